Background: an optimization exercise with open tools, aiming at small area and a short achievable clock period. Do not read the settings as production practice.
RTL that was checked went through simulation tests only; none was proved equivalent to the original.
The runs stand in the order in which they began. Some may have run side by side, so a run need not build on the results above it, and the first need not be the original design.
Not every run is shown, and edits may drop behaviour that the tests do not exercise.
The RTL of runs 2 to 4, 7 to 10, 14, 23 and 25 was laid out without a check of its function.
Power and IR drop assume default switching activity.

File: run.sh
#!/bin/bash
# synth_recipe.tcl (not shown) runs the flow's synth.tcl, then flattens the netlist and writes it again
# the make line also repeats each setting of config.mk as NAME=value (left out here)
make -C /OpenROAD-flow-scripts/flow DESIGN_CONFIG=/design/flow/config.mk WORK_HOME=/design/flow/orfs CLKGATE_MAP_FILE= SYNTH_SCRIPT=/design/flow/synth_recipe.tcl finish
File: config.mk
export PLATFORM = sky130hd
export DESIGN_NAME = mipsExecUnit
export DESIGN_NICKNAME = mipsExecUnit
export VERILOG_FILES = /design/flow/design.v
export SDC_FILE = /design/flow/constraint.sdc
export NUM_CORES = 4
export LEC_CHECK = 0
export CAP_MARGIN = 20
export CORE_MARGIN = 2
export CORE_UTILIZATION = 40
export SLEW_MARGIN = 20
File: constraint.sdc
create_clock -name core_clock -period 9.0 [get_ports {clk}]
set_input_delay 1.8000 -clock core_clock [delete_from_list [all_inputs] [get_ports {clk}]]
set_output_delay 1.8000 -clock core_clock [all_outputs]
set_load 0.01 [all_outputs]
File: design.v
`timescale 1ns/1ps
package mipsIsaPkg;
localparam int WORD_W    = 32;
localparam int OPCODE_W  = 6;
localparam int FUNCT_W   = 6;
localparam int REG_IDX_W = 5;    
localparam int IMM_W     = 16;
typedef logic [WORD_W-1:0]    wordT;
typedef logic [OPCODE_W-1:0]  opcodeT;
typedef logic [FUNCT_W-1:0]   functT;
typedef logic [REG_IDX_W-1:0] regIdxT;
typedef logic [IMM_W-1:0]     immT;
typedef struct packed {
    regIdxT rd;
    regIdxT shamt;
    functT  funct;
} rTailT;
typedef union packed {
    rTailT r;
    immT   imm;
} instrTailT;
typedef struct packed {
    opcodeT    opcode;   
    regIdxT    rs;       
    regIdxT    rt;       
    instrTailT tail;     
} instrFieldsT;
localparam opcodeT OP_RTYPE  = 6'b000000;
localparam opcodeT OP_REGIMM = 6'b000001;   
localparam opcodeT OP_J      = 6'b000010;
localparam opcodeT OP_JAL    = 6'b000011;
localparam opcodeT OP_BEQ    = 6'b000100;
localparam opcodeT OP_BNE    = 6'b000101;
localparam opcodeT OP_BLEZ   = 6'b000110;
localparam opcodeT OP_BGTZ   = 6'b000111;
localparam opcodeT OP_ADDI   = 6'b001000;
localparam opcodeT OP_SLTI   = 6'b001010;
localparam opcodeT OP_ANDI   = 6'b001100;
localparam opcodeT OP_ORI    = 6'b001101;
localparam opcodeT OP_XORI   = 6'b001110;
localparam opcodeT OP_MUL    = 6'b011100;
localparam opcodeT OP_LB     = 6'b100000;
localparam opcodeT OP_LH     = 6'b100001;
localparam opcodeT OP_LW     = 6'b100011;
localparam opcodeT OP_SB     = 6'b101000;
localparam opcodeT OP_SH     = 6'b101001;
localparam opcodeT OP_SW     = 6'b101011;
localparam functT FN_SLL = 6'b000000;
localparam functT FN_SRL = 6'b000010;
localparam functT FN_JR  = 6'b001000;
localparam functT FN_ADD = 6'b100000;
localparam functT FN_SUB = 6'b100010;
localparam functT FN_AND = 6'b100100;
localparam functT FN_OR  = 6'b100101;
localparam functT FN_XOR = 6'b100110;
localparam functT FN_NOR = 6'b100111;
localparam functT FN_SLT = 6'b101010;
endpackage
`timescale 1ns/1ps
package execPkg;
localparam int ALU_OP_W  = 4;
localparam int BR_KIND_W = 3;
typedef enum logic [ALU_OP_W-1:0] {
    ALU_ADD = 4'd0,
    ALU_SUB = 4'd1,
    ALU_MUL = 4'd2,     
    ALU_AND = 4'd3,
    ALU_OR  = 4'd4,
    ALU_NOR = 4'd5,
    ALU_XOR = 4'd6,
    ALU_SLL = 4'd7,
    ALU_SRL = 4'd8,
    ALU_SLT = 4'd9,     
    ALU_NOP = 4'd10     
} aluOpT;
typedef enum logic [BR_KIND_W-1:0] {
    BR_NONE = 3'd0,
    BR_EQ   = 3'd1,
    BR_NE   = 3'd2,
    BR_GTZ  = 3'd3,
    BR_LEZ  = 3'd4,
    BR_LTZ  = 3'd5,
    BR_GEZ  = 3'd6
} branchKindT;
typedef struct packed {
    aluOpT      aluOp;
    branchKindT branchKind;
    logic [31:0]       operandA;
    logic [31:0]       operandB;
    logic [4:0]     shamt;
} decodedT;
typedef struct packed {
    logic [31:0]       result;
    branchKindT branchKind;
    logic       isZero;
    logic       isNegative;    
} aluOutT;
typedef struct packed {
    logic [31:0] result;
    logic branchTaken;
} execResultT;
endpackage
`timescale 1ns/1ps
module aluControl
(
    input  mipsIsaPkg::opcodeT     opcode,
    input  mipsIsaPkg::functT      funct,
    input  mipsIsaPkg::regIdxT     rtField,       
    output execPkg::aluOpT      aluOp,
    output execPkg::branchKindT branchKind
);
    always_comb begin
        aluOp      = execPkg::ALU_NOP;    
        branchKind = execPkg::BR_NONE;
        case (opcode)
            mipsIsaPkg::OP_RTYPE: begin
                case (funct)
                    mipsIsaPkg::FN_ADD:  aluOp = execPkg::ALU_ADD;
                    mipsIsaPkg::FN_SUB:  aluOp = execPkg::ALU_SUB;
                    mipsIsaPkg::FN_JR:   aluOp = execPkg::ALU_ADD;    
                    mipsIsaPkg::FN_AND:  aluOp = execPkg::ALU_AND;
                    mipsIsaPkg::FN_OR:   aluOp = execPkg::ALU_OR;
                    mipsIsaPkg::FN_NOR:  aluOp = execPkg::ALU_NOR;
                    mipsIsaPkg::FN_XOR:  aluOp = execPkg::ALU_XOR;
                    mipsIsaPkg::FN_SLL:  aluOp = execPkg::ALU_SLL;
                    mipsIsaPkg::FN_SRL:  aluOp = execPkg::ALU_SRL;
                    mipsIsaPkg::FN_SLT:  aluOp = execPkg::ALU_SLT;
                    default: aluOp = execPkg::ALU_NOP;
                endcase
            end
            mipsIsaPkg::OP_ADDI: aluOp = execPkg::ALU_ADD;
            mipsIsaPkg::OP_MUL:  aluOp = execPkg::ALU_MUL;
            mipsIsaPkg::OP_LW, mipsIsaPkg::OP_LH, mipsIsaPkg::OP_LB: aluOp = execPkg::ALU_ADD;
            mipsIsaPkg::OP_SW, mipsIsaPkg::OP_SH, mipsIsaPkg::OP_SB: aluOp = execPkg::ALU_ADD;
            mipsIsaPkg::OP_REGIMM: begin
                case (rtField)
                    5'd0: begin
                        aluOp      = execPkg::ALU_SUB;
                        branchKind = execPkg::BR_LTZ;    
                    end
                    5'd1: begin
                        aluOp      = execPkg::ALU_SUB;
                        branchKind = execPkg::BR_GEZ;    
                    end
                    default: begin
                        aluOp      = execPkg::ALU_NOP;
                        branchKind = execPkg::BR_NONE;
                    end
                endcase
            end
            mipsIsaPkg::OP_BEQ: begin
                aluOp      = execPkg::ALU_SUB;    
                branchKind = execPkg::BR_EQ;
            end
            mipsIsaPkg::OP_BNE: begin
                aluOp      = execPkg::ALU_SUB;
                branchKind = execPkg::BR_NE;
            end
            mipsIsaPkg::OP_BGTZ: begin
                aluOp      = execPkg::ALU_SUB;    
                branchKind = execPkg::BR_GTZ;
            end
            mipsIsaPkg::OP_BLEZ: begin
                aluOp      = execPkg::ALU_SUB;
                branchKind = execPkg::BR_LEZ;
            end
            mipsIsaPkg::OP_J, mipsIsaPkg::OP_JAL: aluOp = execPkg::ALU_NOP;
            mipsIsaPkg::OP_ANDI: aluOp = execPkg::ALU_AND;
            mipsIsaPkg::OP_ORI:  aluOp = execPkg::ALU_OR;
            mipsIsaPkg::OP_XORI: aluOp = execPkg::ALU_XOR;
            mipsIsaPkg::OP_SLTI: aluOp = execPkg::ALU_SLT;
            default: begin
                aluOp      = execPkg::ALU_NOP;
                branchKind = execPkg::BR_NONE;
            end
        endcase
    end
endmodule
`timescale 1ns/1ps
module instrDecode
(
    input  logic        clk,
    input  logic        rstN,
    input  logic        instrValid,
    input  mipsIsaPkg::wordT        instrWord,
    input  mipsIsaPkg::wordT        rsValue,
    input  mipsIsaPkg::wordT        rtValue,
    input  execPkg::aluOpT       aluOp,         
    input  execPkg::branchKindT  branchKind,    
    output mipsIsaPkg::instrFieldsT fields,
    output logic        decValid,
    output execPkg::decodedT     decoded
);
    mipsIsaPkg::wordT immExt;
    mipsIsaPkg::wordT operandA;
    mipsIsaPkg::wordT operandB;
    logic useImm;      
    logic zeroExt;     
    logic isJr;
    logic isShift;
    logic cmpZero;     
    assign fields = instrWord;
    always_comb begin
        useImm  = 1'b0;
        zeroExt = 1'b0;
        case (fields.opcode)
            mipsIsaPkg::OP_ADDI, mipsIsaPkg::OP_SLTI: useImm = 1'b1;
            mipsIsaPkg::OP_ANDI, mipsIsaPkg::OP_ORI, mipsIsaPkg::OP_XORI: begin
                useImm  = 1'b1;
                zeroExt = 1'b1;    
            end
            mipsIsaPkg::OP_LW, mipsIsaPkg::OP_LH, mipsIsaPkg::OP_LB,
            mipsIsaPkg::OP_SW, mipsIsaPkg::OP_SH, mipsIsaPkg::OP_SB: useImm = 1'b1;    
            default: useImm = 1'b0;
        endcase
    end
    assign immExt = zeroExt ? {{(mipsIsaPkg::WORD_W-mipsIsaPkg::IMM_W){1'b0}}, fields.tail.imm}
                            : {{(mipsIsaPkg::WORD_W-mipsIsaPkg::IMM_W){fields.tail.imm[mipsIsaPkg::IMM_W-1]}}, fields.tail.imm};
    assign isJr    = (fields.opcode == mipsIsaPkg::OP_RTYPE) && (fields.tail.r.funct == mipsIsaPkg::FN_JR);
    assign isShift = (aluOp == execPkg::ALU_SLL) || (aluOp == execPkg::ALU_SRL);
    assign cmpZero = (branchKind == execPkg::BR_GTZ) || (branchKind == execPkg::BR_LEZ) ||
                     (branchKind == execPkg::BR_LTZ) || (branchKind == execPkg::BR_GEZ);
    assign operandA = isShift ? rtValue : rsValue;    
    always_comb begin
        if (useImm)
            operandB = immExt;
        else if (isJr || cmpZero)
            operandB = '0;    
        else
            operandB = rtValue;
    end
    always_ff @(posedge clk) begin
        if (!rstN) begin
            decValid <= 1'b0;
            decoded  <= '0;
        end else begin
            decValid <= instrValid;
            if (instrValid) begin
                decoded.aluOp      <= aluOp;
                decoded.branchKind <= branchKind;
                decoded.operandA   <= operandA;
                decoded.operandB   <= operandB;
                decoded.shamt      <= fields.tail.r.shamt;
            end
        end
    end
endmodule
`timescale 1ns/1ps
module aluCore
(
    input  logic    clk,
    input  logic    rstN,
    input  logic    decValid,
    input  execPkg::decodedT decoded,
    output logic    aluValid,
    output execPkg::aluOutT  aluOut
);
    mipsIsaPkg::wordT opA;
    mipsIsaPkg::wordT opB;
    mipsIsaPkg::wordT result;
    logic sltBit;
    assign opA = decoded.operandA;
    assign opB = decoded.operandB;
    assign sltBit = $signed(opA) < $signed(opB);    
    always_comb begin
        case (decoded.aluOp)
            execPkg::ALU_ADD: result = opA + opB;
            execPkg::ALU_SUB: result = opA - opB;    
            execPkg::ALU_MUL: result = opA * opB;    
            execPkg::ALU_AND: result = opA & opB;
            execPkg::ALU_OR:  result = opA | opB;
            execPkg::ALU_NOR: result = ~(opA | opB);
            execPkg::ALU_XOR: result = opA ^ opB;
            execPkg::ALU_SLL: result = opA << decoded.shamt;    
            execPkg::ALU_SRL: result = opA >> decoded.shamt;    
            execPkg::ALU_SLT: result = {{(mipsIsaPkg::WORD_W-1){1'b0}}, sltBit};
            execPkg::ALU_NOP: result = '0;
            default: result = '0;
        endcase
    end
    always_ff @(posedge clk) begin
        if (!rstN) begin
            aluValid <= 1'b0;
            aluOut   <= '0;
        end else begin
            aluValid <= decValid;
            if (decValid) begin
                aluOut.result     <= result;
                aluOut.branchKind <= decoded.branchKind;    
                aluOut.isZero     <= (result == '0);
                aluOut.isNegative <= result[mipsIsaPkg::WORD_W-1];
            end
        end
    end
endmodule
`timescale 1ns/1ps
module branchResolve
(
    input  logic       clk,
    input  logic       rstN,
    input  logic       aluValid,
    input  execPkg::aluOutT     aluOut,
    output logic       resultValid,
    output execPkg::execResultT execOut
);
    logic taken;
    always_comb begin
        case (aluOut.branchKind)
            execPkg::BR_EQ:   taken = aluOut.isZero;
            execPkg::BR_NE:   taken = !aluOut.isZero;
            execPkg::BR_GTZ:  taken = !aluOut.isNegative && !aluOut.isZero;
            execPkg::BR_LEZ:  taken = aluOut.isNegative || aluOut.isZero;
            execPkg::BR_LTZ:  taken = aluOut.isNegative;
            execPkg::BR_GEZ:  taken = !aluOut.isNegative;
            execPkg::BR_NONE: taken = 1'b0;    
            default: taken = 1'b0;
        endcase
    end
    always_ff @(posedge clk) begin
        if (!rstN) begin
            resultValid <= 1'b0;
            execOut     <= '0;
        end else begin
            resultValid <= aluValid;
            if (aluValid) begin
                execOut.result      <= aluOut.result;
                execOut.branchTaken <= taken;
            end
        end
    end
endmodule
`timescale 1ns/1ps
module mipsExecUnit
(
    input  logic       clk,
    input  logic       rstN,
    input  logic       instrValid,
    input  logic [31:0] instrWord,
    input  logic [31:0] rsValue,
    input  logic [31:0] rtValue,
    output logic        resultValid,    
    output logic [32:0] execOut         
);
    mipsIsaPkg::instrFieldsT fields;
    execPkg::aluOpT       aluOp;
    execPkg::branchKindT  branchKind;
    logic        decValid;
    execPkg::decodedT     decoded;
    logic        aluValid;
    execPkg::aluOutT      aluOut;
    instrDecode decode0 (
        .clk        (clk),
        .rstN       (rstN),
        .instrValid (instrValid),
        .instrWord  (instrWord),
        .rsValue    (rsValue),
        .rtValue    (rtValue),
        .aluOp      (aluOp),
        .branchKind (branchKind),
        .fields     (fields),
        .decValid   (decValid),
        .decoded    (decoded)
    );
    aluControl aluCtrl0 (
        .opcode     (fields.opcode),
        .funct      (fields.tail.r.funct),
        .rtField    (fields.rt),
        .aluOp      (aluOp),
        .branchKind (branchKind)
    );
    aluCore alu0 (
        .clk      (clk),
        .rstN     (rstN),
        .decValid (decValid),
        .decoded  (decoded),
        .aluValid (aluValid),
        .aluOut   (aluOut)
    );
    branchResolve branch0 (
        .clk         (clk),
        .rstN        (rstN),
        .aluValid    (aluValid),
        .aluOut      (aluOut),
        .resultValid (resultValid),
        .execOut     (execOut)
    );
endmodule
==> results.yml, run 1 <==
sta:
  relSlewSlack_pct: 26.26
  fin_crit_ns: 8.623
  setup_viol: 0
  tns_ns: 0
  rsz0062_at_grt: "no"
  timing.final.crit_share_pct: 95.81
  fin_skew_ns: 0.04337
  finalMaxSlewViolations: 0
  hold_viol: 0
  tightest_slew_ns: 1.105
  timing.fmax_mhz: 116.0
global_routing:
  first_global_vias: 29470
  grt_max_degree: 70
  antenna_found_initial: 5
  grt-ovfl-total: 0
  grt_pass1_wl_um: 206300
  gr-usage-all-layers_pct: 35.24
place:
  io_buffers: 127
  place_area_um2: 33940
  place_hpwl_um: 111600
  gp_congestion: 1.072
synth:
  synth_edf_count: 0
  synthFlopType: "dfxtp_1"
  synthArstFlopShare_pct: 0
  ys_ff_latch: 148
  synth_nets: 4558
  avgSynthCellArea_um2: 8.125
  synth_cell_type_count: 102
  syn_area_um2: 31120
  synth_cells: 3830
  seq_area_frac_synth_pct: 9.521
  ys_warn_count: 4
route:
  wire_per_inst_um: 28.90
  num_vias: 30130
  finalWirelength_um: 142600
  drt_iter0_drc: 3957
  drt-vias-per-instance: 6.105
  ant_nets: 0
  drc: 0
  drt-pass1-iter-count: 8
floorplanning:
  fp.dieW_um: 282.9
  core_area_um2: 77210
  io_pins: 133
  num_rows: 102
  die_area_um2: 80040
  die_h_um: 282.9
  initial_core_util_pct: 40.30
clocking:
  postCtsHoldBufs: 0
  cts_root_buf: "clkbuf_16"
  cts_buffers: 17
  cts.clk_slew.worst_paths_ns: 0.08
  clockBufferDepth: 2
  cts_tree: "built"
  clock_sinks: 148
  htreeDepth: 4
  insertion_delay_ns: 0.49
worst_setup_path:
  cp-startpoint: "decode0.decoded[14]$_SDFFE_PN0P_"
  critPathCapture: "alu0.aluOut[1]$_SDFFE_PN0P_"
  worst_setup_path_start_kind: "flip-flop"
  r2r_start: "decode0.decoded[14]$_SDFFE_PN0P_"
  arrival_ns: 9.00
  worstSetupEndpointType: "flip-flop"
  cp_max_fo: 10
  cp.required_ns: 9.38
  r2r-end: "alu0.aluOut[1]$_SDFFE_PN0P_"
  r2r_cells: 26
  criticalPathCategory: "flip-flop to flip-flop"
  r2r_slack_ns: 0.38
pwr:
  peakVddDrop_mv: 0.1878
  p_total_w: 0.005967
  leakage_nw: 15.01
  p_per_area_nw_per_um2: 172.5
layout:
  fin_util_pct: 44.80
  nets: 4605
  post-route-cell-area_um2: 34590
  layout_commonest_cell: "nor2_1"
  drive_gt1_share_pct: 8.715
  areaGrowthSynthToFinish_pct: 11.15
  final_cell_mix: "nor2_1, inv_1, fa_1"
outcome:
  status: "finished clean"
hold_path:
  hold_path.class: "flip-flop to flip-flop"
job:
  cap_violations: 0
[cell usage after synthesis, drive strengths merged, types with 13 or more instances]
| cell | number | area share [%] |
|---|---|---|
| nand4 | 18 | 0.36 |
| dfxtp | 148 | 9.5 |
| mux2 | 20 | 0.72 |
| o21ai | 134 | 2.2 |
| nor4 | 14 | 0.35 |
| inv | 478 | 5.8 |
| nor2 | 575 | 6.9 |
| buf | 77 | 1.3 |
| a31oi | 23 | 0.46 |
| nor2b | 42 | 0.84 |
| o221ai | 25 | 0.70 |
| xnor2 | 69 | 1.9 |
| xor2 | 20 | 0.56 |
| a211o | 18 | 0.51 |
| a21o | 32 | 0.77 |
| ha | 219 | 8.8 |
| a22o | 24 | 0.68 |
| fa | 410 | 26 |
| a22oi | 37 | 0.89 |
| o31ai | 13 | 0.33 |
| nand2 | 376 | 4.5 |
| a211oi | 114 | 2.8 |
| nand3 | 41 | 0.66 |
| o22ai | 26 | 0.52 |
| and2 | 17 | 0.34 |
| mux2i | 158 | 5.1 |
| clkinv | 13 | 0.16 |
| nor3 | 43 | 0.69 |
| o211ai | 22 | 0.53 |
| nand2b | 33 | 0.66 |
| clkbuf | 198 | 2.4 |
| a21oi | 145 | 2.3 |
| mux4 | 52 | 3.8 |
| o21a | 14 | 0.34 |
[timing repair]
action                     CTS  global route
resized for setup            0            10
hold endpoints to repair     0             0
setup endpoints to repair    0             2
setup buffers                0             2
[per-stage QoR]
step           cells  worst slack (ns)  hold WS (ns)
6_report        4936            0.3774        0.4804
5_1_grt         4930           0.05433        0.4970
4_1_cts         4928            0.2615        0.4876
3_5_place_dp    4896            0.3301        0.4711
3_3_place_gp    4896            0.3991        0.4638
2_1_floorplan   3830             1.140        0.4450
[per-layer routing]
| layer | global-route usage, % | share of wire (%) | vias up |
|---|---|---|---|
| met5 | 0 | 0.020 | - |
| met4 | 22.30 | 7.6 | 4 |
| met3 | 9.863 | 12 | 426 |
| met2 | 51.19 | 41 | 1946 |
| met1 | 46.06 | 39 | 14840 |
| li1 | - | - | 12910 |
[power by group]
group          internal (W)  switching, W  total (W)
logic               0.00165       0.00280    0.00445
registers          0.000700     0.0000763   0.000776
clock network      0.000397      0.000349   0.000746
[cells by family (layout without fill, tap and decap cells)]
kind of cell,count (synthesis),count (layout),synth area share (%)
buf+inv,766,826,9.610
mux,230,230,9.622
other cells,0,6,0
fa+ha+maj,630,630,35.21
compound gates,743,743,16.52
simple gates,1224,1224,17.01
xor+xnor,89,89,2.505
flops,148,148,9.521
[worst max-delay path, stage by stage, from the launching register on]
cell        delay, ns
dfxtp_1          0.73
clkinvlp_4       0.58
nor2_1           0.27
fa_1             0.47
fa_1             0.45
fa_1             0.49
inv_1            0.05
fa_1             0.48
inv_1            0.04
ha_1             0.26
ha_1             0.30
fa_1             0.52
fa_1             0.42
ha_1             0.41
o21a_1           0.21
o211ai_1         0.37
nor3_1           0.13
o21ai_1          0.18
o21ai_1          0.12
a31o_1           0.30
a21o_1           0.23
a311oi_1         0.34
xnor2_1          0.22
a2111oi_0        0.46
buf_4            0.20
nand4_1          0.09
o22ai_1          0.19
[state kept, by name, indices dropped and copies added, names as in the netlist]
name	flops
decode0.decoded	76
alu0.aluOut	36
branch0.execOut	33
alu0.aluValid	1
branch0.resultValid	1
decode0.decValid	1
[worst min path at each step]
stage,cells past startpoint,slack [ns],endpoint,startpoint
floorplan,2,0.45,alu0.aluOut[15]$_SDFFE_PN0P_,alu0.aluOut[15]$_SDFFE_PN0P_
global placement,2,0.46,alu0.aluOut[24]$_SDFFE_PN0P_,alu0.aluOut[24]$_SDFFE_PN0P_
detailed placement,2,0.47,alu0.aluOut[24]$_SDFFE_PN0P_,alu0.aluOut[24]$_SDFFE_PN0P_
CTS,2,0.49,alu0.aluOut[24]$_SDFFE_PN0P_,alu0.aluOut[24]$_SDFFE_PN0P_
global route,2,0.50,alu0.aluOut[24]$_SDFFE_PN0P_,alu0.aluOut[24]$_SDFFE_PN0P_
finish,2,0.48,alu0.aluOut[24]$_SDFFE_PN0P_,alu0.aluOut[24]$_SDFFE_PN0P_
[layout make-up]
| class | instances | area [um^2] |
|---|---|---|
| diodes | 6 | 15.01 |
| clock buffers | 18 | 439.2 |
| clock inverters | 14 | 145.1 |
| fillers | 7792 | 42620 |
| inverters | 491 | 1857 |
| multi-input cells | 2916 | 25220 |
| flip-flops and latches | 148 | 2980 |
| well taps | 1040 | 1301 |
| repair buffers | 303 | 2628 |
==> run 2, diff against run 1 <==
==> design.v (replaced) <==
`timescale 1ns/1ps
package mipsIsaPkg;
localparam int WORD_W    = 32;
localparam int OPCODE_W  = 6;
localparam int FUNCT_W   = 6;
localparam int REG_IDX_W = 5;    
localparam int IMM_W     = 16;
typedef logic [WORD_W-1:0]    wordT;
typedef logic [OPCODE_W-1:0]  opcodeT;
typedef logic [FUNCT_W-1:0]   functT;
typedef logic [REG_IDX_W-1:0] regIdxT;
typedef logic [IMM_W-1:0]     immT;
typedef struct packed {
    regIdxT rd;
    regIdxT shamt;
    functT  funct;
} rTailT;
typedef union packed {
    rTailT r;
    immT   imm;
} instrTailT;
typedef struct packed {
    opcodeT    opcode;   
    regIdxT    rs;       
    regIdxT    rt;       
    instrTailT tail;     
} instrFieldsT;
localparam opcodeT OP_RTYPE  = 6'b000000;
localparam opcodeT OP_REGIMM = 6'b000001;   
localparam opcodeT OP_J      = 6'b000010;
localparam opcodeT OP_JAL    = 6'b000011;
localparam opcodeT OP_BEQ    = 6'b000100;
localparam opcodeT OP_BNE    = 6'b000101;
localparam opcodeT OP_BLEZ   = 6'b000110;
localparam opcodeT OP_BGTZ   = 6'b000111;
localparam opcodeT OP_ADDI   = 6'b001000;
localparam opcodeT OP_SLTI   = 6'b001010;
localparam opcodeT OP_ANDI   = 6'b001100;
localparam opcodeT OP_ORI    = 6'b001101;
localparam opcodeT OP_XORI   = 6'b001110;
localparam opcodeT OP_MUL    = 6'b011100;
localparam opcodeT OP_LB     = 6'b100000;
localparam opcodeT OP_LH     = 6'b100001;
localparam opcodeT OP_LW     = 6'b100011;
localparam opcodeT OP_SB     = 6'b101000;
localparam opcodeT OP_SH     = 6'b101001;
localparam opcodeT OP_SW     = 6'b101011;
localparam functT FN_SLL = 6'b000000;
localparam functT FN_SRL = 6'b000010;
localparam functT FN_JR  = 6'b001000;
localparam functT FN_ADD = 6'b100000;
localparam functT FN_SUB = 6'b100010;
localparam functT FN_AND = 6'b100100;
localparam functT FN_OR  = 6'b100101;
localparam functT FN_XOR = 6'b100110;
localparam functT FN_NOR = 6'b100111;
localparam functT FN_SLT = 6'b101010;
endpackage
`timescale 1ns/1ps
package execPkg;
localparam int ALU_OP_W  = 4;
localparam int BR_KIND_W = 3;
typedef enum logic [ALU_OP_W-1:0] {
    ALU_ADD = 4'd0,
    ALU_SUB = 4'd1,
    ALU_MUL = 4'd2,     
    ALU_AND = 4'd3,
    ALU_OR  = 4'd4,
    ALU_NOR = 4'd5,
    ALU_XOR = 4'd6,
    ALU_SLL = 4'd7,
    ALU_SRL = 4'd8,
    ALU_SLT = 4'd9,     
    ALU_NOP = 4'd10     
} aluOpT;
typedef enum logic [BR_KIND_W-1:0] {
    BR_NONE = 3'd0,
    BR_EQ   = 3'd1,
    BR_NE   = 3'd2,
    BR_GTZ  = 3'd3,
    BR_LEZ  = 3'd4,
    BR_LTZ  = 3'd5,
    BR_GEZ  = 3'd6
} branchKindT;
typedef struct packed {
    aluOpT      aluOp;
    branchKindT branchKind;
    logic [31:0]       operandA;
    logic [31:0]       operandB;
    logic [4:0]     shamt;
} decodedT;
typedef struct packed {
    logic [31:0]       result;
    branchKindT branchKind;
    logic       isZero;
    logic       isNegative;    
} aluOutT;
typedef struct packed {
    logic [31:0] result;
    logic branchTaken;
} execResultT;
endpackage
`timescale 1ns/1ps
module mipsExecUnit
(
    input  logic        clk,
    input  logic        rstN,
    input  logic        instrValid,
    input  logic [31:0] instrWord,
    input  logic [31:0] rsValue,
    input  logic [31:0] rtValue,
    output logic        resultValid,
    output logic [32:0] execOut
);
    logic [5:0] op, fn;
    logic [4:0] rtSel, sh;
    logic [15:0] imm;
    assign op    = instrWord[31:26];
    assign fn    = instrWord[5:0];
    assign rtSel = instrWord[20:16];
    assign sh    = instrWord[10:6];
    assign imm   = instrWord[15:0];
    logic rtype, fAdd, fSub, fAnd, fOr, fNor, fXor, fSlt, fSll, fSrl, fJr;
    logic oAddi, oSlti, oAndi, oOri, oXori, oMul, oMem;
    logic oBeq, oBne, oBlez, oBgtz, oBltz, oBgez;
    assign rtype = (op == 6'b000000);
    assign fAdd  = rtype & (fn == 6'b100000);
    assign fSub  = rtype & (fn == 6'b100010);
    assign fAnd  = rtype & (fn == 6'b100100);
    assign fOr   = rtype & (fn == 6'b100101);
    assign fNor  = rtype & (fn == 6'b100111);
    assign fXor  = rtype & (fn == 6'b100110);
    assign fSlt  = rtype & (fn == 6'b101010);
    assign fSll  = rtype & (fn == 6'b000000);
    assign fSrl  = rtype & (fn == 6'b000010);
    assign fJr   = rtype & (fn == 6'b001000);
    assign oAddi = (op == 6'b001000);
    assign oSlti = (op == 6'b001010);
    assign oAndi = (op == 6'b001100);
    assign oOri  = (op == 6'b001101);
    assign oXori = (op == 6'b001110);
    assign oMul  = (op == 6'b011100);
    assign oMem  = (op == 6'b100000) | (op == 6'b100001) | (op == 6'b100011) |
                   (op == 6'b101000) | (op == 6'b101001) | (op == 6'b101011);
    assign oBeq  = (op == 6'b000100);
    assign oBne  = (op == 6'b000101);
    assign oBlez = (op == 6'b000110);
    assign oBgtz = (op == 6'b000111);
    assign oBltz = (op == 6'b000001) & (rtSel == 5'd0);
    assign oBgez = (op == 6'b000001) & (rtSel == 5'd1);
    logic kAddB, kSubB, kAnd, kOr, kXor, kNor, kPassA, kSlt, kImm, kZext, kShift, kMulX;
    assign kAddB  = fAdd | oAddi | oMem;                  
    assign kSubB  = fSub | fSlt | oSlti | oBeq | oBne;    
    assign kAnd   = fAnd | oAndi;
    assign kOr    = fOr  | oOri;
    assign kXor   = fXor | oXori;
    assign kNor   = fNor;
    assign kPassA = fJr | oBlez | oBgtz | oBltz | oBgez;  
    assign kSlt   = fSlt | oSlti;
    assign kImm   = oAddi | oSlti | oAndi | oOri | oXori | oMem;
    assign kZext  = oAndi | oOri | oXori;
    assign kShift = fSll | fSrl;
    assign kMulX  = oMul | kShift;                        
    logic [31:0] bSel, rtRev;
    always_comb begin
        for (int i = 0; i < 32; i++) rtRev[i] = rtValue[31-i];
    end
    always_comb begin
        if (kImm)      bSel = {{16{imm[15] & ~kZext}}, imm};
        else if (fSrl) bSel = rtRev;
        else           bSel = rtValue;
    end
    logic [3:0] tt;
    always_comb begin
        tt = 4'b0000;                             
        if (kAddB | kMulX) tt = 4'b1010;          
        if (kSubB)         tt = 4'b0101;          
        if (kAnd)          tt = 4'b1000;
        if (kOr)           tt = 4'b1110;
        if (kXor)          tt = 4'b0110;
        if (kNor)          tt = 4'b0001;
    end
    logic [31:0] xSel, aSel, shOne;
    always_comb begin
        for (int i = 0; i < 32; i++) xSel[i] = tt[{rsValue[i], bSel[i]}];
    end
    assign shOne = 32'd1 << sh;
    assign aSel  = kShift ? shOne : rsValue;
    logic sgnDiff;
    assign sgnDiff = rsValue[31] ^ bSel[31];
    logic rsZero, rsEq, takenSel;
    assign rsZero = (rsValue == 32'd0);
    assign rsEq   = (rsValue == rtValue);
    assign takenSel = (oBeq & rsEq) | (oBne & ~rsEq) |
                      (oBgtz & ~rsValue[31] & ~rsZero) | (oBlez & (rsValue[31] | rsZero)) |
                      (oBltz & rsValue[31]) | (oBgez & ~rsValue[31]);
    logic [32:0] xe0;
    assign xe0 = {{xSel, 1'b0}};
    logic [15:0] esgl, edbl, eneg;
    always_comb begin
        for (int i = 0; i < 16; i++) begin
            esgl[i] = xe0[2*i+1] ^ xe0[2*i];
            edbl[i] = (xe0[2*i+2] & ~xe0[2*i+1] & ~xe0[2*i]) | (~xe0[2*i+2] & xe0[2*i+1] & xe0[2*i]);
            eneg[i] = xe0[2*i+2];
        end
    end
    logic [47:0] fSel;
    assign fSel = kMulX ? {{eneg, edbl, esgl}} : {{16'd0, xSel}};
    logic        v1;
    logic [31:0] a1;
    logic [47:0] f1;
    logic        mm1, one1, cin1, srl1, slt1, sltK1, sltS1, tk1;
    always_ff @(posedge clk) begin
        if (!rstN) v1 <= 1'b0;
        else       v1 <= instrValid;
        a1    <= aSel;
        f1    <= fSel;
        mm1   <= kMulX;
        one1  <= kAddB | kSubB | kPassA;
        cin1  <= kSubB;
        srl1  <= fSrl;
        slt1  <= kSlt;
        sltK1 <= kSlt & sgnDiff & rsValue[31];
        sltS1 <= kSlt & ~sgnDiff;
        tk1   <= takenSel;
    end
    logic [15:0] bsgl, bdbl, bneg;
    assign bsgl = (f1[15:0] & {{16{{mm1}}}}) | {{15'd0, one1}};
    assign bdbl = f1[31:16] & {{16{{mm1}}}};
    assign bneg = f1[47:32];
    logic [31:0] crow;
    assign crow = f1[31:0] & {{32{{~mm1}}}};
    logic [32:0] ae;
    assign ae = {a1, 1'b0};
    logic [31:0] pp0;
    logic [29:0] pp1;
    logic [27:0] pp2;
    logic [25:0] pp3;
    logic [23:0] pp4;
    logic [21:0] pp5;
    logic [19:0] pp6;
    logic [17:0] pp7;
    logic [15:0] pp8;
    logic [13:0] pp9;
    logic [11:0] pp10;
    logic [9:0] pp11;
    logic [7:0] pp12;
    logic [5:0] pp13;
    logic [3:0] pp14;
    logic [1:0] pp15;
    always_comb begin
        for (int j = 0; j < 32; j++) pp0[j] = ((bsgl[0] & ae[j+1]) | (bdbl[0] & ae[j])) ^ bneg[0];
        for (int j = 0; j < 30; j++) pp1[j] = ((bsgl[1] & ae[j+1]) | (bdbl[1] & ae[j])) ^ bneg[1];
        for (int j = 0; j < 28; j++) pp2[j] = ((bsgl[2] & ae[j+1]) | (bdbl[2] & ae[j])) ^ bneg[2];
        for (int j = 0; j < 26; j++) pp3[j] = ((bsgl[3] & ae[j+1]) | (bdbl[3] & ae[j])) ^ bneg[3];
        for (int j = 0; j < 24; j++) pp4[j] = ((bsgl[4] & ae[j+1]) | (bdbl[4] & ae[j])) ^ bneg[4];
        for (int j = 0; j < 22; j++) pp5[j] = ((bsgl[5] & ae[j+1]) | (bdbl[5] & ae[j])) ^ bneg[5];
        for (int j = 0; j < 20; j++) pp6[j] = ((bsgl[6] & ae[j+1]) | (bdbl[6] & ae[j])) ^ bneg[6];
        for (int j = 0; j < 18; j++) pp7[j] = ((bsgl[7] & ae[j+1]) | (bdbl[7] & ae[j])) ^ bneg[7];
        for (int j = 0; j < 16; j++) pp8[j] = ((bsgl[8] & ae[j+1]) | (bdbl[8] & ae[j])) ^ bneg[8];
        for (int j = 0; j < 14; j++) pp9[j] = ((bsgl[9] & ae[j+1]) | (bdbl[9] & ae[j])) ^ bneg[9];
        for (int j = 0; j < 12; j++) pp10[j] = ((bsgl[10] & ae[j+1]) | (bdbl[10] & ae[j])) ^ bneg[10];
        for (int j = 0; j < 10; j++) pp11[j] = ((bsgl[11] & ae[j+1]) | (bdbl[11] & ae[j])) ^ bneg[11];
        for (int j = 0; j < 8; j++) pp12[j] = ((bsgl[12] & ae[j+1]) | (bdbl[12] & ae[j])) ^ bneg[12];
        for (int j = 0; j < 6; j++) pp13[j] = ((bsgl[13] & ae[j+1]) | (bdbl[13] & ae[j])) ^ bneg[13];
        for (int j = 0; j < 4; j++) pp14[j] = ((bsgl[14] & ae[j+1]) | (bdbl[14] & ae[j])) ^ bneg[14];
        for (int j = 0; j < 2; j++) pp15[j] = ((bsgl[15] & ae[j+1]) | (bdbl[15] & ae[j])) ^ bneg[15];
    end
    logic x31l0;
    assign x31l0 = pp0[31] ^ pp1[29] ^ pp2[27] ^ pp3[25] ^ pp4[23] ^ pp5[21] ^ pp6[19] ^ pp7[17] ^ pp8[15] ^ pp9[13] ^ pp10[11] ^ pp11[9] ^ pp12[7] ^ pp13[5] ^ pp14[3] ^ pp15[1] ^ crow[31];
    logic hs0, hc0;
    logic hs1, hc1;
    logic fs0, fc0;
    logic hs2, hc2;
    logic fs1, fc1;
    logic hs3, hc3;
    logic fs2, fc2;
    logic fs3, fc3;
    logic hs4, hc4;
    logic fs4, fc4;
    logic fs5, fc5;
    logic hs5, hc5;
    logic fs6, fc6;
    logic fs7, fc7;
    logic fs8, fc8;
    logic hs6, hc6;
    logic fs9, fc9;
    logic fs10, fc10;
    logic fs11, fc11;
    logic hs7, hc7;
    logic fs12, fc12;
    logic fs13, fc13;
    logic fs14, fc14;
    logic fs15, fc15;
    logic hs8, hc8;
    logic hs9, hc9;
    logic hs10, hc10;
    logic fs16, fc16;
    logic hs11, hc11;
    logic fs17, fc17;
    logic hs12, hc12;
    logic fs18, fc18;
    logic fs19, fc19;
    logic hs13, hc13;
    logic fs20, fc20;
    logic fs21, fc21;
    logic hs14, hc14;
    logic fs22, fc22;
    logic fs23, fc23;
    logic fs24, fc24;
    logic hs15, hc15;
    logic fs25, fc25;
    logic fs26, fc26;
    logic fs27, fc27;
    logic hs16, hc16;
    logic fs28, fc28;
    logic fs29, fc29;
    logic fs30, fc30;
    logic fs31, fc31;
    logic fs32, fc32;
    logic fs33, fc33;
    logic fs34, fc34;
    logic fs35, fc35;
    logic fs36, fc36;
    logic fs37, fc37;
    logic fs38, fc38;
    logic fs39, fc39;
    logic fs40, fc40;
    logic fs41, fc41;
    logic fs42, fc42;
    logic fs43, fc43;
    logic fs44, fc44;
    logic fs45, fc45;
    logic fs46, fc46;
    logic fs47, fc47;
    logic fs48, fc48;
    logic fs49, fc49;
    logic fs50, fc50;
    logic fs51, fc51;
    logic fs52, fc52;
    logic fs53, fc53;
    logic fs54, fc54;
    logic fs55, fc55;
    logic fs56, fc56;
    logic fs57, fc57;
    logic fs58, fc58;
    logic fs59, fc59;
    logic fs60, fc60;
    logic fs61, fc61;
    logic fs62, fc62;
    logic fs63, fc63;
    logic hs17, hc17;
    logic hs18, hc18;
    logic fs64, fc64;
    logic hs19, hc19;
    logic fs65, fc65;
    logic hs20, hc20;
    logic fs66, fc66;
    logic fs67, fc67;
    logic hs21, hc21;
    logic fs68, fc68;
    logic fs69, fc69;
    logic hs22, hc22;
    logic fs70, fc70;
    logic fs71, fc71;
    logic fs72, fc72;
    logic fs73, fc73;
    logic fs74, fc74;
    logic fs75, fc75;
    logic fs76, fc76;
    logic fs77, fc77;
    logic fs78, fc78;
    logic fs79, fc79;
    logic fs80, fc80;
    logic fs81, fc81;
    logic fs82, fc82;
    logic fs83, fc83;
    logic fs84, fc84;
    logic fs85, fc85;
    logic fs86, fc86;
    logic fs87, fc87;
    logic fs88, fc88;
    logic fs89, fc89;
    logic fs90, fc90;
    logic fs91, fc91;
    logic fs92, fc92;
    logic fs93, fc93;
    logic fs94, fc94;
    logic fs95, fc95;
    logic fs96, fc96;
    logic fs97, fc97;
    logic fs98, fc98;
    logic fs99, fc99;
    logic fs100, fc100;
    logic fs101, fc101;
    logic fs102, fc102;
    logic fs103, fc103;
    logic fs104, fc104;
    logic fs105, fc105;
    logic fs106, fc106;
    logic fs107, fc107;
    logic fs108, fc108;
    logic fs109, fc109;
    logic fs110, fc110;
    logic fs111, fc111;
    logic fs112, fc112;
    logic fs113, fc113;
    logic fs114, fc114;
    logic fs115, fc115;
    logic fs116, fc116;
    logic fs117, fc117;
    logic fs118, fc118;
    logic fs119, fc119;
    logic fs120, fc120;
    logic hs23, hc23;
    logic hs24, hc24;
    logic fs121, fc121;
    logic hs25, hc25;
    logic fs122, fc122;
    logic hs26, hc26;
    logic fs123, fc123;
    logic fs124, fc124;
    logic fs125, fc125;
    logic fs126, fc126;
    logic fs127, fc127;
    logic fs128, fc128;
    logic fs129, fc129;
    logic fs130, fc130;
    logic fs131, fc131;
    logic fs132, fc132;
    logic fs133, fc133;
    logic fs134, fc134;
    logic fs135, fc135;
    logic fs136, fc136;
    logic fs137, fc137;
    logic fs138, fc138;
    logic fs139, fc139;
    logic fs140, fc140;
    logic fs141, fc141;
    logic fs142, fc142;
    logic fs143, fc143;
    logic fs144, fc144;
    logic fs145, fc145;
    logic fs146, fc146;
    logic fs147, fc147;
    logic fs148, fc148;
    logic fs149, fc149;
    logic fs150, fc150;
    logic fs151, fc151;
    logic fs152, fc152;
    logic fs153, fc153;
    logic fs154, fc154;
    logic fs155, fc155;
    logic fs156, fc156;
    logic fs157, fc157;
    logic fs158, fc158;
    logic fs159, fc159;
    logic fs160, fc160;
    logic fs161, fc161;
    logic fs162, fc162;
    logic fs163, fc163;
    logic fs164, fc164;
    logic fs165, fc165;
    logic fs166, fc166;
    logic fs167, fc167;
    logic fs168, fc168;
    assign hs0 = pp0[22] ^ pp1[20];
    assign hc0 = pp0[22] & pp1[20];
    assign hs1 = pp0[23] ^ pp1[21];
    assign hc1 = pp0[23] & pp1[21];
    assign fs0 = pp0[24] ^ pp1[22] ^ pp2[20];
    assign fc0 = (pp0[24] & pp1[22]) | (pp0[24] & pp2[20]) | (pp1[22] & pp2[20]);
    assign hs2 = pp3[18] ^ pp4[16];
    assign hc2 = pp3[18] & pp4[16];
    assign fs1 = pp0[25] ^ pp1[23] ^ pp2[21];
    assign fc1 = (pp0[25] & pp1[23]) | (pp0[25] & pp2[21]) | (pp1[23] & pp2[21]);
    assign hs3 = pp3[19] ^ pp4[17];
    assign hc3 = pp3[19] & pp4[17];
    assign fs2 = pp0[26] ^ pp1[24] ^ pp2[22];
    assign fc2 = (pp0[26] & pp1[24]) | (pp0[26] & pp2[22]) | (pp1[24] & pp2[22]);
    assign fs3 = pp3[20] ^ pp4[18] ^ pp5[16];
    assign fc3 = (pp3[20] & pp4[18]) | (pp3[20] & pp5[16]) | (pp4[18] & pp5[16]);
    assign hs4 = pp6[14] ^ pp7[12];
    assign hc4 = pp6[14] & pp7[12];
    assign fs4 = pp0[27] ^ pp1[25] ^ pp2[23];
    assign fc4 = (pp0[27] & pp1[25]) | (pp0[27] & pp2[23]) | (pp1[25] & pp2[23]);
    assign fs5 = pp3[21] ^ pp4[19] ^ pp5[17];
    assign fc5 = (pp3[21] & pp4[19]) | (pp3[21] & pp5[17]) | (pp4[19] & pp5[17]);
    assign hs5 = pp6[15] ^ pp7[13];
    assign hc5 = pp6[15] & pp7[13];
    assign fs6 = pp0[28] ^ pp1[26] ^ pp2[24];
    assign fc6 = (pp0[28] & pp1[26]) | (pp0[28] & pp2[24]) | (pp1[26] & pp2[24]);
    assign fs7 = pp3[22] ^ pp4[20] ^ pp5[18];
    assign fc7 = (pp3[22] & pp4[20]) | (pp3[22] & pp5[18]) | (pp4[20] & pp5[18]);
    assign fs8 = pp6[16] ^ pp7[14] ^ pp8[12];
    assign fc8 = (pp6[16] & pp7[14]) | (pp6[16] & pp8[12]) | (pp7[14] & pp8[12]);
    assign hs6 = pp9[10] ^ pp10[8];
    assign hc6 = pp9[10] & pp10[8];
    assign fs9 = pp0[29] ^ pp1[27] ^ pp2[25];
    assign fc9 = (pp0[29] & pp1[27]) | (pp0[29] & pp2[25]) | (pp1[27] & pp2[25]);
    assign fs10 = pp3[23] ^ pp4[21] ^ pp5[19];
    assign fc10 = (pp3[23] & pp4[21]) | (pp3[23] & pp5[19]) | (pp4[21] & pp5[19]);
    assign fs11 = pp6[17] ^ pp7[15] ^ pp8[13];
    assign fc11 = (pp6[17] & pp7[15]) | (pp6[17] & pp8[13]) | (pp7[15] & pp8[13]);
    assign hs7 = pp9[11] ^ pp10[9];
    assign hc7 = pp9[11] & pp10[9];
    assign fs12 = pp0[30] ^ pp1[28] ^ pp2[26];
    assign fc12 = (pp0[30] & pp1[28]) | (pp0[30] & pp2[26]) | (pp1[28] & pp2[26]);
    assign fs13 = pp3[24] ^ pp4[22] ^ pp5[20];
    assign fc13 = (pp3[24] & pp4[22]) | (pp3[24] & pp5[20]) | (pp4[22] & pp5[20]);
    assign fs14 = pp6[18] ^ pp7[16] ^ pp8[14];
    assign fc14 = (pp6[18] & pp7[16]) | (pp6[18] & pp8[14]) | (pp7[16] & pp8[14]);
    assign fs15 = pp9[12] ^ pp10[10] ^ pp11[8];
    assign fc15 = (pp9[12] & pp10[10]) | (pp9[12] & pp11[8]) | (pp10[10] & pp11[8]);
    assign hs8 = pp12[6] ^ pp13[4];
    assign hc8 = pp12[6] & pp13[4];
    assign hs9 = pp0[14] ^ pp1[12];
    assign hc9 = pp0[14] & pp1[12];
    assign hs10 = pp0[15] ^ pp1[13];
    assign hc10 = pp0[15] & pp1[13];
    assign fs16 = pp0[16] ^ pp1[14] ^ pp2[12];
    assign fc16 = (pp0[16] & pp1[14]) | (pp0[16] & pp2[12]) | (pp1[14] & pp2[12]);
    assign hs11 = pp3[10] ^ pp4[8];
    assign hc11 = pp3[10] & pp4[8];
    assign fs17 = pp0[17] ^ pp1[15] ^ pp2[13];
    assign fc17 = (pp0[17] & pp1[15]) | (pp0[17] & pp2[13]) | (pp1[15] & pp2[13]);
    assign hs12 = pp3[11] ^ pp4[9];
    assign hc12 = pp3[11] & pp4[9];
    assign fs18 = pp0[18] ^ pp1[16] ^ pp2[14];
    assign fc18 = (pp0[18] & pp1[16]) | (pp0[18] & pp2[14]) | (pp1[16] & pp2[14]);
    assign fs19 = pp3[12] ^ pp4[10] ^ pp5[8];
    assign fc19 = (pp3[12] & pp4[10]) | (pp3[12] & pp5[8]) | (pp4[10] & pp5[8]);
    assign hs13 = pp6[6] ^ pp7[4];
    assign hc13 = pp6[6] & pp7[4];
    assign fs20 = pp0[19] ^ pp1[17] ^ pp2[15];
    assign fc20 = (pp0[19] & pp1[17]) | (pp0[19] & pp2[15]) | (pp1[17] & pp2[15]);
    assign fs21 = pp3[13] ^ pp4[11] ^ pp5[9];
    assign fc21 = (pp3[13] & pp4[11]) | (pp3[13] & pp5[9]) | (pp4[11] & pp5[9]);
    assign hs14 = pp6[7] ^ pp7[5];
    assign hc14 = pp6[7] & pp7[5];
    assign fs22 = pp0[20] ^ pp1[18] ^ pp2[16];
    assign fc22 = (pp0[20] & pp1[18]) | (pp0[20] & pp2[16]) | (pp1[18] & pp2[16]);
    assign fs23 = pp3[14] ^ pp4[12] ^ pp5[10];
    assign fc23 = (pp3[14] & pp4[12]) | (pp3[14] & pp5[10]) | (pp4[12] & pp5[10]);
    assign fs24 = pp6[8] ^ pp7[6] ^ pp8[4];
    assign fc24 = (pp6[8] & pp7[6]) | (pp6[8] & pp8[4]) | (pp7[6] & pp8[4]);
    assign hs15 = pp9[2] ^ pp10[0];
    assign hc15 = pp9[2] & pp10[0];
    assign fs25 = pp0[21] ^ pp1[19] ^ pp2[17];
    assign fc25 = (pp0[21] & pp1[19]) | (pp0[21] & pp2[17]) | (pp1[19] & pp2[17]);
    assign fs26 = pp3[15] ^ pp4[13] ^ pp5[11];
    assign fc26 = (pp3[15] & pp4[13]) | (pp3[15] & pp5[11]) | (pp4[13] & pp5[11]);
    assign fs27 = pp6[9] ^ pp7[7] ^ pp8[5];
    assign fc27 = (pp6[9] & pp7[7]) | (pp6[9] & pp8[5]) | (pp7[7] & pp8[5]);
    assign hs16 = pp9[3] ^ pp10[1];
    assign hc16 = pp9[3] & pp10[1];
    assign fs28 = hs0 ^ pp2[18] ^ pp3[16];
    assign fc28 = (hs0 & pp2[18]) | (hs0 & pp3[16]) | (pp2[18] & pp3[16]);
    assign fs29 = pp4[14] ^ pp5[12] ^ pp6[10];
    assign fc29 = (pp4[14] & pp5[12]) | (pp4[14] & pp6[10]) | (pp5[12] & pp6[10]);
    assign fs30 = pp7[8] ^ pp8[6] ^ pp9[4];
    assign fc30 = (pp7[8] & pp8[6]) | (pp7[8] & pp9[4]) | (pp8[6] & pp9[4]);
    assign fs31 = pp10[2] ^ pp11[0] ^ bneg[11];
    assign fc31 = (pp10[2] & pp11[0]) | (pp10[2] & bneg[11]) | (pp11[0] & bneg[11]);
    assign fs32 = hs1 ^ pp2[19] ^ pp3[17];
    assign fc32 = (hs1 & pp2[19]) | (hs1 & pp3[17]) | (pp2[19] & pp3[17]);
    assign fs33 = pp4[15] ^ pp5[13] ^ pp6[11];
    assign fc33 = (pp4[15] & pp5[13]) | (pp4[15] & pp6[11]) | (pp5[13] & pp6[11]);
    assign fs34 = pp7[9] ^ pp8[7] ^ pp9[5];
    assign fc34 = (pp7[9] & pp8[7]) | (pp7[9] & pp9[5]) | (pp8[7] & pp9[5]);
    assign fs35 = pp10[3] ^ pp11[1] ^ crow[23];
    assign fc35 = (pp10[3] & pp11[1]) | (pp10[3] & crow[23]) | (pp11[1] & crow[23]);
    assign fs36 = fs0 ^ hs2 ^ pp5[14];
    assign fc36 = (fs0 & hs2) | (fs0 & pp5[14]) | (hs2 & pp5[14]);
    assign fs37 = pp6[12] ^ pp7[10] ^ pp8[8];
    assign fc37 = (pp6[12] & pp7[10]) | (pp6[12] & pp8[8]) | (pp7[10] & pp8[8]);
    assign fs38 = pp9[6] ^ pp10[4] ^ pp11[2];
    assign fc38 = (pp9[6] & pp10[4]) | (pp9[6] & pp11[2]) | (pp10[4] & pp11[2]);
    assign fs39 = pp12[0] ^ bneg[12] ^ crow[24];
    assign fc39 = (pp12[0] & bneg[12]) | (pp12[0] & crow[24]) | (bneg[12] & crow[24]);
    assign fs40 = fs1 ^ hs3 ^ pp5[15];
    assign fc40 = (fs1 & hs3) | (fs1 & pp5[15]) | (hs3 & pp5[15]);
    assign fs41 = pp6[13] ^ pp7[11] ^ pp8[9];
    assign fc41 = (pp6[13] & pp7[11]) | (pp6[13] & pp8[9]) | (pp7[11] & pp8[9]);
    assign fs42 = pp9[7] ^ pp10[5] ^ pp11[3];
    assign fc42 = (pp9[7] & pp10[5]) | (pp9[7] & pp11[3]) | (pp10[5] & pp11[3]);
    assign fs43 = pp12[1] ^ crow[25] ^ fc0;
    assign fc43 = (pp12[1] & crow[25]) | (pp12[1] & fc0) | (crow[25] & fc0);
    assign fs44 = fs2 ^ fs3 ^ hs4;
    assign fc44 = (fs2 & fs3) | (fs2 & hs4) | (fs3 & hs4);
    assign fs45 = pp8[10] ^ pp9[8] ^ pp10[6];
    assign fc45 = (pp8[10] & pp9[8]) | (pp8[10] & pp10[6]) | (pp9[8] & pp10[6]);
    assign fs46 = pp11[4] ^ pp12[2] ^ pp13[0];
    assign fc46 = (pp11[4] & pp12[2]) | (pp11[4] & pp13[0]) | (pp12[2] & pp13[0]);
    assign fs47 = bneg[13] ^ crow[26] ^ fc1;
    assign fc47 = (bneg[13] & crow[26]) | (bneg[13] & fc1) | (crow[26] & fc1);
    assign fs48 = fs4 ^ fs5 ^ hs5;
    assign fc48 = (fs4 & fs5) | (fs4 & hs5) | (fs5 & hs5);
    assign fs49 = pp8[11] ^ pp9[9] ^ pp10[7];
    assign fc49 = (pp8[11] & pp9[9]) | (pp8[11] & pp10[7]) | (pp9[9] & pp10[7]);
    assign fs50 = pp11[5] ^ pp12[3] ^ pp13[1];
    assign fc50 = (pp11[5] & pp12[3]) | (pp11[5] & pp13[1]) | (pp12[3] & pp13[1]);
    assign fs51 = crow[27] ^ fc2 ^ fc3;
    assign fc51 = (crow[27] & fc2) | (crow[27] & fc3) | (fc2 & fc3);
    assign fs52 = fs6 ^ fs7 ^ fs8;
    assign fc52 = (fs6 & fs7) | (fs6 & fs8) | (fs7 & fs8);
    assign fs53 = hs6 ^ pp11[6] ^ pp12[4];
    assign fc53 = (hs6 & pp11[6]) | (hs6 & pp12[4]) | (pp11[6] & pp12[4]);
    assign fs54 = pp13[2] ^ pp14[0] ^ bneg[14];
    assign fc54 = (pp13[2] & pp14[0]) | (pp13[2] & bneg[14]) | (pp14[0] & bneg[14]);
    assign fs55 = crow[28] ^ fc4 ^ fc5;
    assign fc55 = (crow[28] & fc4) | (crow[28] & fc5) | (fc4 & fc5);
    assign fs56 = fs9 ^ fs10 ^ fs11;
    assign fc56 = (fs9 & fs10) | (fs9 & fs11) | (fs10 & fs11);
    assign fs57 = hs7 ^ pp11[7] ^ pp12[5];
    assign fc57 = (hs7 & pp11[7]) | (hs7 & pp12[5]) | (pp11[7] & pp12[5]);
    assign fs58 = pp13[3] ^ pp14[1] ^ crow[29];
    assign fc58 = (pp13[3] & pp14[1]) | (pp13[3] & crow[29]) | (pp14[1] & crow[29]);
    assign fs59 = fc6 ^ fc7 ^ fc8;
    assign fc59 = (fc6 & fc7) | (fc6 & fc8) | (fc7 & fc8);
    assign fs60 = fs12 ^ fs13 ^ fs14;
    assign fc60 = (fs12 & fs13) | (fs12 & fs14) | (fs13 & fs14);
    assign fs61 = fs15 ^ hs8 ^ pp14[2];
    assign fc61 = (fs15 & hs8) | (fs15 & pp14[2]) | (hs8 & pp14[2]);
    assign fs62 = pp15[0] ^ bneg[15] ^ crow[30];
    assign fc62 = (pp15[0] & bneg[15]) | (pp15[0] & crow[30]) | (bneg[15] & crow[30]);
    assign fs63 = fc9 ^ fc10 ^ fc11;
    assign fc63 = (fc9 & fc10) | (fc9 & fc11) | (fc10 & fc11);
    assign hs17 = pp0[8] ^ pp1[6];
    assign hc17 = pp0[8] & pp1[6];
    assign hs18 = pp0[9] ^ pp1[7];
    assign hc18 = pp0[9] & pp1[7];
    assign fs64 = pp0[10] ^ pp1[8] ^ pp2[6];
    assign fc64 = (pp0[10] & pp1[8]) | (pp0[10] & pp2[6]) | (pp1[8] & pp2[6]);
    assign hs19 = pp3[4] ^ pp4[2];
    assign hc19 = pp3[4] & pp4[2];
    assign fs65 = pp0[11] ^ pp1[9] ^ pp2[7];
    assign fc65 = (pp0[11] & pp1[9]) | (pp0[11] & pp2[7]) | (pp1[9] & pp2[7]);
    assign hs20 = pp3[5] ^ pp4[3];
    assign hc20 = pp3[5] & pp4[3];
    assign fs66 = pp0[12] ^ pp1[10] ^ pp2[8];
    assign fc66 = (pp0[12] & pp1[10]) | (pp0[12] & pp2[8]) | (pp1[10] & pp2[8]);
    assign fs67 = pp3[6] ^ pp4[4] ^ pp5[2];
    assign fc67 = (pp3[6] & pp4[4]) | (pp3[6] & pp5[2]) | (pp4[4] & pp5[2]);
    assign hs21 = pp6[0] ^ bneg[6];
    assign hc21 = pp6[0] & bneg[6];
    assign fs68 = pp0[13] ^ pp1[11] ^ pp2[9];
    assign fc68 = (pp0[13] & pp1[11]) | (pp0[13] & pp2[9]) | (pp1[11] & pp2[9]);
    assign fs69 = pp3[7] ^ pp4[5] ^ pp5[3];
    assign fc69 = (pp3[7] & pp4[5]) | (pp3[7] & pp5[3]) | (pp4[5] & pp5[3]);
    assign hs22 = pp6[1] ^ crow[13];
    assign hc22 = pp6[1] & crow[13];
    assign fs70 = hs9 ^ pp2[10] ^ pp3[8];
    assign fc70 = (hs9 & pp2[10]) | (hs9 & pp3[8]) | (pp2[10] & pp3[8]);
    assign fs71 = pp4[6] ^ pp5[4] ^ pp6[2];
    assign fc71 = (pp4[6] & pp5[4]) | (pp4[6] & pp6[2]) | (pp5[4] & pp6[2]);
    assign fs72 = pp7[0] ^ bneg[7] ^ crow[14];
    assign fc72 = (pp7[0] & bneg[7]) | (pp7[0] & crow[14]) | (bneg[7] & crow[14]);
    assign fs73 = hs10 ^ pp2[11] ^ pp3[9];
    assign fc73 = (hs10 & pp2[11]) | (hs10 & pp3[9]) | (pp2[11] & pp3[9]);
    assign fs74 = pp4[7] ^ pp5[5] ^ pp6[3];
    assign fc74 = (pp4[7] & pp5[5]) | (pp4[7] & pp6[3]) | (pp5[5] & pp6[3]);
    assign fs75 = pp7[1] ^ crow[15] ^ hc9;
    assign fc75 = (pp7[1] & crow[15]) | (pp7[1] & hc9) | (crow[15] & hc9);
    assign fs76 = fs16 ^ hs11 ^ pp5[6];
    assign fc76 = (fs16 & hs11) | (fs16 & pp5[6]) | (hs11 & pp5[6]);
    assign fs77 = pp6[4] ^ pp7[2] ^ pp8[0];
    assign fc77 = (pp6[4] & pp7[2]) | (pp6[4] & pp8[0]) | (pp7[2] & pp8[0]);
    assign fs78 = bneg[8] ^ crow[16] ^ hc10;
    assign fc78 = (bneg[8] & crow[16]) | (bneg[8] & hc10) | (crow[16] & hc10);
    assign fs79 = fs17 ^ hs12 ^ pp5[7];
    assign fc79 = (fs17 & hs12) | (fs17 & pp5[7]) | (hs12 & pp5[7]);
    assign fs80 = pp6[5] ^ pp7[3] ^ pp8[1];
    assign fc80 = (pp6[5] & pp7[3]) | (pp6[5] & pp8[1]) | (pp7[3] & pp8[1]);
    assign fs81 = crow[17] ^ fc16 ^ hc11;
    assign fc81 = (crow[17] & fc16) | (crow[17] & hc11) | (fc16 & hc11);
    assign fs82 = fs18 ^ fs19 ^ hs13;
    assign fc82 = (fs18 & fs19) | (fs18 & hs13) | (fs19 & hs13);
    assign fs83 = pp8[2] ^ pp9[0] ^ bneg[9];
    assign fc83 = (pp8[2] & pp9[0]) | (pp8[2] & bneg[9]) | (pp9[0] & bneg[9]);
    assign fs84 = crow[18] ^ fc17 ^ hc12;
    assign fc84 = (crow[18] & fc17) | (crow[18] & hc12) | (fc17 & hc12);
    assign fs85 = fs20 ^ fs21 ^ hs14;
    assign fc85 = (fs20 & fs21) | (fs20 & hs14) | (fs21 & hs14);
    assign fs86 = pp8[3] ^ pp9[1] ^ crow[19];
    assign fc86 = (pp8[3] & pp9[1]) | (pp8[3] & crow[19]) | (pp9[1] & crow[19]);
    assign fs87 = fc18 ^ fc19 ^ hc13;
    assign fc87 = (fc18 & fc19) | (fc18 & hc13) | (fc19 & hc13);
    assign fs88 = fs22 ^ fs23 ^ fs24;
    assign fc88 = (fs22 & fs23) | (fs22 & fs24) | (fs23 & fs24);
    assign fs89 = hs15 ^ bneg[10] ^ crow[20];
    assign fc89 = (hs15 & bneg[10]) | (hs15 & crow[20]) | (bneg[10] & crow[20]);
    assign fs90 = fc20 ^ fc21 ^ hc14;
    assign fc90 = (fc20 & fc21) | (fc20 & hc14) | (fc21 & hc14);
    assign fs91 = fs25 ^ fs26 ^ fs27;
    assign fc91 = (fs25 & fs26) | (fs25 & fs27) | (fs26 & fs27);
    assign fs92 = hs16 ^ crow[21] ^ fc22;
    assign fc92 = (hs16 & crow[21]) | (hs16 & fc22) | (crow[21] & fc22);
    assign fs93 = fc23 ^ fc24 ^ hc15;
    assign fc93 = (fc23 & fc24) | (fc23 & hc15) | (fc24 & hc15);
    assign fs94 = fs28 ^ fs29 ^ fs30;
    assign fc94 = (fs28 & fs29) | (fs28 & fs30) | (fs29 & fs30);
    assign fs95 = fs31 ^ crow[22] ^ fc25;
    assign fc95 = (fs31 & crow[22]) | (fs31 & fc25) | (crow[22] & fc25);
    assign fs96 = fc26 ^ fc27 ^ hc16;
    assign fc96 = (fc26 & fc27) | (fc26 & hc16) | (fc27 & hc16);
    assign fs97 = fs32 ^ fs33 ^ fs34;
    assign fc97 = (fs32 & fs33) | (fs32 & fs34) | (fs33 & fs34);
    assign fs98 = fs35 ^ hc0 ^ fc28;
    assign fc98 = (fs35 & hc0) | (fs35 & fc28) | (hc0 & fc28);
    assign fs99 = fc29 ^ fc30 ^ fc31;
    assign fc99 = (fc29 & fc30) | (fc29 & fc31) | (fc30 & fc31);
    assign fs100 = fs36 ^ fs37 ^ fs38;
    assign fc100 = (fs36 & fs37) | (fs36 & fs38) | (fs37 & fs38);
    assign fs101 = fs39 ^ hc1 ^ fc32;
    assign fc101 = (fs39 & hc1) | (fs39 & fc32) | (hc1 & fc32);
    assign fs102 = fc33 ^ fc34 ^ fc35;
    assign fc102 = (fc33 & fc34) | (fc33 & fc35) | (fc34 & fc35);
    assign fs103 = fs40 ^ fs41 ^ fs42;
    assign fc103 = (fs40 & fs41) | (fs40 & fs42) | (fs41 & fs42);
    assign fs104 = fs43 ^ hc2 ^ fc36;
    assign fc104 = (fs43 & hc2) | (fs43 & fc36) | (hc2 & fc36);
    assign fs105 = fc37 ^ fc38 ^ fc39;
    assign fc105 = (fc37 & fc38) | (fc37 & fc39) | (fc38 & fc39);
    assign fs106 = fs44 ^ fs45 ^ fs46;
    assign fc106 = (fs44 & fs45) | (fs44 & fs46) | (fs45 & fs46);
    assign fs107 = fs47 ^ hc3 ^ fc40;
    assign fc107 = (fs47 & hc3) | (fs47 & fc40) | (hc3 & fc40);
    assign fs108 = fc41 ^ fc42 ^ fc43;
    assign fc108 = (fc41 & fc42) | (fc41 & fc43) | (fc42 & fc43);
    assign fs109 = fs48 ^ fs49 ^ fs50;
    assign fc109 = (fs48 & fs49) | (fs48 & fs50) | (fs49 & fs50);
    assign fs110 = fs51 ^ hc4 ^ fc44;
    assign fc110 = (fs51 & hc4) | (fs51 & fc44) | (hc4 & fc44);
    assign fs111 = fc45 ^ fc46 ^ fc47;
    assign fc111 = (fc45 & fc46) | (fc45 & fc47) | (fc46 & fc47);
    assign fs112 = fs52 ^ fs53 ^ fs54;
    assign fc112 = (fs52 & fs53) | (fs52 & fs54) | (fs53 & fs54);
    assign fs113 = fs55 ^ hc5 ^ fc48;
    assign fc113 = (fs55 & hc5) | (fs55 & fc48) | (hc5 & fc48);
    assign fs114 = fc49 ^ fc50 ^ fc51;
    assign fc114 = (fc49 & fc50) | (fc49 & fc51) | (fc50 & fc51);
    assign fs115 = fs56 ^ fs57 ^ fs58;
    assign fc115 = (fs56 & fs57) | (fs56 & fs58) | (fs57 & fs58);
    assign fs116 = fs59 ^ hc6 ^ fc52;
    assign fc116 = (fs59 & hc6) | (fs59 & fc52) | (hc6 & fc52);
    assign fs117 = fc53 ^ fc54 ^ fc55;
    assign fc117 = (fc53 & fc54) | (fc53 & fc55) | (fc54 & fc55);
    assign fs118 = fs60 ^ fs61 ^ fs62;
    assign fc118 = (fs60 & fs61) | (fs60 & fs62) | (fs61 & fs62);
    assign fs119 = fs63 ^ hc7 ^ fc56;
    assign fc119 = (fs63 & hc7) | (fs63 & fc56) | (hc7 & fc56);
    assign fs120 = fc57 ^ fc58 ^ fc59;
    assign fc120 = (fc57 & fc58) | (fc57 & fc59) | (fc58 & fc59);
    assign hs23 = pp0[4] ^ pp1[2];
    assign hc23 = pp0[4] & pp1[2];
    assign hs24 = pp0[5] ^ pp1[3];
    assign hc24 = pp0[5] & pp1[3];
    assign fs121 = pp0[6] ^ pp1[4] ^ pp2[2];
    assign fc121 = (pp0[6] & pp1[4]) | (pp0[6] & pp2[2]) | (pp1[4] & pp2[2]);
    assign hs25 = pp3[0] ^ bneg[3];
    assign hc25 = pp3[0] & bneg[3];
    assign fs122 = pp0[7] ^ pp1[5] ^ pp2[3];
    assign fc122 = (pp0[7] & pp1[5]) | (pp0[7] & pp2[3]) | (pp1[5] & pp2[3]);
    assign hs26 = pp3[1] ^ crow[7];
    assign hc26 = pp3[1] & crow[7];
    assign fs123 = hs17 ^ pp2[4] ^ pp3[2];
    assign fc123 = (hs17 & pp2[4]) | (hs17 & pp3[2]) | (pp2[4] & pp3[2]);
    assign fs124 = pp4[0] ^ bneg[4] ^ crow[8];
    assign fc124 = (pp4[0] & bneg[4]) | (pp4[0] & crow[8]) | (bneg[4] & crow[8]);
    assign fs125 = hs18 ^ pp2[5] ^ pp3[3];
    assign fc125 = (hs18 & pp2[5]) | (hs18 & pp3[3]) | (pp2[5] & pp3[3]);
    assign fs126 = pp4[1] ^ crow[9] ^ hc17;
    assign fc126 = (pp4[1] & crow[9]) | (pp4[1] & hc17) | (crow[9] & hc17);
    assign fs127 = fs64 ^ hs19 ^ pp5[0];
    assign fc127 = (fs64 & hs19) | (fs64 & pp5[0]) | (hs19 & pp5[0]);
    assign fs128 = bneg[5] ^ crow[10] ^ hc18;
    assign fc128 = (bneg[5] & crow[10]) | (bneg[5] & hc18) | (crow[10] & hc18);
    assign fs129 = fs65 ^ hs20 ^ pp5[1];
    assign fc129 = (fs65 & hs20) | (fs65 & pp5[1]) | (hs20 & pp5[1]);
    assign fs130 = crow[11] ^ fc64 ^ hc19;
    assign fc130 = (crow[11] & fc64) | (crow[11] & hc19) | (fc64 & hc19);
    assign fs131 = fs66 ^ fs67 ^ hs21;
    assign fc131 = (fs66 & fs67) | (fs66 & hs21) | (fs67 & hs21);
    assign fs132 = crow[12] ^ fc65 ^ hc20;
    assign fc132 = (crow[12] & fc65) | (crow[12] & hc20) | (fc65 & hc20);
    assign fs133 = fs68 ^ fs69 ^ hs22;
    assign fc133 = (fs68 & fs69) | (fs68 & hs22) | (fs69 & hs22);
    assign fs134 = fc66 ^ fc67 ^ hc21;
    assign fc134 = (fc66 & fc67) | (fc66 & hc21) | (fc67 & hc21);
    assign fs135 = fs70 ^ fs71 ^ fs72;
    assign fc135 = (fs70 & fs71) | (fs70 & fs72) | (fs71 & fs72);
    assign fs136 = fc68 ^ fc69 ^ hc22;
    assign fc136 = (fc68 & fc69) | (fc68 & hc22) | (fc69 & hc22);
    assign fs137 = fs73 ^ fs74 ^ fs75;
    assign fc137 = (fs73 & fs74) | (fs73 & fs75) | (fs74 & fs75);
    assign fs138 = fc70 ^ fc71 ^ fc72;
    assign fc138 = (fc70 & fc71) | (fc70 & fc72) | (fc71 & fc72);
    assign fs139 = fs76 ^ fs77 ^ fs78;
    assign fc139 = (fs76 & fs77) | (fs76 & fs78) | (fs77 & fs78);
    assign fs140 = fc73 ^ fc74 ^ fc75;
    assign fc140 = (fc73 & fc74) | (fc73 & fc75) | (fc74 & fc75);
    assign fs141 = fs79 ^ fs80 ^ fs81;
    assign fc141 = (fs79 & fs80) | (fs79 & fs81) | (fs80 & fs81);
    assign fs142 = fc76 ^ fc77 ^ fc78;
    assign fc142 = (fc76 & fc77) | (fc76 & fc78) | (fc77 & fc78);
    assign fs143 = fs82 ^ fs83 ^ fs84;
    assign fc143 = (fs82 & fs83) | (fs82 & fs84) | (fs83 & fs84);
    assign fs144 = fc79 ^ fc80 ^ fc81;
    assign fc144 = (fc79 & fc80) | (fc79 & fc81) | (fc80 & fc81);
    assign fs145 = fs85 ^ fs86 ^ fs87;
    assign fc145 = (fs85 & fs86) | (fs85 & fs87) | (fs86 & fs87);
    assign fs146 = fc82 ^ fc83 ^ fc84;
    assign fc146 = (fc82 & fc83) | (fc82 & fc84) | (fc83 & fc84);
    assign fs147 = fs88 ^ fs89 ^ fs90;
    assign fc147 = (fs88 & fs89) | (fs88 & fs90) | (fs89 & fs90);
    assign fs148 = fc85 ^ fc86 ^ fc87;
    assign fc148 = (fc85 & fc86) | (fc85 & fc87) | (fc86 & fc87);
    assign fs149 = fs91 ^ fs92 ^ fs93;
    assign fc149 = (fs91 & fs92) | (fs91 & fs93) | (fs92 & fs93);
    assign fs150 = fc88 ^ fc89 ^ fc90;
    assign fc150 = (fc88 & fc89) | (fc88 & fc90) | (fc89 & fc90);
    assign fs151 = fs94 ^ fs95 ^ fs96;
    assign fc151 = (fs94 & fs95) | (fs94 & fs96) | (fs95 & fs96);
    assign fs152 = fc91 ^ fc92 ^ fc93;
    assign fc152 = (fc91 & fc92) | (fc91 & fc93) | (fc92 & fc93);
    assign fs153 = fs97 ^ fs98 ^ fs99;
    assign fc153 = (fs97 & fs98) | (fs97 & fs99) | (fs98 & fs99);
    assign fs154 = fc94 ^ fc95 ^ fc96;
    assign fc154 = (fc94 & fc95) | (fc94 & fc96) | (fc95 & fc96);
    assign fs155 = fs100 ^ fs101 ^ fs102;
    assign fc155 = (fs100 & fs101) | (fs100 & fs102) | (fs101 & fs102);
    assign fs156 = fc97 ^ fc98 ^ fc99;
    assign fc156 = (fc97 & fc98) | (fc97 & fc99) | (fc98 & fc99);
    assign fs157 = fs103 ^ fs104 ^ fs105;
    assign fc157 = (fs103 & fs104) | (fs103 & fs105) | (fs104 & fs105);
    assign fs158 = fc100 ^ fc101 ^ fc102;
    assign fc158 = (fc100 & fc101) | (fc100 & fc102) | (fc101 & fc102);
    assign fs159 = fs106 ^ fs107 ^ fs108;
    assign fc159 = (fs106 & fs107) | (fs106 & fs108) | (fs107 & fs108);
    assign fs160 = fc103 ^ fc104 ^ fc105;
    assign fc160 = (fc103 & fc104) | (fc103 & fc105) | (fc104 & fc105);
    assign fs161 = fs109 ^ fs110 ^ fs111;
    assign fc161 = (fs109 & fs110) | (fs109 & fs111) | (fs110 & fs111);
    assign fs162 = fc106 ^ fc107 ^ fc108;
    assign fc162 = (fc106 & fc107) | (fc106 & fc108) | (fc107 & fc108);
    assign fs163 = fs112 ^ fs113 ^ fs114;
    assign fc163 = (fs112 & fs113) | (fs112 & fs114) | (fs113 & fs114);
    assign fs164 = fc109 ^ fc110 ^ fc111;
    assign fc164 = (fc109 & fc110) | (fc109 & fc111) | (fc110 & fc111);
    assign fs165 = fs115 ^ fs116 ^ fs117;
    assign fc165 = (fs115 & fs116) | (fs115 & fs117) | (fs116 & fs117);
    assign fs166 = fc112 ^ fc113 ^ fc114;
    assign fc166 = (fc112 & fc113) | (fc112 & fc114) | (fc113 & fc114);
    assign fs167 = fs118 ^ fs119 ^ fs120;
    assign fc167 = (fs118 & fs119) | (fs118 & fs120) | (fs119 & fs120);
    assign fs168 = fc115 ^ fc116 ^ fc117;
    assign fc168 = (fc115 & fc116) | (fc115 & fc117) | (fc116 & fc117);
    logic x31f;
    assign x31f = x31l0 ^ fc12 ^ fc13 ^ fc14 ^ fc15 ^ hc8 ^ fc60 ^ fc61 ^ fc62 ^ fc63 ^ fc118 ^ fc119 ^ fc120 ^ fc167;
    logic [122:0] r2t, r2d;
    assign r2d[0] = pp0[0];
    assign r2d[1] = bneg[0];
    assign r2d[2] = crow[0];
    assign r2d[3] = cin1;
    assign r2d[4] = pp0[1];
    assign r2d[5] = crow[1];
    assign r2d[6] = pp0[2];
    assign r2d[7] = pp1[0];
    assign r2d[8] = bneg[1];
    assign r2d[9] = crow[2];
    assign r2d[10] = pp0[3];
    assign r2d[11] = pp1[1];
    assign r2d[12] = crow[3];
    assign r2d[13] = hs23;
    assign r2d[14] = pp2[0];
    assign r2d[15] = bneg[2];
    assign r2d[16] = crow[4];
    assign r2d[17] = hs24;
    assign r2d[18] = pp2[1];
    assign r2d[19] = crow[5];
    assign r2d[20] = hc23;
    assign r2d[21] = fs121;
    assign r2d[22] = hs25;
    assign r2d[23] = crow[6];
    assign r2d[24] = hc24;
    assign r2d[25] = fs122;
    assign r2d[26] = hs26;
    assign r2d[27] = fc121;
    assign r2d[28] = hc25;
    assign r2d[29] = fs123;
    assign r2d[30] = fs124;
    assign r2d[31] = fc122;
    assign r2d[32] = hc26;
    assign r2d[33] = fs125;
    assign r2d[34] = fs126;
    assign r2d[35] = fc123;
    assign r2d[36] = fc124;
    assign r2d[37] = fs127;
    assign r2d[38] = fs128;
    assign r2d[39] = fc125;
    assign r2d[40] = fc126;
    assign r2d[41] = fs129;
    assign r2d[42] = fs130;
    assign r2d[43] = fc127;
    assign r2d[44] = fc128;
    assign r2d[45] = fs131;
    assign r2d[46] = fs132;
    assign r2d[47] = fc129;
    assign r2d[48] = fc130;
    assign r2d[49] = fs133;
    assign r2d[50] = fs134;
    assign r2d[51] = fc131;
    assign r2d[52] = fc132;
    assign r2d[53] = fs135;
    assign r2d[54] = fs136;
    assign r2d[55] = fc133;
    assign r2d[56] = fc134;
    assign r2d[57] = fs137;
    assign r2d[58] = fs138;
    assign r2d[59] = fc135;
    assign r2d[60] = fc136;
    assign r2d[61] = fs139;
    assign r2d[62] = fs140;
    assign r2d[63] = fc137;
    assign r2d[64] = fc138;
    assign r2d[65] = fs141;
    assign r2d[66] = fs142;
    assign r2d[67] = fc139;
    assign r2d[68] = fc140;
    assign r2d[69] = fs143;
    assign r2d[70] = fs144;
    assign r2d[71] = fc141;
    assign r2d[72] = fc142;
    assign r2d[73] = fs145;
    assign r2d[74] = fs146;
    assign r2d[75] = fc143;
    assign r2d[76] = fc144;
    assign r2d[77] = fs147;
    assign r2d[78] = fs148;
    assign r2d[79] = fc145;
    assign r2d[80] = fc146;
    assign r2d[81] = fs149;
    assign r2d[82] = fs150;
    assign r2d[83] = fc147;
    assign r2d[84] = fc148;
    assign r2d[85] = fs151;
    assign r2d[86] = fs152;
    assign r2d[87] = fc149;
    assign r2d[88] = fc150;
    assign r2d[89] = fs153;
    assign r2d[90] = fs154;
    assign r2d[91] = fc151;
    assign r2d[92] = fc152;
    assign r2d[93] = fs155;
    assign r2d[94] = fs156;
    assign r2d[95] = fc153;
    assign r2d[96] = fc154;
    assign r2d[97] = fs157;
    assign r2d[98] = fs158;
    assign r2d[99] = fc155;
    assign r2d[100] = fc156;
    assign r2d[101] = fs159;
    assign r2d[102] = fs160;
    assign r2d[103] = fc157;
    assign r2d[104] = fc158;
    assign r2d[105] = fs161;
    assign r2d[106] = fs162;
    assign r2d[107] = fc159;
    assign r2d[108] = fc160;
    assign r2d[109] = fs163;
    assign r2d[110] = fs164;
    assign r2d[111] = fc161;
    assign r2d[112] = fc162;
    assign r2d[113] = fs165;
    assign r2d[114] = fs166;
    assign r2d[115] = fc163;
    assign r2d[116] = fc164;
    assign r2d[117] = fs167;
    assign r2d[118] = fs168;
    assign r2d[119] = fc165;
    assign r2d[120] = fc166;
    assign r2d[121] = x31f;
    assign r2d[122] = fc168;
    logic        v2, srl2, slt2, sltK2, sltS2, tk2;
    always_ff @(posedge clk) begin
        if (!rstN) v2 <= 1'b0;
        else       v2 <= v1;
        r2t   <= r2d;
        srl2  <= srl1;
        slt2  <= slt1;
        sltK2 <= sltK1;
        sltS2 <= sltS1;
        tk2   <= tk1;
    end
    logic hs27, hc27;
    logic hs28, hc28;
    logic hs29, hc29;
    logic fs169, fc169;
    logic fs170, fc170;
    logic fs171, fc171;
    logic fs172, fc172;
    logic fs173, fc173;
    logic fs174, fc174;
    logic fs175, fc175;
    logic fs176, fc176;
    logic fs177, fc177;
    logic fs178, fc178;
    logic fs179, fc179;
    logic fs180, fc180;
    logic fs181, fc181;
    logic fs182, fc182;
    logic fs183, fc183;
    logic fs184, fc184;
    logic fs185, fc185;
    logic fs186, fc186;
    logic fs187, fc187;
    logic fs188, fc188;
    logic fs189, fc189;
    logic fs190, fc190;
    logic fs191, fc191;
    logic fs192, fc192;
    logic fs193, fc193;
    logic fs194, fc194;
    logic fs195, fc195;
    logic hs30, hc30;
    logic fs196, fc196;
    logic fs197, fc197;
    logic fs198, fc198;
    logic fs199, fc199;
    logic fs200, fc200;
    logic fs201, fc201;
    logic fs202, fc202;
    logic fs203, fc203;
    logic fs204, fc204;
    logic fs205, fc205;
    logic fs206, fc206;
    logic fs207, fc207;
    logic fs208, fc208;
    logic fs209, fc209;
    logic fs210, fc210;
    logic fs211, fc211;
    logic fs212, fc212;
    logic fs213, fc213;
    logic fs214, fc214;
    logic fs215, fc215;
    logic fs216, fc216;
    logic fs217, fc217;
    logic fs218, fc218;
    logic fs219, fc219;
    logic fs220, fc220;
    logic fs221, fc221;
    logic fs222, fc222;
    logic fs223, fc223;
    logic fs224, fc224;
    logic fs225, fc225;
    assign hs27 = r2t[0] ^ r2t[1];
    assign hc27 = r2t[0] & r2t[1];
    assign hs28 = r2t[6] ^ r2t[7];
    assign hc28 = r2t[6] & r2t[7];
    assign hs29 = r2t[10] ^ r2t[11];
    assign hc29 = r2t[10] & r2t[11];
    assign fs169 = r2t[13] ^ r2t[14] ^ r2t[15];
    assign fc169 = (r2t[13] & r2t[14]) | (r2t[13] & r2t[15]) | (r2t[14] & r2t[15]);
    assign fs170 = r2t[17] ^ r2t[18] ^ r2t[19];
    assign fc170 = (r2t[17] & r2t[18]) | (r2t[17] & r2t[19]) | (r2t[18] & r2t[19]);
    assign fs171 = r2t[21] ^ r2t[22] ^ r2t[23];
    assign fc171 = (r2t[21] & r2t[22]) | (r2t[21] & r2t[23]) | (r2t[22] & r2t[23]);
    assign fs172 = r2t[25] ^ r2t[26] ^ r2t[27];
    assign fc172 = (r2t[25] & r2t[26]) | (r2t[25] & r2t[27]) | (r2t[26] & r2t[27]);
    assign fs173 = r2t[29] ^ r2t[30] ^ r2t[31];
    assign fc173 = (r2t[29] & r2t[30]) | (r2t[29] & r2t[31]) | (r2t[30] & r2t[31]);
    assign fs174 = r2t[33] ^ r2t[34] ^ r2t[35];
    assign fc174 = (r2t[33] & r2t[34]) | (r2t[33] & r2t[35]) | (r2t[34] & r2t[35]);
    assign fs175 = r2t[37] ^ r2t[38] ^ r2t[39];
    assign fc175 = (r2t[37] & r2t[38]) | (r2t[37] & r2t[39]) | (r2t[38] & r2t[39]);
    assign fs176 = r2t[41] ^ r2t[42] ^ r2t[43];
    assign fc176 = (r2t[41] & r2t[42]) | (r2t[41] & r2t[43]) | (r2t[42] & r2t[43]);
    assign fs177 = r2t[45] ^ r2t[46] ^ r2t[47];
    assign fc177 = (r2t[45] & r2t[46]) | (r2t[45] & r2t[47]) | (r2t[46] & r2t[47]);
    assign fs178 = r2t[49] ^ r2t[50] ^ r2t[51];
    assign fc178 = (r2t[49] & r2t[50]) | (r2t[49] & r2t[51]) | (r2t[50] & r2t[51]);
    assign fs179 = r2t[53] ^ r2t[54] ^ r2t[55];
    assign fc179 = (r2t[53] & r2t[54]) | (r2t[53] & r2t[55]) | (r2t[54] & r2t[55]);
    assign fs180 = r2t[57] ^ r2t[58] ^ r2t[59];
    assign fc180 = (r2t[57] & r2t[58]) | (r2t[57] & r2t[59]) | (r2t[58] & r2t[59]);
    assign fs181 = r2t[61] ^ r2t[62] ^ r2t[63];
    assign fc181 = (r2t[61] & r2t[62]) | (r2t[61] & r2t[63]) | (r2t[62] & r2t[63]);
    assign fs182 = r2t[65] ^ r2t[66] ^ r2t[67];
    assign fc182 = (r2t[65] & r2t[66]) | (r2t[65] & r2t[67]) | (r2t[66] & r2t[67]);
    assign fs183 = r2t[69] ^ r2t[70] ^ r2t[71];
    assign fc183 = (r2t[69] & r2t[70]) | (r2t[69] & r2t[71]) | (r2t[70] & r2t[71]);
    assign fs184 = r2t[73] ^ r2t[74] ^ r2t[75];
    assign fc184 = (r2t[73] & r2t[74]) | (r2t[73] & r2t[75]) | (r2t[74] & r2t[75]);
    assign fs185 = r2t[77] ^ r2t[78] ^ r2t[79];
    assign fc185 = (r2t[77] & r2t[78]) | (r2t[77] & r2t[79]) | (r2t[78] & r2t[79]);
    assign fs186 = r2t[81] ^ r2t[82] ^ r2t[83];
    assign fc186 = (r2t[81] & r2t[82]) | (r2t[81] & r2t[83]) | (r2t[82] & r2t[83]);
    assign fs187 = r2t[85] ^ r2t[86] ^ r2t[87];
    assign fc187 = (r2t[85] & r2t[86]) | (r2t[85] & r2t[87]) | (r2t[86] & r2t[87]);
    assign fs188 = r2t[89] ^ r2t[90] ^ r2t[91];
    assign fc188 = (r2t[89] & r2t[90]) | (r2t[89] & r2t[91]) | (r2t[90] & r2t[91]);
    assign fs189 = r2t[93] ^ r2t[94] ^ r2t[95];
    assign fc189 = (r2t[93] & r2t[94]) | (r2t[93] & r2t[95]) | (r2t[94] & r2t[95]);
    assign fs190 = r2t[97] ^ r2t[98] ^ r2t[99];
    assign fc190 = (r2t[97] & r2t[98]) | (r2t[97] & r2t[99]) | (r2t[98] & r2t[99]);
    assign fs191 = r2t[101] ^ r2t[102] ^ r2t[103];
    assign fc191 = (r2t[101] & r2t[102]) | (r2t[101] & r2t[103]) | (r2t[102] & r2t[103]);
    assign fs192 = r2t[105] ^ r2t[106] ^ r2t[107];
    assign fc192 = (r2t[105] & r2t[106]) | (r2t[105] & r2t[107]) | (r2t[106] & r2t[107]);
    assign fs193 = r2t[109] ^ r2t[110] ^ r2t[111];
    assign fc193 = (r2t[109] & r2t[110]) | (r2t[109] & r2t[111]) | (r2t[110] & r2t[111]);
    assign fs194 = r2t[113] ^ r2t[114] ^ r2t[115];
    assign fc194 = (r2t[113] & r2t[114]) | (r2t[113] & r2t[115]) | (r2t[114] & r2t[115]);
    assign fs195 = r2t[117] ^ r2t[118] ^ r2t[119];
    assign fc195 = (r2t[117] & r2t[118]) | (r2t[117] & r2t[119]) | (r2t[118] & r2t[119]);
    assign hs30 = hs27 ^ r2t[2];
    assign hc30 = hs27 & r2t[2];
    assign fs196 = r2t[4] ^ r2t[5] ^ hc27;
    assign fc196 = (r2t[4] & r2t[5]) | (r2t[4] & hc27) | (r2t[5] & hc27);
    assign fs197 = hs28 ^ r2t[8] ^ r2t[9];
    assign fc197 = (hs28 & r2t[8]) | (hs28 & r2t[9]) | (r2t[8] & r2t[9]);
    assign fs198 = hs29 ^ r2t[12] ^ hc28;
    assign fc198 = (hs29 & r2t[12]) | (hs29 & hc28) | (r2t[12] & hc28);
    assign fs199 = fs169 ^ r2t[16] ^ hc29;
    assign fc199 = (fs169 & r2t[16]) | (fs169 & hc29) | (r2t[16] & hc29);
    assign fs200 = fs170 ^ r2t[20] ^ fc169;
    assign fc200 = (fs170 & r2t[20]) | (fs170 & fc169) | (r2t[20] & fc169);
    assign fs201 = fs171 ^ r2t[24] ^ fc170;
    assign fc201 = (fs171 & r2t[24]) | (fs171 & fc170) | (r2t[24] & fc170);
    assign fs202 = fs172 ^ r2t[28] ^ fc171;
    assign fc202 = (fs172 & r2t[28]) | (fs172 & fc171) | (r2t[28] & fc171);
    assign fs203 = fs173 ^ r2t[32] ^ fc172;
    assign fc203 = (fs173 & r2t[32]) | (fs173 & fc172) | (r2t[32] & fc172);
    assign fs204 = fs174 ^ r2t[36] ^ fc173;
    assign fc204 = (fs174 & r2t[36]) | (fs174 & fc173) | (r2t[36] & fc173);
    assign fs205 = fs175 ^ r2t[40] ^ fc174;
    assign fc205 = (fs175 & r2t[40]) | (fs175 & fc174) | (r2t[40] & fc174);
    assign fs206 = fs176 ^ r2t[44] ^ fc175;
    assign fc206 = (fs176 & r2t[44]) | (fs176 & fc175) | (r2t[44] & fc175);
    assign fs207 = fs177 ^ r2t[48] ^ fc176;
    assign fc207 = (fs177 & r2t[48]) | (fs177 & fc176) | (r2t[48] & fc176);
    assign fs208 = fs178 ^ r2t[52] ^ fc177;
    assign fc208 = (fs178 & r2t[52]) | (fs178 & fc177) | (r2t[52] & fc177);
    assign fs209 = fs179 ^ r2t[56] ^ fc178;
    assign fc209 = (fs179 & r2t[56]) | (fs179 & fc178) | (r2t[56] & fc178);
    assign fs210 = fs180 ^ r2t[60] ^ fc179;
    assign fc210 = (fs180 & r2t[60]) | (fs180 & fc179) | (r2t[60] & fc179);
    assign fs211 = fs181 ^ r2t[64] ^ fc180;
    assign fc211 = (fs181 & r2t[64]) | (fs181 & fc180) | (r2t[64] & fc180);
    assign fs212 = fs182 ^ r2t[68] ^ fc181;
    assign fc212 = (fs182 & r2t[68]) | (fs182 & fc181) | (r2t[68] & fc181);
    assign fs213 = fs183 ^ r2t[72] ^ fc182;
    assign fc213 = (fs183 & r2t[72]) | (fs183 & fc182) | (r2t[72] & fc182);
    assign fs214 = fs184 ^ r2t[76] ^ fc183;
    assign fc214 = (fs184 & r2t[76]) | (fs184 & fc183) | (r2t[76] & fc183);
    assign fs215 = fs185 ^ r2t[80] ^ fc184;
    assign fc215 = (fs185 & r2t[80]) | (fs185 & fc184) | (r2t[80] & fc184);
    assign fs216 = fs186 ^ r2t[84] ^ fc185;
    assign fc216 = (fs186 & r2t[84]) | (fs186 & fc185) | (r2t[84] & fc185);
    assign fs217 = fs187 ^ r2t[88] ^ fc186;
    assign fc217 = (fs187 & r2t[88]) | (fs187 & fc186) | (r2t[88] & fc186);
    assign fs218 = fs188 ^ r2t[92] ^ fc187;
    assign fc218 = (fs188 & r2t[92]) | (fs188 & fc187) | (r2t[92] & fc187);
    assign fs219 = fs189 ^ r2t[96] ^ fc188;
    assign fc219 = (fs189 & r2t[96]) | (fs189 & fc188) | (r2t[96] & fc188);
    assign fs220 = fs190 ^ r2t[100] ^ fc189;
    assign fc220 = (fs190 & r2t[100]) | (fs190 & fc189) | (r2t[100] & fc189);
    assign fs221 = fs191 ^ r2t[104] ^ fc190;
    assign fc221 = (fs191 & r2t[104]) | (fs191 & fc190) | (r2t[104] & fc190);
    assign fs222 = fs192 ^ r2t[108] ^ fc191;
    assign fc222 = (fs192 & r2t[108]) | (fs192 & fc191) | (r2t[108] & fc191);
    assign fs223 = fs193 ^ r2t[112] ^ fc192;
    assign fc223 = (fs193 & r2t[112]) | (fs193 & fc192) | (r2t[112] & fc192);
    assign fs224 = fs194 ^ r2t[116] ^ fc193;
    assign fc224 = (fs194 & r2t[116]) | (fs194 & fc193) | (r2t[116] & fc193);
    assign fs225 = fs195 ^ r2t[120] ^ fc194;
    assign fc225 = (fs195 & r2t[120]) | (fs195 & fc194) | (r2t[120] & fc194);
    logic [31:0] rowA, rowB;
    assign rowA = {(r2t[121] ^ r2t[122] ^ fc195 ^ fc225), fs225, fs224, fs223, fs222, fs221, fs220, fs219, fs218, fs217, fs216, fs215, fs214, fs213, fs212, fs211, fs210, fs209, fs208, fs207, fs206, fs205, fs204, fs203, fs202, fs201, fs200, fs199, fs198, fs197, fs196, hs30};
    assign rowB = {1'b0, fc224, fc223, fc222, fc221, fc220, fc219, fc218, fc217, fc216, fc215, fc214, fc213, fc212, fc211, fc210, fc209, fc208, fc207, fc206, fc205, fc204, fc203, fc202, fc201, fc200, fc199, fc198, fc197, fc196, hc30, r2t[3]};
    logic [31:0] sum;
    assign sum = rowA + rowB;
    logic [31:0] res;
    logic        pass2;
    assign pass2 = ~srl2 & ~slt2;
    always_comb begin
        for (int i = 1; i < 32; i++) res[i] = (pass2 & sum[i]) | (srl2 & sum[31-i]);
        res[0] = (pass2 & sum[0]) | ((srl2 | sltS2) & sum[31]) | sltK2;
    end
    logic [31:0] res3;
    logic        tk3;
    always_ff @(posedge clk) begin
        if (!rstN) resultValid <= 1'b0;
        else       resultValid <= v2;
        res3 <= res;
        tk3  <= tk2;
    end
    assign execOut = {res3, tk3};
endmodule
--- a/config.mk
+++ b/config.mk
@@ -8,4 +8,5 @@
 export CAP_MARGIN = 20
 export CORE_MARGIN = 2
 export CORE_UTILIZATION = 40
+export SETUP_SLACK_MARGIN = 5
 export SLEW_MARGIN = 20
==> results.yml, run 2 <==
floorplanning:
  die_h_um: 235.0
  die_area_um2: 55220
  initial_core_util_pct: 40.53
  core_area_um2: 52660
  io_pins: 133
  num_rows: 84
  fp.dieW_um: 235.0
pwr:
  swShare_pct: 28.93
  peakVddDrop_mv: 0.1314
  pwr-share-comb_pct: 20.9
  p_per_area_nw_per_um2: 128.8
  leakage_nw: 10.52
  seqPwrFrac_pct: 38.8
  power_switching_w: 0.0009563
  p_int_w: 0.002350
  p_total_w: 0.003306
  clockPowerShare_pct: 40.3
route:
  finalWirelength_um: 77650
  ant_nets: 0
  drt-vias-per-instance: 6.034
  drt-pass1-iter-count: 6
  wire_per_inst_um: 26.19
  drt_iter0_drc: 1913
  num_vias: 17890
  drc: 0
layout:
  fillers: 4790
  reg_top3: "r2t: 123 flops, f1: 48 flops"
  areaGrowthSynthToFinish_pct: 20.31
  drive_gt1_share_pct: 15.37
  largest_register: "r2t"
  antenna_cells: 0
  layout_commonest_cell: "a22oi_1"
  final_cell_mix: "a22oi_1, dfxtp_1, xnor2_1"
  regArea_um2: 5077
  nets: 2636
  largest_reg_flops: 123
  multiInputGateArea_um2: 15470
synth:
  syn_area_um2: 21340
  synth_nets: 2544
  synth_cells: 2163
  ys_warn_count: 1
  synth_cell_type_count: 75
  yosys-top-cells-count: "a22oi_1, dfxtp_1, xnor2_1"
  netlist.area_leader.share_pct: 23.64
  seq_area_frac_synth_pct: 23.64
  synth_area_leaders: "dfxtp_1, fa_1, xnor2_1"
  synth_top_area_cell: "dfxtp_1"
  avgSynthCellArea_um2: 9.866
  synthArstFlopShare_pct: 0
  ys_ff_latch: 252
  synthFlopType: "dfxtp_1"
  yosysMostFrequentCell: "a22oi_1"
  synth_edf_count: 0
worst_setup_path:
  cp_max_fo: 24
  crit_chain: "buf_4 > a22oi_1 > nor2_2 > xnor2_1 > fa_1 > fa_1 > fa_1 > inv_1 > fa_2 > xnor2_2 > xnor2_1 > xnor2_1 > xnor2_1 > xnor2_1 > xnor2_2 > xnor2_1"
  critPathMaxStageDelay_ns: 0.56
  r2r_cells: 16
  cpMaxStageDelayCell: "fa_1"
  crit_top_cell: "xnor2_1"
  worstSetupEndpointType: "flip-flop"
  r2r_slack_ns: 4.39
  criticalPathCategory: "flip-flop to flip-flop"
  arrival_ns: 5.11
  cp.required_ns: 9.50
  r2r-end: "r2t[121]$_DFF_P_"
  worst_setup_path_start_kind: "flip-flop"
  r2r_start: "a1[8]$_DFF_P_"
global_routing:
  first_global_vias: 18360
  met1_usage_pct: 33.87
  grt_pass1_wl_um: 114900
  grt-ovfl-total: 0
  gr-usage-all-layers_pct: 27.42
  use_met3_pct: 6.332
  met2_usage_pct: 43.47
  gr-max-usage-layer: "met2"
  grt_max_degree: 53
  antenna_found_initial: 2
sta:
  setup_viol: 0
  fin_skew_ns: 0.03457
  timing.fmax_mhz: 217.0
  tightest_slew_ns: 0.8892
  finalMaxSlewViolations: 0
  relSlewSlack_pct: 40.72
  hold_viol: 0
  timing.final.crit_share_pct: 51.20
  fin_crit_ns: 4.608
  rsz0062_at_grt: "yes"
  tns_ns: 0
hold_path:
  hold_depth: 0
  hold_end: "tk3$_DFF_P_"
  min_from: "tk2$_DFF_P_"
  hold_path.class: "flip-flop to flip-flop"
clocking:
  clockBufferDepth: 3
  clock_sinks: 252
  htreeDepth: 1
  insertion_delay_ns: 0.60
  cts.clk_slew.worst_paths_ns: 0.06
  cts_tree: "built"
  cts_root_buf: "clkbuf_16"
  cts_buffers: 29
place:
  io_buffers: 127
  gp_congestion: 0.9762
  place_hpwl_um: 49840
job:
  cap_violations: 0
outcome:
  status: "finished clean"
run 2: cell count changes in the layout (fill, tap and decap cells not counted), sizes merged, moves of 142 or more:
cell | before | now
fa | 410 | 220
mux2i | 158 | 16
nor2 | 575 | 83
ha | 219 | 62
a22oi | 37 | 257
xnor2 | 69 | 230
inv | 484 | 134
nand2 | 376 | 115
run 2: routing by layer:
layer / part of all wire [%] / up-vias
met5: 0.036 / -
met4: 7.3 / 4
met3: 10 / 350
met2: 45 / 1210
met1: 37 / 8675
li1: - / 7652
run 2: critical path, delay by kind of cell, from the launching register on:
| kind | cells | cell delay [ns] |
|---|---|---|
| xor+xnor | 8 | 1.51 |
| compound gates | 1 | 0.19 |
| simple gates | 1 | 0.13 |
| fa+ha+maj | 4 | 1.92 |
| buf+inv | 2 | 0.46 |
| flops | 1 | 0.31 |
run 2: metrics by stage:
| step | util (%) | hold WS, ns | cells | setup WS (ns) | instance area (um^2) |
|---|---|---|---|---|---|
| after floorplan | - | 0.3096 | 2163 | 4.712 | 21440 |
| after global placement | 43.85 | 0.3119 | 2824 | 2.431 | 23090 |
| after detailed placement | 43.85 | 0.3121 | 2824 | 2.344 | 23090 |
| after CTS | 48.46 | 0.3263 | 2957 | 4.534 | 25520 |
| after global routing | 48.76 | 0.3346 | 2965 | 4.234 | 25670 |
| final | 48.76 | 0.3257 | 2965 | 4.392 | 25670 |
run 2: what timing repair did:
item / 4_1_cts / 5_1_grt
resized for setup: 168 / 49
setup buffers: 59 / 8
hold buffers: 0 / 0
gates cloned: 21 / 0
pin swaps: 30 / 13
endpoints found under the setup margin: 79 / 39
run 2: worst max path at each step:
stage                             to  slack (ns)     startpoint  cells after the start
floorplan           r2t[121]$_DFF_P_        4.71    mm1$_DFF_P_                     17
global placement      f1[22]$_DFF_P_        2.43  instrWord[27]                     10
detailed placement    f1[22]$_DFF_P_        2.34  instrWord[27]                     10
CTS                 r2t[121]$_DFF_P_        4.53    mm1$_DFF_P_                     17
global route        r2t[121]$_DFF_P_        4.23    mm1$_DFF_P_                     17
finish              r2t[121]$_DFF_P_        4.39  a1[8]$_DFF_P_                     16
run 2: power by group through the flow:
stage | Combinational [W] | Clock (W) | Sequential [W]
global route | 0.000739 | 0.00140 | 0.00129
finish | 0.000690 | 0.00133 | 0.00128
CTS | 0.000672 | 0.00135 | 0.00128
global placement | 0.000640 | 0 | 0.00130
floorplan | 0.000387 | 0 | 0.00127
detailed placement | 0.000649 | 0 | 0.00130
run 2: kinds of logic (layout without fill, tap and decap cells):
logic type / after synthesis / count (layout) / share of synthesized area, %
adder cells (fa/ha/maj): 282 / 282 / 24.27
XOR/XNOR: 378 / 378 / 15.51
AND/OR/NAND/NOR: 364 / 372 / 8.537
multiplexers: 75 / 75 / 5.552
buffers and inverters: 331 / 435 / 5.963
AO/OA/AOI/OAI: 481 / 483 / 16.52
flip-flops: 252 / 252 / 23.64
run 2: final cells by class:
class	count	share of cell area, %
clock inverters	14	1.072
flip-flops and latches	252	19.78
inverters	133	1.983
well taps	688	3.353
clock buffers	39	3.168
repair buffers	249	10.38
multi-input cells	1590	60.27
==> run 3, diff against run 2 <==
--- a/design.v
+++ b/design.v
@@ -194,27 +194,14 @@
     assign takenSel = (oBeq & rsEq) | (oBne & ~rsEq) |
                       (oBgtz & ~rsValue[31] & ~rsZero) | (oBlez & (rsValue[31] | rsZero)) |
                       (oBltz & rsValue[31]) | (oBgez & ~rsValue[31]);
-    logic [32:0] xe0;
-    assign xe0 = {{xSel, 1'b0}};
-    logic [15:0] esgl, edbl, eneg;
-    always_comb begin
-        for (int i = 0; i < 16; i++) begin
-            esgl[i] = xe0[2*i+1] ^ xe0[2*i];
-            edbl[i] = (xe0[2*i+2] & ~xe0[2*i+1] & ~xe0[2*i]) | (~xe0[2*i+2] & xe0[2*i+1] & xe0[2*i]);
-            eneg[i] = xe0[2*i+2];
-        end
-    end
-    logic [47:0] fSel;
-    assign fSel = kMulX ? {{eneg, edbl, esgl}} : {{16'd0, xSel}};
     logic        v1;
-    logic [31:0] a1;
-    logic [47:0] f1;
+    logic [31:0] a1, x1;
     logic        mm1, one1, cin1, srl1, slt1, sltK1, sltS1, tk1;
     always_ff @(posedge clk) begin
         if (!rstN) v1 <= 1'b0;
         else       v1 <= instrValid;
         a1    <= aSel;
-        f1    <= fSel;
+        x1    <= xSel;
         mm1   <= kMulX;
         one1  <= kAddB | kSubB | kPassA;
         cin1  <= kSubB;
@@ -224,14 +211,21 @@
         sltS1 <= kSlt & ~sgnDiff;
         tk1   <= takenSel;
     end
+    logic [32:0] xe;
+    assign xe = {{x1, 1'b0}};
     logic [15:0] bsgl, bdbl, bneg;
-    assign bsgl = (f1[15:0] & {{16{{mm1}}}}) | {{15'd0, one1}};
-    assign bdbl = f1[31:16] & {{16{{mm1}}}};
-    assign bneg = f1[47:32];
-    logic [31:0] crow;
-    assign crow = f1[31:0] & {{32{{~mm1}}}};
+    always_comb begin
+        for (int i = 0; i < 16; i++) begin
+            bsgl[i] = mm1 & (xe[2*i+1] ^ xe[2*i]);
+            bdbl[i] = mm1 & ((xe[2*i+2] & ~xe[2*i+1] & ~xe[2*i]) | (~xe[2*i+2] & xe[2*i+1] & xe[2*i]));
+            bneg[i] = mm1 & xe[2*i+2];
+        end
+        bsgl[0] = bsgl[0] | one1;
+    end
     logic [32:0] ae;
     assign ae = {a1, 1'b0};
+    logic [31:0] crow;
+    assign crow = x1 & {32{~mm1}};
     logic [31:0] pp0;
     logic [29:0] pp1;
     logic [27:0] pp2;
==> results.yml, run 3 <==
global_routing:
  gr-usage-all-layers_pct: 27.72
  gr-max-usage-layer: "met2"
  antenna_found_initial: 2
  grt_max_degree: 73
  grt-ovfl-total: 0
  grt_pass1_wl_um: 127400
  met2_usage_pct: 42.47
  use_met3_pct: 4.627
  first_global_vias: 20650
  met1_usage_pct: 37.69
clocking:
  cts_buffers: 28
  cts.clk_slew.worst_paths_ns: 0.06
  insertion_delay_ns: 0.58
  cts_tree: "built"
  clock_sinks: 236
  clockBufferDepth: 3
  htreeDepth: 1
  cts_root_buf: "clkbuf_16"
layout:
  nets: 3175
  largest_reg_flops: 123
  layout_commonest_cell: "nand2_1"
  final_cell_mix: "nand2_1, o21ai_0, dfxtp_1"
  largest_register: "r2t"
  drive_gt1_share_pct: 13.13
  fin_util_pct: 48.64
  antenna_cells: 0
  instances_no_fill: 3574
  areaGrowthSynthToFinish_pct: 19.83
route:
  drc: 0
  drt-pass1-iter-count: 6
  wire_per_inst_um: 23.98
  finalWirelength_um: 85700
  drt_iter0_drc: 3015
  drt-vias-per-instance: 6.127
  num_vias: 21900
  ant_nets: 0
worst_setup_path:
  cp_max_fo: 13
  r2r_cells: 18
  criticalPathCategory: "flip-flop to flip-flop"
  worst_setup_path_start_kind: "flip-flop"
  r2r_start: "x1[11]$_DFF_P_"
  cp.required_ns: 9.50
  worstSetupEndpointType: "flip-flop"
  arrival_ns: 5.00
  r2r_slack_ns: 4.51
  r2r-end: "r2t[121]$_DFF_P_"
hold_path:
  hold_end: "tk3$_DFF_P_"
  hold_path.class: "flip-flop to flip-flop"
  min_from: "tk2$_DFF_P_"
  hold_depth: 0
sta:
  tightest_slew_ns: 0.7814
  timing.fmax_mhz: 222.5
  finalMaxSlewViolations: 0
  hold_viol: 0
  rsz0062_at_grt: "yes"
  holdWs_ns: 0.3294
  tns_ns: 0
  setup_viol: 0
  fin_skew_ns: 0.02076
  fin_crit_ns: 4.494
  relSlewSlack_pct: 47.88
  timing.final.crit_share_pct: 49.93
synth:
  ys_warn_count: 1
  synth_nets: 3148
  seq_area_frac_synth_pct: 20.56
  netlist.area_leader.share_pct: 20.56
  synth_edf_count: 0
  avgSynthCellArea_um2: 8.295
  yosysMostFrequentCell: "nand2_1"
  synth_cells: 2770
  ys_ff_latch: 236
  synthArstFlopShare_pct: 0
  yosys-top-cells-count: "nand2_1, o21ai_0, clkbuf_1"
  synth_area_leaders: "dfxtp_1, fa_1, a22oi_1"
  synth_top_area_cell: "dfxtp_1"
  synth_cell_type_count: 79
  syn_area_um2: 22980
  synthFlopType: "dfxtp_1"
floorplanning:
  core_area_um2: 56600
  initial_core_util_pct: 40.59
  die_h_um: 243.7
  io_pins: 133
  fp.dieW_um: 243.7
  die_area_um2: 59380
  num_rows: 87
outcome:
  status: "finished clean"
place:
  io_buffers: 127
  place_hpwl_um: 55990
  dp_cells: 3422
  gp_congestion: 0.9468
job:
  cap_violations: 0
pwr:
  leakage_nw: 11.73
  p_per_area_nw_per_um2: 126.5
  peakVddDrop_mv: 0.1451
run 3: cell count changes in the layout (fill, tap and decap cells not counted), sizes merged, moves of 17 or more:
| cell | change |
|---|---|
| a22oi | -63 |
| a21o | +21 |
| a31oi | +23 |
| xor2 | -90 |
| xnor2 | -79 |
| nor2 | +120 |
| a222oi | +17 |
| and2 | -21 |
| a221oi | +36 |
| mux2 | -26 |
| o21ai | +238 |
| nand2 | +228 |
| a21oi | +68 |
run 3: report_power, final:
| group | internal, W | switching (W) |
|---|---|---|
| clock | 0.000669 | 0.000487 |
| combinational | 0.000489 | 0.000640 |
| sequential | 0.00112 | 0.0000743 |
run 3: worst max-delay path by stage:
stage,slack [ns],cells past startpoint,startpoint,to
CTS,4.51,18,a1[12]$_DFF_P_,r2t[121]$_DFF_P_
global placement,3.58,9,instrWord[26],x1[31]$_DFF_P_
detailed placement,3.54,18,x1[11]$_DFF_P_,r2t[121]$_DFF_P_
finish,4.51,18,x1[11]$_DFF_P_,r2t[121]$_DFF_P_
global route,4.34,18,x1[9]$_DFF_P_,r2t[121]$_DFF_P_
floorplan,4.79,19,x1[19]$_DFF_P_,r2t[121]$_DFF_P_
run 3: per-stage QoR:
step / area [um^2] / worst slack [ns] / total power (W)
2_1_floorplan: 23300 / 4.790 / 0.001850
3_3_place_gp: 24640 / 3.577 / 0.002172
3_5_place_dp: 24640 / 3.543 / 0.002190
4_1_cts: 27120 / 4.507 / 0.003451
5_1_grt: 27530 / 4.339 / 0.003629
6_report: 27530 / 4.506 / 0.003483
run 3: final cells by class:
type,instances,area [um^2]
fill,5340,29070
multi-input combinational,2107,17160
sequential,236,4788
timing repair buffer,271,3075
tap,756,945.9
clock buffer,35,767.0
inverter,151,606.8
clock inverter,16,178.9
timing repair inverter,2,13.76
run 3: routing by layer:
layer | wire (um) | up-vias
met3 | 8982 | 260
met4 | 5099 | 2
li1 | - | 9671
met2 | 37450 | 1425
met1 | 34150 | 10540
met5 | 13 | -
run 3: worst max-delay path: stages (launching register included):
cell and delay (ns):
dfxtp_4 0.43, buf_12 0.19, xnor2_1 0.14, nor2_4 0.18, a22oi_1 0.08, nand2_1 0.09
nand2_1 0.08, fa_2 0.69, fa_1 0.47, fa_1 0.52, inv_1 0.05, fa_2 0.36
xnor2_2 0.14, xnor2_1 0.13, xnor2_1 0.25, xnor2_1 0.17, xnor2_1 0.16, xnor2_1 0.15
xnor2_1 0.13
run 3: cell families (layout without fill, tap and decap cells):
group / Yosys count / count (layout) / share of synthesized area, %
mux: 42 / 42 / 3.577
simple gates: 743 / 747 / 14.46
flops: 236 / 236 / 20.56
buf+inv: 432 / 475 / 7.128
compound gates: 816 / 817 / 23.40
fa+ha+maj: 291 / 291 / 22.80
xor+xnor: 210 / 210 / 8.064
run 3: timing repair:
item                       in CTS  in global routing
resized for setup             153                 56
setup endpoints to repair      69                 44
pin swaps                      28                 24
cloned                         20                  5
setup buffers                  58                 18
hold buffers                    0                  0
==> run 4, diff against run 3 <==
--- a/design.v
+++ b/design.v
@@ -194,14 +194,27 @@
     assign takenSel = (oBeq & rsEq) | (oBne & ~rsEq) |
                       (oBgtz & ~rsValue[31] & ~rsZero) | (oBlez & (rsValue[31] | rsZero)) |
                       (oBltz & rsValue[31]) | (oBgez & ~rsValue[31]);
+    logic [32:0] xe0;
+    assign xe0 = {{xSel, 1'b0}};
+    logic [15:0] esgl, edbl, eneg;
+    always_comb begin
+        for (int i = 0; i < 16; i++) begin
+            esgl[i] = xe0[2*i+1] ^ xe0[2*i];
+            edbl[i] = (xe0[2*i+2] & ~xe0[2*i+1] & ~xe0[2*i]) | (~xe0[2*i+2] & xe0[2*i+1] & xe0[2*i]);
+            eneg[i] = xe0[2*i+2];
+        end
+    end
+    logic [47:0] fSel;
+    assign fSel = kMulX ? {{eneg, edbl, esgl}} : {{16'd0, xSel}};
     logic        v1;
-    logic [31:0] a1, x1;
+    logic [31:0] a1;
+    logic [47:0] f1;
     logic        mm1, one1, cin1, srl1, slt1, sltK1, sltS1, tk1;
     always_ff @(posedge clk) begin
         if (!rstN) v1 <= 1'b0;
         else       v1 <= instrValid;
         a1    <= aSel;
-        x1    <= xSel;
+        f1    <= fSel;
         mm1   <= kMulX;
         one1  <= kAddB | kSubB | kPassA;
         cin1  <= kSubB;
@@ -211,21 +224,14 @@
         sltS1 <= kSlt & ~sgnDiff;
         tk1   <= takenSel;
     end
-    logic [32:0] xe;
-    assign xe = {{x1, 1'b0}};
     logic [15:0] bsgl, bdbl, bneg;
-    always_comb begin
-        for (int i = 0; i < 16; i++) begin
-            bsgl[i] = mm1 & (xe[2*i+1] ^ xe[2*i]);
-            bdbl[i] = mm1 & ((xe[2*i+2] & ~xe[2*i+1] & ~xe[2*i]) | (~xe[2*i+2] & xe[2*i+1] & xe[2*i]));
-            bneg[i] = mm1 & xe[2*i+2];
-        end
-        bsgl[0] = bsgl[0] | one1;
-    end
+    assign bsgl = (f1[15:0] & {{16{{mm1}}}}) | {{15'd0, one1}};
+    assign bdbl = f1[31:16] & {{16{{mm1}}}};
+    assign bneg = f1[47:32];
+    logic [31:0] crow;
+    assign crow = f1[31:0] & {{32{{~mm1}}}};
     logic [32:0] ae;
     assign ae = {a1, 1'b0};
-    logic [31:0] crow;
-    assign crow = x1 & {32{~mm1}};
     logic [31:0] pp0;
     logic [29:0] pp1;
     logic [27:0] pp2;
@@ -458,6 +464,36 @@
     logic fs166, fc166;
     logic fs167, fc167;
     logic fs168, fc168;
+    logic hs27, hc27;
+    logic hs28, hc28;
+    logic hs29, hc29;
+    logic fs169, fc169;
+    logic fs170, fc170;
+    logic fs171, fc171;
+    logic fs172, fc172;
+    logic fs173, fc173;
+    logic fs174, fc174;
+    logic fs175, fc175;
+    logic fs176, fc176;
+    logic fs177, fc177;
+    logic fs178, fc178;
+    logic fs179, fc179;
+    logic fs180, fc180;
+    logic fs181, fc181;
+    logic fs182, fc182;
+    logic fs183, fc183;
+    logic fs184, fc184;
+    logic fs185, fc185;
+    logic fs186, fc186;
+    logic fs187, fc187;
+    logic fs188, fc188;
+    logic fs189, fc189;
+    logic fs190, fc190;
+    logic fs191, fc191;
+    logic fs192, fc192;
+    logic fs193, fc193;
+    logic fs194, fc194;
+    logic fs195, fc195;
     assign hs0 = pp0[22] ^ pp1[20];
     assign hc0 = pp0[22] & pp1[20];
     assign hs1 = pp0[23] ^ pp1[21];
@@ -850,132 +886,176 @@
     assign fc167 = (fs118 & fs119) | (fs118 & fs120) | (fs119 & fs120);
     assign fs168 = fc115 ^ fc116 ^ fc117;
     assign fc168 = (fc115 & fc116) | (fc115 & fc117) | (fc116 & fc117);
-    logic x31f;
-    assign x31f = x31l0 ^ fc12 ^ fc13 ^ fc14 ^ fc15 ^ hc8 ^ fc60 ^ fc61 ^ fc62 ^ fc63 ^ fc118 ^ fc119 ^ fc120 ^ fc167;
-    logic [122:0] r2t, r2d;
-    assign r2d[0] = pp0[0];
-    assign r2d[1] = bneg[0];
-    assign r2d[2] = crow[0];
-    assign r2d[3] = cin1;
-    assign r2d[4] = pp0[1];
-    assign r2d[5] = crow[1];
-    assign r2d[6] = pp0[2];
-    assign r2d[7] = pp1[0];
-    assign r2d[8] = bneg[1];
-    assign r2d[9] = crow[2];
-    assign r2d[10] = pp0[3];
-    assign r2d[11] = pp1[1];
-    assign r2d[12] = crow[3];
-    assign r2d[13] = hs23;
-    assign r2d[14] = pp2[0];
-    assign r2d[15] = bneg[2];
-    assign r2d[16] = crow[4];
-    assign r2d[17] = hs24;
-    assign r2d[18] = pp2[1];
-    assign r2d[19] = crow[5];
-    assign r2d[20] = hc23;
-    assign r2d[21] = fs121;
-    assign r2d[22] = hs25;
-    assign r2d[23] = crow[6];
-    assign r2d[24] = hc24;
-    assign r2d[25] = fs122;
-    assign r2d[26] = hs26;
-    assign r2d[27] = fc121;
-    assign r2d[28] = hc25;
-    assign r2d[29] = fs123;
-    assign r2d[30] = fs124;
-    assign r2d[31] = fc122;
-    assign r2d[32] = hc26;
-    assign r2d[33] = fs125;
-    assign r2d[34] = fs126;
-    assign r2d[35] = fc123;
-    assign r2d[36] = fc124;
-    assign r2d[37] = fs127;
-    assign r2d[38] = fs128;
-    assign r2d[39] = fc125;
-    assign r2d[40] = fc126;
-    assign r2d[41] = fs129;
-    assign r2d[42] = fs130;
-    assign r2d[43] = fc127;
-    assign r2d[44] = fc128;
-    assign r2d[45] = fs131;
-    assign r2d[46] = fs132;
-    assign r2d[47] = fc129;
-    assign r2d[48] = fc130;
-    assign r2d[49] = fs133;
-    assign r2d[50] = fs134;
-    assign r2d[51] = fc131;
-    assign r2d[52] = fc132;
-    assign r2d[53] = fs135;
-    assign r2d[54] = fs136;
-    assign r2d[55] = fc133;
-    assign r2d[56] = fc134;
-    assign r2d[57] = fs137;
-    assign r2d[58] = fs138;
-    assign r2d[59] = fc135;
-    assign r2d[60] = fc136;
-    assign r2d[61] = fs139;
-    assign r2d[62] = fs140;
-    assign r2d[63] = fc137;
-    assign r2d[64] = fc138;
-    assign r2d[65] = fs141;
-    assign r2d[66] = fs142;
-    assign r2d[67] = fc139;
-    assign r2d[68] = fc140;
-    assign r2d[69] = fs143;
-    assign r2d[70] = fs144;
-    assign r2d[71] = fc141;
-    assign r2d[72] = fc142;
-    assign r2d[73] = fs145;
-    assign r2d[74] = fs146;
-    assign r2d[75] = fc143;
-    assign r2d[76] = fc144;
-    assign r2d[77] = fs147;
-    assign r2d[78] = fs148;
-    assign r2d[79] = fc145;
-    assign r2d[80] = fc146;
-    assign r2d[81] = fs149;
-    assign r2d[82] = fs150;
-    assign r2d[83] = fc147;
-    assign r2d[84] = fc148;
-    assign r2d[85] = fs151;
-    assign r2d[86] = fs152;
-    assign r2d[87] = fc149;
-    assign r2d[88] = fc150;
-    assign r2d[89] = fs153;
-    assign r2d[90] = fs154;
-    assign r2d[91] = fc151;
-    assign r2d[92] = fc152;
-    assign r2d[93] = fs155;
-    assign r2d[94] = fs156;
-    assign r2d[95] = fc153;
-    assign r2d[96] = fc154;
-    assign r2d[97] = fs157;
-    assign r2d[98] = fs158;
-    assign r2d[99] = fc155;
-    assign r2d[100] = fc156;
-    assign r2d[101] = fs159;
-    assign r2d[102] = fs160;
-    assign r2d[103] = fc157;
-    assign r2d[104] = fc158;
-    assign r2d[105] = fs161;
-    assign r2d[106] = fs162;
-    assign r2d[107] = fc159;
-    assign r2d[108] = fc160;
-    assign r2d[109] = fs163;
-    assign r2d[110] = fs164;
-    assign r2d[111] = fc161;
-    assign r2d[112] = fc162;
-    assign r2d[113] = fs165;
-    assign r2d[114] = fs166;
-    assign r2d[115] = fc163;
-    assign r2d[116] = fc164;
-    assign r2d[117] = fs167;
-    assign r2d[118] = fs168;
-    assign r2d[119] = fc165;
-    assign r2d[120] = fc166;
-    assign r2d[121] = x31f;
-    assign r2d[122] = fc168;
+    assign hs27 = pp0[0] ^ bneg[0];
+    assign hc27 = pp0[0] & bneg[0];
+    assign hs28 = pp0[2] ^ pp1[0];
+    assign hc28 = pp0[2] & pp1[0];
+    assign hs29 = pp0[3] ^ pp1[1];
+    assign hc29 = pp0[3] & pp1[1];
+    assign fs169 = hs23 ^ pp2[0] ^ bneg[2];
+    assign fc169 = (hs23 & pp2[0]) | (hs23 & bneg[2]) | (pp2[0] & bneg[2]);
+    assign fs170 = hs24 ^ pp2[1] ^ crow[5];
+    assign fc170 = (hs24 & pp2[1]) | (hs24 & crow[5]) | (pp2[1] & crow[5]);
+    assign fs171 = fs121 ^ hs25 ^ crow[6];
+    assign fc171 = (fs121 & hs25) | (fs121 & crow[6]) | (hs25 & crow[6]);
+    assign fs172 = fs122 ^ hs26 ^ fc121;
+    assign fc172 = (fs122 & hs26) | (fs122 & fc121) | (hs26 & fc121);
+    assign fs173 = fs123 ^ fs124 ^ fc122;
+    assign fc173 = (fs123 & fs124) | (fs123 & fc122) | (fs124 & fc122);
+    assign fs174 = fs125 ^ fs126 ^ fc123;
+    assign fc174 = (fs125 & fs126) | (fs125 & fc123) | (fs126 & fc123);
+    assign fs175 = fs127 ^ fs128 ^ fc125;
+    assign fc175 = (fs127 & fs128) | (fs127 & fc125) | (fs128 & fc125);
+    assign fs176 = fs129 ^ fs130 ^ fc127;
+    assign fc176 = (fs129 & fs130) | (fs129 & fc127) | (fs130 & fc127);
+    assign fs177 = fs131 ^ fs132 ^ fc129;
+    assign fc177 = (fs131 & fs132) | (fs131 & fc129) | (fs132 & fc129);
+    assign fs178 = fs133 ^ fs134 ^ fc131;
+    assign fc178 = (fs133 & fs134) | (fs133 & fc131) | (fs134 & fc131);
+    assign fs179 = fs135 ^ fs136 ^ fc133;
+    assign fc179 = (fs135 & fs136) | (fs135 & fc133) | (fs136 & fc133);
+    assign fs180 = fs137 ^ fs138 ^ fc135;
+    assign fc180 = (fs137 & fs138) | (fs137 & fc135) | (fs138 & fc135);
+    assign fs181 = fs139 ^ fs140 ^ fc137;
+    assign fc181 = (fs139 & fs140) | (fs139 & fc137) | (fs140 & fc137);
+    assign fs182 = fs141 ^ fs142 ^ fc139;
+    assign fc182 = (fs141 & fs142) | (fs141 & fc139) | (fs142 & fc139);
+    assign fs183 = fs143 ^ fs144 ^ fc141;
+    assign fc183 = (fs143 & fs144) | (fs143 & fc141) | (fs144 & fc141);
+    assign fs184 = fs145 ^ fs146 ^ fc143;
+    assign fc184 = (fs145 & fs146) | (fs145 & fc143) | (fs146 & fc143);
+    assign fs185 = fs147 ^ fs148 ^ fc145;
+    assign fc185 = (fs147 & fs148) | (fs147 & fc145) | (fs148 & fc145);
+    assign fs186 = fs149 ^ fs150 ^ fc147;
+    assign fc186 = (fs149 & fs150) | (fs149 & fc147) | (fs150 & fc147);
+    assign fs187 = fs151 ^ fs152 ^ fc149;
+    assign fc187 = (fs151 & fs152) | (fs151 & fc149) | (fs152 & fc149);
+    assign fs188 = fs153 ^ fs154 ^ fc151;
+    assign fc188 = (fs153 & fs154) | (fs153 & fc151) | (fs154 & fc151);
+    assign fs189 = fs155 ^ fs156 ^ fc153;
+    assign fc189 = (fs155 & fs156) | (fs155 & fc153) | (fs156 & fc153);
+    assign fs190 = fs157 ^ fs158 ^ fc155;
+    assign fc190 = (fs157 & fs158) | (fs157 & fc155) | (fs158 & fc155);
+    assign fs191 = fs159 ^ fs160 ^ fc157;
+    assign fc191 = (fs159 & fs160) | (fs159 & fc157) | (fs160 & fc157);
+    assign fs192 = fs161 ^ fs162 ^ fc159;
+    assign fc192 = (fs161 & fs162) | (fs161 & fc159) | (fs162 & fc159);
+    assign fs193 = fs163 ^ fs164 ^ fc161;
+    assign fc193 = (fs163 & fs164) | (fs163 & fc161) | (fs164 & fc161);
+    assign fs194 = fs165 ^ fs166 ^ fc163;
+    assign fc194 = (fs165 & fs166) | (fs165 & fc163) | (fs166 & fc163);
+    assign fs195 = fs167 ^ fs168 ^ fc165;
+    assign fc195 = (fs167 & fs168) | (fs167 & fc165) | (fs168 & fc165);
+    logic [108:0] r2t, r2d;
+    assign r2d[0] = hs27;
+    assign r2d[1] = crow[0];
+    assign r2d[2] = cin1;
+    assign r2d[3] = pp0[1];
+    assign r2d[4] = crow[1];
+    assign r2d[5] = hc27;
+    assign r2d[6] = hs28;
+    assign r2d[7] = bneg[1];
+    assign r2d[8] = crow[2];
+    assign r2d[9] = hs29;
+    assign r2d[10] = crow[3];
+    assign r2d[11] = hc28;
+    assign r2d[12] = fs169;
+    assign r2d[13] = crow[4];
+    assign r2d[14] = hc29;
+    assign r2d[15] = fs170;
+    assign r2d[16] = hc23;
+    assign r2d[17] = fc169;
+    assign r2d[18] = fs171;
+    assign r2d[19] = hc24;
+    assign r2d[20] = fc170;
+    assign r2d[21] = fs172;
+    assign r2d[22] = hc25;
+    assign r2d[23] = fc171;
+    assign r2d[24] = fs173;
+    assign r2d[25] = hc26;
+    assign r2d[26] = fc172;
+    assign r2d[27] = fs174;
+    assign r2d[28] = fc124;
+    assign r2d[29] = fc173;
+    assign r2d[30] = fs175;
+    assign r2d[31] = fc126;
+    assign r2d[32] = fc174;
+    assign r2d[33] = fs176;
+    assign r2d[34] = fc128;
+    assign r2d[35] = fc175;
+    assign r2d[36] = fs177;
+    assign r2d[37] = fc130;
+    assign r2d[38] = fc176;
+    assign r2d[39] = fs178;
+    assign r2d[40] = fc132;
+    assign r2d[41] = fc177;
+    assign r2d[42] = fs179;
+    assign r2d[43] = fc134;
+    assign r2d[44] = fc178;
+    assign r2d[45] = fs180;
+    assign r2d[46] = fc136;
+    assign r2d[47] = fc179;
+    assign r2d[48] = fs181;
+    assign r2d[49] = fc138;
+    assign r2d[50] = fc180;
+    assign r2d[51] = fs182;
+    assign r2d[52] = fc140;
+    assign r2d[53] = fc181;
+    assign r2d[54] = fs183;
+    assign r2d[55] = fc142;
+    assign r2d[56] = fc182;
+    assign r2d[57] = fs184;
+    assign r2d[58] = fc144;
+    assign r2d[59] = fc183;
+    assign r2d[60] = fs185;
+    assign r2d[61] = fc146;
+    assign r2d[62] = fc184;
+    assign r2d[63] = fs186;
+    assign r2d[64] = fc148;
+    assign r2d[65] = fc185;
+    assign r2d[66] = fs187;
+    assign r2d[67] = fc150;
+    assign r2d[68] = fc186;
+    assign r2d[69] = fs188;
+    assign r2d[70] = fc152;
+    assign r2d[71] = fc187;
+    assign r2d[72] = fs189;
+    assign r2d[73] = fc154;
+    assign r2d[74] = fc188;
+    assign r2d[75] = fs190;
+    assign r2d[76] = fc156;
+    assign r2d[77] = fc189;
+    assign r2d[78] = fs191;
+    assign r2d[79] = fc158;
+    assign r2d[80] = fc190;
+    assign r2d[81] = fs192;
+    assign r2d[82] = fc160;
+    assign r2d[83] = fc191;
+    assign r2d[84] = fs193;
+    assign r2d[85] = fc162;
+    assign r2d[86] = fc192;
+    assign r2d[87] = fs194;
+    assign r2d[88] = fc164;
+    assign r2d[89] = fc193;
+    assign r2d[90] = fs195;
+    assign r2d[91] = fc166;
+    assign r2d[92] = fc194;
+    assign r2d[93] = x31l0;
+    assign r2d[94] = fc12;
+    assign r2d[95] = fc13;
+    assign r2d[96] = fc14;
+    assign r2d[97] = fc15;
+    assign r2d[98] = hc8;
+    assign r2d[99] = fc60;
+    assign r2d[100] = fc61;
+    assign r2d[101] = fc62;
+    assign r2d[102] = fc63;
+    assign r2d[103] = fc118;
+    assign r2d[104] = fc119;
+    assign r2d[105] = fc120;
+    assign r2d[106] = fc167;
+    assign r2d[107] = fc168;
+    assign r2d[108] = fc195;
     logic        v2, srl2, slt2, sltK2, sltS2, tk2;
     always_ff @(posedge clk) begin
         if (!rstN) v2 <= 1'b0;
@@ -987,36 +1067,6 @@
         sltS2 <= sltS1;
         tk2   <= tk1;
     end
-    logic hs27, hc27;
-    logic hs28, hc28;
-    logic hs29, hc29;
-    logic fs169, fc169;
-    logic fs170, fc170;
-    logic fs171, fc171;
-    logic fs172, fc172;
-    logic fs173, fc173;
-    logic fs174, fc174;
-    logic fs175, fc175;
-    logic fs176, fc176;
-    logic fs177, fc177;
-    logic fs178, fc178;
-    logic fs179, fc179;
-    logic fs180, fc180;
-    logic fs181, fc181;
-    logic fs182, fc182;
-    logic fs183, fc183;
-    logic fs184, fc184;
-    logic fs185, fc185;
-    logic fs186, fc186;
-    logic fs187, fc187;
-    logic fs188, fc188;
-    logic fs189, fc189;
-    logic fs190, fc190;
-    logic fs191, fc191;
-    logic fs192, fc192;
-    logic fs193, fc193;
-    logic fs194, fc194;
-    logic fs195, fc195;
     logic hs30, hc30;
     logic fs196, fc196;
     logic fs197, fc197;
@@ -1048,131 +1098,71 @@
     logic fs223, fc223;
     logic fs224, fc224;
     logic fs225, fc225;
-    assign hs27 = r2t[0] ^ r2t[1];
-    assign hc27 = r2t[0] & r2t[1];
-    assign hs28 = r2t[6] ^ r2t[7];
-    assign hc28 = r2t[6] & r2t[7];
-    assign hs29 = r2t[10] ^ r2t[11];
-    assign hc29 = r2t[10] & r2t[11];
-    assign fs169 = r2t[13] ^ r2t[14] ^ r2t[15];
-    assign fc169 = (r2t[13] & r2t[14]) | (r2t[13] & r2t[15]) | (r2t[14] & r2t[15]);
-    assign fs170 = r2t[17] ^ r2t[18] ^ r2t[19];
-    assign fc170 = (r2t[17] & r2t[18]) | (r2t[17] & r2t[19]) | (r2t[18] & r2t[19]);
-    assign fs171 = r2t[21] ^ r2t[22] ^ r2t[23];
-    assign fc171 = (r2t[21] & r2t[22]) | (r2t[21] & r2t[23]) | (r2t[22] & r2t[23]);
-    assign fs172 = r2t[25] ^ r2t[26] ^ r2t[27];
-    assign fc172 = (r2t[25] & r2t[26]) | (r2t[25] & r2t[27]) | (r2t[26] & r2t[27]);
-    assign fs173 = r2t[29] ^ r2t[30] ^ r2t[31];
-    assign fc173 = (r2t[29] & r2t[30]) | (r2t[29] & r2t[31]) | (r2t[30] & r2t[31]);
-    assign fs174 = r2t[33] ^ r2t[34] ^ r2t[35];
-    assign fc174 = (r2t[33] & r2t[34]) | (r2t[33] & r2t[35]) | (r2t[34] & r2t[35]);
-    assign fs175 = r2t[37] ^ r2t[38] ^ r2t[39];
-    assign fc175 = (r2t[37] & r2t[38]) | (r2t[37] & r2t[39]) | (r2t[38] & r2t[39]);
-    assign fs176 = r2t[41] ^ r2t[42] ^ r2t[43];
-    assign fc176 = (r2t[41] & r2t[42]) | (r2t[41] & r2t[43]) | (r2t[42] & r2t[43]);
-    assign fs177 = r2t[45] ^ r2t[46] ^ r2t[47];
-    assign fc177 = (r2t[45] & r2t[46]) | (r2t[45] & r2t[47]) | (r2t[46] & r2t[47]);
-    assign fs178 = r2t[49] ^ r2t[50] ^ r2t[51];
-    assign fc178 = (r2t[49] & r2t[50]) | (r2t[49] & r2t[51]) | (r2t[50] & r2t[51]);
-    assign fs179 = r2t[53] ^ r2t[54] ^ r2t[55];
-    assign fc179 = (r2t[53] & r2t[54]) | (r2t[53] & r2t[55]) | (r2t[54] & r2t[55]);
-    assign fs180 = r2t[57] ^ r2t[58] ^ r2t[59];
-    assign fc180 = (r2t[57] & r2t[58]) | (r2t[57] & r2t[59]) | (r2t[58] & r2t[59]);
-    assign fs181 = r2t[61] ^ r2t[62] ^ r2t[63];
-    assign fc181 = (r2t[61] & r2t[62]) | (r2t[61] & r2t[63]) | (r2t[62] & r2t[63]);
-    assign fs182 = r2t[65] ^ r2t[66] ^ r2t[67];
-    assign fc182 = (r2t[65] & r2t[66]) | (r2t[65] & r2t[67]) | (r2t[66] & r2t[67]);
-    assign fs183 = r2t[69] ^ r2t[70] ^ r2t[71];
-    assign fc183 = (r2t[69] & r2t[70]) | (r2t[69] & r2t[71]) | (r2t[70] & r2t[71]);
-    assign fs184 = r2t[73] ^ r2t[74] ^ r2t[75];
-    assign fc184 = (r2t[73] & r2t[74]) | (r2t[73] & r2t[75]) | (r2t[74] & r2t[75]);
-    assign fs185 = r2t[77] ^ r2t[78] ^ r2t[79];
-    assign fc185 = (r2t[77] & r2t[78]) | (r2t[77] & r2t[79]) | (r2t[78] & r2t[79]);
-    assign fs186 = r2t[81] ^ r2t[82] ^ r2t[83];
-    assign fc186 = (r2t[81] & r2t[82]) | (r2t[81] & r2t[83]) | (r2t[82] & r2t[83]);
-    assign fs187 = r2t[85] ^ r2t[86] ^ r2t[87];
-    assign fc187 = (r2t[85] & r2t[86]) | (r2t[85] & r2t[87]) | (r2t[86] & r2t[87]);
-    assign fs188 = r2t[89] ^ r2t[90] ^ r2t[91];
-    assign fc188 = (r2t[89] & r2t[90]) | (r2t[89] & r2t[91]) | (r2t[90] & r2t[91]);
-    assign fs189 = r2t[93] ^ r2t[94] ^ r2t[95];
-    assign fc189 = (r2t[93] & r2t[94]) | (r2t[93] & r2t[95]) | (r2t[94] & r2t[95]);
-    assign fs190 = r2t[97] ^ r2t[98] ^ r2t[99];
-    assign fc190 = (r2t[97] & r2t[98]) | (r2t[97] & r2t[99]) | (r2t[98] & r2t[99]);
-    assign fs191 = r2t[101] ^ r2t[102] ^ r2t[103];
-    assign fc191 = (r2t[101] & r2t[102]) | (r2t[101] & r2t[103]) | (r2t[102] & r2t[103]);
-    assign fs192 = r2t[105] ^ r2t[106] ^ r2t[107];
-    assign fc192 = (r2t[105] & r2t[106]) | (r2t[105] & r2t[107]) | (r2t[106] & r2t[107]);
-    assign fs193 = r2t[109] ^ r2t[110] ^ r2t[111];
-    assign fc193 = (r2t[109] & r2t[110]) | (r2t[109] & r2t[111]) | (r2t[110] & r2t[111]);
-    assign fs194 = r2t[113] ^ r2t[114] ^ r2t[115];
-    assign fc194 = (r2t[113] & r2t[114]) | (r2t[113] & r2t[115]) | (r2t[114] & r2t[115]);
-    assign fs195 = r2t[117] ^ r2t[118] ^ r2t[119];
-    assign fc195 = (r2t[117] & r2t[118]) | (r2t[117] & r2t[119]) | (r2t[118] & r2t[119]);
-    assign hs30 = hs27 ^ r2t[2];
-    assign hc30 = hs27 & r2t[2];
-    assign fs196 = r2t[4] ^ r2t[5] ^ hc27;
-    assign fc196 = (r2t[4] & r2t[5]) | (r2t[4] & hc27) | (r2t[5] & hc27);
-    assign fs197 = hs28 ^ r2t[8] ^ r2t[9];
-    assign fc197 = (hs28 & r2t[8]) | (hs28 & r2t[9]) | (r2t[8] & r2t[9]);
-    assign fs198 = hs29 ^ r2t[12] ^ hc28;
-    assign fc198 = (hs29 & r2t[12]) | (hs29 & hc28) | (r2t[12] & hc28);
-    assign fs199 = fs169 ^ r2t[16] ^ hc29;
-    assign fc199 = (fs169 & r2t[16]) | (fs169 & hc29) | (r2t[16] & hc29);
-    assign fs200 = fs170 ^ r2t[20] ^ fc169;
-    assign fc200 = (fs170 & r2t[20]) | (fs170 & fc169) | (r2t[20] & fc169);
-    assign fs201 = fs171 ^ r2t[24] ^ fc170;
-    assign fc201 = (fs171 & r2t[24]) | (fs171 & fc170) | (r2t[24] & fc170);
-    assign fs202 = fs172 ^ r2t[28] ^ fc171;
-    assign fc202 = (fs172 & r2t[28]) | (fs172 & fc171) | (r2t[28] & fc171);
-    assign fs203 = fs173 ^ r2t[32] ^ fc172;
-    assign fc203 = (fs173 & r2t[32]) | (fs173 & fc172) | (r2t[32] & fc172);
-    assign fs204 = fs174 ^ r2t[36] ^ fc173;
-    assign fc204 = (fs174 & r2t[36]) | (fs174 & fc173) | (r2t[36] & fc173);
-    assign fs205 = fs175 ^ r2t[40] ^ fc174;
-    assign fc205 = (fs175 & r2t[40]) | (fs175 & fc174) | (r2t[40] & fc174);
-    assign fs206 = fs176 ^ r2t[44] ^ fc175;
-    assign fc206 = (fs176 & r2t[44]) | (fs176 & fc175) | (r2t[44] & fc175);
-    assign fs207 = fs177 ^ r2t[48] ^ fc176;
-    assign fc207 = (fs177 & r2t[48]) | (fs177 & fc176) | (r2t[48] & fc176);
-    assign fs208 = fs178 ^ r2t[52] ^ fc177;
-    assign fc208 = (fs178 & r2t[52]) | (fs178 & fc177) | (r2t[52] & fc177);
-    assign fs209 = fs179 ^ r2t[56] ^ fc178;
-    assign fc209 = (fs179 & r2t[56]) | (fs179 & fc178) | (r2t[56] & fc178);
-    assign fs210 = fs180 ^ r2t[60] ^ fc179;
-    assign fc210 = (fs180 & r2t[60]) | (fs180 & fc179) | (r2t[60] & fc179);
-    assign fs211 = fs181 ^ r2t[64] ^ fc180;
-    assign fc211 = (fs181 & r2t[64]) | (fs181 & fc180) | (r2t[64] & fc180);
-    assign fs212 = fs182 ^ r2t[68] ^ fc181;
-    assign fc212 = (fs182 & r2t[68]) | (fs182 & fc181) | (r2t[68] & fc181);
-    assign fs213 = fs183 ^ r2t[72] ^ fc182;
-    assign fc213 = (fs183 & r2t[72]) | (fs183 & fc182) | (r2t[72] & fc182);
-    assign fs214 = fs184 ^ r2t[76] ^ fc183;
-    assign fc214 = (fs184 & r2t[76]) | (fs184 & fc183) | (r2t[76] & fc183);
-    assign fs215 = fs185 ^ r2t[80] ^ fc184;
-    assign fc215 = (fs185 & r2t[80]) | (fs185 & fc184) | (r2t[80] & fc184);
-    assign fs216 = fs186 ^ r2t[84] ^ fc185;
-    assign fc216 = (fs186 & r2t[84]) | (fs186 & fc185) | (r2t[84] & fc185);
-    assign fs217 = fs187 ^ r2t[88] ^ fc186;
-    assign fc217 = (fs187 & r2t[88]) | (fs187 & fc186) | (r2t[88] & fc186);
-    assign fs218 = fs188 ^ r2t[92] ^ fc187;
-    assign fc218 = (fs188 & r2t[92]) | (fs188 & fc187) | (r2t[92] & fc187);
-    assign fs219 = fs189 ^ r2t[96] ^ fc188;
-    assign fc219 = (fs189 & r2t[96]) | (fs189 & fc188) | (r2t[96] & fc188);
-    assign fs220 = fs190 ^ r2t[100] ^ fc189;
-    assign fc220 = (fs190 & r2t[100]) | (fs190 & fc189) | (r2t[100] & fc189);
-    assign fs221 = fs191 ^ r2t[104] ^ fc190;
-    assign fc221 = (fs191 & r2t[104]) | (fs191 & fc190) | (r2t[104] & fc190);
-    assign fs222 = fs192 ^ r2t[108] ^ fc191;
-    assign fc222 = (fs192 & r2t[108]) | (fs192 & fc191) | (r2t[108] & fc191);
-    assign fs223 = fs193 ^ r2t[112] ^ fc192;
-    assign fc223 = (fs193 & r2t[112]) | (fs193 & fc192) | (r2t[112] & fc192);
-    assign fs224 = fs194 ^ r2t[116] ^ fc193;
-    assign fc224 = (fs194 & r2t[116]) | (fs194 & fc193) | (r2t[116] & fc193);
-    assign fs225 = fs195 ^ r2t[120] ^ fc194;
-    assign fc225 = (fs195 & r2t[120]) | (fs195 & fc194) | (r2t[120] & fc194);
+    assign hs30 = r2t[0] ^ r2t[1];
+    assign hc30 = r2t[0] & r2t[1];
+    assign fs196 = r2t[3] ^ r2t[4] ^ r2t[5];
+    assign fc196 = (r2t[3] & r2t[4]) | (r2t[3] & r2t[5]) | (r2t[4] & r2t[5]);
+    assign fs197 = r2t[6] ^ r2t[7] ^ r2t[8];
+    assign fc197 = (r2t[6] & r2t[7]) | (r2t[6] & r2t[8]) | (r2t[7] & r2t[8]);
+    assign fs198 = r2t[9] ^ r2t[10] ^ r2t[11];
+    assign fc198 = (r2t[9] & r2t[10]) | (r2t[9] & r2t[11]) | (r2t[10] & r2t[11]);
+    assign fs199 = r2t[12] ^ r2t[13] ^ r2t[14];
+    assign fc199 = (r2t[12] & r2t[13]) | (r2t[12] & r2t[14]) | (r2t[13] & r2t[14]);
+    assign fs200 = r2t[15] ^ r2t[16] ^ r2t[17];
+    assign fc200 = (r2t[15] & r2t[16]) | (r2t[15] & r2t[17]) | (r2t[16] & r2t[17]);
+    assign fs201 = r2t[18] ^ r2t[19] ^ r2t[20];
+    assign fc201 = (r2t[18] & r2t[19]) | (r2t[18] & r2t[20]) | (r2t[19] & r2t[20]);
+    assign fs202 = r2t[21] ^ r2t[22] ^ r2t[23];
+    assign fc202 = (r2t[21] & r2t[22]) | (r2t[21] & r2t[23]) | (r2t[22] & r2t[23]);
+    assign fs203 = r2t[24] ^ r2t[25] ^ r2t[26];
+    assign fc203 = (r2t[24] & r2t[25]) | (r2t[24] & r2t[26]) | (r2t[25] & r2t[26]);
+    assign fs204 = r2t[27] ^ r2t[28] ^ r2t[29];
+    assign fc204 = (r2t[27] & r2t[28]) | (r2t[27] & r2t[29]) | (r2t[28] & r2t[29]);
+    assign fs205 = r2t[30] ^ r2t[31] ^ r2t[32];
+    assign fc205 = (r2t[30] & r2t[31]) | (r2t[30] & r2t[32]) | (r2t[31] & r2t[32]);
+    assign fs206 = r2t[33] ^ r2t[34] ^ r2t[35];
+    assign fc206 = (r2t[33] & r2t[34]) | (r2t[33] & r2t[35]) | (r2t[34] & r2t[35]);
+    assign fs207 = r2t[36] ^ r2t[37] ^ r2t[38];
+    assign fc207 = (r2t[36] & r2t[37]) | (r2t[36] & r2t[38]) | (r2t[37] & r2t[38]);
+    assign fs208 = r2t[39] ^ r2t[40] ^ r2t[41];
+    assign fc208 = (r2t[39] & r2t[40]) | (r2t[39] & r2t[41]) | (r2t[40] & r2t[41]);
+    assign fs209 = r2t[42] ^ r2t[43] ^ r2t[44];
+    assign fc209 = (r2t[42] & r2t[43]) | (r2t[42] & r2t[44]) | (r2t[43] & r2t[44]);
+    assign fs210 = r2t[45] ^ r2t[46] ^ r2t[47];
+    assign fc210 = (r2t[45] & r2t[46]) | (r2t[45] & r2t[47]) | (r2t[46] & r2t[47]);
+    assign fs211 = r2t[48] ^ r2t[49] ^ r2t[50];
+    assign fc211 = (r2t[48] & r2t[49]) | (r2t[48] & r2t[50]) | (r2t[49] & r2t[50]);
+    assign fs212 = r2t[51] ^ r2t[52] ^ r2t[53];
+    assign fc212 = (r2t[51] & r2t[52]) | (r2t[51] & r2t[53]) | (r2t[52] & r2t[53]);
+    assign fs213 = r2t[54] ^ r2t[55] ^ r2t[56];
+    assign fc213 = (r2t[54] & r2t[55]) | (r2t[54] & r2t[56]) | (r2t[55] & r2t[56]);
+    assign fs214 = r2t[57] ^ r2t[58] ^ r2t[59];
+    assign fc214 = (r2t[57] & r2t[58]) | (r2t[57] & r2t[59]) | (r2t[58] & r2t[59]);
+    assign fs215 = r2t[60] ^ r2t[61] ^ r2t[62];
+    assign fc215 = (r2t[60] & r2t[61]) | (r2t[60] & r2t[62]) | (r2t[61] & r2t[62]);
+    assign fs216 = r2t[63] ^ r2t[64] ^ r2t[65];
+    assign fc216 = (r2t[63] & r2t[64]) | (r2t[63] & r2t[65]) | (r2t[64] & r2t[65]);
+    assign fs217 = r2t[66] ^ r2t[67] ^ r2t[68];
+    assign fc217 = (r2t[66] & r2t[67]) | (r2t[66] & r2t[68]) | (r2t[67] & r2t[68]);
+    assign fs218 = r2t[69] ^ r2t[70] ^ r2t[71];
+    assign fc218 = (r2t[69] & r2t[70]) | (r2t[69] & r2t[71]) | (r2t[70] & r2t[71]);
+    assign fs219 = r2t[72] ^ r2t[73] ^ r2t[74];
+    assign fc219 = (r2t[72] & r2t[73]) | (r2t[72] & r2t[74]) | (r2t[73] & r2t[74]);
+    assign fs220 = r2t[75] ^ r2t[76] ^ r2t[77];
+    assign fc220 = (r2t[75] & r2t[76]) | (r2t[75] & r2t[77]) | (r2t[76] & r2t[77]);
+    assign fs221 = r2t[78] ^ r2t[79] ^ r2t[80];
+    assign fc221 = (r2t[78] & r2t[79]) | (r2t[78] & r2t[80]) | (r2t[79] & r2t[80]);
+    assign fs222 = r2t[81] ^ r2t[82] ^ r2t[83];
+    assign fc222 = (r2t[81] & r2t[82]) | (r2t[81] & r2t[83]) | (r2t[82] & r2t[83]);
+    assign fs223 = r2t[84] ^ r2t[85] ^ r2t[86];
+    assign fc223 = (r2t[84] & r2t[85]) | (r2t[84] & r2t[86]) | (r2t[85] & r2t[86]);
+    assign fs224 = r2t[87] ^ r2t[88] ^ r2t[89];
+    assign fc224 = (r2t[87] & r2t[88]) | (r2t[87] & r2t[89]) | (r2t[88] & r2t[89]);
+    assign fs225 = r2t[90] ^ r2t[91] ^ r2t[92];
+    assign fc225 = (r2t[90] & r2t[91]) | (r2t[90] & r2t[92]) | (r2t[91] & r2t[92]);
     logic [31:0] rowA, rowB;
-    assign rowA = {(r2t[121] ^ r2t[122] ^ fc195 ^ fc225), fs225, fs224, fs223, fs222, fs221, fs220, fs219, fs218, fs217, fs216, fs215, fs214, fs213, fs212, fs211, fs210, fs209, fs208, fs207, fs206, fs205, fs204, fs203, fs202, fs201, fs200, fs199, fs198, fs197, fs196, hs30};
-    assign rowB = {1'b0, fc224, fc223, fc222, fc221, fc220, fc219, fc218, fc217, fc216, fc215, fc214, fc213, fc212, fc211, fc210, fc209, fc208, fc207, fc206, fc205, fc204, fc203, fc202, fc201, fc200, fc199, fc198, fc197, fc196, hc30, r2t[3]};
+    assign rowA = {(r2t[93] ^ r2t[94] ^ r2t[95] ^ r2t[96] ^ r2t[97] ^ r2t[98] ^ r2t[99] ^ r2t[100] ^ r2t[101] ^ r2t[102] ^ r2t[103] ^ r2t[104] ^ r2t[105] ^ r2t[106] ^ r2t[107] ^ r2t[108] ^ fc225), fs225, fs224, fs223, fs222, fs221, fs220, fs219, fs218, fs217, fs216, fs215, fs214, fs213, fs212, fs211, fs210, fs209, fs208, fs207, fs206, fs205, fs204, fs203, fs202, fs201, fs200, fs199, fs198, fs197, fs196, hs30};
+    assign rowB = {1'b0, fc224, fc223, fc222, fc221, fc220, fc219, fc218, fc217, fc216, fc215, fc214, fc213, fc212, fc211, fc210, fc209, fc208, fc207, fc206, fc205, fc204, fc203, fc202, fc201, fc200, fc199, fc198, fc197, fc196, hc30, r2t[2]};
     logic [31:0] sum;
     assign sum = rowA + rowB;
     logic [31:0] res;
==> results.yml, run 4 <==
sta:
  setup_viol: 0
  fin_skew_ns: 0.01531
  finalMaxSlewViolations: 0
  timing.final.crit_share_pct: 48.12
  timing.fmax_mhz: 230.9
  hold_viol: 0
  tightest_slew_ns: 0.9191
  tns_ns: 0
  relSlewSlack_pct: 38.64
  fin_crit_ns: 4.331
  rsz0062_at_grt: "yes"
worst_setup_path:
  path_buf_inv: 8
  cpMaxStageDelayCell: "fa_1"
  cp.required_ns: 9.52
  worstSetupEndpointType: "flip-flop"
  cp_max_fo: 7
  criticalPathCategory: "flip-flop to flip-flop"
  critPathMaxStageDelay_ns: 0.59
  crit_chain: "buf_12 > buf_16 > and2_4 > buf_12 > buf_8 > a22oi_2 > xnor2_2 > fa_1 > inv_2 > fa_1 > inv_1 > fa_1 > inv_1 > fa_1 > inv_2 > fa_2"
  crit_family: "adder cells"
  worst_setup_path_start_kind: "flip-flop"
  arrival_ns: 4.85
  crit_top_cell: "fa_1"
clocking:
  htreeDepth: 1
  cts.clk_slew.worst_paths_ns: 0.06
  clock_sinks: 238
  cts_buffers: 29
  insertion_delay_ns: 0.58
  clockBufferDepth: 3
  cts_root_buf: "clkbuf_16"
  cts_tree: "built"
outcome:
  status: "finished clean"
floorplanning:
  die_area_um2: 55680
  die_h_um: 236.0
  core_area_um2: 53500
  fp.dieW_um: 236.0
  io_pins: 133
  num_rows: 85
  initial_core_util_pct: 40.24
hold_path:
  hold_path.class: "flip-flop to flip-flop"
synth:
  ys_ff_latch: 238
  ys_warn_count: 1
  synthFlopType: "dfxtp_1"
  netlist.area_leader.share_pct: 22.14
  seq_area_frac_synth_pct: 22.14
  synth_cells: 2252
  syn_area_um2: 21520
  synth_nets: 2632
  synth_edf_count: 0
  yosysMostFrequentCell: "dfxtp_1"
  yosys-top-cells-count: "dfxtp_1, inv_1, xnor2_1"
  synthArstFlopShare_pct: 0
  avgSynthCellArea_um2: 9.558
  synth_top_area_cell: "dfxtp_1"
  synth_area_leaders: "dfxtp_1, fa_1, xnor2_1"
  synth_cell_type_count: 72
pwr:
  seqPwrFrac_pct: 39.1
  peakVddDrop_mv: 0.1009
  swShare_pct: 30.59
  pwr-share-comb_pct: 22.3
  p_per_area_nw_per_um2: 121.1
  clockPowerShare_pct: 38.5
  p_int_w: 0.002203
  power_switching_w: 0.0009711
  leakage_nw: 10.66
layout:
  multiInputGateArea_um2: 15810
  instances_no_fill: 3076
  nets: 2734
  fillers: 4916
  areaGrowthSynthToFinish_pct: 21.80
  largest_reg_flops: 109
  drive_gt1_share_pct: 17.93
  largest_register: "r2t"
  final_cell_mix: "dfxtp_1, xnor2_1, inv_1"
  reg_top3: "r2t: 109 flops, f1: 48 flops"
  layout_commonest_cell: "dfxtp_1"
  fin_util_pct: 49.01
  regArea_um2: 4787
route:
  finalWirelength_um: 77750
  ant_nets: 0
  drc: 0
  drt-pass1-iter-count: 8
  drt-vias-per-instance: 6.000
  drt_iter0_drc: 1789
  num_vias: 18460
  wire_per_inst_um: 25.28
job:
  cap_violations: 0
place:
  place_hpwl_um: 51150
  dp_cells: 2915
  gp_congestion: 0.9440
  io_buffers: 127
global_routing:
  antenna_found_initial: 5
  gr-usage-all-layers_pct: 27.09
  grt_max_degree: 70
  first_global_vias: 18870
  grt-ovfl-total: 0
  grt_pass1_wl_um: 114600
## run 4: cell types whose count changed after synthesis, moves of 41 or more
cell and change:
nand2_1 -203, a22o_1 +41, clkbuf_1 -82, xor2_1 +87
a21oi_1 -62, xnor2_1 +79, o21ai_0 -236, inv_1 +88
nor2_1 -152
## run 4: final cells by class
cell class                 count  share of cell area, %
tap                          696                  3.322
antenna                        4                0.03818
clock buffer                  34                  2.916
multi-input combinational   1590                  60.31
clock inverter                19                 0.9402
timing repair buffer         258                  10.70
sequential                   238                  18.26
inverter                     236                  3.479
timing repair inverter         1                0.04295
## run 4: worst paths after layout
kind	start	to	slack [ns]	depth (start not counted)
max	mm1$_DFF_P_	r2t[81]$_DFF_P_	4.67	16
min	tk1$_DFF_P_	tk2$_DFF_P_	0.33	0
max reg2reg	mm1$_DFF_P_	r2t[81]$_DFF_P_	4.67	16
min reg2reg	tk1$_DFF_P_	tk2$_DFF_P_	0.33	0
## run 4: stage by stage
stage                     hold WS [ns]  power, W  worst slack [ns]  area (um^2)
after floorplan                 0.3096  0.001615             4.692        21670
after global placement          0.3160  0.001902             1.913        23210
after detailed placement        0.3121  0.001914             2.158        23230
after CTS                       0.3264  0.003171             4.694        25690
after global routing            0.3327  0.003297             4.593        26210
final                           0.3266  0.003174             4.669        26220
## run 4: logic make-up after synthesis
family	share of synthesized area, %
flip-flops	22.14
multiplexers	5.615
AO/OA/AOI/OAI	16.76
XOR/XNOR	15.26
buffers and inverters	7.772
AND/OR/NAND/NOR	8.481
adder cells (fa/ha/maj)	23.97
## run 4: timing repair
| action | in CTS | in global routing |
|---|---|---|
| gates cloned | 20 | 5 |
| hold buffers | 0 | 0 |
| setup buffers | 53 | 26 |
| pin swaps | 45 | 53 |
| endpoints found under the setup margin | 100 | 68 |
| resized for setup | 186 | 93 |
## run 4: worst register-to-register path, delay by kind of cell (launching register included)
| family | cells | cell delay, ns |
|---|---|---|
| and+or+nand+nor | 1 | 0.15 |
| DFF | 1 | 0.39 |
| AOI/OAI and AO/OA | 1 | 0.21 |
| adders and majority gates | 5 | 2.65 |
| xor gates and xnor gates | 1 | 0.14 |
| buffers and inverters | 8 | 0.72 |
## run 4: power by group through the flow
stage,Combinational [W],Sequential (W),Clock (W)
2_1_floorplan,0.000405,0.00121,0
3_3_place_gp,0.000648,0.00125,0
3_5_place_dp,0.000659,0.00126,0
4_1_cts,0.000689,0.00124,0.00125
5_1_grt,0.000762,0.00125,0.00129
6_report,0.000709,0.00124,0.00122
## run 4: per-layer routing
layer	GRT usage, %	part of all wire, %	vias to the layer above
met5	0	0.036	-
met4	15.98	7.1	4
met3	5.723	9.9	336
met2	43.93	46	1143
met1	33.29	37	9128
li1	-	-	7845
==> run 5, diff against run 4 <==
--- a/design.v
+++ b/design.v
@@ -464,36 +464,6 @@
     logic fs166, fc166;
     logic fs167, fc167;
     logic fs168, fc168;
-    logic hs27, hc27;
-    logic hs28, hc28;
-    logic hs29, hc29;
-    logic fs169, fc169;
-    logic fs170, fc170;
-    logic fs171, fc171;
-    logic fs172, fc172;
-    logic fs173, fc173;
-    logic fs174, fc174;
-    logic fs175, fc175;
-    logic fs176, fc176;
-    logic fs177, fc177;
-    logic fs178, fc178;
-    logic fs179, fc179;
-    logic fs180, fc180;
-    logic fs181, fc181;
-    logic fs182, fc182;
-    logic fs183, fc183;
-    logic fs184, fc184;
-    logic fs185, fc185;
-    logic fs186, fc186;
-    logic fs187, fc187;
-    logic fs188, fc188;
-    logic fs189, fc189;
-    logic fs190, fc190;
-    logic fs191, fc191;
-    logic fs192, fc192;
-    logic fs193, fc193;
-    logic fs194, fc194;
-    logic fs195, fc195;
     assign hs0 = pp0[22] ^ pp1[20];
     assign hc0 = pp0[22] & pp1[20];
     assign hs1 = pp0[23] ^ pp1[21];
@@ -886,176 +856,143 @@
     assign fc167 = (fs118 & fs119) | (fs118 & fs120) | (fs119 & fs120);
     assign fs168 = fc115 ^ fc116 ^ fc117;
     assign fc168 = (fc115 & fc116) | (fc115 & fc117) | (fc116 & fc117);
-    assign hs27 = pp0[0] ^ bneg[0];
-    assign hc27 = pp0[0] & bneg[0];
-    assign hs28 = pp0[2] ^ pp1[0];
-    assign hc28 = pp0[2] & pp1[0];
-    assign hs29 = pp0[3] ^ pp1[1];
-    assign hc29 = pp0[3] & pp1[1];
-    assign fs169 = hs23 ^ pp2[0] ^ bneg[2];
-    assign fc169 = (hs23 & pp2[0]) | (hs23 & bneg[2]) | (pp2[0] & bneg[2]);
-    assign fs170 = hs24 ^ pp2[1] ^ crow[5];
-    assign fc170 = (hs24 & pp2[1]) | (hs24 & crow[5]) | (pp2[1] & crow[5]);
-    assign fs171 = fs121 ^ hs25 ^ crow[6];
-    assign fc171 = (fs121 & hs25) | (fs121 & crow[6]) | (hs25 & crow[6]);
-    assign fs172 = fs122 ^ hs26 ^ fc121;
-    assign fc172 = (fs122 & hs26) | (fs122 & fc121) | (hs26 & fc121);
-    assign fs173 = fs123 ^ fs124 ^ fc122;
-    assign fc173 = (fs123 & fs124) | (fs123 & fc122) | (fs124 & fc122);
-    assign fs174 = fs125 ^ fs126 ^ fc123;
-    assign fc174 = (fs125 & fs126) | (fs125 & fc123) | (fs126 & fc123);
-    assign fs175 = fs127 ^ fs128 ^ fc125;
-    assign fc175 = (fs127 & fs128) | (fs127 & fc125) | (fs128 & fc125);
-    assign fs176 = fs129 ^ fs130 ^ fc127;
-    assign fc176 = (fs129 & fs130) | (fs129 & fc127) | (fs130 & fc127);
-    assign fs177 = fs131 ^ fs132 ^ fc129;
-    assign fc177 = (fs131 & fs132) | (fs131 & fc129) | (fs132 & fc129);
-    assign fs178 = fs133 ^ fs134 ^ fc131;
-    assign fc178 = (fs133 & fs134) | (fs133 & fc131) | (fs134 & fc131);
-    assign fs179 = fs135 ^ fs136 ^ fc133;
-    assign fc179 = (fs135 & fs136) | (fs135 & fc133) | (fs136 & fc133);
-    assign fs180 = fs137 ^ fs138 ^ fc135;
-    assign fc180 = (fs137 & fs138) | (fs137 & fc135) | (fs138 & fc135);
-    assign fs181 = fs139 ^ fs140 ^ fc137;
-    assign fc181 = (fs139 & fs140) | (fs139 & fc137) | (fs140 & fc137);
-    assign fs182 = fs141 ^ fs142 ^ fc139;
-    assign fc182 = (fs141 & fs142) | (fs141 & fc139) | (fs142 & fc139);
-    assign fs183 = fs143 ^ fs144 ^ fc141;
-    assign fc183 = (fs143 & fs144) | (fs143 & fc141) | (fs144 & fc141);
-    assign fs184 = fs145 ^ fs146 ^ fc143;
-    assign fc184 = (fs145 & fs146) | (fs145 & fc143) | (fs146 & fc143);
-    assign fs185 = fs147 ^ fs148 ^ fc145;
-    assign fc185 = (fs147 & fs148) | (fs147 & fc145) | (fs148 & fc145);
-    assign fs186 = fs149 ^ fs150 ^ fc147;
-    assign fc186 = (fs149 & fs150) | (fs149 & fc147) | (fs150 & fc147);
-    assign fs187 = fs151 ^ fs152 ^ fc149;
-    assign fc187 = (fs151 & fs152) | (fs151 & fc149) | (fs152 & fc149);
-    assign fs188 = fs153 ^ fs154 ^ fc151;
-    assign fc188 = (fs153 & fs154) | (fs153 & fc151) | (fs154 & fc151);
-    assign fs189 = fs155 ^ fs156 ^ fc153;
-    assign fc189 = (fs155 & fs156) | (fs155 & fc153) | (fs156 & fc153);
-    assign fs190 = fs157 ^ fs158 ^ fc155;
-    assign fc190 = (fs157 & fs158) | (fs157 & fc155) | (fs158 & fc155);
-    assign fs191 = fs159 ^ fs160 ^ fc157;
-    assign fc191 = (fs159 & fs160) | (fs159 & fc157) | (fs160 & fc157);
-    assign fs192 = fs161 ^ fs162 ^ fc159;
-    assign fc192 = (fs161 & fs162) | (fs161 & fc159) | (fs162 & fc159);
-    assign fs193 = fs163 ^ fs164 ^ fc161;
-    assign fc193 = (fs163 & fs164) | (fs163 & fc161) | (fs164 & fc161);
-    assign fs194 = fs165 ^ fs166 ^ fc163;
-    assign fc194 = (fs165 & fs166) | (fs165 & fc163) | (fs166 & fc163);
-    assign fs195 = fs167 ^ fs168 ^ fc165;
-    assign fc195 = (fs167 & fs168) | (fs167 & fc165) | (fs168 & fc165);
-    logic [108:0] r2t, r2d;
-    assign r2d[0] = hs27;
-    assign r2d[1] = crow[0];
-    assign r2d[2] = cin1;
-    assign r2d[3] = pp0[1];
-    assign r2d[4] = crow[1];
-    assign r2d[5] = hc27;
-    assign r2d[6] = hs28;
-    assign r2d[7] = bneg[1];
-    assign r2d[8] = crow[2];
-    assign r2d[9] = hs29;
-    assign r2d[10] = crow[3];
-    assign r2d[11] = hc28;
-    assign r2d[12] = fs169;
-    assign r2d[13] = crow[4];
-    assign r2d[14] = hc29;
-    assign r2d[15] = fs170;
-    assign r2d[16] = hc23;
-    assign r2d[17] = fc169;
-    assign r2d[18] = fs171;
-    assign r2d[19] = hc24;
-    assign r2d[20] = fc170;
-    assign r2d[21] = fs172;
-    assign r2d[22] = hc25;
-    assign r2d[23] = fc171;
-    assign r2d[24] = fs173;
-    assign r2d[25] = hc26;
-    assign r2d[26] = fc172;
-    assign r2d[27] = fs174;
-    assign r2d[28] = fc124;
-    assign r2d[29] = fc173;
-    assign r2d[30] = fs175;
-    assign r2d[31] = fc126;
-    assign r2d[32] = fc174;
-    assign r2d[33] = fs176;
-    assign r2d[34] = fc128;
-    assign r2d[35] = fc175;
-    assign r2d[36] = fs177;
-    assign r2d[37] = fc130;
-    assign r2d[38] = fc176;
-    assign r2d[39] = fs178;
-    assign r2d[40] = fc132;
-    assign r2d[41] = fc177;
-    assign r2d[42] = fs179;
-    assign r2d[43] = fc134;
-    assign r2d[44] = fc178;
-    assign r2d[45] = fs180;
-    assign r2d[46] = fc136;
-    assign r2d[47] = fc179;
-    assign r2d[48] = fs181;
-    assign r2d[49] = fc138;
-    assign r2d[50] = fc180;
-    assign r2d[51] = fs182;
-    assign r2d[52] = fc140;
-    assign r2d[53] = fc181;
-    assign r2d[54] = fs183;
-    assign r2d[55] = fc142;
-    assign r2d[56] = fc182;
-    assign r2d[57] = fs184;
-    assign r2d[58] = fc144;
-    assign r2d[59] = fc183;
-    assign r2d[60] = fs185;
-    assign r2d[61] = fc146;
-    assign r2d[62] = fc184;
-    assign r2d[63] = fs186;
-    assign r2d[64] = fc148;
-    assign r2d[65] = fc185;
-    assign r2d[66] = fs187;
-    assign r2d[67] = fc150;
-    assign r2d[68] = fc186;
-    assign r2d[69] = fs188;
-    assign r2d[70] = fc152;
-    assign r2d[71] = fc187;
-    assign r2d[72] = fs189;
-    assign r2d[73] = fc154;
-    assign r2d[74] = fc188;
-    assign r2d[75] = fs190;
-    assign r2d[76] = fc156;
-    assign r2d[77] = fc189;
-    assign r2d[78] = fs191;
-    assign r2d[79] = fc158;
-    assign r2d[80] = fc190;
-    assign r2d[81] = fs192;
-    assign r2d[82] = fc160;
-    assign r2d[83] = fc191;
-    assign r2d[84] = fs193;
-    assign r2d[85] = fc162;
-    assign r2d[86] = fc192;
-    assign r2d[87] = fs194;
-    assign r2d[88] = fc164;
-    assign r2d[89] = fc193;
-    assign r2d[90] = fs195;
-    assign r2d[91] = fc166;
-    assign r2d[92] = fc194;
-    assign r2d[93] = x31l0;
-    assign r2d[94] = fc12;
-    assign r2d[95] = fc13;
-    assign r2d[96] = fc14;
-    assign r2d[97] = fc15;
-    assign r2d[98] = hc8;
-    assign r2d[99] = fc60;
-    assign r2d[100] = fc61;
-    assign r2d[101] = fc62;
-    assign r2d[102] = fc63;
-    assign r2d[103] = fc118;
-    assign r2d[104] = fc119;
-    assign r2d[105] = fc120;
-    assign r2d[106] = fc167;
-    assign r2d[107] = fc168;
-    assign r2d[108] = fc195;
+    logic [135:0] r2t, r2d;
+    assign r2d[0] = pp0[0];
+    assign r2d[1] = bneg[0];
+    assign r2d[2] = crow[0];
+    assign r2d[3] = cin1;
+    assign r2d[4] = pp0[1];
+    assign r2d[5] = crow[1];
+    assign r2d[6] = pp0[2];
+    assign r2d[7] = pp1[0];
+    assign r2d[8] = bneg[1];
+    assign r2d[9] = crow[2];
+    assign r2d[10] = pp0[3];
+    assign r2d[11] = pp1[1];
+    assign r2d[12] = crow[3];
+    assign r2d[13] = hs23;
+    assign r2d[14] = pp2[0];
+    assign r2d[15] = bneg[2];
+    assign r2d[16] = crow[4];
+    assign r2d[17] = hs24;
+    assign r2d[18] = pp2[1];
+    assign r2d[19] = crow[5];
+    assign r2d[20] = hc23;
+    assign r2d[21] = fs121;
+    assign r2d[22] = hs25;
+    assign r2d[23] = crow[6];
+    assign r2d[24] = hc24;
+    assign r2d[25] = fs122;
+    assign r2d[26] = hs26;
+    assign r2d[27] = fc121;
+    assign r2d[28] = hc25;
+    assign r2d[29] = fs123;
+    assign r2d[30] = fs124;
+    assign r2d[31] = fc122;
+    assign r2d[32] = hc26;
+    assign r2d[33] = fs125;
+    assign r2d[34] = fs126;
+    assign r2d[35] = fc123;
+    assign r2d[36] = fc124;
+    assign r2d[37] = fs127;
+    assign r2d[38] = fs128;
+    assign r2d[39] = fc125;
+    assign r2d[40] = fc126;
+    assign r2d[41] = fs129;
+    assign r2d[42] = fs130;
+    assign r2d[43] = fc127;
+    assign r2d[44] = fc128;
+    assign r2d[45] = fs131;
+    assign r2d[46] = fs132;
+    assign r2d[47] = fc129;
+    assign r2d[48] = fc130;
+    assign r2d[49] = fs133;
+    assign r2d[50] = fs134;
+    assign r2d[51] = fc131;
+    assign r2d[52] = fc132;
+    assign r2d[53] = fs135;
+    assign r2d[54] = fs136;
+    assign r2d[55] = fc133;
+    assign r2d[56] = fc134;
+    assign r2d[57] = fs137;
+    assign r2d[58] = fs138;
+    assign r2d[59] = fc135;
+    assign r2d[60] = fc136;
+    assign r2d[61] = fs139;
+    assign r2d[62] = fs140;
+    assign r2d[63] = fc137;
+    assign r2d[64] = fc138;
+    assign r2d[65] = fs141;
+    assign r2d[66] = fs142;
+    assign r2d[67] = fc139;
+    assign r2d[68] = fc140;
+    assign r2d[69] = fs143;
+    assign r2d[70] = fs144;
+    assign r2d[71] = fc141;
+    assign r2d[72] = fc142;
+    assign r2d[73] = fs145;
+    assign r2d[74] = fs146;
+    assign r2d[75] = fc143;
+    assign r2d[76] = fc144;
+    assign r2d[77] = fs147;
+    assign r2d[78] = fs148;
+    assign r2d[79] = fc145;
+    assign r2d[80] = fc146;
+    assign r2d[81] = fs149;
+    assign r2d[82] = fs150;
+    assign r2d[83] = fc147;
+    assign r2d[84] = fc148;
+    assign r2d[85] = fs151;
+    assign r2d[86] = fs152;
+    assign r2d[87] = fc149;
+    assign r2d[88] = fc150;
+    assign r2d[89] = fs153;
+    assign r2d[90] = fs154;
+    assign r2d[91] = fc151;
+    assign r2d[92] = fc152;
+    assign r2d[93] = fs155;
+    assign r2d[94] = fs156;
+    assign r2d[95] = fc153;
+    assign r2d[96] = fc154;
+    assign r2d[97] = fs157;
+    assign r2d[98] = fs158;
+    assign r2d[99] = fc155;
+    assign r2d[100] = fc156;
+    assign r2d[101] = fs159;
+    assign r2d[102] = fs160;
+    assign r2d[103] = fc157;
+    assign r2d[104] = fc158;
+    assign r2d[105] = fs161;
+    assign r2d[106] = fs162;
+    assign r2d[107] = fc159;
+    assign r2d[108] = fc160;
+    assign r2d[109] = fs163;
+    assign r2d[110] = fs164;
+    assign r2d[111] = fc161;
+    assign r2d[112] = fc162;
+    assign r2d[113] = fs165;
+    assign r2d[114] = fs166;
+    assign r2d[115] = fc163;
+    assign r2d[116] = fc164;
+    assign r2d[117] = fs167;
+    assign r2d[118] = fs168;
+    assign r2d[119] = fc165;
+    assign r2d[120] = fc166;
+    assign r2d[121] = x31l0;
+    assign r2d[122] = fc12;
+    assign r2d[123] = fc13;
+    assign r2d[124] = fc14;
+    assign r2d[125] = fc15;
+    assign r2d[126] = hc8;
+    assign r2d[127] = fc60;
+    assign r2d[128] = fc61;
+    assign r2d[129] = fc62;
+    assign r2d[130] = fc63;
+    assign r2d[131] = fc118;
+    assign r2d[132] = fc119;
+    assign r2d[133] = fc120;
+    assign r2d[134] = fc167;
+    assign r2d[135] = fc168;
     logic        v2, srl2, slt2, sltK2, sltS2, tk2;
     always_ff @(posedge clk) begin
         if (!rstN) v2 <= 1'b0;
@@ -1067,6 +1004,36 @@
         sltS2 <= sltS1;
         tk2   <= tk1;
     end
+    logic hs27, hc27;
+    logic hs28, hc28;
+    logic hs29, hc29;
+    logic fs169, fc169;
+    logic fs170, fc170;
+    logic fs171, fc171;
+    logic fs172, fc172;
+    logic fs173, fc173;
+    logic fs174, fc174;
+    logic fs175, fc175;
+    logic fs176, fc176;
+    logic fs177, fc177;
+    logic fs178, fc178;
+    logic fs179, fc179;
+    logic fs180, fc180;
+    logic fs181, fc181;
+    logic fs182, fc182;
+    logic fs183, fc183;
+    logic fs184, fc184;
+    logic fs185, fc185;
+    logic fs186, fc186;
+    logic fs187, fc187;
+    logic fs188, fc188;
+    logic fs189, fc189;
+    logic fs190, fc190;
+    logic fs191, fc191;
+    logic fs192, fc192;
+    logic fs193, fc193;
+    logic fs194, fc194;
+    logic fs195, fc195;
     logic hs30, hc30;
     logic fs196, fc196;
     logic fs197, fc197;
@@ -1098,71 +1065,131 @@
     logic fs223, fc223;
     logic fs224, fc224;
     logic fs225, fc225;
-    assign hs30 = r2t[0] ^ r2t[1];
-    assign hc30 = r2t[0] & r2t[1];
-    assign fs196 = r2t[3] ^ r2t[4] ^ r2t[5];
-    assign fc196 = (r2t[3] & r2t[4]) | (r2t[3] & r2t[5]) | (r2t[4] & r2t[5]);
-    assign fs197 = r2t[6] ^ r2t[7] ^ r2t[8];
-    assign fc197 = (r2t[6] & r2t[7]) | (r2t[6] & r2t[8]) | (r2t[7] & r2t[8]);
-    assign fs198 = r2t[9] ^ r2t[10] ^ r2t[11];
-    assign fc198 = (r2t[9] & r2t[10]) | (r2t[9] & r2t[11]) | (r2t[10] & r2t[11]);
-    assign fs199 = r2t[12] ^ r2t[13] ^ r2t[14];
-    assign fc199 = (r2t[12] & r2t[13]) | (r2t[12] & r2t[14]) | (r2t[13] & r2t[14]);
-    assign fs200 = r2t[15] ^ r2t[16] ^ r2t[17];
-    assign fc200 = (r2t[15] & r2t[16]) | (r2t[15] & r2t[17]) | (r2t[16] & r2t[17]);
-    assign fs201 = r2t[18] ^ r2t[19] ^ r2t[20];
-    assign fc201 = (r2t[18] & r2t[19]) | (r2t[18] & r2t[20]) | (r2t[19] & r2t[20]);
-    assign fs202 = r2t[21] ^ r2t[22] ^ r2t[23];
-    assign fc202 = (r2t[21] & r2t[22]) | (r2t[21] & r2t[23]) | (r2t[22] & r2t[23]);
-    assign fs203 = r2t[24] ^ r2t[25] ^ r2t[26];
-    assign fc203 = (r2t[24] & r2t[25]) | (r2t[24] & r2t[26]) | (r2t[25] & r2t[26]);
-    assign fs204 = r2t[27] ^ r2t[28] ^ r2t[29];
-    assign fc204 = (r2t[27] & r2t[28]) | (r2t[27] & r2t[29]) | (r2t[28] & r2t[29]);
-    assign fs205 = r2t[30] ^ r2t[31] ^ r2t[32];
-    assign fc205 = (r2t[30] & r2t[31]) | (r2t[30] & r2t[32]) | (r2t[31] & r2t[32]);
-    assign fs206 = r2t[33] ^ r2t[34] ^ r2t[35];
-    assign fc206 = (r2t[33] & r2t[34]) | (r2t[33] & r2t[35]) | (r2t[34] & r2t[35]);
-    assign fs207 = r2t[36] ^ r2t[37] ^ r2t[38];
-    assign fc207 = (r2t[36] & r2t[37]) | (r2t[36] & r2t[38]) | (r2t[37] & r2t[38]);
-    assign fs208 = r2t[39] ^ r2t[40] ^ r2t[41];
-    assign fc208 = (r2t[39] & r2t[40]) | (r2t[39] & r2t[41]) | (r2t[40] & r2t[41]);
-    assign fs209 = r2t[42] ^ r2t[43] ^ r2t[44];
-    assign fc209 = (r2t[42] & r2t[43]) | (r2t[42] & r2t[44]) | (r2t[43] & r2t[44]);
-    assign fs210 = r2t[45] ^ r2t[46] ^ r2t[47];
-    assign fc210 = (r2t[45] & r2t[46]) | (r2t[45] & r2t[47]) | (r2t[46] & r2t[47]);
-    assign fs211 = r2t[48] ^ r2t[49] ^ r2t[50];
-    assign fc211 = (r2t[48] & r2t[49]) | (r2t[48] & r2t[50]) | (r2t[49] & r2t[50]);
-    assign fs212 = r2t[51] ^ r2t[52] ^ r2t[53];
-    assign fc212 = (r2t[51] & r2t[52]) | (r2t[51] & r2t[53]) | (r2t[52] & r2t[53]);
-    assign fs213 = r2t[54] ^ r2t[55] ^ r2t[56];
-    assign fc213 = (r2t[54] & r2t[55]) | (r2t[54] & r2t[56]) | (r2t[55] & r2t[56]);
-    assign fs214 = r2t[57] ^ r2t[58] ^ r2t[59];
-    assign fc214 = (r2t[57] & r2t[58]) | (r2t[57] & r2t[59]) | (r2t[58] & r2t[59]);
-    assign fs215 = r2t[60] ^ r2t[61] ^ r2t[62];
-    assign fc215 = (r2t[60] & r2t[61]) | (r2t[60] & r2t[62]) | (r2t[61] & r2t[62]);
-    assign fs216 = r2t[63] ^ r2t[64] ^ r2t[65];
-    assign fc216 = (r2t[63] & r2t[64]) | (r2t[63] & r2t[65]) | (r2t[64] & r2t[65]);
-    assign fs217 = r2t[66] ^ r2t[67] ^ r2t[68];
-    assign fc217 = (r2t[66] & r2t[67]) | (r2t[66] & r2t[68]) | (r2t[67] & r2t[68]);
-    assign fs218 = r2t[69] ^ r2t[70] ^ r2t[71];
-    assign fc218 = (r2t[69] & r2t[70]) | (r2t[69] & r2t[71]) | (r2t[70] & r2t[71]);
-    assign fs219 = r2t[72] ^ r2t[73] ^ r2t[74];
-    assign fc219 = (r2t[72] & r2t[73]) | (r2t[72] & r2t[74]) | (r2t[73] & r2t[74]);
-    assign fs220 = r2t[75] ^ r2t[76] ^ r2t[77];
-    assign fc220 = (r2t[75] & r2t[76]) | (r2t[75] & r2t[77]) | (r2t[76] & r2t[77]);
-    assign fs221 = r2t[78] ^ r2t[79] ^ r2t[80];
-    assign fc221 = (r2t[78] & r2t[79]) | (r2t[78] & r2t[80]) | (r2t[79] & r2t[80]);
-    assign fs222 = r2t[81] ^ r2t[82] ^ r2t[83];
-    assign fc222 = (r2t[81] & r2t[82]) | (r2t[81] & r2t[83]) | (r2t[82] & r2t[83]);
-    assign fs223 = r2t[84] ^ r2t[85] ^ r2t[86];
-    assign fc223 = (r2t[84] & r2t[85]) | (r2t[84] & r2t[86]) | (r2t[85] & r2t[86]);
-    assign fs224 = r2t[87] ^ r2t[88] ^ r2t[89];
-    assign fc224 = (r2t[87] & r2t[88]) | (r2t[87] & r2t[89]) | (r2t[88] & r2t[89]);
-    assign fs225 = r2t[90] ^ r2t[91] ^ r2t[92];
-    assign fc225 = (r2t[90] & r2t[91]) | (r2t[90] & r2t[92]) | (r2t[91] & r2t[92]);
+    assign hs27 = r2t[0] ^ r2t[1];
+    assign hc27 = r2t[0] & r2t[1];
+    assign hs28 = r2t[6] ^ r2t[7];
+    assign hc28 = r2t[6] & r2t[7];
+    assign hs29 = r2t[10] ^ r2t[11];
+    assign hc29 = r2t[10] & r2t[11];
+    assign fs169 = r2t[13] ^ r2t[14] ^ r2t[15];
+    assign fc169 = (r2t[13] & r2t[14]) | (r2t[13] & r2t[15]) | (r2t[14] & r2t[15]);
+    assign fs170 = r2t[17] ^ r2t[18] ^ r2t[19];
+    assign fc170 = (r2t[17] & r2t[18]) | (r2t[17] & r2t[19]) | (r2t[18] & r2t[19]);
+    assign fs171 = r2t[21] ^ r2t[22] ^ r2t[23];
+    assign fc171 = (r2t[21] & r2t[22]) | (r2t[21] & r2t[23]) | (r2t[22] & r2t[23]);
+    assign fs172 = r2t[25] ^ r2t[26] ^ r2t[27];
+    assign fc172 = (r2t[25] & r2t[26]) | (r2t[25] & r2t[27]) | (r2t[26] & r2t[27]);
+    assign fs173 = r2t[29] ^ r2t[30] ^ r2t[31];
+    assign fc173 = (r2t[29] & r2t[30]) | (r2t[29] & r2t[31]) | (r2t[30] & r2t[31]);
+    assign fs174 = r2t[33] ^ r2t[34] ^ r2t[35];
+    assign fc174 = (r2t[33] & r2t[34]) | (r2t[33] & r2t[35]) | (r2t[34] & r2t[35]);
+    assign fs175 = r2t[37] ^ r2t[38] ^ r2t[39];
+    assign fc175 = (r2t[37] & r2t[38]) | (r2t[37] & r2t[39]) | (r2t[38] & r2t[39]);
+    assign fs176 = r2t[41] ^ r2t[42] ^ r2t[43];
+    assign fc176 = (r2t[41] & r2t[42]) | (r2t[41] & r2t[43]) | (r2t[42] & r2t[43]);
+    assign fs177 = r2t[45] ^ r2t[46] ^ r2t[47];
+    assign fc177 = (r2t[45] & r2t[46]) | (r2t[45] & r2t[47]) | (r2t[46] & r2t[47]);
+    assign fs178 = r2t[49] ^ r2t[50] ^ r2t[51];
+    assign fc178 = (r2t[49] & r2t[50]) | (r2t[49] & r2t[51]) | (r2t[50] & r2t[51]);
+    assign fs179 = r2t[53] ^ r2t[54] ^ r2t[55];
+    assign fc179 = (r2t[53] & r2t[54]) | (r2t[53] & r2t[55]) | (r2t[54] & r2t[55]);
+    assign fs180 = r2t[57] ^ r2t[58] ^ r2t[59];
+    assign fc180 = (r2t[57] & r2t[58]) | (r2t[57] & r2t[59]) | (r2t[58] & r2t[59]);
+    assign fs181 = r2t[61] ^ r2t[62] ^ r2t[63];
+    assign fc181 = (r2t[61] & r2t[62]) | (r2t[61] & r2t[63]) | (r2t[62] & r2t[63]);
+    assign fs182 = r2t[65] ^ r2t[66] ^ r2t[67];
+    assign fc182 = (r2t[65] & r2t[66]) | (r2t[65] & r2t[67]) | (r2t[66] & r2t[67]);
+    assign fs183 = r2t[69] ^ r2t[70] ^ r2t[71];
+    assign fc183 = (r2t[69] & r2t[70]) | (r2t[69] & r2t[71]) | (r2t[70] & r2t[71]);
+    assign fs184 = r2t[73] ^ r2t[74] ^ r2t[75];
+    assign fc184 = (r2t[73] & r2t[74]) | (r2t[73] & r2t[75]) | (r2t[74] & r2t[75]);
+    assign fs185 = r2t[77] ^ r2t[78] ^ r2t[79];
+    assign fc185 = (r2t[77] & r2t[78]) | (r2t[77] & r2t[79]) | (r2t[78] & r2t[79]);
+    assign fs186 = r2t[81] ^ r2t[82] ^ r2t[83];
+    assign fc186 = (r2t[81] & r2t[82]) | (r2t[81] & r2t[83]) | (r2t[82] & r2t[83]);
+    assign fs187 = r2t[85] ^ r2t[86] ^ r2t[87];
+    assign fc187 = (r2t[85] & r2t[86]) | (r2t[85] & r2t[87]) | (r2t[86] & r2t[87]);
+    assign fs188 = r2t[89] ^ r2t[90] ^ r2t[91];
+    assign fc188 = (r2t[89] & r2t[90]) | (r2t[89] & r2t[91]) | (r2t[90] & r2t[91]);
+    assign fs189 = r2t[93] ^ r2t[94] ^ r2t[95];
+    assign fc189 = (r2t[93] & r2t[94]) | (r2t[93] & r2t[95]) | (r2t[94] & r2t[95]);
+    assign fs190 = r2t[97] ^ r2t[98] ^ r2t[99];
+    assign fc190 = (r2t[97] & r2t[98]) | (r2t[97] & r2t[99]) | (r2t[98] & r2t[99]);
+    assign fs191 = r2t[101] ^ r2t[102] ^ r2t[103];
+    assign fc191 = (r2t[101] & r2t[102]) | (r2t[101] & r2t[103]) | (r2t[102] & r2t[103]);
+    assign fs192 = r2t[105] ^ r2t[106] ^ r2t[107];
+    assign fc192 = (r2t[105] & r2t[106]) | (r2t[105] & r2t[107]) | (r2t[106] & r2t[107]);
+    assign fs193 = r2t[109] ^ r2t[110] ^ r2t[111];
+    assign fc193 = (r2t[109] & r2t[110]) | (r2t[109] & r2t[111]) | (r2t[110] & r2t[111]);
+    assign fs194 = r2t[113] ^ r2t[114] ^ r2t[115];
+    assign fc194 = (r2t[113] & r2t[114]) | (r2t[113] & r2t[115]) | (r2t[114] & r2t[115]);
+    assign fs195 = r2t[117] ^ r2t[118] ^ r2t[119];
+    assign fc195 = (r2t[117] & r2t[118]) | (r2t[117] & r2t[119]) | (r2t[118] & r2t[119]);
+    assign hs30 = hs27 ^ r2t[2];
+    assign hc30 = hs27 & r2t[2];
+    assign fs196 = r2t[4] ^ r2t[5] ^ hc27;
+    assign fc196 = (r2t[4] & r2t[5]) | (r2t[4] & hc27) | (r2t[5] & hc27);
+    assign fs197 = hs28 ^ r2t[8] ^ r2t[9];
+    assign fc197 = (hs28 & r2t[8]) | (hs28 & r2t[9]) | (r2t[8] & r2t[9]);
+    assign fs198 = hs29 ^ r2t[12] ^ hc28;
+    assign fc198 = (hs29 & r2t[12]) | (hs29 & hc28) | (r2t[12] & hc28);
+    assign fs199 = fs169 ^ r2t[16] ^ hc29;
+    assign fc199 = (fs169 & r2t[16]) | (fs169 & hc29) | (r2t[16] & hc29);
+    assign fs200 = fs170 ^ r2t[20] ^ fc169;
+    assign fc200 = (fs170 & r2t[20]) | (fs170 & fc169) | (r2t[20] & fc169);
+    assign fs201 = fs171 ^ r2t[24] ^ fc170;
+    assign fc201 = (fs171 & r2t[24]) | (fs171 & fc170) | (r2t[24] & fc170);
+    assign fs202 = fs172 ^ r2t[28] ^ fc171;
+    assign fc202 = (fs172 & r2t[28]) | (fs172 & fc171) | (r2t[28] & fc171);
+    assign fs203 = fs173 ^ r2t[32] ^ fc172;
+    assign fc203 = (fs173 & r2t[32]) | (fs173 & fc172) | (r2t[32] & fc172);
+    assign fs204 = fs174 ^ r2t[36] ^ fc173;
+    assign fc204 = (fs174 & r2t[36]) | (fs174 & fc173) | (r2t[36] & fc173);
+    assign fs205 = fs175 ^ r2t[40] ^ fc174;
+    assign fc205 = (fs175 & r2t[40]) | (fs175 & fc174) | (r2t[40] & fc174);
+    assign fs206 = fs176 ^ r2t[44] ^ fc175;
+    assign fc206 = (fs176 & r2t[44]) | (fs176 & fc175) | (r2t[44] & fc175);
+    assign fs207 = fs177 ^ r2t[48] ^ fc176;
+    assign fc207 = (fs177 & r2t[48]) | (fs177 & fc176) | (r2t[48] & fc176);
+    assign fs208 = fs178 ^ r2t[52] ^ fc177;
+    assign fc208 = (fs178 & r2t[52]) | (fs178 & fc177) | (r2t[52] & fc177);
+    assign fs209 = fs179 ^ r2t[56] ^ fc178;
+    assign fc209 = (fs179 & r2t[56]) | (fs179 & fc178) | (r2t[56] & fc178);
+    assign fs210 = fs180 ^ r2t[60] ^ fc179;
+    assign fc210 = (fs180 & r2t[60]) | (fs180 & fc179) | (r2t[60] & fc179);
+    assign fs211 = fs181 ^ r2t[64] ^ fc180;
+    assign fc211 = (fs181 & r2t[64]) | (fs181 & fc180) | (r2t[64] & fc180);
+    assign fs212 = fs182 ^ r2t[68] ^ fc181;
+    assign fc212 = (fs182 & r2t[68]) | (fs182 & fc181) | (r2t[68] & fc181);
+    assign fs213 = fs183 ^ r2t[72] ^ fc182;
+    assign fc213 = (fs183 & r2t[72]) | (fs183 & fc182) | (r2t[72] & fc182);
+    assign fs214 = fs184 ^ r2t[76] ^ fc183;
+    assign fc214 = (fs184 & r2t[76]) | (fs184 & fc183) | (r2t[76] & fc183);
+    assign fs215 = fs185 ^ r2t[80] ^ fc184;
+    assign fc215 = (fs185 & r2t[80]) | (fs185 & fc184) | (r2t[80] & fc184);
+    assign fs216 = fs186 ^ r2t[84] ^ fc185;
+    assign fc216 = (fs186 & r2t[84]) | (fs186 & fc185) | (r2t[84] & fc185);
+    assign fs217 = fs187 ^ r2t[88] ^ fc186;
+    assign fc217 = (fs187 & r2t[88]) | (fs187 & fc186) | (r2t[88] & fc186);
+    assign fs218 = fs188 ^ r2t[92] ^ fc187;
+    assign fc218 = (fs188 & r2t[92]) | (fs188 & fc187) | (r2t[92] & fc187);
+    assign fs219 = fs189 ^ r2t[96] ^ fc188;
+    assign fc219 = (fs189 & r2t[96]) | (fs189 & fc188) | (r2t[96] & fc188);
+    assign fs220 = fs190 ^ r2t[100] ^ fc189;
+    assign fc220 = (fs190 & r2t[100]) | (fs190 & fc189) | (r2t[100] & fc189);
+    assign fs221 = fs191 ^ r2t[104] ^ fc190;
+    assign fc221 = (fs191 & r2t[104]) | (fs191 & fc190) | (r2t[104] & fc190);
+    assign fs222 = fs192 ^ r2t[108] ^ fc191;
+    assign fc222 = (fs192 & r2t[108]) | (fs192 & fc191) | (r2t[108] & fc191);
+    assign fs223 = fs193 ^ r2t[112] ^ fc192;
+    assign fc223 = (fs193 & r2t[112]) | (fs193 & fc192) | (r2t[112] & fc192);
+    assign fs224 = fs194 ^ r2t[116] ^ fc193;
+    assign fc224 = (fs194 & r2t[116]) | (fs194 & fc193) | (r2t[116] & fc193);
+    assign fs225 = fs195 ^ r2t[120] ^ fc194;
+    assign fc225 = (fs195 & r2t[120]) | (fs195 & fc194) | (r2t[120] & fc194);
     logic [31:0] rowA, rowB;
-    assign rowA = {(r2t[93] ^ r2t[94] ^ r2t[95] ^ r2t[96] ^ r2t[97] ^ r2t[98] ^ r2t[99] ^ r2t[100] ^ r2t[101] ^ r2t[102] ^ r2t[103] ^ r2t[104] ^ r2t[105] ^ r2t[106] ^ r2t[107] ^ r2t[108] ^ fc225), fs225, fs224, fs223, fs222, fs221, fs220, fs219, fs218, fs217, fs216, fs215, fs214, fs213, fs212, fs211, fs210, fs209, fs208, fs207, fs206, fs205, fs204, fs203, fs202, fs201, fs200, fs199, fs198, fs197, fs196, hs30};
-    assign rowB = {1'b0, fc224, fc223, fc222, fc221, fc220, fc219, fc218, fc217, fc216, fc215, fc214, fc213, fc212, fc211, fc210, fc209, fc208, fc207, fc206, fc205, fc204, fc203, fc202, fc201, fc200, fc199, fc198, fc197, fc196, hc30, r2t[2]};
+    assign rowA = {(r2t[121] ^ r2t[122] ^ r2t[123] ^ r2t[124] ^ r2t[125] ^ r2t[126] ^ r2t[127] ^ r2t[128] ^ r2t[129] ^ r2t[130] ^ r2t[131] ^ r2t[132] ^ r2t[133] ^ r2t[134] ^ r2t[135] ^ fc195 ^ fc225), fs225, fs224, fs223, fs222, fs221, fs220, fs219, fs218, fs217, fs216, fs215, fs214, fs213, fs212, fs211, fs210, fs209, fs208, fs207, fs206, fs205, fs204, fs203, fs202, fs201, fs200, fs199, fs198, fs197, fs196, hs30};
+    assign rowB = {1'b0, fc224, fc223, fc222, fc221, fc220, fc219, fc218, fc217, fc216, fc215, fc214, fc213, fc212, fc211, fc210, fc209, fc208, fc207, fc206, fc205, fc204, fc203, fc202, fc201, fc200, fc199, fc198, fc197, fc196, hc30, r2t[3]};
     logic [31:0] sum;
     assign sum = rowA + rowB;
     logic [31:0] res;
==> results.yml, run 5 <==
synth:
  synth_area_leaders: "dfxtp_1, fa_1, xnor2_1"
  syn_area_um2: 22080
  yosys-top-cells-count: "dfxtp_1, xnor2_1, fa_1"
  synth_top_area_cell: "dfxtp_1"
  ys_warn_count: 1
  synthFlopType: "dfxtp_1"
  seq_area_frac_synth_pct: 24.03
  synth-compound-area-share_pct: 16.60
  synth_cell_type_count: 76
  synth.area.mux_share_pct: 4.460
  yosysMostFrequentCell: "dfxtp_1"
  synth_comb_area_leader: "adder cells"
  netlist.area_leader.share_pct: 24.03
  ys_ff_latch: 265
  synth_edf_count: 0
  synth_cells: 2288
  synthSimpleGateAreaFrac_pct: 9.560
  synth_adder_area_share_pct: 23.46
  synth_nets: 2669
  synthArstFlopShare_pct: 0
  avgSynthCellArea_um2: 9.650
  synth_xor_area_share_pct: 14.68
layout:
  drive_gt1_share_pct: 11.80
  instances_no_fill: 3044
  largest_register: "r2t"
  nets: 2699
  fin_util_pct: 46.39
  reg_top3: "r2t: 136 flops, f1: 48 flops"
  areaGrowthSynthToFinish_pct: 15.31
  fillers: 5219
  largest_reg_flops: 136
  multiInputGateArea_um2: 15560
  regArea_um2: 5321
  final_cell_mix: "dfxtp_1, xnor2_1, fa_1"
  layout_commonest_cell: "dfxtp_1"
route:
  drt-vias-per-instance: 5.885
  wire_per_inst_um: 24.99
  finalWirelength_um: 76070
  drt_iter0_drc: 1801
  ant_nets: 0
  num_vias: 17920
  drc: 0
  drt-pass1-iter-count: 5
worst_setup_path:
  criticalPathCategory: "primary input to flip-flop"
  cp_max_fo: 12
  arrival_ns: 4.48
  worst_setup_path_start_kind: "primary input"
  worstSetupEndpointType: "flip-flop"
  cp.required_ns: 9.54
clocking:
  clockBufferDepth: 3
  clock_sinks: 265
  insertion_delay_ns: 0.61
  cts.clk_slew.worst_paths_ns: 0.06
  cts_tree: "built"
  postCtsHoldBufs: 0
  htreeDepth: 1
  cts_buffers: 30
  cts_root_buf: "clkbuf_16"
floorplanning:
  die_area_um2: 57090
  fp.dieW_um: 238.9
  initial_core_util_pct: 40.23
  core_area_um2: 54880
  die_h_um: 238.9
  io_pins: 133
  num_rows: 86
sta:
  fin_ws_ns: 5.051
  timing.fmax_mhz: 253.2
  rsz0062_at_grt: "yes"
  hold_viol: 0
  setup_viol: 0
  fin_crit_ns: 3.949
  relSlewSlack_pct: 28.73
  timing.final.crit_share_pct: 43.87
  finalMaxSlewViolations: 0
  fin_skew_ns: 0.03571
  tns_ns: 0
  tightest_slew_ns: 1.068
global_routing:
  first_global_vias: 18510
  gr-max-usage-layer: "met2"
  met1_usage_pct: 34.65
  met2_usage_pct: 41.85
  use_met3_pct: 5.242
  antenna_found_initial: 1
  gr-usage-all-layers_pct: 26.62
  grt_pass1_wl_um: 114700
  grt-ovfl-total: 0
  grt_max_degree: 54
place:
  gp_congestion: 0.9068
  dp_cells: 2951
  io_buffers: 127
  dp_slack_ns: 2.207
  place_hpwl_um: 51690
pwr:
  p_total_w: 0.003298
  p_per_area_nw_per_um2: 129.5
  peakVddDrop_mv: 0.1456
  leakage_nw: 10.44
job:
  cap_violations: 0
hold_path:
  hold_path.class: "flip-flop to flip-flop"
outcome:
  status: "finished clean"
==> run 5: cell count changes after synthesis, sizes merged, moves of 19 or more <==
cell,delta
buf,+20
nand2,+59
o211ai,-22
dfxtp,+27
a21oi,+22
mux2,-19
inv,-44
==> run 5: per-stage QoR <==
step / hold slack [ns] / instance area (um^2)
floorplan: 0.3096 / 22210
global placement: 0.3135 / 23800
detailed placement: 0.3121 / 23800
CTS: 0.3261 / 25250
global route: 0.3290 / 25460
finish: 0.3252 / 25460
==> run 5: layer usage <==
layer / part of all wire [%] / vias up / wire (um)
li1: - / 7822 / -
met1: 40 / 8855 / 30560
met2: 45 / 1000 / 33890
met3: 9.3 / 238 / 7080
met4: 6.0 / 0 / 4539
met5: 0 / - / 0
==> run 5: kinds of logic after synthesis <==
family          count (synthesis)
flops                         265
compound gates                490
simple gates                  426
xor+xnor                      370
buf+inv                       398
fa+ha+maj                     282
mux                            57
==> run 5: timing repair <==
action / in CTS / in global routing
setup buffers: 16 / 13
cloned: 9 / 1
gates resized for setup: 79 / 44
setup endpoints to repair: 78 / 36
pin swaps: 9 / 12
==> run 5: final timing paths <==
path / from / end / slack [ns] / cells after the start
worst max-delay path: instrWord[29] / f1[23]$_DFF_P_ / 5.05 / 9
worst min-delay path: sltS1$_DFF_P_ / sltS2$_DFF_P_ / 0.33 / 0
worst max register to register: mm1$_DFF_P_ / r2t[109]$_DFF_P_ / 5.07 / 10
worst min register to register: sltS1$_DFF_P_ / sltS2$_DFF_P_ / 0.33 / 0
==> run 5: final cells by class <==
class / instances / area share (%)
repair buffers: 199 / 7.755
flip-flops and latches: 265 / 20.90
inverters: 192 / 2.860
clock buffers: 38 / 3.145
diodes: 1 / 0.009829
multi-input cells: 1630 / 61.12
well taps: 704 / 3.460
clock inverters: 15 / 0.7470
==> run 5: worst max-delay path: stages <==
cell and delay (ns):
buf_2 0.16, nor4_4 0.36, and4_4 0.31, buf_12 0.14, mux2_1 0.34, mux2i_2 0.21
mux4_2 0.60, or3_1 0.39, a31oi_1 0.17
==> run 5: power breakdown <==
group,total [W],switching (W),internal (W)
logic,0.000708,0.000378,0.000330
clock network,0.00123,0.000515,0.000717
registers,0.00136,0.000101,0.00126
total,0.00330,0.000994,0.00230
==> run 6, diff against run 5 <==
==> flow/run.sh (new file) <==
#!/bin/bash
bash standard.sh SETUP_SLACK_MARGIN=6 finish > standard.log 2>&1
==> standard.sh (new file) <==
#!/bin/bash
# synth_recipe.tcl (not shown) runs the flow's synth.tcl, then flattens the netlist and writes it again
# the make line also repeats each setting of config.mk as NAME=value (left out here)
make -C /OpenROAD-flow-scripts/flow DESIGN_CONFIG=/design/flow/config.mk WORK_HOME=/design/flow/orfs CLKGATE_MAP_FILE= SYNTH_SCRIPT=/design/flow/synth_recipe.tcl "${@:-finish}"
removed: run.sh
==> results.yml, run 6 <==
route:
  drt-vias-per-instance: 5.992
  met3_length_um: 8045
  top_layer: "met5"
  routed-wl-met2_um: 39580
  ant_nets: 0
  drt_iter0_drc: 2144
  drt-pass1-iter-count: 6
  met1_length_um: 32830
  finalWirelength_um: 85730
  drc: 0
  wire_per_inst_um: 26.49
  num_vias: 19390
synth:
  netlist.area_leader.share_pct: 24.03
  syn_area_um2: 22080
  ys_warn_count: 1
  synth_nets: 2669
  yosys-top-cells-count: "dfxtp_1, xnor2_1, fa_1"
  seq_area_frac_synth_pct: 24.03
  synthArstFlopShare_pct: 0
  synth_edf_count: 0
  synth_area_leaders: "dfxtp_1, fa_1, xnor2_1"
  ys_ff_latch: 265
  synthFlopType: "dfxtp_1"
  synth_top_area_cell: "dfxtp_1"
  yosysMostFrequentCell: "dfxtp_1"
  synth_cell_type_count: 76
  avgSynthCellArea_um2: 9.650
  synth_cells: 2288
layout:
  areaGrowthSynthToFinish_pct: 33.83
  drive_gt1_share_pct: 34.24
  largest_register: "r2t"
  layout_commonest_cell: "dfxtp_1"
  antenna_cells: 0
  fillers: 4758
  reg_top3: "r2t: 136 flops, f1: 48 flops"
  nets: 2890
  post-route-cell-area_um2: 29550
  final_cell_mix: "dfxtp_1, xnor2_1, nand2_1, inv_1, fa_1"
  largest_reg_flops: 136
pwr:
  p_per_area_nw_per_um2: 116.9
  peakVddDrop_mv: 0.1346
  leakage_nw: 12.14
worst_setup_path:
  worst_setup_path_start_kind: "primary input"
  cpMaxStageDelayCell: "mux4_2"
  criticalPathCategory: "primary input to flip-flop"
  critPathMaxStageDelay_ns: 0.57
  worstSetupEndpointType: "flip-flop"
  crit_chain: "buf_12 > nor4_4 > buf_4 > buf_6 > buf_6 > nand4_1 > buf_4 > o22ai_4 > buf_12 > nor3_4 > mux4_2 > xor2_2 > nor2_1 > a21oi_1"
  r2r_slack_ns: 5.39
  cp.required_ns: 9.41
  path_buf_inv: 6
  arrival_ns: 4.33
  crit_family: "buffers and inverters"
  cp_max_fo: 6
clocking:
  insertion_delay_ns: 0.58
  cts_buffers: 30
  clockBufferDepth: 3
  cts_root_buf: "clkbuf_16"
  clock_sinks: 265
  cts_tree: "built"
  cts.clk_slew.worst_paths_ns: 0.06
  htreeDepth: 1
global_routing:
  grt_pass1_wl_um: 125900
  gr-usage-all-layers_pct: 29.46
  grt-ovfl-total: 0
  first_global_vias: 20040
  grt_max_degree: 37
  antenna_found_initial: 1
sta:
  rsz0062_at_grt: "yes"
  hold_viol: 0
  timing.final.crit_share_pct: 43.51
  tns_ns: 0
  timing.fmax_mhz: 255.4
  tightest_slew_ns: 0.9858
  relSlewSlack_pct: 34.28
  fin_skew_ns: 0.03234
  finalMaxSlewViolations: 0
  setup_viol: 0
  fin_crit_ns: 3.915
place:
  gp_congestion: 0.9102
  io_buffers: 127
  place_area_um2: 24330
  place_hpwl_um: 51860
floorplanning:
  die_area_um2: 57090
  fp.dieW_um: 238.9
  core_area_um2: 54880
  initial_core_util_pct: 40.23
  num_rows: 86
  die_h_um: 238.9
  io_pins: 133
hold_path:
  hold_path.class: "flip-flop to flip-flop"
job:
  cap_violations: 0
outcome:
  status: "finished clean"
run 6: cell type report:
type | instances | area, um^2 | area share (%)
multi-input cells | 1638 | 17650 | 59.75
flip-flops and latches | 265 | 5351 | 18.11
repair buffers | 380 | 3913 | 13.24
clock buffers | 41 | 883.3 | 2.990
well taps | 704 | 880.8 | 2.981
inverters | 192 | 735.7 | 2.490
clock inverters | 14 | 111.4 | 0.3769
repair inverters | 2 | 17.52 | 0.05928
run 6: stage by stage:
stage / util [%] / hold WS [ns] / cells / setup WS [ns] / total power (W)
floorplan: - / 0.3096 / 2288 / 4.768 / 0.001788
global placement: 44.32 / 0.3120 / 2950 / 2.338 / 0.002085
detailed placement: 44.33 / 0.3121 / 2950 / 2.187 / 0.002096
CTS: 51.60 / 0.3223 / 3175 / 5.186 / 0.003395
global route: 53.84 / 0.3261 / 3236 / 4.972 / 0.003584
finish: 53.84 / 0.3233 / 3236 / 5.085 / 0.003455
run 6: path summary, 6_finish.rpt:
| check | startpoint | to | cells after the start |
|---|---|---|---|
| min reg2reg | sltK1$_DFF_P_ | sltK2$_DFF_P_ | 0 |
| min | sltK1$_DFF_P_ | sltK2$_DFF_P_ | 0 |
| max | instrWord[30] | f1[5]$_DFF_P_ | 14 |
| max reg2reg | r2t[53]$_DFF_P_ | res3[28]$_DFF_P_ | 13 |
run 6: worst reg2reg max path: stages (launching register included):
cell	delay, ns
dfxtp_1	0.32
fa_1	0.57
fa_1	0.47
ha_4	0.32
and4_4	0.26
nand3_4	0.08
o21ai_4	0.18
nor4b_4	0.06
buf_4	0.16
nor4_4	0.38
buf_4	0.20
nor4_2	0.04
nand3b_1	0.23
a22o_1	0.23
run 6: cells by family (layout without fill, tap and decap cells):
| logic type | count (synthesis) | in the layout | synth area share (%) |
|---|---|---|---|
| muxes | 57 | 57 | 4.460 |
| DFF | 265 | 265 | 24.03 |
| buffers and inverters | 398 | 629 | 7.208 |
| AOI/OAI and AO/OA | 490 | 490 | 16.60 |
| adders and majority gates | 282 | 282 | 23.46 |
| xor gates and xnor gates | 370 | 370 | 14.68 |
| and+or+nand+nor | 426 | 439 | 9.560 |
run 6: what timing repair did:
action | in CTS | in global routing
setup endpoints to repair | 249 | 164
gates cloned | 31 | 1
setup buffers | 139 | 60
gates resized for setup | 567 | 279
pin swaps | 129 | 142
hold buffers | 0 | 0
run 6: per-layer routing:
| layer | global-route usage [%] | up-vias |
|---|---|---|
| li1 | - | 8211 |
| met1 | 36.97 | 9651 |
| met2 | 47.67 | 1218 |
| met3 | 5.958 | 307 |
| met4 | 15.93 | 2 |
| met5 | 0 | - |
run 6: power breakdown:
group          switching (W)  internal, W  total, W  leakage, nW
clock network       0.000510     0.000713   0.00122        0.494
logic               0.000473     0.000410  0.000883         9.46
registers          0.0000912      0.00126   0.00135         2.18
==> run 7, diff against run 6 <==
--- a/design.v
+++ b/design.v
@@ -167,7 +167,6 @@
     end
     always_comb begin
         if (kImm)      bSel = {{16{imm[15] & ~kZext}}, imm};
-        else if (fSrl) bSel = rtRev;
         else           bSel = rtValue;
     end
     logic [3:0] tt;
@@ -184,8 +183,11 @@
     always_comb begin
         for (int i = 0; i < 32; i++) xSel[i] = tt[{rsValue[i], bSel[i]}];
     end
-    assign shOne = 32'd1 << sh;
-    assign aSel  = kShift ? shOne : rsValue;
+    always_comb begin
+        if (fSrl)      aSel = rtRev;
+        else if (fSll) aSel = rtValue;
+        else           aSel = rsValue;
+    end
     logic sgnDiff;
     assign sgnDiff = rsValue[31] ^ bSel[31];
     logic rsZero, rsEq, takenSel;
@@ -195,7 +197,7 @@
                       (oBgtz & ~rsValue[31] & ~rsZero) | (oBlez & (rsValue[31] | rsZero)) |
                       (oBltz & rsValue[31]) | (oBgez & ~rsValue[31]);
     logic [32:0] xe0;
-    assign xe0 = {{xSel, 1'b0}};
+    assign xe0 = {rtValue, 1'b0};
     logic [15:0] esgl, edbl, eneg;
     always_comb begin
         for (int i = 0; i < 16; i++) begin
@@ -204,8 +206,19 @@
             eneg[i] = xe0[2*i+2];
         end
     end
+    logic [15:0] hsgl, hdbl;
+    always_comb begin
+        for (int i = 0; i < 16; i++) begin
+            hsgl[i] = (sh == 5'(2*i)) | ((i > 0) && (sh == 5'(2*i-1)));
+            hdbl[i] = (sh == 5'(2*i+1));                
+        end
+    end
     logic [47:0] fSel;
-    assign fSel = kMulX ? {{eneg, edbl, esgl}} : {{16'd0, xSel}};
+    always_comb begin
+        if (oMul)        fSel = {eneg, edbl, esgl};
+        else if (kShift) fSel = {hdbl, hdbl, hsgl};
+        else             fSel = {16'd0, xSel};
+    end
     logic        v1;
     logic [31:0] a1;
     logic [47:0] f1;
@@ -225,11 +238,11 @@
         tk1   <= takenSel;
     end
     logic [15:0] bsgl, bdbl, bneg;
-    assign bsgl = (f1[15:0] & {{16{{mm1}}}}) | {{15'd0, one1}};
-    assign bdbl = f1[31:16] & {{16{{mm1}}}};
+    assign bsgl = (f1[15:0] & {16{mm1}}) | {15'd0, one1};
+    assign bdbl = f1[31:16] & {16{mm1}};
     assign bneg = f1[47:32];
     logic [31:0] crow;
-    assign crow = f1[31:0] & {{32{{~mm1}}}};
+    assign crow = f1[31:0] & {32{~mm1}};
     logic [32:0] ae;
     assign ae = {a1, 1'b0};
     logic [31:0] pp0;
==> results.yml, run 7 <==
layout:
  antenna_cells: 0
  largest_reg_flops: 136
  reg_top3: "r2t: 136 flops, f1: 48 flops"
  drive_gt1_share_pct: 29.17
  largest_register: "r2t"
  nets: 2898
  areaGrowthSynthToFinish_pct: 32.68
  final_cell_mix: "dfxtp_1, xnor2_1, inv_1"
  instances_no_fill: 3288
  layout_commonest_cell: "dfxtp_1"
synth:
  ys_ff_latch: 265
  synth_cell_type_count: 68
  avgSynthCellArea_um2: 9.431
  yosys-top-cells-count: "dfxtp_1, xnor2_1, a22oi_1"
  yosysMostFrequentCell: "dfxtp_1"
  ys_warn_count: 1
  synth_cells: 2362
  synth_area_leaders: "dfxtp_1, fa_1, xnor2_1"
  seq_area_frac_synth_pct: 23.81
  synthFlopType: "dfxtp_1"
  synthArstFlopShare_pct: 0
  netlist.area_leader.share_pct: 23.81
  syn_area_um2: 22280
  synth_edf_count: 0
  synth_top_area_cell: "dfxtp_1"
  synth_nets: 2743
sta:
  timing.fmax_mhz: 259.1
  rsz0062_at_grt: "yes"
  tightest_slew_ns: 0.9400
  timing.final.crit_share_pct: 42.88
  tns_ns: 0
  holdWs_ns: 0.3259
  finalMaxSlewViolations: 0
  fin_crit_ns: 3.859
  setup_viol: 0
  fin_skew_ns: 0.02900
  relSlewSlack_pct: 37.33
  hold_viol: 0
global_routing:
  grt_pass1_wl_um: 129700
  gr-usage-all-layers_pct: 30.47
  met1_usage_pct: 36.31
  grt-ovfl-total: 0
  met2_usage_pct: 48.54
  gr-max-usage-layer: "met2"
  grt_max_degree: 43
  use_met3_pct: 7.945
  first_global_vias: 20480
  antenna_found_initial: 2
route:
  drt_iter0_drc: 2339
  drt-vias-per-instance: 6.055
  wire_per_inst_um: 27.37
  ant_nets: 0
  finalWirelength_um: 89980
  drt-pass1-iter-count: 6
  num_vias: 19910
  drc: 0
worst_setup_path:
  cp.required_ns: 9.49
  worstSetupEndpointType: "flip-flop"
  r2r_slack_ns: 5.14
  worst_setup_path_start_kind: "flip-flop"
  criticalPathCategory: "flip-flop to flip-flop"
  path_buf_inv: 2
  r2r-end: "res3[0]$_DFF_P_"
  crit_chain: "inv_2 > fa_2 > fa_1 > inv_2 > ha_4 > a2111oi_4 > o21ai_4 > a21o_1 > o311a_1 > o32a_1 > a21boi_4 > xnor2_2 > a221o_1"
  r2r_cells: 13
  cp_max_fo: 5
  arrival_ns: 4.35
  r2r_start: "r2t[15]$_DFF_P_"
  cpMaxStageDelayCell: "fa_2"
  crit_family: "compound AO/OA/AOI/OAI gates"
  crit_top_cell: "inv_2"
  critPathMaxStageDelay_ns: 0.56
pwr:
  peakVddDrop_mv: 0.1168
  seqPwrFrac_pct: 37.7
  p_per_area_nw_per_um2: 122.3
  clockPowerShare_pct: 35.4
  p_int_w: 0.002456
  p_total_w: 0.003615
  pwr-share-comb_pct: 26.9
  leakage_nw: 12.22
  swShare_pct: 32.08
  power_switching_w: 0.001160
floorplanning:
  num_rows: 86
  die_h_um: 240.0
  io_pins: 133
  die_area_um2: 57600
  core_area_um2: 55090
  fp.dieW_um: 240.0
  initial_core_util_pct: 40.43
hold_path:
  hold_end: "tk3$_DFF_P_"
  hold_path.class: "flip-flop to flip-flop"
  min_from: "tk2$_DFF_P_"
  hold_depth: 0
job:
  cap_violations: 0
clocking:
  clock_sinks: 265
  cts.clk_slew.worst_paths_ns: 0.06
  insertion_delay_ns: 0.61
  clockBufferDepth: 3
  htreeDepth: 1
  cts_root_buf: "clkbuf_16"
  cts_tree: "built"
  cts_buffers: 30
  postCtsHoldBufs: 0
place:
  place_hpwl_um: 54700
  io_buffers: 127
  dp_cells: 3055
  gp_congestion: 0.9105
outcome:
  status: "finished clean"
## run 7: changes by cell type in the layout (fill, tap and decap cells not counted), sizes merged, moves of 23 or more
cell and delta:
xnor2 +28, o21ai +63, xor2 -23, buf -60, mux2i +35, nand2 -43
o31ai -36
## run 7: power by group through the flow
| stage | Sequential (W) | Clock, W | Combinational [W] |
|---|---|---|---|
| detailed placement | 0.00138 | 0 | 0.000831 |
| CTS | 0.00136 | 0.00130 | 0.000889 |
| global placement | 0.00138 | 0 | 0.000819 |
| global route | 0.00137 | 0.00134 | 0.00103 |
| finish | 0.00136 | 0.00128 | 0.000972 |
| floorplan | 0.00135 | 0 | 0.000511 |
## run 7: what timing repair did
action	in CTS	in global routing
setup buffers	95	43
setup endpoints to repair	250	168
cloned	34	6
gates resized for setup	537	229
pin swaps	83	84
## run 7: per-layer routing
layer	vias up	wire, um	part of all wire, %
li1	8274	-	-
met1	9762	32540	36
met2	1407	40570	45
met3	463	9796	11
met4	4	7046	7.8
met5	-	22	0.024
## run 7: through the flow
step,setup slack (ns),util [%],cell area [um^2]
floorplan,5.325,-,23020
global placement,3.686,44.41,24470
detailed placement,3.631,44.41,24470
CTS,5.157,51.39,28310
global route,5.037,53.65,29560
finish,5.141,53.65,29560
## run 7: cells by family (layout without fill, tap and decap cells)
logic type	after synthesis	after routing	share of synthesized area, %
compound gates	549	551	17.27
simple gates	369	373	7.942
fa+ha+maj	282	282	23.25
flops	265	265	23.81
buf+inv	440	612	7.493
xor+xnor	375	375	14.74
mux	82	82	5.488
## run 7: how the worst max path moves through the flow
stage,from,end,slack [ns],depth (start not counted)
after floorplan,instrWord[28],f1[14]$_DFF_P_,5.33,10
after global placement,instrWord[26],f1[4]$_DFF_P_,3.69,11
after detailed placement,instrWord[26],f1[4]$_DFF_P_,3.63,11
after CTS,r2t[15]$_DFF_P_,res3[0]$_DFF_P_,5.16,13
after global routing,r2t[15]$_DFF_P_,res3[0]$_DFF_P_,5.04,13
final,r2t[15]$_DFF_P_,res3[0]$_DFF_P_,5.14,13
## run 7: final cells by class
| type | count | area [um^2] |
|---|---|---|
| clock buffer | 39 | 844.6 |
| clock inverter | 16 | 206.4 |
| fill | 4817 | 25540 |
| inverter | 211 | 794.5 |
| multi-input combinational | 1663 | 17480 |
| sequential | 265 | 5338 |
| tap | 748 | 935.9 |
| timing repair buffer | 346 | 3960 |
==> run 8, diff against run 7 <==
==> run.sh (new file) <==
#!/bin/bash
# synth_recipe.tcl (not shown) runs the flow's synth.tcl, then flattens the netlist and writes it again
# the make line also repeats each setting of config.mk as NAME=value (left out here)
make -C /OpenROAD-flow-scripts/flow DESIGN_CONFIG=/design/flow/config.mk WORK_HOME=/design/flow/orfs CLKGATE_MAP_FILE= SYNTH_SCRIPT=/design/flow/synth_recipe.tcl finish
removed: flow/run.sh
removed: standard.sh
==> results.yml, run 8 <==
floorplanning:
  die_area_um2: 57600
  initial_core_util_pct: 40.43
  io_pins: 133
  core_area_um2: 55090
  fp.dieW_um: 240.0
  num_rows: 86
  die_h_um: 240.0
synth:
  yosys-top-cells-count: "dfxtp_1, xnor2_1, a22oi_1"
  synth_area_leaders: "dfxtp_1, fa_1, xnor2_1"
  synth_top_area_cell: "dfxtp_1"
  synth_edf_count: 0
  ys_ff_latch: 265
  ys_warn_count: 1
  synth_cells: 2362
  syn_area_um2: 22280
  yosysMostFrequentCell: "dfxtp_1"
  seq_area_frac_synth_pct: 23.81
  netlist.area_leader.share_pct: 23.81
  synthFlopType: "dfxtp_1"
  synth_nets: 2743
  synth_cell_type_count: 68
  synthArstFlopShare_pct: 0
  avgSynthCellArea_um2: 9.431
worst_setup_path:
  criticalPathCategory: "flip-flop to flip-flop"
  r2r_slack_ns: 4.99
  worst_setup_path_start_kind: "flip-flop"
  arrival_ns: 4.46
  r2r_start: "r2t[15]$_DFF_P_"
  worstSetupEndpointType: "flip-flop"
  cp-startpoint: "r2t[15]$_DFF_P_"
  cp.required_ns: 9.46
  critPathCapture: "res3[0]$_DFF_P_"
  cp_max_fo: 5
  r2r-end: "res3[0]$_DFF_P_"
  r2r_cells: 13
layout:
  reg_top3: "r2t: 136 flops, f1: 48 flops"
  antenna_cells: 0
  areaGrowthSynthToFinish_pct: 14.37
  layout_commonest_cell: "dfxtp_1"
  nets: 2741
  largest_reg_flops: 136
  largest_register: "r2t"
  final_cell_mix: "dfxtp_1, xnor2_1, a22oi_1"
  post-route-cell-area_um2: 25480
  drive_gt1_share_pct: 8.645
route:
  drt_iter0_drc: 1867
  drt-vias-per-instance: 5.912
  ant_nets: 0
  num_vias: 18510
  wire_per_inst_um: 25.39
  drt-pass1-iter-count: 6
  drc: 0
  finalWirelength_um: 79480
sta:
  setup_viol: 0
  fin_crit_ns: 4.007
  fin_skew_ns: 0.02875
  tightest_slew_ns: 1.143
  timing.fmax_mhz: 249.6
  rsz0062_at_grt: "yes"
  relSlewSlack_pct: 23.73
  tns_ns: 0
  hold_viol: 0
  timing.final.crit_share_pct: 44.52
  finalMaxSlewViolations: 0
clocking:
  clockBufferDepth: 3
  cts_root_buf: "clkbuf_16"
  cts_tree: "built"
  cts.clk_slew.worst_paths_ns: 0.06
  clock_sinks: 265
  postCtsHoldBufs: 0
  htreeDepth: 1
  insertion_delay_ns: 0.59
  cts_buffers: 30
place:
  gp_congestion: 0.9124
  io_buffers: 127
  place_area_um2: 24050
  place_hpwl_um: 54450
global_routing:
  antenna_found_initial: 1
  first_global_vias: 18930
  gr-max-usage-layer: "met2"
  met1_usage_pct: 34.87
  use_met3_pct: 5.672
  grt-ovfl-total: 0
  met2_usage_pct: 43.18
  grt_pass1_wl_um: 118100
  gr-usage-all-layers_pct: 27.32
  grt_max_degree: 74
outcome:
  status: "finished clean"
hold_path:
  hold_path.class: "flip-flop to flip-flop"
  min_from: "tk2$_DFF_P_"
job:
  cap_violations: 0
pwr:
  leakage_nw: 10.59
  peakVddDrop_mv: 0.1526
  p_per_area_nw_per_um2: 136.0
  p_total_w: 0.003465
run 8: cell counts after synthesis:
Identical to the previous run, type by type.
run 8: power by group:
| part | internal, W | leakage [nW] | switching, W |
|---|---|---|---|
| Combinational | 0.000371 | 7.91 | 0.000469 |
| Clock | 0.000760 | 0.510 | 0.000515 |
| Sequential | 0.00127 | 2.17 | 0.0000797 |
run 8: cell families (layout without fill, tap and decap cells):
family / after synthesis / count (layout) / synth area share, %
AO/OA/AOI/OAI: 549 / 549 / 17.27
XOR/XNOR: 375 / 375 / 14.74
adder cells (fa/ha/maj): 282 / 282 / 23.25
buffers and inverters: 440 / 460 / 7.493
flip-flops: 265 / 265 / 23.81
multiplexers: 82 / 82 / 5.488
AND/OR/NAND/NOR: 369 / 370 / 7.942
run 8: worst max-delay path, cell delays in order (launching register included):
cell       delay, ns
dfxtp_1         0.30
inv_1           0.05
fa_1            0.48
fa_1            0.51
inv_2           0.05
ha_4            0.23
a2111oi_4       0.34
o21ai_4         0.15
a21o_1          0.24
o311a_1         0.37
o32a_1          0.46
a21boi_4        0.26
xnor2_2         0.14
a221o_1         0.30
run 8: worst min-delay path by stage:
stage / end / slack (ns) / cells after the start
4_1_cts: tk3$_DFF_P_ / 0.33 / 0
2_1_floorplan: r2t[3]$_DFF_P_ / 0.31 / 0
3_5_place_dp: tk3$_DFF_P_ / 0.31 / 0
3_3_place_gp: tk3$_DFF_P_ / 0.31 / 0
6_report: tk3$_DFF_P_ / 0.33 / 0
5_1_grt: tk3$_DFF_P_ / 0.33 / 0
run 8: through the flow:
stage          hold WS (ns)  std cells  worst slack [ns]  util [%]
2_1_floorplan        0.3096       2362             5.135         -
3_3_place_gp         0.3126       3064             3.559     43.66
3_5_place_dp         0.3132       3064             3.498     43.66
4_1_cts              0.3273       3123             4.984     45.93
5_1_grt              0.3341       3131             4.879     46.24
6_report             0.3251       3131             4.993     46.24
run 8: repair_timing:
action	in CTS	in global routing
endpoints found under the setup margin	113	63
gates cloned	1	2
setup buffers	3	6
gates resized for setup	40	28
pin swaps	10	11
run 8: area by class of cell:
type / count / area [um^2]
clock buffers: 41 / 863.3
clock inverters: 14 / 172.7
fillers: 5251 / 29620
inverters: 211 / 792.0
multi-input cells: 1658 / 15530
flip-flops and latches: 265 / 5311
well taps: 748 / 935.9
repair buffers: 194 / 1867
run 8: metal layers:
layer	share of wire, %	vias to the layer above
met5	0	-
met3	9.1	353
li1	-	7953
met4	6.7	0
met1	40	9071
met2	44	1132
==> run 9, diff against run 8 <==
--- a/config.mk
+++ b/config.mk
@@ -8,5 +8,5 @@
 export CAP_MARGIN = 20
 export CORE_MARGIN = 2
 export CORE_UTILIZATION = 40
-export SETUP_SLACK_MARGIN = 5
+export SETUP_SLACK_MARGIN = 0
 export SLEW_MARGIN = 20
==> results.yml, run 9 <==
place:
  dp_slack_ns: 3.498
  place_hpwl_um: 54450
  gp_congestion: 0.9124
  io_buffers: 127
  place_area_um2: 24050
layout:
  areaGrowthSynthToFinish_pct: 12.63
  drive_gt1_share_pct: 6.959
  final_cell_mix: "dfxtp_1, xnor2_1, a22oi_1"
  layout_commonest_cell: "dfxtp_1"
  largest_register: "r2t"
  antenna_cells: 0
  post-route-cell-area_um2: 25090
  reg_top3: "r2t: 136 flops, f1: 48 flops"
  nets: 2729
  largest_reg_flops: 136
clocking:
  cts-resized-gates: 0
  postCtsHoldBufs: 0
  htreeDepth: 1
  cts_root_buf: "clkbuf_16"
  clockBufferDepth: 3
  insertion_delay_ns: 0.59
  clock_sinks: 265
  cts_tree: "built"
  cts.clk_slew.worst_paths_ns: 0.06
  cts_buffers: 30
  cts_setup_buffers: 0
worst_setup_path:
  worst_setup_path_start_kind: "primary input"
  cp_max_fo: 72
  arrival_ns: 5.42
  critPathCapture: "f1[2]$_DFF_P_"
  r2r_slack_ns: 4.31
  r2r_cells: 13
  worstSetupEndpointType: "flip-flop"
  criticalPathCategory: "primary input to flip-flop"
  r2r_start: "r2t[17]$_DFF_P_"
  r2r-end: "res3[3]$_DFF_P_"
  cp-startpoint: "instrWord[26]"
  cp.required_ns: 9.43
synth:
  synth_edf_count: 0
  synth_cell_type_count: 68
  ys_ff_latch: 265
  yosysMostFrequentCell: "dfxtp_1"
  synthArstFlopShare_pct: 0
  avgSynthCellArea_um2: 9.431
  synth_nets: 2743
  syn_area_um2: 22280
  yosys-top-cells-count: "dfxtp_1, xnor2_1, a22oi_1"
  seq_area_frac_synth_pct: 23.81
  synth_cells: 2362
  synthFlopType: "dfxtp_1"
  synth_area_leaders: "dfxtp_1, fa_1, xnor2_1"
  netlist.area_leader.share_pct: 23.81
  synth_top_area_cell: "dfxtp_1"
  ys_warn_count: 1
pwr:
  peakVddDrop_mv: 0.1487
  leakage_nw: 10.43
  p_per_area_nw_per_um2: 137.4
  p_total_w: 0.003448
hold_path:
  min_from: "tk2$_DFF_P_"
  hold_path.class: "flip-flop to flip-flop"
route:
  drc: 0
  drt_iter0_drc: 1756
  finalWirelength_um: 78330
  wire_per_inst_um: 25.11
  drt-vias-per-instance: 5.855
  drt-pass1-iter-count: 7
  ant_nets: 0
  num_vias: 18260
sta:
  fin_crit_ns: 4.983
  tightest_slew_ns: 1.157
  hold_viol: 0
  timing.fmax_mhz: 200.7
  fin_ws_ns: 4.017
  finalMaxSlewViolations: 0
  relSlewSlack_pct: 22.88
  fin_skew_ns: 0.03155
  setup_viol: 0
  timing.final.crit_share_pct: 55.37
  tns_ns: 0
  rsz0062_at_grt: "no"
floorplanning:
  core_area_um2: 55090
  io_pins: 133
  die_h_um: 240.0
  fp.dieW_um: 240.0
  initial_core_util_pct: 40.43
  die_area_um2: 57600
  num_rows: 86
global_routing:
  grt-ovfl-total: 0
  grt_max_degree: 73
  grt_pass1_wl_um: 117300
  first_global_vias: 18800
  antenna_found_initial: 1
  gr-usage-all-layers_pct: 27.14
job:
  cap_violations: 0
outcome:
  status: "finished clean"
-- run 9: cell counts after synthesis --
Identical to the previous run, type by type.
-- run 9: critical path, stage by stage --
cell and delay (ns):
clkdlybuf4s50_1 0.81, nor2_1 0.14, nand4_1 0.12, buf_4 0.56
nand2_2 0.58, nor3_2 0.30, buf_4 0.38, mux4_2 0.30
nor2_1 0.04, a211oi_1 0.27, a21oi_1 0.06
-- run 9: kinds of logic (layout without fill, tap and decap cells) --
family,count (synthesis),after routing,synth area share [%]
DFF,265,265,23.81
muxes,82,82,5.488
and+or+nand+nor,369,369,7.942
buffers and inverters,440,449,7.493
AOI/OAI and AO/OA,549,549,17.27
adders and majority gates,282,282,23.25
xor gates and xnor gates,375,375,14.74
-- run 9: cell type report --
class	instances	area [um^2]
multi-input cells	1657	15330
inverters	211	792.0
well taps	748	935.9
clock buffers	41	863.3
clock inverters	14	172.7
flip-flops and latches	265	5311
repair buffers	183	1687
fillers	5299	30000
-- run 9: worst min path at each step --
stage / end / slack, ns / depth (start not counted)
2_1_floorplan: r2t[3]$_DFF_P_ / 0.31 / 0
3_3_place_gp: tk3$_DFF_P_ / 0.31 / 0
3_5_place_dp: tk3$_DFF_P_ / 0.31 / 0
4_1_cts: tk3$_DFF_P_ / 0.33 / 0
5_1_grt: tk3$_DFF_P_ / 0.33 / 0
6_report: tk3$_DFF_P_ / 0.32 / 0
-- run 9: layer usage --
metal	track usage, %	vias to the layer above	routed length [um]
met1	34.60	8943	31390
met3	5.832	330	6906
met2	42.86	1056	35040
met5	0	-	0
met4	14.98	0	4989
li1	-	7934	-
-- run 9: power breakdown --
part	switching [W]	internal [W]	total (W)	leakage, nW
logic	0.000461	0.000362	0.000823	7.75
clock network	0.000516	0.000760	0.00128	0.510
registers	0.0000794	0.00127	0.00135	2.17
total	0.00106	0.00239	0.00345	10.4
-- run 9: metrics by stage --
step	hold WS [ns]	utilization (%)	instances
floorplan	0.3096	-	2362
global placement	0.3126	43.66	3064
detailed placement	0.3132	43.66	3064
CTS	0.3273	45.54	3119
global route	0.3341	45.54	3119
finish	0.3250	45.54	3119
==> run 10, diff against run 9 <==
--- a/config.mk
+++ b/config.mk
@@ -8,5 +8,5 @@
 export CAP_MARGIN = 20
 export CORE_MARGIN = 2
 export CORE_UTILIZATION = 40
-export SETUP_SLACK_MARGIN = 0
+export SETUP_SLACK_MARGIN = 4.5
 export SLEW_MARGIN = 20
==> results.yml, run 10 <==
floorplanning:
  initial_core_util_pct: 40.43
  core_area_um2: 55090
  fp.dieW_um: 240.0
  die_area_um2: 57600
  io_pins: 133
  die_h_um: 240.0
  num_rows: 86
clocking:
  cts_buffers: 30
  clock_sinks: 265
  insertion_delay_ns: 0.59
  htreeDepth: 1
  cts_setup_buffers: 0
  cts.clk_slew.worst_paths_ns: 0.06
  cts_tree: "built"
  cts_root_buf: "clkbuf_16"
  clockBufferDepth: 3
layout:
  layout_commonest_cell: "dfxtp_1"
  largest_register: "r2t"
  drive_gt1_share_pct: 7.296
  areaGrowthSynthToFinish_pct: 12.81
  antenna_cells: 0
  final_cell_mix: "dfxtp_1, xnor2_1, a22oi_1"
  largest_reg_flops: 136
  nets: 2729
  reg_top3: "r2t: 136 flops, f1: 48 flops"
sta:
  timing.fmax_mhz: 229.4
  fin_skew_ns: 0.02734
  tightest_slew_ns: 1.138
  fin_crit_ns: 4.359
  fin_ws_ns: 4.641
  relSlewSlack_pct: 24.00
  tns_ns: 0
  rsz0062_at_grt: "yes"
  setup_viol: 0
  finalMaxSlewViolations: 0
  timing.final.crit_share_pct: 48.43
  hold_viol: 0
synth:
  yosysMostFrequentCell: "dfxtp_1"
  syn_area_um2: 22280
  synthArstFlopShare_pct: 0
  yosys-top-cells-count: "dfxtp_1, xnor2_1, a22oi_1"
  ys_ff_latch: 265
  synth_area_leaders: "dfxtp_1, fa_1, xnor2_1"
  synthFlopType: "dfxtp_1"
  synth_nets: 2743
  seq_area_frac_synth_pct: 23.81
  avgSynthCellArea_um2: 9.431
  synth_top_area_cell: "dfxtp_1"
  synth_cells: 2362
  synth_edf_count: 0
  synth_cell_type_count: 68
  netlist.area_leader.share_pct: 23.81
  ys_warn_count: 1
worst_setup_path:
  critPathCapture: "r2t[113]$_DFF_P_"
  r2r_slack_ns: 4.64
  cp-startpoint: "mm1$_DFF_P_"
  criticalPathCategory: "flip-flop to flip-flop"
  r2r_start: "mm1$_DFF_P_"
  r2r-end: "r2t[113]$_DFF_P_"
  worstSetupEndpointType: "flip-flop"
  r2r_cells: 9
  worst_setup_path_start_kind: "flip-flop"
  arrival_ns: 4.82
  cp.required_ns: 9.46
  cp_max_fo: 44
place:
  gp_congestion: 0.9124
  dp_slack_ns: 3.498
  place_hpwl_um: 54450
  io_buffers: 127
route:
  drc: 0
  ant_nets: 0
  drt-vias-per-instance: 5.862
  drt_iter0_drc: 1739
  wire_per_inst_um: 25.12
  finalWirelength_um: 78340
  num_vias: 18280
  drt-pass1-iter-count: 6
outcome:
  status: "finished clean"
global_routing:
  first_global_vias: 18820
  grt_max_degree: 73
  antenna_found_initial: 1
  grt-ovfl-total: 0
  gr-usage-all-layers_pct: 27.14
  grt_pass1_wl_um: 117300
job:
  cap_violations: 0
pwr:
  p_per_area_nw_per_um2: 137.3
  leakage_nw: 10.46
  peakVddDrop_mv: 0.1492
hold_path:
  hold_path.class: "flip-flop to flip-flop"
run 10: where the power goes:
group          total, W  leakage [nW]  internal (W)  switching [W]
sequential      0.00135          2.17       0.00127      0.0000791
combinational  0.000824          7.78      0.000362       0.000462
clock           0.00128         0.510      0.000760       0.000516
total           0.00345          10.5       0.00239        0.00106
run 10: metrics by stage:
step / hold slack (ns) / total power (W) / utilization, % / cells / cell area (um^2)
final: 0.3251 / 0.003449 / 45.61 / 3119 / 25130
after global routing: 0.3341 / 0.003585 / 45.61 / 3119 / 25130
after CTS: 0.3273 / 0.003468 / 45.57 / 3119 / 25110
after detailed placement: 0.3132 / 0.002189 / 43.66 / 3064 / 24050
after global placement: 0.3126 / 0.002176 / 43.66 / 3064 / 24050
after floorplan: 0.3096 / 0.001832 / - / 2362 / 22280
run 10: final cells by class:
cell class,count,area (um^2)
multi-input combinational,1657,15350
inverter,211,792.0
clock buffer,41,863.3
fill,5295,29960
sequential,265,5311
tap,748,935.9
clock inverter,14,172.7
timing repair buffer,183,1702
run 10: cells by family after synthesis:
group / count (synthesis) / synth area share [%]
AOI/OAI and AO/OA: 549 / 17.27
buffers and inverters: 440 / 7.493
xor gates and xnor gates: 375 / 14.74
and+or+nand+nor: 369 / 7.942
adders and majority gates: 282 / 23.25
DFF: 265 / 23.81
muxes: 82 / 5.488
run 10: worst min-delay path by stage:
stage | startpoint | to | slack [ns] | cells past startpoint
floorplan | cin1$_DFF_P_ | r2t[3]$_DFF_P_ | 0.31 | 0
global placement | tk2$_DFF_P_ | tk3$_DFF_P_ | 0.31 | 0
detailed placement | tk2$_DFF_P_ | tk3$_DFF_P_ | 0.31 | 0
CTS | tk2$_DFF_P_ | tk3$_DFF_P_ | 0.33 | 0
global route | tk2$_DFF_P_ | tk3$_DFF_P_ | 0.33 | 0
finish | tk2$_DFF_P_ | tk3$_DFF_P_ | 0.33 | 0
run 10: repair_timing:
action	4_1_cts	5_1_grt
resized for setup	6	9
endpoints found under the setup margin	36	20
hold buffers	0	0
run 10: layer usage:
layer	share of wire [%]	vias to the layer above	global-route usage, %
li1	-	7925	-
met1	40	8953	34.69
met2	45	1079	42.86
met5	0	-	0
met3	8.9	327	5.672
met4	6.5	0	14.98
run 10: worst max-delay path: stages (launching register included):
cell     delay [ns]
dfxtp_2        0.31
buf_4          0.43
and2_1         0.88
a22oi_1        0.25
xor2_1         0.22
fa_1           0.56
inv_1          0.07
fa_1           0.52
fa_1           0.52
fa_1           0.49
==> run 11, diff against run 10 <==
--- a/design.v
+++ b/design.v
@@ -217,19 +217,19 @@
     always_comb begin
         if (oMul)        fSel = {eneg, edbl, esgl};
         else if (kShift) fSel = {hdbl, hdbl, hsgl};
-        else             fSel = {16'd0, xSel};
+        else             fSel = {32'd0, 15'd0, kAddB | kSubB | kPassA};    
     end
     logic        v1;
     logic [31:0] a1;
     logic [47:0] f1;
-    logic        mm1, one1, cin1, srl1, slt1, sltK1, sltS1, tk1;
+    logic [31:0] c1;
+    logic        cin1, srl1, slt1, sltK1, sltS1, tk1;
     always_ff @(posedge clk) begin
         if (!rstN) v1 <= 1'b0;
         else       v1 <= instrValid;
         a1    <= aSel;
         f1    <= fSel;
-        mm1   <= kMulX;
-        one1  <= kAddB | kSubB | kPassA;
+        c1    <= kMulX ? 32'd0 : xSel;
         cin1  <= kSubB;
         srl1  <= fSrl;
         slt1  <= kSlt;
@@ -238,11 +238,11 @@
         tk1   <= takenSel;
     end
     logic [15:0] bsgl, bdbl, bneg;
-    assign bsgl = (f1[15:0] & {16{mm1}}) | {15'd0, one1};
-    assign bdbl = f1[31:16] & {16{mm1}};
+    assign bsgl = f1[15:0];
+    assign bdbl = f1[31:16];
     assign bneg = f1[47:32];
     logic [31:0] crow;
-    assign crow = f1[31:0] & {32{~mm1}};
+    assign crow = c1;
     logic [32:0] ae;
     assign ae = {a1, 1'b0};
     logic [31:0] pp0;
@@ -306,6 +306,7 @@
     logic fs14, fc14;
     logic fs15, fc15;
     logic hs8, hc8;
+    logic x31c0;
     logic hs9, hc9;
     logic hs10, hc10;
     logic fs16, fc16;
@@ -362,6 +363,7 @@
     logic fs61, fc61;
     logic fs62, fc62;
     logic fs63, fc63;
+    logic x31c1;
     logic hs17, hc17;
     logic hs18, hc18;
     logic fs64, fc64;
@@ -425,6 +427,7 @@
     logic fs118, fc118;
     logic fs119, fc119;
     logic fs120, fc120;
+    logic x31c2;
     logic hs23, hc23;
     logic hs24, hc24;
     logic fs121, fc121;
@@ -477,6 +480,7 @@
     logic fs166, fc166;
     logic fs167, fc167;
     logic fs168, fc168;
+    logic x31c3;
     assign hs0 = pp0[22] ^ pp1[20];
     assign hc0 = pp0[22] & pp1[20];
     assign hs1 = pp0[23] ^ pp1[21];
@@ -527,6 +531,7 @@
     assign fc15 = (pp9[12] & pp10[10]) | (pp9[12] & pp11[8]) | (pp10[10] & pp11[8]);
     assign hs8 = pp12[6] ^ pp13[4];
     assign hc8 = pp12[6] & pp13[4];
+    assign x31c0 = fc12 ^ fc13 ^ fc14 ^ fc15 ^ hc8;
     assign hs9 = pp0[14] ^ pp1[12];
     assign hc9 = pp0[14] & pp1[12];
     assign hs10 = pp0[15] ^ pp1[13];
@@ -639,6 +644,7 @@
     assign fc62 = (pp15[0] & bneg[15]) | (pp15[0] & crow[30]) | (bneg[15] & crow[30]);
     assign fs63 = fc9 ^ fc10 ^ fc11;
     assign fc63 = (fc9 & fc10) | (fc9 & fc11) | (fc10 & fc11);
+    assign x31c1 = fc60 ^ fc61 ^ fc62 ^ fc63;
     assign hs17 = pp0[8] ^ pp1[6];
     assign hc17 = pp0[8] & pp1[6];
     assign hs18 = pp0[9] ^ pp1[7];
@@ -765,6 +771,7 @@
     assign fc119 = (fs63 & hc7) | (fs63 & fc56) | (hc7 & fc56);
     assign fs120 = fc57 ^ fc58 ^ fc59;
     assign fc120 = (fc57 & fc58) | (fc57 & fc59) | (fc58 & fc59);
+    assign x31c2 = fc118 ^ fc119 ^ fc120;
     assign hs23 = pp0[4] ^ pp1[2];
     assign hc23 = pp0[4] & pp1[2];
     assign hs24 = pp0[5] ^ pp1[3];
@@ -869,7 +876,8 @@
     assign fc167 = (fs118 & fs119) | (fs118 & fs120) | (fs119 & fs120);
     assign fs168 = fc115 ^ fc116 ^ fc117;
     assign fc168 = (fc115 & fc116) | (fc115 & fc117) | (fc116 & fc117);
-    logic [135:0] r2t, r2d;
+    assign x31c3 = fc167 ^ fc168;
+    logic [125:0] r2t, r2d;
     assign r2d[0] = pp0[0];
     assign r2d[1] = bneg[0];
     assign r2d[2] = crow[0];
@@ -992,20 +1000,10 @@
     assign r2d[119] = fc165;
     assign r2d[120] = fc166;
     assign r2d[121] = x31l0;
-    assign r2d[122] = fc12;
-    assign r2d[123] = fc13;
-    assign r2d[124] = fc14;
-    assign r2d[125] = fc15;
-    assign r2d[126] = hc8;
-    assign r2d[127] = fc60;
-    assign r2d[128] = fc61;
-    assign r2d[129] = fc62;
-    assign r2d[130] = fc63;
-    assign r2d[131] = fc118;
-    assign r2d[132] = fc119;
-    assign r2d[133] = fc120;
-    assign r2d[134] = fc167;
-    assign r2d[135] = fc168;
+    assign r2d[122] = x31c0;
+    assign r2d[123] = x31c1;
+    assign r2d[124] = x31c2;
+    assign r2d[125] = x31c3;
     logic        v2, srl2, slt2, sltK2, sltS2, tk2;
     always_ff @(posedge clk) begin
         if (!rstN) v2 <= 1'b0;
@@ -1201,24 +1199,26 @@
     assign fs225 = fs195 ^ r2t[120] ^ fc194;
     assign fc225 = (fs195 & r2t[120]) | (fs195 & fc194) | (r2t[120] & fc194);
     logic [31:0] rowA, rowB;
-    assign rowA = {(r2t[121] ^ r2t[122] ^ r2t[123] ^ r2t[124] ^ r2t[125] ^ r2t[126] ^ r2t[127] ^ r2t[128] ^ r2t[129] ^ r2t[130] ^ r2t[131] ^ r2t[132] ^ r2t[133] ^ r2t[134] ^ r2t[135] ^ fc195 ^ fc225), fs225, fs224, fs223, fs222, fs221, fs220, fs219, fs218, fs217, fs216, fs215, fs214, fs213, fs212, fs211, fs210, fs209, fs208, fs207, fs206, fs205, fs204, fs203, fs202, fs201, fs200, fs199, fs198, fs197, fs196, hs30};
+    assign rowA = {(r2t[121] ^ r2t[122] ^ r2t[123] ^ r2t[124] ^ r2t[125] ^ fc195 ^ fc225), fs225, fs224, fs223, fs222, fs221, fs220, fs219, fs218, fs217, fs216, fs215, fs214, fs213, fs212, fs211, fs210, fs209, fs208, fs207, fs206, fs205, fs204, fs203, fs202, fs201, fs200, fs199, fs198, fs197, fs196, hs30};
     assign rowB = {1'b0, fc224, fc223, fc222, fc221, fc220, fc219, fc218, fc217, fc216, fc215, fc214, fc213, fc212, fc211, fc210, fc209, fc208, fc207, fc206, fc205, fc204, fc203, fc202, fc201, fc200, fc199, fc198, fc197, fc196, hc30, r2t[3]};
     logic [31:0] sum;
     assign sum = rowA + rowB;
-    logic [31:0] res;
-    logic        pass2;
-    assign pass2 = ~srl2 & ~slt2;
-    always_comb begin
-        for (int i = 1; i < 32; i++) res[i] = (pass2 & sum[i]) | (srl2 & sum[31-i]);
-        res[0] = (pass2 & sum[0]) | ((srl2 | sltS2) & sum[31]) | sltK2;
-    end
-    logic [31:0] res3;
-    logic        tk3;
+    logic [31:0] sum3, res;
+    logic        srl3, slt3, sltK3, sltS3, tk3, pass3;
     always_ff @(posedge clk) begin
         if (!rstN) resultValid <= 1'b0;
         else       resultValid <= v2;
-        res3 <= res;
-        tk3  <= tk2;
+        sum3  <= sum;
+        srl3  <= srl2;
+        slt3  <= slt2;
+        sltK3 <= sltK2;
+        sltS3 <= sltS2;
+        tk3   <= tk2;
+    end
+    assign pass3 = ~srl3 & ~slt3;
+    always_comb begin
+        for (int i = 1; i < 32; i++) res[i] = (pass3 & sum3[i]) | (srl3 & sum3[31-i]);
+        res[0] = (pass3 & sum3[0]) | ((srl3 | sltS3) & sum3[31]) | sltK3;
     end
-    assign execOut = {res3, tk3};
+    assign execOut = {res, tk3};
 endmodule
--- a/config.mk
+++ b/config.mk
@@ -8,5 +8,5 @@
 export CAP_MARGIN = 20
 export CORE_MARGIN = 2
 export CORE_UTILIZATION = 40
-export SETUP_SLACK_MARGIN = 4.5
+export SETUP_SLACK_MARGIN = 5
 export SLEW_MARGIN = 20
==> results.yml, run 11 <==
sta:
  tightest_slew_ns: 1.052
  finalMaxSlewViolations: 0
  rsz0062_at_grt: "no"
  tns_ns: 0
  timing.final.crit_share_pct: 43.93
  relSlewSlack_pct: 29.77
  timing.fmax_mhz: 253.0
  fin_crit_ns: 3.953
  setup_viol: 0
  fin_skew_ns: 0.02163
  hold_viol: 0
route:
  drc: 0
  drt_iter0_drc: 1685
  drt-vias-per-instance: 5.863
  wire_per_inst_um: 24.71
  drt-pass1-iter-count: 6
  num_vias: 17100
  ant_nets: 0
  finalWirelength_um: 72080
pwr:
  peakVddDrop_mv: 0.1426
  p_per_area_nw_per_um2: 150.6
  leakage_nw: 10.07
synth:
  netlist.area_leader.share_pct: 26.37
  synth_edf_count: 0
  yosysMostFrequentCell: "dfxtp_1"
  synth_cell_type_count: 66
  synth_nets: 2590
  synth_area_leaders: "dfxtp_1, fa_1, xnor2_1"
  ys_warn_count: 1
  syn_area_um2: 21940
  seq_area_frac_synth_pct: 26.37
  yosys-top-cells-count: "dfxtp_1, a22oi_1, xnor2_1"
  synthFlopType: "dfxtp_1"
  synthArstFlopShare_pct: 0
  avgSynthCellArea_um2: 9.922
  ys_ff_latch: 289
  synth_cells: 2211
  synth_top_area_cell: "dfxtp_1"
worst_setup_path:
  cp_max_fo: 21
  worstSetupEndpointType: "flip-flop"
  crit_chain: "a22oi_1 > xnor2_1 > fa_1 > inv_1 > fa_1 > inv_1 > fa_1 > inv_1 > fa_1 > xor2_1"
  criticalPathCategory: "flip-flop to flip-flop"
  cpMaxStageDelayCell: "dfxtp_1"
  crit_top_cell: "fa_1"
  critPathMaxStageDelay_ns: 1.01
  arrival_ns: 4.44
  crit_family: "adder cells"
  path_buf_inv: 3
  cp.required_ns: 9.48
  worst_setup_path_start_kind: "flip-flop"
clocking:
  cts_buffers: 31
  cts_root_buf: "clkbuf_16"
  cts.clk_slew.worst_paths_ns: 0.06
  clockBufferDepth: 3
  insertion_delay_ns: 0.60
  cts_tree: "built"
  htreeDepth: 1
  postCtsHoldBufs: 0
  clock_sinks: 289
floorplanning:
  fp.dieW_um: 238.2
  num_rows: 85
  die_area_um2: 56730
  initial_core_util_pct: 40.60
  die_h_um: 238.2
  core_area_um2: 54030
  io_pins: 133
place:
  place_hpwl_um: 50450
  gp_congestion: 0.9190
  io_buffers: 127
global_routing:
  grt_pass1_wl_um: 107700
  first_global_vias: 17560
  antenna_found_initial: 1
  grt_max_degree: 74
  grt-ovfl-total: 0
  gr-usage-all-layers_pct: 24.91
layout:
  reg_top3: "r2t: 126 flops, f1: 48 flops"
  antenna_cells: 0
  nets: 2577
  final_cell_mix: "dfxtp_1, a22oi_1, xnor2_1"
  areaGrowthSynthToFinish_pct: 12.87
  regArea_um2: 5801
  drive_gt1_share_pct: 7.789
  fin_util_pct: 45.83
  largest_reg_flops: 126
  layout_commonest_cell: "dfxtp_1"
  largest_register: "r2t"
  multiInputGateArea_um2: 14840
  fillers: 5085
hold_path:
  hold_path.class: "flip-flop to flip-flop"
outcome:
  status: "finished clean"
job:
  cap_violations: 0
[run 11: report_power, final]
part,switching (W),total (W),internal [W]
Combinational,0.000501,0.000911,0.000410
Sequential,0.000101,0.00150,0.00140
Clock,0.000540,0.00132,0.000776
[run 11: routing by layer]
layer / GRT usage [%] / part of all wire (%)
met3: 5.287 / 9.1
met2: 40.46 / 46
met5: 0 / 0
met1: 32.21 / 41
met4: 10.42 / 4.1
[run 11: area by class of cell]
type                       count  area share, %
tap                          696          3.517
clock buffer                  41          3.406
inverter                     141          2.153
sequential                   289          23.43
clock inverter                15         0.8287
timing repair buffer         174          6.751
multi-input combinational   1561          59.92
[run 11: what timing repair did]
action | 4_1_cts | 5_1_grt
cloned | 2 | 2
setup buffers | 2 | 5
pin swaps | 4 | 5
gates resized for setup | 13 | 13
setup endpoints to repair | 93 | 76
[run 11: worst paths after layout]
path / startpoint / to / slack [ns] / cells past startpoint
worst min-delay path: slt2$_DFF_P_ / slt3$_DFF_P_ / 0.32 / 0
worst min register to register: slt2$_DFF_P_ / slt3$_DFF_P_ / 0.32 / 0
worst max-delay path: f1[21]$_DFF_P_ / r2t[125]$_DFF_P_ / 5.05 / 10
worst max register to register: f1[21]$_DFF_P_ / r2t[125]$_DFF_P_ / 5.05 / 10
[run 11: stage by stage]
step / area (um^2) / hold WS [ns] / std cells / setup WS (ns) / power, W
final: 24760 / 0.3224 / 2917 / 5.047 / 0.003729
after global routing: 24760 / 0.3287 / 2917 / 5.000 / 0.003896
after CTS: 24640 / 0.3242 / 2910 / 4.974 / 0.003758
after detailed placement: 23480 / 0.3128 / 2850 / 3.903 / 0.002432
after global placement: 23480 / 0.3123 / 2850 / 3.653 / 0.002414
after floorplan: 21940 / 0.3096 / 2211 / 5.436 / 0.002027
[run 11: kinds of logic (layout without fill, tap and decap cells)]
family / after synthesis / in the layout / synth area share [%]
xor+xnor: 378 / 378 / 15.09
fa+ha+maj: 280 / 280 / 23.50
buf+inv: 365 / 371 / 6.576
flops: 289 / 289 / 26.37
simple gates: 310 / 313 / 6.742
compound gates: 502 / 503 / 15.91
mux: 87 / 87 / 5.812
==> run 12, diff against run 11 <==
--- a/config.mk
+++ b/config.mk
@@ -7,6 +7,7 @@
 export LEC_CHECK = 0
 export CAP_MARGIN = 20
 export CORE_MARGIN = 2
-export CORE_UTILIZATION = 40
+export CORE_UTILIZATION = 60
+export PLACE_DENSITY = 0.8
 export SETUP_SLACK_MARGIN = 5
 export SLEW_MARGIN = 20
==> results.yml, run 12 <==
synth:
  yosys-top-cells-count: "dfxtp_1, a22oi_1, xnor2_1"
  netlist.area_leader.share_pct: 26.37
  synth_nets: 2590
  synth_top_area_cell: "dfxtp_1"
  ys_ff_latch: 289
  avgSynthCellArea_um2: 9.922
  synth_cells: 2211
  ys_warn_count: 1
  synth_area_leaders: "dfxtp_1, fa_1, xnor2_1"
  synth_cell_type_count: 66
  seq_area_frac_synth_pct: 26.37
  synthArstFlopShare_pct: 0
  yosysMostFrequentCell: "dfxtp_1"
  syn_area_um2: 21940
  synthFlopType: "dfxtp_1"
  synth_edf_count: 0
worst_setup_path:
  cp_max_fo: 34
  worst_setup_path_start_kind: "flip-flop"
  crit_chain: "nor2_4 > buf_12 > a22o_1 > clkdlybuf4s50_1"
  cp-startpoint: "srl3$_DFF_P_"
  worstSetupEndpointType: "output pin"
  critPathCapture: "execOut[11]"
  r2r_cells: 10
  arrival_ns: 2.11
  r2r_slack_ns: 5.11
  path_buf_inv: 2
  crit_cells: 4
  r2r_start: "r2t[29]$_DFF_P_"
  crit_family: "buffers and inverters"
  criticalPathCategory: "flip-flop to output pin"
  critPathMaxStageDelay_ns: 0.58
  cp.required_ns: 7.20
  cpMaxStageDelayCell: "dfxtp_4"
  r2r-end: "sum3[31]$_DFF_P_"
layout:
  final_cell_mix: "dfxtp_1, a22oi_1, xnor2_1"
  antenna_cells: 0
  nets: 2579
  reg_top3: "r2t: 126 flops, f1: 48 flops"
  drive_gt1_share_pct: 8.236
  largest_reg_flops: 126
  areaGrowthSynthToFinish_pct: 11.63
  largest_register: "r2t"
  layout_commonest_cell: "dfxtp_1"
  post-route-cell-area_um2: 24490
  fillers: 2747
route:
  num_vias: 17650
  drt-pass1-iter-count: 7
  drc: 0
  ant_nets: 0
  finalWirelength_um: 69310
  drt-vias-per-instance: 6.562
  wire_per_inst_um: 25.76
  drt_iter0_drc: 2286
sta:
  setup_viol: 0
  tns_ns: 0
  fin_skew_ns: 0.01204
  timing.fmax_mhz: 255.9
  finalMaxSlewViolations: 0
  hold_viol: 0
  timing.final.crit_share_pct: 43.42
  fin_crit_ns: 3.907
  rsz0062_at_grt: "no"
  holdWs_ns: 0.3274
  tightest_slew_ns: 1.169
  relSlewSlack_pct: 21.96
global_routing:
  grt_max_degree: 75
  first_global_vias: 18020
  gr-usage-all-layers_pct: 36.17
  grt-ovfl-total: 0
  antenna_found_initial: 0
  grt_pass1_wl_um: 105500
floorplanning:
  core_area_um2: 36350
  io_pins: 133
  die_area_um2: 38110
  fp.dieW_um: 195.2
  die_h_um: 195.2
  num_rows: 70
  initial_core_util_pct: 60.35
place:
  place_area_um2: 23190
  io_buffers: 127
  place_hpwl_um: 47540
  gp_congestion: 1.008
clocking:
  insertion_delay_ns: 0.59
  cts.clk_slew.worst_paths_ns: 0.06
  clock_sinks: 289
  cts_root_buf: "clkbuf_16"
  htreeDepth: 1
  cts_tree: "built"
  clockBufferDepth: 3
  cts_buffers: 29
hold_path:
  hold_depth: 0
  hold_path.class: "flip-flop to flip-flop"
outcome:
  status: "finished clean"
pwr:
  leakage_nw: 10.07
  p_total_w: 0.003694
  peakVddDrop_mv: 0.1411
  p_per_area_nw_per_um2: 150.8
job:
  cap_violations: 0
==> run 12: cell counts after synthesis <==
No cell type changed its count.
==> run 12: where the power goes <==
group          leakage, nW  internal [W]  total [W]  switching [W]
logic                 7.21      0.000413   0.000925       0.000512
clock network        0.491      0.000713    0.00127       0.000558
registers             2.37       0.00140    0.00150      0.0000976
total                 10.1       0.00253    0.00369        0.00117
==> run 12: layout make-up <==
| type | instances | area [um^2] | share of cell area [%] |
|---|---|---|---|
| well taps | 468 | 585.6 | 2.391 |
| clock inverters | 20 | 229.0 | 0.9350 |
| clock buffers | 33 | 770.7 | 3.147 |
| repair buffers | 177 | 1697 | 6.928 |
| inverters | 141 | 534.3 | 2.182 |
| flip-flops and latches | 289 | 5801 | 23.69 |
| multi-input cells | 1562 | 14870 | 60.73 |
==> run 12: per-stage QoR <==
| step | cells | utilization, % | setup slack (ns) |
|---|---|---|---|
| 6_report | 2690 | 67.37 | 5.093 |
| 5_1_grt | 2690 | 67.37 | 5.006 |
| 4_1_cts | 2685 | 67.08 | 5.023 |
| 3_5_place_dp | 2622 | 63.80 | 3.702 |
| 3_3_place_gp | 2622 | 63.80 | 3.798 |
| 2_1_floorplan | 2211 | - | 5.436 |
==> run 12: worst min path at each step <==
stage,slack [ns],from,endpoint
2_1_floorplan,0.31,c1[3]$_SDFF_PP0_,r2t[12]$_DFF_P_
3_3_place_gp,0.31,tk2$_DFF_P_,tk3$_DFF_P_
5_1_grt,0.33,slt1$_DFF_P_,slt2$_DFF_P_
4_1_cts,0.33,sltK2$_DFF_P_,sltK3$_DFF_P_
3_5_place_dp,0.31,tk1$_DFF_P_,tk2$_DFF_P_
6_report,0.33,tk1$_DFF_P_,tk2$_DFF_P_
==> run 12: kinds of logic after synthesis <==
family	Yosys count	synth area share, %
multiplexers	87	5.812
buffers and inverters	365	6.576
XOR/XNOR	378	15.09
AO/OA/AOI/OAI	502	15.91
adder cells (fa/ha/maj)	280	23.50
flip-flops	289	26.37
AND/OR/NAND/NOR	310	6.742
==> run 12: metal layers <==
metal	global-route usage, %	part of all wire (%)	up-vias
li1	-	-	7538
met4	19.99	6.7	0
met3	7.841	11	314
met5	0	0	-
met1	45.95	37	8473
met2	57.82	45	1328
==> run 12: worst reg2reg max path, cell delays in order, from the launching register on <==
cell and delay, ns:
dfxtp_1 0.32, fa_1 0.56, fa_1 0.45, ha_1 0.45, nand4_1 0.20, o21ai_0 0.22
nor2_1 0.11, o211ai_2 0.49, a211oi_2 0.21, o21ai_0 0.18, nand4_1 0.40
==> run 12: timing repair <==
item                       4_1_cts  5_1_grt
gates cloned                     4        1
setup endpoints to repair      117       59
resized for setup               23       13
pin swaps                        6        5
setup buffers                    6        4
hold buffers                     0        0
==> run 13, diff against run 12 <==
--- a/config.mk
+++ b/config.mk
@@ -7,7 +7,7 @@
 export LEC_CHECK = 0
 export CAP_MARGIN = 20
 export CORE_MARGIN = 2
-export CORE_UTILIZATION = 60
-export PLACE_DENSITY = 0.8
+export CORE_UTILIZATION = 70
+export PLACE_DENSITY = 0.88
 export SETUP_SLACK_MARGIN = 5
 export SLEW_MARGIN = 20
==> results.yml, run 13 <==
hold_path:
  hold_end: "sltK3$_DFF_P_"
  hold_path.class: "flip-flop to flip-flop"
  hold_depth: 0
  min_from: "sltK2$_DFF_P_"
clocking:
  cts_root_buf: "clkbuf_16"
  clock_sinks: 289
  clockBufferDepth: 3
  htreeDepth: 2
  cts_buffers: 34
  cts.clk_slew.worst_paths_ns: 0.06
  postCtsHoldBufs: 0
  insertion_delay_ns: 0.53
  cts_tree: "built"
layout:
  reg_top3: "r2t: 126 flops, f1: 48 flops"
  layout_commonest_cell: "dfxtp_1"
  post-route-cell-area_um2: 24410
  antenna_cells: 0
  multiInputGateArea_um2: 14840
  largest_register: "r2t"
  regArea_um2: 5802
  areaGrowthSynthToFinish_pct: 11.25
  fillers: 1872
  largest_reg_flops: 126
  final_cell_mix: "dfxtp_1, a22oi_1, xnor2_1"
  nets: 2581
  drive_gt1_share_pct: 8.014
synth:
  synth-compound-area-share_pct: 15.91
  netlist.area_leader.share_pct: 26.37
  synthArstFlopShare_pct: 0
  synth_xor_area_share_pct: 15.09
  seq_area_frac_synth_pct: 26.37
  synth_nets: 2590
  synth_adder_area_share_pct: 23.50
  syn_area_um2: 21940
  synthFlopType: "dfxtp_1"
  synthSimpleGateAreaFrac_pct: 6.742
  ys_ff_latch: 289
  synth.area.mux_share_pct: 5.812
  synth_top_area_cell: "dfxtp_1"
  synth_cells: 2211
  synth_edf_count: 0
  avgSynthCellArea_um2: 9.922
  synth_cell_type_count: 66
  yosysMostFrequentCell: "dfxtp_1"
  synth_comb_area_leader: "adder cells"
  ys_warn_count: 1
  synth_area_leaders: "dfxtp_1, fa_1, xnor2_1"
  yosys-top-cells-count: "dfxtp_1, a22oi_1, xnor2_1"
route:
  met1_length_um: 24820
  drt-vias-per-instance: 7.026
  drc: 0
  ant_nets: 0
  num_vias: 18390
  drt_iter0_drc: 3006
  top_layer: "met4"
  drt-pass1-iter-count: 8
  routed-wl-met2_um: 31460
  met3_length_um: 10190
  finalWirelength_um: 71910
  wire_per_inst_um: 27.48
worst_setup_path:
  cp.required_ns: 9.26
  worstSetupEndpointType: "flip-flop"
  cpMaxStageDelayCell: "a211oi_1"
  r2r-end: "sum3[31]$_DFF_P_"
  criticalPathCategory: "flip-flop to flip-flop"
  r2r_cells: 12
  arrival_ns: 4.34
  worst_setup_path_start_kind: "flip-flop"
  cp_max_fo: 6
  path_buf_inv: 2
  critPathMaxStageDelay_ns: 0.51
  r2r_start: "r2t[6]$_DFF_P_"
  r2r_slack_ns: 4.91
  crit_chain: "ha_1 > inv_1 > fa_1 > inv_1 > ha_1 > a211oi_1 > o21ai_0 > nand4_1 > o211ai_2 > a211oi_1 > or3_1 > nand4_1"
  crit_family: "compound AO/OA/AOI/OAI gates"
sta:
  tns_ns: 0
  timing.final.crit_share_pct: 45.41
  finalMaxSlewViolations: 0
  tightest_slew_ns: 1.071
  relSlewSlack_pct: 28.51
  rsz0062_at_grt: "no"
  fin_crit_ns: 4.087
  fin_skew_ns: 0.01886
  holdWs_ns: 0.3244
  setup_viol: 0
  hold_viol: 0
  timing.fmax_mhz: 244.7
pwr:
  clockPowerShare_pct: 35.5
  swShare_pct: 31.51
  pwr-share-comb_pct: 24.7
  p_int_w: 0.002585
  power_switching_w: 0.001189
  p_per_area_nw_per_um2: 154.6
  leakage_nw: 10.07
  peakVddDrop_mv: 0.1255
  seqPwrFrac_pct: 39.8
global_routing:
  antenna_found_initial: 0
  grt-ovfl-total: 0
  grt_max_degree: 75
  gr-usage-all-layers_pct: 43.30
  grt_pass1_wl_um: 108400
  first_global_vias: 18860
place:
  io_buffers: 127
  place_area_um2: 23130
  gp_congestion: 1.001
  place_hpwl_um: 48680
floorplanning:
  die_h_um: 181.0
  num_rows: 64
  io_pins: 133
  core_area_um2: 30750
  die_area_um2: 32770
  initial_core_util_pct: 71.34
  fp.dieW_um: 181.0
outcome:
  status: "finished clean"
job:
  cap_violations: 0
run 13: cell counts after synthesis:
Identical to the previous run, type by type.
run 13: layer usage:
layer  up-vias  GRT usage [%]
met1      8704          53.74
met3       478          13.38
met4         0          25.17
met5         -              0
met2      1676          67.25
li1       7529              -
run 13: cell type report:
type	count	area share [%]
Inverter	141	2.189
Timing Repair Buffer	174	6.824
Sequential cell	289	23.77
Tap cell	396	2.030
Multi-Input combinational cell	1562	60.81
Clock buffer	37	3.573
Clock inverter	18	0.8049
run 13: power by group through the flow:
stage	Sequential [W]	Combinational, W	Clock [W]
detailed placement	0.00152	0.000886	0
global placement	0.00152	0.000853	0
global route	0.00151	0.000988	0.00139
finish	0.00150	0.000934	0.00134
CTS	0.00150	0.000899	0.00134
floorplan	0.00148	0.000551	0
run 13: worst max-delay path by stage:
stage | slack [ns] | end | cells past startpoint | startpoint
CTS | 5.01 | c1[19]$_SDFF_PP0_ | 8 | instrWord[26]
global route | 4.90 | c1[29]$_SDFF_PP0_ | 10 | instrWord[31]
finish | 4.91 | sum3[31]$_DFF_P_ | 12 | r2t[6]$_DFF_P_
detailed placement | 3.98 | c1[29]$_SDFF_PP0_ | 7 | instrWord[27]
global placement | 3.96 | c1[29]$_SDFF_PP0_ | 8 | instrWord[27]
floorplan | 5.44 | c1[13]$_SDFF_PP0_ | 7 | instrWord[26]
run 13: cell families after synthesis:
kind of cell,count (synthesis)
flops,289
fa+ha+maj,280
compound gates,502
mux,87
xor+xnor,378
buf+inv,365
simple gates,310
run 13: worst reg2reg max path, stage by stage (launching register included):
cell and delay (ns):
dfxtp_1 0.30, ha_1 0.29, inv_1 0.05, fa_1 0.50, inv_1 0.07, ha_1 0.27, a211oi_1 0.45, o21ai_0 0.39
nand4_1 0.26, o211ai_2 0.25, a211oi_1 0.51, or3_1 0.18, nand4_1 0.31
run 13: what timing repair did:
action / CTS / global route
setup buffers: 3 / 5
gates resized for setup: 12 / 15
pin swaps: 4 / 4
gates cloned: 3 / 2
endpoints found under the setup margin: 97 / 58
endpoints found under the hold margin: 0 / 0
run 13: stage by stage:
stage	util, %	std cells	total power (W)	setup slack [ns]
2_1_floorplan	-	2211	0.002027	5.436
3_3_place_gp	75.07	2548	0.002372	3.956
3_5_place_dp	75.21	2549	0.002409	3.977
4_1_cts	78.95	2610	0.003738	5.010
5_1_grt	79.37	2617	0.003892	4.903
6_report	79.37	2617	0.003774	4.913
==> run 14, diff against run 13 <==
--- a/design.v
+++ b/design.v
@@ -1203,22 +1203,20 @@
     assign rowB = {1'b0, fc224, fc223, fc222, fc221, fc220, fc219, fc218, fc217, fc216, fc215, fc214, fc213, fc212, fc211, fc210, fc209, fc208, fc207, fc206, fc205, fc204, fc203, fc202, fc201, fc200, fc199, fc198, fc197, fc196, hc30, r2t[3]};
     logic [31:0] sum;
     assign sum = rowA + rowB;
-    logic [31:0] sum3, res;
-    logic        srl3, slt3, sltK3, sltS3, tk3, pass3;
+    logic [31:0] res;
+    logic        pass2;
+    assign pass2 = ~srl2 & ~slt2;
+    always_comb begin
+        for (int i = 1; i < 32; i++) res[i] = (pass2 & sum[i]) | (srl2 & sum[31-i]);
+        res[0] = (pass2 & sum[0]) | ((srl2 | sltS2) & sum[31]) | sltK2;
+    end
+    logic [31:0] res3;
+    logic        tk3;
     always_ff @(posedge clk) begin
         if (!rstN) resultValid <= 1'b0;
         else       resultValid <= v2;
-        sum3  <= sum;
-        srl3  <= srl2;
-        slt3  <= slt2;
-        sltK3 <= sltK2;
-        sltS3 <= sltS2;
-        tk3   <= tk2;
-    end
-    assign pass3 = ~srl3 & ~slt3;
-    always_comb begin
-        for (int i = 1; i < 32; i++) res[i] = (pass3 & sum3[i]) | (srl3 & sum3[31-i]);
-        res[0] = (pass3 & sum3[0]) | ((srl3 | sltS3) & sum3[31]) | sltK3;
+        res3 <= res;
+        tk3  <= tk2;
     end
-    assign execOut = {res, tk3};
+    assign execOut = {res3, tk3};
 endmodule
==> flow/run.sh (new file) <==
#!/bin/bash
bash standard.sh SETUP_SLACK_MARGIN=5.6 finish > standard.log 2>&1
==> standard.sh (new file) <==
#!/bin/bash
# synth_recipe.tcl (not shown) runs the flow's synth.tcl, then flattens the netlist and writes it again
# the make line also repeats each setting of config.mk as NAME=value (left out here)
make -C /OpenROAD-flow-scripts/flow DESIGN_CONFIG=/design/flow/config.mk WORK_HOME=/design/flow/orfs CLKGATE_MAP_FILE= SYNTH_SCRIPT=/design/flow/synth_recipe.tcl "${@:-finish}"
--- a/config.mk
+++ b/config.mk
@@ -7,7 +7,7 @@
 export LEC_CHECK = 0
 export CAP_MARGIN = 20
 export CORE_MARGIN = 2
-export CORE_UTILIZATION = 70
-export PLACE_DENSITY = 0.88
+export CORE_UTILIZATION = 60
+export PLACE_DENSITY = 0.8
 export SETUP_SLACK_MARGIN = 5
 export SLEW_MARGIN = 20
removed: run.sh
==> results.yml, run 14 <==
worst_setup_path:
  worstSetupEndpointType: "flip-flop"
  worst_setup_path_start_kind: "flip-flop"
  cp-startpoint: "r2t[33]$_DFF_P_"
  r2r_cells: 14
  arrival_ns: 4.26
  cp.required_ns: 9.52
  criticalPathCategory: "flip-flop to flip-flop"
  cp_max_fo: 5
  r2r_start: "r2t[33]$_DFF_P_"
synth:
  synth_top_area_cell: "dfxtp_1"
  synth_cells: 2255
  yosysMostFrequentCell: "dfxtp_1"
  netlist.area_leader.share_pct: 25.94
  synth_nets: 2634
  avgSynthCellArea_um2: 9.752
  synth_edf_count: 0
  ys_ff_latch: 285
  synthFlopType: "dfxtp_1"
  syn_area_um2: 21990
  synth_area_leaders: "dfxtp_1, fa_1, xnor2_1"
  synth_cell_type_count: 70
  ys_warn_count: 1
  seq_area_frac_synth_pct: 25.94
  yosys-top-cells-count: "dfxtp_1, a22oi_1, xnor2_1"
  synthArstFlopShare_pct: 0
place:
  place_area_um2: 23290
  place_hpwl_um: 49280
  gp_congestion: 1.019
  io_buffers: 127
clocking:
  cts_root_buf: "clkbuf_16"
  cts.clk_slew.worst_paths_ns: 0.07
  htreeDepth: 1
  cts_tree: "built"
  insertion_delay_ns: 0.62
  cts_buffers: 30
  postCtsHoldBufs: 0
  clockBufferDepth: 3
  clock_sinks: 285
layout:
  fillers: 2490
  antenna_cells: 0
  post-route-cell-area_um2: 26150
  largest_reg_flops: 126
  reg_top3: "r2t: 126 flops, f1: 48 flops"
  drive_gt1_share_pct: 16.29
  nets: 2671
  largest_register: "r2t"
  final_cell_mix: "a22oi_1, dfxtp_1, xnor2_1"
  layout_commonest_cell: "a22oi_1"
  areaGrowthSynthToFinish_pct: 18.89
sta:
  rsz0062_at_grt: "yes"
  fin_skew_ns: 0.04633
  fin_crit_ns: 3.738
  hold_viol: 0
  tightest_slew_ns: 0.9761
  timing.final.crit_share_pct: 41.54
  setup_viol: 0
  timing.fmax_mhz: 267.5
  tns_ns: 0
  relSlewSlack_pct: 34.93
  finalMaxSlewViolations: 0
pwr:
  leakage_nw: 10.82
  p_total_w: 0.003739
  p_per_area_nw_per_um2: 143.0
  peakVddDrop_mv: 0.1412
floorplanning:
  num_rows: 70
  core_area_um2: 36350
  die_area_um2: 38200
  fp.dieW_um: 195.4
  initial_core_util_pct: 60.50
  die_h_um: 195.4
  io_pins: 133
route:
  ant_nets: 0
  wire_per_inst_um: 26.66
  drt-vias-per-instance: 6.629
  finalWirelength_um: 74180
  num_vias: 18440
  drt-pass1-iter-count: 9
  drt_iter0_drc: 2595
  drc: 0
global_routing:
  grt_max_degree: 66
  gr-usage-all-layers_pct: 37.82
  first_global_vias: 18770
  grt_pass1_wl_um: 109900
  grt-ovfl-total: 0
  antenna_found_initial: 0
outcome:
  status: "finished clean"
hold_path:
  hold_depth: 0
  hold_path.class: "flip-flop to flip-flop"
  min_from: "c1[3]$_SDFF_PP0_"
job:
  cap_violations: 0
[run 14: cell type report]
class | count | area (um^2) | share of cell area, %
clock buffer | 41 | 872.1 | 3.336
tap | 468 | 585.6 | 2.240
multi-input combinational | 1569 | 15620 | 59.73
inverter | 185 | 696.9 | 2.666
sequential | 285 | 5798 | 22.18
timing repair buffer | 221 | 2396 | 9.164
clock inverter | 13 | 180.2 | 0.6891
[run 14: routing by layer]
| layer | up-vias | track usage [%] | wire length, um |
|---|---|---|---|
| met1 | 8877 | 46.73 | 26220 |
| met2 | 1506 | 62.02 | 34140 |
| li1 | 7691 | - | - |
| met3 | 369 | 8.964 | 9140 |
| met4 | 0 | 19.54 | 4678 |
| met5 | - | 0 | 0 |
[run 14: worst paths after layout]
| path | to | slack [ns] |
|---|---|---|
| max reg2reg | res3[27]$_DFF_P_ | 5.26 |
| min | r2t[12]$_DFF_P_ | 0.33 |
| max | res3[27]$_DFF_P_ | 5.26 |
| min reg2reg | r2t[12]$_DFF_P_ | 0.33 |
[run 14: kinds of logic after synthesis]
family	after synthesis	synth area share, %
AOI/OAI and AO/OA	500	15.60
buffers and inverters	404	7.203
xor gates and xnor gates	381	15.17
and+or+nand+nor	317	6.788
DFF	285	25.94
adders and majority gates	280	23.44
muxes	88	5.849
[run 14: timing repair]
action,CTS,global route
setup buffers,27,18
setup endpoints to repair,157,81
cloned,8,4
pin swaps,41,49
resized for setup,209,157
[run 14: worst max-delay path, stage by stage (launching register included)]
cell       delay (ns)
dfxtp_2          0.33
fa_1             0.57
fa_1             0.48
ha_4             0.30
buf_4            0.16
a21oi_4          0.20
o221ai_2         0.15
a21oi_4          0.23
a2111oi_4        0.13
o31ai_4          0.33
buf_4            0.19
a21oi_4          0.05
xnor2_2          0.15
buf_6            0.14
o31ai_4          0.22
[run 14: stage by stage]
stage | util, % | hold WS (ns) | setup slack (ns) | instances
2_1_floorplan | - | 0.3096 | 5.098 | 2255
3_3_place_gp | 64.07 | 0.3107 | 3.352 | 2671
3_5_place_dp | 64.07 | 0.3121 | 3.239 | 2671
4_1_cts | 69.71 | 0.3247 | 5.384 | 2760
5_1_grt | 71.93 | 0.3372 | 5.193 | 2782
6_report | 71.93 | 0.3252 | 5.262 | 2782
[run 14: report_power, final]
part | switching, W | internal (W) | leakage (nW) | total, W
clock | 0.000552 | 0.000765 | 0.509 | 0.00132
combinational | 0.000540 | 0.000450 | 7.96 | 0.000990
sequential | 0.0000664 | 0.00137 | 2.35 | 0.00143
==> run 15, diff against run 14 <==
--- a/design.v
+++ b/design.v
@@ -1203,20 +1203,22 @@
     assign rowB = {1'b0, fc224, fc223, fc222, fc221, fc220, fc219, fc218, fc217, fc216, fc215, fc214, fc213, fc212, fc211, fc210, fc209, fc208, fc207, fc206, fc205, fc204, fc203, fc202, fc201, fc200, fc199, fc198, fc197, fc196, hc30, r2t[3]};
     logic [31:0] sum;
     assign sum = rowA + rowB;
-    logic [31:0] res;
-    logic        pass2;
-    assign pass2 = ~srl2 & ~slt2;
-    always_comb begin
-        for (int i = 1; i < 32; i++) res[i] = (pass2 & sum[i]) | (srl2 & sum[31-i]);
-        res[0] = (pass2 & sum[0]) | ((srl2 | sltS2) & sum[31]) | sltK2;
-    end
-    logic [31:0] res3;
-    logic        tk3;
+    logic [31:0] sum3, res;
+    logic        srl3, slt3, sltK3, sltS3, tk3, pass3;
     always_ff @(posedge clk) begin
         if (!rstN) resultValid <= 1'b0;
         else       resultValid <= v2;
-        res3 <= res;
-        tk3  <= tk2;
+        sum3  <= sum;
+        srl3  <= srl2;
+        slt3  <= slt2;
+        sltK3 <= sltK2;
+        sltS3 <= sltS2;
+        tk3   <= tk2;
+    end
+    assign pass3 = ~srl3 & ~slt3;
+    always_comb begin
+        for (int i = 1; i < 32; i++) res[i] = (pass3 & sum3[i]) | (srl3 & sum3[31-i]);
+        res[0] = (pass3 & sum3[0]) | ((srl3 | sltS3) & sum3[31]) | sltK3;
     end
-    assign execOut = {res3, tk3};
+    assign execOut = {res, tk3};
 endmodule
==> results.yml, run 15 <==
outcome:
  status: "finished clean"
sta:
  timing.fmax_mhz: 278.6
  setup_viol: 0
  timing.final.crit_share_pct: 39.88
  tns_ns: 0
  relSlewSlack_pct: 47.71
  fin_crit_ns: 3.589
  rsz0062_at_grt: "yes"
  hold_viol: 0
  finalMaxSlewViolations: 0
  tightest_slew_ns: 0.7843
  fin_skew_ns: 0.02486
worst_setup_path:
  criticalPathCategory: "flip-flop to output pin"
  cpMaxStageDelayCell: "dfxtp_4"
  critPathMaxStageDelay_ns: 0.37
  path_buf_inv: 3
  cp.required_ns: 7.20
  arrival_ns: 1.79
  worst_setup_path_start_kind: "flip-flop"
  worstSetupEndpointType: "output pin"
  cp_max_fo: 15
  r2r_cells: 10
  crit_chain: "buf_6 > nor2_4 > buf_12 > a22o_1 > clkdlybuf4s15_2"
  crit_family: "buffers and inverters"
  crit_cells: 5
place:
  dp_cells: 2620
  gp_congestion: 1.035
  io_buffers: 127
  place_hpwl_um: 47920
layout:
  final_cell_mix: "a22oi_1, dfxtp_1, xnor2_1"
  largest_reg_flops: 126
  instances_no_fill: 2764
  drive_gt1_share_pct: 18.21
  reg_top3: "r2t: 126 flops, f1: 48 flops"
  antenna_cells: 0
  largest_register: "r2t"
  areaGrowthSynthToFinish_pct: 20.05
  nets: 2652
  layout_commonest_cell: "a22oi_1"
global_routing:
  grt_pass1_wl_um: 114200
  gr-usage-all-layers_pct: 39.62
  first_global_vias: 19400
  grt_max_degree: 75
  grt-ovfl-total: 0
  antenna_found_initial: 0
hold_path:
  hold_path.class: "flip-flop to flip-flop"
  hold_depth: 0
route:
  num_vias: 18860
  drc: 0
  wire_per_inst_um: 28.53
  drt-pass1-iter-count: 9
  drt-vias-per-instance: 6.822
  finalWirelength_um: 78850
  drt_iter0_drc: 2876
  ant_nets: 0
clocking:
  clockBufferDepth: 3
  cts_tree: "built"
  cts_buffers: 29
  insertion_delay_ns: 0.60
  clock_sinks: 289
  postCtsHoldBufs: 0
  htreeDepth: 1
  cts_root_buf: "clkbuf_16"
  cts.clk_slew.worst_paths_ns: 0.07
floorplanning:
  die_area_um2: 38110
  num_rows: 70
  io_pins: 133
  fp.dieW_um: 195.2
  die_h_um: 195.2
  initial_core_util_pct: 60.35
  core_area_um2: 36350
synth:
  synth_edf_count: 0
  synthFlopType: "dfxtp_1"
  syn_area_um2: 21940
  ys_warn_count: 1
  synth_area_leaders: "dfxtp_1, fa_1, xnor2_1"
  ys_ff_latch: 289
  synth_cells: 2211
  netlist.area_leader.share_pct: 26.37
  synth_top_area_cell: "dfxtp_1"
  yosysMostFrequentCell: "dfxtp_1"
  avgSynthCellArea_um2: 9.922
  synthArstFlopShare_pct: 0
  seq_area_frac_synth_pct: 26.37
  yosys-top-cells-count: "dfxtp_1, a22oi_1, xnor2_1"
  synth_nets: 2590
  synth_cell_type_count: 66
job:
  cap_violations: 0
pwr:
  pwr-share-comb_pct: 26.3
  power_switching_w: 0.001227
  swShare_pct: 32.14
  p_per_area_nw_per_um2: 145.0
  peakVddDrop_mv: 0.1242
  p_int_w: 0.002591
  seqPwrFrac_pct: 39.2
  leakage_nw: 10.78
  clockPowerShare_pct: 34.4
run 15: cell count changes after synthesis, sizes merged, moves of 12 or more:
| cell | delta |
|---|---|
| o21ai | -35 |
| nor2 | +30 |
| nand2 | -52 |
| inv | -45 |
| a22o | +16 |
| a21oi | +27 |
| xor2 | -12 |
run 15: through the flow:
step | setup slack, ns | power (W) | hold slack (ns) | utilization [%] | area, um^2
CTS | 5.410 | 0.003734 | 0.3265 | 70.38 | 25580
floorplan | 5.445 | 0.002030 | 0.3096 | - | 21990
global route | 5.355 | 0.003944 | 0.3320 | 72.45 | 26340
detailed placement | 3.976 | 0.002410 | 0.3128 | 63.77 | 23180
global placement | 3.767 | 0.002375 | 0.3099 | 63.76 | 23170
finish | 5.411 | 0.003818 | 0.3299 | 72.45 | 26340
run 15: layout make-up:
class                      count  area (um^2)
clock inverter                21        280.3
timing repair buffer         248         2800
inverter                     141        541.8
tap                          468        585.6
fill                        2358        10010
clock buffer                  33        750.7
sequential                   289         5906
multi-input combinational   1564        15470
run 15: power by group through the flow:
stage / Clock, W / Sequential (W) / Combinational (W)
after floorplan: 0 / 0.00148 / 0.000555
after global placement: 0 / 0.00152 / 0.000856
after detailed placement: 0 / 0.00153 / 0.000884
after CTS: 0.00131 / 0.00149 / 0.000925
after global routing: 0.00137 / 0.00151 / 0.00107
final: 0.00131 / 0.00150 / 0.00101
run 15: path summary, 6_finish.rpt:
kind | startpoint | to | slack, ns
worst min-delay path | sltK1$_DFF_P_ | sltK2$_DFF_P_ | 0.33
worst min register to register | sltK1$_DFF_P_ | sltK2$_DFF_P_ | 0.33
worst max register to register | r2t[45]$_DFF_P_ | sum3[31]$_DFF_P_ | 5.43
worst max-delay path | srl3$_DFF_P_ | execOut[13] | 5.41
run 15: cell families (layout without fill, tap and decap cells):
logic type               after synthesis  after routing  share of synthesized area (%)
AND/OR/NAND/NOR                      310            316                          6.742
buffers and inverters                365            443                          6.576
multiplexers                          87             87                          5.812
flip-flops                           289            289                          26.37
XOR/XNOR                             378            378                          15.09
AO/OA/AOI/OAI                        502            503                          15.91
adder cells (fa/ha/maj)              280            280                          23.50
run 15: routing by layer:
layer  track usage [%]  up-vias  routed length [um]
li1                  -     7683                   -
met1             47.22     8964               26290
met2             62.17     1692               34980
met3             11.57      517               10570
met4             27.23        0                7020
met5                 0        -                   0
run 15: timing repair:
item / 4_1_cts / 5_1_grt
gates cloned: 12 / 6
setup buffers: 43 / 29
setup endpoints to repair: 204 / 112
pin swaps: 27 / 40
gates resized for setup: 349 / 118
==> run 16, diff against run 15 <==
==> flow/run.sh (replaced) <==
#!/bin/bash
bash standard.sh SETUP_SLACK_MARGIN=5.9 finish > standard.log 2>&1
==> results.yml, run 16 <==
worst_setup_path:
  worstSetupEndpointType: "output pin"
  r2r_cells: 10
  r2r-end: "sum3[31]$_DFF_P_"
  r2r_start: "r2t[37]$_DFF_P_"
  r2r_slack_ns: 5.41
  cp.required_ns: 7.20
  criticalPathCategory: "flip-flop to output pin"
  worst_setup_path_start_kind: "flip-flop"
  cp_max_fo: 4
  arrival_ns: 1.85
synth:
  avgSynthCellArea_um2: 9.922
  synth_edf_count: 0
  yosys-top-cells-count: "dfxtp_1, a22oi_1, xnor2_1"
  synth_nets: 2590
  synthArstFlopShare_pct: 0
  synth_area_leaders: "dfxtp_1, fa_1, xnor2_1"
  ys_ff_latch: 289
  synth_cell_type_count: 66
  ys_warn_count: 1
  netlist.area_leader.share_pct: 26.37
  synth_cells: 2211
  seq_area_frac_synth_pct: 26.37
  syn_area_um2: 21940
  yosysMostFrequentCell: "dfxtp_1"
  synth_top_area_cell: "dfxtp_1"
  synthFlopType: "dfxtp_1"
clocking:
  postCtsHoldBufs: 0
  clock_sinks: 289
  cts.clk_slew.worst_paths_ns: 0.06
  cts_buffers: 30
  clockBufferDepth: 3
  cts_tree: "built"
  insertion_delay_ns: 0.64
  htreeDepth: 1
  cts_root_buf: "clkbuf_16"
place:
  dp_slack_ns: 3.960
  io_buffers: 127
  dp_cells: 2621
  gp_congestion: 1.004
  place_hpwl_um: 47610
sta:
  timing.final.crit_share_pct: 40.52
  fin_skew_ns: 0.05331
  tns_ns: 0
  fin_crit_ns: 3.647
  timing.fmax_mhz: 274.2
  tightest_slew_ns: 0.7030
  setup_viol: 0
  fin_ws_ns: 5.353
  rsz0062_at_grt: "yes"
  hold_viol: 0
  relSlewSlack_pct: 53.13
  finalMaxSlewViolations: 0
floorplanning:
  die_h_um: 195.2
  fp.dieW_um: 195.2
  num_rows: 70
  die_area_um2: 38110
  core_area_um2: 36350
  io_pins: 133
  initial_core_util_pct: 60.35
layout:
  reg_top3: "r2t: 126 flops, f1: 48 flops"
  drive_gt1_share_pct: 24.88
  instances_no_fill: 2836
  nets: 2722
  areaGrowthSynthToFinish_pct: 26.36
  fillers: 2087
  largest_register: "r2t"
  final_cell_mix: "xnor2_1, dfxtp_1, a22oi_1"
  layout_commonest_cell: "xnor2_1"
  largest_reg_flops: 126
  fin_util_pct: 76.26
route:
  drt-pass1-iter-count: 10
  num_vias: 19870
  drc: 0
  ant_nets: 0
  finalWirelength_um: 86230
  wire_per_inst_um: 30.41
  drt-vias-per-instance: 7.007
  drt_iter0_drc: 2953
outcome:
  status: "finished clean"
global_routing:
  grt_max_degree: 74
  antenna_found_initial: 1
  grt_pass1_wl_um: 122700
  gr-usage-all-layers_pct: 42.92
  grt-ovfl-total: 0
  first_global_vias: 20150
hold_path:
  hold_path.class: "flip-flop to flip-flop"
  hold_depth: 0
  min_from: "sltK1$_DFF_P_"
  hold_end: "sltK2$_DFF_P_"
pwr:
  p_per_area_nw_per_um2: 146.5
  leakage_nw: 11.49
  peakVddDrop_mv: 0.1326
job:
  cap_violations: 0
-- run 16: cell count changes in the layout (fill, tap and decap cells not counted), moves of 24 or more --
cell	before	now
dlygate4sd2_1	12	40
buf_4	57	95
a22oi_1	247	223
clkdlybuf4s50_1	68	25
a22oi_2	10	34
buf_6	17	44
-- run 16: layout make-up --
type	count	area, um^2	area share, %
Multi-Input combinational cell	1563	15980	57.66
Antenna cell	1	2.502	0.009028
Clock inverter	17	296.5	1.070
Sequential cell	289	5937	21.42
Tap cell	468	585.6	2.112
Timing Repair Buffer	318	3528	12.73
Clock buffer	39	844.6	3.047
Inverter	141	541.8	1.955
-- run 16: repair_timing --
action / in CTS / in global routing
pin swaps: 97 / 84
setup buffers: 95 / 37
gates cloned: 21 / 5
endpoints found under the hold margin: 0 / 0
endpoints found under the setup margin: 220 / 135
resized for setup: 537 / 153
-- run 16: kinds of logic (layout without fill, tap and decap cells) --
logic type,after synthesis,in the layout,synth area share (%)
compound gates,502,503,15.91
other cells,0,1,0
flops,289,289,26.37
mux,87,87,5.812
xor+xnor,378,378,15.09
buf+inv,365,515,6.576
simple gates,310,315,6.742
fa+ha+maj,280,280,23.50
-- run 16: worst max path at each step --
stage,startpoint,end,slack (ns),cells after the start
after floorplan,instrWord[31],c1[3]$_SDFF_PP0_,5.45,7
after global placement,instrWord[31],c1[31]$_SDFF_PP0_,3.80,8
after detailed placement,instrWord[31],c1[31]$_SDFF_PP0_,3.96,8
after CTS,srl3$_DFF_P_,execOut[13],5.43,5
after global routing,slt3$_DFF_P_,execOut[13],5.35,5
final,slt3$_DFF_P_,execOut[1],5.35,6
-- run 16: critical path, cell delays in order, from the launching register on --
cell and delay, ns:
dfxtp_4 0.39, nor2_4 0.28, buf_4 0.18, buf_6 0.08, a21oi_2 0.04, nand2_1 0.09
buf_2 0.15
-- run 16: report_power, final --
| part | switching (W) | internal, W | total [W] |
|---|---|---|---|
| Combinational | 0.000623 | 0.000489 | 0.00111 |
| Sequential | 0.000111 | 0.00139 | 0.00151 |
| Clock | 0.000578 | 0.000865 | 0.00144 |
-- run 16: per-stage QoR --
step / hold WS (ns) / cell area, um^2 / power [W]
final: 0.3258 / 27720 / 0.004060
after global routing: 0.3285 / 27720 / 0.004162
after CTS: 0.3263 / 26860 / 0.003896
after detailed placement: 0.3121 / 23240 / 0.002406
after global placement: 0.3101 / 23230 / 0.002378
after floorplan: 0.3096 / 22250 / 0.002039
-- run 16: metal layers --
metal | vias up | share of wire [%] | global-route usage (%)
li1 | 7837 | - | -
met1 | 9382 | 32 | 50.07
met2 | 1992 | 44 | 66.35
met3 | 662 | 14 | 15.25
met4 | 0 | 9.5 | 29.91
met5 | - | 0 | 0
==> run 17, diff against run 16 <==
==> flow/run.sh (replaced) <==
#!/bin/bash
bash standard.sh SETUP_SLACK_MARGIN=5.3 finish > standard.log 2>&1
==> results.yml, run 17 <==
outcome:
  status: "finished clean"
clocking:
  cts_root_buf: "clkbuf_16"
  cts_buffers: 29
  clockBufferDepth: 3
  postCtsHoldBufs: 0
  clock_sinks: 289
  htreeDepth: 1
  insertion_delay_ns: 0.59
  cts_tree: "built"
  cts.clk_slew.worst_paths_ns: 0.07
route:
  finalWirelength_um: 70610
  drt-pass1-iter-count: 9
  drt_iter0_drc: 2291
  num_vias: 17870
  drc: 0
  ant_nets: 0
  drt-vias-per-instance: 6.583
  wire_per_inst_um: 26.01
synth:
  synthFlopType: "dfxtp_1"
  synthArstFlopShare_pct: 0
  yosys-top-cells-count: "dfxtp_1, a22oi_1, xnor2_1"
  ys_warn_count: 1
  synth_nets: 2590
  synth_area_leaders: "dfxtp_1, fa_1, xnor2_1"
  synth_cell_type_count: 66
  synth_edf_count: 0
  ys_ff_latch: 289
  seq_area_frac_synth_pct: 26.37
  avgSynthCellArea_um2: 9.922
  synth_cells: 2211
  syn_area_um2: 21940
  netlist.area_leader.share_pct: 26.37
  yosysMostFrequentCell: "dfxtp_1"
  synth_top_area_cell: "dfxtp_1"
pwr:
  leakage_nw: 10.38
  p_total_w: 0.003681
  p_per_area_nw_per_um2: 148.0
  peakVddDrop_mv: 0.1434
global_routing:
  grt_max_degree: 75
  gr-usage-all-layers_pct: 36.72
  grt_pass1_wl_um: 107100
  antenna_found_initial: 0
  first_global_vias: 18240
  grt-ovfl-total: 0
sta:
  fin_crit_ns: 3.857
  fin_skew_ns: 0.01245
  fin_ws_ns: 5.143
  hold_viol: 0
  setup_viol: 0
  rsz0062_at_grt: "yes"
  relSlewSlack_pct: 43.15
  tns_ns: 0
  finalMaxSlewViolations: 0
  tightest_slew_ns: 0.8450
  timing.final.crit_share_pct: 42.86
  timing.fmax_mhz: 259.3
layout:
  final_cell_mix: "dfxtp_1, a22oi_1, xnor2_1"
  drive_gt1_share_pct: 10.55
  reg_top3: "r2t: 126 flops, f1: 48 flops"
  antenna_cells: 0
  areaGrowthSynthToFinish_pct: 13.36
  nets: 2604
  post-route-cell-area_um2: 24870
  layout_commonest_cell: "dfxtp_1"
  largest_register: "r2t"
  largest_reg_flops: 126
  fillers: 2689
  instances_no_fill: 2715
place:
  place_hpwl_um: 47540
  dp_slack_ns: 3.702
  io_buffers: 127
  place_area_um2: 23190
  gp_congestion: 1.008
  dp_cells: 2622
floorplanning:
  die_h_um: 195.2
  io_pins: 133
  initial_core_util_pct: 60.35
  die_area_um2: 38110
  fp.dieW_um: 195.2
  core_area_um2: 36350
  num_rows: 70
worst_setup_path:
  cpMaxStageDelayCell: "clkdlybuf4s50_1"
  criticalPathCategory: "primary input to flip-flop"
  crit_chain: "clkdlybuf4s50_1 > nor2_1 > nand4_1 > nor3b_1 > a311o_2 > nor2_4 > buf_12 > mux4_2 > nor2_1"
  r2r_start: "r2t[29]$_DFF_P_"
  cp.required_ns: 9.50
  crit_top_cell: "nor2_1"
  cp-startpoint: "instrWord[0]"
  path_buf_inv: 2
  worst_setup_path_start_kind: "primary input"
  cp_max_fo: 16
  arrival_ns: 4.36
  crit_family: "simple AND/OR/NAND/NOR gates"
  worstSetupEndpointType: "flip-flop"
  critPathMaxStageDelay_ns: 0.53
hold_path:
  min_from: "sltS2$_DFF_P_"
  hold_path.class: "flip-flop to flip-flop"
job:
  cap_violations: 0
run 17: cell counts after synthesis:
Identical to the previous run, type by type.
run 17: final timing paths:
kind                  endpoint  slack (ns)  cells after the start
max reg2reg   sum3[31]$_DFF_P_        5.25                     10
max          c1[17]$_SDFF_PP0_        5.14                      9
min reg2reg      sltS3$_DFF_P_        0.33                      0
min              sltS3$_DFF_P_        0.33                      0
run 17: kinds of logic (layout without fill, tap and decap cells):
group	after synthesis	in the layout	synth area share, %
compound gates	502	503	15.91
xor+xnor	378	378	15.09
fa+ha+maj	280	280	23.50
buf+inv	365	395	6.576
flops	289	289	26.37
mux	87	87	5.812
simple gates	310	315	6.742
run 17: cell type report:
class | count | area (um^2) | share of cell area [%]
clock buffer | 33 | 770.7 | 3.099
clock inverter | 20 | 229.0 | 0.9208
inverter | 141 | 534.3 | 2.148
multi-input combinational | 1563 | 14970 | 60.19
sequential | 289 | 5826 | 23.43
tap | 468 | 585.6 | 2.355
timing repair buffer | 201 | 1954 | 7.859
run 17: power by group:
part	total, W	internal, W	leakage, nW	switching (W)
logic	0.000910	0.000390	7.51	0.000520
clock network	0.00127	0.000713	0.491	0.000562
registers	0.00150	0.00140	2.38	0.0000975
run 17: what timing repair did:
action                                  CTS  global route
cloned                                    7             1
resized for setup                        82            43
endpoints found under the setup margin  153            72
pin swaps                                16             6
setup buffers                            21            11
run 17: through the flow:
step | util (%) | hold slack, ns
finish | 68.42 | 0.3266
global route | 68.42 | 0.3322
CTS | 67.76 | 0.3266
detailed placement | 63.80 | 0.3121
global placement | 63.80 | 0.3099
floorplan | - | 0.3096
run 17: layer usage:
layer / share of wire, % / global-route usage (%) / wire length (um) / up-vias
met2: 45 / 58.53 / 31720 / 1366
li1: - / - / - / 7598
met4: 7.0 / 20.72 / 4953 / 0
met3: 11 / 7.841 / 7998 / 341
met5: 0 / 0 / 0 / -
met1: 37 / 46.69 / 25940 / 8567
==> run 18, diff against run 17 <==
--- a/design.v
+++ b/design.v
@@ -172,7 +172,7 @@
     logic [3:0] tt;
     always_comb begin
         tt = 4'b0000;                             
-        if (kAddB | kMulX) tt = 4'b1010;          
+        if (kAddB)         tt = 4'b1010;          
         if (kSubB)         tt = 4'b0101;          
         if (kAnd)          tt = 4'b1000;
         if (kOr)           tt = 4'b1110;
@@ -229,7 +229,7 @@
         else       v1 <= instrValid;
         a1    <= aSel;
         f1    <= fSel;
-        c1    <= kMulX ? 32'd0 : xSel;
+        c1    <= xSel;                     
         cin1  <= kSubB;
         srl1  <= fSrl;
         slt1  <= kSlt;
==> flow/run.sh (replaced) <==
#!/bin/bash
bash standard.sh SETUP_SLACK_MARGIN=5.6 finish > standard.log 2>&1
==> results.yml, run 18 <==
outcome:
  status: "finished clean"
synth:
  synth-compound-area-share_pct: 16.34
  synth_cell_type_count: 71
  syn_area_um2: 21850
  seq_area_frac_synth_pct: 26.48
  synth_edf_count: 0
  netlist.area_leader.share_pct: 26.48
  avgSynthCellArea_um2: 9.992
  synth_comb_area_leader: "adder cells"
  synth_nets: 2566
  synth_top_area_cell: "dfxtp_1"
  yosysMostFrequentCell: "dfxtp_1"
  synth_area_leaders: "dfxtp_1, fa_1, xnor2_1"
  synthFlopType: "dfxtp_1"
  ys_warn_count: 1
  yosys-top-cells-count: "dfxtp_1, a22oi_1, xnor2_1"
  synth_adder_area_share_pct: 23.59
  ys_ff_latch: 289
  synth_cells: 2187
  synthSimpleGateAreaFrac_pct: 6.075
  synthArstFlopShare_pct: 0
  synth.area.mux_share_pct: 5.915
  synth_xor_area_share_pct: 15.23
worst_setup_path:
  cp_max_fo: 3
  criticalPathCategory: "flip-flop to flip-flop"
  r2r_slack_ns: 5.34
  worstSetupEndpointType: "flip-flop"
  cp-startpoint: "r2t[17]$_DFF_P_"
  r2r-end: "sum3[30]$_DFF_P_"
  worst_setup_path_start_kind: "flip-flop"
  cp.required_ns: 9.49
  r2r_start: "r2t[17]$_DFF_P_"
  r2r_cells: 12
  critPathCapture: "sum3[30]$_DFF_P_"
  arrival_ns: 4.15
global_routing:
  gr-max-usage-layer: "met2"
  met2_usage_pct: 59.92
  grt_pass1_wl_um: 108400
  met1_usage_pct: 46.50
  grt_max_degree: 41
  first_global_vias: 18410
  use_met3_pct: 9.301
  antenna_found_initial: 1
  grt-ovfl-total: 0
  gr-usage-all-layers_pct: 37.35
clocking:
  cts_tree: "built"
  cts.clk_slew.worst_paths_ns: 0.06
  clock_sinks: 289
  cts_buffers: 30
  cts_root_buf: "clkbuf_16"
  clockBufferDepth: 3
  insertion_delay_ns: 0.60
  htreeDepth: 1
  postCtsHoldBufs: 0
pwr:
  p_per_area_nw_per_um2: 138.9
  p_int_w: 0.002443
  seqPwrFrac_pct: 41.6
  p_total_w: 0.003555
  peakVddDrop_mv: 0.1613
  leakage_nw: 10.85
  swShare_pct: 31.27
  pwr-share-comb_pct: 23.3
  clockPowerShare_pct: 35.0
  power_switching_w: 0.001112
place:
  place_hpwl_um: 47620
  gp_congestion: 1.027
  dp_slack_ns: 3.680
  io_buffers: 127
route:
  drt-vias-per-instance: 6.691
  wire_per_inst_um: 26.86
  drc: 0
  drt_iter0_drc: 2746
  finalWirelength_um: 72890
  ant_nets: 0
  drt-pass1-iter-count: 9
  num_vias: 18160
sta:
  fin_crit_ns: 3.660
  timing.fmax_mhz: 273.2
  finalMaxSlewViolations: 0
  timing.final.crit_share_pct: 40.67
  fin_skew_ns: 0.02913
  relSlewSlack_pct: 44.01
  tns_ns: 0
  hold_viol: 0
  fin_ws_ns: 5.340
  tightest_slew_ns: 0.8399
  rsz0062_at_grt: "yes"
  setup_viol: 0
layout:
  nets: 2606
  areaGrowthSynthToFinish_pct: 17.11
  largest_register: "r2t"
  reg_top3: "r2t: 126 flops, f1: 48 flops"
  drive_gt1_share_pct: 15.02
  largest_reg_flops: 126
  layout_commonest_cell: "a22oi_1"
  fillers: 2427
  final_cell_mix: "a22oi_1, dfxtp_1, xnor2_1"
floorplanning:
  initial_core_util_pct: 61.14
  core_area_um2: 35740
  num_rows: 69
  die_h_um: 194.8
  io_pins: 133
  die_area_um2: 37960
  fp.dieW_um: 194.8
job:
  cap_violations: 0
hold_path:
  hold_path.class: "flip-flop to flip-flop"
-- run 18: changes by cell type in the layout (fill, tap and decap cells not counted), moves of 9 or more --
cell / before / now
buf_4: 59 / 46
dlygate4sd2_1: 28 / 11
buf_12: 9 / 20
clkdlybuf4s50_1: 87 / 62
buf_6: 4 / 22
buf_2: 1 / 33
nor2_1: 118 / 94
dfxtp_4: 4 / 18
a21oi_1: 70 / 95
o21ai_0: 55 / 18
dfxtp_1: 265 / 249
nand3_1: 19 / 10
-- run 18: logic make-up (layout without fill, tap and decap cells) --
kind of cell	after synthesis	in the layout
AO/OA/AOI/OAI	515	515
other	0	2
AND/OR/NAND/NOR	274	279
buffers and inverters	361	420
flip-flops	289	289
multiplexers	88	88
XOR/XNOR	380	380
adder cells (fa/ha/maj)	280	280
-- run 18: worst max-delay path: stages, from the launching register on --
cell,delay (ns)
dfxtp_2,0.33
inv_2,0.04
fa_1,0.53
inv_1,0.05
fa_1,0.49
ha_4,0.30
o211ai_1,0.10
o21a_1,0.22
a2111o_1,0.44
a211o_1,0.34
a21oi_2,0.25
a311oi_2,0.17
xnor2_2,0.28
-- run 18: routing by layer --
layer,vias up,routed length (um)
met5,-,0
li1,7569,-
met3,404,9134
met2,1461,32650
met1,8726,25640
met4,0,5465
-- run 18: what timing repair did --
action                     4_1_cts  5_1_grt
gates cloned                    10        7
resized for setup              295       99
pin swaps                       31       26
setup endpoints to repair      201       82
setup buffers                   30       17
-- run 18: cell type report --
| class | count | area (um^2) | share of cell area, % |
|---|---|---|---|
| clock buffers | 39 | 814.5 | 3.183 |
| diodes | 2 | 5.005 | 0.01956 |
| flip-flops and latches | 289 | 5881 | 22.98 |
| clock inverters | 17 | 178.9 | 0.6992 |
| multi-input cells | 1542 | 15150 | 59.21 |
| repair buffers | 227 | 2455 | 9.593 |
| well taps | 461 | 576.8 | 2.254 |
| inverters | 137 | 526.8 | 2.058 |
-- run 18: worst min-delay path by stage --
stage	from	cells after the start	end	slack, ns
2_1_floorplan	c1[3]$_DFF_P_	0	r2t[12]$_DFF_P_	0.31
3_3_place_gp	tk2$_DFF_P_	0	tk3$_DFF_P_	0.31
3_5_place_dp	c1[3]$_DFF_P_	0	r2t[12]$_DFF_P_	0.31
4_1_cts	c1[0]$_DFF_P_	0	r2t[2]$_DFF_P_	0.32
5_1_grt	c1[3]$_DFF_P_	0	r2t[12]$_DFF_P_	0.33
6_report	c1[0]$_DFF_P_	0	r2t[2]$_DFF_P_	0.32
-- run 18: power by group through the flow --
stage / logic, W / clock network, W / registers [W]
2_1_floorplan: 0.000505 / 0 / 0.00146
3_3_place_gp: 0.000785 / 0 / 0.00150
3_5_place_dp: 0.000802 / 0 / 0.00151
4_1_cts: 0.000791 / 0.00125 / 0.00148
5_1_grt: 0.000889 / 0.00131 / 0.00149
6_report: 0.000830 / 0.00124 / 0.00148
-- run 18: metrics by stage --
step | instances | instance area (um^2) | util [%] | hold slack [ns]
after CTS | 2688 | 24970 | 69.85 | 0.3213
final | 2714 | 25590 | 71.60 | 0.3194
after global placement | 2592 | 23180 | 64.87 | 0.3100
after floorplan | 2187 | 21960 | - | 0.3096
after detailed placement | 2592 | 23180 | 64.87 | 0.3121
after global routing | 2712 | 25590 | 71.59 | 0.3295
==> run 19, diff against run 18 <==
--- a/config.mk
+++ b/config.mk
@@ -7,7 +7,7 @@
 export LEC_CHECK = 0
 export CAP_MARGIN = 20
 export CORE_MARGIN = 2
-export CORE_UTILIZATION = 60
-export PLACE_DENSITY = 0.8
+export CORE_UTILIZATION = 50
+export PLACE_DENSITY = 0.7
 export SETUP_SLACK_MARGIN = 5
 export SLEW_MARGIN = 20
==> results.yml, run 19 <==
outcome:
  status: "finished clean"
synth:
  yosys-top-cells-count: "dfxtp_1, a22oi_1, xnor2_1"
  avgSynthCellArea_um2: 9.992
  synthArstFlopShare_pct: 0
  synth_edf_count: 0
  netlist.area_leader.share_pct: 26.48
  seq_area_frac_synth_pct: 26.48
  yosysMostFrequentCell: "dfxtp_1"
  synth_nets: 2566
  synthFlopType: "dfxtp_1"
  syn_area_um2: 21850
  ys_warn_count: 1
  synth_cells: 2187
  synth_area_leaders: "dfxtp_1, fa_1, xnor2_1"
  ys_ff_latch: 289
  synth_cell_type_count: 71
  synth_top_area_cell: "dfxtp_1"
place:
  io_buffers: 127
  gp_congestion: 0.9477
  dp_slack_ns: 3.919
  place_hpwl_um: 49110
  place_area_um2: 23340
floorplanning:
  core_area_um2: 43080
  fp.dieW_um: 213.1
  initial_core_util_pct: 50.73
  io_pins: 133
  num_rows: 76
  die_h_um: 213.1
  die_area_um2: 45390
route:
  drc: 0
  drt-vias-per-instance: 6.309
  wire_per_inst_um: 26.40
  drt_iter0_drc: 2054
  drt-pass1-iter-count: 7
  num_vias: 17950
  ant_nets: 0
  finalWirelength_um: 75100
global_routing:
  grt_max_degree: 41
  grt-ovfl-total: 0
  grt_pass1_wl_um: 111200
  gr-usage-all-layers_pct: 32.79
  first_global_vias: 18360
  antenna_found_initial: 0
worst_setup_path:
  criticalPathCategory: "flip-flop to output pin"
  cpMaxStageDelayCell: "dfxtp_4"
  worstSetupEndpointType: "output pin"
  cp_max_fo: 4
  worst_setup_path_start_kind: "flip-flop"
  cp.required_ns: 7.20
  arrival_ns: 1.82
  critPathMaxStageDelay_ns: 0.38
  crit_chain: "buf_6 > buf_8 > buf_12 > buf_16 > a22o_1 > buf_2"
sta:
  setup_viol: 0
  fin_ws_ns: 5.375
  finalMaxSlewViolations: 0
  hold_viol: 0
  holdWs_ns: 0.3253
  fin_skew_ns: 0.03075
  fin_crit_ns: 3.625
  timing.fmax_mhz: 275.9
  tightest_slew_ns: 0.8649
  rsz0062_at_grt: "yes"
  timing.final.crit_share_pct: 40.28
  tns_ns: 0
  relSlewSlack_pct: 42.34
layout:
  largest_reg_flops: 126
  largest_register: "r2t"
  areaGrowthSynthToFinish_pct: 19.95
  post-route-cell-area_um2: 26210
  nets: 2613
  drive_gt1_share_pct: 16.02
  reg_top3: "r2t: 126 flops, f1: 48 flops"
  layout_commonest_cell: "dfxtp_1"
  final_cell_mix: "dfxtp_1, a22oi_1, xnor2_1"
clocking:
  insertion_delay_ns: 0.62
  cts_root_buf: "clkbuf_16"
  cts_buffers: 31
  clock_sinks: 289
  cts_tree: "built"
  clockBufferDepth: 3
  cts.clk_slew.worst_paths_ns: 0.06
  htreeDepth: 1
hold_path:
  hold_path.class: "flip-flop to flip-flop"
pwr:
  peakVddDrop_mv: 0.1590
  leakage_nw: 10.98
  p_per_area_nw_per_um2: 142.6
job:
  cap_violations: 0
run 19: power breakdown:
part / internal (W) / switching [W] / total [W]
clock network: 0.000813 / 0.000565 / 0.00138
logic: 0.000384 / 0.000499 / 0.000883
registers: 0.00138 / 0.0000931 / 0.00148
run 19: critical path: cells and delay by family, from the launching register on:
kind | cells | cell delay (ns)
flops | 1 | 0.38
buf+inv | 5 | 0.64
compound gates | 1 | 0.21
run 19: kinds of logic (layout without fill, tap and decap cells):
logic type | Yosys count | in the layout | share of synthesized area, %
AOI/OAI and AO/OA | 515 | 515 | 16.34
xor gates and xnor gates | 380 | 380 | 15.23
adders and majority gates | 280 | 280 | 23.59
buffers and inverters | 361 | 429 | 6.378
DFF | 289 | 289 | 26.48
muxes | 88 | 88 | 5.915
other | 0 | 1 | 0
and+or+nand+nor | 274 | 278 | 6.075
run 19: worst paths after layout:
path,start,to,slack [ns],cells after the start
max,srl3$_DFF_P_,execOut[29],5.38,6
min,tk2$_DFF_P_,tk3$_DFF_P_,0.33,0
max reg2reg,r2t[18]$_DFF_P_,sum3[30]$_DFF_P_,5.47,12
min reg2reg,tk2$_DFF_P_,tk3$_DFF_P_,0.33,0
run 19: stage by stage:
stage          utilization, %  total power (W)  std cells
2_1_floorplan               -         0.001963       2187
3_3_place_gp            54.18         0.002311       2716
3_5_place_dp            54.18         0.002327       2716
4_1_cts                 59.52         0.003700       2824
5_1_grt                 60.85         0.003869       2844
6_report                60.85         0.003738       2845
run 19: area by class of cell:
| cell class | count | area [um^2] |
|---|---|---|
| Timing Repair Buffer | 234 | 2695 |
| Sequential cell | 289 | 5873 |
| Antenna cell | 1 | 2.502 |
| Clock buffer | 43 | 890.9 |
| Multi-Input combinational cell | 1541 | 15270 |
| Inverter | 137 | 526.8 |
| Fill cell | 3465 | 16860 |
| Tap cell | 585 | 732.0 |
| Clock inverter | 15 | 217.7 |
run 19: metal layers:
metal / vias up / global-route usage, % / share of wire, %
li1: 7593 / - / -
met1: 8809 / 41.85 / 37
met2: 1214 / 53.36 / 46
met3: 332 / 6.310 / 10
met4: 0 / 16.23 / 6.2
met5: - / 0 / 0
run 19: what timing repair did:
item	CTS	global route
setup buffers	36	16
hold buffers	0	0
setup endpoints to repair	172	87
gates cloned	14	4
gates resized for setup	323	112
pin swaps	26	38
==> run 20, diff against run 19 <==
==> design.v (replaced) <==
`timescale 1ns/1ps
package mipsIsaPkg;
localparam int WORD_W    = 32;
localparam int OPCODE_W  = 6;
localparam int FUNCT_W   = 6;
localparam int REG_IDX_W = 5;    
localparam int IMM_W     = 16;
typedef logic [WORD_W-1:0]    wordT;
typedef logic [OPCODE_W-1:0]  opcodeT;
typedef logic [FUNCT_W-1:0]   functT;
typedef logic [REG_IDX_W-1:0] regIdxT;
typedef logic [IMM_W-1:0]     immT;
typedef struct packed {
    regIdxT rd;
    regIdxT shamt;
    functT  funct;
} rTailT;
typedef union packed {
    rTailT r;
    immT   imm;
} instrTailT;
typedef struct packed {
    opcodeT    opcode;   
    regIdxT    rs;       
    regIdxT    rt;       
    instrTailT tail;     
} instrFieldsT;
localparam opcodeT OP_RTYPE  = 6'b000000;
localparam opcodeT OP_REGIMM = 6'b000001;   
localparam opcodeT OP_J      = 6'b000010;
localparam opcodeT OP_JAL    = 6'b000011;
localparam opcodeT OP_BEQ    = 6'b000100;
localparam opcodeT OP_BNE    = 6'b000101;
localparam opcodeT OP_BLEZ   = 6'b000110;
localparam opcodeT OP_BGTZ   = 6'b000111;
localparam opcodeT OP_ADDI   = 6'b001000;
localparam opcodeT OP_SLTI   = 6'b001010;
localparam opcodeT OP_ANDI   = 6'b001100;
localparam opcodeT OP_ORI    = 6'b001101;
localparam opcodeT OP_XORI   = 6'b001110;
localparam opcodeT OP_MUL    = 6'b011100;
localparam opcodeT OP_LB     = 6'b100000;
localparam opcodeT OP_LH     = 6'b100001;
localparam opcodeT OP_LW     = 6'b100011;
localparam opcodeT OP_SB     = 6'b101000;
localparam opcodeT OP_SH     = 6'b101001;
localparam opcodeT OP_SW     = 6'b101011;
localparam functT FN_SLL = 6'b000000;
localparam functT FN_SRL = 6'b000010;
localparam functT FN_JR  = 6'b001000;
localparam functT FN_ADD = 6'b100000;
localparam functT FN_SUB = 6'b100010;
localparam functT FN_AND = 6'b100100;
localparam functT FN_OR  = 6'b100101;
localparam functT FN_XOR = 6'b100110;
localparam functT FN_NOR = 6'b100111;
localparam functT FN_SLT = 6'b101010;
endpackage
`timescale 1ns/1ps
package execPkg;
localparam int ALU_OP_W  = 4;
localparam int BR_KIND_W = 3;
typedef enum logic [ALU_OP_W-1:0] {
    ALU_ADD = 4'd0,
    ALU_SUB = 4'd1,
    ALU_MUL = 4'd2,     
    ALU_AND = 4'd3,
    ALU_OR  = 4'd4,
    ALU_NOR = 4'd5,
    ALU_XOR = 4'd6,
    ALU_SLL = 4'd7,
    ALU_SRL = 4'd8,
    ALU_SLT = 4'd9,     
    ALU_NOP = 4'd10     
} aluOpT;
typedef enum logic [BR_KIND_W-1:0] {
    BR_NONE = 3'd0,
    BR_EQ   = 3'd1,
    BR_NE   = 3'd2,
    BR_GTZ  = 3'd3,
    BR_LEZ  = 3'd4,
    BR_LTZ  = 3'd5,
    BR_GEZ  = 3'd6
} branchKindT;
typedef struct packed {
    aluOpT      aluOp;
    branchKindT branchKind;
    logic [31:0]       operandA;
    logic [31:0]       operandB;
    logic [4:0]     shamt;
} decodedT;
typedef struct packed {
    logic [31:0]       result;
    branchKindT branchKind;
    logic       isZero;
    logic       isNegative;    
} aluOutT;
typedef struct packed {
    logic [31:0] result;
    logic branchTaken;
} execResultT;
endpackage
`timescale 1ns/1ps
module mipsExecUnit
(
    input  logic        clk,
    input  logic        rstN,
    input  logic        instrValid,
    input  logic [31:0] instrWord,
    input  logic [31:0] rsValue,
    input  logic [31:0] rtValue,
    output logic        resultValid,
    output logic [32:0] execOut
);
    logic [5:0] op, fn;
    logic [4:0] rtSel, sh;
    logic [15:0] imm;
    assign op    = instrWord[31:26];
    assign fn    = instrWord[5:0];
    assign rtSel = instrWord[20:16];
    assign sh    = instrWord[10:6];
    assign imm   = instrWord[15:0];
    logic rtype, fAdd, fSub, fAnd, fOr, fNor, fXor, fSlt, fSll, fSrl, fJr;
    logic oAddi, oSlti, oAndi, oOri, oXori, oMul, oMem;
    logic oBeq, oBne, oBlez, oBgtz, oBltz, oBgez;
    assign rtype = (op == 6'b000000);
    assign fAdd  = rtype & (fn == 6'b100000);
    assign fSub  = rtype & (fn == 6'b100010);
    assign fAnd  = rtype & (fn == 6'b100100);
    assign fOr   = rtype & (fn == 6'b100101);
    assign fNor  = rtype & (fn == 6'b100111);
    assign fXor  = rtype & (fn == 6'b100110);
    assign fSlt  = rtype & (fn == 6'b101010);
    assign fSll  = rtype & (fn == 6'b000000);
    assign fSrl  = rtype & (fn == 6'b000010);
    assign fJr   = rtype & (fn == 6'b001000);
    assign oAddi = (op == 6'b001000);
    assign oSlti = (op == 6'b001010);
    assign oAndi = (op == 6'b001100);
    assign oOri  = (op == 6'b001101);
    assign oXori = (op == 6'b001110);
    assign oMul  = (op == 6'b011100);
    assign oMem  = (op == 6'b100000) | (op == 6'b100001) | (op == 6'b100011) |
                   (op == 6'b101000) | (op == 6'b101001) | (op == 6'b101011);
    assign oBeq  = (op == 6'b000100);
    assign oBne  = (op == 6'b000101);
    assign oBlez = (op == 6'b000110);
    assign oBgtz = (op == 6'b000111);
    assign oBltz = (op == 6'b000001) & (rtSel == 5'd0);
    assign oBgez = (op == 6'b000001) & (rtSel == 5'd1);
    logic kAddB, kSubB, kAnd, kOr, kXor, kNor, kPassA, kSlt, kImm, kZext, kShift, kMulX;
    assign kAddB  = fAdd | oAddi | oMem;                  
    assign kSubB  = fSub | fSlt | oSlti | oBeq | oBne;    
    assign kAnd   = fAnd | oAndi;
    assign kOr    = fOr  | oOri;
    assign kXor   = fXor | oXori;
    assign kNor   = fNor;
    assign kPassA = fJr | oBlez | oBgtz | oBltz | oBgez;  
    assign kSlt   = fSlt | oSlti;
    assign kImm   = oAddi | oSlti | oAndi | oOri | oXori | oMem;
    assign kZext  = oAndi | oOri | oXori;
    assign kShift = fSll | fSrl;
    assign kMulX  = oMul | kShift;                        
    logic [31:0] bSel, rtRev;
    always_comb begin
        for (int i = 0; i < 32; i++) rtRev[i] = rtValue[31-i];
    end
    always_comb begin
        if (kImm)      bSel = {{16{imm[15] & ~kZext}}, imm};
        else           bSel = rtValue;
    end
    logic [3:0] tt;
    always_comb begin
        tt = 4'b0000;                             
        if (kAddB)         tt = 4'b1010;          
        if (kSubB)         tt = 4'b0101;          
        if (kAnd)          tt = 4'b1000;
        if (kOr)           tt = 4'b1110;
        if (kXor)          tt = 4'b0110;
        if (kNor)          tt = 4'b0001;
    end
    logic [31:0] xSel, aSel, shOne;
    always_comb begin
        for (int i = 0; i < 32; i++) xSel[i] = tt[{rsValue[i], bSel[i]}];
    end
    always_comb begin
        if (fSrl)      aSel = rtRev;
        else if (fSll) aSel = rtValue;
        else           aSel = rsValue;
    end
    logic sgnDiff;
    assign sgnDiff = rsValue[31] ^ bSel[31];
    logic rsZero, rsEq, takenSel;
    assign rsZero = (rsValue == 32'd0);
    assign rsEq   = (rsValue == rtValue);
    assign takenSel = (oBeq & rsEq) | (oBne & ~rsEq) |
                      (oBgtz & ~rsValue[31] & ~rsZero) | (oBlez & (rsValue[31] | rsZero)) |
                      (oBltz & rsValue[31]) | (oBgez & ~rsValue[31]);
    logic [32:0] xe0;
    assign xe0 = {rtValue, 1'b0};
    logic [15:0] esgl, edbl, eneg;
    always_comb begin
        for (int i = 0; i < 16; i++) begin
            esgl[i] = xe0[2*i+1] ^ xe0[2*i];
            edbl[i] = (xe0[2*i+2] & ~xe0[2*i+1] & ~xe0[2*i]) | (~xe0[2*i+2] & xe0[2*i+1] & xe0[2*i]);
            eneg[i] = xe0[2*i+2];
        end
    end
    logic [15:0] hsgl, hdbl;
    always_comb begin
        for (int i = 0; i < 16; i++) begin
            hsgl[i] = (sh == 5'(2*i)) | ((i > 0) && (sh == 5'(2*i-1)));
            hdbl[i] = (sh == 5'(2*i+1));                
        end
    end
    logic [47:0] fSel;
    always_comb begin
        if (oMul)        fSel = {eneg, edbl, esgl};
        else if (kShift) fSel = {hdbl, hdbl, hsgl};
        else             fSel = {32'd0, 15'd0, kAddB | kSubB | kPassA};    
    end
    logic        v1;
    logic [31:0] a1;
    logic [47:0] f1;
    logic [31:0] c1;
    logic        cin1, srl1, slt1, sltK1, sltS1, tk1;
    always_ff @(posedge clk) begin
        if (!rstN) v1 <= 1'b0;
        else       v1 <= instrValid;
        a1    <= aSel;
        f1    <= fSel;
        c1    <= xSel;                     
        cin1  <= kSubB;
        srl1  <= fSrl;
        slt1  <= kSlt;
        sltK1 <= kSlt & sgnDiff & rsValue[31];
        sltS1 <= kSlt & ~sgnDiff;
        tk1   <= takenSel;
    end
    logic [15:0] bsgl, bdbl, bneg;
    assign bsgl = f1[15:0];
    assign bdbl = f1[31:16];
    assign bneg = f1[47:32];
    logic [31:0] crow;
    assign crow = c1;
    logic [32:0] ae;
    assign ae = {a1, 1'b0};
    logic [31:0] pp0;
    logic [29:0] pp1;
    logic [27:0] pp2;
    logic [25:0] pp3;
    logic [23:0] pp4;
    logic [21:0] pp5;
    logic [19:0] pp6;
    logic [17:0] pp7;
    logic [15:0] pp8;
    logic [13:0] pp9;
    logic [11:0] pp10;
    logic [9:0] pp11;
    logic [7:0] pp12;
    logic [5:0] pp13;
    logic [3:0] pp14;
    logic [1:0] pp15;
    always_comb begin
        for (int j = 0; j < 32; j++) pp0[j] = ((bsgl[0] & ae[j+1]) | (bdbl[0] & ae[j])) ^ bneg[0];
        for (int j = 0; j < 30; j++) pp1[j] = ((bsgl[1] & ae[j+1]) | (bdbl[1] & ae[j])) ^ bneg[1];
        for (int j = 0; j < 28; j++) pp2[j] = ((bsgl[2] & ae[j+1]) | (bdbl[2] & ae[j])) ^ bneg[2];
        for (int j = 0; j < 26; j++) pp3[j] = ((bsgl[3] & ae[j+1]) | (bdbl[3] & ae[j])) ^ bneg[3];
        for (int j = 0; j < 24; j++) pp4[j] = ((bsgl[4] & ae[j+1]) | (bdbl[4] & ae[j])) ^ bneg[4];
        for (int j = 0; j < 22; j++) pp5[j] = ((bsgl[5] & ae[j+1]) | (bdbl[5] & ae[j])) ^ bneg[5];
        for (int j = 0; j < 20; j++) pp6[j] = ((bsgl[6] & ae[j+1]) | (bdbl[6] & ae[j])) ^ bneg[6];
        for (int j = 0; j < 18; j++) pp7[j] = ((bsgl[7] & ae[j+1]) | (bdbl[7] & ae[j])) ^ bneg[7];
        for (int j = 0; j < 16; j++) pp8[j] = ((bsgl[8] & ae[j+1]) | (bdbl[8] & ae[j])) ^ bneg[8];
        for (int j = 0; j < 14; j++) pp9[j] = ((bsgl[9] & ae[j+1]) | (bdbl[9] & ae[j])) ^ bneg[9];
        for (int j = 0; j < 12; j++) pp10[j] = ((bsgl[10] & ae[j+1]) | (bdbl[10] & ae[j])) ^ bneg[10];
        for (int j = 0; j < 10; j++) pp11[j] = ((bsgl[11] & ae[j+1]) | (bdbl[11] & ae[j])) ^ bneg[11];
        for (int j = 0; j < 8; j++) pp12[j] = ((bsgl[12] & ae[j+1]) | (bdbl[12] & ae[j])) ^ bneg[12];
        for (int j = 0; j < 6; j++) pp13[j] = ((bsgl[13] & ae[j+1]) | (bdbl[13] & ae[j])) ^ bneg[13];
        for (int j = 0; j < 4; j++) pp14[j] = ((bsgl[14] & ae[j+1]) | (bdbl[14] & ae[j])) ^ bneg[14];
        for (int j = 0; j < 2; j++) pp15[j] = ((bsgl[15] & ae[j+1]) | (bdbl[15] & ae[j])) ^ bneg[15];
    end
    logic x31l0;
    assign x31l0 = pp0[31] ^ pp1[29] ^ pp2[27] ^ pp3[25] ^ pp4[23] ^ pp5[21] ^ pp6[19] ^ pp7[17] ^ pp8[15] ^ pp9[13] ^ pp10[11] ^ pp11[9] ^ pp12[7] ^ pp13[5] ^ pp14[3] ^ pp15[1] ^ crow[31];
    logic fs0, fc0;
    logic hs0, hc0;
    logic fs1, fc1;
    logic fs2, fc2;
    logic fs3, fc3;
    logic hs1, hc1;
    logic fs4, fc4;
    logic fs5, fc5;
    logic fs6, fc6;
    logic fs7, fc7;
    logic hs2, hc2;
    logic hs3, hc3;
    logic hs4, hc4;
    logic fs8, fc8;
    logic hs5, hc5;
    logic fs9, fc9;
    logic hs6, hc6;
    logic fs10, fc10;
    logic fs11, fc11;
    logic hs7, hc7;
    logic fs12, fc12;
    logic fs13, fc13;
    logic hs8, hc8;
    logic fs14, fc14;
    logic fs15, fc15;
    logic fs16, fc16;
    logic hs9, hc9;
    logic fs17, fc17;
    logic fs18, fc18;
    logic fs19, fc19;
    logic hs10, hc10;
    logic fs20, fc20;
    logic fs21, fc21;
    logic fs22, fc22;
    logic fs23, fc23;
    logic hs11, hc11;
    logic x31c0;
    logic hs12, hc12;
    logic hs13, hc13;
    logic fs24, fc24;
    logic fs25, fc25;
    logic fs26, fc26;
    logic fs27, fc27;
    logic hs14, hc14;
    logic hs15, hc15;
    logic hs16, hc16;
    logic fs28, fc28;
    logic hs17, hc17;
    logic fs29, fc29;
    logic hs18, hc18;
    logic fs30, fc30;
    logic fs31, fc31;
    logic hs19, hc19;
    logic fs32, fc32;
    logic fs33, fc33;
    logic hs20, hc20;
    logic fs34, fc34;
    logic fs35, fc35;
    logic fs36, fc36;
    logic hs21, hc21;
    logic fs37, fc37;
    logic fs38, fc38;
    logic fs39, fc39;
    logic hs22, hc22;
    logic fs40, fc40;
    logic fs41, fc41;
    logic fs42, fc42;
    logic fs43, fc43;
    logic fs44, fc44;
    logic fs45, fc45;
    logic fs46, fc46;
    logic fs47, fc47;
    logic fs48, fc48;
    logic fs49, fc49;
    logic fs50, fc50;
    logic fs51, fc51;
    logic fs52, fc52;
    logic fs53, fc53;
    logic fs54, fc54;
    logic fs55, fc55;
    logic fs56, fc56;
    logic fs57, fc57;
    logic fs58, fc58;
    logic fs59, fc59;
    logic fs60, fc60;
    logic fs61, fc61;
    logic fs62, fc62;
    logic fs63, fc63;
    logic fs64, fc64;
    logic fs65, fc65;
    logic fs66, fc66;
    logic fs67, fc67;
    logic fs68, fc68;
    logic fs69, fc69;
    logic fs70, fc70;
    logic fs71, fc71;
    logic fs72, fc72;
    logic fs73, fc73;
    logic fs74, fc74;
    logic fs75, fc75;
    logic x31c1;
    logic hs23, hc23;
    logic hs24, hc24;
    logic fs76, fc76;
    logic fs77, fc77;
    logic fs78, fc78;
    logic fs79, fc79;
    logic hs25, hc25;
    logic fs80, fc80;
    logic fs81, fc81;
    logic fs82, fc82;
    logic hs26, hc26;
    logic fs83, fc83;
    logic fs84, fc84;
    logic hs27, hc27;
    logic fs85, fc85;
    logic fs86, fc86;
    logic hs28, hc28;
    logic fs87, fc87;
    logic fs88, fc88;
    logic fs89, fc89;
    logic fs90, fc90;
    logic fs91, fc91;
    logic fs92, fc92;
    logic fs93, fc93;
    logic fs94, fc94;
    logic fs95, fc95;
    logic fs96, fc96;
    logic fs97, fc97;
    logic fs98, fc98;
    logic fs99, fc99;
    logic fs100, fc100;
    logic fs101, fc101;
    logic fs102, fc102;
    logic fs103, fc103;
    logic fs104, fc104;
    logic fs105, fc105;
    logic fs106, fc106;
    logic fs107, fc107;
    logic fs108, fc108;
    logic fs109, fc109;
    logic fs110, fc110;
    logic fs111, fc111;
    logic fs112, fc112;
    logic fs113, fc113;
    logic fs114, fc114;
    logic fs115, fc115;
    logic fs116, fc116;
    logic fs117, fc117;
    logic fs118, fc118;
    logic fs119, fc119;
    logic fs120, fc120;
    logic fs121, fc121;
    logic fs122, fc122;
    logic fs123, fc123;
    logic fs124, fc124;
    logic fs125, fc125;
    logic fs126, fc126;
    logic fs127, fc127;
    logic fs128, fc128;
    logic fs129, fc129;
    logic fs130, fc130;
    logic fs131, fc131;
    logic fs132, fc132;
    logic fs133, fc133;
    logic fs134, fc134;
    logic fs135, fc135;
    logic fs136, fc136;
    logic fs137, fc137;
    logic x31c2;
    logic fs138, fc138;
    logic fs139, fc139;
    logic hs29, hc29;
    logic fs140, fc140;
    logic fs141, fc141;
    logic fs142, fc142;
    logic fs143, fc143;
    logic fs144, fc144;
    logic fs145, fc145;
    logic fs146, fc146;
    logic fs147, fc147;
    logic fs148, fc148;
    logic fs149, fc149;
    logic fs150, fc150;
    logic fs151, fc151;
    logic fs152, fc152;
    logic fs153, fc153;
    logic fs154, fc154;
    logic fs155, fc155;
    logic fs156, fc156;
    logic fs157, fc157;
    logic fs158, fc158;
    logic fs159, fc159;
    logic fs160, fc160;
    logic fs161, fc161;
    logic fs162, fc162;
    logic fs163, fc163;
    logic fs164, fc164;
    logic fs165, fc165;
    logic fs166, fc166;
    logic fs167, fc167;
    logic fs168, fc168;
    logic fs169, fc169;
    logic fs170, fc170;
    logic fs171, fc171;
    logic fs172, fc172;
    logic fs173, fc173;
    logic fs174, fc174;
    logic fs175, fc175;
    logic fs176, fc176;
    logic fs177, fc177;
    logic fs178, fc178;
    logic fs179, fc179;
    logic fs180, fc180;
    logic fs181, fc181;
    logic x31c3;
    logic [8:0] lowsum;
    assign fs0 = pp0[0] ^ bneg[0] ^ crow[0];
    assign fc0 = (pp0[0] & bneg[0]) | (pp0[0] & crow[0]) | (bneg[0] & crow[0]);
    assign hs0 = pp0[1] ^ crow[1];
    assign hc0 = pp0[1] & crow[1];
    assign fs1 = pp0[2] ^ pp1[0] ^ bneg[1];
    assign fc1 = (pp0[2] & pp1[0]) | (pp0[2] & bneg[1]) | (pp1[0] & bneg[1]);
    assign fs2 = pp0[3] ^ pp1[1] ^ crow[3];
    assign fc2 = (pp0[3] & pp1[1]) | (pp0[3] & crow[3]) | (pp1[1] & crow[3]);
    assign fs3 = pp0[4] ^ pp1[2] ^ pp2[0];
    assign fc3 = (pp0[4] & pp1[2]) | (pp0[4] & pp2[0]) | (pp1[2] & pp2[0]);
    assign hs1 = bneg[2] ^ crow[4];
    assign hc1 = bneg[2] & crow[4];
    assign fs4 = pp0[5] ^ pp1[3] ^ pp2[1];
    assign fc4 = (pp0[5] & pp1[3]) | (pp0[5] & pp2[1]) | (pp1[3] & pp2[1]);
    assign fs5 = pp0[6] ^ pp1[4] ^ pp2[2];
    assign fc5 = (pp0[6] & pp1[4]) | (pp0[6] & pp2[2]) | (pp1[4] & pp2[2]);
    assign fs6 = pp3[0] ^ bneg[3] ^ crow[6];
    assign fc6 = (pp3[0] & bneg[3]) | (pp3[0] & crow[6]) | (bneg[3] & crow[6]);
    assign fs7 = pp0[7] ^ pp1[5] ^ pp2[3];
    assign fc7 = (pp0[7] & pp1[5]) | (pp0[7] & pp2[3]) | (pp1[5] & pp2[3]);
    assign hs2 = pp3[1] ^ crow[7];
    assign hc2 = pp3[1] & crow[7];
    assign hs3 = pp0[22] ^ pp1[20];
    assign hc3 = pp0[22] & pp1[20];
    assign hs4 = pp0[23] ^ pp1[21];
    assign hc4 = pp0[23] & pp1[21];
    assign fs8 = pp0[24] ^ pp1[22] ^ pp2[20];
    assign fc8 = (pp0[24] & pp1[22]) | (pp0[24] & pp2[20]) | (pp1[22] & pp2[20]);
    assign hs5 = pp3[18] ^ pp4[16];
    assign hc5 = pp3[18] & pp4[16];
    assign fs9 = pp0[25] ^ pp1[23] ^ pp2[21];
    assign fc9 = (pp0[25] & pp1[23]) | (pp0[25] & pp2[21]) | (pp1[23] & pp2[21]);
    assign hs6 = pp3[19] ^ pp4[17];
    assign hc6 = pp3[19] & pp4[17];
    assign fs10 = pp0[26] ^ pp1[24] ^ pp2[22];
    assign fc10 = (pp0[26] & pp1[24]) | (pp0[26] & pp2[22]) | (pp1[24] & pp2[22]);
    assign fs11 = pp3[20] ^ pp4[18] ^ pp5[16];
    assign fc11 = (pp3[20] & pp4[18]) | (pp3[20] & pp5[16]) | (pp4[18] & pp5[16]);
    assign hs7 = pp6[14] ^ pp7[12];
    assign hc7 = pp6[14] & pp7[12];
    assign fs12 = pp0[27] ^ pp1[25] ^ pp2[23];
    assign fc12 = (pp0[27] & pp1[25]) | (pp0[27] & pp2[23]) | (pp1[25] & pp2[23]);
    assign fs13 = pp3[21] ^ pp4[19] ^ pp5[17];
    assign fc13 = (pp3[21] & pp4[19]) | (pp3[21] & pp5[17]) | (pp4[19] & pp5[17]);
    assign hs8 = pp6[15] ^ pp7[13];
    assign hc8 = pp6[15] & pp7[13];
    assign fs14 = pp0[28] ^ pp1[26] ^ pp2[24];
    assign fc14 = (pp0[28] & pp1[26]) | (pp0[28] & pp2[24]) | (pp1[26] & pp2[24]);
    assign fs15 = pp3[22] ^ pp4[20] ^ pp5[18];
    assign fc15 = (pp3[22] & pp4[20]) | (pp3[22] & pp5[18]) | (pp4[20] & pp5[18]);
    assign fs16 = pp6[16] ^ pp7[14] ^ pp8[12];
    assign fc16 = (pp6[16] & pp7[14]) | (pp6[16] & pp8[12]) | (pp7[14] & pp8[12]);
    assign hs9 = pp9[10] ^ pp10[8];
    assign hc9 = pp9[10] & pp10[8];
    assign fs17 = pp0[29] ^ pp1[27] ^ pp2[25];
    assign fc17 = (pp0[29] & pp1[27]) | (pp0[29] & pp2[25]) | (pp1[27] & pp2[25]);
    assign fs18 = pp3[23] ^ pp4[21] ^ pp5[19];
    assign fc18 = (pp3[23] & pp4[21]) | (pp3[23] & pp5[19]) | (pp4[21] & pp5[19]);
    assign fs19 = pp6[17] ^ pp7[15] ^ pp8[13];
    assign fc19 = (pp6[17] & pp7[15]) | (pp6[17] & pp8[13]) | (pp7[15] & pp8[13]);
    assign hs10 = pp9[11] ^ pp10[9];
    assign hc10 = pp9[11] & pp10[9];
    assign fs20 = pp0[30] ^ pp1[28] ^ pp2[26];
    assign fc20 = (pp0[30] & pp1[28]) | (pp0[30] & pp2[26]) | (pp1[28] & pp2[26]);
    assign fs21 = pp3[24] ^ pp4[22] ^ pp5[20];
    assign fc21 = (pp3[24] & pp4[22]) | (pp3[24] & pp5[20]) | (pp4[22] & pp5[20]);
    assign fs22 = pp6[18] ^ pp7[16] ^ pp8[14];
    assign fc22 = (pp6[18] & pp7[16]) | (pp6[18] & pp8[14]) | (pp7[16] & pp8[14]);
    assign fs23 = pp9[12] ^ pp10[10] ^ pp11[8];
    assign fc23 = (pp9[12] & pp10[10]) | (pp9[12] & pp11[8]) | (pp10[10] & pp11[8]);
    assign hs11 = pp12[6] ^ pp13[4];
    assign hc11 = pp12[6] & pp13[4];
    assign x31c0 = fc20 ^ fc21 ^ fc22 ^ fc23 ^ hc11;
    assign hs12 = fs1 ^ crow[2];
    assign hc12 = fs1 & crow[2];
    assign hs13 = fs2 ^ fc1;
    assign hc13 = fs2 & fc1;
    assign fs24 = fs3 ^ hs1 ^ fc2;
    assign fc24 = (fs3 & hs1) | (fs3 & fc2) | (hs1 & fc2);
    assign fs25 = fs4 ^ crow[5] ^ fc3;
    assign fc25 = (fs4 & crow[5]) | (fs4 & fc3) | (crow[5] & fc3);
    assign fs26 = fs5 ^ fs6 ^ fc4;
    assign fc26 = (fs5 & fs6) | (fs5 & fc4) | (fs6 & fc4);
    assign fs27 = fs7 ^ hs2 ^ fc5;
    assign fc27 = (fs7 & hs2) | (fs7 & fc5) | (hs2 & fc5);
    assign hs14 = pp0[8] ^ pp1[6];
    assign hc14 = pp0[8] & pp1[6];
    assign hs15 = pp0[14] ^ pp1[12];
    assign hc15 = pp0[14] & pp1[12];
    assign hs16 = pp0[15] ^ pp1[13];
    assign hc16 = pp0[15] & pp1[13];
    assign fs28 = pp0[16] ^ pp1[14] ^ pp2[12];
    assign fc28 = (pp0[16] & pp1[14]) | (pp0[16] & pp2[12]) | (pp1[14] & pp2[12]);
    assign hs17 = pp3[10] ^ pp4[8];
    assign hc17 = pp3[10] & pp4[8];
    assign fs29 = pp0[17] ^ pp1[15] ^ pp2[13];
    assign fc29 = (pp0[17] & pp1[15]) | (pp0[17] & pp2[13]) | (pp1[15] & pp2[13]);
    assign hs18 = pp3[11] ^ pp4[9];
    assign hc18 = pp3[11] & pp4[9];
    assign fs30 = pp0[18] ^ pp1[16] ^ pp2[14];
    assign fc30 = (pp0[18] & pp1[16]) | (pp0[18] & pp2[14]) | (pp1[16] & pp2[14]);
    assign fs31 = pp3[12] ^ pp4[10] ^ pp5[8];
    assign fc31 = (pp3[12] & pp4[10]) | (pp3[12] & pp5[8]) | (pp4[10] & pp5[8]);
    assign hs19 = pp6[6] ^ pp7[4];
    assign hc19 = pp6[6] & pp7[4];
    assign fs32 = pp0[19] ^ pp1[17] ^ pp2[15];
    assign fc32 = (pp0[19] & pp1[17]) | (pp0[19] & pp2[15]) | (pp1[17] & pp2[15]);
    assign fs33 = pp3[13] ^ pp4[11] ^ pp5[9];
    assign fc33 = (pp3[13] & pp4[11]) | (pp3[13] & pp5[9]) | (pp4[11] & pp5[9]);
    assign hs20 = pp6[7] ^ pp7[5];
    assign hc20 = pp6[7] & pp7[5];
    assign fs34 = pp0[20] ^ pp1[18] ^ pp2[16];
    assign fc34 = (pp0[20] & pp1[18]) | (pp0[20] & pp2[16]) | (pp1[18] & pp2[16]);
    assign fs35 = pp3[14] ^ pp4[12] ^ pp5[10];
    assign fc35 = (pp3[14] & pp4[12]) | (pp3[14] & pp5[10]) | (pp4[12] & pp5[10]);
    assign fs36 = pp6[8] ^ pp7[6] ^ pp8[4];
    assign fc36 = (pp6[8] & pp7[6]) | (pp6[8] & pp8[4]) | (pp7[6] & pp8[4]);
    assign hs21 = pp9[2] ^ pp10[0];
    assign hc21 = pp9[2] & pp10[0];
    assign fs37 = pp0[21] ^ pp1[19] ^ pp2[17];
    assign fc37 = (pp0[21] & pp1[19]) | (pp0[21] & pp2[17]) | (pp1[19] & pp2[17]);
    assign fs38 = pp3[15] ^ pp4[13] ^ pp5[11];
    assign fc38 = (pp3[15] & pp4[13]) | (pp3[15] & pp5[11]) | (pp4[13] & pp5[11]);
    assign fs39 = pp6[9] ^ pp7[7] ^ pp8[5];
    assign fc39 = (pp6[9] & pp7[7]) | (pp6[9] & pp8[5]) | (pp7[7] & pp8[5]);
    assign hs22 = pp9[3] ^ pp10[1];
    assign hc22 = pp9[3] & pp10[1];
    assign fs40 = hs3 ^ pp2[18] ^ pp3[16];
    assign fc40 = (hs3 & pp2[18]) | (hs3 & pp3[16]) | (pp2[18] & pp3[16]);
    assign fs41 = pp4[14] ^ pp5[12] ^ pp6[10];
    assign fc41 = (pp4[14] & pp5[12]) | (pp4[14] & pp6[10]) | (pp5[12] & pp6[10]);
    assign fs42 = pp7[8] ^ pp8[6] ^ pp9[4];
    assign fc42 = (pp7[8] & pp8[6]) | (pp7[8] & pp9[4]) | (pp8[6] & pp9[4]);
    assign fs43 = pp10[2] ^ pp11[0] ^ bneg[11];
    assign fc43 = (pp10[2] & pp11[0]) | (pp10[2] & bneg[11]) | (pp11[0] & bneg[11]);
    assign fs44 = hs4 ^ pp2[19] ^ pp3[17];
    assign fc44 = (hs4 & pp2[19]) | (hs4 & pp3[17]) | (pp2[19] & pp3[17]);
    assign fs45 = pp4[15] ^ pp5[13] ^ pp6[11];
    assign fc45 = (pp4[15] & pp5[13]) | (pp4[15] & pp6[11]) | (pp5[13] & pp6[11]);
    assign fs46 = pp7[9] ^ pp8[7] ^ pp9[5];
    assign fc46 = (pp7[9] & pp8[7]) | (pp7[9] & pp9[5]) | (pp8[7] & pp9[5]);
    assign fs47 = pp10[3] ^ pp11[1] ^ crow[23];
    assign fc47 = (pp10[3] & pp11[1]) | (pp10[3] & crow[23]) | (pp11[1] & crow[23]);
    assign fs48 = fs8 ^ hs5 ^ pp5[14];
    assign fc48 = (fs8 & hs5) | (fs8 & pp5[14]) | (hs5 & pp5[14]);
    assign fs49 = pp6[12] ^ pp7[10] ^ pp8[8];
    assign fc49 = (pp6[12] & pp7[10]) | (pp6[12] & pp8[8]) | (pp7[10] & pp8[8]);
    assign fs50 = pp9[6] ^ pp10[4] ^ pp11[2];
    assign fc50 = (pp9[6] & pp10[4]) | (pp9[6] & pp11[2]) | (pp10[4] & pp11[2]);
    assign fs51 = pp12[0] ^ bneg[12] ^ crow[24];
    assign fc51 = (pp12[0] & bneg[12]) | (pp12[0] & crow[24]) | (bneg[12] & crow[24]);
    assign fs52 = fs9 ^ hs6 ^ pp5[15];
    assign fc52 = (fs9 & hs6) | (fs9 & pp5[15]) | (hs6 & pp5[15]);
    assign fs53 = pp6[13] ^ pp7[11] ^ pp8[9];
    assign fc53 = (pp6[13] & pp7[11]) | (pp6[13] & pp8[9]) | (pp7[11] & pp8[9]);
    assign fs54 = pp9[7] ^ pp10[5] ^ pp11[3];
    assign fc54 = (pp9[7] & pp10[5]) | (pp9[7] & pp11[3]) | (pp10[5] & pp11[3]);
    assign fs55 = pp12[1] ^ crow[25] ^ fc8;
    assign fc55 = (pp12[1] & crow[25]) | (pp12[1] & fc8) | (crow[25] & fc8);
    assign fs56 = fs10 ^ fs11 ^ hs7;
    assign fc56 = (fs10 & fs11) | (fs10 & hs7) | (fs11 & hs7);
    assign fs57 = pp8[10] ^ pp9[8] ^ pp10[6];
    assign fc57 = (pp8[10] & pp9[8]) | (pp8[10] & pp10[6]) | (pp9[8] & pp10[6]);
    assign fs58 = pp11[4] ^ pp12[2] ^ pp13[0];
    assign fc58 = (pp11[4] & pp12[2]) | (pp11[4] & pp13[0]) | (pp12[2] & pp13[0]);
    assign fs59 = bneg[13] ^ crow[26] ^ fc9;
    assign fc59 = (bneg[13] & crow[26]) | (bneg[13] & fc9) | (crow[26] & fc9);
    assign fs60 = fs12 ^ fs13 ^ hs8;
    assign fc60 = (fs12 & fs13) | (fs12 & hs8) | (fs13 & hs8);
    assign fs61 = pp8[11] ^ pp9[9] ^ pp10[7];
    assign fc61 = (pp8[11] & pp9[9]) | (pp8[11] & pp10[7]) | (pp9[9] & pp10[7]);
    assign fs62 = pp11[5] ^ pp12[3] ^ pp13[1];
    assign fc62 = (pp11[5] & pp12[3]) | (pp11[5] & pp13[1]) | (pp12[3] & pp13[1]);
    assign fs63 = crow[27] ^ fc10 ^ fc11;
    assign fc63 = (crow[27] & fc10) | (crow[27] & fc11) | (fc10 & fc11);
    assign fs64 = fs14 ^ fs15 ^ fs16;
    assign fc64 = (fs14 & fs15) | (fs14 & fs16) | (fs15 & fs16);
    assign fs65 = hs9 ^ pp11[6] ^ pp12[4];
    assign fc65 = (hs9 & pp11[6]) | (hs9 & pp12[4]) | (pp11[6] & pp12[4]);
    assign fs66 = pp13[2] ^ pp14[0] ^ bneg[14];
    assign fc66 = (pp13[2] & pp14[0]) | (pp13[2] & bneg[14]) | (pp14[0] & bneg[14]);
    assign fs67 = crow[28] ^ fc12 ^ fc13;
    assign fc67 = (crow[28] & fc12) | (crow[28] & fc13) | (fc12 & fc13);
    assign fs68 = fs17 ^ fs18 ^ fs19;
    assign fc68 = (fs17 & fs18) | (fs17 & fs19) | (fs18 & fs19);
    assign fs69 = hs10 ^ pp11[7] ^ pp12[5];
    assign fc69 = (hs10 & pp11[7]) | (hs10 & pp12[5]) | (pp11[7] & pp12[5]);
    assign fs70 = pp13[3] ^ pp14[1] ^ crow[29];
    assign fc70 = (pp13[3] & pp14[1]) | (pp13[3] & crow[29]) | (pp14[1] & crow[29]);
    assign fs71 = fc14 ^ fc15 ^ fc16;
    assign fc71 = (fc14 & fc15) | (fc14 & fc16) | (fc15 & fc16);
    assign fs72 = fs20 ^ fs21 ^ fs22;
    assign fc72 = (fs20 & fs21) | (fs20 & fs22) | (fs21 & fs22);
    assign fs73 = fs23 ^ hs11 ^ pp14[2];
    assign fc73 = (fs23 & hs11) | (fs23 & pp14[2]) | (hs11 & pp14[2]);
    assign fs74 = pp15[0] ^ bneg[15] ^ crow[30];
    assign fc74 = (pp15[0] & bneg[15]) | (pp15[0] & crow[30]) | (bneg[15] & crow[30]);
    assign fs75 = fc17 ^ fc18 ^ fc19;
    assign fc75 = (fc17 & fc18) | (fc17 & fc19) | (fc18 & fc19);
    assign x31c1 = fc72 ^ fc73 ^ fc74 ^ fc75;
    assign hs23 = fs25 ^ hc1;
    assign hc23 = fs25 & hc1;
    assign hs24 = fs26 ^ fc25;
    assign hc24 = fs26 & fc25;
    assign fs76 = fs27 ^ fc6 ^ fc26;
    assign fc76 = (fs27 & fc6) | (fs27 & fc26) | (fc6 & fc26);
    assign fs77 = hs14 ^ pp2[4] ^ pp3[2];
    assign fc77 = (hs14 & pp2[4]) | (hs14 & pp3[2]) | (pp2[4] & pp3[2]);
    assign fs78 = pp4[0] ^ bneg[4] ^ crow[8];
    assign fc78 = (pp4[0] & bneg[4]) | (pp4[0] & crow[8]) | (bneg[4] & crow[8]);
    assign fs79 = pp0[9] ^ pp1[7] ^ pp2[5];
    assign fc79 = (pp0[9] & pp1[7]) | (pp0[9] & pp2[5]) | (pp1[7] & pp2[5]);
    assign hs25 = pp3[3] ^ pp4[1];
    assign hc25 = pp3[3] & pp4[1];
    assign fs80 = pp0[10] ^ pp1[8] ^ pp2[6];
    assign fc80 = (pp0[10] & pp1[8]) | (pp0[10] & pp2[6]) | (pp1[8] & pp2[6]);
    assign fs81 = pp3[4] ^ pp4[2] ^ pp5[0];
    assign fc81 = (pp3[4] & pp4[2]) | (pp3[4] & pp5[0]) | (pp4[2] & pp5[0]);
    assign fs82 = pp0[11] ^ pp1[9] ^ pp2[7];
    assign fc82 = (pp0[11] & pp1[9]) | (pp0[11] & pp2[7]) | (pp1[9] & pp2[7]);
    assign hs26 = pp3[5] ^ pp4[3];
    assign hc26 = pp3[5] & pp4[3];
    assign fs83 = pp0[12] ^ pp1[10] ^ pp2[8];
    assign fc83 = (pp0[12] & pp1[10]) | (pp0[12] & pp2[8]) | (pp1[10] & pp2[8]);
    assign fs84 = pp3[6] ^ pp4[4] ^ pp5[2];
    assign fc84 = (pp3[6] & pp4[4]) | (pp3[6] & pp5[2]) | (pp4[4] & pp5[2]);
    assign hs27 = pp6[0] ^ bneg[6];
    assign hc27 = pp6[0] & bneg[6];
    assign fs85 = pp0[13] ^ pp1[11] ^ pp2[9];
    assign fc85 = (pp0[13] & pp1[11]) | (pp0[13] & pp2[9]) | (pp1[11] & pp2[9]);
    assign fs86 = pp3[7] ^ pp4[5] ^ pp5[3];
    assign fc86 = (pp3[7] & pp4[5]) | (pp3[7] & pp5[3]) | (pp4[5] & pp5[3]);
    assign hs28 = pp6[1] ^ crow[13];
    assign hc28 = pp6[1] & crow[13];
    assign fs87 = hs15 ^ pp2[10] ^ pp3[8];
    assign fc87 = (hs15 & pp2[10]) | (hs15 & pp3[8]) | (pp2[10] & pp3[8]);
    assign fs88 = pp4[6] ^ pp5[4] ^ pp6[2];
    assign fc88 = (pp4[6] & pp5[4]) | (pp4[6] & pp6[2]) | (pp5[4] & pp6[2]);
    assign fs89 = pp7[0] ^ bneg[7] ^ crow[14];
    assign fc89 = (pp7[0] & bneg[7]) | (pp7[0] & crow[14]) | (bneg[7] & crow[14]);
    assign fs90 = hs16 ^ pp2[11] ^ pp3[9];
    assign fc90 = (hs16 & pp2[11]) | (hs16 & pp3[9]) | (pp2[11] & pp3[9]);
    assign fs91 = pp4[7] ^ pp5[5] ^ pp6[3];
    assign fc91 = (pp4[7] & pp5[5]) | (pp4[7] & pp6[3]) | (pp5[5] & pp6[3]);
    assign fs92 = pp7[1] ^ crow[15] ^ hc15;
    assign fc92 = (pp7[1] & crow[15]) | (pp7[1] & hc15) | (crow[15] & hc15);
    assign fs93 = fs28 ^ hs17 ^ pp5[6];
    assign fc93 = (fs28 & hs17) | (fs28 & pp5[6]) | (hs17 & pp5[6]);
    assign fs94 = pp6[4] ^ pp7[2] ^ pp8[0];
    assign fc94 = (pp6[4] & pp7[2]) | (pp6[4] & pp8[0]) | (pp7[2] & pp8[0]);
    assign fs95 = bneg[8] ^ crow[16] ^ hc16;
    assign fc95 = (bneg[8] & crow[16]) | (bneg[8] & hc16) | (crow[16] & hc16);
    assign fs96 = fs29 ^ hs18 ^ pp5[7];
    assign fc96 = (fs29 & hs18) | (fs29 & pp5[7]) | (hs18 & pp5[7]);
    assign fs97 = pp6[5] ^ pp7[3] ^ pp8[1];
    assign fc97 = (pp6[5] & pp7[3]) | (pp6[5] & pp8[1]) | (pp7[3] & pp8[1]);
    assign fs98 = crow[17] ^ fc28 ^ hc17;
    assign fc98 = (crow[17] & fc28) | (crow[17] & hc17) | (fc28 & hc17);
    assign fs99 = fs30 ^ fs31 ^ hs19;
    assign fc99 = (fs30 & fs31) | (fs30 & hs19) | (fs31 & hs19);
    assign fs100 = pp8[2] ^ pp9[0] ^ bneg[9];
    assign fc100 = (pp8[2] & pp9[0]) | (pp8[2] & bneg[9]) | (pp9[0] & bneg[9]);
    assign fs101 = crow[18] ^ fc29 ^ hc18;
    assign fc101 = (crow[18] & fc29) | (crow[18] & hc18) | (fc29 & hc18);
    assign fs102 = fs32 ^ fs33 ^ hs20;
    assign fc102 = (fs32 & fs33) | (fs32 & hs20) | (fs33 & hs20);
    assign fs103 = pp8[3] ^ pp9[1] ^ crow[19];
    assign fc103 = (pp8[3] & pp9[1]) | (pp8[3] & crow[19]) | (pp9[1] & crow[19]);
    assign fs104 = fc30 ^ fc31 ^ hc19;
    assign fc104 = (fc30 & fc31) | (fc30 & hc19) | (fc31 & hc19);
    assign fs105 = fs34 ^ fs35 ^ fs36;
    assign fc105 = (fs34 & fs35) | (fs34 & fs36) | (fs35 & fs36);
    assign fs106 = hs21 ^ bneg[10] ^ crow[20];
    assign fc106 = (hs21 & bneg[10]) | (hs21 & crow[20]) | (bneg[10] & crow[20]);
    assign fs107 = fc32 ^ fc33 ^ hc20;
    assign fc107 = (fc32 & fc33) | (fc32 & hc20) | (fc33 & hc20);
    assign fs108 = fs37 ^ fs38 ^ fs39;
    assign fc108 = (fs37 & fs38) | (fs37 & fs39) | (fs38 & fs39);
    assign fs109 = hs22 ^ crow[21] ^ fc34;
    assign fc109 = (hs22 & crow[21]) | (hs22 & fc34) | (crow[21] & fc34);
    assign fs110 = fc35 ^ fc36 ^ hc21;
    assign fc110 = (fc35 & fc36) | (fc35 & hc21) | (fc36 & hc21);
    assign fs111 = fs40 ^ fs41 ^ fs42;
    assign fc111 = (fs40 & fs41) | (fs40 & fs42) | (fs41 & fs42);
    assign fs112 = fs43 ^ crow[22] ^ fc37;
    assign fc112 = (fs43 & crow[22]) | (fs43 & fc37) | (crow[22] & fc37);
    assign fs113 = fc38 ^ fc39 ^ hc22;
    assign fc113 = (fc38 & fc39) | (fc38 & hc22) | (fc39 & hc22);
    assign fs114 = fs44 ^ fs45 ^ fs46;
    assign fc114 = (fs44 & fs45) | (fs44 & fs46) | (fs45 & fs46);
    assign fs115 = fs47 ^ hc3 ^ fc40;
    assign fc115 = (fs47 & hc3) | (fs47 & fc40) | (hc3 & fc40);
    assign fs116 = fc41 ^ fc42 ^ fc43;
    assign fc116 = (fc41 & fc42) | (fc41 & fc43) | (fc42 & fc43);
    assign fs117 = fs48 ^ fs49 ^ fs50;
    assign fc117 = (fs48 & fs49) | (fs48 & fs50) | (fs49 & fs50);
    assign fs118 = fs51 ^ hc4 ^ fc44;
    assign fc118 = (fs51 & hc4) | (fs51 & fc44) | (hc4 & fc44);
    assign fs119 = fc45 ^ fc46 ^ fc47;
    assign fc119 = (fc45 & fc46) | (fc45 & fc47) | (fc46 & fc47);
    assign fs120 = fs52 ^ fs53 ^ fs54;
    assign fc120 = (fs52 & fs53) | (fs52 & fs54) | (fs53 & fs54);
    assign fs121 = fs55 ^ hc5 ^ fc48;
    assign fc121 = (fs55 & hc5) | (fs55 & fc48) | (hc5 & fc48);
    assign fs122 = fc49 ^ fc50 ^ fc51;
    assign fc122 = (fc49 & fc50) | (fc49 & fc51) | (fc50 & fc51);
    assign fs123 = fs56 ^ fs57 ^ fs58;
    assign fc123 = (fs56 & fs57) | (fs56 & fs58) | (fs57 & fs58);
    assign fs124 = fs59 ^ hc6 ^ fc52;
    assign fc124 = (fs59 & hc6) | (fs59 & fc52) | (hc6 & fc52);
    assign fs125 = fc53 ^ fc54 ^ fc55;
    assign fc125 = (fc53 & fc54) | (fc53 & fc55) | (fc54 & fc55);
    assign fs126 = fs60 ^ fs61 ^ fs62;
    assign fc126 = (fs60 & fs61) | (fs60 & fs62) | (fs61 & fs62);
    assign fs127 = fs63 ^ hc7 ^ fc56;
    assign fc127 = (fs63 & hc7) | (fs63 & fc56) | (hc7 & fc56);
    assign fs128 = fc57 ^ fc58 ^ fc59;
    assign fc128 = (fc57 & fc58) | (fc57 & fc59) | (fc58 & fc59);
    assign fs129 = fs64 ^ fs65 ^ fs66;
    assign fc129 = (fs64 & fs65) | (fs64 & fs66) | (fs65 & fs66);
    assign fs130 = fs67 ^ hc8 ^ fc60;
    assign fc130 = (fs67 & hc8) | (fs67 & fc60) | (hc8 & fc60);
    assign fs131 = fc61 ^ fc62 ^ fc63;
    assign fc131 = (fc61 & fc62) | (fc61 & fc63) | (fc62 & fc63);
    assign fs132 = fs68 ^ fs69 ^ fs70;
    assign fc132 = (fs68 & fs69) | (fs68 & fs70) | (fs69 & fs70);
    assign fs133 = fs71 ^ hc9 ^ fc64;
    assign fc133 = (fs71 & hc9) | (fs71 & fc64) | (hc9 & fc64);
    assign fs134 = fc65 ^ fc66 ^ fc67;
    assign fc134 = (fc65 & fc66) | (fc65 & fc67) | (fc66 & fc67);
    assign fs135 = fs72 ^ fs73 ^ fs74;
    assign fc135 = (fs72 & fs73) | (fs72 & fs74) | (fs73 & fs74);
    assign fs136 = fs75 ^ hc10 ^ fc68;
    assign fc136 = (fs75 & hc10) | (fs75 & fc68) | (hc10 & fc68);
    assign fs137 = fc69 ^ fc70 ^ fc71;
    assign fc137 = (fc69 & fc70) | (fc69 & fc71) | (fc70 & fc71);
    assign x31c2 = fc135 ^ fc136 ^ fc137;
    assign fs138 = fs77 ^ fs78 ^ fc7;
    assign fc138 = (fs77 & fs78) | (fs77 & fc7) | (fs78 & fc7);
    assign fs139 = fs79 ^ hs25 ^ crow[9];
    assign fc139 = (fs79 & hs25) | (fs79 & crow[9]) | (hs25 & crow[9]);
    assign hs29 = hc14 ^ fc77;
    assign hc29 = hc14 & fc77;
    assign fs140 = fs80 ^ fs81 ^ bneg[5];
    assign fc140 = (fs80 & fs81) | (fs80 & bneg[5]) | (fs81 & bneg[5]);
    assign fs141 = crow[10] ^ fc79 ^ hc25;
    assign fc141 = (crow[10] & fc79) | (crow[10] & hc25) | (fc79 & hc25);
    assign fs142 = fs82 ^ hs26 ^ pp5[1];
    assign fc142 = (fs82 & hs26) | (fs82 & pp5[1]) | (hs26 & pp5[1]);
    assign fs143 = crow[11] ^ fc80 ^ fc81;
    assign fc143 = (crow[11] & fc80) | (crow[11] & fc81) | (fc80 & fc81);
    assign fs144 = fs83 ^ fs84 ^ hs27;
    assign fc144 = (fs83 & fs84) | (fs83 & hs27) | (fs84 & hs27);
    assign fs145 = crow[12] ^ fc82 ^ hc26;
    assign fc145 = (crow[12] & fc82) | (crow[12] & hc26) | (fc82 & hc26);
    assign fs146 = fs85 ^ fs86 ^ hs28;
    assign fc146 = (fs85 & fs86) | (fs85 & hs28) | (fs86 & hs28);
    assign fs147 = fc83 ^ fc84 ^ hc27;
    assign fc147 = (fc83 & fc84) | (fc83 & hc27) | (fc84 & hc27);
    assign fs148 = fs87 ^ fs88 ^ fs89;
    assign fc148 = (fs87 & fs88) | (fs87 & fs89) | (fs88 & fs89);
    assign fs149 = fc85 ^ fc86 ^ hc28;
    assign fc149 = (fc85 & fc86) | (fc85 & hc28) | (fc86 & hc28);
    assign fs150 = fs90 ^ fs91 ^ fs92;
    assign fc150 = (fs90 & fs91) | (fs90 & fs92) | (fs91 & fs92);
    assign fs151 = fc87 ^ fc88 ^ fc89;
    assign fc151 = (fc87 & fc88) | (fc87 & fc89) | (fc88 & fc89);
    assign fs152 = fs93 ^ fs94 ^ fs95;
    assign fc152 = (fs93 & fs94) | (fs93 & fs95) | (fs94 & fs95);
    assign fs153 = fc90 ^ fc91 ^ fc92;
    assign fc153 = (fc90 & fc91) | (fc90 & fc92) | (fc91 & fc92);
    assign fs154 = fs96 ^ fs97 ^ fs98;
    assign fc154 = (fs96 & fs97) | (fs96 & fs98) | (fs97 & fs98);
    assign fs155 = fc93 ^ fc94 ^ fc95;
    assign fc155 = (fc93 & fc94) | (fc93 & fc95) | (fc94 & fc95);
    assign fs156 = fs99 ^ fs100 ^ fs101;
    assign fc156 = (fs99 & fs100) | (fs99 & fs101) | (fs100 & fs101);
    assign fs157 = fc96 ^ fc97 ^ fc98;
    assign fc157 = (fc96 & fc97) | (fc96 & fc98) | (fc97 & fc98);
    assign fs158 = fs102 ^ fs103 ^ fs104;
    assign fc158 = (fs102 & fs103) | (fs102 & fs104) | (fs103 & fs104);
    assign fs159 = fc99 ^ fc100 ^ fc101;
    assign fc159 = (fc99 & fc100) | (fc99 & fc101) | (fc100 & fc101);
    assign fs160 = fs105 ^ fs106 ^ fs107;
    assign fc160 = (fs105 & fs106) | (fs105 & fs107) | (fs106 & fs107);
    assign fs161 = fc102 ^ fc103 ^ fc104;
    assign fc161 = (fc102 & fc103) | (fc102 & fc104) | (fc103 & fc104);
    assign fs162 = fs108 ^ fs109 ^ fs110;
    assign fc162 = (fs108 & fs109) | (fs108 & fs110) | (fs109 & fs110);
    assign fs163 = fc105 ^ fc106 ^ fc107;
    assign fc163 = (fc105 & fc106) | (fc105 & fc107) | (fc106 & fc107);
    assign fs164 = fs111 ^ fs112 ^ fs113;
    assign fc164 = (fs111 & fs112) | (fs111 & fs113) | (fs112 & fs113);
    assign fs165 = fc108 ^ fc109 ^ fc110;
    assign fc165 = (fc108 & fc109) | (fc108 & fc110) | (fc109 & fc110);
    assign fs166 = fs114 ^ fs115 ^ fs116;
    assign fc166 = (fs114 & fs115) | (fs114 & fs116) | (fs115 & fs116);
    assign fs167 = fc111 ^ fc112 ^ fc113;
    assign fc167 = (fc111 & fc112) | (fc111 & fc113) | (fc112 & fc113);
    assign fs168 = fs117 ^ fs118 ^ fs119;
    assign fc168 = (fs117 & fs118) | (fs117 & fs119) | (fs118 & fs119);
    assign fs169 = fc114 ^ fc115 ^ fc116;
    assign fc169 = (fc114 & fc115) | (fc114 & fc116) | (fc115 & fc116);
    assign fs170 = fs120 ^ fs121 ^ fs122;
    assign fc170 = (fs120 & fs121) | (fs120 & fs122) | (fs121 & fs122);
    assign fs171 = fc117 ^ fc118 ^ fc119;
    assign fc171 = (fc117 & fc118) | (fc117 & fc119) | (fc118 & fc119);
    assign fs172 = fs123 ^ fs124 ^ fs125;
    assign fc172 = (fs123 & fs124) | (fs123 & fs125) | (fs124 & fs125);
    assign fs173 = fc120 ^ fc121 ^ fc122;
    assign fc173 = (fc120 & fc121) | (fc120 & fc122) | (fc121 & fc122);
    assign fs174 = fs126 ^ fs127 ^ fs128;
    assign fc174 = (fs126 & fs127) | (fs126 & fs128) | (fs127 & fs128);
    assign fs175 = fc123 ^ fc124 ^ fc125;
    assign fc175 = (fc123 & fc124) | (fc123 & fc125) | (fc124 & fc125);
    assign fs176 = fs129 ^ fs130 ^ fs131;
    assign fc176 = (fs129 & fs130) | (fs129 & fs131) | (fs130 & fs131);
    assign fs177 = fc126 ^ fc127 ^ fc128;
    assign fc177 = (fc126 & fc127) | (fc126 & fc128) | (fc127 & fc128);
    assign fs178 = fs132 ^ fs133 ^ fs134;
    assign fc178 = (fs132 & fs133) | (fs132 & fs134) | (fs133 & fs134);
    assign fs179 = fc129 ^ fc130 ^ fc131;
    assign fc179 = (fc129 & fc130) | (fc129 & fc131) | (fc130 & fc131);
    assign fs180 = fs135 ^ fs136 ^ fs137;
    assign fc180 = (fs135 & fs136) | (fs135 & fs137) | (fs136 & fs137);
    assign fs181 = fc132 ^ fc133 ^ fc134;
    assign fc181 = (fc132 & fc133) | (fc132 & fc134) | (fc133 & fc134);
    assign x31c3 = fc180 ^ fc181;
    assign lowsum = {1'b0, fs76, hs24, hs23, fs24, hs13, hs12, hs0, fs0} + {1'b0, hc24, hc23, fc24, hc13, hc12, hc0, fc0, cin1};
    logic [105:0] r2t, r2d;
    assign r2d[0] = lowsum[0];
    assign r2d[1] = lowsum[1];
    assign r2d[2] = lowsum[2];
    assign r2d[3] = lowsum[3];
    assign r2d[4] = lowsum[4];
    assign r2d[5] = lowsum[5];
    assign r2d[6] = lowsum[6];
    assign r2d[7] = lowsum[7];
    assign r2d[8] = fs138;
    assign r2d[9] = hc2;
    assign r2d[10] = fc27;
    assign r2d[11] = fc76;
    assign r2d[12] = lowsum[8];
    assign r2d[13] = fs139;
    assign r2d[14] = hs29;
    assign r2d[15] = fc78;
    assign r2d[16] = fc138;
    assign r2d[17] = fs140;
    assign r2d[18] = fs141;
    assign r2d[19] = fc139;
    assign r2d[20] = hc29;
    assign r2d[21] = fs142;
    assign r2d[22] = fs143;
    assign r2d[23] = fc140;
    assign r2d[24] = fc141;
    assign r2d[25] = fs144;
    assign r2d[26] = fs145;
    assign r2d[27] = fc142;
    assign r2d[28] = fc143;
    assign r2d[29] = fs146;
    assign r2d[30] = fs147;
    assign r2d[31] = fc144;
    assign r2d[32] = fc145;
    assign r2d[33] = fs148;
    assign r2d[34] = fs149;
    assign r2d[35] = fc146;
    assign r2d[36] = fc147;
    assign r2d[37] = fs150;
    assign r2d[38] = fs151;
    assign r2d[39] = fc148;
    assign r2d[40] = fc149;
    assign r2d[41] = fs152;
    assign r2d[42] = fs153;
    assign r2d[43] = fc150;
    assign r2d[44] = fc151;
    assign r2d[45] = fs154;
    assign r2d[46] = fs155;
    assign r2d[47] = fc152;
    assign r2d[48] = fc153;
    assign r2d[49] = fs156;
    assign r2d[50] = fs157;
    assign r2d[51] = fc154;
    assign r2d[52] = fc155;
    assign r2d[53] = fs158;
    assign r2d[54] = fs159;
    assign r2d[55] = fc156;
    assign r2d[56] = fc157;
    assign r2d[57] = fs160;
    assign r2d[58] = fs161;
    assign r2d[59] = fc158;
    assign r2d[60] = fc159;
    assign r2d[61] = fs162;
    assign r2d[62] = fs163;
    assign r2d[63] = fc160;
    assign r2d[64] = fc161;
    assign r2d[65] = fs164;
    assign r2d[66] = fs165;
    assign r2d[67] = fc162;
    assign r2d[68] = fc163;
    assign r2d[69] = fs166;
    assign r2d[70] = fs167;
    assign r2d[71] = fc164;
    assign r2d[72] = fc165;
    assign r2d[73] = fs168;
    assign r2d[74] = fs169;
    assign r2d[75] = fc166;
    assign r2d[76] = fc167;
    assign r2d[77] = fs170;
    assign r2d[78] = fs171;
    assign r2d[79] = fc168;
    assign r2d[80] = fc169;
    assign r2d[81] = fs172;
    assign r2d[82] = fs173;
    assign r2d[83] = fc170;
    assign r2d[84] = fc171;
    assign r2d[85] = fs174;
    assign r2d[86] = fs175;
    assign r2d[87] = fc172;
    assign r2d[88] = fc173;
    assign r2d[89] = fs176;
    assign r2d[90] = fs177;
    assign r2d[91] = fc174;
    assign r2d[92] = fc175;
    assign r2d[93] = fs178;
    assign r2d[94] = fs179;
    assign r2d[95] = fc176;
    assign r2d[96] = fc177;
    assign r2d[97] = fs180;
    assign r2d[98] = fs181;
    assign r2d[99] = fc178;
    assign r2d[100] = fc179;
    assign r2d[101] = x31l0;
    assign r2d[102] = x31c0;
    assign r2d[103] = x31c1;
    assign r2d[104] = x31c2;
    assign r2d[105] = x31c3;
    logic        v2, srl2, slt2, sltK2, sltS2, tk2;
    always_ff @(posedge clk) begin
        if (!rstN) v2 <= 1'b0;
        else       v2 <= v1;
        r2t   <= r2d;
        srl2  <= srl1;
        slt2  <= slt1;
        sltK2 <= sltK1;
        sltS2 <= sltS1;
        tk2   <= tk1;
    end
    logic fs182, fc182;
    logic fs183, fc183;
    logic fs184, fc184;
    logic fs185, fc185;
    logic fs186, fc186;
    logic fs187, fc187;
    logic fs188, fc188;
    logic fs189, fc189;
    logic fs190, fc190;
    logic fs191, fc191;
    logic fs192, fc192;
    logic fs193, fc193;
    logic fs194, fc194;
    logic fs195, fc195;
    logic fs196, fc196;
    logic fs197, fc197;
    logic fs198, fc198;
    logic fs199, fc199;
    logic fs200, fc200;
    logic fs201, fc201;
    logic fs202, fc202;
    logic fs203, fc203;
    logic fs204, fc204;
    logic hs30, hc30;
    logic fs205, fc205;
    logic fs206, fc206;
    logic fs207, fc207;
    logic fs208, fc208;
    logic fs209, fc209;
    logic fs210, fc210;
    logic fs211, fc211;
    logic fs212, fc212;
    logic fs213, fc213;
    logic fs214, fc214;
    logic fs215, fc215;
    logic fs216, fc216;
    logic fs217, fc217;
    logic fs218, fc218;
    logic fs219, fc219;
    logic fs220, fc220;
    logic fs221, fc221;
    logic fs222, fc222;
    logic fs223, fc223;
    logic fs224, fc224;
    logic fs225, fc225;
    logic fs226, fc226;
    assign fs182 = r2t[8] ^ r2t[9] ^ r2t[10];
    assign fc182 = (r2t[8] & r2t[9]) | (r2t[8] & r2t[10]) | (r2t[9] & r2t[10]);
    assign fs183 = r2t[13] ^ r2t[14] ^ r2t[15];
    assign fc183 = (r2t[13] & r2t[14]) | (r2t[13] & r2t[15]) | (r2t[14] & r2t[15]);
    assign fs184 = r2t[17] ^ r2t[18] ^ r2t[19];
    assign fc184 = (r2t[17] & r2t[18]) | (r2t[17] & r2t[19]) | (r2t[18] & r2t[19]);
    assign fs185 = r2t[21] ^ r2t[22] ^ r2t[23];
    assign fc185 = (r2t[21] & r2t[22]) | (r2t[21] & r2t[23]) | (r2t[22] & r2t[23]);
    assign fs186 = r2t[25] ^ r2t[26] ^ r2t[27];
    assign fc186 = (r2t[25] & r2t[26]) | (r2t[25] & r2t[27]) | (r2t[26] & r2t[27]);
    assign fs187 = r2t[29] ^ r2t[30] ^ r2t[31];
    assign fc187 = (r2t[29] & r2t[30]) | (r2t[29] & r2t[31]) | (r2t[30] & r2t[31]);
    assign fs188 = r2t[33] ^ r2t[34] ^ r2t[35];
    assign fc188 = (r2t[33] & r2t[34]) | (r2t[33] & r2t[35]) | (r2t[34] & r2t[35]);
    assign fs189 = r2t[37] ^ r2t[38] ^ r2t[39];
    assign fc189 = (r2t[37] & r2t[38]) | (r2t[37] & r2t[39]) | (r2t[38] & r2t[39]);
    assign fs190 = r2t[41] ^ r2t[42] ^ r2t[43];
    assign fc190 = (r2t[41] & r2t[42]) | (r2t[41] & r2t[43]) | (r2t[42] & r2t[43]);
    assign fs191 = r2t[45] ^ r2t[46] ^ r2t[47];
    assign fc191 = (r2t[45] & r2t[46]) | (r2t[45] & r2t[47]) | (r2t[46] & r2t[47]);
    assign fs192 = r2t[49] ^ r2t[50] ^ r2t[51];
    assign fc192 = (r2t[49] & r2t[50]) | (r2t[49] & r2t[51]) | (r2t[50] & r2t[51]);
    assign fs193 = r2t[53] ^ r2t[54] ^ r2t[55];
    assign fc193 = (r2t[53] & r2t[54]) | (r2t[53] & r2t[55]) | (r2t[54] & r2t[55]);
    assign fs194 = r2t[57] ^ r2t[58] ^ r2t[59];
    assign fc194 = (r2t[57] & r2t[58]) | (r2t[57] & r2t[59]) | (r2t[58] & r2t[59]);
    assign fs195 = r2t[61] ^ r2t[62] ^ r2t[63];
    assign fc195 = (r2t[61] & r2t[62]) | (r2t[61] & r2t[63]) | (r2t[62] & r2t[63]);
    assign fs196 = r2t[65] ^ r2t[66] ^ r2t[67];
    assign fc196 = (r2t[65] & r2t[66]) | (r2t[65] & r2t[67]) | (r2t[66] & r2t[67]);
    assign fs197 = r2t[69] ^ r2t[70] ^ r2t[71];
    assign fc197 = (r2t[69] & r2t[70]) | (r2t[69] & r2t[71]) | (r2t[70] & r2t[71]);
    assign fs198 = r2t[73] ^ r2t[74] ^ r2t[75];
    assign fc198 = (r2t[73] & r2t[74]) | (r2t[73] & r2t[75]) | (r2t[74] & r2t[75]);
    assign fs199 = r2t[77] ^ r2t[78] ^ r2t[79];
    assign fc199 = (r2t[77] & r2t[78]) | (r2t[77] & r2t[79]) | (r2t[78] & r2t[79]);
    assign fs200 = r2t[81] ^ r2t[82] ^ r2t[83];
    assign fc200 = (r2t[81] & r2t[82]) | (r2t[81] & r2t[83]) | (r2t[82] & r2t[83]);
    assign fs201 = r2t[85] ^ r2t[86] ^ r2t[87];
    assign fc201 = (r2t[85] & r2t[86]) | (r2t[85] & r2t[87]) | (r2t[86] & r2t[87]);
    assign fs202 = r2t[89] ^ r2t[90] ^ r2t[91];
    assign fc202 = (r2t[89] & r2t[90]) | (r2t[89] & r2t[91]) | (r2t[90] & r2t[91]);
    assign fs203 = r2t[93] ^ r2t[94] ^ r2t[95];
    assign fc203 = (r2t[93] & r2t[94]) | (r2t[93] & r2t[95]) | (r2t[94] & r2t[95]);
    assign fs204 = r2t[97] ^ r2t[98] ^ r2t[99];
    assign fc204 = (r2t[97] & r2t[98]) | (r2t[97] & r2t[99]) | (r2t[98] & r2t[99]);
    assign hs30 = fs182 ^ r2t[11];
    assign hc30 = fs182 & r2t[11];
    assign fs205 = fs183 ^ r2t[16] ^ fc182;
    assign fc205 = (fs183 & r2t[16]) | (fs183 & fc182) | (r2t[16] & fc182);
    assign fs206 = fs184 ^ r2t[20] ^ fc183;
    assign fc206 = (fs184 & r2t[20]) | (fs184 & fc183) | (r2t[20] & fc183);
    assign fs207 = fs185 ^ r2t[24] ^ fc184;
    assign fc207 = (fs185 & r2t[24]) | (fs185 & fc184) | (r2t[24] & fc184);
    assign fs208 = fs186 ^ r2t[28] ^ fc185;
    assign fc208 = (fs186 & r2t[28]) | (fs186 & fc185) | (r2t[28] & fc185);
    assign fs209 = fs187 ^ r2t[32] ^ fc186;
    assign fc209 = (fs187 & r2t[32]) | (fs187 & fc186) | (r2t[32] & fc186);
    assign fs210 = fs188 ^ r2t[36] ^ fc187;
    assign fc210 = (fs188 & r2t[36]) | (fs188 & fc187) | (r2t[36] & fc187);
    assign fs211 = fs189 ^ r2t[40] ^ fc188;
    assign fc211 = (fs189 & r2t[40]) | (fs189 & fc188) | (r2t[40] & fc188);
    assign fs212 = fs190 ^ r2t[44] ^ fc189;
    assign fc212 = (fs190 & r2t[44]) | (fs190 & fc189) | (r2t[44] & fc189);
    assign fs213 = fs191 ^ r2t[48] ^ fc190;
    assign fc213 = (fs191 & r2t[48]) | (fs191 & fc190) | (r2t[48] & fc190);
    assign fs214 = fs192 ^ r2t[52] ^ fc191;
    assign fc214 = (fs192 & r2t[52]) | (fs192 & fc191) | (r2t[52] & fc191);
    assign fs215 = fs193 ^ r2t[56] ^ fc192;
    assign fc215 = (fs193 & r2t[56]) | (fs193 & fc192) | (r2t[56] & fc192);
    assign fs216 = fs194 ^ r2t[60] ^ fc193;
    assign fc216 = (fs194 & r2t[60]) | (fs194 & fc193) | (r2t[60] & fc193);
    assign fs217 = fs195 ^ r2t[64] ^ fc194;
    assign fc217 = (fs195 & r2t[64]) | (fs195 & fc194) | (r2t[64] & fc194);
    assign fs218 = fs196 ^ r2t[68] ^ fc195;
    assign fc218 = (fs196 & r2t[68]) | (fs196 & fc195) | (r2t[68] & fc195);
    assign fs219 = fs197 ^ r2t[72] ^ fc196;
    assign fc219 = (fs197 & r2t[72]) | (fs197 & fc196) | (r2t[72] & fc196);
    assign fs220 = fs198 ^ r2t[76] ^ fc197;
    assign fc220 = (fs198 & r2t[76]) | (fs198 & fc197) | (r2t[76] & fc197);
    assign fs221 = fs199 ^ r2t[80] ^ fc198;
    assign fc221 = (fs199 & r2t[80]) | (fs199 & fc198) | (r2t[80] & fc198);
    assign fs222 = fs200 ^ r2t[84] ^ fc199;
    assign fc222 = (fs200 & r2t[84]) | (fs200 & fc199) | (r2t[84] & fc199);
    assign fs223 = fs201 ^ r2t[88] ^ fc200;
    assign fc223 = (fs201 & r2t[88]) | (fs201 & fc200) | (r2t[88] & fc200);
    assign fs224 = fs202 ^ r2t[92] ^ fc201;
    assign fc224 = (fs202 & r2t[92]) | (fs202 & fc201) | (r2t[92] & fc201);
    assign fs225 = fs203 ^ r2t[96] ^ fc202;
    assign fc225 = (fs203 & r2t[96]) | (fs203 & fc202) | (r2t[96] & fc202);
    assign fs226 = fs204 ^ r2t[100] ^ fc203;
    assign fc226 = (fs204 & r2t[100]) | (fs204 & fc203) | (r2t[100] & fc203);
    logic [31:0] rowA, rowB;
    assign rowA = {(r2t[101] ^ r2t[102] ^ r2t[103] ^ r2t[104] ^ r2t[105] ^ fc204 ^ fc226), fs226, fs225, fs224, fs223, fs222, fs221, fs220, fs219, fs218, fs217, fs216, fs215, fs214, fs213, fs212, fs211, fs210, fs209, fs208, fs207, fs206, fs205, hs30, r2t[7], r2t[6], r2t[5], r2t[4], r2t[3], r2t[2], r2t[1], r2t[0]};
    assign rowB = {1'b0, fc225, fc224, fc223, fc222, fc221, fc220, fc219, fc218, fc217, fc216, fc215, fc214, fc213, fc212, fc211, fc210, fc209, fc208, fc207, fc206, fc205, hc30, r2t[12], 1'b0, 1'b0, 1'b0, 1'b0, 1'b0, 1'b0, 1'b0, 1'b0};
    logic [31:0] sum;
    assign sum = rowA + rowB;
    logic [31:0] sum3, res;
    logic        srl3, slt3, sltK3, sltS3, tk3, pass3;
    always_ff @(posedge clk) begin
        if (!rstN) resultValid <= 1'b0;
        else       resultValid <= v2;
        sum3  <= sum;
        srl3  <= srl2;
        slt3  <= slt2;
        sltK3 <= sltK2;
        sltS3 <= sltS2;
        tk3   <= tk2;
    end
    assign pass3 = ~srl3 & ~slt3;
    always_comb begin
        for (int i = 1; i < 32; i++) res[i] = (pass3 & sum3[i]) | (srl3 & sum3[31-i]);
        res[0] = (pass3 & sum3[0]) | ((srl3 | sltS3) & sum3[31]) | sltK3;
    end
    assign execOut = {res, tk3};
endmodule
--- a/config.mk
+++ b/config.mk
@@ -7,7 +7,7 @@
 export LEC_CHECK = 0
 export CAP_MARGIN = 20
 export CORE_MARGIN = 2
-export CORE_UTILIZATION = 50
-export PLACE_DENSITY = 0.7
+export CORE_UTILIZATION = 60
+export PLACE_DENSITY = 0.8
 export SETUP_SLACK_MARGIN = 5
 export SLEW_MARGIN = 20
==> results.yml, run 20 <==
clocking:
  clock_sinks: 269
  insertion_delay_ns: 0.60
  cts_buffers: 28
  cts_tree: "built"
  cts.clk_slew.worst_paths_ns: 0.06
  clockBufferDepth: 3
  htreeDepth: 1
  cts_root_buf: "clkbuf_16"
global_routing:
  first_global_vias: 18090
  grt_max_degree: 42
  grt_pass1_wl_um: 109200
  gr-usage-all-layers_pct: 39.71
  grt-ovfl-total: 0
  antenna_found_initial: 3
layout:
  layout_commonest_cell: "a22oi_1"
  largest_register: "r2t"
  drive_gt1_share_pct: 16.70
  regArea_um2: 5495
  areaGrowthSynthToFinish_pct: 18.43
  fillers: 2392
  post-route-cell-area_um2: 25190
  final_cell_mix: "a22oi_1, dfxtp_1, fa_1"
  largest_reg_flops: 106
  nets: 2556
  reg_top3: "r2t: 106 flops, f1: 48 flops"
  multiInputGateArea_um2: 15140
route:
  drt-vias-per-instance: 6.652
  finalWirelength_um: 74480
  drt_iter0_drc: 2359
  drc: 0
  ant_nets: 0
  num_vias: 17660
  wire_per_inst_um: 28.06
  drt-pass1-iter-count: 7
floorplanning:
  die_h_um: 192.3
  num_rows: 68
  initial_core_util_pct: 61.26
  die_area_um2: 36960
  io_pins: 133
  core_area_um2: 34710
  fp.dieW_um: 192.3
sta:
  finalMaxSlewViolations: 0
  timing.final.crit_share_pct: 39.58
  holdWs_ns: 0.3270
  fin_crit_ns: 3.562
  rsz0062_at_grt: "yes"
  relSlewSlack_pct: 32.78
  timing.fmax_mhz: 280.7
  hold_viol: 0
  tightest_slew_ns: 1.008
  fin_ws_ns: 5.438
  fin_skew_ns: 0.02884
  setup_viol: 0
  tns_ns: 0
worst_setup_path:
  r2r_cells: 10
  arrival_ns: 1.76
  cp_max_fo: 8
  r2r_slack_ns: 5.49
  r2r-end: "sum3[31]$_DFF_P_"
  worst_setup_path_start_kind: "flip-flop"
  worstSetupEndpointType: "output pin"
  cp.required_ns: 7.20
  criticalPathCategory: "flip-flop to output pin"
  r2r_start: "r2t[37]$_DFF_P_"
synth:
  synthArstFlopShare_pct: 0
  ys_warn_count: 1
  synth_cells: 2130
  synth_cell_type_count: 68
  yosys-top-cells-count: "dfxtp_1, a22oi_1, fa_1"
  netlist.area_leader.share_pct: 25.32
  yosysMostFrequentCell: "dfxtp_1"
  synthFlopType: "dfxtp_1"
  seq_area_frac_synth_pct: 25.32
  syn_area_um2: 21270
  avgSynthCellArea_um2: 9.984
  synth_nets: 2509
  synth_area_leaders: "dfxtp_1, fa_1, a22oi_1"
  ys_ff_latch: 269
  synth_top_area_cell: "dfxtp_1"
  synth_edf_count: 0
pwr:
  p_per_area_nw_per_um2: 139.5
  leakage_nw: 10.56
  peakVddDrop_mv: 0.1515
place:
  io_buffers: 127
  dp_slack_ns: 4.067
  gp_congestion: 0.9737
  place_area_um2: 22600
  place_hpwl_um: 47320
hold_path:
  hold_end: "tk3$_DFF_P_"
  hold_path.class: "flip-flop to flip-flop"
  min_from: "tk2$_DFF_P_"
  hold_depth: 0
job:
  cap_violations: 0
outcome:
  status: "finished clean"
run 20: cell types whose count changed in the layout (fill, tap and decap cells not counted), sizes merged, moves of 9 or more:
cell | previous run | this run
dfxtp | 289 | 269
a21o | 15 | 6
a31oi | 11 | 1
o21ai | 32 | 79
inv | 140 | 162
a21oi | 100 | 42
nor2 | 97 | 50
xnor2 | 238 | 211
xor2 | 142 | 170
nand2 | 79 | 112
o21a | 6 | 18
run 20: cell type report:
| cell class | instances | area share, % |
|---|---|---|
| diodes | 1 | 0.009936 |
| clock buffers | 41 | 3.294 |
| clock inverters | 10 | 0.6409 |
| inverters | 161 | 2.400 |
| multi-input cells | 1496 | 60.13 |
| flip-flops and latches | 269 | 21.82 |
| well taps | 455 | 2.260 |
| repair buffers | 221 | 9.449 |
run 20: worst max-delay path by stage:
stage                     slack, ns  cells after the start        endpoint           from
after floorplan                5.43                      8  c1[21]$_DFF_P_  instrWord[27]
after global placement         4.11                      6  c1[18]$_DFF_P_  instrWord[27]
after detailed placement       4.07                      6  c1[18]$_DFF_P_  instrWord[27]
after CTS                      5.45                      6      execOut[4]   srl3$_DFF_P_
after global routing           5.39                      6      execOut[4]   srl3$_DFF_P_
final                          5.44                      6      execOut[4]   srl3$_DFF_P_
run 20: kinds of logic (layout without fill, tap and decap cells):
group	count (synthesis)	count (layout)	synth area share (%)
AND/OR/NAND/NOR	255	261	5.978
multiplexers	93	93	6.307
XOR/XNOR	381	381	15.69
other	0	1	0
adder cells (fa/ha/maj)	280	280	24.21
flip-flops	269	269	25.32
buffers and inverters	372	433	6.760
AO/OA/AOI/OAI	480	481	15.73
run 20: power breakdown:
part,total (W),switching [W],internal (W)
sequential,0.00138,0.0000918,0.00129
clock,0.00124,0.000513,0.000728
combinational,0.000888,0.000507,0.000380
run 20: worst max-delay path, stage by stage (launching register included):
cell	delay, ns
dfxtp_4	0.36
buf_6	0.12
nor2_4	0.15
buf_12	0.14
buf_16	0.13
a22o_1	0.14
buf_2	0.13
run 20: per-layer routing:
layer / GRT usage, % / share of wire, %
met4: 25.34 / 7.8
met1: 49.42 / 35
met3: 9.220 / 12
met2: 62.44 / 45
met5: 0 / 0
run 20: through the flow:
| stage | std cells | power, W | utilization, % |
|---|---|---|---|
| detailed placement | 2543 | 0.002197 | 65.11 |
| global route | 2653 | 0.003614 | 72.55 |
| finish | 2654 | 0.003512 | 72.55 |
| CTS | 2637 | 0.003436 | 70.64 |
| global placement | 2543 | 0.002172 | 65.11 |
| floorplan | 2130 | 0.001849 | - |
run 20: what timing repair did:
action                     in CTS  in global routing
gates resized for setup       318                142
hold endpoints to repair        0                  0
hold buffers                    0                  0
cloned                         14                  4
setup endpoints to repair     164                133
setup buffers                  29                 12
pin swaps                      30                 52
==> run 21, diff against run 20 <==
==> flow/run.sh (replaced) <==
#!/bin/bash
bash standard.sh SETUP_SLACK_MARGIN=5.3 finish > standard.log 2>&1
==> results.yml, run 21 <==
layout:
  final_cell_mix: "a22oi_1, dfxtp_1, fa_1"
  nets: 2515
  drive_gt1_share_pct: 9.875
  largest_register: "r2t"
  post-route-cell-area_um2: 24030
  largest_reg_flops: 106
  areaGrowthSynthToFinish_pct: 12.99
  instances_no_fill: 2612
  reg_top3: "r2t: 106 flops, f1: 48 flops"
  antenna_cells: 0
  layout_commonest_cell: "a22oi_1"
  fillers: 2591
synth:
  ys_ff_latch: 269
  synthFlopType: "dfxtp_1"
  synth-compound-area-share_pct: 15.73
  yosys-top-cells-count: "dfxtp_1, a22oi_1, fa_1"
  synth.area.mux_share_pct: 6.307
  synth_cells: 2130
  synth_adder_area_share_pct: 24.21
  synth_top_area_cell: "dfxtp_1"
  synthSimpleGateAreaFrac_pct: 5.978
  ys_warn_count: 1
  synth_cell_type_count: 68
  avgSynthCellArea_um2: 9.984
  synth_comb_area_leader: "adder cells"
  syn_area_um2: 21270
  synthArstFlopShare_pct: 0
  synth_area_leaders: "dfxtp_1, fa_1, a22oi_1"
  seq_area_frac_synth_pct: 25.32
  synth_xor_area_share_pct: 15.69
  yosysMostFrequentCell: "dfxtp_1"
  synth_edf_count: 0
  synth_nets: 2509
  netlist.area_leader.share_pct: 25.32
worst_setup_path:
  crit_top_cell: "xor2_1"
  crit_chain: "clkdlybuf4s50_1 > xor2_1 > nor4_1 > nand4_1 > o31ai_1 > xor2_1 > a22o_1"
  worst_setup_path_start_kind: "primary input"
  path_buf_inv: 1
  r2r-end: "sum3[30]$_DFF_P_"
  crit_family: "simple AND/OR/NAND/NOR gates"
  r2r_start: "r2t[13]$_DFF_P_"
  cpMaxStageDelayCell: "clkdlybuf4s50_1"
  worstSetupEndpointType: "flip-flop"
  cp.required_ns: 9.46
  cp_max_fo: 7
  r2r_slack_ns: 5.38
  critPathMaxStageDelay_ns: 0.67
  arrival_ns: 4.18
  criticalPathCategory: "primary input to flip-flop"
  r2r_cells: 10
route:
  num_vias: 17040
  finalWirelength_um: 65240
  drt-vias-per-instance: 6.524
  drc: 0
  drt_iter0_drc: 1761
  drt-pass1-iter-count: 7
  ant_nets: 0
  wire_per_inst_um: 24.98
floorplanning:
  io_pins: 133
  die_h_um: 192.3
  die_area_um2: 36960
  initial_core_util_pct: 61.26
  num_rows: 68
  core_area_um2: 34710
  fp.dieW_um: 192.3
place:
  io_buffers: 127
  place_hpwl_um: 46240
  gp_congestion: 1.020
  place_area_um2: 22590
  dp_cells: 2542
clocking:
  cts_buffers: 28
  postCtsHoldBufs: 0
  insertion_delay_ns: 0.58
  cts_tree: "built"
  cts.clk_slew.worst_paths_ns: 0.07
  clockBufferDepth: 3
  cts_root_buf: "clkbuf_16"
  clock_sinks: 269
  htreeDepth: 1
sta:
  fin_skew_ns: 0.01484
  timing.final.crit_share_pct: 41.37
  timing.fmax_mhz: 268.6
  fin_crit_ns: 3.723
  rsz0062_at_grt: "yes"
  relSlewSlack_pct: 41.76
  tns_ns: 0
  tightest_slew_ns: 0.8736
  finalMaxSlewViolations: 0
  hold_viol: 0
  setup_viol: 0
hold_path:
  hold_end: "srl3$_DFF_P_"
  hold_path.class: "flip-flop to flip-flop"
  hold_depth: 0
  min_from: "srl2$_DFF_P_"
pwr:
  clockPowerShare_pct: 36.5
  power_switching_w: 0.001030
  swShare_pct: 30.07
  seqPwrFrac_pct: 40.4
  peakVddDrop_mv: 0.1675
  leakage_nw: 10.13
  p_total_w: 0.003427
  p_int_w: 0.002396
  p_per_area_nw_per_um2: 142.6
  pwr-share-comb_pct: 23.2
job:
  cap_violations: 0
global_routing:
  grt_pass1_wl_um: 101600
  gr-usage-all-layers_pct: 36.37
  grt_max_degree: 66
  antenna_found_initial: 1
  grt-ovfl-total: 0
  first_global_vias: 17590
outcome:
  status: "finished clean"
run 21: cell types whose count changed in the layout (fill, tap and decap cells not counted), moves of 11 or more:
cell and change:
buf_6 -16, dfxtp_4 -20, a22oi_1 +11, clkdlybuf4s50_1 +31
a22oi_2 -11, buf_2 -36, buf_12 -17, dfxtp_1 +17
run 21: worst register-to-register path, stage by stage, from the launching register on:
cell and delay [ns]:
dfxtp_1 0.33, fa_1 0.56, fa_1 0.48, fa_1 0.47
a21o_1 0.21, a21oi_2 0.19, o21ai_0 0.18, a21oi_2 0.28
a211oi_4 0.14, o21ai_4 0.27, mux2i_4 0.39
run 21: power groups by stage:
| stage | Combinational [W] | Clock [W] | Sequential, W |
|---|---|---|---|
| 3_3_place_gp | 0.000763 | 0 | 0.00140 |
| 2_1_floorplan | 0.000483 | 0 | 0.00136 |
| 4_1_cts | 0.000783 | 0.00126 | 0.00138 |
| 3_5_place_dp | 0.000784 | 0 | 0.00141 |
| 6_report | 0.000794 | 0.00125 | 0.00138 |
| 5_1_grt | 0.000850 | 0.00131 | 0.00139 |
run 21: how the worst max path moves through the flow:
stage                             endpoint  cells past startpoint            start  slack [ns]
after floorplan            r2t[89]$_DFF_P_                     10   f1[33]$_DFF_P_        5.31
after global placement      f1[16]$_DFF_P_                      8    instrWord[27]        4.01
after detailed placement    f1[16]$_DFF_P_                      8    instrWord[27]        3.98
after CTS                      execOut[22]                      4     srl3$_DFF_P_        5.29
after global routing      sum3[28]$_DFF_P_                     10  r2t[45]$_DFF_P_        5.30
final                          tk1$_DFF_P_                      7      rtValue[28]        5.28
run 21: kinds of logic after synthesis:
group,Yosys count
AO/OA/AOI/OAI,480
adder cells (fa/ha/maj),280
buffers and inverters,372
multiplexers,93
flip-flops,269
AND/OR/NAND/NOR,255
XOR/XNOR,381
run 21: repair_timing:
action | 4_1_cts | 5_1_grt
setup buffers | 13 | 3
endpoints found under the hold margin | 0 | 0
endpoints found under the setup margin | 117 | 60
pin swaps | 7 | 2
gates cloned | 2 | 0
gates resized for setup | 83 | 33
run 21: final cells by class:
class,instances,area (um^2),area share (%)
Timing Repair Buffer,185,1774,7.384
Tap cell,455,569.3,2.369
Sequential cell,269,5424,22.57
Multi-Input combinational cell,1491,14650,60.96
Inverter,161,604.3,2.515
Clock inverter,13,190.2,0.7915
Clock buffer,38,818.3,3.406
run 21: layer usage:
layer	vias up	share of wire [%]	global-route usage, %	wire length (um)
met3	272	12	7.911	7748
met4	0	6.6	21.26	4317
met1	8296	36	46.40	23500
li1	7232	-	-	-
met2	1240	45	57.19	29670
met5	-	0	0	0
run 21: metrics by stage:
step                      setup WS [ns]  utilization, %  hold WS [ns]
final                             5.277           69.22        0.3203
after global routing              5.299           69.22        0.3285
after CTS                         5.295           68.87        0.3245
after detailed placement          3.976           65.07        0.3121
after global placement            4.008           65.07        0.3109
after floorplan                   5.306               -        0.3096
==> run 22, diff against run 21 <==
==> flow/run.sh (replaced) <==
#!/bin/bash
bash standard.sh SETUP_SLACK_MARGIN=5.45 finish > standard.log 2>&1
==> results.yml, run 22 <==
outcome:
  status: "finished clean"
clocking:
  postCtsHoldBufs: 0
  insertion_delay_ns: 0.59
  clockBufferDepth: 3
  clock_sinks: 269
  cts_tree: "built"
  cts_buffers: 27
  htreeDepth: 1
  cts_root_buf: "clkbuf_16"
  cts.clk_slew.worst_paths_ns: 0.06
layout:
  layout_commonest_cell: "a22oi_1"
  largest_register: "r2t"
  fillers: 2515
  post-route-cell-area_um2: 24270
  fin_util_pct: 69.92
  drive_gt1_share_pct: 10.83
  final_cell_mix: "a22oi_1, dfxtp_1, fa_1"
  areaGrowthSynthToFinish_pct: 14.13
  nets: 2519
  largest_reg_flops: 106
  reg_top3: "r2t: 106 flops, f1: 48 flops"
floorplanning:
  fp.dieW_um: 192.3
  die_area_um2: 36960
  initial_core_util_pct: 61.26
  io_pins: 133
  die_h_um: 192.3
  num_rows: 68
  core_area_um2: 34710
pwr:
  p_per_area_nw_per_um2: 139.0
  p_total_w: 0.003373
  peakVddDrop_mv: 0.1749
  leakage_nw: 10.18
synth:
  synthArstFlopShare_pct: 0
  yosys-top-cells-count: "dfxtp_1, a22oi_1, fa_1"
  synthFlopType: "dfxtp_1"
  ys_warn_count: 1
  syn_area_um2: 21270
  synth_top_area_cell: "dfxtp_1"
  synth_nets: 2509
  seq_area_frac_synth_pct: 25.32
  synth_area_leaders: "dfxtp_1, fa_1, a22oi_1"
  synth_edf_count: 0
  ys_ff_latch: 269
  yosysMostFrequentCell: "dfxtp_1"
  netlist.area_leader.share_pct: 25.32
  synth_cells: 2130
  avgSynthCellArea_um2: 9.984
  synth_cell_type_count: 68
hold_path:
  hold_depth: 0
  min_from: "sltK1$_DFF_P_"
  hold_end: "sltK2$_DFF_P_"
  hold_path.class: "flip-flop to flip-flop"
worst_setup_path:
  cp.required_ns: 9.45
  r2r_slack_ns: 5.44
  cpMaxStageDelayCell: "fa_1"
  crit_family: "adder cells"
  crit_top_cell: "fa_1"
  r2r_start: "r2t[37]$_DFF_P_"
  path_buf_inv: 0
  arrival_ns: 4.01
  criticalPathCategory: "flip-flop to flip-flop"
  worstSetupEndpointType: "flip-flop"
  worst_setup_path_start_kind: "flip-flop"
  cp_max_fo: 4
  r2r_cells: 10
  critPathMaxStageDelay_ns: 0.58
  crit_chain: "fa_1 > fa_1 > ha_1 > nand2_1 > o21ai_0 > a22oi_1 > a21oi_2 > nor2_2 > a21oi_4 > mux2i_4"
  r2r-end: "sum3[31]$_DFF_P_"
sta:
  fin_ws_ns: 5.440
  timing.fmax_mhz: 280.9
  fin_skew_ns: 0.02198
  fin_crit_ns: 3.560
  tns_ns: 0
  hold_viol: 0
  relSlewSlack_pct: 32.65
  finalMaxSlewViolations: 0
  rsz0062_at_grt: "yes"
  tightest_slew_ns: 1.010
  setup_viol: 0
  timing.final.crit_share_pct: 39.55
route:
  drc: 0
  wire_per_inst_um: 25.63
  drt_iter0_drc: 2080
  drt-pass1-iter-count: 7
  ant_nets: 0
  finalWirelength_um: 67090
  drt-vias-per-instance: 6.594
  num_vias: 17260
place:
  place_area_um2: 22690
  place_hpwl_um: 45930
  io_buffers: 127
  dp_slack_ns: 4.067
  gp_congestion: 1.011
global_routing:
  grt_max_degree: 66
  grt-ovfl-total: 0
  grt_pass1_wl_um: 102800
  first_global_vias: 17720
  gr-usage-all-layers_pct: 37.07
  antenna_found_initial: 1
job:
  cap_violations: 0
-- run 22: cell types whose count changed in the layout (fill, tap and decap cells not counted), moves of 5 or more --
| cell | delta |
|---|---|
| clkdlybuf4s50_1 | -12 |
| clkdlybuf4s15_1 | +11 |
| dlygate4sd2_1 | -5 |
| buf_6 | +9 |
| dfxtp_2 | -6 |
| buf_4 | -10 |
-- run 22: worst max path at each step --
| stage | start | end | slack (ns) | cells past startpoint |
|---|---|---|---|---|
| CTS | srl3$_DFF_P_ | execOut[14] | 5.40 | 4 |
| floorplan | instrWord[28] | f1[22]$_DFF_P_ | 5.42 | 7 |
| global route | f1[34]$_DFF_P_ | r2t[105]$_DFF_P_ | 5.39 | 10 |
| global placement | instrWord[27] | c1[25]$_DFF_P_ | 4.12 | 7 |
| detailed placement | instrWord[27] | c1[25]$_DFF_P_ | 4.07 | 6 |
| finish | r2t[37]$_DFF_P_ | sum3[31]$_DFF_P_ | 5.44 | 10 |
-- run 22: power breakdown --
group	internal, W	switching (W)	leakage, nW
combinational	0.000366	0.000477	7.51
sequential	0.00130	0.0000765	2.22
clock	0.000652	0.000507	0.456
-- run 22: worst register-to-register path, stage by stage, from the launching register on --
cell,delay [ns]
dfxtp_1,0.32
fa_1,0.58
fa_1,0.43
ha_1,0.38
nand2_1,0.17
o21ai_0,0.33
a22oi_1,0.18
a21oi_2,0.25
nor2_2,0.10
a21oi_4,0.27
mux2i_4,0.43
-- run 22: layout make-up --
type                       instances  area (um^2)  area share (%)
inverter                         161        604.3           2.490
antenna                            2        5.005         0.02062
clock inverter                    14        133.9          0.5516
sequential                       269         5431           22.38
multi-input combinational       1491        14830           61.08
tap                              455        569.3           2.346
timing repair buffer             190         1912           7.877
clock buffer                      36        789.5           3.253
-- run 22: kinds of logic (layout without fill, tap and decap cells) --
family	Yosys count	in the layout	share of synthesized area (%)
adder cells (fa/ha/maj)	280	280	24.21
AND/OR/NAND/NOR	255	256	5.978
flip-flops	269	269	25.32
AO/OA/AOI/OAI	480	481	15.73
buffers and inverters	372	401	6.760
multiplexers	93	93	6.307
XOR/XNOR	381	381	15.69
other	0	2	0
-- run 22: per-layer routing --
layer | track usage, % | share of wire (%) | vias up
li1 | - | - | 7256
met1 | 47.54 | 36 | 8368
met2 | 57.36 | 45 | 1347
met3 | 9.056 | 12 | 293
met4 | 21.40 | 6.4 | 0
met5 | 0 | 0 | -
-- run 22: through the flow --
stage	hold slack [ns]	instances
after floorplan	0.3096	2130
after global placement	0.3122	2548
after detailed placement	0.3121	2550
after CTS	0.3256	2611
after global routing	0.3339	2616
final	0.3264	2618
-- run 22: repair_timing --
action | in CTS | in global routing
endpoints found under the setup margin | 105 | 73
gates resized for setup | 111 | 74
pin swaps | 9 | 9
gates cloned | 2 | 0
setup buffers | 9 | 5
==> run 23, diff against run 22 <==
--- a/design.v
+++ b/design.v
@@ -1188,22 +1188,20 @@
     assign rowB = {1'b0, fc225, fc224, fc223, fc222, fc221, fc220, fc219, fc218, fc217, fc216, fc215, fc214, fc213, fc212, fc211, fc210, fc209, fc208, fc207, fc206, fc205, hc30, r2t[12], 1'b0, 1'b0, 1'b0, 1'b0, 1'b0, 1'b0, 1'b0, 1'b0};
     logic [31:0] sum;
     assign sum = rowA + rowB;
-    logic [31:0] sum3, res;
-    logic        srl3, slt3, sltK3, sltS3, tk3, pass3;
+    logic [31:0] res;
+    logic        pass2;
+    assign pass2 = ~srl2 & ~slt2;
+    always_comb begin
+        for (int i = 1; i < 32; i++) res[i] = (pass2 & sum[i]) | (srl2 & sum[31-i]);
+        res[0] = (pass2 & sum[0]) | ((srl2 | sltS2) & sum[31]) | sltK2;
+    end
+    logic [31:0] res3;
+    logic        tk3;
     always_ff @(posedge clk) begin
         if (!rstN) resultValid <= 1'b0;
         else       resultValid <= v2;
-        sum3  <= sum;
-        srl3  <= srl2;
-        slt3  <= slt2;
-        sltK3 <= sltK2;
-        sltS3 <= sltS2;
-        tk3   <= tk2;
-    end
-    assign pass3 = ~srl3 & ~slt3;
-    always_comb begin
-        for (int i = 1; i < 32; i++) res[i] = (pass3 & sum3[i]) | (srl3 & sum3[31-i]);
-        res[0] = (pass3 & sum3[0]) | ((srl3 | sltS3) & sum3[31]) | sltK3;
+        res3 <= res;
+        tk3  <= tk2;
     end
-    assign execOut = {res, tk3};
+    assign execOut = {res3, tk3};
 endmodule
==> results.yml, run 23 <==
outcome:
  status: "finished clean"
route:
  ant_nets: 0
  num_vias: 17500
  wire_per_inst_um: 26.07
  drc: 0
  drt-pass1-iter-count: 7
  drt-vias-per-instance: 6.682
  finalWirelength_um: 68270
  drt_iter0_drc: 2533
global_routing:
  antenna_found_initial: 1
  grt-ovfl-total: 0
  grt_pass1_wl_um: 102500
  gr-usage-all-layers_pct: 36.79
  grt_max_degree: 41
  first_global_vias: 17840
clocking:
  postCtsHoldBufs: 0
  htreeDepth: 1
  clock_sinks: 265
  cts_root_buf: "clkbuf_16"
  clockBufferDepth: 3
  insertion_delay_ns: 0.60
  cts_tree: "built"
  cts_buffers: 29
  cts.clk_slew.worst_paths_ns: 0.06
synth:
  synth_edf_count: 0
  synth_cells: 2127
  syn_area_um2: 21210
  yosysMostFrequentCell: "dfxtp_1"
  synth_cell_type_count: 69
  synth_area_leaders: "dfxtp_1, fa_1, a22oi_1"
  synth_top_area_cell: "dfxtp_1"
  seq_area_frac_synth_pct: 25.01
  ys_ff_latch: 265
  netlist.area_leader.share_pct: 25.01
  synth_nets: 2506
  ys_warn_count: 1
  synthArstFlopShare_pct: 0
  synthFlopType: "dfxtp_1"
  avgSynthCellArea_um2: 9.971
  yosys-top-cells-count: "dfxtp_1, a22oi_1, fa_1"
pwr:
  peakVddDrop_mv: 0.1359
  power_switching_w: 0.001045
  seqPwrFrac_pct: 39.6
  swShare_pct: 30.94
  leakage_nw: 10.01
  p_per_area_nw_per_um2: 139.0
  p_int_w: 0.002332
  pwr-share-comb_pct: 24.6
  clockPowerShare_pct: 35.8
place:
  gp_congestion: 0.9883
  dp_slack_ns: 4.199
  place_hpwl_um: 46760
  io_buffers: 127
  dp_cells: 2541
sta:
  setup_viol: 0
  tightest_slew_ns: 0.7299
  hold_viol: 0
  timing.fmax_mhz: 279.0
  relSlewSlack_pct: 51.34
  timing.final.crit_share_pct: 39.83
  fin_skew_ns: 0.04150
  fin_ws_ns: 5.416
  rsz0062_at_grt: "yes"
  fin_crit_ns: 3.584
  tns_ns: 0
  finalMaxSlewViolations: 0
layout:
  areaGrowthSynthToFinish_pct: 14.55
  antenna_cells: 0
  layout_commonest_cell: "a22oi_1"
  reg_top3: "r2t: 106 flops, f1: 48 flops"
  largest_reg_flops: 106
  final_cell_mix: "a22oi_1, dfxtp_1, fa_1"
  drive_gt1_share_pct: 11.60
  largest_register: "r2t"
  instances_no_fill: 2619
  nets: 2520
hold_path:
  hold_path.class: "flip-flop to flip-flop"
worst_setup_path:
  cp_max_fo: 2
  cp.required_ns: 9.46
  worstSetupEndpointType: "flip-flop"
  arrival_ns: 4.05
  worst_setup_path_start_kind: "flip-flop"
  criticalPathCategory: "flip-flop to flip-flop"
job:
  cap_violations: 0
floorplanning:
  num_rows: 68
  fp.dieW_um: 192.0
  io_pins: 133
  initial_core_util_pct: 61.10
  core_area_um2: 34710
  die_h_um: 192.0
  die_area_um2: 36870
-- run 23: stage by stage --
| stage | hold WS, ns | utilization (%) | total power (W) | instance area [um^2] |
|---|---|---|---|---|
| 3_5_place_dp | 0.3157 | 64.90 | 0.002136 | 22530 |
| 2_1_floorplan | 0.3096 | - | 0.001808 | 21230 |
| 6_report | 0.3266 | 69.99 | 0.003377 | 24300 |
| 4_1_cts | 0.3294 | 68.73 | 0.003340 | 23860 |
| 5_1_grt | 0.3318 | 69.99 | 0.003484 | 24300 |
| 3_3_place_gp | 0.3116 | 64.90 | 0.002109 | 22530 |
-- run 23: what timing repair did --
| action | 4_1_cts | 5_1_grt |
|---|---|---|
| gates resized for setup | 103 | 85 |
| gates cloned | 1 | 6 |
| setup endpoints to repair | 148 | 91 |
| setup buffers | 10 | 7 |
| pin swaps | 9 | 9 |
-- run 23: metal layers --
layer	vias to the layer above	wire length [um]	part of all wire (%)	GRT usage (%)
met3	344	8534	13	9.136
met1	8429	24060	35	45.64
met2	1466	30630	45	58.69
met4	0	5043	7.4	21.02
met5	-	0	0	0
li1	7260	-	-	-
-- run 23: worst max-delay path, cell delays in order (launching register included) --
cell and delay, ns:
dfxtp_2 0.33, fa_1 0.57, fa_2 0.50, fa_2 0.42, a211oi_4 0.29, o21ai_2 0.13, a221oi_2 0.34, o41ai_2 0.09
buf_4 0.16, a211oi_2 0.21, xnor2_1 0.11, buf_4 0.16, a21o_1 0.17
-- run 23: cell type report --
class / instances / area [um^2]
Tap cell: 455 / 569.3
Inverter: 170 / 638.1
Clock buffer: 36 / 792.0
Timing Repair Buffer: 192 / 2024
Fill cell: 2510 / 10420
Clock inverter: 18 / 166.4
Multi-Input combinational cell: 1483 / 14730
Sequential cell: 265 / 5373
-- run 23: cell families (layout without fill, tap and decap cells) --
family                     Yosys count  after routing  share of synthesized area, %
muxes                               91             91                         6.212
adders and majority gates          280            280                         24.27
buffers and inverters              382            416                         7.062
and+or+nand+nor                    237            239                         5.398
xor gates and xnor gates           378            378                         15.61
DFF                                265            265                         25.01
AOI/OAI and AO/OA                  494            495                         16.44
-- run 23: worst paths after layout --
check / slack (ns) / endpoint / startpoint / cells after the start
setup reg to reg: 5.42 / res3[1]$_DFF_P_ / r2t[15]$_DFF_P_ / 12
hold reg to reg: 0.33 / srl2$_DFF_P_ / srl1$_DFF_P_ / 0
setup / recovery: 5.42 / res3[1]$_DFF_P_ / r2t[15]$_DFF_P_ / 12
hold / removal: 0.33 / srl2$_DFF_P_ / srl1$_DFF_P_ / 0
-- run 23: power by group through the flow --
stage / sequential, W / clock, W / combinational [W]
after global placement: 0.00136 / 0 / 0.000751
final: 0.00134 / 0.00121 / 0.000829
after detailed placement: 0.00136 / 0 / 0.000773
after CTS: 0.00134 / 0.00121 / 0.000792
after global routing: 0.00135 / 0.00126 / 0.000878
after floorplan: 0.00136 / 0 / 0.000447
==> run 24, diff against run 23 <==
--- a/design.v
+++ b/design.v
@@ -1188,20 +1188,22 @@
     assign rowB = {1'b0, fc225, fc224, fc223, fc222, fc221, fc220, fc219, fc218, fc217, fc216, fc215, fc214, fc213, fc212, fc211, fc210, fc209, fc208, fc207, fc206, fc205, hc30, r2t[12], 1'b0, 1'b0, 1'b0, 1'b0, 1'b0, 1'b0, 1'b0, 1'b0};
     logic [31:0] sum;
     assign sum = rowA + rowB;
-    logic [31:0] res;
-    logic        pass2;
-    assign pass2 = ~srl2 & ~slt2;
-    always_comb begin
-        for (int i = 1; i < 32; i++) res[i] = (pass2 & sum[i]) | (srl2 & sum[31-i]);
-        res[0] = (pass2 & sum[0]) | ((srl2 | sltS2) & sum[31]) | sltK2;
-    end
-    logic [31:0] res3;
-    logic        tk3;
+    logic [31:0] sum3, res;
+    logic        srl3, slt3, sltK3, sltS3, tk3, pass3;
     always_ff @(posedge clk) begin
         if (!rstN) resultValid <= 1'b0;
         else       resultValid <= v2;
-        res3 <= res;
-        tk3  <= tk2;
+        sum3  <= sum;
+        srl3  <= srl2;
+        slt3  <= slt2;
+        sltK3 <= sltK2;
+        sltS3 <= sltS2;
+        tk3   <= tk2;
+    end
+    assign pass3 = ~srl3 & ~slt3;
+    always_comb begin
+        for (int i = 1; i < 32; i++) res[i] = (pass3 & sum3[i]) | (srl3 & sum3[31-i]);
+        res[0] = (pass3 & sum3[0]) | ((srl3 | sltS3) & sum3[31]) | sltK3;
     end
-    assign execOut = {res3, tk3};
+    assign execOut = {res, tk3};
 endmodule
--- a/config.mk
+++ b/config.mk
@@ -7,7 +7,7 @@
 export LEC_CHECK = 0
 export CAP_MARGIN = 20
 export CORE_MARGIN = 2
-export CORE_UTILIZATION = 60
-export PLACE_DENSITY = 0.8
+export CORE_UTILIZATION = 65
+export PLACE_DENSITY = 0.85
 export SETUP_SLACK_MARGIN = 5
 export SLEW_MARGIN = 20
==> results.yml, run 24 <==
outcome:
  status: "finished clean"
clocking:
  clock_sinks: 269
  htreeDepth: 1
  cts.clk_slew.worst_paths_ns: 0.06
  cts_root_buf: "clkbuf_16"
  insertion_delay_ns: 0.59
  cts_buffers: 28
  cts_tree: "built"
  clockBufferDepth: 3
  postCtsHoldBufs: 0
layout:
  reg_top3: "r2t: 106 flops, f1: 48 flops"
  fillers: 2117
  post-route-cell-area_um2: 24310
  drive_gt1_share_pct: 11.24
  largest_reg_flops: 106
  largest_register: "r2t"
  nets: 2527
  fin_util_pct: 75.10
  antenna_cells: 0
  areaGrowthSynthToFinish_pct: 14.33
  multiInputGateArea_um2: 14790
  layout_commonest_cell: "a22oi_1"
  final_cell_mix: "a22oi_1, dfxtp_1, fa_1"
  regArea_um2: 5436
global_routing:
  gr-usage-all-layers_pct: 40.21
  first_global_vias: 17740
  grt_max_degree: 66
  grt_pass1_wl_um: 102800
  grt-ovfl-total: 0
  antenna_found_initial: 1
synth:
  synthArstFlopShare_pct: 0
  yosys-top-cells-count: "dfxtp_1, a22oi_1, fa_1"
  ys_warn_count: 1
  syn_area_um2: 21270
  seq_area_frac_synth_pct: 25.32
  synth_cell_type_count: 68
  synth_cells: 2130
  synthFlopType: "dfxtp_1"
  yosysMostFrequentCell: "dfxtp_1"
  synth_nets: 2509
  ys_ff_latch: 269
  synth_edf_count: 0
  synth_top_area_cell: "dfxtp_1"
  avgSynthCellArea_um2: 9.984
  synth_area_leaders: "dfxtp_1, fa_1, a22oi_1"
  netlist.area_leader.share_pct: 25.32
floorplanning:
  die_h_um: 184.9
  initial_core_util_pct: 65.69
  die_area_um2: 34180
  num_rows: 66
  core_area_um2: 32370
  io_pins: 133
  fp.dieW_um: 184.9
route:
  num_vias: 17520
  finalWirelength_um: 69680
  drt_iter0_drc: 2814
  wire_per_inst_um: 26.68
  drc: 0
  drt-vias-per-instance: 6.709
  drt-pass1-iter-count: 7
  ant_nets: 0
pwr:
  p_int_w: 0.002322
  power_switching_w: 0.001076
  pwr-share-comb_pct: 24.3
  seqPwrFrac_pct: 40.6
  clockPowerShare_pct: 35.1
  peakVddDrop_mv: 0.1346
  p_per_area_nw_per_um2: 139.8
  swShare_pct: 31.66
  leakage_nw: 10.24
sta:
  rsz0062_at_grt: "yes"
  relSlewSlack_pct: 51.28
  setup_viol: 0
  timing.fmax_mhz: 280.7
  fin_crit_ns: 3.563
  fin_skew_ns: 0.02927
  hold_viol: 0
  timing.final.crit_share_pct: 39.59
  tightest_slew_ns: 0.7285
  finalMaxSlewViolations: 0
  tns_ns: 0
job:
  cap_violations: 0
worst_setup_path:
  cpMaxStageDelayCell: "dfxtp_4"
  arrival_ns: 1.76
  worstSetupEndpointType: "output pin"
  crit_chain: "buf_4 > buf_12 > a22o_1 > dlygate4sd2_1"
  worst_setup_path_start_kind: "flip-flop"
  cp_max_fo: 17
  criticalPathCategory: "flip-flop to output pin"
  crit_family: "buffers and inverters"
  critPathMaxStageDelay_ns: 0.39
  r2r_slack_ns: 5.51
  cp.required_ns: 7.20
  path_buf_inv: 3
place:
  gp_congestion: 0.9657
  place_hpwl_um: 46930
  io_buffers: 127
  place_area_um2: 22620
hold_path:
  hold_path.class: "flip-flop to flip-flop"
-- run 24: changes by cell type after synthesis, sizes merged, moves of 10 or more --
| cell | change |
|---|---|
| a21oi | -35 |
| buf | -19 |
| clkbuf | +18 |
| nand2 | +42 |
| nor2 | -31 |
| o21ai | +42 |
| xnor2 | +10 |
-- run 24: worst register-to-register path: stages (launching register included) --
cell and delay [ns]:
dfxtp_1 0.39, buf_12 0.23, a22oi_2 0.09, xor2_1 0.17, fa_1 0.62, inv_1 0.08, fa_1 0.53, inv_1 0.06
fa_1 0.55, inv_1 0.06, fa_1 0.42, xor2_1 0.16
-- run 24: final cells by class --
type,instances,area share [%]
Timing Repair Buffer,194,8.178
Multi-Input combinational cell,1494,60.85
Tap cell,442,2.275
Inverter,161,2.486
Sequential cell,269,22.36
Clock inverter,15,0.6690
Clock buffer,37,3.186
-- run 24: path summary, 6_finish.rpt --
| path | endpoint | depth (start not counted) | startpoint |
|---|---|---|---|
| worst min register to register | slt2$_DFF_P_ | 0 | slt1$_DFF_P_ |
| worst max register to register | r2t[105]$_DFF_P_ | 11 | f1[0]$_DFF_P_ |
| worst max-delay path | execOut[11] | 4 | srl3$_DFF_P_ |
| worst min-delay path | slt2$_DFF_P_ | 0 | slt1$_DFF_P_ |
-- run 24: cell families (layout without fill, tap and decap cells) --
kind of cell	count (synthesis)	in the layout	share of synthesized area [%]
XOR/XNOR	381	381	15.69
multiplexers	93	93	6.307
buffers and inverters	372	407	6.760
flip-flops	269	269	25.32
adder cells (fa/ha/maj)	280	280	24.21
AND/OR/NAND/NOR	255	260	5.978
AO/OA/AOI/OAI	480	480	15.73
-- run 24: power groups by stage --
stage | combinational, W | sequential (W) | clock [W]
4_1_cts | 0.000789 | 0.00138 | 0.00119
3_5_place_dp | 0.000794 | 0.00140 | 0
5_1_grt | 0.000877 | 0.00139 | 0.00124
2_1_floorplan | 0.000484 | 0.00136 | 0
6_report | 0.000827 | 0.00138 | 0.00119
3_3_place_gp | 0.000769 | 0.00140 | 0
-- run 24: what timing repair did --
item                       in CTS  in global routing
setup buffers                  12                  5
gates resized for setup       112                112
pin swaps                       7                  9
cloned                          2                  6
setup endpoints to repair     132                 64
-- run 24: per-layer routing --
layer / vias to the layer above / routed length (um) / global-route usage (%)
li1: 7260 / - / -
met2: 1465 / 31160 / 62.80
met4: 2 / 4943 / 22.22
met1: 8398 / 24820 / 51.26
met5: - / 13 / 0
met3: 398 / 8741 / 10.28
-- run 24: stage by stage --
step	total power (W)	hold slack (ns)	instances	setup slack (ns)
finish	0.003398	0.3236	2612	5.437
detailed placement	0.002196	0.3128	2535	3.793
floorplan	0.001848	0.3096	2130	5.424
global route	0.003505	0.3331	2612	5.400
CTS	0.003360	0.3246	2601	5.401
global placement	0.002167	0.3118	2535	3.907
==> run 25, diff against run 24 <==
--- a/design.v
+++ b/design.v
@@ -1189,20 +1189,22 @@
     logic [31:0] sum;
     assign sum = rowA + rowB;
     logic [31:0] sum3, res;
-    logic        srl3, slt3, sltK3, sltS3, tk3, pass3;
+    logic        srl3, sltK3, sltS3, tk3, pass3, nsrl3, npass3;
     always_ff @(posedge clk) begin
         if (!rstN) resultValid <= 1'b0;
         else       resultValid <= v2;
         sum3  <= sum;
-        srl3  <= srl2;
-        slt3  <= slt2;
+        srl3   <= srl2;
+        nsrl3  <= ~srl2;
+        pass3  <= ~srl2 & ~slt2;
+        npass3 <= srl2 | slt2;
         sltK3 <= sltK2;
         sltS3 <= sltS2;
         tk3   <= tk2;
     end
-    assign pass3 = ~srl3 & ~slt3;
     always_comb begin
-        for (int i = 1; i < 32; i++) res[i] = (pass3 & sum3[i]) | (srl3 & sum3[31-i]);
+        for (int i = 1; i < 16; i++) res[i] = (pass3 & sum3[i]) | (srl3 & sum3[31-i]);
+        for (int i = 16; i < 32; i++) res[i] = ~((npass3 | ~sum3[i]) & (nsrl3 | ~sum3[31-i]));
         res[0] = (pass3 & sum3[0]) | ((srl3 | sltS3) & sum3[31]) | sltK3;
     end
     assign execOut = {res, tk3};
==> results.yml, run 25 <==
worst_setup_path:
  cp_max_fo: 8
  critPathMaxStageDelay_ns: 0.49
  worst_setup_path_start_kind: "flip-flop"
  worstSetupEndpointType: "output pin"
  cp.required_ns: 7.20
  cpMaxStageDelayCell: "clkdlybuf4s50_1"
  arrival_ns: 1.88
  crit_chain: "buf_6 > a21oi_1 > nand2_1 > clkdlybuf4s50_1"
  criticalPathCategory: "flip-flop to output pin"
floorplanning:
  die_h_um: 185.0
  io_pins: 133
  num_rows: 66
  fp.dieW_um: 185.0
  die_area_um2: 34240
  initial_core_util_pct: 65.82
  core_area_um2: 32370
layout:
  nets: 2562
  largest_register: "r2t"
  fin_util_pct: 76.03
  final_cell_mix: "a22oi_1, dfxtp_1, fa_1"
  reg_top3: "r2t: 106 flops, f1: 48 flops"
  layout_commonest_cell: "a22oi_1"
  areaGrowthSynthToFinish_pct: 15.52
  drive_gt1_share_pct: 12.12
  largest_reg_flops: 106
sta:
  timing.final.crit_share_pct: 40.84
  tns_ns: 0
  holdWs_ns: 0.3271
  finalMaxSlewViolations: 0
  hold_viol: 0
  fin_skew_ns: 0.02081
  setup_viol: 0
  tightest_slew_ns: 0.8453
  relSlewSlack_pct: 43.65
  fin_crit_ns: 3.676
  rsz0062_at_grt: "yes"
  timing.fmax_mhz: 272.0
route:
  wire_per_inst_um: 26.26
  drt-vias-per-instance: 6.650
  drt-pass1-iter-count: 12
  ant_nets: 0
  finalWirelength_um: 69480
  drt_iter0_drc: 2695
  drc: 0
  num_vias: 17600
clocking:
  clock_sinks: 271
  clockBufferDepth: 3
  cts_root_buf: "clkbuf_16"
  insertion_delay_ns: 0.59
  htreeDepth: 1
  cts.clk_slew.worst_paths_ns: 0.06
  cts_tree: "built"
  cts_buffers: 28
synth:
  synth_top_area_cell: "dfxtp_1"
  synth_cells: 2159
  syn_area_um2: 21310
  seq_area_frac_synth_pct: 25.46
  yosys-top-cells-count: "dfxtp_1, a22oi_1, fa_1"
  synthArstFlopShare_pct: 0
  yosysMostFrequentCell: "dfxtp_1"
  synth_edf_count: 0
  ys_warn_count: 1
  synth_area_leaders: "dfxtp_1, fa_1, a22oi_1"
  synth_nets: 2538
  synthFlopType: "dfxtp_1"
  avgSynthCellArea_um2: 9.868
  netlist.area_leader.share_pct: 25.46
  synth_cell_type_count: 57
  ys_ff_latch: 271
place:
  gp_congestion: 0.9706
  io_buffers: 127
  place_hpwl_um: 46770
pwr:
  p_per_area_nw_per_um2: 137.5
  peakVddDrop_mv: 0.1233
  leakage_nw: 10.42
global_routing:
  gr-usage-all-layers_pct: 40.01
  grt-ovfl-total: 0
  antenna_found_initial: 1
  grt_max_degree: 58
  grt_pass1_wl_um: 103500
  first_global_vias: 17460
outcome:
  status: "finished clean"
hold_path:
  hold_path.class: "flip-flop to flip-flop"
job:
  cap_violations: 0
run 25: cell types whose count changed in the layout (fill, tap and decap cells not counted), moves of 8 or more:
cell | before | now
inv_1 | 160 | 194
o21ai_0 | 74 | 30
nand2_1 | 110 | 71
a21oi_1 | 34 | 66
dfxtp_4 | 7 | 18
clkdlybuf4s50_1 | 72 | 81
a22o_1 | 33 | 15
o22ai_1 | 19 | 44
clkdlybuf4s15_1 | 14 | 1
buf_6 | 16 | 25
dfxtp_1 | 242 | 234
dlymetal6s2s_1 | 11 | 23
nor2_1 | 46 | 79
run 25: logic make-up (layout without fill, tap and decap cells):
group	after synthesis	in the layout	synth area share [%]
AND/OR/NAND/NOR	243	249	5.368
flip-flops	271	271	25.46
adder cells (fa/ha/maj)	280	280	24.16
AO/OA/AOI/OAI	482	482	15.58
other	0	1	0
buffers and inverters	410	448	7.535
XOR/XNOR	381	381	15.66
multiplexers	92	92	6.231
run 25: power breakdown:
part	internal, W	switching (W)	total, W
sequential	0.00130	0.0000983	0.00140
clock	0.000641	0.000510	0.00115
combinational	0.000365	0.000468	0.000833
total	0.00231	0.00108	0.00338
run 25: repair_timing:
action / in CTS / in global routing
setup buffers: 17 / 11
pin swaps: 14 / 20
hold buffers: 0 / 0
gates cloned: 3 / 6
resized for setup: 117 / 129
endpoints found under the setup margin: 157 / 66
run 25: through the flow:
stage,worst slack (ns),instances,cell area [um^2],total power (W)
floorplan,5.418,2159,21330,0.001856
global placement,3.358,2557,22600,0.002153
detailed placement,3.507,2558,22610,0.002190
CTS,5.372,2628,23990,0.003332
global route,5.288,2645,24610,0.003497
finish,5.324,2646,24610,0.003385
run 25: path summary, 6_finish.rpt:
path                                 startpoint          endpoint  slack [ns]  depth (start not counted)
worst max-delay path              pass3$_DFF_P_        execOut[1]        5.32                          4
worst min-delay path             r2t[3]$_DFF_P_   sum3[3]$_DFF_P_        0.33                          0
worst max register to register  r2t[27]$_DFF_P_  sum3[27]$_DFF_P_        5.44                         13
worst min register to register   r2t[3]$_DFF_P_   sum3[3]$_DFF_P_        0.33                          0
run 25: cell type report:
cell class	instances	area [um^2]
Timing Repair Buffer	200	2162
Fill cell	2087	7760
Antenna cell	1	2.502
Sequential cell	271	5517
Clock inverter	13	136.4
Inverter	198	743.2
Tap cell	442	553.0
Multi-Input combinational cell	1484	14720
Clock buffer	37	774.5
run 25: worst max-delay path: cells and delay by family, from the launching register on:
kind,cells,cell delay (ns)
buf+inv,2,0.63
simple gates,1,0.10
compound gates,1,0.20
flops,1,0.35
run 25: layer usage:
layer  vias up  share of wire, %  global-route usage, %
li1       7327                 -                      -
met1      8453                35                  51.20
met2      1476                46                  64.72
met3       338                12                  7.452
met4         2               7.3                  21.40
met5         -             0.019                      0
==> run 26, diff against run 25 <==
--- a/design.v
+++ b/design.v
@@ -1186,25 +1186,314 @@
     logic [31:0] rowA, rowB;
     assign rowA = {(r2t[101] ^ r2t[102] ^ r2t[103] ^ r2t[104] ^ r2t[105] ^ fc204 ^ fc226), fs226, fs225, fs224, fs223, fs222, fs221, fs220, fs219, fs218, fs217, fs216, fs215, fs214, fs213, fs212, fs211, fs210, fs209, fs208, fs207, fs206, fs205, hs30, r2t[7], r2t[6], r2t[5], r2t[4], r2t[3], r2t[2], r2t[1], r2t[0]};
     assign rowB = {1'b0, fc225, fc224, fc223, fc222, fc221, fc220, fc219, fc218, fc217, fc216, fc215, fc214, fc213, fc212, fc211, fc210, fc209, fc208, fc207, fc206, fc205, hc30, r2t[12], 1'b0, 1'b0, 1'b0, 1'b0, 1'b0, 1'b0, 1'b0, 1'b0};
-    logic [31:0] sum;
-    assign sum = rowA + rowB;
+    logic [31:0] pg, pp_, sum;
+    assign pg  = rowA & rowB;
+    assign pp_ = rowA ^ rowB;
+    logic gn0;
+    assign gn0 = pg[1] | (pp_[1] & pg[0]);
+    logic gn1;
+    assign gn1 = pg[3] | (pp_[3] & pg[2]);
+    logic pn1;
+    assign pn1 = pp_[3] & pp_[2];
+    logic gn2;
+    assign gn2 = pg[5] | (pp_[5] & pg[4]);
+    logic pn2;
+    assign pn2 = pp_[5] & pp_[4];
+    logic gn3;
+    assign gn3 = pg[7] | (pp_[7] & pg[6]);
+    logic pn3;
+    assign pn3 = pp_[7] & pp_[6];
+    logic gn4;
+    assign gn4 = pg[9] | (pp_[9] & pg[8]);
+    logic pn4;
+    assign pn4 = pp_[9] & pp_[8];
+    logic gn5;
+    assign gn5 = pg[11] | (pp_[11] & pg[10]);
+    logic pn5;
+    assign pn5 = pp_[11] & pp_[10];
+    logic gn6;
+    assign gn6 = pg[13] | (pp_[13] & pg[12]);
+    logic pn6;
+    assign pn6 = pp_[13] & pp_[12];
+    logic gn7;
+    assign gn7 = pg[15] | (pp_[15] & pg[14]);
+    logic pn7;
+    assign pn7 = pp_[15] & pp_[14];
+    logic gn8;
+    assign gn8 = pg[17] | (pp_[17] & pg[16]);
+    logic pn8;
+    assign pn8 = pp_[17] & pp_[16];
+    logic gn9;
+    assign gn9 = pg[19] | (pp_[19] & pg[18]);
+    logic pn9;
+    assign pn9 = pp_[19] & pp_[18];
+    logic gn10;
+    assign gn10 = pg[21] | (pp_[21] & pg[20]);
+    logic pn10;
+    assign pn10 = pp_[21] & pp_[20];
+    logic gn11;
+    assign gn11 = pg[23] | (pp_[23] & pg[22]);
+    logic pn11;
+    assign pn11 = pp_[23] & pp_[22];
+    logic gn12;
+    assign gn12 = pg[25] | (pp_[25] & pg[24]);
+    logic pn12;
+    assign pn12 = pp_[25] & pp_[24];
+    logic gn13;
+    assign gn13 = pg[27] | (pp_[27] & pg[26]);
+    logic pn13;
+    assign pn13 = pp_[27] & pp_[26];
+    logic gn14;
+    assign gn14 = pg[29] | (pp_[29] & pg[28]);
+    logic pn14;
+    assign pn14 = pp_[29] & pp_[28];
+    logic gn15;
+    assign gn15 = pg[31] | (pp_[31] & pg[30]);
+    logic pn15;
+    assign pn15 = pp_[31] & pp_[30];
+    logic gn16;
+    assign gn16 = pg[2] | (pp_[2] & gn0);
+    logic gn17;
+    assign gn17 = gn1 | (pn1 & gn0);
+    logic gn18;
+    assign gn18 = pg[6] | (pp_[6] & gn2);
+    logic pn18;
+    assign pn18 = pp_[6] & pn2;
+    logic gn19;
+    assign gn19 = gn3 | (pn3 & gn2);
+    logic pn19;
+    assign pn19 = pn3 & pn2;
+    logic gn20;
+    assign gn20 = pg[10] | (pp_[10] & gn4);
+    logic pn20;
+    assign pn20 = pp_[10] & pn4;
+    logic gn21;
+    assign gn21 = gn5 | (pn5 & gn4);
+    logic pn21;
+    assign pn21 = pn5 & pn4;
+    logic gn22;
+    assign gn22 = pg[14] | (pp_[14] & gn6);
+    logic pn22;
+    assign pn22 = pp_[14] & pn6;
+    logic gn23;
+    assign gn23 = gn7 | (pn7 & gn6);
+    logic pn23;
+    assign pn23 = pn7 & pn6;
+    logic gn24;
+    assign gn24 = pg[18] | (pp_[18] & gn8);
+    logic pn24;
+    assign pn24 = pp_[18] & pn8;
+    logic gn25;
+    assign gn25 = gn9 | (pn9 & gn8);
+    logic pn25;
+    assign pn25 = pn9 & pn8;
+    logic gn26;
+    assign gn26 = pg[22] | (pp_[22] & gn10);
+    logic pn26;
+    assign pn26 = pp_[22] & pn10;
+    logic gn27;
+    assign gn27 = gn11 | (pn11 & gn10);
+    logic pn27;
+    assign pn27 = pn11 & pn10;
+    logic gn28;
+    assign gn28 = pg[26] | (pp_[26] & gn12);
+    logic pn28;
+    assign pn28 = pp_[26] & pn12;
+    logic gn29;
+    assign gn29 = gn13 | (pn13 & gn12);
+    logic pn29;
+    assign pn29 = pn13 & pn12;
+    logic gn30;
+    assign gn30 = pg[30] | (pp_[30] & gn14);
+    logic pn30;
+    assign pn30 = pp_[30] & pn14;
+    logic gn31;
+    assign gn31 = gn15 | (pn15 & gn14);
+    logic pn31;
+    assign pn31 = pn15 & pn14;
+    logic gn32;
+    assign gn32 = pg[4] | (pp_[4] & gn17);
+    logic gn33;
+    assign gn33 = gn2 | (pn2 & gn17);
+    logic gn34;
+    assign gn34 = gn18 | (pn18 & gn17);
+    logic gn35;
+    assign gn35 = gn19 | (pn19 & gn17);
+    logic gn36;
+    assign gn36 = pg[12] | (pp_[12] & gn21);
+    logic pn36;
+    assign pn36 = pp_[12] & pn21;
+    logic gn37;
+    assign gn37 = gn6 | (pn6 & gn21);
+    logic pn37;
+    assign pn37 = pn6 & pn21;
+    logic gn38;
+    assign gn38 = gn22 | (pn22 & gn21);
+    logic pn38;
+    assign pn38 = pn22 & pn21;
+    logic gn39;
+    assign gn39 = gn23 | (pn23 & gn21);
+    logic pn39;
+    assign pn39 = pn23 & pn21;
+    logic gn40;
+    assign gn40 = pg[20] | (pp_[20] & gn25);
+    logic pn40;
+    assign pn40 = pp_[20] & pn25;
+    logic gn41;
+    assign gn41 = gn10 | (pn10 & gn25);
+    logic pn41;
+    assign pn41 = pn10 & pn25;
+    logic gn42;
+    assign gn42 = gn26 | (pn26 & gn25);
+    logic pn42;
+    assign pn42 = pn26 & pn25;
+    logic gn43;
+    assign gn43 = gn27 | (pn27 & gn25);
+    logic pn43;
+    assign pn43 = pn27 & pn25;
+    logic gn44;
+    assign gn44 = pg[28] | (pp_[28] & gn29);
+    logic pn44;
+    assign pn44 = pp_[28] & pn29;
+    logic gn45;
+    assign gn45 = gn14 | (pn14 & gn29);
+    logic pn45;
+    assign pn45 = pn14 & pn29;
+    logic gn46;
+    assign gn46 = gn30 | (pn30 & gn29);
+    logic pn46;
+    assign pn46 = pn30 & pn29;
+    logic gn47;
+    assign gn47 = gn31 | (pn31 & gn29);
+    logic pn47;
+    assign pn47 = pn31 & pn29;
+    logic gn48;
+    assign gn48 = pg[8] | (pp_[8] & gn35);
+    logic gn49;
+    assign gn49 = gn4 | (pn4 & gn35);
+    logic gn50;
+    assign gn50 = gn20 | (pn20 & gn35);
+    logic gn51;
+    assign gn51 = gn21 | (pn21 & gn35);
+    logic gn52;
+    assign gn52 = gn36 | (pn36 & gn35);
+    logic gn53;
+    assign gn53 = gn37 | (pn37 & gn35);
+    logic gn54;
+    assign gn54 = gn38 | (pn38 & gn35);
+    logic gn55;
+    assign gn55 = gn39 | (pn39 & gn35);
+    logic gn56;
+    assign gn56 = pg[24] | (pp_[24] & gn43);
+    logic pn56;
+    assign pn56 = pp_[24] & pn43;
+    logic gn57;
+    assign gn57 = gn12 | (pn12 & gn43);
+    logic pn57;
+    assign pn57 = pn12 & pn43;
+    logic gn58;
+    assign gn58 = gn28 | (pn28 & gn43);
+    logic pn58;
+    assign pn58 = pn28 & pn43;
+    logic gn59;
+    assign gn59 = gn29 | (pn29 & gn43);
+    logic pn59;
+    assign pn59 = pn29 & pn43;
+    logic gn60;
+    assign gn60 = gn44 | (pn44 & gn43);
+    logic pn60;
+    assign pn60 = pn44 & pn43;
+    logic gn61;
+    assign gn61 = gn45 | (pn45 & gn43);
+    logic pn61;
+    assign pn61 = pn45 & pn43;
+    logic gn62;
+    assign gn62 = gn46 | (pn46 & gn43);
+    logic pn62;
+    assign pn62 = pn46 & pn43;
+    logic gn63;
+    assign gn63 = gn47 | (pn47 & gn43);
+    logic pn63;
+    assign pn63 = pn47 & pn43;
+    logic gn64;
+    assign gn64 = pg[16] | (pp_[16] & gn55);
+    logic gn65;
+    assign gn65 = gn8 | (pn8 & gn55);
+    logic gn66;
+    assign gn66 = gn24 | (pn24 & gn55);
+    logic gn67;
+    assign gn67 = gn25 | (pn25 & gn55);
+    logic gn68;
+    assign gn68 = gn40 | (pn40 & gn55);
+    logic gn69;
+    assign gn69 = gn41 | (pn41 & gn55);
+    logic gn70;
+    assign gn70 = gn42 | (pn42 & gn55);
+    logic gn71;
+    assign gn71 = gn43 | (pn43 & gn55);
+    logic gn72;
+    assign gn72 = gn56 | (pn56 & gn55);
+    logic gn73;
+    assign gn73 = gn57 | (pn57 & gn55);
+    logic gn74;
+    assign gn74 = gn58 | (pn58 & gn55);
+    logic gn75;
+    assign gn75 = gn59 | (pn59 & gn55);
+    logic gn76;
+    assign gn76 = gn60 | (pn60 & gn55);
+    logic gn77;
+    assign gn77 = gn61 | (pn61 & gn55);
+    logic gn78;
+    assign gn78 = gn62 | (pn62 & gn55);
+    logic gn79;
+    assign gn79 = gn63 | (pn63 & gn55);
+    assign sum[0] = pp_[0];
+    assign sum[1] = pp_[1] ^ pg[0];
+    assign sum[2] = pp_[2] ^ gn0;
+    assign sum[3] = pp_[3] ^ gn16;
+    assign sum[4] = pp_[4] ^ gn17;
+    assign sum[5] = pp_[5] ^ gn32;
+    assign sum[6] = pp_[6] ^ gn33;
+    assign sum[7] = pp_[7] ^ gn34;
+    assign sum[8] = pp_[8] ^ gn35;
+    assign sum[9] = pp_[9] ^ gn48;
+    assign sum[10] = pp_[10] ^ gn49;
+    assign sum[11] = pp_[11] ^ gn50;
+    assign sum[12] = pp_[12] ^ gn51;
+    assign sum[13] = pp_[13] ^ gn52;
+    assign sum[14] = pp_[14] ^ gn53;
+    assign sum[15] = pp_[15] ^ gn54;
+    assign sum[16] = pp_[16] ^ gn55;
+    assign sum[17] = pp_[17] ^ gn64;
+    assign sum[18] = pp_[18] ^ gn65;
+    assign sum[19] = pp_[19] ^ gn66;
+    assign sum[20] = pp_[20] ^ gn67;
+    assign sum[21] = pp_[21] ^ gn68;
+    assign sum[22] = pp_[22] ^ gn69;
+    assign sum[23] = pp_[23] ^ gn70;
+    assign sum[24] = pp_[24] ^ gn71;
+    assign sum[25] = pp_[25] ^ gn72;
+    assign sum[26] = pp_[26] ^ gn73;
+    assign sum[27] = pp_[27] ^ gn74;
+    assign sum[28] = pp_[28] ^ gn75;
+    assign sum[29] = pp_[29] ^ gn76;
+    assign sum[30] = pp_[30] ^ gn77;
+    assign sum[31] = pp_[31] ^ gn78;
     logic [31:0] sum3, res;
-    logic        srl3, sltK3, sltS3, tk3, pass3, nsrl3, npass3;
+    logic        srl3, slt3, sltK3, sltS3, tk3, pass3;
     always_ff @(posedge clk) begin
         if (!rstN) resultValid <= 1'b0;
         else       resultValid <= v2;
         sum3  <= sum;
-        srl3   <= srl2;
-        nsrl3  <= ~srl2;
-        pass3  <= ~srl2 & ~slt2;
-        npass3 <= srl2 | slt2;
+        srl3  <= srl2;
+        slt3  <= slt2;
         sltK3 <= sltK2;
         sltS3 <= sltS2;
         tk3   <= tk2;
     end
+    assign pass3 = ~srl3 & ~slt3;
     always_comb begin
-        for (int i = 1; i < 16; i++) res[i] = (pass3 & sum3[i]) | (srl3 & sum3[31-i]);
-        for (int i = 16; i < 32; i++) res[i] = ~((npass3 | ~sum3[i]) & (nsrl3 | ~sum3[31-i]));
+        for (int i = 1; i < 32; i++) res[i] = (pass3 & sum3[i]) | (srl3 & sum3[31-i]);
         res[0] = (pass3 & sum3[0]) | ((srl3 | sltS3) & sum3[31]) | sltK3;
     end
     assign execOut = {res, tk3};
==> results.yml, run 26 <==
outcome:
  status: "finished clean"
route:
  met1_length_um: 23500
  ant_nets: 0
  finalWirelength_um: 68620
  met3_length_um: 9275
  routed-wl-met2_um: 30490
  wire_per_inst_um: 26.76
  top_layer: "met4"
  drt-pass1-iter-count: 10
  drt-vias-per-instance: 6.824
  drc: 0
  num_vias: 17500
  drt_iter0_drc: 2570
pwr:
  peakVddDrop_mv: 0.1519
  seqPwrFrac_pct: 41.5
  p_int_w: 0.002305
  p_per_area_nw_per_um2: 143.7
  swShare_pct: 32.97
  pwr-share-comb_pct: 25.6
  clockPowerShare_pct: 32.9
  power_switching_w: 0.001134
  leakage_nw: 10.15
worst_setup_path:
  arrival_ns: 3.95
  r2r-end: "sum3[29]$_DFF_P_"
  cp.required_ns: 9.43
  r2r_start: "r2t[45]$_DFF_P_"
  worst_setup_path_start_kind: "primary input"
  r2r_cells: 11
  r2r_slack_ns: 5.48
  criticalPathCategory: "primary input to flip-flop"
  cp_max_fo: 8
  worstSetupEndpointType: "flip-flop"
hold_path:
  hold_depth: 0
  min_from: "sltS2$_DFF_P_"
  hold_path.class: "flip-flop to flip-flop"
  hold_end: "sltS3$_DFF_P_"
job:
  cap_violations: 0
synth:
  synth_cell_type_count: 57
  synth_nets: 2507
  avgSynthCellArea_um2: 9.917
  yosys-top-cells-count: "dfxtp_1, a22oi_1, fa_1"
  ys_warn_count: 1
  synth_top_area_cell: "dfxtp_1"
  synth_edf_count: 0
  seq_area_frac_synth_pct: 25.54
  syn_area_um2: 21080
  synth_cells: 2126
  yosysMostFrequentCell: "dfxtp_1"
  synthArstFlopShare_pct: 0
  netlist.area_leader.share_pct: 25.54
  synthFlopType: "dfxtp_1"
  ys_ff_latch: 269
  synth_area_leaders: "dfxtp_1, fa_1, a22oi_1"
layout:
  reg_top3: "r2t: 106 flops, f1: 48 flops"
  areaGrowthSynthToFinish_pct: 13.48
  antenna_cells: 0
  largest_reg_flops: 106
  layout_commonest_cell: "a22oi_1"
  largest_register: "r2t"
  fillers: 2088
  drive_gt1_share_pct: 10.55
  final_cell_mix: "a22oi_1, dfxtp_1, fa_1"
  nets: 2521
floorplanning:
  die_area_um2: 33890
  fp.dieW_um: 184.1
  io_pins: 133
  core_area_um2: 31720
  initial_core_util_pct: 66.47
  num_rows: 65
  die_h_um: 184.1
clocking:
  insertion_delay_ns: 0.58
  clockBufferDepth: 3
  cts_tree: "built"
  cts.clk_slew.worst_paths_ns: 0.06
  htreeDepth: 1
  cts_root_buf: "clkbuf_16"
  clock_sinks: 269
  postCtsHoldBufs: 0
  cts_buffers: 28
place:
  place_hpwl_um: 45960
  gp_congestion: 0.9932
  io_buffers: 127
  dp_slack_ns: 4.029
sta:
  rsz0062_at_grt: "no"
  tns_ns: 0
  tightest_slew_ns: 0.7530
  finalMaxSlewViolations: 0
  fin_ws_ns: 5.478
  timing.fmax_mhz: 283.9
  timing.final.crit_share_pct: 39.13
  fin_skew_ns: 0.02546
  fin_crit_ns: 3.522
  relSlewSlack_pct: 49.73
  holdWs_ns: 0.3265
  setup_viol: 0
  hold_viol: 0
global_routing:
  antenna_found_initial: 0
  grt_pass1_wl_um: 102300
  gr-usage-all-layers_pct: 40.04
  first_global_vias: 18060
  grt_max_degree: 66
  grt-ovfl-total: 0
run 26: worst max-delay path by stage:
stage	from	end	slack, ns	cells past startpoint
finish	instrWord[2]	c1[15]$_DFF_P_	5.48	9
global route	f1[0]$_DFF_P_	r2t[105]$_DFF_P_	5.43	11
CTS	instrWord[27]	c1[19]$_DFF_P_	5.45	8
detailed placement	instrWord[26]	c1[31]$_DFF_P_	4.03	7
global placement	instrWord[26]	c1[31]$_DFF_P_	4.03	7
floorplan	instrWord[27]	c1[23]$_DFF_P_	5.31	9
run 26: critical path, cell delays in order:
cell,delay [ns]
clkdlybuf4s50_1,0.48
and3b_2,0.25
nand2_1,0.06
nor3_1,0.07
o31ai_4,0.39
buf_6,0.17
buf_4,0.11
nand2_4,0.11
mux4_2,0.50
run 26: kinds of logic (layout without fill, tap and decap cells):
family	after synthesis	count (layout)	synth area share, %
AOI/OAI and AO/OA	467	467	14.76
and+or+nand+nor	296	298	6.836
adders and majority gates	282	282	24.64
buffers and inverters	346	380	6.397
xor gates and xnor gates	376	376	15.62
muxes	90	90	6.201
DFF	269	269	25.54
run 26: power groups by stage:
stage	clock, W	combinational, W	sequential [W]
3_3_place_gp	0	0.000815	0.00144
4_1_cts	0.00113	0.000847	0.00142
3_5_place_dp	0	0.000851	0.00145
2_1_floorplan	0	0.000510	0.00140
5_1_grt	0.00118	0.000938	0.00144
6_report	0.00113	0.000881	0.00143
run 26: layout make-up:
class | count | area [um^2] | share of cell area [%]
clock buffer | 35 | 757.0 | 3.164
clock inverter | 17 | 133.9 | 0.5595
inverter | 132 | 495.5 | 2.071
multi-input combinational | 1513 | 14610 | 61.06
sequential | 269 | 5421 | 22.66
tap | 402 | 503.0 | 2.102
timing repair buffer | 196 | 2007 | 8.388
run 26: metrics by stage:
| stage | util [%] | area (um^2) | instances | power (W) |
|---|---|---|---|---|
| after floorplan | - | 21120 | 2126 | 0.001911 |
| after global placement | 70.64 | 22410 | 2490 | 0.002255 |
| after detailed placement | 70.64 | 22410 | 2490 | 0.002297 |
| after CTS | 74.25 | 23550 | 2552 | 0.003394 |
| after global routing | 75.44 | 23930 | 2564 | 0.003552 |
| final | 75.44 | 23930 | 2564 | 0.003438 |
run 26: repair_timing:
| item | 4_1_cts | 5_1_grt |
|---|---|---|
| pin swaps | 8 | 5 |
| cloned | 1 | 5 |
| gates resized for setup | 98 | 85 |
| setup endpoints to repair | 151 | 79 |
| setup buffers | 9 | 7 |
run 26: layer usage:
metal	global-route usage, %	vias up
li1	-	7208
met2	62.51	1486
met5	0.1481	-
met4	25.73	0
met3	10.99	403
met1	49.20	8400

[port drivers added, routing unchanged]
In the flow no input, the clock included, has a driving cell. The finished layouts below were timed again as built, in two steps. Step 1, drivers: a clkbuf_16 drives clk and a buf_2 each remaining input, both assumed. Step 2 moves the port delays by t, midway between the first and last clock arrival at a register: inputs arrive t later, outputs are due t later. That takes back most of the time a late clock gives input paths. a / b / c = ideal ports / drivers / drivers and shift; a / b = the first two.
| run | shift t [ns] | setup slack, ns | slew at the worst register clock pin (ns) | worst slew at a driven data input, ns |
|---|---|---|---|---|
| run 1 | 0.530 | 0.377 / 0.377 / 0.377 | 0.11 / 0.11 | 0.06 |
| run 2 | 0.631 | 4.392 / 4.392 / 4.392 | 0.07 / 0.07 | 0.05 |
| run 3 | 0.631 | 4.506 / 4.506 / 4.461 | 0.07 / 0.07 | 0.04 |
| run 4 | 0.632 | 4.669 / 4.669 / 4.442 | 0.06 / 0.06 | 0.05 |
| run 5 | 0.645 | 5.051 / 5.071 / 4.439 | 0.06 / 0.06 | 0.04 |
| run 6 | 0.625 | 5.084 / 5.101 / 4.475 | 0.07 / 0.07 | 0.07 |
| run 7 | 0.645 | 5.141 / 5.141 / 5.004 | 0.07 / 0.07 | 0.06 |
| run 8 | 0.629 | 4.993 / 4.993 / 4.512 | 0.07 / 0.07 | 0.05 |
| run 9 | 0.629 | 4.017 / 4.043 / 3.414 | 0.07 / 0.07 | 0.05 |
| run 10 | 0.625 | 4.641 / 4.641 / 4.093 | 0.07 / 0.07 | 0.05 |
| run 11 | 0.645 | 5.047 / 5.047 / 4.465 | 0.07 / 0.07 | 0.05 |
| run 12 | 0.635 | 5.093 / 5.040 / 4.510 | 0.07 / 0.07 | 0.04 |
| run 13 | 0.573 | 4.913 / 4.913 / 4.481 | 0.07 / 0.07 | 0.04 |
| run 14 | 0.645 | 5.262 / 5.262 / 4.896 | 0.07 / 0.07 | 0.09 |
| run 15 | 0.643 | 5.411 / 5.355 / 4.926 | 0.07 / 0.07 | 0.06 |
| run 16 | 0.666 | 5.353 / 5.304 / 5.025 | 0.08 / 0.08 | 0.07 |
| run 17 | 0.639 | 5.143 / 5.174 / 4.535 | 0.07 / 0.07 | 0.04 |
| run 18 | 0.649 | 5.340 / 5.340 / 4.981 | 0.07 / 0.07 | 0.06 |
| run 19 | 0.653 | 5.375 / 5.322 / 4.991 | 0.07 / 0.07 | 0.06 |
| run 20 | 0.639 | 5.438 / 5.382 / 4.995 | 0.07 / 0.07 | 0.04 |
| run 21 | 0.625 | 5.277 / 5.308 / 4.686 | 0.07 / 0.07 | 0.04 |
| run 22 | 0.631 | 5.440 / 5.399 / 4.853 | 0.07 / 0.07 | 0.04 |
| run 23 | 0.636 | 5.416 / 5.416 / 4.879 | 0.07 / 0.07 | 0.04 |
| run 24 | 0.629 | 5.437 / 5.379 / 4.889 | 0.07 / 0.07 | 0.05 |
| run 25 | 0.629 | 5.324 / 5.273 / 4.831 | 0.07 / 0.07 | 0.04 |
| run 26 | 0.629 | 5.478 / 5.427 / 4.885 | 0.08 / 0.08 | 0.04 |
After both steps setup and hold are still met in every run listed. For run 5, which loses most, drivers alone change the setup slack by +0.020 ns; drivers and shift together by -0.612 ns.
